Background: an optimization exercise with open tools, aiming at small area, a short achievable clock period and few clock cycles. Do not read the settings as production practice. Where RTL was checked, it was by simulation tests only, not by an equivalence proof against the original. The runs stand in the order in which they began. Some may have run side by side, so a run need not build on the results above it, and the first need not be the original design. Some runs may be left out. An edit can pass the tests and still lose a function that they never use. No functional check of the RTL was part of runs 23, 26 to 29, 31, 32 and 34.

## design/flow/run.sh

```bash
#!/bin/bash
# synth_recipe.tcl (not shown) runs the flow's synth.tcl, then flattens the netlist and writes it again
# the make line also repeats each setting of config.mk as NAME=value (left out here)
make -C /OpenROAD-flow-scripts/flow DESIGN_CONFIG=/design/flow/config.mk WORK_HOME=/design/flow/orfs CLKGATE_MAP_FILE= SYNTH_SCRIPT=/design/flow/synth_recipe.tcl finish
```

## design/flow/design.v

```verilog
`timescale 1ns/1ps
module gcn_sequencer (
    input  logic                   clk,
    input  logic                   rst_n,
    input  logic                   start,
    input  logic                   result_ready,
    output logic                   clear,
    output logic                   build_en,
    output logic                   feat_re,
    output logic                   col_valid,
    output logic                   col_last,
    output logic [4-1:0] feat_addr
);
    localparam int BUILD_W = $clog2(6);
    localparam logic [1:0] st_idle   = 2'd0;
    localparam logic [1:0] st_build  = 2'd1;
    localparam logic [1:0] st_stream = 2'd2;
    localparam logic [1:0] st_wait   = 2'd3;
    logic [1:0]             state, state_nxt;
    logic [BUILD_W-1:0]     build_cnt;
    logic [4-1:0] col_cnt;
    logic                   build_done, stream_done;
    assign build_done  = (build_cnt == BUILD_W'(6 - 1));
    assign stream_done = (col_cnt == 4'(16 - 1));
    always_comb begin
        state_nxt = state;
        case (state)
            st_idle:   if (start) state_nxt = st_build;
            st_build:  if (build_done) state_nxt = st_stream;
            st_stream: if (stream_done) state_nxt = st_wait;
            st_wait:   if (result_ready) state_nxt = st_idle;
            default:   state_nxt = st_idle;
        endcase
    end
    always_ff @(posedge clk or negedge rst_n) begin
        if (!rst_n) begin
            state     <= st_idle;
            build_cnt <= '0;
            col_cnt   <= '0;
        end else begin
            state <= state_nxt;
            if (clear)
                build_cnt <= '0;
            else if (build_en)
                build_cnt <= build_cnt + 1'b1;
            if (build_en)
                col_cnt <= '0;    
            else if (feat_re)
                col_cnt <= col_cnt + 1'b1;
        end
    end
    assign clear     = start && (state == st_idle);
    assign build_en  = (state == st_build);
    assign feat_re   = (state == st_stream);
    assign feat_addr = col_cnt;
    always_ff @(posedge clk or negedge rst_n) begin
        if (!rst_n) begin
            col_valid <= 1'b0;
            col_last  <= 1'b0;
        end else begin
            col_valid <= feat_re;
            col_last  <= feat_re && stream_done;
        end
    end
endmodule
`timescale 1ns/1ps
module gcn_adjacency (
    input  logic                                      clk,
    input  logic                                      rst_n,
    input  logic                                      start,
    input  logic                                      clear,
    input  logic                                      build_en,
    input  logic [6-1:0][3-1:0]    edge_src,
    input  logic [6-1:0][3-1:0]    edge_dst,
    output logic [6-1:0][6-1:0]     adj
);
    localparam int PTR_W = $clog2(6);
    logic [6-1:0][3-1:0] src_r, dst_r;    
    logic [PTR_W-1:0]                       ptr;
    logic [3-1:0]                 a, b;
    logic [3-1:0]                 ia, ib;
    assign a  = src_r[ptr];
    assign b  = dst_r[ptr];
    assign ia = a - 3'(1);    
    assign ib = b - 3'(1);
    always_ff @(posedge clk) begin
        if (clear) begin
            src_r <= edge_src;
            dst_r <= edge_dst;
        end
    end
    always_ff @(posedge clk or negedge rst_n) begin
        if (!rst_n) begin
            adj <= '0;
            ptr <= '0;
        end else if (clear) begin
            adj <= '0;
            ptr <= '0;
        end else if (build_en) begin
            ptr <= ptr + 1'b1;
            if (a != '0 && b != '0) begin    
                adj[ia][ib] <= 1'b1;
                adj[ib][ia] <= 1'b1;
            end
        end
    end
endmodule
`timescale 1ns/1ps
module gcn_aggregate (
    input  logic                                      clk,
    input  logic                                      rst_n,
    input  logic                                      col_valid,
    input  logic                                      col_last,
    input  logic [6-1:0][6-1:0]     adj,
    input  logic [6-1:0][5-1:0]    feat_col,
    input  logic [3-1:0][5-1:0]  weight_row,
    output logic                                      agg_valid,
    output logic                                      agg_last,
    output logic [6-1:0][8-1:0]     agg_sum,
    output logic [3-1:0][5-1:0]  agg_weight
);
    logic [6-1:0][8-1:0] sum_nxt;
    always_comb begin
        for (int n = 0; n < 6; n++) begin
            sum_nxt[n] = '0;
            for (int m = 0; m < 6; m++)
                if (adj[n][m])
                    sum_nxt[n] = sum_nxt[n] + 8'(feat_col[m]);
        end
    end
    always_ff @(posedge clk) begin
        if (col_valid) begin
            agg_sum    <= sum_nxt;
            agg_weight <= weight_row;    
        end
    end
    always_ff @(posedge clk or negedge rst_n) begin
        if (!rst_n) begin
            agg_valid <= 1'b0;
            agg_last  <= 1'b0;
        end else begin
            agg_valid <= col_valid;
            agg_last  <= col_valid && col_last;
        end
    end
endmodule
`timescale 1ns/1ps
module gcn_transform (
    input  logic                                                     clk,
    input  logic                                                     rst_n,
    input  logic                                                     clear,
    input  logic                                                     agg_valid,
    input  logic                                                     agg_last,
    input  logic [6-1:0][8-1:0]                    agg_sum,
    input  logic [3-1:0][5-1:0]                 agg_weight,
    output logic [6-1:0][3-1:0][17-1:0]  score,
    output logic                                                     score_last
);
    logic [6-1:0][3-1:0][17-1:0] prod;
    always_comb begin
        for (int n = 0; n < 6; n++)
            for (int c = 0; c < 3; c++)
                prod[n][c] = 17'(agg_sum[n]) * 17'(agg_weight[c]);
    end
    always_ff @(posedge clk or negedge rst_n) begin
        if (!rst_n) begin
            score      <= '0;
            score_last <= 1'b0;
        end else begin
            score_last <= agg_valid && agg_last;    
            if (clear) begin
                score <= '0;
            end else if (agg_valid) begin
                for (int n = 0; n < 6; n++)
                    for (int c = 0; c < 3; c++)
                        score[n][c] <= score[n][c] + prod[n][c];
            end
        end
    end
endmodule
`timescale 1ns/1ps
module gcn_argmax (
    input  logic                                                     clk,
    input  logic                                                     rst_n,
    input  logic                                                     clear,
    input  logic                                                     score_last,
    input  logic [6-1:0][3-1:0][17-1:0]  score,
    output logic [6-1:0][2-1:0]                  y,
    output logic                                                     done,
    output logic                                                     result_ready
);
    localparam logic [2-1:0] LAST_CLS = 2'(3 - 1);
    logic                                   busy;
    logic [2-1:0]                cls;         
    logic [6-1:0][17-1:0]  best_val, val_nxt;
    logic [6-1:0][2-1:0] best_idx, idx_nxt;
    always_comb begin
        for (int n = 0; n < 6; n++) begin
            if (cls == '0 || score[n][cls] > best_val[n]) begin
                val_nxt[n] = score[n][cls];
                idx_nxt[n] = cls;
            end else begin
                val_nxt[n] = best_val[n];
                idx_nxt[n] = best_idx[n];
            end
        end
    end
    always_ff @(posedge clk) begin
        if (busy) begin
            best_val <= val_nxt;
            best_idx <= idx_nxt;
        end
    end
    always_ff @(posedge clk or negedge rst_n) begin
        if (!rst_n) begin
            busy         <= 1'b0;
            cls          <= '0;
            y            <= '0;
            done         <= 1'b0;
            result_ready <= 1'b0;
        end else begin
            result_ready <= 1'b0;
            if (clear) begin
                busy <= 1'b0;
                done <= 1'b0;
            end else if (score_last) begin
                busy <= 1'b1;
                cls  <= '0;
            end else if (busy) begin
                if (cls == LAST_CLS) begin
                    busy         <= 1'b0;
                    y            <= idx_nxt;    
                    done         <= 1'b1;
                    result_ready <= 1'b1;
                end else begin
                    cls <= cls + 1'b1;
                end
            end
        end
    end
endmodule
`timescale 1ns/1ps
module gcn_top (
    input  logic                                      clk,
    input  logic                                      rst_n,
    input  logic                                      start,
    input  logic [6-1:0][3-1:0]    edge_src,
    input  logic [6-1:0][3-1:0]    edge_dst,
    input  logic [6-1:0][5-1:0]    feat_col,
    input  logic [3-1:0][5-1:0]  weight_row,
    output logic                                      feat_re,
    output logic [4-1:0]                    feat_addr,
    output logic [6-1:0][2-1:0]   y,
    output logic                                      done
);
    logic                                     clear;
    logic                                     build_en;
    logic                                     col_valid, col_last;
    logic [6-1:0][6-1:0]    adj;
    logic                                     agg_valid, agg_last;
    logic [6-1:0][8-1:0]    agg_sum;
    logic [3-1:0][5-1:0] agg_weight;
    logic [6-1:0][3-1:0][17-1:0] score;
    logic                                     score_last;
    logic                                     result_ready;
    gcn_sequencer i_seq (
        .clk          (clk),
        .rst_n        (rst_n),
        .start        (start),
        .result_ready (result_ready),
        .clear        (clear),
        .build_en     (build_en),
        .feat_re      (feat_re),
        .col_valid    (col_valid),
        .col_last     (col_last),
        .feat_addr    (feat_addr)
    );
    gcn_adjacency i_adj (
        .clk      (clk),
        .rst_n    (rst_n),
        .start    (start),
        .clear    (clear),
        .build_en (build_en),
        .edge_src (edge_src),
        .edge_dst (edge_dst),
        .adj      (adj)
    );
    gcn_aggregate i_agg (
        .clk        (clk),
        .rst_n      (rst_n),
        .col_valid  (col_valid),
        .col_last   (col_last),
        .adj        (adj),
        .feat_col   (feat_col),
        .weight_row (weight_row),
        .agg_valid  (agg_valid),
        .agg_last   (agg_last),
        .agg_sum    (agg_sum),
        .agg_weight (agg_weight)
    );
    gcn_transform i_xfm (
        .clk        (clk),
        .rst_n      (rst_n),
        .clear      (clear),
        .agg_valid  (agg_valid),
        .agg_last   (agg_last),
        .agg_sum    (agg_sum),
        .agg_weight (agg_weight),
        .score      (score),
        .score_last (score_last)
    );
    gcn_argmax i_argmax (
        .clk          (clk),
        .rst_n        (rst_n),
        .clear        (clear),
        .score_last   (score_last),
        .score        (score),
        .y            (y),
        .done         (done),
        .result_ready (result_ready)
    );
endmodule
```

## design/flow/constraint.sdc

```tcl
create_clock -name core_clock -period 7.5 [get_ports {clk}]
set_input_delay 1.5000 -clock core_clock [delete_from_list [all_inputs] [get_ports {clk}]]
set_output_delay 1.5000 -clock core_clock [all_outputs]
set_load 0.01 [all_outputs]
```

## design/flow/config.mk

```make
export PLATFORM = sky130hd
export DESIGN_NAME = gcn_top
export DESIGN_NICKNAME = gcn_top
export VERILOG_FILES = /design/flow/design.v
export SDC_FILE = /design/flow/constraint.sdc
export NUM_CORES = 4
export LEC_CHECK = 0
export CAP_MARGIN = 20
export CORE_MARGIN = 2
export CORE_UTILIZATION = 40
export SLEW_MARGIN = 20
```

==> reports/summary.md, run 1 <==
• timing/DRC/antenna clean — outcome
• 0.1832 sq mm — floorplan die area
• 0 — Post-CTS Setup Bufs
• 3 — Bufs and invs on worst path
• reg -> reg — Hold Crit Class
• 0 ps — post-route setup TNS
• 0 — final number of max-transition violations
• 56433 — number of global-route vias before repair
• ha_1 — most common cell after layout, fill and taps aside
• 7940 ps — required time of the critical path
• dfrtp_1 — Post-synth top flop
• primary input — launching element type of the critical path
• 0 — post-cts hold buffer count
• 1250 ps — worst setup slack for register-to-register paths
• 8.496% — layout overhead on the synthesized area
• 3 — antenna violations before repair
• 101 — input/output buffers
• 9310 — number of nets produced by synthesis
• clkbuf_16 — root buffer cell
• 0 — antenna violation net count after detailed routing
• 0.07193 sq mm — combined area of all synthesized cells
• i_adj.ptr[0]$_DFFE_PN0P_ — launching point of the worst reg2reg path
• 7959 — synthesized instance count
• 198900 um — Total Wirelength
• 57941 — via count
• clkdlybuf4s50_1 — master of the slowest instance on the critical path
• built — CTS tree
• in -> reg — classification of the worst setup path
• 7.021% — fraction of layout cells with a size suffix above 1
• 428.1 um — Chip Height
• 7130 ps — arrival time reported for the critical path endpoint
• 0 — Remaining Overflow, GRT
• 3 — number of levels in the clock H-tree
• 710 ps — Clk Latency, worst-skew pair
• 152100 um — final HPWL from detailed placement
• flop — endpoint class of the critical path
• 0 — DRC
• 0.9080 — gp weighted congestion
• 2 — Cells on Worst Hold Path
• i_argmax.y[7]$_DFFE_PN0P_ — Hold Crit Endpoint
• 5 — Synth warnings
• ha_1, inv_1, nand2_1 — leading cell types in the layout, fill and taps excluded
• 213 — number of enable-type register cells in the synthesized netlist
• 0 — final setup violation count
• 155 — number of placement rows
• 19 — worst r2r path cells
• 500 ps — largest incremental delay on the critical path
• 5 — CP Max Fanout
• 3996 — drt initial violations
• i_argmax.y[7]$_DFFE_PN0P_ — Hold Startpoint
• 0.1786 sq mm — CORE AREA
• 589 — CTS sink count
• 60 ps — Clock transition at path regs
• 63.84% — Async SR Flop Fraction
• 3 — maximum buffer depth of the clock tree
• 6686 ps — Min Clock Period, post-route
• 5.607 — via count normalized by instance count
• 0 — final hold violations
• 19.25 um — detailed-route wire length per cell
• 314200 um — wire length of the first global-routing pass
• 589 — register bit count reported by yosys
• 1049 ps — pin slew with the least headroom to its limit
• 102 — number of ports placed on the die boundary
• 89.15% — fraction of the cycle the final worst path needs
• 6 — total iterations of the first detailed-routing run
• 0 — count of max-cap constraint violations
• false — unrepaired setup endpoints after global routing
• 21.97% — sequential element share of the synthesized area
• 0 — cells resized by post-CTS repair
• 35.31 ps — Final Skew
• i_adj.adj[16]$_DFFE_PN0P_ — worst reg2reg endpoint
• 0.1496 GHz — upper clock frequency limit
• 91 — Cell variety after synth
• 21.40% — Overall Global Routing Usage
• 75 — total clock buffers created by CTS
• 496.7 ps — Worst Hold Slack
• adder cells — dominant delay contributor by cell family on the critical path
• 9264 — final net count
• 428.1 um — chip width
• 29.66% — headroom to the max-slew limit
• ha_1 — cell occurring most often along the worst timing path
• 9.037 sq um — Avg Cell Area, Syn
• 40.27% — initial core utilization
• 143 — largest net degree at the start of global routing
==> logic make-up after synthesis <==
| kind of cell | after synthesis | share of synthesized area [%] |
|---|---|---|
| XOR/XNOR | 446 | 5.492 |
| AO/OA/AOI/OAI | 1493 | 13.09 |
| AND/OR/NAND/NOR | 2496 | 17.04 |
| flip-flops | 589 | 21.97 |
| adder cells (fa/ha/maj) | 1267 | 25.96 |
| multiplexers | 491 | 10.27 |
| buffers and inverters | 1177 | 6.174 |
==> through the flow <==
stage	utilization [%]	area (sq um)	cells	setup slack (ps)
after floorplan	-	71930	7959	1106
after global placement	42.32	75580	10191	145.9
after detailed placement	42.32	75580	10191	115.7
after global routing	43.69	78030	10331	387.3
final	43.69	78040	10333	813.8
after CTS	43.68	78020	10331	863.8
==> cell usage after synthesis, types with 70 or more instances <==
cell	count	area, sq um
a211oi_1	103	773.2
mux4_2	184	4144
a21oi_1	407	2037
nor2b_1	103	644.4
ha_1	891	11150
xnor2_1	326	2855
clkbuf_1	256	960.9
nand3_1	128	640.6
fa_1	376	7527
mux2_2	118	1329
xor2_1	117	1025
nand3b_1	73	548.0
o211ai_1	72	540.5
a21o_1	137	1028
and2_1	400	2502
dfrtp_1	376	9409
and3_1	80	500.5
nand2_1	760	2853
inv_1	862	3236
nor3_1	154	770.7
edfxtp_1	213	6396
o21ai_0	400	2002
nor2_1	537	2016
nand2b_1	70	437.9
o21a_1	81	608.1
mux2i_1	187	1872
==> worst register-to-register path: cells and delay by family (launching register included) <==
kind | cells | cell delay, ps
AO/OA/AOI/OAI | 4 | 850
XOR/XNOR | 1 | 240
adder cells (fa/ha/maj) | 3 | 1260
flip-flops | 1 | 550
multiplexers | 3 | 1270
AND/OR/NAND/NOR | 8 | 1990
==> per-layer routing <==
metal / vias up / global-route usage (%) / part of all wire (%)
met5: - / 0 / 0
met4: 0 / 6.470 / 2.7
met3: 252 / 2.459 / 5.6
met2: 1484 / 34.39 / 45
met1: 28587 / 30.18 / 47
li1: 27618 / - / -
==> worst max-delay path by stage <==
stage	from	to	cells past startpoint
2_1_floorplan	i_argmax.cls[0]$_DFFE_PN0P_	i_argmax.best_val[100]$_DFFE_PP_	20
5_1_grt	feat_col[0]	i_agg.agg_sum[15]$_DFFE_PP_	28
4_1_cts	feat_col[0]	i_agg.agg_sum[39]$_DFFE_PP_	25
3_5_place_dp	feat_col[0]	i_agg.agg_sum[39]$_DFFE_PP_	25
6_report	feat_col[0]	i_agg.agg_sum[15]$_DFFE_PP_	28
3_3_place_gp	feat_col[0]	i_agg.agg_sum[39]$_DFFE_PP_	28
==> registers in the layout (all words and copies together) (netlist names) <==
name                   count
i_argmax.best_val        102
i_agg.agg_last             1
i_agg.agg_valid            1
i_argmax.busy              1
i_agg.agg_sum             48
i_argmax.result_ready      1
i_argmax.done              1
i_seq.build_cnt            3
i_adj.src_r               18
i_xfm.score              306
i_adj.dst_r               18
i_argmax.cls               2
i_adj.ptr                  3
i_seq.state                2
i_seq.col_last             1
i_adj.adj                 36
i_seq.col_cnt              4
i_xfm.score_last           1
i_argmax.best_idx         12
i_seq.col_valid            1
i_agg.agg_weight          15
i_argmax.y                12
==> final cells by class <==
class / instances / area (sq um)
Clock buffer: 103 / 2105
Clock inverter: 37 / 335.3
Multi-Input combinational cell: 6193 / 51720
Fill cell: 17105 / 100600
Antenna cell: 2 / 5.005
Tap cell: 2355 / 2947
Timing Repair Buffer: 189 / 1852
Sequential cell: 589 / 15820
Inverter: 865 / 3254
Testbench counts, summed over its fixed seeds: cycles 11,520.
Power of run 1 is not shown: default switching activity piles up to over one toggle a cycle in this logic, so the estimate is an artifact.
--- run 2: outline of the changes from run 1 ---
design/flow/design.v: 322 -> 1604 lines; modules unchanged: 0
  gcn_sequencer: edited, 64 -> 28 lines
  gcn_adjacency: edited, 41 -> 29 lines
  gcn_aggregate: edited, 38 -> 297 lines, not shown
  gcn_transform: edited, 33 -> 1140 lines, shown in part
  gcn_argmax: edited, 60 -> 39 lines
  gcn_top: edited, 80 -> 65 lines, not shown
==> module gcn_sequencer as of run 2 <==
module gcn_sequencer (
    input  logic                   clk,
    input  logic                   rst_n,
    input  logic                   start,
    output logic                   accept,
    output logic                   first_mac,
    output logic                   last_cyc,
    output logic                   feat_re,
    output logic [4-1:0] feat_addr
);
    logic [5-1:0] cnt;
    logic                  idle;
    assign idle      = (cnt == '0);
    assign accept    = idle && start;
    assign last_cyc  = (cnt == 5'(19));
    always_ff @(posedge clk or negedge rst_n) begin
        if (!rst_n)
            cnt <= '0;
        else if (last_cyc)
            cnt <= '0;
        else if (!idle || start)
            cnt <= cnt + 1'b1;
    end
    always_ff @(posedge clk)
        first_mac <= (cnt == 5'(3 - 1));
    assign feat_re   = 1'b1;
    assign feat_addr = cnt[4-1:0];
endmodule
==> module gcn_adjacency as of run 2 <==
module gcn_adjacency (
    input  logic                                      clk,
    input  logic                                      accept,
    input  logic [6-1:0][3-1:0]    edge_src,
    input  logic [6-1:0][3-1:0]    edge_dst,
    output logic [6-1:0][6-1:0]     adj
);
    logic [6-1:0][6-1:0] tri_nxt, tri_r;
    always_comb begin
        tri_nxt = '0;
        for (int e = 0; e < 6; e++)
            for (int i = 0; i < 6; i++)
                for (int j = i; j < 6; j++)
                    if ((edge_src[e] == 3'(i + 1) && edge_dst[e] == 3'(j + 1)) ||
                        (edge_src[e] == 3'(j + 1) && edge_dst[e] == 3'(i + 1)))
                        tri_nxt[i][j] = 1'b1;
    end
    always_ff @(posedge clk) begin
        for (int i = 0; i < 6; i++)
            for (int j = i; j < 6; j++)
                if (accept)
                    tri_r[i][j] <= tri_nxt[i][j];
    end
    always_comb begin
        for (int i = 0; i < 6; i++)
            for (int j = 0; j < 6; j++)
                adj[i][j] = (i <= j) ? tri_r[i][j] : tri_r[j][i];
    end
endmodule
==> module gcn_transform, changes in run 2, first 36 of 1167 lines <==
@@ -1,33 +1,1140 @@
 module gcn_transform (
-    input  logic                                                     clk,
-    input  logic                                                     rst_n,
-    input  logic                                                     clear,
-    input  logic                                                     agg_valid,
-    input  logic                                                     agg_last,
-    input  logic [6-1:0][8-1:0]                    agg_sum,
-    input  logic [3-1:0][5-1:0]                 agg_weight,
-    output logic [6-1:0][3-1:0][17-1:0]  score,
-    output logic                                                     score_last
+    input  logic                                                      clk,
+    input  logic                                                      first_mac,
+    input  logic [6-1:0][8-1:0]                     agg_sum,
+    input  logic [3-1:1][6-1:0]                    wdiff,
+    output logic [6-1:0][3-1:1][18-1:0]   acc,
+    output logic [6-1:0][3-1:1][3-1:0]          pend
 );
-    logic [6-1:0][3-1:0][17-1:0] prod;
+    localparam logic [18-1:0] INIT = 18'(131583);
+    logic [6-1:0][3-1:1][18-1:0] acc_in, acc_nxt;
+    logic [6-1:0][3-1:1][3-1:0]        pend_in, pend_nxt;
     always_comb begin
         for (int n = 0; n < 6; n++)
-            for (int c = 0; c < 3; c++)
-                prod[n][c] = 17'(agg_sum[n]) * 17'(agg_weight[c]);
-    end
-    always_ff @(posedge clk or negedge rst_n) begin
-        if (!rst_n) begin
-            score      <= '0;
-            score_last <= 1'b0;
-        end else begin
-            score_last <= agg_valid && agg_last;    
-            if (clear) begin
-                score <= '0;
-            end else if (agg_valid) begin
==> module gcn_argmax as of run 2 <==
module gcn_argmax (
    input  logic                                                      clk,
    input  logic                                                      rst_n,
    input  logic                                                      accept,
    input  logic                                                      last_cyc,
    input  logic [6-1:0][3-1:1][18-1:0]   acc,
    input  logic [6-1:0][3-1:1][3-1:0]  pend,
    output logic [6-1:0][2-1:0]                   y,
    output logic                                                      done
);
    logic [6-1:0][2-1:0] y_nxt;
    always_comb begin
        for (int n = 0; n < 6; n++) begin
            logic [18-1:0] e1, e2;
            logic gt10, gt20, gt21;
            e1 = acc[n][1] + (18'(pend[n][1][1]) << 6) + (18'(pend[n][1][2]) << 12);
            e2 = acc[n][2] + (18'(pend[n][2][1]) << 6) + (18'(pend[n][2][2]) << 12);
            gt10 = !e1[18-1];
            gt20 = !e2[18-1];
            gt21 = {~e2[18-1], e2[18-2:0]} > {~e1[18-1], e1[18-2:0]};
            if (gt10)
                y_nxt[n] = gt21 ? 2'd2 : 2'd1;
            else
                y_nxt[n] = gt20 ? 2'd2 : 2'd0;
        end
    end
    always_ff @(posedge clk) begin
        if (last_cyc)
            y <= y_nxt;
    end
    always_ff @(posedge clk or negedge rst_n) begin
        if (!rst_n)
            done <= 1'b0;
        else if (accept)
            done <= 1'b0;
        else if (last_cyc)
            done <= 1'b1;
    end
endmodule
==> reports/summary.md, run 2 <==
• 328.7 um — Chip Height, -23%
• 50 — CP Max Fanout, +45
• 31605 — number of global-route vias before repair, -44%
• flop — launching element type of the critical path
• fa_1 — cell type with the highest aggregate area in the netlist
• 0 — cells resized by post-CTS repair, unchanged
• 51 — largest net degree at the start of global routing, -64%
• 0 — count of max-cap constraint violations, unchanged
• 0.1602% — mux cell area share after synthesis, -10 points
• 610 ps — Clk Latency, worst-skew pair, -100 ps
• 0.1050 sq mm — CORE AREA, -41%
• 0 — Remaining Overflow, GRT, unchanged
• 4464 um — sum of met3 wire segment lengths after detailed routing, -60%
• adder cells — main combinational cell family by area after synthesis
• 5671 — final net count, -39%
• 169400 um — wire length of the first global-routing pass, -46%
• 48780 um — wire length on met2, -46%
• i_seq.first_mac$_DFF_P_ — launching point of the worst reg2reg path
• 46730 um — wire length on met1, -50%
• 0 — antenna violation net count after detailed routing, unchanged
• built — CTS tree
• 60 ps — Clock transition at path regs, about the same
• 0 — Post-CTS Setup Bufs, unchanged
• 0 — final setup violation count, unchanged
• 1718 — drt initial violations, -57%
• 0 — final number of max-transition violations, unchanged
• 19.38% — basic-gate share of the synthesized area counting and, or, nand and nor cells, +2.3 points
• 78120 um — final HPWL from detailed placement, -49%
• 4.998 — via count normalized by instance count, -11%
• 26.95 ps — Final Skew, -8.360 ps
• 382 — register bit count reported by yosys, -35%
• 4634 ps — Min Clock Period, post-route, -2052 ps
• clkbuf_16 — root buffer cell
• 382 — CTS sink count, -35%
• 7.368% — compound-cell area share of the yosys netlist, -5.7 points
• 100 — input/output buffers, -0.99%
• 61.78% — fraction of the cycle the final worst path needs, -27 points
• 4.509% — fraction of layout cells with a size suffix above 1, -2.5 points
• 917.9 ps — pin slew with the least headroom to its limit, -131.0 ps
• 38.81% — headroom to the max-slew limit, +9.2 points
• 18.99% — sequential element share of the synthesized area, -3.0 points
• 10265 — Fill cells, -40%
• 328.7 um — chip width, -23%
• met4 — top metal layer carrying routed signals
• inv_1, fa_1, nand2_1 — leading cell types in the layout, fill and taps excluded
• 2 — antenna violations before repair, -1
• 216 — number of flip-flops in the largest register, -29%
• 2866 ps — worst setup margin, +2052 ps
• 0 — Cells on Worst Hold Path, -2
• 33 — number of enable-type register cells in the synthesized netlist, -85%
• 6.074% — synthesized-area fraction occupied by xor and xnor cells, +0.58 points
• 102 — number of ports placed on the die boundary, unchanged
• 119 — number of placement rows, -23%
• 5140 ps — arrival time reported for the critical path endpoint, -1990 ps
• 3 — maximum buffer depth of the clock tree, unchanged
• 0 ps — post-route setup TNS, unchanged
• dfxtp_1 — Post-synth top flop
• 5 — Synth warnings, unchanged
• 0 — antenna fix cells, -2
• 17.07 um — detailed-route wire length per cell, -11%
• 4585 — synthesized instance count, -42%
• i_xfm.pend[32]$_DFF_P_ — worst reg2reg endpoint
• 1.571% — Async SR Flop Fraction, -62 points
• 49 — total clock buffers created by CTS, -35%
• reg -> reg — Hold Crit Class
• 2 — number of levels in the clock H-tree, -1
• inv_1 — most common cell after layout, fill and taps aside
• 40.17% — initial core utilization, -0.098 points
• 0.1080 sq mm — floorplan die area, -41%
• inv_1 — most common cell in the synthesized netlist
• 40.11% — synthesized-area fraction occupied by adder cells, +14 points
• 9.041% — layout overhead on the synthesized area
• 0.9115 — gp weighted congestion, +0.39%
• 2832 ps — post-place setup slack, +2716 ps
• 0.2158 GHz — upper clock frequency limit, +44%
• 0 — post-cts hold buffer count, unchanged
• i_xfm.acc x216, i_agg.agg_sum x48, i_agg.xr x30 — biggest registers after layout
• i_agg.wdiff[11]$_DFF_P_ — Hold Crit Endpoint
• i_agg.wd_in[11]$_DFF_P_ — Hold Startpoint
• 102500 um — Total Wirelength, -48%
• false — unrepaired setup endpoints after global routing
• 73 — Cell variety after synth, -20%
• 2870 ps — worst setup slack for register-to-register paths, +1620 ps
• 30005 — via count, -48%
• 0 — final hold violations, unchanged
• 0 — DRC, unchanged
• reg -> reg — classification of the worst setup path
• 9.197 sq um — Avg Cell Area, Syn, +1.8%
• timing/DRC/antenna clean — outcome
• 5 — total iterations of the first detailed-routing run, -1
• 19.66% — Overall Global Routing Usage, -1.7 points
• 0.04217 sq mm — combined area of all synthesized cells, -41%
• inv_1, fa_1, nand2_1 — most frequent cells after synthesis
• fa_1, dfxtp_1, ha_1, and2_1, inv_1 — synth top area cells
• 8010 ps — required time of the critical path, +70 ps
• 5674 — number of nets produced by synthesis, -39%
• i_xfm.acc — register with the highest flop count
• flop — endpoint class of the critical path
• 15 — worst r2r path cells, -4
• 27.44% — share of Yosys cell area claimed by the top area cell type, +12 points
-- run 2: cell count changes in the layout (fill, tap and decap cells not counted), sizes merged, moves of 320 or more --
cell   previous run  this run
dfxtp             0       343
dfrtp           376         6
ha              891       427
o21ai           401        62
nor2            537       147
nand2           760       440
-- run 2: cell type report --
class	count	area [sq um]	area share [%]
repair buffers	122	1174	2.552
clock buffers	67	1406	3.059
well taps	1391	1740	3.785
multi-input cells	3320	30830	67.05
flip-flops and latches	382	8026	17.46
clock inverters	15	150.1	0.3265
inverters	707	2654	5.772
-- run 2: how the worst max path moves through the flow --
stage                                  from                endpoint  slack (ps)  cells after the start
finish              i_seq.first_mac$_DFF_P_  i_xfm.pend[32]$_DFF_P_        2870                     15
global route        i_seq.first_mac$_DFF_P_   i_xfm.pend[8]$_DFF_P_        2570                     15
CTS                 i_seq.first_mac$_DFF_P_   i_xfm.pend[8]$_DFF_P_        2840                     16
detailed placement  i_seq.first_mac$_DFF_P_  i_xfm.pend[32]$_DFF_P_        2830                     15
global placement    i_seq.first_mac$_DFF_P_  i_xfm.pend[32]$_DFF_P_        2870                     15
floorplan           i_seq.first_mac$_DFF_P_  i_xfm.pend[29]$_DFF_P_        3310                     16
-- run 2: cells by family after synthesis --
group                    Yosys count
buffers and inverters            883
XOR/XNOR                         289
multiplexers                       6
AO/OA/AOI/OAI                    482
adder cells (fa/ha/maj)         1005
AND/OR/NAND/NOR                 1537
flip-flops                       382
other                              1
-- run 2: worst max-delay path: stages, from the launching register on --
cell	delay, ps
dfxtp_4	790
buf_4	390
nor2_1	110
fa_1	530
inv_1	50
fa_1	370
fa_1	480
inv_1	50
fa_1	470
inv_1	70
fa_1	450
a21o_1	180
a21oi_1	210
nor2b_1	70
o21ai_0	160
nand2b_1	70
-- run 2: metrics by stage --
stage	instance area (sq um)	utilization, %	std cells	hold WS [ps]
2_1_floorplan	42170	-	4585	309.6
3_3_place_gp	44410	42.31	5921	313.0
3_5_place_dp	44410	42.31	5921	312.0
4_1_cts	45970	43.79	6003	332.6
5_1_grt	45980	43.80	6004	335.5
6_report	45980	43.80	6004	328.3
-- run 2: per-layer routing --
metal / global-route usage (%) / vias to the layer above
met5: 0 / -
met4: 4.874 / 0
met3: 2.255 / 150
met2: 33.60 / 638
met1: 26.49 / 14844
li1: - / 14373
Testbench counts for the RTL of run 2, summed over its fixed seeds: cycles 8,064.
Power of run 2 is left out for the same reason.
## Run 3: large edit since run 2, in outline
design/flow/design.v: 1604 -> 1605 lines; modules unchanged: 3
  gcn_sequencer: edited, 28 -> 28 lines
  gcn_aggregate: edited, 297 -> 291 lines, shown in part
  gcn_argmax: edited, 39 -> 46 lines
==> module gcn_sequencer, changes in run 3 <==
@@ -12,7 +12,7 @@
     logic                  idle;
     assign idle      = (cnt == '0);
     assign accept    = idle && start;
-    assign last_cyc  = (cnt == 5'(19));
+    assign last_cyc  = (cnt == 5'(18));
     always_ff @(posedge clk or negedge rst_n) begin
         if (!rst_n)
             cnt <= '0;
@@ -22,7 +22,7 @@
             cnt <= cnt + 1'b1;
     end
     always_ff @(posedge clk)
-        first_mac <= (cnt == 5'(3 - 1));
+        first_mac <= (cnt == 5'(2 - 1));
     assign feat_re   = 1'b1;
     assign feat_addr = cnt[4-1:0];
 endmodule
==> module gcn_aggregate as of run 3, first 30 of 291 lines <==
module gcn_aggregate (
    input  logic                                      clk,
    input  logic [6-1:0][6-1:0]     adj,
    input  logic [6-1:0][5-1:0]    feat_col,
    input  logic [3-1:0][5-1:0]  weight_row,
    output logic [6-1:0][8-1:0]     agg_sum,
    output logic [3-1:1][6-1:0]    wdiff
);
    logic [6-1:0][8-1:0]   sum_nxt;
    logic ag_0, ag_1, ag_2, ag_3, ag_4, ag_5, ag_6, ag_7;
    logic ag_8, ag_9, ag_10, ag_11, ag_12, ag_13, ag_14, ag_15;
    logic ag_16, ag_17, ag_18, ag_19, ag_20, ag_21, ag_22, ag_23;
    logic ag_24, ag_25, ag_26, ag_27, ag_28, ag_29, ag_30, ag_31;
    logic ag_32, ag_33, ag_34, ag_35, ag_36, ag_37, ag_38, ag_39;
    logic ag_40, ag_41, ag_42, ag_43, ag_44, ag_45, ag_46, ag_47;
    logic ag_48, ag_49, ag_50, ag_51, ag_52, ag_53, ag_54, ag_55;
    logic ag_56, ag_57, ag_58, ag_59, ag_60, ag_61, ag_62, ag_63;
    logic ag_64, ag_65, ag_66, ag_67, ag_68, ag_69, ag_70, ag_71;
    logic ag_72, ag_73, ag_74, ag_75, ag_76, ag_77, ag_78, ag_79;
    logic ag_80, ag_81, ag_82, ag_83, ag_84, ag_85, ag_86, ag_87;
    logic ag_88, ag_89, ag_90, ag_91, ag_92, ag_93, ag_94, ag_95;
    logic ag_96, ag_97, ag_98, ag_99, ag_100, ag_101, ag_102, ag_103;
    logic ag_104, ag_105, ag_106, ag_107, ag_108, ag_109, ag_110, ag_111;
    logic ag_112, ag_113, ag_114, ag_115, ag_116, ag_117, ag_118, ag_119;
    logic ag_120, ag_121, ag_122, ag_123, ag_124, ag_125, ag_126, ag_127;
    logic ag_128, ag_129, ag_130, ag_131, ag_132, ag_133, ag_134, ag_135;
    logic ag_136, ag_137, ag_138, ag_139, ag_140, ag_141, ag_142, ag_143;
    logic ag_144, ag_145, ag_146, ag_147, ag_148, ag_149, ag_150, ag_151;
    logic ag_152, ag_153, ag_154, ag_155, ag_156, ag_157, ag_158, ag_159;
    logic ag_160, ag_161, ag_162, ag_163, ag_164, ag_165, ag_166, ag_167;
==> module gcn_argmax, changes in run 3 <==
@@ -13,8 +13,15 @@
         for (int n = 0; n < 6; n++) begin
             logic [18-1:0] e1, e2;
             logic gt10, gt20, gt21;
-            e1 = acc[n][1] + (18'(pend[n][1][1]) << 6) + (18'(pend[n][1][2]) << 12);
-            e2 = acc[n][2] + (18'(pend[n][2][1]) << 6) + (18'(pend[n][2][2]) << 12);
+            logic [3-1:0] c1, c2;
+            e1[5:0] = acc[n][1][5:0];
+            c1[0] = 1'b0;
+            e2[5:0] = acc[n][2][5:0];
+            c2[0] = 1'b0;
+            {c1[1], e1[11:6]} = 7'(acc[n][1][11:6]) + 7'(pend[n][1][1]) + 7'(c1[0]);
+            {c2[1], e2[11:6]} = 7'(acc[n][2][11:6]) + 7'(pend[n][2][1]) + 7'(c2[0]);
+            e1[17:12] = 6'(acc[n][1][17:12]) + 6'(pend[n][1][2]) + 6'(c1[1]);
+            e2[17:12] = 6'(acc[n][2][17:12]) + 6'(pend[n][2][2]) + 6'(c2[1]);
             gt10 = !e1[18-1];
             gt20 = !e2[18-1];
             gt21 = {~e2[18-1], e2[18-2:0]} > {~e1[18-1], e1[18-2:0]};
==> reports/summary.md, run 3 <==
• i_argmax.done$_DFFE_PN0P_ — Hold Startpoint
• 340 — CTS sink count, -11%
• 15 — worst r2r path cells, unchanged
• false — unrepaired setup endpoints after global routing
• 17.34% — sequential element share of the synthesized area, -1.7 points
• 5.040 — via count normalized by instance count, +0.84%
• 0 — final setup violation count, unchanged
• 29.03 ps — Final Skew, +2.088 ps
• i_xfm.acc — register with the highest flop count
• 5617 — final net count, -0.95%
• 340 — register bit count reported by yosys, -11%
• fa_1 — cell occurring most often along the worst timing path
• 0 — Post-CTS Setup Bufs, unchanged
• 0 — post-cts hold buffer count, unchanged
• 0 — antenna fix cells, unchanged
• 15 — number of cells on the critical path, unchanged
• 4 — Bufs and invs on worst path, unchanged
• 0.1059 sq mm — floorplan die area, -1.9%
• 26.77% — met1 layer usage reported by global route, +0.28 points
• 0 ps — post-route setup TNS, unchanged
• 0.03069 sq mm — area taken by multi-input logic gates, -0.46%
• 0 — final number of max-transition violations, unchanged
• 3.055% — Global Route met3 Usage, +0.80 points
• 0.9046 — gp weighted congestion, -0.76%
• buf_4, nand2_1, fa_1, inv_1, fa_1, fa_1, inv_1, fa_1, inv_1, ha_1, nor2b_1, o21ai_0, a21boi_0, or4_1, nand3_1 — critical path, cell by cell
• 1072 ps — pin slew with the least headroom to its limit, +154.2 ps
• 5 — Synth warnings, unchanged
• 4724 ps — Min Clock Period, post-route, +89.70 ps
• reg -> reg — Hold Crit Class
• clkbuf_16 — root buffer cell
• dfxtp_2 — master of the slowest instance on the critical path
• 0 — cells resized by post-CTS repair, unchanged
• 100700 um — Total Wirelength, -1.7%
• dfxtp_1 — Post-synth top flop
• 0 — count of max-cap constraint violations, unchanged
• 32.56% — GRT met2 Usage, -1.0 points
• adder cells — dominant delay contributor by cell family on the critical path
• 0.007186 sq mm — Sequential Area, -10%
• 5626 — number of nets produced by synthesis, -0.85%
• 1.765% — Async SR Flop Fraction, +0.19 points
• i_agg.wdiff[1]$_DFF_P_ — launching point of the worst reg2reg path
• 4524 — synthesized instance count, -1.3%
• 3 — maximum buffer depth of the clock tree, unchanged
• 325.5 um — Chip Height, -0.98%
• 0 — final hold violations, unchanged
• 19.70% — Overall Global Routing Usage, +0.041 points
• 28.57% — share of Yosys cell area claimed by the top area cell type, +1.1 points
• 9.210% — layout overhead on the synthesized area
• 0.2117 GHz — upper clock frequency limit, -1.9%
• 17.02 um — detailed-route wire length per cell, -0.32%
• 4.568% — fraction of layout cells with a size suffix above 1, +0.059 points
• 8040 ps — required time of the critical path, +30 ps
• 37 — CP Max Fanout, -26%
• 62.98% — fraction of the cycle the final worst path needs, +1.2 points
• 9.138 sq um — Avg Cell Area, Syn, -0.65%
• inv_1, fa_1, nand2_1 — leading cell types in the layout, fill and taps excluded
• 33 — number of enable-type register cells in the synthesized netlist, unchanged
• 325.5 um — chip width, -0.98%
• 5270 ps — arrival time reported for the critical path endpoint, +130 ps
• 124 — largest net degree at the start of global routing, +140%
• 0 — Remaining Overflow, GRT, unchanged
• i_argmax.done$_DFFE_PN0P_ — Hold Crit Endpoint
• 28.37% — headroom to the max-slew limit, -10 points
• 168800 um — wire length of the first global-routing pass, -0.37%
• 560 ps — largest incremental delay on the critical path, -230 ps
• 117 — number of placement rows, -1.7%
• fa_1, dfxtp_1, ha_1, inv_1, and2_1 — synth top area cells
• 610 ps — Clk Latency, worst-skew pair, about the same
• 77630 um — final HPWL from detailed placement, -0.63%
• 1640 — drt initial violations, -4.5%
• 3 — antenna violations before repair, +1
• 29839 — via count, -0.55%
• fa_1 — cell type with the highest aggregate area in the netlist
• 74 — Cell variety after synth, +1.4%
• 2 — Cells on Worst Hold Path, +2
• 60 ps — Clock transition at path regs, about the same
• reg -> reg — classification of the worst setup path
• 0.1022 sq mm — CORE AREA, -2.7%
• 0 — DRC, unchanged
• 2 — number of levels in the clock H-tree, unchanged
• 100 — input/output buffers, unchanged
• inv_1 — most common cell after layout, fill and taps aside
• built — CTS tree
• i_xfm.acc[155]$_DFF_P_ — worst reg2reg endpoint
• flop — endpoint class of the critical path
• inv_1, fa_1, nand2_1 — most frequent cells after synthesis
• i_xfm.acc x216, i_agg.agg_sum x48, i_xfm.pend x24 — biggest registers after layout
• 2780 ps — worst setup slack for register-to-register paths, -90 ps
• 5 — total iterations of the first detailed-routing run, unchanged
• 216 — number of flip-flops in the largest register, unchanged
• 40.46% — initial core utilization, +0.28 points
• flop — launching element type of the critical path
• timing/DRC/antenna clean — outcome
• 10123 — Fill cells, -1.4%
• 32102 — number of global-route vias before repair, +1.6%
• 46 — total clock buffers created by CTS, -6.1%
• met2 — global route hottest layer
• 102 — number of ports placed on the die boundary, unchanged
• 0 — antenna violation net count after detailed routing, unchanged
• 0.04134 sq mm — combined area of all synthesized cells, -2.0%
• inv_1 — most common cell in the synthesized netlist
[run 3: worst max-delay path by stage]
stage,startpoint,endpoint,slack [ps]
2_1_floorplan,i_seq.first_mac$_DFF_P_,i_xfm.acc[119]$_DFF_P_,3080
4_1_cts,i_seq.first_mac$_DFF_P_,i_xfm.acc[119]$_DFF_P_,2780
3_3_place_gp,feat_col[0],i_agg.agg_sum[38]$_DFF_P_,2330
5_1_grt,i_agg.wdiff[1]$_DFF_P_,i_xfm.acc[155]$_DFF_P_,2480
3_5_place_dp,feat_col[0],i_agg.agg_sum[30]$_DFF_P_,2260
6_report,i_agg.wdiff[1]$_DFF_P_,i_xfm.acc[155]$_DFF_P_,2780
[run 3: cell families (layout without fill, tap and decap cells)]
logic type                 count (synthesis)  count (layout)  share of synthesized area, %
xor gates and xnor gates                 272             272                         5.763
AOI/OAI and AO/OA                        472             472                         7.337
and+or+nand+nor                         1497            1497                         19.41
buffers and inverters                    917             946                         8.426
muxes                                      7               7                        0.1907
other                                      1               1                      0.009071
adders and majority gates               1018            1018                         41.53
DFF                                      340             340                         17.34
[run 3: cell type report]
cell class | count | share of cell area, %
Tap cell | 1368 | 3.791
Timing Repair Buffer | 120 | 2.605
Sequential cell | 340 | 15.92
Clock buffer | 63 | 3.007
Multi-Input combinational cell | 3267 | 67.98
Clock inverter | 23 | 0.5515
Inverter | 740 | 6.153
[run 3: through the flow]
step           util (%)  instances  setup slack (ps)  instance area, sq um  hold slack, ps
5_1_grt           44.18       5921              2482                 45150           535.6
2_1_floorplan         -       4524              3082                 41340           478.4
4_1_cts           44.18       5921              2779                 45150           516.4
3_5_place_dp      42.61       5835              2255                 43540           496.8
6_report          44.18       5921              2776                 45150           507.6
3_3_place_gp      42.61       5835              2333                 43540           489.4
[run 3: tightest hold or removal path: cells and delay by family, from the launching register on]
| family | cells | cell delay (ps) |
|---|---|---|
| flip-flops | 1 | 340 |
| AND/OR/NAND/NOR | 2 | 130 |
[run 3: per-layer routing]
metal	wire length, um	up-vias	part of all wire (%)
met4	2654	0	2.6
met1	46550	14815	46
met5	0	-	0
met3	5052	168	5.0
met2	46490	670	46
li1	-	14186	-
Testbench counts for the RTL of run 3, summed over its fixed seeds: cycles 7,680.
Power of run 3 is left out for the same reason.
==> run 4, diff against run 3 <==
--- a/design/flow/config.mk
+++ b/design/flow/config.mk
@@ -8,4 +8,5 @@
 export CAP_MARGIN = 20
 export CORE_MARGIN = 2
 export CORE_UTILIZATION = 40
+export SETUP_SLACK_MARGIN = 4.0
 export SLEW_MARGIN = 20
==> reports/summary.md, run 4 <==
• timing/DRC/antenna clean — outcome
• 0 — final setup violation count, unchanged
• clkbuf_16 — root buffer cell
• 5 — Synth warnings, unchanged
• 0 ps — post-route setup TNS, unchanged
• 4530 ps — arrival time reported for the critical path endpoint, -740 ps
• 3480 ps — worst setup slack for register-to-register paths, +710 ps
• 0.9731 — gp weighted congestion, +7.6%
• i_argmax.done$_DFFE_PN0P_ — Hold Startpoint
• inv_1, fa_1, nand2_1 — leading cell types in the layout, fill and taps excluded
• i_xfm.acc — register with the highest flop count
• 18.95 um — detailed-route wire length per cell, +11%
• 4524 — synthesized instance count, unchanged
• 28.57% — share of Yosys cell area claimed by the top area cell type, unchanged
• 33160 — number of global-route vias before repair, +3.3%
• 0 — post-cts hold buffer count, unchanged
• built — CTS tree
• 325.5 um — chip width, unchanged
• 1143 ps — pin slew with the least headroom to its limit, +70.98 ps
• 33 — number of enable-type register cells in the synthesized netlist, unchanged
• 74 — Cell variety after synth, unchanged
• met2 — global route hottest layer
• 60 ps — Clock transition at path regs, about the same
• dfxtp_1 — Post-synth top flop
• 9.138 sq um — Avg Cell Area, Syn, unchanged
• 100 — input/output buffers, unchanged
• reg -> reg — Hold Crit Class
• 498.3 ps — Worst Hold Slack, -9.296 ps
• 31286 — via count, +4.8%
• 5838 — cell count after placement, +0.051%
• 53.54% — fraction of the cycle the final worst path needs, -9.4 points
• 2 — number of levels in the clock H-tree, unchanged
• 1710 — drt initial violations, +4.3%
• 184100 um — wire length of the first global-routing pass, +9.1%
• i_argmax.done$_DFFE_PN0P_ — Hold Crit Endpoint
• 49 — total clock buffers created by CTS, +6.5%
• 116100 um — Total Wirelength, +15%
• 490 ps — largest incremental delay on the critical path, -70 ps
• 4.439% — Global Route met3 Usage, +1.4 points
• 5.106 — via count normalized by instance count, +1.3%
• 0 — antenna violation net count after detailed routing, unchanged
• 40.46% — initial core utilization, unchanged
• 4016 ps — Min Clock Period, post-route, -707.8 ps
• 19.86% — layout overhead on the synthesized area
• 79160 um — final HPWL from detailed placement, +2.0%
• 0 — count of max-cap constraint violations, unchanged
• i_xfm.acc x216, i_agg.agg_sum x48, i_xfm.pend x24 — biggest registers after layout
• 5814 — final net count, +3.5%
• 0.1022 sq mm — CORE AREA, unchanged
• 620 ps — Clk Latency, worst-skew pair, about the same
• 216 — number of flip-flops in the largest register, unchanged
• buf_12, buf_16, or2_4, ha_4, fa_2, fa_1, inv_1, fa_1, inv_2, fa_2, fa_2, a21o_1, a21oi_2, nor2b_1, o21ai_1, nand2b_1 — critical path, cell by cell
• 32.35 ps — Final Skew, +3.312 ps
• 0 — final number of max-transition violations, unchanged
• reg -> reg — classification of the worst setup path
• 0.2490 GHz — upper clock frequency limit, +18%
• 18.75% — fraction of layout cells with a size suffix above 1, +14 points
• flop — endpoint class of the critical path
• 5 — total iterations of the first detailed-routing run, unchanged
• 6 — CP Max Fanout, -84%
• 17.34% — sequential element share of the synthesized area, unchanged
• flop — launching element type of the critical path
• true — unrepaired setup endpoints after global routing
• 0 — final hold violations, unchanged
• 27 — antenna violations before repair, +24
• 22.01% — Overall Global Routing Usage, +2.3 points
• 36.35% — GRT met2 Usage, +3.8 points
• 0.04134 sq mm — combined area of all synthesized cells, unchanged
• 29.25% — met1 layer usage reported by global route, +2.5 points
• 2 — Cells on Worst Hold Path, unchanged
• inv_1 — most common cell in the synthesized netlist
• 16 — worst r2r path cells, +1
• 340 — CTS sink count, unchanged
• 31 — largest net degree at the start of global routing, -75%
• 3 — maximum buffer depth of the clock tree, unchanged
• 102 — number of ports placed on the die boundary, unchanged
• 0 — Remaining Overflow, GRT, unchanged
• fa_1 — cell type with the highest aggregate area in the netlist
• 0 — DRC, unchanged
• 0.1059 sq mm — floorplan die area, unchanged
• 325.5 um — Chip Height, unchanged
• 5626 — number of nets produced by synthesis, unchanged
• 6127 — Final Instance Count excl. Fillers, +3.5%
• i_seq.first_mac$_DFF_P_ — launching point of the worst reg2reg path
• fa_1, dfxtp_1, ha_1, inv_1, and2_1 — synth top area cells
• inv_1, fa_1, nand2_1 — most frequent cells after synthesis
• i_xfm.pend[14]$_DFF_P_ — worst reg2reg endpoint
• 117 — number of placement rows, unchanged
• inv_1 — most common cell after layout, fill and taps aside
• 340 — register bit count reported by yosys, unchanged
• fa_2 — cell occurring most often along the worst timing path
• 8020 ps — required time of the critical path, -20 ps
• 23.63% — headroom to the max-slew limit, -4.7 points
• 1.765% — Async SR Flop Fraction, unchanged
• fa_1 — master of the slowest instance on the critical path
## run 4: cell counts after synthesis
Identical to the previous run, type by type.
## run 4: layout make-up
| class | count | area (sq um) |
|---|---|---|
| diodes | 6 | 15.01 |
| clock buffers | 65 | 1409 |
| clock inverters | 27 | 271.5 |
| fillers | 9667 | 52630 |
| inverters | 740 | 2778 |
| multi-input cells | 3267 | 32600 |
| flip-flops and latches | 340 | 7251 |
| well taps | 1368 | 1712 |
| repair buffers | 314 | 3511 |
## run 4: repair_timing
| item | in CTS | in global routing |
|---|---|---|
| setup endpoints to repair | 207 | 143 |
| pin swaps | 161 | 166 |
| setup buffers | 126 | 51 |
| resized for setup | 308 | 252 |
| gates cloned | 13 | 1 |
## run 4: how the worst max path moves through the flow
stage | depth (start not counted) | start | slack, ps | endpoint
floorplan | 12 | feat_col[10] | 3370 | i_agg.agg_sum[22]$_DFF_P_
global placement | 12 | feat_col[2] | 2550 | i_agg.agg_sum[38]$_DFF_P_
global route | 16 | i_seq.first_mac$_DFF_P_ | 3370 | i_xfm.pend[14]$_DFF_P_
CTS | 16 | i_seq.first_mac$_DFF_P_ | 3500 | i_xfm.pend[14]$_DFF_P_
finish | 16 | i_seq.first_mac$_DFF_P_ | 3480 | i_xfm.pend[14]$_DFF_P_
detailed placement | 12 | feat_col[2] | 2520 | i_agg.agg_sum[38]$_DFF_P_
## run 4: metrics by stage
step | util, % | setup slack [ps] | area, sq um
2_1_floorplan | - | 3367 | 42230
3_3_place_gp | 43.24 | 2553 | 44190
3_5_place_dp | 43.24 | 2522 | 44190
4_1_cts | 47.25 | 3497 | 48280
5_1_grt | 48.48 | 3374 | 49540
6_report | 48.49 | 3484 | 49550
## run 4: cells by family (layout without fill, tap and decap cells)
kind of cell    after synthesis  count (layout)  share of synthesized area [%]
xor+xnor                    272             272                          5.763
other cells                   1               7                       0.009071
buf+inv                     917            1146                          8.426
simple gates               1497            1497                          19.41
fa+ha+maj                  1018            1018                          41.53
flops                       340             340                          17.34
compound gates              472             472                          7.337
mux                           7               7                         0.1907
## run 4: metal layers
metal,share of wire (%),up-vias
met2,46,744
met5,0.20,-
met1,45,15656
met3,6.0,236
li1,-,14614
met4,3.1,36
## run 4: critical path, delay by kind of cell (launching register included)
family / cells / cell delay [ps]
AND/OR/NAND/NOR: 3 / 370
flip-flops: 1 / 370
AO/OA/AOI/OAI: 3 / 450
adder cells (fa/ha/maj): 6 / 2300
buffers and inverters: 4 / 400
Power of run 4 is left out for the same reason.
## Run 5: large edit since run 4, in outline
design/flow/design.v: 1605 -> 856 lines; modules unchanged: 3
  gcn_aggregate: edited, 291 -> 183 lines, not shown
  gcn_transform: edited, 1140 -> 480 lines, shown in part
  gcn_fa: new, 10 lines
  gcn_ha: new, 9 lines
  gcn_top: edited, 65 -> 65 lines
==> module gcn_transform as of run 5, first 33 of 480 lines <==
module gcn_transform (
    input  logic                                                      clk,
    input  logic                                                      first_mac,
    input  logic [6-1:0][8-1:0]                     agg_sum,
    input  logic [3-1:1][9-1:0]                    wdiff,
    output logic [6-1:0][3-1:1][18-1:0]   acc,
    output logic [6-1:0][3-1:1][3-1:0]          pend
);
    localparam logic [18-1:0] INIT = 18'(90111);
    logic [6-1:0][3-1:1][18-1:0] acc_in, acc_nxt;
    logic [6-1:0][3-1:1][3-1:0]        pend_in, pend_nxt;
    always_comb begin
        for (int n = 0; n < 6; n++)
            for (int c = 1; c < 3; c++) begin
                acc_in[n][c]  = first_mac ? INIT : acc[n][c];
                pend_in[n][c] = first_mac ? '0 : pend[n][c];
                pend_nxt[n][c][0] = 1'b0;
            end
    end
    logic mc_0, mc_1, mc_2, mc_3, mc_4, mc_5, mc_6, mc_7;
    logic mc_8, mc_9, mc_10, mc_11, mc_12, mc_13, mc_14, mc_15;
    logic mc_16, mc_17, mc_18, mc_19, mc_20, mc_21, mc_22, mc_23;
    logic mc_24, mc_25, mc_26, mc_27, mc_28, mc_29, mc_30, mc_31;
    logic mc_32, mc_33, mc_34, mc_35, mc_36, mc_37, mc_38, mc_39;
    logic mc_40, mc_41, mc_42, mc_43, mc_44, mc_45, mc_46, mc_47;
    logic mc_48, mc_49, mc_50, mc_51, mc_52, mc_53, mc_54, mc_55;
    logic mc_56, mc_57, mc_58, mc_59, mc_60, mc_61, mc_62, mc_63;
    logic mc_64, mc_65, mc_66, mc_67, mc_68, mc_69, mc_70, mc_71;
    logic mc_72, mc_73, mc_74, mc_75, mc_76, mc_77, mc_78, mc_79;
    logic mc_80, mc_81, mc_82, mc_83, mc_84, mc_85, mc_86, mc_87;
    logic mc_88, mc_89, mc_90, mc_91, mc_92, mc_93, mc_94, mc_95;
    logic mc_96, mc_97, mc_98, mc_99, mc_100, mc_101, mc_102, mc_103;
    logic mc_104, mc_105, mc_106, mc_107, mc_108, mc_109, mc_110, mc_111;
==> module gcn_fa as of run 5 <==
module gcn_fa (
    input  logic a,
    input  logic b,
    input  logic c,
    output logic s,
    output logic co
);
    assign s  = a ^ b ^ c;
    assign co = (a & b) | (c & (a ^ b));
endmodule
==> module gcn_ha as of run 5 <==
module gcn_ha (
    input  logic a,
    input  logic b,
    output logic s,
    output logic co
);
    assign s  = a ^ b;
    assign co = a & b;
endmodule
==> module gcn_top, changes in run 5 <==
@@ -16,7 +16,7 @@
     logic                                                     last_cyc;
     logic [6-1:0][6-1:0]                    adj;
     logic [6-1:0][8-1:0]                    agg_sum;
-    logic [3-1:1][6-1:0]                   wdiff;
+    logic [3-1:1][9-1:0]                   wdiff;
     logic [6-1:0][3-1:1][18-1:0]  acc;
     logic [6-1:0][3-1:1][3-1:0] pend;
     gcn_sequencer i_seq (
--- a/design/flow/config.mk
+++ b/design/flow/config.mk
@@ -10,3 +10,4 @@
 export CORE_UTILIZATION = 40
 export SETUP_SLACK_MARGIN = 4.0
 export SLEW_MARGIN = 20
+export SYNTH_HIERARCHICAL = 1
==> reports/summary.md, run 5 <==
• timing/DRC/antenna clean — outcome
• 0 — count of max-cap constraint violations, unchanged
• i_xfm.acc — register with the highest flop count
• 0.09871 sq mm — CORE AREA, -3.4%
• 0.2500 GHz — upper clock frequency limit, +0.38%
• 600 ps — Clk Latency, worst-skew pair, -20 ps
• 2 — number of levels in the clock H-tree, unchanged
• 1000 ps — pin slew with the least headroom to its limit, -142.7 ps
• 320.2 um — Chip Height, -1.6%
• 0 — final hold violations, unchanged
• 2333 ps — post-place setup slack, -188.8 ps
• 24.63 ps — Final Skew, -7.717 ps
• 3499 ps — worst setup margin, +15.21 ps
• 6 — total iterations of the first detailed-routing run, +1
• 31145 — via count, -0.45%
• i_adj.tri_r[1]$_SDFFCE_PP1P_ — launching point of the worst reg2reg path
• 0 — antenna fix cells, -6
• 0 — antenna violation net count after detailed routing, unchanged
• 18.47% — fraction of layout cells with a size suffix above 1, -0.28 points
• 4470 ps — arrival time reported for the critical path endpoint, -60 ps
• 10 — worst r2r path cells, -6
• 53.34% — fraction of the cycle the final worst path needs, -0.20 points
• 2 — Cells on Worst Hold Path, unchanged
• 120300 um — Total Wirelength, +3.6%
• 78760 um — final HPWL from detailed placement, -0.51%
• 11 — Synth warnings, +6
• 2332 — drt initial violations, +36%
• in -> reg — classification of the worst setup path
• xnor2_1, ha_1, fa_1 — leading cell types in the layout, fill and taps excluded
• 3 — antenna violations before repair, -89%
• 0 — final setup violation count, unchanged
• clkbuf_16 — root buffer cell
• i_xfm.acc[161]$_DFF_P_ — Hold Crit Endpoint
• 178900 um — wire length of the first global-routing pass, -2.8%
• 22.23% — Overall Global Routing Usage, +0.21 points
• 216 — number of flip-flops in the largest register, unchanged
• 5.614 — via count normalized by instance count, +9.9%
• flop — endpoint class of the critical path
• 0.007420 sq mm — Sequential Area, +2.3%
• 346 — CTS sink count, +1.8%
• 40.52% — initial core utilization, +0.065 points
• 46 — total clock buffers created by CTS, -6.1%
• reg -> reg — Hold Crit Class
• 499.1 ps — Worst Hold Slack, +0.7560 ps
• built — CTS tree
• 320.2 um — chip width, -1.6%
• 0.03237 sq mm — area taken by multi-input logic gates, -0.71%
• 0 ps — post-route setup TNS, unchanged
• 33.23% — headroom to the max-slew limit, +9.6 points
• 0.1025 sq mm — floorplan die area, -3.2%
• 86 — largest net degree at the start of global routing, +180%
• 9217 — Fill cells, -4.7%
• 3 — maximum buffer depth of the clock tree, unchanged
• 4001 ps — Min Clock Period, post-route, -15.21 ps
• 0.9586 — gp weighted congestion, -1.5%
• 60 ps — Clock transition at path regs, about the same
• 31223 — number of global-route vias before repair, -5.8%
• 0 — Remaining Overflow, GRT, unchanged
• 102 — number of ports placed on the die boundary, unchanged
• 4149 — synthesized instance count, -8.3%
• true — unrepaired setup endpoints after global routing
• 100 — input/output buffers, unchanged
• 0 — DRC, unchanged
• 0 — post-cts hold buffer count, unchanged
• i_xfm.acc[161]$_DFF_P_ — Hold Startpoint
• primary input — launching element type of the critical path
• 3900 ps — worst setup slack for register-to-register paths, +420 ps
• 16.85% — layout overhead on the synthesized area
• i_xfm.acc x216, i_agg.agg_sum x48, i_xfm.pend x24 — biggest registers after layout
• 0 — final number of max-transition violations, unchanged
• xnor2_1 — most common cell after layout, fill and taps aside
• 21.68 um — detailed-route wire length per cell, +14%
• 3 — CP Max Fanout, -3
• i_agg.agg_sum[6]$_DFF_P_ — worst reg2reg endpoint
• 0.04000 sq mm — combined area of all synthesized cells, -3.2%
• 9.640 sq um — Avg Cell Area, Syn, +5.5%
• 115 — number of placement rows, -1.7%
• 5185 — final net count, -11%
• 5109 — number of nets produced by synthesis, -9.2%
• 7970 ps — required time of the critical path, -50 ps
## run 5: per-layer routing
layer / GRT usage (%) / wire length [um] / vias to the layer above
met3: 3.801 / 8931 / 217
met4: 6.781 / 4054 / 2
li1: - / - / 14551
met2: 35.88 / 54280 / 1100
met5: 0 / 10 / -
met1: 30.36 / 53010 / 15275
## run 5: area by class of cell
type                            instances  share of cell area [%]
Inverter                              168                   1.357
Sequential cell                       346                   15.88
Tap cell                             1287                   3.445
Clock buffer                           62                   2.814
Timing Repair Buffer                  261                   6.521
Multi-Input combinational cell       3402                   69.26
Clock inverter                         22                  0.7282
## run 5: worst max-delay path by stage
| stage | start | endpoint | slack (ps) |
|---|---|---|---|
| floorplan | feat_col[2] | i_agg.agg_sum[6]$_DFF_P_ | 3160 |
| global placement | feat_col[2] | i_agg.agg_sum[6]$_DFF_P_ | 2390 |
| detailed placement | feat_col[2] | i_agg.agg_sum[6]$_DFF_P_ | 2330 |
| CTS | feat_col[12] | i_agg.agg_sum[6]$_DFF_P_ | 3460 |
| global route | feat_col[2] | i_agg.agg_sum[6]$_DFF_P_ | 3420 |
| finish | feat_col[12] | i_agg.agg_sum[46]$_DFF_P_ | 3500 |
## run 5: what timing repair did
item / 4_1_cts / 5_1_grt
pin swaps: 61 / 162
setup buffers: 49 / 74
endpoints found under the hold margin: 0 / 0
gates cloned: 5 / 12
resized for setup: 277 / 248
endpoints found under the setup margin: 165 / 89
## run 5: per-stage QoR
step	instances	area (sq um)	utilization, %
final	5548	46740	47.35
after detailed placement	5324	41950	42.50
after global routing	5548	46740	47.35
after CTS	5462	44860	45.45
after floorplan	4149	40320	-
after global placement	5324	41950	42.50
## run 5: worst max-delay path, stage by stage
cell and delay, ps:
buf_8 100, buf_6 120, buf_12 110, and2_4 130, fa_1 480, fa_2 550
fa_2 450, ha_4 290, nor2b_4 150, o21ai_4 80, a21boi_4 150, nor4_1 60
a311o_1 280
Testbench counts for the RTL of run 5, summed over its fixed seeds: cycles 7,680.
Power of run 5 is left out for the same reason.
==> run 6, diff against run 5 <==
--- a/design/flow/design.v
+++ b/design/flow/design.v
@@ -13,7 +13,7 @@
     logic                  idle;
     assign idle      = (cnt == '0);
     assign accept    = idle && start;
-    assign last_cyc  = (cnt == 5'(18));
+    assign last_cyc  = (cnt == 5'(19));
     always_ff @(posedge clk or negedge rst_n) begin
         if (!rst_n)
             cnt <= '0;
@@ -23,7 +23,7 @@
             cnt <= cnt + 1'b1;
     end
     always_ff @(posedge clk)
-        first_mac <= (cnt == 5'(2 - 1));
+        first_mac <= (cnt == 5'(3 - 1));
     assign feat_re   = 1'b1;
     assign feat_addr = cnt[4-1:0];
 endmodule
@@ -66,8 +66,9 @@
     output logic [6-1:0][8-1:0]     agg_sum,
     output logic [3-1:1][9-1:0]    wdiff
 );
+    logic [6-1:0][5-1:0]  xr;
+    logic [3-1:1][9-1:0]  wd_nxt, wd_r;
     logic [6-1:0][8-1:0]   sum_nxt;
-    logic [3-1:1][9-1:0]  wd_nxt;
     always_comb begin
         for (int c = 1; c < 3; c++) begin
             logic [6:0] d;
@@ -80,6 +81,10 @@
             end
         end
     end
+    always_ff @(posedge clk) begin
+        xr   <= feat_col;
+        wd_r <= wd_nxt;
+    end
     logic ag_0, ag_1, ag_2, ag_3, ag_4, ag_5, ag_6, ag_7;
     logic ag_8, ag_9, ag_10, ag_11, ag_12, ag_13, ag_14, ag_15;
     logic ag_16, ag_17, ag_18, ag_19, ag_20, ag_21, ag_22, ag_23;
@@ -110,121 +115,121 @@
     logic ag_216, ag_217, ag_218, ag_219, ag_220, ag_221, ag_222, ag_223;
     logic ag_224, ag_225, ag_226, ag_227, ag_228, ag_229, ag_230, ag_231;
     logic ag_232, ag_233, ag_234, ag_235, ag_236, ag_237, ag_238, ag_239;
-    gcn_fa u_ag_0 (.a((feat_col[0][0] & adj[0][0])), .b((feat_col[1][0] & adj[0][1])), .c((feat_col[2][0] & adj[0][2])), .s(ag_0), .co(ag_1));
-    gcn_fa u_ag_2 (.a((feat_col[0][1] & adj[0][0])), .b((feat_col[1][1] & adj[0][1])), .c((feat_col[2][1] & adj[0][2])), .s(ag_2), .co(ag_3));
-    gcn_ha u_ag_4 (.a((feat_col[3][1] & adj[0][3])), .b((feat_col[4][1] & adj[0][4])), .s(ag_4), .co(ag_5));
-    gcn_fa u_ag_6 (.a((feat_col[0][2] & adj[0][0])), .b((feat_col[1][2] & adj[0][1])), .c((feat_col[2][2] & adj[0][2])), .s(ag_6), .co(ag_7));
-    gcn_fa u_ag_8 (.a((feat_col[3][2] & adj[0][3])), .b((feat_col[4][2] & adj[0][4])), .c((feat_col[5][2] & adj[0][5])), .s(ag_8), .co(ag_9));
-    gcn_fa u_ag_10 (.a((feat_col[0][3] & adj[0][0])), .b((feat_col[1][3] & adj[0][1])), .c((feat_col[2][3] & adj[0][2])), .s(ag_10), .co(ag_11));
-    gcn_fa u_ag_12 (.a((feat_col[3][3] & adj[0][3])), .b((feat_col[4][3] & adj[0][4])), .c((feat_col[5][3] & adj[0][5])), .s(ag_12), .co(ag_13));
-    gcn_fa u_ag_14 (.a((feat_col[0][4] & adj[0][0])), .b((feat_col[1][4] & adj[0][1])), .c((feat_col[2][4] & adj[0][2])), .s(ag_14), .co(ag_15));
-    gcn_fa u_ag_16 (.a((feat_col[3][4] & adj[0][3])), .b((feat_col[4][4] & adj[0][4])), .c((feat_col[5][4] & adj[0][5])), .s(ag_16), .co(ag_17));
-    gcn_ha u_ag_18 (.a((feat_col[3][0] & adj[0][3])), .b((feat_col[4][0] & adj[0][4])), .s(ag_18), .co(ag_19));
-    gcn_fa u_ag_20 (.a((feat_col[5][1] & adj[0][5])), .b(ag_4), .c(ag_1), .s(ag_20), .co(ag_21));
+    gcn_fa u_ag_0 (.a((xr[0][0] & adj[0][0])), .b((xr[1][0] & adj[0][1])), .c((xr[2][0] & adj[0][2])), .s(ag_0), .co(ag_1));
+    gcn_fa u_ag_2 (.a((xr[0][1] & adj[0][0])), .b((xr[1][1] & adj[0][1])), .c((xr[2][1] & adj[0][2])), .s(ag_2), .co(ag_3));
+    gcn_ha u_ag_4 (.a((xr[3][1] & adj[0][3])), .b((xr[4][1] & adj[0][4])), .s(ag_4), .co(ag_5));
+    gcn_fa u_ag_6 (.a((xr[0][2] & adj[0][0])), .b((xr[1][2] & adj[0][1])), .c((xr[2][2] & adj[0][2])), .s(ag_6), .co(ag_7));
+    gcn_fa u_ag_8 (.a((xr[3][2] & adj[0][3])), .b((xr[4][2] & adj[0][4])), .c((xr[5][2] & adj[0][5])), .s(ag_8), .co(ag_9));
+    gcn_fa u_ag_10 (.a((xr[0][3] & adj[0][0])), .b((xr[1][3] & adj[0][1])), .c((xr[2][3] & adj[0][2])), .s(ag_10), .co(ag_11));
+    gcn_fa u_ag_12 (.a((xr[3][3] & adj[0][3])), .b((xr[4][3] & adj[0][4])), .c((xr[5][3] & adj[0][5])), .s(ag_12), .co(ag_13));
+    gcn_fa u_ag_14 (.a((xr[0][4] & adj[0][0])), .b((xr[1][4] & adj[0][1])), .c((xr[2][4] & adj[0][2])), .s(ag_14), .co(ag_15));
+    gcn_fa u_ag_16 (.a((xr[3][4] & adj[0][3])), .b((xr[4][4] & adj[0][4])), .c((xr[5][4] & adj[0][5])), .s(ag_16), .co(ag_17));
+    gcn_ha u_ag_18 (.a((xr[3][0] & adj[0][3])), .b((xr[4][0] & adj[0][4])), .s(ag_18), .co(ag_19));
+    gcn_fa u_ag_20 (.a((xr[5][1] & adj[0][5])), .b(ag_4), .c(ag_1), .s(ag_20), .co(ag_21));
     gcn_fa u_ag_22 (.a(ag_5), .b(ag_3), .c(ag_6), .s(ag_22), .co(ag_23));
     gcn_fa u_ag_24 (.a(ag_7), .b(ag_9), .c(ag_10), .s(ag_24), .co(ag_25));
     gcn_fa u_ag_26 (.a(ag_11), .b(ag_13), .c(ag_14), .s(ag_26), .co(ag_27));
-    gcn_ha u_ag_28 (.a((feat_col[5][0] & adj[0][5])), .b(ag_18), .s(ag_28), .co(ag_29));
+    gcn_ha u_ag_28 (.a((xr[5][0] & adj[0][5])), .b(ag_18), .s(ag_28), .co(ag_29));
     gcn_fa u_ag_30 (.a(ag_19), .b(ag_2), .c(ag_20), .s(ag_30), .co(ag_31));
     gcn_fa u_ag_32 (.a(ag_8), .b(ag_21), .c(ag_22), .s(ag_32), .co(ag_33));
     gcn_fa u_ag_34 (.a(ag_12), .b(ag_23), .c(ag_24), .s(ag_34), .co(ag_35));
     gcn_fa u_ag_36 (.a(ag_16), .b(ag_25), .c(ag_26), .s(ag_36), .co(ag_37));
     gcn_fa u_ag_38 (.a(ag_15), .b(ag_17), .c(ag_27), .s(ag_38), .co(ag_39));
-    gcn_fa u_ag_40 (.a((feat_col[0][0] & adj[1][0])), .b((feat_col[1][0] & adj[1][1])), .c((feat_col[2][0] & adj[1][2])), .s(ag_40), .co(ag_41));
-    gcn_fa u_ag_42 (.a((feat_col[0][1] & adj[1][0])), .b((feat_col[1][1] & adj[1][1])), .c((feat_col[2][1] & adj[1][2])), .s(ag_42), .co(ag_43));
-    gcn_ha u_ag_44 (.a((feat_col[3][1] & adj[1][3])), .b((feat_col[4][1] & adj[1][4])), .s(ag_44), .co(ag_45));
-    gcn_fa u_ag_46 (.a((feat_col[0][2] & adj[1][0])), .b((feat_col[1][2] & adj[1][1])), .c((feat_col[2][2] & adj[1][2])), .s(ag_46), .co(ag_47));
-    gcn_fa u_ag_48 (.a((feat_col[3][2] & adj[1][3])), .b((feat_col[4][2] & adj[1][4])), .c((feat_col[5][2] & adj[1][5])), .s(ag_48), .co(ag_49));
-    gcn_fa u_ag_50 (.a((feat_col[0][3] & adj[1][0])), .b((feat_col[1][3] & adj[1][1])), .c((feat_col[2][3] & adj[1][2])), .s(ag_50), .co(ag_51));
-    gcn_fa u_ag_52 (.a((feat_col[3][3] & adj[1][3])), .b((feat_col[4][3] & adj[1][4])), .c((feat_col[5][3] & adj[1][5])), .s(ag_52), .co(ag_53));
-    gcn_fa u_ag_54 (.a((feat_col[0][4] & adj[1][0])), .b((feat_col[1][4] & adj[1][1])), .c((feat_col[2][4] & adj[1][2])), .s(ag_54), .co(ag_55));
-    gcn_fa u_ag_56 (.a((feat_col[3][4] & adj[1][3])), .b((feat_col[4][4] & adj[1][4])), .c((feat_col[5][4] & adj[1][5])), .s(ag_56), .co(ag_57));
-    gcn_ha u_ag_58 (.a((feat_col[3][0] & adj[1][3])), .b((feat_col[4][0] & adj[1][4])), .s(ag_58), .co(ag_59));
-    gcn_fa u_ag_60 (.a((feat_col[5][1] & adj[1][5])), .b(ag_44), .c(ag_41), .s(ag_60), .co(ag_61));
+    gcn_fa u_ag_40 (.a((xr[0][0] & adj[1][0])), .b((xr[1][0] & adj[1][1])), .c((xr[2][0] & adj[1][2])), .s(ag_40), .co(ag_41));
+    gcn_fa u_ag_42 (.a((xr[0][1] & adj[1][0])), .b((xr[1][1] & adj[1][1])), .c((xr[2][1] & adj[1][2])), .s(ag_42), .co(ag_43));
+    gcn_ha u_ag_44 (.a((xr[3][1] & adj[1][3])), .b((xr[4][1] & adj[1][4])), .s(ag_44), .co(ag_45));
+    gcn_fa u_ag_46 (.a((xr[0][2] & adj[1][0])), .b((xr[1][2] & adj[1][1])), .c((xr[2][2] & adj[1][2])), .s(ag_46), .co(ag_47));
+    gcn_fa u_ag_48 (.a((xr[3][2] & adj[1][3])), .b((xr[4][2] & adj[1][4])), .c((xr[5][2] & adj[1][5])), .s(ag_48), .co(ag_49));
+    gcn_fa u_ag_50 (.a((xr[0][3] & adj[1][0])), .b((xr[1][3] & adj[1][1])), .c((xr[2][3] & adj[1][2])), .s(ag_50), .co(ag_51));
+    gcn_fa u_ag_52 (.a((xr[3][3] & adj[1][3])), .b((xr[4][3] & adj[1][4])), .c((xr[5][3] & adj[1][5])), .s(ag_52), .co(ag_53));
+    gcn_fa u_ag_54 (.a((xr[0][4] & adj[1][0])), .b((xr[1][4] & adj[1][1])), .c((xr[2][4] & adj[1][2])), .s(ag_54), .co(ag_55));
+    gcn_fa u_ag_56 (.a((xr[3][4] & adj[1][3])), .b((xr[4][4] & adj[1][4])), .c((xr[5][4] & adj[1][5])), .s(ag_56), .co(ag_57));
+    gcn_ha u_ag_58 (.a((xr[3][0] & adj[1][3])), .b((xr[4][0] & adj[1][4])), .s(ag_58), .co(ag_59));
+    gcn_fa u_ag_60 (.a((xr[5][1] & adj[1][5])), .b(ag_44), .c(ag_41), .s(ag_60), .co(ag_61));
     gcn_fa u_ag_62 (.a(ag_45), .b(ag_43), .c(ag_46), .s(ag_62), .co(ag_63));
     gcn_fa u_ag_64 (.a(ag_47), .b(ag_49), .c(ag_50), .s(ag_64), .co(ag_65));
     gcn_fa u_ag_66 (.a(ag_51), .b(ag_53), .c(ag_54), .s(ag_66), .co(ag_67));
-    gcn_ha u_ag_68 (.a((feat_col[5][0] & adj[1][5])), .b(ag_58), .s(ag_68), .co(ag_69));
+    gcn_ha u_ag_68 (.a((xr[5][0] & adj[1][5])), .b(ag_58), .s(ag_68), .co(ag_69));
     gcn_fa u_ag_70 (.a(ag_59), .b(ag_42), .c(ag_60), .s(ag_70), .co(ag_71));
     gcn_fa u_ag_72 (.a(ag_48), .b(ag_61), .c(ag_62), .s(ag_72), .co(ag_73));
     gcn_fa u_ag_74 (.a(ag_52), .b(ag_63), .c(ag_64), .s(ag_74), .co(ag_75));
     gcn_fa u_ag_76 (.a(ag_56), .b(ag_65), .c(ag_66), .s(ag_76), .co(ag_77));
     gcn_fa u_ag_78 (.a(ag_55), .b(ag_57), .c(ag_67), .s(ag_78), .co(ag_79));
-    gcn_fa u_ag_80 (.a((feat_col[0][0] & adj[2][0])), .b((feat_col[1][0] & adj[2][1])), .c((feat_col[2][0] & adj[2][2])), .s(ag_80), .co(ag_81));
-    gcn_fa u_ag_82 (.a((feat_col[0][1] & adj[2][0])), .b((feat_col[1][1] & adj[2][1])), .c((feat_col[2][1] & adj[2][2])), .s(ag_82), .co(ag_83));
-    gcn_ha u_ag_84 (.a((feat_col[3][1] & adj[2][3])), .b((feat_col[4][1] & adj[2][4])), .s(ag_84), .co(ag_85));
-    gcn_fa u_ag_86 (.a((feat_col[0][2] & adj[2][0])), .b((feat_col[1][2] & adj[2][1])), .c((feat_col[2][2] & adj[2][2])), .s(ag_86), .co(ag_87));
-    gcn_fa u_ag_88 (.a((feat_col[3][2] & adj[2][3])), .b((feat_col[4][2] & adj[2][4])), .c((feat_col[5][2] & adj[2][5])), .s(ag_88), .co(ag_89));
-    gcn_fa u_ag_90 (.a((feat_col[0][3] & adj[2][0])), .b((feat_col[1][3] & adj[2][1])), .c((feat_col[2][3] & adj[2][2])), .s(ag_90), .co(ag_91));
-    gcn_fa u_ag_92 (.a((feat_col[3][3] & adj[2][3])), .b((feat_col[4][3] & adj[2][4])), .c((feat_col[5][3] & adj[2][5])), .s(ag_92), .co(ag_93));
-    gcn_fa u_ag_94 (.a((feat_col[0][4] & adj[2][0])), .b((feat_col[1][4] & adj[2][1])), .c((feat_col[2][4] & adj[2][2])), .s(ag_94), .co(ag_95));
-    gcn_fa u_ag_96 (.a((feat_col[3][4] & adj[2][3])), .b((feat_col[4][4] & adj[2][4])), .c((feat_col[5][4] & adj[2][5])), .s(ag_96), .co(ag_97));
-    gcn_ha u_ag_98 (.a((feat_col[3][0] & adj[2][3])), .b((feat_col[4][0] & adj[2][4])), .s(ag_98), .co(ag_99));
-    gcn_fa u_ag_100 (.a((feat_col[5][1] & adj[2][5])), .b(ag_84), .c(ag_81), .s(ag_100), .co(ag_101));
+    gcn_fa u_ag_80 (.a((xr[0][0] & adj[2][0])), .b((xr[1][0] & adj[2][1])), .c((xr[2][0] & adj[2][2])), .s(ag_80), .co(ag_81));
+    gcn_fa u_ag_82 (.a((xr[0][1] & adj[2][0])), .b((xr[1][1] & adj[2][1])), .c((xr[2][1] & adj[2][2])), .s(ag_82), .co(ag_83));
+    gcn_ha u_ag_84 (.a((xr[3][1] & adj[2][3])), .b((xr[4][1] & adj[2][4])), .s(ag_84), .co(ag_85));
+    gcn_fa u_ag_86 (.a((xr[0][2] & adj[2][0])), .b((xr[1][2] & adj[2][1])), .c((xr[2][2] & adj[2][2])), .s(ag_86), .co(ag_87));
+    gcn_fa u_ag_88 (.a((xr[3][2] & adj[2][3])), .b((xr[4][2] & adj[2][4])), .c((xr[5][2] & adj[2][5])), .s(ag_88), .co(ag_89));
+    gcn_fa u_ag_90 (.a((xr[0][3] & adj[2][0])), .b((xr[1][3] & adj[2][1])), .c((xr[2][3] & adj[2][2])), .s(ag_90), .co(ag_91));
+    gcn_fa u_ag_92 (.a((xr[3][3] & adj[2][3])), .b((xr[4][3] & adj[2][4])), .c((xr[5][3] & adj[2][5])), .s(ag_92), .co(ag_93));
+    gcn_fa u_ag_94 (.a((xr[0][4] & adj[2][0])), .b((xr[1][4] & adj[2][1])), .c((xr[2][4] & adj[2][2])), .s(ag_94), .co(ag_95));
+    gcn_fa u_ag_96 (.a((xr[3][4] & adj[2][3])), .b((xr[4][4] & adj[2][4])), .c((xr[5][4] & adj[2][5])), .s(ag_96), .co(ag_97));
+    gcn_ha u_ag_98 (.a((xr[3][0] & adj[2][3])), .b((xr[4][0] & adj[2][4])), .s(ag_98), .co(ag_99));
+    gcn_fa u_ag_100 (.a((xr[5][1] & adj[2][5])), .b(ag_84), .c(ag_81), .s(ag_100), .co(ag_101));
     gcn_fa u_ag_102 (.a(ag_85), .b(ag_83), .c(ag_86), .s(ag_102), .co(ag_103));
     gcn_fa u_ag_104 (.a(ag_87), .b(ag_89), .c(ag_90), .s(ag_104), .co(ag_105));
     gcn_fa u_ag_106 (.a(ag_91), .b(ag_93), .c(ag_94), .s(ag_106), .co(ag_107));
-    gcn_ha u_ag_108 (.a((feat_col[5][0] & adj[2][5])), .b(ag_98), .s(ag_108), .co(ag_109));
+    gcn_ha u_ag_108 (.a((xr[5][0] & adj[2][5])), .b(ag_98), .s(ag_108), .co(ag_109));
     gcn_fa u_ag_110 (.a(ag_99), .b(ag_82), .c(ag_100), .s(ag_110), .co(ag_111));
     gcn_fa u_ag_112 (.a(ag_88), .b(ag_101), .c(ag_102), .s(ag_112), .co(ag_113));
     gcn_fa u_ag_114 (.a(ag_92), .b(ag_103), .c(ag_104), .s(ag_114), .co(ag_115));
     gcn_fa u_ag_116 (.a(ag_96), .b(ag_105), .c(ag_106), .s(ag_116), .co(ag_117));
     gcn_fa u_ag_118 (.a(ag_95), .b(ag_97), .c(ag_107), .s(ag_118), .co(ag_119));
-    gcn_fa u_ag_120 (.a((feat_col[0][0] & adj[3][0])), .b((feat_col[1][0] & adj[3][1])), .c((feat_col[2][0] & adj[3][2])), .s(ag_120), .co(ag_121));
-    gcn_fa u_ag_122 (.a((feat_col[0][1] & adj[3][0])), .b((feat_col[1][1] & adj[3][1])), .c((feat_col[2][1] & adj[3][2])), .s(ag_122), .co(ag_123));
-    gcn_ha u_ag_124 (.a((feat_col[3][1] & adj[3][3])), .b((feat_col[4][1] & adj[3][4])), .s(ag_124), .co(ag_125));
-    gcn_fa u_ag_126 (.a((feat_col[0][2] & adj[3][0])), .b((feat_col[1][2] & adj[3][1])), .c((feat_col[2][2] & adj[3][2])), .s(ag_126), .co(ag_127));
-    gcn_fa u_ag_128 (.a((feat_col[3][2] & adj[3][3])), .b((feat_col[4][2] & adj[3][4])), .c((feat_col[5][2] & adj[3][5])), .s(ag_128), .co(ag_129));
-    gcn_fa u_ag_130 (.a((feat_col[0][3] & adj[3][0])), .b((feat_col[1][3] & adj[3][1])), .c((feat_col[2][3] & adj[3][2])), .s(ag_130), .co(ag_131));
-    gcn_fa u_ag_132 (.a((feat_col[3][3] & adj[3][3])), .b((feat_col[4][3] & adj[3][4])), .c((feat_col[5][3] & adj[3][5])), .s(ag_132), .co(ag_133));
-    gcn_fa u_ag_134 (.a((feat_col[0][4] & adj[3][0])), .b((feat_col[1][4] & adj[3][1])), .c((feat_col[2][4] & adj[3][2])), .s(ag_134), .co(ag_135));
-    gcn_fa u_ag_136 (.a((feat_col[3][4] & adj[3][3])), .b((feat_col[4][4] & adj[3][4])), .c((feat_col[5][4] & adj[3][5])), .s(ag_136), .co(ag_137));
-    gcn_ha u_ag_138 (.a((feat_col[3][0] & adj[3][3])), .b((feat_col[4][0] & adj[3][4])), .s(ag_138), .co(ag_139));
-    gcn_fa u_ag_140 (.a((feat_col[5][1] & adj[3][5])), .b(ag_124), .c(ag_121), .s(ag_140), .co(ag_141));
+    gcn_fa u_ag_120 (.a((xr[0][0] & adj[3][0])), .b((xr[1][0] & adj[3][1])), .c((xr[2][0] & adj[3][2])), .s(ag_120), .co(ag_121));
+    gcn_fa u_ag_122 (.a((xr[0][1] & adj[3][0])), .b((xr[1][1] & adj[3][1])), .c((xr[2][1] & adj[3][2])), .s(ag_122), .co(ag_123));
+    gcn_ha u_ag_124 (.a((xr[3][1] & adj[3][3])), .b((xr[4][1] & adj[3][4])), .s(ag_124), .co(ag_125));
+    gcn_fa u_ag_126 (.a((xr[0][2] & adj[3][0])), .b((xr[1][2] & adj[3][1])), .c((xr[2][2] & adj[3][2])), .s(ag_126), .co(ag_127));
+    gcn_fa u_ag_128 (.a((xr[3][2] & adj[3][3])), .b((xr[4][2] & adj[3][4])), .c((xr[5][2] & adj[3][5])), .s(ag_128), .co(ag_129));
+    gcn_fa u_ag_130 (.a((xr[0][3] & adj[3][0])), .b((xr[1][3] & adj[3][1])), .c((xr[2][3] & adj[3][2])), .s(ag_130), .co(ag_131));
+    gcn_fa u_ag_132 (.a((xr[3][3] & adj[3][3])), .b((xr[4][3] & adj[3][4])), .c((xr[5][3] & adj[3][5])), .s(ag_132), .co(ag_133));
+    gcn_fa u_ag_134 (.a((xr[0][4] & adj[3][0])), .b((xr[1][4] & adj[3][1])), .c((xr[2][4] & adj[3][2])), .s(ag_134), .co(ag_135));
+    gcn_fa u_ag_136 (.a((xr[3][4] & adj[3][3])), .b((xr[4][4] & adj[3][4])), .c((xr[5][4] & adj[3][5])), .s(ag_136), .co(ag_137));
+    gcn_ha u_ag_138 (.a((xr[3][0] & adj[3][3])), .b((xr[4][0] & adj[3][4])), .s(ag_138), .co(ag_139));
+    gcn_fa u_ag_140 (.a((xr[5][1] & adj[3][5])), .b(ag_124), .c(ag_121), .s(ag_140), .co(ag_141));
     gcn_fa u_ag_142 (.a(ag_125), .b(ag_123), .c(ag_126), .s(ag_142), .co(ag_143));
     gcn_fa u_ag_144 (.a(ag_127), .b(ag_129), .c(ag_130), .s(ag_144), .co(ag_145));
     gcn_fa u_ag_146 (.a(ag_131), .b(ag_133), .c(ag_134), .s(ag_146), .co(ag_147));
-    gcn_ha u_ag_148 (.a((feat_col[5][0] & adj[3][5])), .b(ag_138), .s(ag_148), .co(ag_149));
+    gcn_ha u_ag_148 (.a((xr[5][0] & adj[3][5])), .b(ag_138), .s(ag_148), .co(ag_149));
     gcn_fa u_ag_150 (.a(ag_139), .b(ag_122), .c(ag_140), .s(ag_150), .co(ag_151));
     gcn_fa u_ag_152 (.a(ag_128), .b(ag_141), .c(ag_142), .s(ag_152), .co(ag_153));
     gcn_fa u_ag_154 (.a(ag_132), .b(ag_143), .c(ag_144), .s(ag_154), .co(ag_155));
     gcn_fa u_ag_156 (.a(ag_136), .b(ag_145), .c(ag_146), .s(ag_156), .co(ag_157));
     gcn_fa u_ag_158 (.a(ag_135), .b(ag_137), .c(ag_147), .s(ag_158), .co(ag_159));
-    gcn_fa u_ag_160 (.a((feat_col[0][0] & adj[4][0])), .b((feat_col[1][0] & adj[4][1])), .c((feat_col[2][0] & adj[4][2])), .s(ag_160), .co(ag_161));
-    gcn_fa u_ag_162 (.a((feat_col[0][1] & adj[4][0])), .b((feat_col[1][1] & adj[4][1])), .c((feat_col[2][1] & adj[4][2])), .s(ag_162), .co(ag_163));
-    gcn_ha u_ag_164 (.a((feat_col[3][1] & adj[4][3])), .b((feat_col[4][1] & adj[4][4])), .s(ag_164), .co(ag_165));
-    gcn_fa u_ag_166 (.a((feat_col[0][2] & adj[4][0])), .b((feat_col[1][2] & adj[4][1])), .c((feat_col[2][2] & adj[4][2])), .s(ag_166), .co(ag_167));
-    gcn_fa u_ag_168 (.a((feat_col[3][2] & adj[4][3])), .b((feat_col[4][2] & adj[4][4])), .c((feat_col[5][2] & adj[4][5])), .s(ag_168), .co(ag_169));
-    gcn_fa u_ag_170 (.a((feat_col[0][3] & adj[4][0])), .b((feat_col[1][3] & adj[4][1])), .c((feat_col[2][3] & adj[4][2])), .s(ag_170), .co(ag_171));
-    gcn_fa u_ag_172 (.a((feat_col[3][3] & adj[4][3])), .b((feat_col[4][3] & adj[4][4])), .c((feat_col[5][3] & adj[4][5])), .s(ag_172), .co(ag_173));
-    gcn_fa u_ag_174 (.a((feat_col[0][4] & adj[4][0])), .b((feat_col[1][4] & adj[4][1])), .c((feat_col[2][4] & adj[4][2])), .s(ag_174), .co(ag_175));
-    gcn_fa u_ag_176 (.a((feat_col[3][4] & adj[4][3])), .b((feat_col[4][4] & adj[4][4])), .c((feat_col[5][4] & adj[4][5])), .s(ag_176), .co(ag_177));
-    gcn_ha u_ag_178 (.a((feat_col[3][0] & adj[4][3])), .b((feat_col[4][0] & adj[4][4])), .s(ag_178), .co(ag_179));
-    gcn_fa u_ag_180 (.a((feat_col[5][1] & adj[4][5])), .b(ag_164), .c(ag_161), .s(ag_180), .co(ag_181));
+    gcn_fa u_ag_160 (.a((xr[0][0] & adj[4][0])), .b((xr[1][0] & adj[4][1])), .c((xr[2][0] & adj[4][2])), .s(ag_160), .co(ag_161));
+    gcn_fa u_ag_162 (.a((xr[0][1] & adj[4][0])), .b((xr[1][1] & adj[4][1])), .c((xr[2][1] & adj[4][2])), .s(ag_162), .co(ag_163));
+    gcn_ha u_ag_164 (.a((xr[3][1] & adj[4][3])), .b((xr[4][1] & adj[4][4])), .s(ag_164), .co(ag_165));
+    gcn_fa u_ag_166 (.a((xr[0][2] & adj[4][0])), .b((xr[1][2] & adj[4][1])), .c((xr[2][2] & adj[4][2])), .s(ag_166), .co(ag_167));
+    gcn_fa u_ag_168 (.a((xr[3][2] & adj[4][3])), .b((xr[4][2] & adj[4][4])), .c((xr[5][2] & adj[4][5])), .s(ag_168), .co(ag_169));
+    gcn_fa u_ag_170 (.a((xr[0][3] & adj[4][0])), .b((xr[1][3] & adj[4][1])), .c((xr[2][3] & adj[4][2])), .s(ag_170), .co(ag_171));
+    gcn_fa u_ag_172 (.a((xr[3][3] & adj[4][3])), .b((xr[4][3] & adj[4][4])), .c((xr[5][3] & adj[4][5])), .s(ag_172), .co(ag_173));
+    gcn_fa u_ag_174 (.a((xr[0][4] & adj[4][0])), .b((xr[1][4] & adj[4][1])), .c((xr[2][4] & adj[4][2])), .s(ag_174), .co(ag_175));
+    gcn_fa u_ag_176 (.a((xr[3][4] & adj[4][3])), .b((xr[4][4] & adj[4][4])), .c((xr[5][4] & adj[4][5])), .s(ag_176), .co(ag_177));
+    gcn_ha u_ag_178 (.a((xr[3][0] & adj[4][3])), .b((xr[4][0] & adj[4][4])), .s(ag_178), .co(ag_179));
+    gcn_fa u_ag_180 (.a((xr[5][1] & adj[4][5])), .b(ag_164), .c(ag_161), .s(ag_180), .co(ag_181));
     gcn_fa u_ag_182 (.a(ag_165), .b(ag_163), .c(ag_166), .s(ag_182), .co(ag_183));
     gcn_fa u_ag_184 (.a(ag_167), .b(ag_169), .c(ag_170), .s(ag_184), .co(ag_185));
     gcn_fa u_ag_186 (.a(ag_171), .b(ag_173), .c(ag_174), .s(ag_186), .co(ag_187));
-    gcn_ha u_ag_188 (.a((feat_col[5][0] & adj[4][5])), .b(ag_178), .s(ag_188), .co(ag_189));
+    gcn_ha u_ag_188 (.a((xr[5][0] & adj[4][5])), .b(ag_178), .s(ag_188), .co(ag_189));
     gcn_fa u_ag_190 (.a(ag_179), .b(ag_162), .c(ag_180), .s(ag_190), .co(ag_191));
     gcn_fa u_ag_192 (.a(ag_168), .b(ag_181), .c(ag_182), .s(ag_192), .co(ag_193));
     gcn_fa u_ag_194 (.a(ag_172), .b(ag_183), .c(ag_184), .s(ag_194), .co(ag_195));
     gcn_fa u_ag_196 (.a(ag_176), .b(ag_185), .c(ag_186), .s(ag_196), .co(ag_197));
     gcn_fa u_ag_198 (.a(ag_175), .b(ag_177), .c(ag_187), .s(ag_198), .co(ag_199));
-    gcn_fa u_ag_200 (.a((feat_col[0][0] & adj[5][0])), .b((feat_col[1][0] & adj[5][1])), .c((feat_col[2][0] & adj[5][2])), .s(ag_200), .co(ag_201));
-    gcn_fa u_ag_202 (.a((feat_col[0][1] & adj[5][0])), .b((feat_col[1][1] & adj[5][1])), .c((feat_col[2][1] & adj[5][2])), .s(ag_202), .co(ag_203));
-    gcn_ha u_ag_204 (.a((feat_col[3][1] & adj[5][3])), .b((feat_col[4][1] & adj[5][4])), .s(ag_204), .co(ag_205));
-    gcn_fa u_ag_206 (.a((feat_col[0][2] & adj[5][0])), .b((feat_col[1][2] & adj[5][1])), .c((feat_col[2][2] & adj[5][2])), .s(ag_206), .co(ag_207));
-    gcn_fa u_ag_208 (.a((feat_col[3][2] & adj[5][3])), .b((feat_col[4][2] & adj[5][4])), .c((feat_col[5][2] & adj[5][5])), .s(ag_208), .co(ag_209));
-    gcn_fa u_ag_210 (.a((feat_col[0][3] & adj[5][0])), .b((feat_col[1][3] & adj[5][1])), .c((feat_col[2][3] & adj[5][2])), .s(ag_210), .co(ag_211));
-    gcn_fa u_ag_212 (.a((feat_col[3][3] & adj[5][3])), .b((feat_col[4][3] & adj[5][4])), .c((feat_col[5][3] & adj[5][5])), .s(ag_212), .co(ag_213));
-    gcn_fa u_ag_214 (.a((feat_col[0][4] & adj[5][0])), .b((feat_col[1][4] & adj[5][1])), .c((feat_col[2][4] & adj[5][2])), .s(ag_214), .co(ag_215));
-    gcn_fa u_ag_216 (.a((feat_col[3][4] & adj[5][3])), .b((feat_col[4][4] & adj[5][4])), .c((feat_col[5][4] & adj[5][5])), .s(ag_216), .co(ag_217));
-    gcn_ha u_ag_218 (.a((feat_col[3][0] & adj[5][3])), .b((feat_col[4][0] & adj[5][4])), .s(ag_218), .co(ag_219));
-    gcn_fa u_ag_220 (.a((feat_col[5][1] & adj[5][5])), .b(ag_204), .c(ag_201), .s(ag_220), .co(ag_221));
+    gcn_fa u_ag_200 (.a((xr[0][0] & adj[5][0])), .b((xr[1][0] & adj[5][1])), .c((xr[2][0] & adj[5][2])), .s(ag_200), .co(ag_201));
+    gcn_fa u_ag_202 (.a((xr[0][1] & adj[5][0])), .b((xr[1][1] & adj[5][1])), .c((xr[2][1] & adj[5][2])), .s(ag_202), .co(ag_203));
+    gcn_ha u_ag_204 (.a((xr[3][1] & adj[5][3])), .b((xr[4][1] & adj[5][4])), .s(ag_204), .co(ag_205));
+    gcn_fa u_ag_206 (.a((xr[0][2] & adj[5][0])), .b((xr[1][2] & adj[5][1])), .c((xr[2][2] & adj[5][2])), .s(ag_206), .co(ag_207));
+    gcn_fa u_ag_208 (.a((xr[3][2] & adj[5][3])), .b((xr[4][2] & adj[5][4])), .c((xr[5][2] & adj[5][5])), .s(ag_208), .co(ag_209));
+    gcn_fa u_ag_210 (.a((xr[0][3] & adj[5][0])), .b((xr[1][3] & adj[5][1])), .c((xr[2][3] & adj[5][2])), .s(ag_210), .co(ag_211));
+    gcn_fa u_ag_212 (.a((xr[3][3] & adj[5][3])), .b((xr[4][3] & adj[5][4])), .c((xr[5][3] & adj[5][5])), .s(ag_212), .co(ag_213));
+    gcn_fa u_ag_214 (.a((xr[0][4] & adj[5][0])), .b((xr[1][4] & adj[5][1])), .c((xr[2][4] & adj[5][2])), .s(ag_214), .co(ag_215));
+    gcn_fa u_ag_216 (.a((xr[3][4] & adj[5][3])), .b((xr[4][4] & adj[5][4])), .c((xr[5][4] & adj[5][5])), .s(ag_216), .co(ag_217));
+    gcn_ha u_ag_218 (.a((xr[3][0] & adj[5][3])), .b((xr[4][0] & adj[5][4])), .s(ag_218), .co(ag_219));
+    gcn_fa u_ag_220 (.a((xr[5][1] & adj[5][5])), .b(ag_204), .c(ag_201), .s(ag_220), .co(ag_221));
     gcn_fa u_ag_222 (.a(ag_205), .b(ag_203), .c(ag_206), .s(ag_222), .co(ag_223));
     gcn_fa u_ag_224 (.a(ag_207), .b(ag_209), .c(ag_210), .s(ag_224), .co(ag_225));
     gcn_fa u_ag_226 (.a(ag_211), .b(ag_213), .c(ag_214), .s(ag_226), .co(ag_227));
-    gcn_ha u_ag_228 (.a((feat_col[5][0] & adj[5][5])), .b(ag_218), .s(ag_228), .co(ag_229));
+    gcn_ha u_ag_228 (.a((xr[5][0] & adj[5][5])), .b(ag_218), .s(ag_228), .co(ag_229));
     gcn_fa u_ag_230 (.a(ag_219), .b(ag_202), .c(ag_220), .s(ag_230), .co(ag_231));
     gcn_fa u_ag_232 (.a(ag_208), .b(ag_221), .c(ag_222), .s(ag_232), .co(ag_233));
     gcn_fa u_ag_234 (.a(ag_212), .b(ag_223), .c(ag_224), .s(ag_234), .co(ag_235));
@@ -238,7 +243,7 @@
     assign sum_nxt[5] = {1'b0, ag_239, ag_237, ag_235, ag_233, ag_231, ag_229, ag_228} + {1'b0, 1'b0, ag_238, ag_236, ag_234, ag_232, ag_230, ag_200};
     always_ff @(posedge clk) begin
         agg_sum <= sum_nxt;
-        wdiff   <= wd_nxt;
+        wdiff   <= wd_r;
     end
 endmodule
 `timescale 1ns/1ps
==> reports/summary.md, run 6 <==
• 0.9055 — gp weighted congestion, -5.5%
• adder cells — dominant delay contributor by cell family on the critical path
• 5165 — number of nets produced by synthesis, +1.1%
• flop — endpoint class of the critical path
• 7 — total iterations of the first detailed-routing run, +1
• 3 — maximum buffer depth of the clock tree, unchanged
• xnor2_1 — most common cell after layout, fill and taps aside
• i_agg.agg_sum[38]$_DFF_P_ — worst reg2reg endpoint
• 0.2774 GHz — upper clock frequency limit, +11%
• flop — launching element type of the critical path
• 0 — final number of max-transition violations, unchanged
• 394 — CTS sink count, +14%
• reg -> reg — Hold Crit Class
• 22.01% — Overall Global Routing Usage, -0.22 points
• 7 — CP Max Fanout, +4
• 550 ps — largest incremental delay on the critical path, about the same
• 11 — worst r2r path cells, +1
• 0 — final hold violations, unchanged
• xnor2_1, ha_1, fa_1 — leading cell types in the layout, fill and taps excluded
• 0.1017 sq mm — CORE AREA, +3.1%
• clkbuf_16 — root buffer cell
• buf_6, and2_4, fa_1, fa_2, fa_2, ha_4, nor2b_4, o21ai_2, a21boi_2, nor4_1, a311o_1 — critical path, cell by cell
• 0 — antenna violation net count after detailed routing, unchanged
• 0 — count of max-cap constraint violations, unchanged
• 3900 ps — worst setup slack for register-to-register paths, about the same
• 38.82% — headroom to the max-slew limit, +5.6 points
• 3 — antenna violations before repair, unchanged
• reg -> reg — classification of the worst setup path
• 4206 — synthesized instance count, +1.4%
• fa_2 — cell occurring most often along the worst timing path
• 31650 — number of global-route vias before repair, +1.4%
• 0 ps — post-route setup TNS, unchanged
• 9.740 sq um — Avg Cell Area, Syn, +1.0%
• 5.503 — via count normalized by instance count, -2.0%
• 0.1050 sq mm — floorplan die area, +2.4%
• i_adj.tri_r[10]$_SDFFCE_PP1P_ — launching point of the worst reg2reg path
• 16.27% — fraction of layout cells with a size suffix above 1, -2.2 points
• 120400 um — Total Wirelength, about the same
• 100 — input/output buffers, unchanged
• 0 — Cells on Worst Hold Path, -2
• fa_2 — master of the slowest instance on the critical path
• 324.0 um — Chip Height, +1.2%
• 102 — number of ports placed on the die boundary, unchanged
• 117 — number of placement rows, +1.7%
• 640 ps — Clk Latency, worst-skew pair, +40 ps
• 0 — DRC, unchanged
• timing/DRC/antenna clean — outcome
• 48.06% — fraction of the cycle the final worst path needs, -5.3 points
• 0.04097 sq mm — combined area of all synthesized cells, +2.4%
• 0 — final setup violation count, unchanged
• i_agg.wdiff[4]$_DFF_P_ — Hold Crit Endpoint
• 0 — Remaining Overflow, GRT, unchanged
• 21.08 um — detailed-route wire length per cell, -2.8%
• 16.37% — layout overhead on the synthesized area
• 5253 — final net count, +1.3%
• 179800 um — wire length of the first global-routing pass, +0.51%
• 2 — number of levels in the clock H-tree, unchanged
• 2140 — drt initial violations, -8.2%
• 216 — number of flip-flops in the largest register, unchanged
• 1 — Bufs and invs on worst path, -2
• 8010 ps — required time of the critical path, +40 ps
• 52 — total clock buffers created by CTS, +13%
• built — CTS tree
• 60 ps — Clock transition at path regs, about the same
• 28.38 ps — Final Skew, +3.755 ps
• 40.27% — initial core utilization, -0.26 points
• 916.7 ps — pin slew with the least headroom to its limit, -83.71 ps
• 61 — largest net degree at the start of global routing, -29%
• 78200 um — final HPWL from detailed placement, -0.71%
• 11 — Synth warnings, unchanged
• i_xfm.acc — register with the highest flop count
• 0 — post-cts hold buffer count, unchanged
• 4110 ps — arrival time reported for the critical path endpoint, -360 ps
• i_agg.wd_r[4]$_DFF_P_ — Hold Startpoint
• 3605 ps — Min Clock Period, post-route, -395.7 ps
• i_xfm.acc x216, i_agg.agg_sum x48, i_agg.xr x30 — biggest registers after layout
• true — unrepaired setup endpoints after global routing
• 31419 — via count, +0.88%
• 324.0 um — chip width, +1.2%
==> run 6: how the worst max path moves through the flow <==
stage / from / endpoint / slack [ps] / cells after the start
6_report: i_adj.tri_r[10]$_SDFFCE_PP1P_ / i_agg.agg_sum[38]$_DFF_P_ / 3900 / 11
5_1_grt: i_adj.tri_r[10]$_SDFFCE_PP1P_ / i_agg.agg_sum[38]$_DFF_P_ / 3820 / 11
4_1_cts: i_adj.tri_r[8]$_SDFFCE_PP1P_ / i_agg.agg_sum[22]$_DFF_P_ / 3890 / 12
3_5_place_dp: i_agg.wdiff[9]$_DFF_P_ / i_xfm.pend[35]$_DFF_P_ / 3290 / 11
3_3_place_gp: i_agg.wdiff[9]$_DFF_P_ / i_xfm.pend[35]$_DFF_P_ / 3350 / 11
2_1_floorplan: i_seq.first_mac$_DFF_P_ / i_xfm.pend[20]$_DFF_P_ / 3990 / 12
==> run 6: final cells by class <==
type | count | area, sq um
clock inverter | 24 | 324.1
fill | 9419 | 54070
multi-input combinational | 3403 | 31790
timing repair buffer | 269 | 3239
inverter | 174 | 660.6
antenna | 3 | 7.507
sequential | 394 | 8359
clock buffer | 74 | 1580
tap | 1368 | 1712
==> run 6: layer usage <==
| layer | wire length, um | GRT usage, % | vias up |
|---|---|---|---|
| met5 | 0 | 0 | - |
| met4 | 4540 | 7.901 | 0 |
| met3 | 8200 | 3.065 | 218 |
| met2 | 55240 | 36.24 | 1088 |
| met1 | 52390 | 29.43 | 15383 |
| li1 | - | - | 14730 |
==> run 6: per-stage QoR <==
step | std cells | area [sq um] | hold WS (ps) | util (%) | worst slack [ps]
after floorplan | 4206 | 41040 | 309.6 | - | 3990
after global placement | 5461 | 42790 | 310.8 | 42.06 | 3348
after detailed placement | 5461 | 42790 | 314.3 | 42.06 | 3292
after CTS | 5628 | 46090 | 325.9 | 45.30 | 3888
after global routing | 5706 | 47660 | 328.4 | 46.85 | 3825
final | 5709 | 47670 | 323.6 | 46.86 | 3895
==> run 6: repair_timing <==
action,4_1_cts,5_1_grt
gates resized for setup,126,198
setup buffers,60,66
cloned,9,12
setup endpoints to repair,122,71
pin swaps,37,113
Testbench counts for the RTL of run 6, summed over its fixed seeds: cycles 8,064.
Power of run 6 is left out for the same reason.
==> run 7, diff against run 6 <==
--- a/design/flow/config.mk
+++ b/design/flow/config.mk
@@ -8,6 +8,6 @@
 export CAP_MARGIN = 20
 export CORE_MARGIN = 2
 export CORE_UTILIZATION = 40
-export SETUP_SLACK_MARGIN = 4.0
+export SETUP_SLACK_MARGIN = 3
 export SLEW_MARGIN = 20
 export SYNTH_HIERARCHICAL = 1
==> reports/summary.md, run 7 <==
• 78530 um — final HPWL from detailed placement, +0.42%
• 4710 ps — arrival time reported for the critical path endpoint, +600 ps
• 102 — number of ports placed on the die boundary, unchanged
• 3330 ps — post-place setup slack, +38.16 ps
• 0.1050 sq mm — floorplan die area, unchanged
• 106600 um — Total Wirelength, -11%
• reg -> reg — Hold Crit Class
• 1 — antenna violations before repair, -2
• 5104 — final net count, -2.8%
• 19.19 um — detailed-route wire length per cell, -9.0%
• 989.0 ps — pin slew with the least headroom to its limit, +72.34 ps
• 0 — final number of max-transition violations, unchanged
• 40 — CP Max Fanout, +33
• 0 — DRC, unchanged
• i_xfm.pend[5]$_DFF_P_ — worst reg2reg endpoint
• 1 — Bufs and invs on worst path, unchanged
• built — CTS tree
• 9800 — Fill cells, +4.0%
• 0 — Cells on Worst Hold Path, unchanged
• 216 — number of flip-flops in the largest register, unchanged
• flop — endpoint class of the critical path
• 9.740 sq um — Avg Cell Area, Syn, unchanged
• 3280 ps — worst setup margin, -615.4 ps
• ha_1, xnor2_1, fa_1 — leading cell types in the layout, fill and taps excluded
• 8.359% — layout overhead on the synthesized area
• 4220 ps — Min Clock Period, post-route, +615.4 ps
• 600 ps — largest incremental delay on the critical path, +50 ps
• 20.68% — Overall Global Routing Usage, -1.3 points
• 11 — Synth warnings, unchanged
• 0.1017 sq mm — CORE AREA, unchanged
• 394 — CTS sink count, unchanged
• i_agg.wdiff[13]$_DFF_P_ — Hold Crit Endpoint
• 0 — final hold violations, unchanged
• 0 — antenna violation net count after detailed routing, unchanged
• 33.99% — headroom to the max-slew limit, -4.8 points
• 0 — Post-CTS Setup Bufs, -100%
• 324.0 um — chip width, unchanged
• 11 — worst r2r path cells, unchanged
• buf_4, a22oi_1, xnor2_1, ha_1, fa_1, fa_1, fa_1, fa_1, a21o_1, a21oi_1, o21ai_0 — critical path, cell by cell
• fa_1 — cell occurring most often along the worst timing path
• 0.2370 GHz — upper clock frequency limit, -15%
• 2 — number of levels in the clock H-tree, unchanged
• 31.79 ps — Final Skew, +3.406 ps
• adder cells — dominant delay contributor by cell family on the critical path
• 0 — Remaining Overflow, GRT, unchanged
• 5165 — number of nets produced by synthesis, unchanged
• 127 — largest net degree at the start of global routing, +110%
• i_agg.wd_r[13]$_DFF_P_ — Hold Startpoint
• 7.766% — fraction of layout cells with a size suffix above 1, -8.5 points
• dfxtp_2 — master of the slowest instance on the critical path
• 6 — total iterations of the first detailed-routing run, -1
• flop — launching element type of the critical path
• 60 ps — Clock transition at path regs, about the same
• 0 — antenna fix cells, -3
• 171600 um — wire length of the first global-routing pass, -4.5%
• 0 — post-cts hold buffer count, unchanged
• 1921 — drt initial violations, -10%
• clkbuf_16 — root buffer cell
• 3 — maximum buffer depth of the clock tree, unchanged
• 43.63% — post-route core utilization, -3.2 points
• 0 — count of max-cap constraint violations, unchanged
• 0.9387 — gp weighted congestion, +3.7%
• 29878 — via count, -4.9%
• 0.04097 sq mm — combined area of all synthesized cells, unchanged
• false — unrepaired setup endpoints after global routing
• 7990 ps — required time of the critical path, -20 ps
• ha_1 — most common cell after layout, fill and taps aside
• 117 — number of placement rows, unchanged
• timing/DRC/antenna clean — outcome
• 40.27% — initial core utilization, unchanged
• 0 ps — post-route setup TNS, unchanged
• 0 — cells resized by post-CTS repair, -100%
• 3280 ps — worst setup slack for register-to-register paths, -620 ps
• 326.4 ps — Worst Hold Slack, +2.744 ps
• 324.0 um — Chip Height, unchanged
• 100 — input/output buffers, unchanged
• 50 — total clock buffers created by CTS, -3.8%
• reg -> reg — classification of the worst setup path
• 630 ps — Clk Latency, worst-skew pair, about the same
• 30760 — number of global-route vias before repair, -2.8%
• 56.27% — fraction of the cycle the final worst path needs, +8.2 points
• i_agg.wdiff[9]$_DFF_P_ — launching point of the worst reg2reg path
• 4206 — synthesized instance count, unchanged
• i_xfm.acc — register with the highest flop count
• 5.381 — via count normalized by instance count, -2.2%
• 0 — final setup violation count, unchanged
• i_xfm.acc x216, i_agg.agg_sum x48, i_agg.xr x30 — biggest registers after layout
[run 7: worst max path at each step]
| stage | end | cells past startpoint | from |
|---|---|---|---|
| after floorplan | i_xfm.pend[20]$_DFF_P_ | 12 | i_seq.first_mac$_DFF_P_ |
| after global placement | i_xfm.pend[5]$_DFF_P_ | 11 | i_agg.wdiff[9]$_DFF_P_ |
| after detailed placement | i_xfm.pend[5]$_DFF_P_ | 11 | i_agg.wdiff[10]$_DFF_P_ |
| after CTS | i_xfm.pend[5]$_DFF_P_ | 11 | i_agg.wdiff[10]$_DFF_P_ |
| after global routing | i_xfm.pend[5]$_DFF_P_ | 11 | i_agg.wdiff[9]$_DFF_P_ |
| final | i_xfm.pend[5]$_DFF_P_ | 11 | i_agg.wdiff[9]$_DFF_P_ |
[run 7: layer usage]
metal | global-route usage, % | vias to the layer above | share of wire (%)
met5 | 0 | - | 0
met2 | 33.48 | 753 | 45
li1 | - | 14401 | -
met4 | 6.800 | 0 | 3.4
met1 | 28.56 | 14553 | 46
met3 | 2.572 | 171 | 5.1
[run 7: worst register-to-register path: stages (launching register included)]
cell	delay, ps
dfxtp_2	600
buf_4	520
a22oi_1	240
xnor2_1	170
ha_1	220
fa_1	510
fa_1	440
fa_1	440
fa_1	430
a21o_1	190
a21oi_1	210
o21ai_0	120
[run 7: cell type report]
| type | count | area, sq um | share of cell area, % |
|---|---|---|---|
| clock buffers | 69 | 1489 | 3.354 |
| clock inverters | 23 | 171.4 | 0.3861 |
| inverters | 174 | 653.1 | 1.471 |
| multi-input cells | 3403 | 30890 | 69.58 |
| flip-flops and latches | 394 | 8289 | 18.67 |
| well taps | 1368 | 1712 | 3.856 |
| repair buffers | 122 | 1191 | 2.683 |
[run 7: metrics by stage]
step	cell area, sq um	cells
6_report	44390	5553
5_1_grt	44390	5553
4_1_cts	44390	5553
3_5_place_dp	42730	5461
3_3_place_gp	42730	5461
2_1_floorplan	40970	4206
Power of run 7 is left out for the same reason.
==> run 8, diff against run 7 <==
--- a/design/flow/config.mk
+++ b/design/flow/config.mk
@@ -8,6 +8,6 @@
 export CAP_MARGIN = 20
 export CORE_MARGIN = 2
 export CORE_UTILIZATION = 40
-export SETUP_SLACK_MARGIN = 3
+export SETUP_SLACK_MARGIN = 5
 export SLEW_MARGIN = 20
 export SYNTH_HIERARCHICAL = 1
==> reports/summary.md, run 8 <==
• timing/DRC/antenna clean — outcome
• 83200 um — final HPWL from detailed placement, +5.9%
• 60 ps — Clock transition at path regs, about the same
• 0.05548 sq mm — final std cell area, no fill, +25%
• 0 — final setup violation count, unchanged
• 0.008448 sq mm — Sequential Area, +1.9%
• 35.95% — fraction of layout cells with a size suffix above 1, +28 points
• xnor2_1, ha_1, dfxtp_1 — leading cell types in the layout, fill and taps excluded
• 324.0 um — Chip Height, unchanged
• 35.43% — layout overhead on the synthesized area
• built — CTS tree
• 0.9255 — gp weighted congestion, -1.4%
• 143100 um — Total Wirelength, +34%
• 0 — Remaining Overflow, GRT, unchanged
• 0.1050 sq mm — floorplan die area, unchanged
• 5461 — cell count after placement, unchanged
• 6 — antenna violations before repair, +5
• 0.04541 sq mm — instance area at placement, +6.3%
• 0 ps — post-route setup TNS, unchanged
• 47.03% — fraction of the cycle the final worst path needs, -9.2 points
• 0.03633 sq mm — area taken by multi-input logic gates, +18%
• 0 — DRC, unchanged
• 5535 — final net count, +8.4%
• 2 — number of levels in the clock H-tree, unchanged
• 2 — Bufs and invs on worst path, +1
• reg -> reg — Hold Crit Class
• 5986 — Final Instance Count excl. Fillers, +7.8%
• 5 — CP Max Fanout, -88%
• 610 ps — largest incremental delay on the critical path, about the same
• 34121 — number of global-route vias before repair, +11%
• 40.27% — initial core utilization, unchanged
• 0.04097 sq mm — combined area of all synthesized cells, unchanged
• 3970 ps — worst setup slack for register-to-register paths, +690 ps
• 3 — maximum buffer depth of the clock tree, unchanged
• 0 — count of max-cap constraint violations, unchanged
• fa_1 — cell occurring most often along the worst timing path
• i_xfm.acc x216, i_agg.agg_sum x48, i_agg.xr x30 — biggest registers after layout
• reg -> reg — classification of the worst setup path
• 6 — total iterations of the first detailed-routing run, unchanged
• 5165 — number of nets produced by synthesis, unchanged
• 52 — total clock buffers created by CTS, +4.0%
• flop — launching element type of the critical path
• buf_6, and2_4, fa_1, fa_1, fa_1, ha_4, a21boi_2, buf_4, a311o_1 — critical path, cell by cell
• 8000 ps — required time of the critical path, about the same
• 209400 um — wire length of the first global-routing pass, +22%
• 4206 — synthesized instance count, unchanged
• clkbuf_16 — root buffer cell
• 33638 — via count, +13%
• 0 — post-cts hold buffer count, unchanged
• 0 — final hold violations, unchanged
• flop — endpoint class of the critical path
• 39.27% — headroom to the max-slew limit, +5.3 points
• 0 — antenna violation net count after detailed routing, unchanged
• 4020 ps — arrival time reported for the critical path endpoint, -690 ps
• 49.57 ps — Final Skew, +17.78 ps
• 102 — number of ports placed on the die boundary, unchanged
• 0.1017 sq mm — CORE AREA, unchanged
• 394 — CTS sink count, unchanged
• fa_1 — master of the slowest instance on the critical path
• 9.740 sq um — Avg Cell Area, Syn, unchanged
• 324.0 um — chip width, unchanged
• 3527 ps — Min Clock Period, post-route, -693.3 ps
• 216 — number of flip-flops in the largest register, unchanged
• 49 — largest net degree at the start of global routing, -61%
• 23.90 um — detailed-route wire length per cell, +25%
• 11 — Synth warnings, unchanged
• xnor2_1 — most common cell after layout, fill and taps aside
• true — unrepaired setup endpoints after global routing
• 910.0 ps — pin slew with the least headroom to its limit, -79.02 ps
• 117 — number of placement rows, unchanged
• 100 — input/output buffers, unchanged
• 680 ps — Clk Latency, worst-skew pair, +50 ps
• 0.2835 GHz — upper clock frequency limit, +20%
• adder cells — dominant delay contributor by cell family on the critical path
• 26.37% — Overall Global Routing Usage, +5.7 points
• 0 — final number of max-transition violations, unchanged
• 8529 — Fill cells, -13%
• 5.619 — via count normalized by instance count, +4.4%
• 324.9 ps — Worst Hold Slack, -1.487 ps
• 2752 — drt initial violations, +43%
• i_xfm.acc — register with the highest flop count
[run 8: repair_timing]
item,CTS,global route
resized for setup,759,291
pin swaps,461,304
cloned,33,6
endpoints found under the setup margin,329,296
setup buffers,298,92
[run 8: through the flow]
step	utilization (%)	worst slack [ps]
global route	54.53	3884
finish	54.53	3973
CTS	52.44	4027
global placement	44.63	3301
floorplan	-	4102
detailed placement	44.63	3265
[run 8: path summary, 6_finish.rpt]
| kind | startpoint | endpoint | cells past startpoint |
|---|---|---|---|
| setup / recovery | i_adj.tri_r[2]$_SDFFCE_PP1P_ | i_agg.agg_sum[22]$_DFF_P_ | 9 |
| hold / removal | i_agg.wd_r[14]$_DFF_P_ | i_agg.wdiff[14]$_DFF_P_ | 0 |
| setup reg to reg | i_adj.tri_r[2]$_SDFFCE_PP1P_ | i_agg.agg_sum[22]$_DFF_P_ | 9 |
| hold reg to reg | i_agg.wd_r[14]$_DFF_P_ | i_agg.wdiff[14]$_DFF_P_ | 0 |
| max in group asynchronous | rst_n | i_seq.cnt[2]$_DFFE_PN0P_ | 1 |
| min in group asynchronous | rst_n | i_seq.cnt[4]$_DFFE_PN0P_ | 1 |
[run 8: worst register-to-register path, cell delays in order, from the launching register on]
cell and delay, ps:
edfxtp_1 490, buf_6 180, and2_4 150, fa_1 540, fa_1 450, fa_1 610
ha_4 220, a21boi_2 170, buf_4 140, a311o_1 430
[run 8: final cells by class]
cell class | count | area share, %
multi-input combinational | 3403 | 65.48
clock buffer | 69 | 2.643
timing repair buffer | 551 | 11.67
clock inverter | 26 | 0.6202
tap | 1368 | 3.085
antenna | 1 | 0.004510
inverter | 174 | 1.267
sequential | 394 | 15.23
[run 8: per-layer routing]
layer	vias to the layer above	track usage, %	wire length, um
met5	-	0	36
met4	6	12.76	9558
met3	410	4.314	10730
met2	1368	42.12	63790
met1	16537	34.68	58940
li1	15317	-	-
Power of run 8 is left out for the same reason.
## Run 9: large edit since run 8, in outline
design/flow/design.v: 861 -> 742 lines; modules unchanged: 4
  gcn_sequencer: edited, 28 -> 27 lines
  gcn_aggregate: edited, 188 -> 395 lines, shown in part
  gcn_transform: edited, 480 -> 21 lines
  gcn_mac: new, 134 lines, not shown
  gcn_top: edited, 65 -> 65 lines
==> module gcn_sequencer as of run 9 <==
module gcn_sequencer (
    input  logic                   clk,
    input  logic                   rst_n,
    input  logic                   start,
    output logic                   accept,
    output logic                   pre_first,
    output logic                   last_cyc,
    output logic                   feat_re,
    output logic [4-1:0] feat_addr
);
    logic [5-1:0] cnt;
    logic                  idle;
    assign idle      = (cnt == '0);
    assign accept    = idle && start;
    assign last_cyc  = (cnt == 5'(19));
    always_ff @(posedge clk or negedge rst_n) begin
        if (!rst_n)
            cnt <= '0;
        else if (last_cyc)
            cnt <= '0;
        else if (!idle || start)
            cnt <= cnt + 1'b1;
    end
    assign pre_first = (cnt == 5'(3 - 1));
    assign feat_re   = 1'b1;
    assign feat_addr = cnt[4-1:0];
endmodule
==> module gcn_aggregate, changes in run 9, first 24 of 433 lines <==
@@ -55,6 +55,33 @@
     logic ag_216, ag_217, ag_218, ag_219, ag_220, ag_221, ag_222, ag_223;
     logic ag_224, ag_225, ag_226, ag_227, ag_228, ag_229, ag_230, ag_231;
     logic ag_232, ag_233, ag_234, ag_235, ag_236, ag_237, ag_238, ag_239;
+    logic ag_240, ag_241, ag_242, ag_243, ag_244, ag_245, ag_246, ag_247;
+    logic ag_248, ag_249, ag_250, ag_251, ag_252, ag_253, ag_254, ag_255;
+    logic ag_256, ag_257, ag_258, ag_259, ag_260, ag_261, ag_262, ag_263;
+    logic ag_264, ag_265, ag_266, ag_267, ag_268, ag_269, ag_270, ag_271;
+    logic ag_272, ag_273, ag_274, ag_275, ag_276, ag_277, ag_278, ag_279;
+    logic ag_280, ag_281, ag_282, ag_283, ag_284, ag_285, ag_286, ag_287;
+    logic ag_288, ag_289, ag_290, ag_291, ag_292, ag_293, ag_294, ag_295;
+    logic ag_296, ag_297, ag_298, ag_299, ag_300, ag_301, ag_302, ag_303;
+    logic ag_304, ag_305, ag_306, ag_307, ag_308, ag_309, ag_310, ag_311;
+    logic ag_312, ag_313, ag_314, ag_315, ag_316, ag_317, ag_318, ag_319;
+    logic ag_320, ag_321, ag_322, ag_323, ag_324, ag_325, ag_326, ag_327;
+    logic ag_328, ag_329, ag_330, ag_331, ag_332, ag_333, ag_334, ag_335;
+    logic ag_336, ag_337, ag_338, ag_339, ag_340, ag_341, ag_342, ag_343;
+    logic ag_344, ag_345, ag_346, ag_347, ag_348, ag_349, ag_350, ag_351;
+    logic ag_352, ag_353, ag_354, ag_355, ag_356, ag_357, ag_358, ag_359;
+    logic ag_360, ag_361, ag_362, ag_363, ag_364, ag_365, ag_366, ag_367;
+    logic ag_368, ag_369, ag_370, ag_371, ag_372, ag_373, ag_374, ag_375;
+    logic ag_376, ag_377, ag_378, ag_379, ag_380, ag_381, ag_382, ag_383;
+    logic ag_384, ag_385, ag_386, ag_387, ag_388, ag_389, ag_390, ag_391;
+    logic ag_392, ag_393, ag_394, ag_395, ag_396, ag_397, ag_398, ag_399;
==> module gcn_transform as of run 9 <==
module gcn_transform (
    input  logic                                                      clk,
    input  logic                                                      pre_first,
    input  logic [6-1:0][8-1:0]                     agg_sum,
    input  logic [3-1:1][9-1:0]                    wdiff,
    output logic [6-1:0][3-1:1][18-1:0]   acc,
    output logic [6-1:0][3-1:1][3-1:0]  pend
);
    for (genvar n = 0; n < 6; n++) begin : g_node
        for (genvar c = 1; c < 3; c++) begin : g_cls
            gcn_mac u_mac (
                .clk       (clk),
                .pre_first (pre_first),
                .agg       (agg_sum[n]),
                .wd        (wdiff[c]),
                .acc       (acc[n][c]),
                .pend      (pend[n][c])
            );
        end
    end
endmodule
==> module gcn_top, changes in run 9 <==
@@ -12,7 +12,7 @@
     output logic                                      done
 );
     logic                                                     accept;
-    logic                                                     first_mac;
+    logic                                                     pre_first;
     logic                                                     last_cyc;
     logic [6-1:0][6-1:0]                    adj;
     logic [6-1:0][8-1:0]                    agg_sum;
@@ -24,7 +24,7 @@
         .rst_n     (rst_n),
         .start     (start),
         .accept    (accept),
-        .first_mac (first_mac),
+        .pre_first (pre_first),
         .last_cyc  (last_cyc),
         .feat_re   (feat_re),
         .feat_addr (feat_addr)
@@ -46,7 +46,7 @@
     );
     gcn_transform i_xfm (
         .clk       (clk),
-        .first_mac (first_mac),
+        .pre_first (pre_first),
         .agg_sum   (agg_sum),
         .wdiff     (wdiff),
         .acc       (acc),
--- a/design/flow/config.mk
+++ b/design/flow/config.mk
@@ -8,6 +8,6 @@
 export CAP_MARGIN = 20
 export CORE_MARGIN = 2
 export CORE_UTILIZATION = 40
-export SETUP_SLACK_MARGIN = 5
+export SETUP_SLACK_MARGIN = 4.0
 export SLEW_MARGIN = 20
 export SYNTH_HIERARCHICAL = 1
==> reports/summary.md, run 9 <==
• timing/DRC/antenna clean — outcome
• adder cells — dominant delay contributor by cell family on the critical path
• 46.24% — fraction of the cycle the final worst path needs, -0.78 points
• 78250 um — final HPWL from detailed placement, -5.9%
• i_argmax.y[5]$_DFFE_PP_ — worst reg2reg endpoint
• 5490 — cell count after placement, +0.53%
• 116600 um — Total Wirelength, -19%
• 20.15% — Overall Global Routing Usage, -6.2 points
• 9.807 sq um — Avg Cell Area, Syn, +0.68%
• 7880 ps — required time of the critical path, -120 ps
• 70 ps — Clock transition at path regs, about the same
• 0 ps — post-route setup TNS, unchanged
• 4030 ps — worst setup slack for register-to-register paths, +60 ps
• 1 — antenna violations before repair, -5
• 5 — total iterations of the first detailed-routing run, -1
• 102 — number of ports placed on the die boundary, unchanged
• 171500 um — wire length of the first global-routing pass, -18%
• 11 — Synth warnings, unchanged
• 0 — final number of max-transition violations, unchanged
• 0.2883 GHz — upper clock frequency limit, +1.7%
• 5242 — number of nets produced by synthesis, +1.5%
• 2 — number of levels in the clock H-tree, unchanged
• 1032 ps — pin slew with the least headroom to its limit, +121.8 ps
• 31323 — via count, -6.9%
• built — CTS tree
• i_agg.wdiff[5]$_DFF_P_ — Hold Crit Endpoint
• 660 ps — Clk Latency, worst-skew pair, -20 ps
• 0.1054 sq mm — floorplan die area, +0.37%
• 1 — Bufs and invs on worst path, -1
• 3 — CP Max Fanout, -2
• 0 — final hold violations, unchanged
• ha_1 — most common cell after layout, fill and taps aside
• 405 — CTS sink count, +2.8%
• 13.76% — fraction of layout cells with a size suffix above 1, -22 points
• 14 — number of cells on the critical path, +5
• 324.6 um — Chip Height, +0.18%
• 216 — number of flip-flops in the largest register, unchanged
• flop — launching element type of the critical path
• 52 — total clock buffers created by CTS, unchanged
• i_xfm.g_node.g_cls.u_mac.acc — register with the highest flop count
• fa_1 — master of the slowest instance on the critical path
• 0 — Remaining Overflow, GRT, unchanged
• 0 — Cells on Worst Hold Path, unchanged
• 5.502 — via count normalized by instance count, -2.1%
• 3850 ps — arrival time reported for the critical path endpoint, -170 ps
• 0 — post-cts hold buffer count, unchanged
• 117 — number of placement rows, unchanged
• 0.1019 sq mm — CORE AREA, +0.14%
• 2309 — drt initial violations, -16%
• flop — endpoint class of the critical path
• ha_1, ha_2, and3_1, fa_1, and3_1, nand3_1, xor2_2, inv_1, ha_1, nand4_1, nor2_2, nand4_1, mux2_2, o21a_1 — critical path, cell by cell
• 49 — largest net degree at the start of global routing, unchanged
• 1.006 — gp weighted congestion, +8.7%
• 3 — maximum buffer depth of the clock tree, unchanged
• 20.48 um — detailed-route wire length per cell, -14%
• true — unrepaired setup endpoints after global routing
• 0 — count of max-cap constraint violations, unchanged
• 37.91 ps — Final Skew, -11.66 ps
• 3468 ps — Min Clock Period, post-route, -58.56 ps
• 380 ps — largest incremental delay on the critical path, -230 ps
• 40.36% — initial core utilization, +0.092 points
• 13.90% — layout overhead on the synthesized area
• ha_1, xnor2_1, fa_1 — leading cell types in the layout, fill and taps excluded
• i_agg.wd_r[5]$_DFF_P_ — Hold Startpoint
• i_xfm.g_node.g_cls.u_mac.acc x216, i_agg.agg_sum x48, i_agg.xr x30 — biggest registers after layout
• 31.16% — headroom to the max-slew limit, -8.1 points
• 5693 — Final Instance Count excl. Fillers, -4.9%
• 0 — antenna violation net count after detailed routing, unchanged
• 14 — worst r2r path cells, +5
• 0 — DRC, unchanged
• reg -> reg — classification of the worst setup path
• 100 — input/output buffers, unchanged
• 30950 — number of global-route vias before repair, -9.3%
• 324.6 um — chip width, +0.18%
• 5329 — final net count, -3.7%
• clkbuf_16 — root buffer cell
• i_xfm.g_node[2].g_cls[1].u_mac.acc[6]$_DFF_P_ — launching point of the worst reg2reg path
• 0 — final setup violation count, unchanged
• reg -> reg — Hold Crit Class
• 0.04112 sq mm — combined area of all synthesized cells, +0.37%
• 4193 — synthesized instance count, -0.31%
## run 9: layout make-up
| cell class | count | area [sq um] |
|---|---|---|
| flip-flops and latches | 405 | 8608 |
| repair buffers | 224 | 2650 |
| fillers | 9580 | 55050 |
| well taps | 1368 | 1712 |
| diodes | 1 | 2.502 |
| clock inverters | 24 | 375.4 |
| clock buffers | 74 | 1600 |
| inverters | 151 | 566.8 |
| multi-input cells | 3446 | 31320 |
## run 9: metal layers
layer	part of all wire, %	vias to the layer above	global-route usage (%)
li1	-	14832	-
met1	47	15271	28.62
met2	44	997	31.74
met3	6.5	223	3.084
met4	3.3	0	5.475
met5	0	-	0
## run 9: what timing repair did
| action | 4_1_cts | 5_1_grt |
|---|---|---|
| pin swaps | 0 | 38 |
| setup endpoints to repair | 131 | 76 |
| cloned | 0 | 19 |
| gates resized for setup | 48 | 133 |
| endpoints found under the hold margin | 0 | 0 |
| setup buffers | 19 | 66 |
## run 9: worst max-delay path by stage
| stage | startpoint | endpoint | slack, ps |
|---|---|---|---|
| 6_report | i_xfm.g_node[2].g_cls[1].u_mac.acc[6]$_DFF_P_ | i_argmax.y[5]$_DFFE_PP_ | 4030 |
| 5_1_grt | i_xfm.g_node[2].g_cls[1].u_mac.acc[6]$_DFF_P_ | i_argmax.y[5]$_DFFE_PP_ | 3920 |
| 4_1_cts | i_agg.agg_sum[21]$_DFF_P_ | i_xfm.g_node[2].g_cls[1].u_mac.acc[10]$_DFF_P_ | 4000 |
| 3_5_place_dp | i_agg.wdiff[11]$_DFF_P_ | i_xfm.g_node[0].g_cls[2].u_mac.acc[10]$_DFF_P_ | 3460 |
| 3_3_place_gp | i_agg.wdiff[11]$_DFF_P_ | i_xfm.g_node[0].g_cls[2].u_mac.acc[10]$_DFF_P_ | 3530 |
| 2_1_floorplan | i_adj.tri_r[1]$_SDFFCE_PP1P_ | i_agg.agg_sum[14]$_DFF_P_ | 4260 |
## run 9: stage by stage
step	area, sq um	hold slack [ps]	setup WS [ps]	utilization (%)
4_1_cts	45490	323.4	4004	44.64
6_report	46830	321.6	4032	45.97
2_1_floorplan	41120	309.6	4264	-
3_5_place_dp	43060	314.0	3457	42.26
3_3_place_gp	43060	311.4	3533	42.26
5_1_grt	46830	333.3	3916	45.96
Testbench counts for the RTL of run 9, summed over its fixed seeds: cycles 8,064.
Power of run 9 is left out for the same reason.
==> run 10, diff against run 9 <==
--- a/design/flow/config.mk
+++ b/design/flow/config.mk
@@ -8,6 +8,6 @@
 export CAP_MARGIN = 20
 export CORE_MARGIN = 2
 export CORE_UTILIZATION = 40
-export SETUP_SLACK_MARGIN = 4.0
+export SETUP_SLACK_MARGIN = 3.6
 export SLEW_MARGIN = 20
 export SYNTH_HIERARCHICAL = 1
==> reports/summary.md, run 10 <==
• 324.6 um — Chip Height, unchanged
• reg -> reg — Hold Crit Class
• 0 ps — post-route setup TNS, unchanged
• 30398 — via count, -3.0%
• ha_1, xnor2_1, dfxtp_1 — leading cell types in the layout, fill and taps excluded
• false — unrepaired setup endpoints after global routing
• 102 — number of ports placed on the die boundary, unchanged
• 5242 — number of nets produced by synthesis, unchanged
• 3776 ps — worst setup margin, -255.8 ps
• 25 — CP Max Fanout, +22
• 5229 — final net count, -1.9%
• 0 — DRC, unchanged
• dfxtp_4 — master of the slowest instance on the critical path
• built — CTS tree
• 9.807 sq um — Avg Cell Area, Syn, unchanged
• 0 — final hold violations, unchanged
• 0.04306 sq mm — instance area at placement, unchanged
• 4290 ps — arrival time reported for the critical path endpoint, +440 ps
• 5 — total iterations of the first detailed-routing run, unchanged
• 0.04112 sq mm — combined area of all synthesized cells, unchanged
• 8060 ps — required time of the critical path, +180 ps
• 0.1019 sq mm — CORE AREA, unchanged
• 570 ps — largest incremental delay on the critical path, +190 ps
• buf_6, a22oi_1, xnor2_1, ha_1, fa_1, fa_1, ha_1, ha_1, o211ai_1, nand2_1, ha_1, nor2_1, xnor2_1 — critical path, cell by cell
• 35.88 ps — Final Skew, -2.027 ps
• 2 — number of levels in the clock H-tree, unchanged
• 117 — number of placement rows, unchanged
• 1.006 — gp weighted congestion, unchanged
• 1999 — drt initial violations, -13%
• 1 — Bufs and invs on worst path, unchanged
• 0.04519 sq mm — final std cell area, no fill, -3.5%
• 0 — final number of max-transition violations, unchanged
• 1 — antenna violations before repair, unchanged
• i_xfm.g_node.g_cls.u_mac.acc x216, i_agg.agg_sum x48, i_agg.xr x30 — biggest registers after layout
• 40.36% — initial core utilization, unchanged
• 3724 ps — Min Clock Period, post-route, +255.8 ps
• 9.399% — fraction of layout cells with a size suffix above 1, -4.4 points
• 1036 ps — pin slew with the least headroom to its limit, +4.195 ps
• flop — launching element type of the critical path
• reg -> reg — classification of the worst setup path
• clkbuf_16 — root buffer cell
• i_xfm.g_node.g_cls.u_mac.acc — register with the highest flop count
• 0.1054 sq mm — floorplan die area, unchanged
• 70 ps — Clock transition at path regs, about the same
• 49 — largest net degree at the start of global routing, unchanged
• 3 — maximum buffer depth of the clock tree, unchanged
• 30.88% — headroom to the max-slew limit, -0.28 points
• ha_1 — most common cell after layout, fill and taps aside
• 0.2685 GHz — upper clock frequency limit, -6.9%
• 324.6 um — chip width, unchanged
• 0 — Remaining Overflow, GRT, unchanged
• 3457 ps — post-place setup slack, unchanged
• adder cells — dominant delay contributor by cell family on the critical path
• 49.66% — fraction of the cycle the final worst path needs, +3.4 points
• timing/DRC/antenna clean — outcome
• 322.7 ps — Worst Hold Slack, +1.066 ps
• 11 — Synth warnings, unchanged
• 0 — count of max-cap constraint violations, unchanged
• 0 — final setup violation count, unchanged
• 216 — number of flip-flops in the largest register, unchanged
• 405 — CTS sink count, unchanged
• 4193 — synthesized instance count, unchanged
• 650 ps — Clk Latency, worst-skew pair, about the same
• 78250 um — final HPWL from detailed placement, unchanged
• 52 — total clock buffers created by CTS, unchanged
• 9.911% — layout overhead on the synthesized area
• 105500 um — Total Wirelength, -9.5%
• 18.87 um — detailed-route wire length per cell, -7.9%
• 5.434 — via count normalized by instance count, -1.2%
• ha_1 — cell occurring most often along the worst timing path
• 100 — input/output buffers, unchanged
• 0 — antenna violation net count after detailed routing, unchanged
• 19.85% — Overall Global Routing Usage, -0.31 points
• flop — endpoint class of the critical path
• 30746 — number of global-route vias before repair, -0.66%
• 169500 um — wire length of the first global-routing pass, -1.2%
## run 10: cell types whose count changed in the layout (fill, tap and decap cells not counted), sizes merged
| cell | before | now |
|---|---|---|
| clkbuf | 94 | 74 |
| diode | 1 | 2 |
| buf | 104 | 24 |
## run 10: final cells by class
| cell class | count | area [sq um] |
|---|---|---|
| fill | 9748 | 56690 |
| multi-input combinational | 3446 | 31130 |
| sequential | 405 | 8513 |
| tap | 1368 | 1712 |
| clock buffer | 74 | 1600 |
| timing repair buffer | 124 | 1295 |
| inverter | 151 | 566.8 |
| clock inverter | 24 | 375.4 |
| antenna | 2 | 5.005 |
## run 10: per-layer routing
layer / up-vias / wire, um / global-route usage, % / part of all wire, %
met5: - / 0 / 0 / 0
met4: 0 / 2749 / 5.374 / 2.6
met3: 169 / 5862 / 2.986 / 5.6
met2: 846 / 45960 / 31.30 / 44
met1: 14751 / 50980 / 28.19 / 48
li1: 14632 / - / - / -
## run 10: final timing paths
kind,start,end,slack (ps),cells past startpoint
max in group asynchronous,rst_n,i_seq.cnt[4]$_DFFE_PN0P_,6170,1
max,i_agg.wdiff[9]$_DFF_P_,i_xfm.g_node[1].g_cls[2].u_mac.acc[10]$_DFF_P_,3780,13
min reg2reg,i_agg.wd_r[5]$_DFF_P_,i_agg.wdiff[5]$_DFF_P_,320,0
max reg2reg,i_agg.wdiff[9]$_DFF_P_,i_xfm.g_node[1].g_cls[2].u_mac.acc[10]$_DFF_P_,3780,13
min,i_agg.wd_r[5]$_DFF_P_,i_agg.wdiff[5]$_DFF_P_,320,0
min in group asynchronous,rst_n,i_argmax.done$_DFFE_PN0P_,1110,1
## run 10: repair_timing
item                       CTS  global route
setup buffers                2             2
hold buffers                 0             0
hold endpoints to repair     0             0
setup endpoints to repair   31            52
gates resized for setup      5            16
## run 10: worst reg2reg max path: cells and delay by family, from the launching register on
family                     cells  cell delay (ps)
DFF                            1              570
buffers and inverters          1              300
AOI/OAI and AO/OA              2              430
adders and majority gates      6             1820
and+or+nand+nor                2              210
xor gates and xnor gates       2              300
## run 10: metrics by stage
| stage | instances | utilization [%] |
|---|---|---|
| finish | 5594 | 44.36 |
| global route | 5592 | 44.35 |
| CTS | 5590 | 44.26 |
| detailed placement | 5490 | 42.26 |
| global placement | 5490 | 42.26 |
| floorplan | 4193 | - |
Power of run 10 is left out for the same reason.
==> run 11, diff against run 10 <==
--- a/design/flow/config.mk
+++ b/design/flow/config.mk
@@ -8,6 +8,6 @@
 export CAP_MARGIN = 20
 export CORE_MARGIN = 2
 export CORE_UTILIZATION = 40
-export SETUP_SLACK_MARGIN = 3.6
+export SETUP_SLACK_MARGIN = 4.3
 export SLEW_MARGIN = 20
 export SYNTH_HIERARCHICAL = 1
==> reports/summary.md, run 11 <==
• i_agg.wd_r[4]$_DFF_P_ — Hold Startpoint
• 0.04112 sq mm — combined area of all synthesized cells, unchanged
• 0.008647 sq mm — Sequential Area, +1.6%
• 9.807 sq um — Avg Cell Area, Syn, unchanged
• 41.50% — headroom to the max-slew limit, +11 points
• 31980 — via count, +5.2%
• 4040 ps — worst setup slack for register-to-register paths, +270 ps
• 11 — Synth warnings, unchanged
• flop — launching element type of the critical path
• 4193 — synthesized instance count, unchanged
• 0.2894 GHz — upper clock frequency limit, +7.8%
• 5.551 — via count normalized by instance count, +2.2%
• 0.03359 sq mm — area taken by multi-input logic gates, +7.9%
• built — CTS tree
• 8070 ps — required time of the critical path, about the same
• 52 — total clock buffers created by CTS, unchanged
• fa_1 — master of the slowest instance on the critical path
• 0 — final hold violations, unchanged
• 22.13% — Overall Global Routing Usage, +2.3 points
• ha_1, xnor2_1, dfxtp_1 — leading cell types in the layout, fill and taps excluded
• flop — endpoint class of the critical path
• 2425 — drt initial violations, +21%
• 4020 ps — arrival time reported for the critical path endpoint, -270 ps
• 0.9271 — gp weighted congestion, -7.9%
• 216 — number of flip-flops in the largest register, unchanged
• 0 — Cells on Worst Hold Path, unchanged
• 3456 ps — Min Clock Period, post-route, -268.6 ps
• 560 ps — largest incremental delay on the critical path, about the same
• clkbuf_16 — root buffer cell
• 2 — number of levels in the clock H-tree, unchanged
• 22.26 um — detailed-route wire length per cell, +18%
• 0.1054 sq mm — floorplan die area, unchanged
• reg -> reg — Hold Crit Class
• 0 — final number of max-transition violations, unchanged
• 32186 — number of global-route vias before repair, +4.7%
• 0 ps — post-route setup TNS, unchanged
• 46.07% — fraction of the cycle the final worst path needs, -3.6 points
• ha_1 — most common cell after layout, fill and taps aside
• 660 ps — Clk Latency, worst-skew pair, about the same
• 9324 — Fill cells, -4.3%
• 0.1019 sq mm — CORE AREA, unchanged
• 21.30% — layout overhead on the synthesized area
• 0 — antenna violation net count after detailed routing, unchanged
• 5242 — number of nets produced by synthesis, unchanged
• 13 — worst r2r path cells, unchanged
• 0 — DRC, unchanged
• 117 — number of placement rows, unchanged
• 3 — antenna violations before repair, +2
• reg -> reg — classification of the worst setup path
• 405 — CTS sink count, unchanged
• 0 — count of max-cap constraint violations, unchanged
• 42.20 ps — Final Skew, +6.313 ps
• 128200 um — Total Wirelength, +21%
• 6 — CP Max Fanout, -76%
• 40.36% — initial core utilization, unchanged
• 60 ps — Clock transition at path regs, about the same
• 3 — maximum buffer depth of the clock tree, unchanged
• 0 — Remaining Overflow, GRT, unchanged
• i_agg.wdiff[4]$_DFF_P_ — Hold Crit Endpoint
• 49 — largest net degree at the start of global routing, unchanged
• 100 — input/output buffers, unchanged
• timing/DRC/antenna clean — outcome
• 7 — total iterations of the first detailed-routing run, +2
• 5400 — final net count, +3.3%
• i_agg.wdiff[10]$_DFF_P_ — launching point of the worst reg2reg path
• 324.6 um — Chip Height, unchanged
• 102 — number of ports placed on the die boundary, unchanged
• 324.6 um — chip width, unchanged
• true — unrepaired setup endpoints after global routing
• i_xfm.g_node[1].g_cls[2].u_mac.acc[10]$_DFF_P_ — worst reg2reg endpoint
• buf_12, a22oi_2, xnor2_1, ha_2, fa_1, fa_1, ha_1, ha_2, o211ai_1, nand2_1, ha_2, nor2_2, xnor2_1 — critical path, cell by cell
• 0 — final setup violation count, unchanged
• ha_2 — cell occurring most often along the worst timing path
• i_xfm.g_node.g_cls.u_mac.acc x216, i_agg.agg_sum x48, i_agg.xr x30 — biggest registers after layout
• 24.18% — fraction of layout cells with a size suffix above 1, +15 points
• 184800 um — wire length of the first global-routing pass, +9.0%
• 79920 um — final HPWL from detailed placement, +2.1%
• i_xfm.g_node.g_cls.u_mac.acc — register with the highest flop count
• 877.6 ps — pin slew with the least headroom to its limit, -158.5 ps
run 11: changes by cell type in the layout (fill, tap and decap cells not counted), sizes merged, moves of 2 or more:
| cell | previous run | this run |
|---|---|---|
| buf | 24 | 175 |
| bufinv | 8 | 2 |
| clkbuf | 74 | 85 |
| clkinvlp | 3 | 5 |
| bufbuf | 0 | 8 |
| clkinv | 8 | 11 |
run 11: how the worst max path moves through the flow:
stage / startpoint / to / slack [ps] / cells past startpoint
2_1_floorplan: i_agg.wdiff[0]$_DFF_P_ / i_xfm.g_node[0].g_cls[1].u_mac.acc[10]$_DFF_P_ / 4310 / 13
3_3_place_gp: i_agg.wdiff[11]$_DFF_P_ / i_xfm.g_node[4].g_cls[2].u_mac.acc[10]$_DFF_P_ / 3520 / 12
3_5_place_dp: i_agg.wdiff[11]$_DFF_P_ / i_xfm.g_node[2].g_cls[2].u_mac.acc[10]$_DFF_P_ / 3490 / 12
4_1_cts: i_agg.agg_sum[6]$_DFF_P_ / i_xfm.g_node[0].g_cls[2].u_mac.acc[10]$_DFF_P_ / 4090 / 11
5_1_grt: i_agg.wdiff[10]$_DFF_P_ / i_xfm.g_node[1].g_cls[2].u_mac.acc[10]$_DFF_P_ / 3940 / 13
6_report: i_agg.wdiff[10]$_DFF_P_ / i_xfm.g_node[1].g_cls[2].u_mac.acc[10]$_DFF_P_ / 4040 / 13
run 11: per-stage QoR:
stage	util, %	instance area [sq um]	setup slack, ps	std cells	hold slack (ps)
6_report	48.96	49880	4044	5761	322.5
2_1_floorplan	-	41120	4314	4193	309.6
3_3_place_gp	42.26	43060	3520	5489	311.8
5_1_grt	48.95	49880	3944	5760	330.2
3_5_place_dp	42.26	43060	3489	5489	314.2
4_1_cts	46.36	47240	4089	5692	327.2
run 11: cell type report:
cell class                      count  share of cell area, %
Multi-Input combinational cell   3446                  67.34
Tap cell                         1368                  3.432
Clock inverter                     22                 0.3888
Inverter                          151                  1.136
Timing Repair Buffer              295                  7.285
Antenna cell                        1               0.005017
Clock buffer                       73                  3.075
Sequential cell                   405                  17.34
run 11: worst max-delay path: cells and delay by family (launching register included):
family                   cells  cell delay (ps)
AO/OA/AOI/OAI                2              370
XOR/XNOR                     2              310
adder cells (fa/ha/maj)      6             1850
buffers and inverters        1              190
flip-flops                   1              430
AND/OR/NAND/NOR              2              210
run 11: what timing repair did:
| action | in CTS | in global routing |
|---|---|---|
| setup endpoints to repair | 209 | 168 |
| resized for setup | 319 | 387 |
| hold buffers | 0 | 0 |
| pin swaps | 135 | 277 |
| cloned | 15 | 18 |
| setup buffers | 93 | 50 |
run 11: routing by layer:
layer	global-route usage (%)	routed length [um]
met1	30.54	56260
met3	3.359	8949
met4	7.287	6171
met2	35.34	56820
met5	0	12
Power of run 11 is left out for the same reason.
==> run 12, diff against run 11 <==
--- a/design/flow/design.v
+++ b/design/flow/design.v
@@ -304,9 +304,9 @@
     assign ag_56 = ag_39 & ag_51;
     assign ag_57 = ag_39 & ag_50;
     assign ag_58 = ag_43 | (ag_42 & ag_41);
-    assign ag_59 = ag_42 & ag_40;
+    assign ag_59 = ag_42 & 1'b0;
     assign ag_60 = ag_52 | (ag_53 & ag_41);
-    assign ag_61 = ag_53 & ag_40;
+    assign ag_61 = ag_53 & 1'b0;
     assign ag_62 = ag_51 | (ag_50 & ag_54);
     assign ag_63 = ag_50 & ag_55;
     assign ag_64 = ag_56 | (ag_57 & ag_54);
@@ -329,9 +329,9 @@
     assign ag_132 = ag_115 & ag_127;
     assign ag_133 = ag_115 & ag_126;
     assign ag_134 = ag_119 | (ag_118 & ag_117);
-    assign ag_135 = ag_118 & ag_116;
+    assign ag_135 = ag_118 & 1'b0;
     assign ag_136 = ag_128 | (ag_129 & ag_117);
-    assign ag_137 = ag_129 & ag_116;
+    assign ag_137 = ag_129 & 1'b0;
     assign ag_138 = ag_127 | (ag_126 & ag_130);
     assign ag_139 = ag_126 & ag_131;
     assign ag_140 = ag_132 | (ag_133 & ag_130);
@@ -354,9 +354,9 @@
     assign ag_208 = ag_191 & ag_203;
     assign ag_209 = ag_191 & ag_202;
     assign ag_210 = ag_195 | (ag_194 & ag_193);
-    assign ag_211 = ag_194 & ag_192;
+    assign ag_211 = ag_194 & 1'b0;
     assign ag_212 = ag_204 | (ag_205 & ag_193);
-    assign ag_213 = ag_205 & ag_192;
+    assign ag_213 = ag_205 & 1'b0;
     assign ag_214 = ag_203 | (ag_202 & ag_206);
     assign ag_215 = ag_202 & ag_207;
     assign ag_216 = ag_208 | (ag_209 & ag_206);
@@ -379,9 +379,9 @@
     assign ag_284 = ag_267 & ag_279;
     assign ag_285 = ag_267 & ag_278;
     assign ag_286 = ag_271 | (ag_270 & ag_269);
-    assign ag_287 = ag_270 & ag_268;
+    assign ag_287 = ag_270 & 1'b0;
     assign ag_288 = ag_280 | (ag_281 & ag_269);
-    assign ag_289 = ag_281 & ag_268;
+    assign ag_289 = ag_281 & 1'b0;
     assign ag_290 = ag_279 | (ag_278 & ag_282);
     assign ag_291 = ag_278 & ag_283;
     assign ag_292 = ag_284 | (ag_285 & ag_282);
@@ -404,9 +404,9 @@
     assign ag_360 = ag_343 & ag_355;
     assign ag_361 = ag_343 & ag_354;
     assign ag_362 = ag_347 | (ag_346 & ag_345);
-    assign ag_363 = ag_346 & ag_344;
+    assign ag_363 = ag_346 & 1'b0;
     assign ag_364 = ag_356 | (ag_357 & ag_345);
-    assign ag_365 = ag_357 & ag_344;
+    assign ag_365 = ag_357 & 1'b0;
     assign ag_366 = ag_355 | (ag_354 & ag_358);
     assign ag_367 = ag_354 & ag_359;
     assign ag_368 = ag_360 | (ag_361 & ag_358);
@@ -429,9 +429,9 @@
     assign ag_436 = ag_419 & ag_431;
     assign ag_437 = ag_419 & ag_430;
     assign ag_438 = ag_423 | (ag_422 & ag_421);
-    assign ag_439 = ag_422 & ag_420;
+    assign ag_439 = ag_422 & 1'b0;
     assign ag_440 = ag_432 | (ag_433 & ag_421);
-    assign ag_441 = ag_433 & ag_420;
+    assign ag_441 = ag_433 & 1'b0;
     assign ag_442 = ag_431 | (ag_430 & ag_434);
     assign ag_443 = ag_430 & ag_435;
     assign ag_444 = ag_436 | (ag_437 & ag_434);
@@ -507,7 +507,7 @@
     logic mc_104, mc_105, mc_106, mc_107, mc_108, mc_109, mc_110, mc_111;
     logic mc_112, mc_113, mc_114, mc_115, mc_116, mc_117, mc_118, mc_119;
     logic mc_120, mc_121, mc_122, mc_123, mc_124, mc_125, mc_126, mc_127;
-    logic mc_128, mc_129, mc_130, mc_131, mc_132;
+    logic mc_128, mc_129, mc_130, mc_131, mc_132, mc_133, mc_134;
     gcn_ha u_mc_0 (.a(acc_in[4]), .b(wd[8]), .s(mc_0), .co(mc_1));
     gcn_ha u_mc_2 (.a(acc_in[5]), .b((((wd[0] & agg[5]) | (wd[1] & agg[4])) ^ wd[2])), .s(mc_2), .co(mc_3));
     gcn_ha u_mc_4 (.a(acc_in[6]), .b((((wd[0] & agg[6]) | (wd[1] & agg[5])) ^ wd[2])), .s(mc_4), .co(mc_5));
@@ -592,17 +592,19 @@
     assign mc_120 = mc_115 | (mc_114 & pend_in[2]);
     assign mc_121 = mc_119 | (mc_118 & mc_117);
     assign mc_122 = mc_118 & mc_116;
-    assign mc_123 = mc_117 | (mc_116 & mc_120);
-    assign mc_124 = mc_116 & 1'b0;
-    assign mc_125 = mc_121 | (mc_122 & mc_120);
-    assign mc_126 = mc_122 & 1'b0;
-    assign mc_127 = acc_in[15] & mc_125;
-    assign mc_128 = acc_in[15] & mc_126;
-    assign mc_129 = acc_in[16] & mc_125;
-    assign mc_130 = acc_in[16] & mc_126;
-    assign mc_131 = acc_in[17] & mc_125;
-    assign mc_132 = acc_in[17] & mc_126;
-    assign acc_nxt[17:12] = {(acc_in[17] ^ mc_129), (acc_in[16] ^ mc_127), (acc_in[15] ^ mc_125), (mc_118 ^ mc_123), (mc_116 ^ mc_120), (mc_114 ^ pend_in[2])};
+    assign mc_123 = acc_in[16] & acc_in[15];
+    assign mc_124 = mc_117 | (mc_116 & mc_120);
+    assign mc_125 = mc_116 & 1'b0;
+    assign mc_126 = mc_121 | (mc_122 & mc_120);
+    assign mc_127 = mc_122 & 1'b0;
+    assign mc_128 = acc_in[17] & mc_123;
+    assign mc_129 = acc_in[15] & mc_126;
+    assign mc_130 = acc_in[15] & mc_127;
+    assign mc_131 = mc_123 & mc_126;
+    assign mc_132 = mc_123 & mc_127;
+    assign mc_133 = mc_128 & mc_126;
+    assign mc_134 = mc_128 & mc_127;
+    assign acc_nxt[17:12] = {(acc_in[17] ^ mc_131), (acc_in[16] ^ mc_129), (acc_in[15] ^ mc_126), (mc_118 ^ mc_124), (mc_116 ^ mc_120), (mc_114 ^ pend_in[2])};
     always_ff @(posedge clk) begin
         acc  <= acc_nxt;
         pend <= pend_nxt;
@@ -639,27 +641,14 @@
     output logic                                                      done
 );
     logic [6-1:0][2-1:0] y_nxt;
-    always_comb begin
-        for (int n = 0; n < 6; n++) begin
-            logic [18-1:0] e1, e2;
-            logic gt10, gt20, gt21;
-            logic [3-1:0] c1, c2;
-            e1[5:0] = acc[n][1][5:0];
-            c1[0] = 1'b0;
-            e2[5:0] = acc[n][2][5:0];
-            c2[0] = 1'b0;
-            {c1[1], e1[11:6]} = 7'(acc[n][1][11:6]) + 7'(pend[n][1][1]) + 7'(c1[0]);
-            {c2[1], e2[11:6]} = 7'(acc[n][2][11:6]) + 7'(pend[n][2][1]) + 7'(c2[0]);
-            e1[17:12] = 6'(acc[n][1][17:12]) + 6'(pend[n][1][2]) + 6'(c1[1]);
-            e2[17:12] = 6'(acc[n][2][17:12]) + 6'(pend[n][2][2]) + 6'(c2[1]);
-            gt10 = !e1[18-1];
-            gt20 = !e2[18-1];
-            gt21 = {~e2[18-1], e2[18-2:0]} > {~e1[18-1], e1[18-2:0]};
-            if (gt10)
-                y_nxt[n] = gt21 ? 2'd2 : 2'd1;
-            else
-                y_nxt[n] = gt20 ? 2'd2 : 2'd0;
-        end
+    for (genvar n = 0; n < 6; n++) begin : g_node
+        gcn_cls u_cls (
+            .acc1  (acc[n][1]),
+            .acc2  (acc[n][2]),
+            .pend1 (pend[n][1]),
+            .pend2 (pend[n][2]),
+            .y     (y_nxt[n])
+        );
     end
     always_ff @(posedge clk) begin
         if (last_cyc)
@@ -674,6 +663,178 @@
             done <= 1'b1;
     end
 endmodule
+module gcn_cls (
+    input  logic [18-1:0]   acc1,
+    input  logic [18-1:0]   acc2,
+    input  logic [3-1:0]  pend1,
+    input  logic [3-1:0]  pend2,
+    output logic [2-1:0] y
+);
+    logic [18-1:0] e1, e2;
+    logic                  gt10, gt20, gt21;
+    logic am_0, am_1, am_2, am_3, am_4, am_5, am_6, am_7;
+    logic am_8, am_9, am_10, am_11, am_12, am_13, am_14, am_15;
+    logic am_16, am_17, am_18, am_19, am_20, am_21, am_22, am_23;
+    logic am_24, am_25, am_26, am_27, am_28, am_29, am_30, am_31;
+    logic am_32, am_33, am_34, am_35, am_36, am_37, am_38, am_39;
+    logic am_40, am_41, am_42, am_43, am_44, am_45, am_46, am_47;
+    logic am_48, am_49, am_50, am_51, am_52, am_53, am_54, am_55;
+    logic am_56, am_57, am_58, am_59, am_60, am_61, am_62, am_63;
+    logic am_64, am_65, am_66, am_67, am_68, am_69, am_70, am_71;
+    logic am_72, am_73, am_74, am_75, am_76, am_77, am_78, am_79;
+    logic am_80, am_81, am_82, am_83, am_84, am_85, am_86, am_87;
+    logic am_88, am_89, am_90, am_91, am_92, am_93, am_94, am_95;
+    logic am_96, am_97, am_98, am_99, am_100, am_101, am_102, am_103;
+    logic am_104, am_105, am_106, am_107, am_108, am_109, am_110, am_111;
+    logic am_112, am_113, am_114, am_115, am_116, am_117, am_118, am_119;
+    logic am_120, am_121, am_122, am_123, am_124, am_125, am_126, am_127;
+    logic am_128, am_129, am_130, am_131, am_132, am_133, am_134, am_135;
+    logic am_136, am_137, am_138, am_139, am_140, am_141;
+    gcn_ha u_am_0 (.a(acc1[6]), .b(pend1[1]), .s(am_0), .co(am_1));
+    gcn_ha u_am_2 (.a(acc1[12]), .b(pend1[2]), .s(am_2), .co(am_3));
+    gcn_ha u_am_36 (.a(acc2[6]), .b(pend2[1]), .s(am_36), .co(am_37));
+    gcn_ha u_am_38 (.a(acc2[12]), .b(pend2[2]), .s(am_38), .co(am_39));
+    assign am_4 = acc1[8] & acc1[7];
+    assign am_5 = acc1[10] & acc1[9];
+    assign am_6 = am_2 & acc1[11];
+    assign am_7 = acc1[14] & acc1[13];
+    assign am_8 = acc1[16] & acc1[15];
+    assign am_9 = acc1[7] & am_1;
+    assign am_10 = acc1[7] & 1'b0;
+    assign am_11 = am_4 & am_1;
+    assign am_12 = am_4 & 1'b0;
+    assign am_13 = acc1[11] & am_5;
+    assign am_14 = am_6 & am_5;
+    assign am_15 = acc1[15] & am_7;
+    assign am_16 = am_8 & am_7;
+    assign am_17 = acc1[9] & am_11;
+    assign am_18 = acc1[9] & am_12;
+    assign am_19 = am_5 & am_11;
+    assign am_20 = am_5 & am_12;
+    assign am_21 = am_13 & am_11;
+    assign am_22 = am_13 & am_12;
+    assign am_23 = am_3 | (am_14 & am_11);
+    assign am_24 = am_14 & am_12;
+    assign am_25 = acc1[17] & am_16;
+    assign am_26 = acc1[13] & am_23;
+    assign am_27 = acc1[13] & am_24;
+    assign am_28 = am_7 & am_23;
+    assign am_29 = am_7 & am_24;
+    assign am_30 = am_15 & am_23;
+    assign am_31 = am_15 & am_24;
+    assign am_32 = am_16 & am_23;
+    assign am_33 = am_16 & am_24;
+    assign am_34 = am_25 & am_23;
+    assign am_35 = am_25 & am_24;
+    assign e1 = {(acc1[17] ^ am_32), (acc1[16] ^ am_30), (acc1[15] ^ am_28), (acc1[14] ^ am_26), (acc1[13] ^ am_23), (am_2 ^ am_21), (acc1[11] ^ am_19), (acc1[10] ^ am_17), (acc1[9] ^ am_11), (acc1[8] ^ am_9), (acc1[7] ^ am_1), am_0, acc1[5], acc1[4], acc1[3], acc1[2], acc1[1], acc1[0]};
+    assign am_40 = acc2[8] & acc2[7];
+    assign am_41 = acc2[10] & acc2[9];
+    assign am_42 = am_38 & acc2[11];
+    assign am_43 = acc2[14] & acc2[13];
+    assign am_44 = acc2[16] & acc2[15];
+    assign am_45 = acc2[7] & am_37;
+    assign am_46 = acc2[7] & 1'b0;
+    assign am_47 = am_40 & am_37;
+    assign am_48 = am_40 & 1'b0;
+    assign am_49 = acc2[11] & am_41;
+    assign am_50 = am_42 & am_41;
+    assign am_51 = acc2[15] & am_43;
+    assign am_52 = am_44 & am_43;
+    assign am_53 = acc2[9] & am_47;
+    assign am_54 = acc2[9] & am_48;
+    assign am_55 = am_41 & am_47;
+    assign am_56 = am_41 & am_48;
+    assign am_57 = am_49 & am_47;
+    assign am_58 = am_49 & am_48;
+    assign am_59 = am_39 | (am_50 & am_47);
+    assign am_60 = am_50 & am_48;
+    assign am_61 = acc2[17] & am_52;
+    assign am_62 = acc2[13] & am_59;
+    assign am_63 = acc2[13] & am_60;
+    assign am_64 = am_43 & am_59;
+    assign am_65 = am_43 & am_60;
+    assign am_66 = am_51 & am_59;
+    assign am_67 = am_51 & am_60;
+    assign am_68 = am_52 & am_59;
+    assign am_69 = am_52 & am_60;
+    assign am_70 = am_61 & am_59;
+    assign am_71 = am_61 & am_60;
+    assign e2 = {(acc2[17] ^ am_68), (acc2[16] ^ am_66), (acc2[15] ^ am_64), (acc2[14] ^ am_62), (acc2[13] ^ am_59), (am_38 ^ am_57), (acc2[11] ^ am_55), (acc2[10] ^ am_53), (acc2[9] ^ am_47), (acc2[8] ^ am_45), (acc2[7] ^ am_37), am_36, acc2[5], acc2[4], acc2[3], acc2[2], acc2[1], acc2[0]};
+    assign am_72 = e2[0] & ~e1[0];
+    assign am_73 = e2[0] | ~e1[0];
+    assign am_74 = e2[1] & ~e1[1];
+    assign am_75 = e2[1] | ~e1[1];
+    assign am_76 = e2[2] & ~e1[2];
+    assign am_77 = e2[2] | ~e1[2];
+    assign am_78 = e2[3] & ~e1[3];
+    assign am_79 = e2[3] | ~e1[3];
+    assign am_80 = e2[4] & ~e1[4];
+    assign am_81 = e2[4] | ~e1[4];
+    assign am_82 = e2[5] & ~e1[5];
+    assign am_83 = e2[5] | ~e1[5];
+    assign am_84 = e2[6] & ~e1[6];
+    assign am_85 = e2[6] | ~e1[6];
+    assign am_86 = e2[7] & ~e1[7];
+    assign am_87 = e2[7] | ~e1[7];
+    assign am_88 = e2[8] & ~e1[8];
+    assign am_89 = e2[8] | ~e1[8];
+    assign am_90 = e2[9] & ~e1[9];
+    assign am_91 = e2[9] | ~e1[9];
+    assign am_92 = e2[10] & ~e1[10];
+    assign am_93 = e2[10] | ~e1[10];
+    assign am_94 = e2[11] & ~e1[11];
+    assign am_95 = e2[11] | ~e1[11];
+    assign am_96 = e2[12] & ~e1[12];
+    assign am_97 = e2[12] | ~e1[12];
+    assign am_98 = e2[13] & ~e1[13];
+    assign am_99 = e2[13] | ~e1[13];
+    assign am_100 = e2[14] & ~e1[14];
+    assign am_101 = e2[14] | ~e1[14];
+    assign am_102 = e2[15] & ~e1[15];
+    assign am_103 = e2[15] | ~e1[15];
+    assign am_104 = e2[16] & ~e1[16];
+    assign am_105 = e2[16] | ~e1[16];
+    assign am_106 = e2[17] & ~e1[17];
+    assign am_107 = e2[17] | ~e1[17];
+    assign am_108 = am_74 | (am_75 & am_72);
+    assign am_109 = am_75 & am_73;
+    assign am_110 = am_78 | (am_79 & am_76);
+    assign am_111 = am_79 & am_77;
+    assign am_112 = am_82 | (am_83 & am_80);
+    assign am_113 = am_83 & am_81;
+    assign am_114 = am_86 | (am_87 & am_84);
+    assign am_115 = am_87 & am_85;
+    assign am_116 = am_90 | (am_91 & am_88);
+    assign am_117 = am_91 & am_89;
+    assign am_118 = am_94 | (am_95 & am_92);
+    assign am_119 = am_95 & am_93;
+    assign am_120 = am_98 | (am_99 & am_96);
+    assign am_121 = am_99 & am_97;
+    assign am_122 = am_102 | (am_103 & am_100);
+    assign am_123 = am_103 & am_101;
+    assign am_124 = am_106 | (am_107 & am_104);
+    assign am_125 = am_107 & am_105;
+    assign am_126 = am_110 | (am_111 & am_108);
+    assign am_127 = am_111 & am_109;
+    assign am_128 = am_114 | (am_115 & am_112);
+    assign am_129 = am_115 & am_113;
+    assign am_130 = am_118 | (am_119 & am_116);
+    assign am_131 = am_119 & am_117;
+    assign am_132 = am_122 | (am_123 & am_120);
+    assign am_133 = am_123 & am_121;
+    assign am_134 = am_128 | (am_129 & am_126);
+    assign am_135 = am_129 & am_127;
+    assign am_136 = am_132 | (am_133 & am_130);
+    assign am_137 = am_133 & am_131;
+    assign am_138 = am_136 | (am_137 & am_134);
+    assign am_139 = am_137 & am_135;
+    assign am_140 = am_124 | (am_125 & am_138);
+    assign am_141 = am_125 & am_139;
+    assign gt21 = ~(e2[17] ^ ~e1[17] ^ am_140);
+    assign gt10 = ~e1[17];
+    assign gt20 = ~e2[17];
+    assign y    = gt10 ? (gt21 ? 2'd2 : 2'd1) : (gt20 ? 2'd2 : 2'd0);
+endmodule
 `timescale 1ns/1ps
 module gcn_top (
     input  logic                                      clk,
--- a/design/flow/config.mk
+++ b/design/flow/config.mk
@@ -8,6 +8,6 @@
 export CAP_MARGIN = 20
 export CORE_MARGIN = 2
 export CORE_UTILIZATION = 40
-export SETUP_SLACK_MARGIN = 4.3
+export SETUP_SLACK_MARGIN = 4.0
 export SLEW_MARGIN = 20
 export SYNTH_HIERARCHICAL = 1
==> reports/summary.md, run 12 <==
• flop — endpoint class of the critical path
• ha_1, xnor2_1, fa_1 — leading cell types in the layout, fill and taps excluded
• 319.9 ps — Worst Hold Slack, -2.567 ps
• 405 — CTS sink count, unchanged
• 0 — DRC, unchanged
• 0 — final hold violations, unchanged
• 70 ps — Clock transition at path regs, about the same
• 45.74% — fraction of the cycle the final worst path needs, -0.33 points
• 6 — CP Max Fanout, unchanged
• 3431 ps — Min Clock Period, post-route, -24.89 ps
• 0.2915 GHz — upper clock frequency limit, +0.73%
• 216 — number of flip-flops in the largest register, unchanged
• buf_12, a22oi_2, xnor2_2, ha_1, fa_1, fa_1, ha_1, ha_1, o211ai_1, buf_4, a21oi_1, or3_1 — critical path, cell by cell
• 6 — total iterations of the first detailed-routing run, -1
• 2 — Bufs and invs on worst path, +1
• 325.6 um — Chip Height, +0.30%
• 510 ps — largest incremental delay on the critical path, -50 ps
• 885.0 ps — pin slew with the least headroom to its limit, +7.408 ps
• 0 — final number of max-transition violations, unchanged
• 13.71% — fraction of layout cells with a size suffix above 1, -10 points
• 325.6 um — chip width, +0.30%
• 0.04652 sq mm — final std cell area, no fill, -6.7%
• 0 — Remaining Overflow, GRT, unchanged
• ha_1 — most common cell after layout, fill and taps aside
• 0 ps — post-route setup TNS, unchanged
• fa_1 — master of the slowest instance on the critical path
• 0.1060 sq mm — floorplan die area, +0.61%
• 58.75 ps — Final Skew, +16.55 ps
• i_xfm.g_node.g_cls.u_mac.acc x216, i_agg.agg_sum x48, i_agg.xr x30 — biggest registers after layout
• 4283 — synthesized instance count, +2.1%
• 174300 um — wire length of the first global-routing pass, -5.7%
• 0 — antenna violation net count after detailed routing, unchanged
• 690 ps — Clk Latency, worst-skew pair, +30 ps
• 9.660 sq um — Avg Cell Area, Syn, -1.5%
• built — CTS tree
• 54 — total clock buffers created by CTS, +3.8%
• 3.081% — Global Route met3 Usage, -0.28 points
• 31924 — via count, -0.18%
• 0.04137 sq mm — combined area of all synthesized cells, +0.62%
• 3950 ps — arrival time reported for the critical path endpoint, -70 ps
• 40.49% — initial core utilization, +0.13 points
• 12.44% — layout overhead on the synthesized area
• 5307 — final net count, -1.7%
• 0 — final setup violation count, unchanged
• 0 — post-cts hold buffer count, unchanged
• 40.60% — headroom to the max-slew limit, -0.89 points
• 78820 um — final HPWL from detailed placement, -1.4%
• 0.1022 sq mm — CORE AREA, +0.29%
• true — unrepaired setup endpoints after global routing
• 31498 — number of global-route vias before repair, -2.1%
• 8020 ps — required time of the critical path, -50 ps
• reg -> reg — Hold Crit Class
• 49 — largest net degree at the start of global routing, unchanged
• 3477 ps — post-place setup slack, -12.30 ps
• i_xfm.g_node.g_cls.u_mac.acc — register with the highest flop count
• 0.9797 — gp weighted congestion, +5.7%
• 5.548 — via count normalized by instance count, about the same
• 4 — antenna violations before repair, +1
• 29.18% — met1 layer usage reported by global route, -1.4 points
• 100 — input/output buffers, unchanged
• 20.43% — Overall Global Routing Usage, -1.7 points
• clkbuf_16 — root buffer cell
• 20.42 um — detailed-route wire length per cell, -8.2%
• 5248 — number of nets produced by synthesis, +0.11%
• 102 — number of ports placed on the die boundary, unchanged
• ha_1 — cell occurring most often along the worst timing path
• 32.00% — GRT met2 Usage, -3.3 points
• 117500 um — Total Wirelength, -8.3%
• timing/DRC/antenna clean — outcome
• 0.04327 sq mm — instance area at placement, +0.50%
• 117 — number of placement rows, unchanged
• 2303 — drt initial violations, -5.0%
• 2 — number of levels in the clock H-tree, unchanged
• 11 — Synth warnings, unchanged
• met2 — global route hottest layer
• 4069 ps — worst setup margin, +24.89 ps
• flop — launching element type of the critical path
• reg -> reg — classification of the worst setup path
• adder cells — dominant delay contributor by cell family on the critical path
• 0 — count of max-cap constraint violations, unchanged
• 3 — maximum buffer depth of the clock tree, unchanged
[run 12: changes by cell type in the layout (fill, tap and decap cells not counted), sizes merged, moves of 31 or more]
| cell | previous run | this run |
|---|---|---|
| ha | 645 | 573 |
| inv | 155 | 124 |
| buf | 175 | 79 |
| nor2b | 71 | 106 |
| nand2b | 45 | 76 |
| nand2 | 195 | 255 |
[run 12: layout make-up]
type | instances | area, sq um
inverter | 123 | 461.7
sequential | 405 | 8591
clock buffer | 78 | 1605
timing repair buffer | 200 | 2426
multi-input combinational | 3558 | 31480
antenna | 1 | 2.502
clock inverter | 21 | 242.7
tap | 1368 | 1712
fill | 9805 | 55660
[run 12: timing repair]
item | 4_1_cts | 5_1_grt
resized for setup | 42 | 90
cloned | 0 | 18
endpoints found under the setup margin | 144 | 64
pin swaps | 0 | 16
setup buffers | 20 | 41
[run 12: per-stage QoR]
step	util [%]	std cells
2_1_floorplan	-	4283
3_3_place_gp	42.32	5573
3_5_place_dp	42.35	5574
4_1_cts	44.56	5693
5_1_grt	45.53	5753
6_report	45.53	5754
[run 12: metal layers]
metal	part of all wire, %	up-vias
li1	-	15172
met1	47	15586
met2	43	958
met3	6.6	208
met4	3.3	0
met5	0	-
[run 12: final timing paths]
kind	start	to	slack (ps)	cells after the start
setup / recovery	i_agg.wdiff[9]$_DFF_P_	i_xfm.g_node[0].g_cls[2].u_mac.pend[2]$_DFF_P_	4070	12
hold / removal	i_agg.wd_r[2]$_DFF_P_	i_agg.wdiff[2]$_DFF_P_	320	0
setup reg to reg	i_agg.wdiff[9]$_DFF_P_	i_xfm.g_node[0].g_cls[2].u_mac.pend[2]$_DFF_P_	4070	12
hold reg to reg	i_agg.wd_r[2]$_DFF_P_	i_agg.wdiff[2]$_DFF_P_	320	0
max in group asynchronous	rst_n	i_seq.cnt[2]$_DFFE_PN0P_	6180	1
min in group asynchronous	rst_n	i_seq.cnt[1]$_DFFE_PN0P_	1100	1
Testbench counts for the RTL of run 12, summed over its fixed seeds: cycles 8,064.
Power of run 12 is left out for the same reason.
==> run 13, diff against run 12 <==
--- a/design/flow/config.mk
+++ b/design/flow/config.mk
@@ -8,6 +8,6 @@
 export CAP_MARGIN = 20
 export CORE_MARGIN = 2
 export CORE_UTILIZATION = 40
-export SETUP_SLACK_MARGIN = 4.0
+export SETUP_SLACK_MARGIN = 4.3
 export SLEW_MARGIN = 20
 export SYNTH_HIERARCHICAL = 1
==> reports/summary.md, run 13 <==
• 40.49% — initial core utilization, unchanged
• 0 ps — post-route setup TNS, unchanged
• 405 — CTS sink count, unchanged
• 19.44% — layout overhead on the synthesized area
• 0 — post-cts hold buffer count, unchanged
• ha_1, xnor2_1, dfxtp_1 — leading cell types in the layout, fill and taps excluded
• 0.2947 GHz — upper clock frequency limit, +1.1%
• 0.1022 sq mm — CORE AREA, unchanged
• 6 — CP Max Fanout, unchanged
• flop — launching element type of the critical path
• 129800 um — Total Wirelength, +10%
• 0 — count of max-cap constraint violations, unchanged
• 5389 — final net count, +1.5%
• 0 — antenna violation net count after detailed routing, unchanged
• 191000 um — wire length of the first global-routing pass, +9.6%
• 325.6 um — chip width, unchanged
• 117 — number of placement rows, unchanged
• 0.04323 sq mm — instance area at placement, about the same
• 9436 — Fill cells, -3.8%
• 0 — final number of max-transition violations, unchanged
• 5.643 — via count normalized by instance count, +1.7%
• 60 ps — Clock transition at path regs, about the same
• 0.04942 sq mm — final std cell area, no fill, +6.2%
• 9.660 sq um — Avg Cell Area, Syn, unchanged
• true — unrepaired setup endpoints after global routing
• flop — endpoint class of the critical path
• 752.3 ps — pin slew with the least headroom to its limit, -132.7 ps
• 3 — maximum buffer depth of the clock tree, unchanged
• ha_1 — most common cell after layout, fill and taps aside
• 8060 ps — required time of the critical path, +40 ps
• 49 — largest net degree at the start of global routing, unchanged
• 0 — final hold violations, unchanged
• 0.1060 sq mm — floorplan die area, unchanged
• 52 — total clock buffers created by CTS, -3.7%
• 3441 ps — post-place setup slack, -36.05 ps
• 45.25% — fraction of the cycle the final worst path needs, -0.50 points
• reg -> reg — Hold Crit Class
• i_xfm.g_node.g_cls.u_mac.acc — register with the highest flop count
• 660 ps — Clk Latency, worst-skew pair, -30 ps
• 32643 — number of global-route vias before repair, +3.6%
• 22.24 um — detailed-route wire length per cell, +8.9%
• timing/DRC/antenna clean — outcome
• reg -> reg — classification of the worst setup path
• 323.7 ps — Worst Hold Slack, +3.740 ps
• clkbuf_16 — root buffer cell
• 102 — number of ports placed on the die boundary, unchanged
• 4283 — synthesized instance count, unchanged
• 5 — total iterations of the first detailed-routing run, -1
• 0 — Remaining Overflow, GRT, unchanged
• 34.04 ps — Final Skew, -24.71 ps
• 325.6 um — Chip Height, unchanged
• 2 — number of levels in the clock H-tree, unchanged
• 0 — DRC, unchanged
• 32931 — via count, +3.2%
• 22.55% — fraction of layout cells with a size suffix above 1, +8.8 points
• 79470 um — final HPWL from detailed placement, +0.83%
• 216 — number of flip-flops in the largest register, unchanged
• i_xfm.g_node.g_cls.u_mac.acc x216, i_agg.agg_sum x48, i_agg.xr x30 — biggest registers after layout
• 0.9743 — gp weighted congestion, -0.55%
• 0.04137 sq mm — combined area of all synthesized cells, unchanged
• 5248 — number of nets produced by synthesis, unchanged
• built — CTS tree
• 5 — antenna violations before repair, +1
• 4107 ps — worst setup margin, +37.18 ps
• 22.79% — Overall Global Routing Usage, +2.4 points
• 11 — Synth warnings, unchanged
• 2566 — drt initial violations, +11%
• 100 — input/output buffers, unchanged
• 3950 ps — arrival time reported for the critical path endpoint, about the same
• 3393 ps — Min Clock Period, post-route, -37.18 ps
• 0 — final setup violation count, unchanged
• 49.69% — headroom to the max-slew limit, +9.1 points
-- run 13: metal layers --
layer | wire (um) | track usage, %
met4 | 6945 | 9.417
met2 | 55120 | 34.49
met5 | 10 | 0
met3 | 9957 | 3.562
met1 | 57790 | 32.25
-- run 13: worst paths after layout --
kind | from | to | slack, ps | depth (start not counted)
worst max-delay path | i_agg.wdiff[10]$_DFF_P_ | i_xfm.g_node[0].g_cls[2].u_mac.acc[11]$_DFF_P_ | 4110 | 14
worst min-delay path | i_agg.wd_r[17]$_DFF_P_ | i_agg.wdiff[17]$_DFF_P_ | 320 | 0
worst min register to register | i_agg.wd_r[17]$_DFF_P_ | i_agg.wdiff[17]$_DFF_P_ | 320 | 0
worst max register to register | i_agg.wdiff[10]$_DFF_P_ | i_xfm.g_node[0].g_cls[2].u_mac.acc[11]$_DFF_P_ | 4110 | 14
max in group asynchronous | rst_n | i_seq.cnt[2]$_DFFE_PN0P_ | 6110 | 1
min in group asynchronous | rst_n | i_seq.cnt[1]$_DFFE_PN0P_ | 1130 | 1
-- run 13: worst max-delay path, stage by stage (launching register included) --
cell and delay [ps]:
dfxtp_4 380, buf_6 130, buf_16 150, a22oi_2 170
xnor2_1 150, ha_1 190, fa_1 430, fa_1 530
ha_4 320, o211ai_1 100, buf_4 170, buf_4 130
buf_4 120, a21o_1 150, a211oi_2 170
-- run 13: final cells by class --
cell class	instances	area, sq um	share of cell area [%]
Clock inverter	31	342.8	0.6937
Antenna cell	2	5.005	0.01013
Sequential cell	405	8647	17.50
Inverter	123	461.7	0.9343
Tap cell	1368	1712	3.464
Timing Repair Buffer	284	3585	7.254
Multi-Input combinational cell	3558	33180	67.14
Clock buffer	65	1484	3.003
-- run 13: per-stage QoR --
step                util [%]  std cells
floorplan                  -       4283
detailed placement     42.30       5571
global route           48.36       5834
finish                 48.36       5836
global placement       42.30       5571
CTS                    46.52       5791
-- run 13: repair_timing --
action	CTS	global route
setup buffers	109	29
pin swaps	77	196
setup endpoints to repair	196	153
cloned	15	14
endpoints found under the hold margin	0	0
resized for setup	261	269
Power of run 13 is left out for the same reason.
==> run 14, diff against run 13 <==
--- a/design/flow/design.v
+++ b/design/flow/design.v
@@ -66,12 +66,18 @@
     output logic [3-1:1][9-1:0]    wdiff
 );
     logic [6-1:0][5-1:0]  xr;
-    logic [3-1:1][9-1:0]  wd_nxt, wd_r;
+    logic [3-1:1][5:0]            wd_r;
+    logic [3-1:1][9-1:0]  wd_nxt;
     logic [6-1:0][8-1:0]   sum_nxt;
+    always_ff @(posedge clk) begin
+        xr <= feat_col;
+        for (int c = 1; c < 3; c++)
+            wd_r[c] <= 6'(weight_row[c]) - 6'(weight_row[0]);
+    end
     always_comb begin
         for (int c = 1; c < 3; c++) begin
             logic [6:0] d;
-            d = {6'(weight_row[c]) - 6'(weight_row[0]), 1'b0};
+            d = {wd_r[c], 1'b0};
             for (int i = 0; i < 3; i++) begin
                 wd_nxt[c][3 * i]     = d[2 * i + 1] ^ d[2 * i];
                 wd_nxt[c][3 * i + 1] = (d[2 * i + 2] & ~d[2 * i + 1] & ~d[2 * i]) |
@@ -80,10 +86,6 @@
             end
         end
     end
-    always_ff @(posedge clk) begin
-        xr   <= feat_col;
-        wd_r <= wd_nxt;
-    end
     logic ag_0, ag_1, ag_2, ag_3, ag_4, ag_5, ag_6, ag_7;
     logic ag_8, ag_9, ag_10, ag_11, ag_12, ag_13, ag_14, ag_15;
     logic ag_16, ag_17, ag_18, ag_19, ag_20, ag_21, ag_22, ag_23;
@@ -449,7 +451,7 @@
     assign sum_nxt[5] = {(1'b0 ^ ag_452), (ag_419 ^ ag_450), (ag_430 ^ ag_448), (ag_428 ^ ag_446), (ag_426 ^ ag_440), (ag_424 ^ ag_438), (ag_422 ^ ag_421), ag_420};
     always_ff @(posedge clk) begin
         agg_sum <= sum_nxt;
-        wdiff   <= wd_r;
+        wdiff   <= wd_nxt;
     end
 endmodule
 `timescale 1ns/1ps
--- a/design/flow/config.mk
+++ b/design/flow/config.mk
@@ -7,7 +7,8 @@
 export LEC_CHECK = 0
 export CAP_MARGIN = 20
 export CORE_MARGIN = 2
-export CORE_UTILIZATION = 40
-export SETUP_SLACK_MARGIN = 4.3
+export CORE_UTILIZATION = 60
+export PLACE_DENSITY = 0.7
+export SETUP_SLACK_MARGIN = 4.0
 export SLEW_MARGIN = 20
 export SYNTH_HIERARCHICAL = 1
==> reports/summary.md, run 14 <==
• 3 — maximum buffer depth of the clock tree, unchanged
• 3 — antenna violations before repair, -2
• 14.46% — fraction of layout cells with a size suffix above 1, -8.1 points
• 0 — count of max-cap constraint violations, unchanged
• 70 ps — Clock transition at path regs, about the same
• 50 — total clock buffers created by CTS, -3.8%
• 0 — final hold violations, unchanged
• 46.06% — fraction of the cycle the final worst path needs, +0.82 points
• 399 — CTS sink count, -1.5%
• true — unrepaired setup endpoints after global routing
• 169000 um — wire length of the first global-routing pass, -12%
• 111500 um — Total Wirelength, -14%
• ha_1, xnor2_1, fa_1 — leading cell types in the layout, fill and taps excluded
• 21.30 um — detailed-route wire length per cell, -4.3%
• 100 — input/output buffers, unchanged
• 75350 um — final HPWL from detailed placement, -5.2%
• reg -> reg — Hold Crit Class
• i_xfm.g_node.g_cls.u_mac.acc — register with the highest flop count
• 60.39% — initial core utilization, +20 points
• 0 — DRC, unchanged
• 5278 — final net count, -2.1%
• 49 — largest net degree at the start of global routing, unchanged
• 0 ps — post-route setup TNS, unchanged
• i_adj.tri_r[4]$_SDFFCE_PP1P_ — launching instance or port of the critical path
• 620 ps — Clk Latency, worst-skew pair, -40 ps
• 884.4 ps — pin slew with the least headroom to its limit, +132.1 ps
• timing/DRC/antenna clean — outcome
• 5225 — number of nets produced by synthesis, -0.44%
• 29.72% — Overall Global Routing Usage, +6.9 points
• 11.07% — layout overhead on the synthesized area
• built — CTS tree
• 9.693 sq um — Avg Cell Area, Syn, +0.34%
• 6.115 — via count normalized by instance count, +8.4%
• i_agg.wd_r[6]$_DFF_P_ — Hold Startpoint
• 19.09 ps — Final Skew, -14.95 ps
• 102 — number of ports placed on the die boundary, unchanged
• ha_1 — most common cell after layout, fill and taps aside
• 0.06835 sq mm — CORE AREA, -33%
• flop — endpoint class of the critical path
• 2 — number of levels in the clock H-tree, unchanged
• 32025 — via count, -2.8%
• 266.3 um — chip width, -18%
• 0.2894 GHz — upper clock frequency limit, -1.8%
• 0.07090 sq mm — floorplan die area, -33%
• 31890 — number of global-route vias before repair, -2.3%
• clkbuf_16 — root buffer cell
• 0 — post-cts hold buffer count, unchanged
• flop — launching element type of the critical path
• 11 — Synth warnings, unchanged
• 0 — Remaining Overflow, GRT, unchanged
• 0.04127 sq mm — combined area of all synthesized cells, -0.25%
• 0 — final setup violation count, unchanged
• 3455 ps — Min Clock Period, post-route, +61.38 ps
• 9 — CP Max Fanout, +3
• i_adj.tri_r[4]$_SDFFCE_PP1P_ — launching point of the worst reg2reg path
• 4258 — synthesized instance count, -0.58%
• 0 — antenna violation net count after detailed routing, unchanged
• 40.23% — headroom to the max-slew limit, -9.5 points
• reg -> reg — classification of the worst setup path
• 0 — final number of max-transition violations, unchanged
• 266.3 um — Chip Height, -18%
• 1.037 — gp weighted congestion, +6.4%
• 5 — total iterations of the first detailed-routing run, unchanged
• 8020 ps — required time of the critical path, -40 ps
• 2624 — drt initial violations, +2.3%
• i_xfm.g_node.g_cls.u_mac.acc x216, i_agg.agg_sum x48, i_agg.xr x30 — biggest registers after layout
• 96 — number of placement rows, -18%
• 216 — number of flip-flops in the largest register, unchanged
• 3980 ps — arrival time reported for the critical path endpoint, +30 ps
run 14: changes by cell type in the layout (fill, tap and decap cells not counted), sizes merged, moves of 4 or more:
cell,before,now
bufinv,5,11
dfxtp,366,360
bufbuf,5,0
a211oi,39,43
nor2b,106,112
buf,166,85
o211ai,49,55
nand2,255,235
clkinv,17,10
run 14: cell type report:
type / count / area [sq um]
clock inverters: 27 / 426.7
inverters: 122 / 457.9
diodes: 4 / 10.01
well taps: 882 / 1104
clock buffers: 65 / 1465
fillers: 5412 / 22510
flip-flops and latches: 399 / 8479
repair buffers: 198 / 2375
multi-input cells: 3540 / 31520
run 14: repair_timing:
action | in CTS | in global routing
setup buffers | 19 | 45
endpoints found under the hold margin | 0 | 0
setup endpoints to repair | 143 | 60
resized for setup | 39 | 101
pin swaps | 1 | 19
cloned | 0 | 13
run 14: final timing paths:
path,depth (start not counted),slack [ps],to
max reg2reg,11,4050,i_agg.agg_sum[36]$_DFF_P_
min reg2reg,0,340,i_agg.wdiff[9]$_DFF_P_
min in group asynchronous,1,1140,i_argmax.done$_DFFE_PN0P_
max in group asynchronous,1,6140,i_seq.cnt[0]$_DFFE_PN0P_
max,11,4050,i_agg.agg_sum[36]$_DFF_P_
min,0,340,i_agg.wdiff[9]$_DFF_P_
run 14: worst max-delay path: stages (launching register included):
cell and delay (ps):
edfxtp_1 390, buf_4 200, and2_1 180, fa_1 460
fa_1 540, fa_1 420, ha_1 330, a21o_2 200
a21o_1 170, ha_1 170, nor2_1 110, xnor2_1 170
run 14: per-layer routing:
metal | wire, um | up-vias | GRT usage, %
met4 | 4500 | 2 | 9.429
met5 | 12 | - | 0
li1 | - | 15098 | -
met3 | 9482 | 265 | 5.028
met2 | 49220 | 1215 | 47.99
met1 | 48310 | 15445 | 40.65
run 14: stage by stage:
stage	util, %	std cells	hold slack, ps	instance area [sq um]	worst slack [ps]
global placement	62.24	5063	347.5	42540	3552
global route	67.05	5233	347.9	45830	3969
CTS	65.62	5175	342.0	44850	3997
detailed placement	62.28	5064	338.1	42570	3506
floorplan	-	4258	331.4	41270	4314
finish	67.07	5237	338.3	45840	4045
Testbench counts for the RTL of run 14, summed over its fixed seeds: cycles 8,064.
Power of run 14 is left out for the same reason.
==> run 15, diff against run 14 <==
==> design/flow/config.mk (replaced) <==
export PLATFORM = sky130hd
export DESIGN_NAME = gcn_top
export DESIGN_NICKNAME = gcn_top
export VERILOG_FILES = /design/flow/design.v
export SDC_FILE = /design/flow/constraint.sdc
export NUM_CORES = 4
export LEC_CHECK = 0
export ABC_CLOCK_PERIOD_IN_PS = 3000
export CAP_MARGIN = 20
export CORE_MARGIN = 2
export CORE_UTILIZATION = 40
export SETUP_SLACK_MARGIN = 4.0
export SLEW_MARGIN = 20
export SYNTH_HIERARCHICAL = 1
==> reports/summary.md, run 15 <==
• 5267 — final net count, -0.21%
• 102 — number of ports placed on the die boundary, unchanged
• 50 — total clock buffers created by CTS, unchanged
• 325.2 um — Chip Height, +22%
• 45.04% — fraction of the cycle the final worst path needs, -1.0 points
• 963.6 ps — pin slew with the least headroom to its limit, +79.20 ps
• 2.945% — Global Route met3 Usage, -2.1 points
• 3930 ps — arrival time reported for the critical path endpoint, -50 ps
• 28.55% — met1 layer usage reported by global route, -12 points
• 0 — antenna violation net count after detailed routing, unchanged
• 49 — largest net degree at the start of global routing, unchanged
• 31.29% — GRT met2 Usage, -17 points
• flop — endpoint class of the critical path
• 0 — final hold violations, unchanged
• 20.18 um — detailed-route wire length per cell, -5.2%
• 100 — input/output buffers, unchanged
• 45.43% — post-route core utilization, -22 points
• i_xfm.g_node.g_cls.u_mac.acc x216, i_agg.agg_sum x48, i_agg.xr x30 — biggest registers after layout
• 20.08% — Overall Global Routing Usage, -9.6 points
• 70 ps — Clock transition at path regs, about the same
• i_xfm.g_node.g_cls.u_mac.acc — register with the highest flop count
• 3378 ps — Min Clock Period, post-route, -76.72 ps
• built — CTS tree
• 5 — CP Max Fanout, -4
• 325.2 um — chip width, +22%
• 5.530 — via count normalized by instance count, -9.6%
• 14.44% — fraction of layout cells with a size suffix above 1, about the same
• 5550 — cell count after placement, +9.6%
• 115300 um — Total Wirelength, +3.4%
• 2357 — drt initial violations, -10%
• 399 — CTS sink count, unchanged
• 0.9868 — gp weighted congestion, -4.8%
• reg -> reg — classification of the worst setup path
• 6 — total iterations of the first detailed-routing run, +1
• 16.55 ps — Final Skew, -2.538 ps
• 216 — number of flip-flops in the largest register, unchanged
• 5225 — number of nets produced by synthesis, unchanged
• 0 — DRC, unchanged
• 0.04127 sq mm — combined area of all synthesized cells, unchanged
• timing/DRC/antenna clean — outcome
• 77620 um — final HPWL from detailed placement, +3.0%
• 630 ps — Clk Latency, worst-skew pair, about the same
• 0 — post-cts hold buffer count, unchanged
• met2 — global route hottest layer
• 9.693 sq um — Avg Cell Area, Syn, unchanged
• 12.32% — layout overhead on the synthesized area
• clkbuf_16 — root buffer cell
• 0.1020 sq mm — CORE AREA, +49%
• 0.1058 sq mm — floorplan die area, +49%
• 3 — maximum buffer depth of the clock tree, unchanged
• ha_1, xnor2_1, fa_1 — leading cell types in the layout, fill and taps excluded
• 31097 — number of global-route vias before repair, -2.5%
• 0 — Remaining Overflow, GRT, unchanged
• 3457 ps — post-place setup slack, -48.69 ps
• 8050 ps — required time of the critical path, +30 ps
• true — unrepaired setup endpoints after global routing
• 171600 um — wire length of the first global-routing pass, +1.6%
• 4122 ps — worst setup margin, +76.72 ps
• 4258 — synthesized instance count, unchanged
• 5714 — Final Instance Count excl. Fillers, +9.1%
• 31596 — via count, -1.3%
• ha_1 — most common cell after layout, fill and taps aside
• 0 ps — post-route setup TNS, unchanged
• 2 — number of levels in the clock H-tree, unchanged
• 34.88% — headroom to the max-slew limit, -5.4 points
• 0.2960 GHz — upper clock frequency limit, +2.3%
• 5 — antenna violations before repair, +2
• 0 — final setup violation count, unchanged
• 117 — number of placement rows, +22%
• flop — launching element type of the critical path
• reg -> reg — Hold Crit Class
• 40.45% — initial core utilization, -20 points
• 0 — final number of max-transition violations, unchanged
• 0 — count of max-cap constraint violations, unchanged
• 11 — Synth warnings, unchanged
run 15: cell count changes in the layout (fill, tap and decap cells not counted), moves of 4 or more:
cell / before / now
buf_16: 5 / 1
buf_4: 50 / 36
clkbuf_16: 69 / 73
clkinv_4: 0 / 5
ha_1: 570 / 566
ha_2: 5 / 9
run 15: worst paths after layout:
path | slack [ps] | to | cells past startpoint | from
max | 4120 | i_xfm.g_node[2].g_cls[1].u_mac.acc[10]$_DFF_P_ | 13 | i_agg.wdiff[0]$_DFF_P_
min | 390 | i_agg.wdiff[9]$_DFF_P_ | 0 | i_agg.wd_r[6]$_DFF_P_
max reg2reg | 4120 | i_xfm.g_node[2].g_cls[1].u_mac.acc[10]$_DFF_P_ | 13 | i_agg.wdiff[0]$_DFF_P_
min reg2reg | 390 | i_agg.wdiff[9]$_DFF_P_ | 0 | i_agg.wd_r[6]$_DFF_P_
max in group asynchronous | 6080 | i_seq.cnt[2]$_DFFE_PN0P_ | 1 | rst_n
min in group asynchronous | 1160 | i_seq.cnt[3]$_DFFE_PN0P_ | 1 | rst_n
run 15: area by class of cell:
cell class	count	area [sq um]
sequential	399	8476
fill	9658	55680
tap	1368	1712
antenna	5	12.51
clock inverter	31	391.6
clock buffer	62	1454
timing repair buffer	187	2302
multi-input combinational	3540	31550
inverter	122	457.9
run 15: repair_timing:
item,CTS,global route
endpoints found under the setup margin,139,54
cloned,0,17
gates resized for setup,42,108
setup buffers,31,18
pin swaps,0,33
run 15: routing by layer:
layer | wire, um | vias to the layer above
met4 | 4139 | 0
met5 | 0 | -
met3 | 8568 | 200
li1 | - | 15075
met2 | 49880 | 977
met1 | 52730 | 15344
run 15: worst max-delay path, cell delays in order (launching register included):
cell and delay (ps):
dfxtp_4 410, buf_6 150, a22oi_2 80, xnor2_1 220, ha_2 210, fa_1 450
fa_1 470, ha_1 310, ha_2 190, o211ai_1 300, nand2_1 110, ha_2 180
nor2_2 110, xnor2_1 110
run 15: through the flow:
step / hold WS, ps / cell area [sq um]
after global placement: 371.0 / 43150
after detailed placement: 373.4 / 43150
after CTS: 382.7 / 45470
final: 389.6 / 46350
after floorplan: 331.4 / 41270
after global routing: 386.7 / 46340
Power of run 15 is left out for the same reason.
==> run 16, diff against run 15 <==
--- a/design/flow/config.mk
+++ b/design/flow/config.mk
@@ -9,6 +9,9 @@
 export CAP_MARGIN = 20
 export CORE_MARGIN = 2
 export CORE_UTILIZATION = 40
+export CTS_BUF_LIST = sky130_fd_sc_hd__clkbuf_16
+export CTS_CLUSTER_DIAMETER = 80
+export CTS_CLUSTER_SIZE = 20
 export SETUP_SLACK_MARGIN = 4.0
 export SLEW_MARGIN = 20
 export SYNTH_HIERARCHICAL = 1
==> reports/summary.md, run 16 <==
• timing/DRC/antenna clean — outcome
• 9.693 sq um — Avg Cell Area, Syn, unchanged
• 325.2 um — Chip Height, unchanged
• ha_1, xnor2_1, fa_1 — leading cell types in the layout, fill and taps excluded
• 20.08 um — detailed-route wire length per cell, -0.49%
• 5225 — number of nets produced by synthesis, unchanged
• 49 — largest net degree at the start of global routing, unchanged
• 0.2908 GHz — upper clock frequency limit, -1.8%
• i_agg.wdiff[4]$_DFF_P_ — launching point of the worst reg2reg path
• 45.86% — fraction of the cycle the final worst path needs, +0.82 points
• 3439 ps — Min Clock Period, post-route, +61.21 ps
• 100 — input/output buffers, unchanged
• 216 — number of flip-flops in the largest register, unchanged
• 9763 — Fill cells, +1.1%
• 4258 — synthesized instance count, unchanged
• 992.2 ps — pin slew with the least headroom to its limit, +28.56 ps
• 2162 — drt initial violations, -8.3%
• 0 ps — post-route setup TNS, unchanged
• 3 — maximum buffer depth of the clock tree, unchanged
• 31435 — via count, -0.51%
• 0 — count of max-cap constraint violations, unchanged
• 0 — final hold violations, unchanged
• flop — launching element type of the critical path
• i_agg.wdiff[9]$_DFF_P_ — Hold Crit Endpoint
• 325.2 um — chip width, unchanged
• 0 — post-cts hold buffer count, unchanged
• 0 — Remaining Overflow, GRT, unchanged
• 394.1 ps — Worst Hold Slack, +4.572 ps
• 0 — final number of max-transition violations, unchanged
• 102 — number of ports placed on the die boundary, unchanged
• reg -> reg — Hold Crit Class
• 4060 ps — worst setup slack for register-to-register paths, -60 ps
• 170300 um — wire length of the first global-routing pass, -0.80%
• 5550 — cell count after placement, unchanged
• 5680 — Final Instance Count excl. Fillers, -0.60%
• 30811 — number of global-route vias before repair, -0.92%
• 30.52 ps — Final Skew, +13.97 ps
• 34 — total clock buffers created by CTS, -32%
• ha_1 — most common cell after layout, fill and taps aside
• 5.534 — via count normalized by instance count, about the same
• i_xfm.g_node.g_cls.u_mac.acc — register with the highest flop count
• 0.1058 sq mm — floorplan die area, unchanged
• 114100 um — Total Wirelength, -1.1%
• 11 — Synth warnings, unchanged
• 44.68% — post-route core utilization, -0.75 points
• 8020 ps — required time of the critical path, -30 ps
• 0 — DRC, unchanged
• clkbuf_16 — root buffer cell
• 12 — worst r2r path cells, -1
• 5252 — final net count, -0.28%
• 610 ps — Clk Latency, worst-skew pair, -20 ps
• 13.69% — fraction of layout cells with a size suffix above 1, -0.76 points
• 117 — number of placement rows, unchanged
• built — CTS tree
• 40.45% — initial core utilization, unchanged
• 48 — CP Max Fanout, +43
• 0 — Cells on Worst Hold Path, unchanged
• 4 — antenna violations before repair, -1
• 77620 um — final HPWL from detailed placement, unchanged
• 32.95% — headroom to the max-slew limit, -1.9 points
• 0.9868 — gp weighted congestion, unchanged
• i_xfm.g_node.g_cls.u_mac.acc x216, i_agg.agg_sum x48, i_agg.xr x30 — biggest registers after layout
• 0.1020 sq mm — CORE AREA, unchanged
• 3960 ps — arrival time reported for the critical path endpoint, +30 ps
• 399 — CTS sink count, unchanged
• 90 ps — Clock transition at path regs, +20 ps
• reg -> reg — classification of the worst setup path
• i_agg.wd_r[6]$_DFF_P_ — Hold Startpoint
• 2 — number of levels in the clock H-tree, unchanged
• 10.47% — layout overhead on the synthesized area
• true — unrepaired setup endpoints after global routing
• 0 — antenna violation net count after detailed routing, unchanged
• 19.89% — Overall Global Routing Usage, -0.19 points
• flop — endpoint class of the critical path
• 5 — total iterations of the first detailed-routing run, -1
• 0 — final setup violation count, unchanged
• i_xfm.g_node[0].g_cls[1].u_mac.acc[10]$_DFF_P_ — worst reg2reg endpoint
• 0.04127 sq mm — combined area of all synthesized cells, unchanged
## run 16: critical path, stage by stage (launching register included)
cell,delay (ps)
dfxtp_2,350
buf_12,270
a22oi_1,180
xnor2_2,190
fa_1,590
fa_1,420
ha_1,280
ha_1,200
o211ai_1,290
nand2_1,100
ha_1,190
nor2_1,120
xnor2_1,120
## run 16: worst max-delay path by stage
stage	start	to	slack, ps	cells after the start
final	i_agg.wdiff[4]$_DFF_P_	i_xfm.g_node[0].g_cls[1].u_mac.acc[10]$_DFF_P_	4060	12
after global placement	i_agg.wdiff[11]$_DFF_P_	i_xfm.g_node[0].g_cls[2].u_mac.acc[10]$_DFF_P_	3500	12
after CTS	i_agg.wdiff[17]$_DFF_P_	i_xfm.g_node[0].g_cls[2].u_mac.acc[10]$_DFF_P_	4000	11
after floorplan	i_agg.wdiff[0]$_DFF_P_	i_xfm.g_node[0].g_cls[1].u_mac.acc[10]$_DFF_P_	4310	13
after detailed placement	i_agg.wdiff[11]$_DFF_P_	i_xfm.g_node[0].g_cls[2].u_mac.acc[10]$_DFF_P_	3460	12
after global routing	i_agg.wdiff[0]$_DFF_P_	i_xfm.g_node[2].g_cls[1].u_mac.acc[10]$_DFF_P_	3900	13
## run 16: timing repair
action                                  4_1_cts  5_1_grt
endpoints found under the setup margin      140       57
gates resized for setup                      42      104
pin swaps                                     0       24
setup buffers                                33       19
gates cloned                                  0       15
## run 16: cell type report
class | count | area, sq um | area share, %
antenna | 1 | 2.502 | 0.005489
sequential | 399 | 8481 | 18.60
clock inverter | 24 | 200.2 | 0.4391
inverter | 122 | 457.9 | 1.004
timing repair buffer | 188 | 2253 | 4.943
multi-input combinational | 3540 | 31540 | 69.17
clock buffer | 38 | 950.9 | 2.086
tap | 1368 | 1712 | 3.754
## run 16: metrics by stage
step	instance area [sq um]	setup WS, ps
global route	45590	3898
CTS	44800	3995
detailed placement	43150	3457
floorplan	41270	4314
global placement	43150	3500
finish	45590	4061
## run 16: metal layers
metal / global-route usage, % / wire length (um) / up-vias / share of wire, %
met2: 31.20 / 49460 / 888 / 43
met3: 2.701 / 7476 / 194 / 6.6
met4: 5.415 / 3775 / 0 / 3.3
met5: 0 / 0 / - / 0
li1: - / - / 15022 / -
met1: 28.52 / 53370 / 15331 / 47
Power of run 16 is left out for the same reason.
==> run 17, diff against run 16 <==
--- a/design/flow/config.mk
+++ b/design/flow/config.mk
@@ -9,9 +9,9 @@
 export CAP_MARGIN = 20
 export CORE_MARGIN = 2
 export CORE_UTILIZATION = 40
-export CTS_BUF_LIST = sky130_fd_sc_hd__clkbuf_16
-export CTS_CLUSTER_DIAMETER = 80
-export CTS_CLUSTER_SIZE = 20
+export CTS_BUF_LIST = sky130_fd_sc_hd__clkbuf_8
+export CTS_CLUSTER_DIAMETER = 60
+export CTS_CLUSTER_SIZE = 16
 export SETUP_SLACK_MARGIN = 4.0
 export SLEW_MARGIN = 20
 export SYNTH_HIERARCHICAL = 1
==> reports/summary.md, run 17 <==
• 47 — total clock buffers created by CTS, +38%
• 117 — number of placement rows, unchanged
• 10.80% — layout overhead on the synthesized area
• and2_1, fa_1, fa_1, fa_1, ha_1, a21o_2, a21o_1, ha_1, nor2_1, xnor2_1 — critical path, cell by cell
• 399 — CTS sink count, unchanged
• 0 — Remaining Overflow, GRT, unchanged
• i_xfm.g_node.g_cls.u_mac.acc x216, i_agg.agg_sum x48, i_agg.xr x30 — biggest registers after layout
• timing/DRC/antenna clean — outcome
• fa_1 — cell occurring most often along the worst timing path
• 730 ps — Clk Latency, worst-skew pair, +120 ps
• 100 — input/output buffers, unchanged
• 560 ps — largest incremental delay on the critical path, -30 ps
• clkbuf_8 — root buffer cell
• 102 — number of ports placed on the die boundary, unchanged
• 3396 ps — Min Clock Period, post-route, -43.56 ps
• 0 — final setup violation count, unchanged
• 325.2 um — chip width, unchanged
• flop — launching element type of the critical path
• 0.04127 sq mm — combined area of all synthesized cells, unchanged
• 77620 um — final HPWL from detailed placement, unchanged
• 8130 ps — required time of the critical path, +110 ps
• ha_1, xnor2_1, fa_1 — leading cell types in the layout, fill and taps excluded
• 40.45% — initial core utilization, unchanged
• 10 — worst r2r path cells, -2
• ha_1 — most common cell after layout, fill and taps aside
• 0 — DRC, unchanged
• 1007 ps — pin slew with the least headroom to its limit, +14.81 ps
• 216 — number of flip-flops in the largest register, unchanged
• 5 — antenna violations before repair, +1
• 0.03153 sq mm — area taken by multi-input logic gates, about the same
• 10 — number of cells on the critical path, -2
• 10 — CP Max Fanout, -79%
• 0.1058 sq mm — floorplan die area, unchanged
• 0 — Cells on Worst Hold Path, unchanged
• 0 — Bufs and invs on worst path, -1
• 170400 um — wire length of the first global-routing pass, about the same
• 5225 — number of nets produced by synthesis, unchanged
• 0 — antenna violation net count after detailed routing, unchanged
• true — unrepaired setup endpoints after global routing
• 0 ps — post-route setup TNS, unchanged
• 31.95% — headroom to the max-slew limit, -1.0 points
• 100 ps — Clock transition at path regs, about the same
• 0 — count of max-cap constraint violations, unchanged
• 20.31 um — detailed-route wire length per cell, +1.1%
• 4020 ps — arrival time reported for the critical path endpoint, +60 ps
• reg -> reg — classification of the worst setup path
• 31651 — via count, +0.69%
• 7 — total iterations of the first detailed-routing run, +2
• 4258 — synthesized instance count, unchanged
• i_xfm.g_node.g_cls.u_mac.acc — register with the highest flop count
• 49 — largest net degree at the start of global routing, unchanged
• 0 — final number of max-transition violations, unchanged
• 2086 — drt initial violations, -3.5%
• 14.40% — fraction of layout cells with a size suffix above 1, +0.72 points
• 0.9868 — gp weighted congestion, unchanged
• 44.81% — post-route core utilization, +0.13 points
• built — CTS tree
• 5.541 — via count normalized by instance count, +0.12%
• 9755 — Fill cells, -0.082%
• 325.2 um — Chip Height, unchanged
• 0 — post-cts hold buffer count, unchanged
• 0.1020 sq mm — CORE AREA, unchanged
• 11 — Synth warnings, unchanged
• 2 — number of levels in the clock H-tree, unchanged
• 9.693 sq um — Avg Cell Area, Syn, unchanged
• 0.2945 GHz — upper clock frequency limit, +1.3%
• 59.18 ps — Final Skew, +28.66 ps
• flop — endpoint class of the critical path
• 45.28% — fraction of the cycle the final worst path needs, -0.58 points
• adder cells — dominant delay contributor by cell family on the critical path
• 0.008489 sq mm — Sequential Area, +0.10%
• edfxtp_1 — master of the slowest instance on the critical path
• 30879 — number of global-route vias before repair, +0.22%
• 19.91% — Overall Global Routing Usage, +0.021 points
• 3 — maximum buffer depth of the clock tree, unchanged
• 0 — final hold violations, unchanged
• 5269 — final net count, +0.32%
• reg -> reg — Hold Crit Class
• 116000 um — Total Wirelength, +1.7%
[run 17: final timing paths]
path	from	end	slack [ps]
max in group asynchronous	rst_n	i_seq.cnt[2]$_DFFE_PN0P_	6170
hold reg to reg	i_agg.wd_r[6]$_DFF_P_	i_agg.wdiff[9]$_DFF_P_	400
setup / recovery	i_adj.tri_r[5]$_SDFFCE_PP1P_	i_agg.agg_sum[44]$_DFF_P_	4100
hold / removal	i_agg.wd_r[6]$_DFF_P_	i_agg.wdiff[9]$_DFF_P_	400
setup reg to reg	i_adj.tri_r[5]$_SDFFCE_PP1P_	i_agg.agg_sum[44]$_DFF_P_	4100
min in group asynchronous	rst_n	i_seq.cnt[3]$_DFFE_PN0P_	1050
[run 17: metrics by stage]
stage                     hold WS (ps)  area, sq um  std cells  setup slack, ps
after floorplan                  331.4        41270       4258             4314
after global placement           371.0        43150       5550             3500
after detailed placement         373.4        43150       5550             3457
after CTS                        393.1        44820       5672             3982
after global routing             391.9        45720       5709             3927
final                            401.6        45730       5712             4104
[run 17: per-layer routing]
metal | track usage, % | share of wire, % | wire length [um]
met1 | 28.60 | 46 | 53730
met2 | 30.84 | 43 | 49690
met3 | 2.707 | 7.3 | 8430
met4 | 6.149 | 3.6 | 4184
met5 | 0 | 0 | 0
[run 17: what timing repair did]
action	in CTS	in global routing
setup buffers	35	16
setup endpoints to repair	140	57
cloned	0	20
gates resized for setup	40	107
pin swaps	0	24
[run 17: area by class of cell]
cell class              instances  share of cell area [%]
multi-input cells            3540                   68.96
flip-flops and latches        399                   18.57
repair buffers                192                   5.161
well taps                    1368                   3.743
clock buffers                  50                   1.505
clock inverters                37                   1.043
inverters                     122                   1.001
diodes                          4                 0.02189
Power of run 17 is left out for the same reason.
==> run 18, diff against run 17 <==
--- a/design/flow/config.mk
+++ b/design/flow/config.mk
@@ -12,6 +12,6 @@
 export CTS_BUF_LIST = sky130_fd_sc_hd__clkbuf_8
 export CTS_CLUSTER_DIAMETER = 60
 export CTS_CLUSTER_SIZE = 16
-export SETUP_SLACK_MARGIN = 4.0
+export SETUP_SLACK_MARGIN = 3.8
 export SLEW_MARGIN = 20
 export SYNTH_HIERARCHICAL = 1
==> reports/summary.md, run 18 <==
• 169100 um — wire length of the first global-routing pass, -0.78%
• reg -> reg — classification of the worst setup path
• 30826 — via count, -2.6%
• 9866 — Fill cells, +1.1%
• reg -> reg — Hold Crit Class
• 47 — total clock buffers created by CTS, unchanged
• 0.2854 GHz — upper clock frequency limit, -3.1%
• 46.72% — fraction of the cycle the final worst path needs, +1.4 points
• built — CTS tree
• 216 — number of flip-flops in the largest register, unchanged
• 11 — Synth warnings, unchanged
• 77620 um — final HPWL from detailed placement, unchanged
• 4140 ps — arrival time reported for the critical path endpoint, +120 ps
• 30712 — number of global-route vias before repair, -0.54%
• 5225 — number of nets produced by synthesis, unchanged
• ha_1, xnor2_1, dfxtp_1 — leading cell types in the layout, fill and taps excluded
• 0.04127 sq mm — combined area of all synthesized cells, unchanged
• 18.60 um — detailed-route wire length per cell, -8.4%
• 105400 um — Total Wirelength, -9.1%
• 11.92% — fraction of layout cells with a size suffix above 1, -2.5 points
• 5.440 — via count normalized by instance count, -1.8%
• 325.2 um — Chip Height, unchanged
• 117 — number of placement rows, unchanged
• 399 — CTS sink count, unchanged
• 0 — post-cts hold buffer count, unchanged
• 100 ps — Clock transition at path regs, about the same
• clkbuf_8 — root buffer cell
• 3504 ps — Min Clock Period, post-route, +108.0 ps
• 12 — CP Max Fanout, +2
• 8.525% — layout overhead on the synthesized area
• 409.9 ps — Worst Hold Slack, +8.293 ps
• 0 — Remaining Overflow, GRT, unchanged
• timing/DRC/antenna clean — outcome
• 2 — number of levels in the clock H-tree, unchanged
• flop — endpoint class of the critical path
• 4000 ps — worst setup slack for register-to-register paths, -110 ps
• 0 — DRC, unchanged
• 0.1058 sq mm — floorplan die area, unchanged
• 19.72% — Overall Global Routing Usage, -0.19 points
• 32.70% — headroom to the max-slew limit, +0.74 points
• 3996 ps — worst setup margin, -108.0 ps
• 4258 — synthesized instance count, unchanged
• 9.693 sq um — Avg Cell Area, Syn, unchanged
• 710 ps — Clk Latency, worst-skew pair, -20 ps
• flop — launching element type of the critical path
• 0 — count of max-cap constraint violations, unchanged
• 5224 — final net count, -0.85%
• 0 ps — post-route setup TNS, unchanged
• 8140 ps — required time of the critical path, about the same
• 996.0 ps — pin slew with the least headroom to its limit, -11.02 ps
• 3457 ps — post-place setup slack, unchanged
• 102 — number of ports placed on the die boundary, unchanged
• 0 — antenna violation net count after detailed routing, unchanged
• i_xfm.g_node.g_cls.u_mac.acc x216, i_agg.agg_sum x48, i_agg.xr x30 — biggest registers after layout
• 0 — final number of max-transition violations, unchanged
• 46.49 ps — Final Skew, -12.69 ps
• 0.03144 sq mm — area taken by multi-input logic gates, -0.29%
• 0.008402 sq mm — Sequential Area, -1.0%
• 5 — total iterations of the first detailed-routing run, -2
• true — unrepaired setup endpoints after global routing
• 49 — largest net degree at the start of global routing, unchanged
• 40.45% — initial core utilization, unchanged
• 0.9868 — gp weighted congestion, unchanged
• 0.1020 sq mm — CORE AREA, unchanged
• 325.2 um — chip width, unchanged
• i_xfm.g_node.g_cls.u_mac.acc — register with the highest flop count
• 5 — antenna violations before repair, unchanged
• ha_1 — most common cell after layout, fill and taps aside
• 0 — final hold violations, unchanged
• 3 — maximum buffer depth of the clock tree, unchanged
• 1916 — drt initial violations, -8.1%
• 0 — final setup violation count, unchanged
• 100 — input/output buffers, unchanged
run 18: what timing repair did:
action	in CTS	in global routing
cloned	0	0
setup endpoints to repair	89	49
setup buffers	6	20
resized for setup	13	49
pin swaps	0	0
run 18: area by class of cell:
cell class	count	area share (%)
timing repair buffer	147	3.579
clock buffer	50	1.536
tap	1368	3.822
multi-input combinational	3540	70.20
clock inverter	37	1.064
sequential	399	18.76
antenna	4	0.02235
inverter	122	1.022
run 18: per-layer routing:
metal	vias up	global-route usage [%]	wire length (um)
li1	14976	-	-
met1	15016	28.47	51670
met2	688	30.63	45910
met3	146	2.573	5059
met4	0	5.737	2793
met5	-	0	0
run 18: path summary, 6_finish.rpt:
| kind | from | end | cells past startpoint |
|---|---|---|---|
| worst min register to register | i_agg.wd_r[6]$_DFF_P_ | i_agg.wdiff[9]$_DFF_P_ | 0 |
| min in group asynchronous | rst_n | i_seq.cnt[4]$_DFFE_PN0P_ | 1 |
| worst max register to register | i_agg.agg_sum[44]$_DFF_P_ | i_xfm.g_node[5].g_cls[1].u_mac.acc[10]$_DFF_P_ | 12 |
| worst min-delay path | i_agg.wd_r[6]$_DFF_P_ | i_agg.wdiff[9]$_DFF_P_ | 0 |
| worst max-delay path | i_agg.agg_sum[44]$_DFF_P_ | i_xfm.g_node[5].g_cls[1].u_mac.acc[10]$_DFF_P_ | 12 |
| max in group asynchronous | rst_n | i_seq.cnt[2]$_DFFE_PN0P_ | 1 |
run 18: through the flow:
step	cell area, sq um	cells	util [%]
after CTS	44490	5643	43.60
final	44790	5667	43.90
after detailed placement	43150	5550	42.29
after floorplan	41270	4258	-
after global routing	44780	5664	43.89
after global placement	43150	5550	42.29
run 18: critical path: stages (launching register included):
cell      delay [ps]
dfxtp_1          710
a22oi_1          160
xnor2_1          180
ha_1             210
fa_1             500
fa_1             410
ha_1             290
ha_1             210
o211ai_1         260
nand2_1          110
ha_1             190
nor2_1           110
xnor2_1          120
Power of run 18 is left out for the same reason.
--- run 19: outline of the changes from run 18 ---
design/flow/design.v: 905 -> 840 lines; modules unchanged: 9
  gcn_aggregate: edited, 397 -> 332 lines, shown in part
==> module gcn_aggregate, changes in run 19, first 37 of 609 lines <==
@@ -15,6 +15,10 @@
         for (int c = 1; c < 3; c++)
             wd_r[c] <= 6'(weight_row[c]) - 6'(weight_row[0]);
     end
+    logic [6/2-1:0][5:0]  psr;
+    always_ff @(posedge clk)
+        for (int j = 0; j < 6 / 2; j++)
+            psr[j] <= (5+1)'(feat_col[2 * j]) + (5+1)'(feat_col[2 * j + 1]);
     always_comb begin
         for (int c = 1; c < 3; c++) begin
             logic [6:0] d;
@@ -27,6 +31,42 @@
             end
         end
     end
+    logic [2:0] sel_0_0;
+    assign sel_0_0 = {adj[0][0] & adj[0][1], adj[0][0] & ~adj[0][1], ~adj[0][0] & adj[0][1]};
+    logic [2:0] sel_0_1;
+    assign sel_0_1 = {adj[0][2] & adj[0][3], adj[0][2] & ~adj[0][3], ~adj[0][2] & adj[0][3]};
+    logic [2:0] sel_0_2;
+    assign sel_0_2 = {adj[0][4] & adj[0][5], adj[0][4] & ~adj[0][5], ~adj[0][4] & adj[0][5]};
+    logic [2:0] sel_1_0;
+    assign sel_1_0 = {adj[1][0] & adj[1][1], adj[1][0] & ~adj[1][1], ~adj[1][0] & adj[1][1]};
+    logic [2:0] sel_1_1;
+    assign sel_1_1 = {adj[1][2] & adj[1][3], adj[1][2] & ~adj[1][3], ~adj[1][2] & adj[1][3]};
+    logic [2:0] sel_1_2;
+    assign sel_1_2 = {adj[1][4] & adj[1][5], adj[1][4] & ~adj[1][5], ~adj[1][4] & adj[1][5]};
+    logic [2:0] sel_2_0;
+    assign sel_2_0 = {adj[2][0] & adj[2][1], adj[2][0] & ~adj[2][1], ~adj[2][0] & adj[2][1]};
+    logic [2:0] sel_2_1;
+    assign sel_2_1 = {adj[2][2] & adj[2][3], adj[2][2] & ~adj[2][3], ~adj[2][2] & adj[2][3]};
+    logic [2:0] sel_2_2;
+    assign sel_2_2 = {adj[2][4] & adj[2][5], adj[2][4] & ~adj[2][5], ~adj[2][4] & adj[2][5]};
+    logic [2:0] sel_3_0;
+    assign sel_3_0 = {adj[3][0] & adj[3][1], adj[3][0] & ~adj[3][1], ~adj[3][0] & adj[3][1]};
+    logic [2:0] sel_3_1;
+    assign sel_3_1 = {adj[3][2] & adj[3][3], adj[3][2] & ~adj[3][3], ~adj[3][2] & adj[3][3]};
--- a/design/flow/config.mk
+++ b/design/flow/config.mk
@@ -12,6 +12,6 @@
 export CTS_BUF_LIST = sky130_fd_sc_hd__clkbuf_8
 export CTS_CLUSTER_DIAMETER = 60
 export CTS_CLUSTER_SIZE = 16
-export SETUP_SLACK_MARGIN = 3.8
+export SETUP_SLACK_MARGIN = 4.0
 export SLEW_MARGIN = 20
 export SYNTH_HIERARCHICAL = 1
==> reports/summary.md, run 19 <==
• timing/DRC/antenna clean — outcome
• 11 — Synth warnings, unchanged
• 116100 um — Total Wirelength, +10%
• 417 — CTS sink count, +4.5%
• 0 — DRC, unchanged
• 32.69 ps — Final Skew, -13.80 ps
• 0 — final hold violations, unchanged
• 6 — total iterations of the first detailed-routing run, +1
• clkbuf_8 — root buffer cell
• 0.9460 — gp weighted congestion, -4.1%
• 20.22 um — detailed-route wire length per cell, +8.7%
• 0 — post-cts hold buffer count, unchanged
• i_xfm.g_node.g_cls.u_mac.acc x216, i_agg.agg_sum x48, i_agg.xr x30 — biggest registers after layout
• 5.609 — via count normalized by instance count, +3.1%
• 1013 ps — pin slew with the least headroom to its limit, +16.76 ps
• 32225 — via count, +4.5%
• 0 — final setup violation count, unchanged
• reg -> reg — classification of the worst setup path
• 0.04178 sq mm — combined area of all synthesized cells, +1.2%
• 5226 — final net count, +0.038%
• 0 ps — post-route setup TNS, unchanged
• 0.2940 GHz — upper clock frequency limit, +3.0%
• 4314 — synthesized instance count, +1.3%
• 0 — antenna violation net count after detailed routing, unchanged
• 327.2 um — chip width, +0.61%
• 0 — Remaining Overflow, GRT, unchanged
• 100 — input/output buffers, unchanged
• 0.1035 sq mm — CORE AREA, +1.4%
• 9.499% — layout overhead on the synthesized area
• 45.36% — fraction of the cycle the final worst path needs, -1.4 points
• flop — endpoint class of the critical path
• 5745 — Final Instance Count excl. Fillers, +1.4%
• 9.685 sq um — Avg Cell Area, Syn, about the same
• 49 — largest net degree at the start of global routing, unchanged
• 3980 ps — arrival time reported for the critical path endpoint, -160 ps
• 49 — total clock buffers created by CTS, +4.3%
• 40.37% — initial core utilization, -0.077 points
• i_xfm.g_node.g_cls.u_mac.acc — register with the highest flop count
• 3402 ps — Min Clock Period, post-route, -101.9 ps
• 177700 um — wire length of the first global-routing pass, +5.1%
• 118 — number of placement rows, +0.85%
• 102 — number of ports placed on the die boundary, unchanged
• reg -> reg — Hold Crit Class
• 5599 — cell count after placement, +0.88%
• 5215 — number of nets produced by synthesis, -0.19%
• 700 ps — Clk Latency, worst-skew pair, about the same
• flop — launching element type of the critical path
• 13 — CP Max Fanout, +1
• 0.04346 sq mm — instance area at placement, +0.72%
• true — unrepaired setup endpoints after global routing
• 31967 — number of global-route vias before repair, +4.1%
• 32.48% — headroom to the max-slew limit, -0.21 points
• 8070 ps — required time of the critical path, -70 ps
• ha_1 — most common cell after layout, fill and taps aside
• 0.04575 sq mm — final std cell area, no fill, +2.1%
• 0.1071 sq mm — floorplan die area, +1.2%
• 216 — number of flip-flops in the largest register, unchanged
• 2587 — drt initial violations, +35%
• 3 — antenna violations before repair, -2
• 0 — count of max-cap constraint violations, unchanged
• i_agg.wdiff[0]$_DFF_P_ — launching point of the worst reg2reg path
• 2 — number of levels in the clock H-tree, unchanged
• 0 — final number of max-transition violations, unchanged
• i_agg.wd_r[6]$_DFF_P_ — Hold Startpoint
• 3 — maximum buffer depth of the clock tree, unchanged
• 20.64% — Overall Global Routing Usage, +0.92 points
• built — CTS tree
• ha_1, xnor2_1, dfxtp_1 — leading cell types in the layout, fill and taps excluded
• 327.2 um — Chip Height, +0.61%
• 100 ps — Clock transition at path regs, about the same
• 16.14% — fraction of layout cells with a size suffix above 1, +4.2 points
• i_agg.wdiff[0]$_DFF_P_ — launching instance or port of the critical path
• 80730 um — final HPWL from detailed placement, +4.0%
## run 19: layout make-up
cell class              count  area (sq um)
clock inverters            37         437.9
multi-input cells        3546         31420
well taps                1380          1727
flip-flops and latches    417          8850
diodes                      2         5.005
clock buffers              52         715.7
inverters                 136         510.5
fillers                  9889         57750
repair buffers            175          2086
## run 19: path summary, 6_finish.rpt
kind                                                                  end  slack (ps)  depth (start not counted)
min in group asynchronous                        i_seq.cnt[4]$_DFFE_PN0P_        1040                          1
min                                                i_agg.wdiff[9]$_DFF_P_         370                          0
max                        i_xfm.g_node[4].g_cls[1].u_mac.pend[2]$_DFF_P_        4100                         12
max reg2reg                i_xfm.g_node[4].g_cls[1].u_mac.pend[2]$_DFF_P_        4100                         12
max in group asynchronous                       i_argmax.done$_DFFE_PN0P_        6220                          1
min reg2reg                                        i_agg.wdiff[9]$_DFF_P_         370                          0
## run 19: what timing repair did
item                                    CTS  global route
resized for setup                        43           109
gates cloned                              0            11
setup buffers                            28            16
pin swaps                                 0            27
endpoints found under the setup margin  153            59
## run 19: layer usage
| layer | vias up | global-route usage [%] | wire, um |
|---|---|---|---|
| met5 | - | 0 | 12 |
| met4 | 2 | 6.701 | 3745 |
| met3 | 200 | 2.834 | 7614 |
| met2 | 1047 | 32.07 | 49840 |
| met1 | 15514 | 29.46 | 54920 |
| li1 | 15462 | - | - |
## run 19: stage by stage
| stage | setup slack, ps | utilization (%) | hold slack [ps] |
|---|---|---|---|
| after global routing | 3948 | 44.21 | 378.9 |
| after floorplan | 4314 | - | 331.4 |
| final | 4098 | 44.21 | 370.2 |
| after CTS | 4000 | 43.55 | 371.7 |
| after detailed placement | 3482 | 42.00 | 350.2 |
| after global placement | 3532 | 42.00 | 353.0 |
## run 19: worst max-delay path: stages, from the launching register on
cell and delay [ps]:
dfxtp_4 390, buf_12 150, a22oi_2 190, xnor2_1 160, ha_2 200, fa_1 420
fa_1 460, ha_1 310, ha_2 190, o211ai_1 260, buf_4 170, a21oi_1 60
or3_1 310
Testbench counts for the RTL of run 19, summed over its fixed seeds: cycles 8,064.
Power of run 19 is left out for the same reason.
==> run 20, diff against run 19 <==
--- a/design/flow/config.mk
+++ b/design/flow/config.mk
@@ -12,6 +12,6 @@
 export CTS_BUF_LIST = sky130_fd_sc_hd__clkbuf_8
 export CTS_CLUSTER_DIAMETER = 60
 export CTS_CLUSTER_SIZE = 16
-export SETUP_SLACK_MARGIN = 4.0
+export SETUP_SLACK_MARGIN = 4.2
 export SLEW_MARGIN = 20
 export SYNTH_HIERARCHICAL = 1
==> reports/summary.md, run 20 <==
• ha_1, xnor2_1, dfxtp_1 — leading cell types in the layout, fill and taps excluded
• 0 — antenna violation net count after detailed routing, unchanged
• 3980 ps — arrival time reported for the critical path endpoint, about the same
• 33.71 ps — Final Skew, +1.019 ps
• 2 — Bufs and invs on worst path, unchanged
• 2 — number of levels in the clock H-tree, unchanged
• 100 ps — Clock transition at path regs, about the same
• 119800 um — Total Wirelength, +3.2%
• fa_1 — master of the slowest instance on the critical path
• 1010 ps — pin slew with the least headroom to its limit, -2.561 ps
• 40.37% — initial core utilization, unchanged
• 51790 um — wire length on met2, +3.9%
• i_xfm.g_node.g_cls.u_mac.acc x216, i_agg.agg_sum x48, i_agg.xr x30 — biggest registers after layout
• 118 — number of placement rows, unchanged
• 3 — maximum buffer depth of the clock tree, unchanged
• 0.1071 sq mm — floorplan die area, unchanged
• 327.2 um — chip width, unchanged
• 417 — CTS sink count, unchanged
• 8080 ps — required time of the critical path, about the same
• 100 — input/output buffers, unchanged
• 11.67% — layout overhead on the synthesized area
• 3401 ps — Min Clock Period, post-route, -1.050 ps
• 20.79 um — detailed-route wire length per cell, +2.8%
• 0 — final number of max-transition violations, unchanged
• 2427 — drt initial violations, -6.2%
• 0 ps — post-route setup TNS, unchanged
• 0.008865 sq mm — Sequential Area, +0.17%
• 0.04178 sq mm — combined area of all synthesized cells, unchanged
• true — unrepaired setup endpoints after global routing
• 8241 um — sum of met3 wire segment lengths after detailed routing, +8.2%
• 5246 — final net count, +0.38%
• clkbuf_8 — root buffer cell
• 460 ps — largest incremental delay on the critical path, about the same
• 21.29% — Overall Global Routing Usage, +0.65 points
• reg -> reg — classification of the worst setup path
• 49 — total clock buffers created by CTS, unchanged
• flop — endpoint class of the critical path
• 32.66% — headroom to the max-slew limit, +0.17 points
• 5215 — number of nets produced by synthesis, unchanged
• 9804 — Fill cells, -0.86%
• 18.78% — fraction of layout cells with a size suffix above 1, +2.6 points
• 182000 um — wire length of the first global-routing pass, +2.4%
• flop — launching element type of the critical path
• 5 — total iterations of the first detailed-routing run, -1
• 216 — number of flip-flops in the largest register, unchanged
• 0.9460 — gp weighted congestion, unchanged
• built — CTS tree
• 0.2940 GHz — upper clock frequency limit, about the same
• 4100 ps — worst setup slack for register-to-register paths, about the same
• 0 — final hold violations, unchanged
• 5.649 — via count normalized by instance count, +0.72%
• ha_1 — most common cell after layout, fill and taps aside
• 80730 um — final HPWL from detailed placement, unchanged
• reg -> reg — Hold Crit Class
• 5 — CP Max Fanout, -8
• 0 — Remaining Overflow, GRT, unchanged
• adder cells — dominant delay contributor by cell family on the critical path
• 0.03196 sq mm — area taken by multi-input logic gates, +1.7%
• 0 — DRC, unchanged
• 327.2 um — Chip Height, unchanged
• 102 — number of ports placed on the die boundary, unchanged
• 9.685 sq um — Avg Cell Area, Syn, unchanged
• 45.34% — fraction of the cycle the final worst path needs, about the same
• 49 — largest net degree at the start of global routing, unchanged
• i_xfm.g_node.g_cls.u_mac.acc — register with the highest flop count
• buf_12, a22oi_2, xnor2_1, ha_2, fa_1, fa_1, ha_1, ha_2, o211ai_1, buf_4, a21oi_2, or3_1 — critical path, cell by cell
• 32563 — via count, +1.0%
• 55430 um — wire length on met1, +0.91%
• 2 — antenna violations before repair, -1
• 4314 — synthesized instance count, unchanged
• 0 — count of max-cap constraint violations, unchanged
• 32218 — number of global-route vias before repair, +0.79%
• 0.1035 sq mm — CORE AREA, unchanged
• 11 — Synth warnings, unchanged
• met5 — top metal layer carrying routed signals
• 0 — final setup violation count, unchanged
• timing/DRC/antenna clean — outcome
• 710 ps — Clk Latency, worst-skew pair, about the same
## run 20: cell type report
cell class | count | share of cell area, %
diodes | 1 | 0.005363
clock inverters | 37 | 0.9385
inverters | 136 | 1.094
well taps | 1380 | 3.701
clock buffers | 52 | 1.534
multi-input cells | 3546 | 68.49
repair buffers | 195 | 5.240
flip-flops and latches | 417 | 19.00
## run 20: metrics by stage
stage	std cells	area, sq um	util (%)	worst slack (ps)	hold WS, ps
2_1_floorplan	4314	41780	-	4314	331.4
3_3_place_gp	5599	43460	42.00	3532	353.0
3_5_place_dp	5599	43460	42.00	3482	350.2
4_1_cts	5740	45680	44.14	4142	370.6
5_1_grt	5764	46660	45.08	3989	378.6
6_report	5764	46660	45.08	4099	366.4
## run 20: repair_timing
action                                  CTS  global route
setup buffers                            45            11
gates resized for setup                 135           137
pin swaps                                21            85
cloned                                    7            12
hold buffers                              0             0
endpoints found under the setup margin  166            73
## run 20: worst paths after layout
path,endpoint,from,cells past startpoint
min in group asynchronous,i_seq.cnt[4]$_DFFE_PN0P_,rst_n,1
setup / recovery,i_xfm.g_node[4].g_cls[1].u_mac.pend[2]$_DFF_P_,i_agg.wdiff[0]$_DFF_P_,12
max in group asynchronous,i_seq.cnt[2]$_DFFE_PN0P_,rst_n,1
setup reg to reg,i_xfm.g_node[4].g_cls[1].u_mac.pend[2]$_DFF_P_,i_agg.wdiff[0]$_DFF_P_,12
hold reg to reg,i_agg.wdiff[9]$_DFF_P_,i_agg.wd_r[6]$_DFF_P_,0
hold / removal,i_agg.wdiff[9]$_DFF_P_,i_agg.wd_r[6]$_DFF_P_,0
## run 20: per-layer routing
metal	track usage [%]	up-vias
li1	-	15519
met3	2.967	232
met5	0	-
met1	30.28	15751
met2	33.15	1059
met4	6.941	2
Power of run 20 is left out for the same reason.
==> run 21, diff against run 20 <==
--- a/design/flow/design.v
+++ b/design/flow/design.v
@@ -384,10 +384,9 @@
     assign ag_286 = 1'b0 & ag_284;
     assign ag_287 = 1'b0 & ag_285;
     assign sum_nxt[5] = {(1'b0 ^ ag_284), (ag_251 ^ ag_282), (ag_262 ^ ag_280), (ag_260 ^ ag_278), (ag_258 ^ ag_272), (ag_256 ^ ag_270), (ag_254 ^ ag_253), ag_252};
-    always_ff @(posedge clk) begin
+    always_ff @(posedge clk)
         agg_sum <= sum_nxt;
-        wdiff   <= wd_nxt;
-    end
+    assign wdiff = wd_nxt;    
 endmodule
 `timescale 1ns/1ps
 module gcn_transform (
@@ -398,19 +397,36 @@
     output logic [6-1:0][3-1:1][18-1:0]   acc,
     output logic [6-1:0][3-1:1][3-1:0]  pend
 );
+    localparam int WGRP = 2;
+    logic [6/WGRP-1:0][3-1:1][9-1:0] wd_q;
+    for (genvar g = 0; g < 6 / WGRP; g++) begin : g_wreg
+        gcn_wreg u_wreg (
+            .clk (clk),
+            .d   (wdiff),
+            .q   (wd_q[g])
+        );
+    end
     for (genvar n = 0; n < 6; n++) begin : g_node
         for (genvar c = 1; c < 3; c++) begin : g_cls
             gcn_mac u_mac (
                 .clk       (clk),
                 .pre_first (pre_first),
                 .agg       (agg_sum[n]),
-                .wd        (wdiff[c]),
+                .wd        (wd_q[n / WGRP][c]),
                 .acc       (acc[n][c]),
                 .pend      (pend[n][c])
             );
         end
     end
 endmodule
+module gcn_wreg (
+    input  logic                                      clk,
+    input  logic [3-1:1][9-1:0]    d,
+    output logic [3-1:1][9-1:0]    q
+);
+    always_ff @(posedge clk)
+        q <= d;
+endmodule
 module gcn_mac (
     input  logic                      clk,
     input  logic                      pre_first,
--- a/design/flow/config.mk
+++ b/design/flow/config.mk
@@ -12,6 +12,6 @@
 export CTS_BUF_LIST = sky130_fd_sc_hd__clkbuf_8
 export CTS_CLUSTER_DIAMETER = 60
 export CTS_CLUSTER_SIZE = 16
-export SETUP_SLACK_MARGIN = 4.2
+export SETUP_SLACK_MARGIN = 4.0
 export SLEW_MARGIN = 20
 export SYNTH_HIERARCHICAL = 1
==> reports/summary.md, run 21 <==
• clkbuf_8 — root buffer cell
• 4122 ps — worst setup margin, +23.35 ps
• 3378 ps — Min Clock Period, post-route, -23.35 ps
• 43.54% — post-route core utilization, -1.5 points
• 0.2961 GHz — upper clock frequency limit, +0.69%
• 0 — final number of max-transition violations, unchanged
• 540 ps — largest incremental delay on the critical path, +80 ps
• 62.35 ps — Final Skew, +28.64 ps
• 12 — worst r2r path cells, unchanged
• 0.04253 sq mm — combined area of all synthesized cells, +1.8%
• 0 — final hold violations, unchanged
• 4120 ps — worst setup slack for register-to-register paths, +20 ps
• 5.530 — via count normalized by instance count, -2.1%
• 83620 um — final HPWL from detailed placement, +3.6%
• 45.03% — fraction of the cycle the final worst path needs, -0.31 points
• reg -> reg — Hold Crit Class
• 453 — CTS sink count, +8.6%
• dfxtp_2 — master of the slowest instance on the critical path
• 2 — number of levels in the clock H-tree, unchanged
• 19 — total iterations of the first detailed-routing run, +14
• 216 — number of flip-flops in the largest register, unchanged
• flop — endpoint class of the critical path
• 0.04590 sq mm — final std cell area, no fill, -1.6%
• 3768 ps — post-place setup slack, +286.3 ps
• i_xfm.g_node.g_cls.u_mac.acc — register with the highest flop count
• 102 — number of ports placed on the die boundary, unchanged
• i_xfm.g_wreg[0].u_wreg.q[9]$_DFF_P_ — launching instance or port of the critical path
• 100 — input/output buffers, unchanged
• 10 — antenna violations before repair, +8
• a22oi_1, xnor2_1, ha_1, fa_1, fa_1, ha_1, ha_1, o211ai_1, nand2_1, ha_1, nor2_1, xnor2_1 — critical path, cell by cell
• 0 — Remaining Overflow, GRT, unchanged
• ha_1, xnor2_1, dfxtp_1 — leading cell types in the layout, fill and taps excluded
• 0.1054 sq mm — CORE AREA, +1.9%
• 0 — count of max-cap constraint violations, unchanged
• 7.904% — layout overhead on the synthesized area
• 61 — total clock buffers created by CTS, +24%
• 171700 um — wire length of the first global-routing pass, -5.6%
• true — unrepaired setup endpoints after global routing
• 8180 ps — required time of the critical path, +100 ps
• 31.93% — GRT met2 Usage, -1.2 points
• 40.35% — initial core utilization, about the same
• 0.9491 — gp weighted congestion, +0.33%
• 100 ps — Clock transition at path regs, about the same
• ha_1 — most common cell after layout, fill and taps aside
• reg -> reg — classification of the worst setup path
• 0 — antenna violation net count after detailed routing, unchanged
• 107700 um — Total Wirelength, -10%
• 0.1090 sq mm — floorplan die area, +1.8%
• i_xfm.g_node[0].g_cls[2].u_mac.acc[10]$_DFF_P_ — CP endpoint
• 4354 — synthesized instance count, +0.93%
• 26.56% — met1 layer usage reported by global route, -3.7 points
• 12 — Synth warnings, +1
• 5222 — final net count, -0.46%
• 19.73% — Overall Global Routing Usage, -1.6 points
• ha_1 — cell occurring most often along the worst timing path
• i_xfm.g_wreg[0].u_wreg.q[9]$_DFF_P_ — launching point of the worst reg2reg path
• 31899 — via count, -2.0%
• 2249 — drt initial violations, -7.3%
• 3.141% — Global Route met3 Usage, +0.17 points
• 28.47% — headroom to the max-slew limit, -4.2 points
• 330.1 um — Chip Height, +0.88%
• met2 — global route hottest layer
• 790 ps — Clk Latency, worst-skew pair, +80 ps
• 31282 — number of global-route vias before repair, -2.9%
• 119 — number of placement rows, +0.85%
• 16 — CP Max Fanout, +11
• 15.48% — fraction of layout cells with a size suffix above 1, -3.3 points
• 5255 — number of nets produced by synthesis, +0.77%
• 0.04416 sq mm — instance area at placement, +1.6%
• 23 — largest net degree at the start of global routing, -53%
• 18.66 um — detailed-route wire length per cell, -10%
• built — CTS tree
• 330.1 um — chip width, +0.88%
• 0 — DRC, unchanged
• flop — launching element type of the critical path
• i_xfm.g_node[0].g_cls[2].u_mac.acc[10]$_DFF_P_ — worst reg2reg endpoint
• 4060 ps — arrival time reported for the critical path endpoint, +80 ps
• 0 — post-cts hold buffer count, unchanged
• timing/DRC/antenna clean — outcome
• i_xfm.g_node.g_cls.u_mac.acc x216, i_xfm.g_wreg.u_wreg.q x54, i_agg.agg_sum x48 — biggest registers after layout
• 0 — final setup violation count, unchanged
• 1062 ps — pin slew with the least headroom to its limit, +51.53 ps
• 0 ps — post-route setup TNS, unchanged
• 9.769 sq um — Avg Cell Area, Syn, +0.86%
• 3 — maximum buffer depth of the clock tree, unchanged
run 21: how the worst min path moves through the flow:
stage | slack (ps) | from | end | cells past startpoint
2_1_floorplan | 410 | i_agg.wd_r[6]$_DFF_P_ | i_xfm.g_wreg[0].u_wreg.q[10]$_DFF_P_ | 1
3_3_place_gp | 450 | i_agg.wd_r[1]$_DFF_P_ | i_xfm.g_wreg[2].u_wreg.q[2]$_DFF_P_ | 0
3_5_place_dp | 450 | i_agg.wd_r[1]$_DFF_P_ | i_xfm.g_wreg[2].u_wreg.q[2]$_DFF_P_ | 0
4_1_cts | 460 | i_agg.wd_r[7]$_DFF_P_ | i_xfm.g_wreg[1].u_wreg.q[11]$_DFF_P_ | 0
5_1_grt | 470 | i_agg.wd_r[7]$_DFF_P_ | i_xfm.g_wreg[1].u_wreg.q[11]$_DFF_P_ | 0
6_report | 440 | i_agg.wd_r[7]$_DFF_P_ | i_xfm.g_wreg[1].u_wreg.q[11]$_DFF_P_ | 0
run 21: routing by layer:
layer	part of all wire [%]	routed length (um)	vias to the layer above
li1	-	-	15509
met1	45	48760	15341
met2	46	49000	831
met3	5.4	5832	210
met4	3.7	4007	8
met5	0.049	53	-
run 21: area by class of cell:
cell class / count / area [sq um]
Fill cell: 10296 / 59520
Inverter: 136 / 510.5
Clock inverter: 50 / 625.6
Clock buffer: 64 / 880.8
Timing Repair Buffer: 123 / 1189
Tap cell: 1391 / 1740
Sequential cell: 453 / 9600
Antenna cell: 5 / 12.51
Multi-Input combinational cell: 3546 / 31340
run 21: worst max-delay path, delay by kind of cell (launching register included):
| kind | cells | cell delay [ps] |
|---|---|---|
| adder cells (fa/ha/maj) | 6 | 1810 |
| flip-flops | 1 | 540 |
| AO/OA/AOI/OAI | 2 | 450 |
| XOR/XNOR | 2 | 260 |
| AND/OR/NAND/NOR | 2 | 200 |
run 21: repair_timing:
| item | CTS | global route |
|---|---|---|
| setup endpoints to repair | 55 | 59 |
| setup buffers | 0 | 3 |
| gates resized for setup | 39 | 83 |
| endpoints found under the hold margin | 0 | 0 |
| pin swaps | 0 | 1 |
run 21: through the flow:
| step | hold WS, ps | instances |
|---|---|---|
| 3_5_place_dp | 448.6 | 5646 |
| 4_1_cts | 460.7 | 5760 |
| 6_report | 436.1 | 5768 |
| 2_1_floorplan | 410.1 | 4354 |
| 5_1_grt | 468.6 | 5766 |
| 3_3_place_gp | 448.9 | 5646 |
Testbench counts for the RTL of run 21, summed over its fixed seeds: cycles 8,064.
Power of run 21 is left out for the same reason.
==> run 22, diff against run 21 <==
--- a/design/flow/config.mk
+++ b/design/flow/config.mk
@@ -12,6 +12,6 @@
 export CTS_BUF_LIST = sky130_fd_sc_hd__clkbuf_8
 export CTS_CLUSTER_DIAMETER = 60
 export CTS_CLUSTER_SIZE = 16
-export SETUP_SLACK_MARGIN = 4.0
+export SETUP_SLACK_MARGIN = 4.2
 export SLEW_MARGIN = 20
 export SYNTH_HIERARCHICAL = 1
==> reports/summary.md, run 22 <==
• clkbuf_8 — root buffer cell
• 61 — total clock buffers created by CTS, unchanged
• true — unrepaired setup endpoints after global routing
• ha_2 — cell occurring most often along the worst timing path
• 7 — CP Max Fanout, -9
• 119 — number of placement rows, unchanged
• 100 — input/output buffers, unchanged
• 3255 ps — Min Clock Period, post-route, -122.7 ps
• 0 — final number of max-transition violations, unchanged
• 12 — Synth warnings, unchanged
• 330.1 um — Chip Height, unchanged
• 0.04253 sq mm — combined area of all synthesized cells, unchanged
• ha_1 — most common cell after layout, fill and taps aside
• 16 — total iterations of the first detailed-routing run, -3
• 330.1 um — chip width, unchanged
• 0 — final hold violations, unchanged
• 18.35% — fraction of layout cells with a size suffix above 1, +2.9 points
• 3940 ps — arrival time reported for the critical path endpoint, -120 ps
• 0 — count of max-cap constraint violations, unchanged
• 32545 — via count, +2.0%
• 800 ps — Clk Latency, worst-skew pair, about the same
• 102 — number of ports placed on the die boundary, unchanged
• 0 — final setup violation count, unchanged
• reg -> reg — Hold Crit Class
• 9.769 sq um — Avg Cell Area, Syn, unchanged
• 2 — number of levels in the clock H-tree, unchanged
• 10207 — Fill cells, -0.86%
• 5308 — final net count, +1.6%
• 65.56 ps — Final Skew, +3.204 ps
• 0 — post-cts hold buffer count, unchanged
• 2261 — drt initial violations, +0.53%
• 5.560 — via count normalized by instance count, +0.54%
• 0.3072 GHz — upper clock frequency limit, +3.8%
• 1 — Bufs and invs on worst path, +1
• reg -> reg — classification of the worst setup path
• 40.35% — initial core utilization, unchanged
• 23 — largest net degree at the start of global routing, unchanged
• 19.03 um — detailed-route wire length per cell, +1.9%
• 3 — maximum buffer depth of the clock tree, unchanged
• ha_1, xnor2_1, dfxtp_1 — leading cell types in the layout, fill and taps excluded
• 216 — number of flip-flops in the largest register, unchanged
• i_xfm.g_node.g_cls.u_mac.acc x216, i_xfm.g_wreg.u_wreg.q x54, i_agg.agg_sum x48 — biggest registers after layout
• adder cells — dominant delay contributor by cell family on the critical path
• i_xfm.g_node.g_cls.u_mac.acc — register with the highest flop count
• 172400 um — wire length of the first global-routing pass, +0.40%
• 5255 — number of nets produced by synthesis, unchanged
• 11 — antenna violations before repair, +1
• 0.1054 sq mm — CORE AREA, unchanged
• 19.82% — Overall Global Routing Usage, +0.092 points
• 31351 — number of global-route vias before repair, +0.22%
• 4354 — synthesized instance count, unchanged
• 43.40% — fraction of the cycle the final worst path needs, -1.6 points
• 0.1090 sq mm — floorplan die area, unchanged
• flop — launching element type of the critical path
• 100 ps — Clock transition at path regs, about the same
• built — CTS tree
• 83620 um — final HPWL from detailed placement, unchanged
• 111400 um — Total Wirelength, +3.4%
• 24.79% — headroom to the max-slew limit, -3.7 points
• timing/DRC/antenna clean — outcome
• 0.9491 — gp weighted congestion, unchanged
• 1116 ps — pin slew with the least headroom to its limit, +54.61 ps
• buf_12, a22oi_2, xnor2_1, ha_2, fa_1, fa_1, ha_1, ha_2, o211ai_1, nand2_1, ha_2, nor2_2, xnor2_1 — critical path, cell by cell
• 10.67% — layout overhead on the synthesized area
• 0.009764 sq mm — Sequential Area, +1.7%
• 0 — antenna violation net count after detailed routing, unchanged
• 0 — DRC, unchanged
• flop — endpoint class of the critical path
• 0 ps — post-route setup TNS, unchanged
• 0.03153 sq mm — area taken by multi-input logic gates, +0.61%
• 450 ps — largest incremental delay on the critical path, -90 ps
• 0 — Remaining Overflow, GRT, unchanged
• 8180 ps — required time of the critical path, about the same
• fa_1 — master of the slowest instance on the critical path
• 453 — CTS sink count, unchanged
-- run 22: stage by stage --
| stage | utilization (%) | instance area (sq um) | hold slack, ps | instances | setup slack, ps |
|---|---|---|---|---|---|
| finish | 44.65 | 47070 | 436.4 | 5853 | 4245 |
| global route | 44.65 | 47070 | 470.1 | 5852 | 4144 |
| detailed placement | 41.89 | 44160 | 448.6 | 5646 | 3768 |
| CTS | 43.60 | 45970 | 459.4 | 5772 | 4168 |
| global placement | 41.89 | 44160 | 448.9 | 5646 | 3779 |
| floorplan | - | 42530 | 410.1 | 4354 | 4391 |
-- run 22: worst paths after layout --
kind / start / endpoint / slack, ps / cells after the start
worst max register to register: i_agg.agg_sum[5]$_DFF_P_ / i_xfm.g_node[0].g_cls[2].u_mac.acc[10]$_DFF_P_ / 4250 / 13
max in group asynchronous: rst_n / i_seq.cnt[2]$_DFFE_PN0P_ / 6290 / 1
worst min-delay path: i_agg.wd_r[7]$_DFF_P_ / i_xfm.g_wreg[1].u_wreg.q[11]$_DFF_P_ / 440 / 0
min in group asynchronous: rst_n / i_seq.cnt[4]$_DFFE_PN0P_ / 970 / 1
worst max-delay path: i_agg.agg_sum[5]$_DFF_P_ / i_xfm.g_node[0].g_cls[2].u_mac.acc[10]$_DFF_P_ / 4250 / 13
worst min register to register: i_agg.wd_r[7]$_DFF_P_ / i_xfm.g_wreg[1].u_wreg.q[11]$_DFF_P_ / 440 / 0
-- run 22: timing repair --
| action | CTS | global route |
|---|---|---|
| gates cloned | 0 | 3 |
| endpoints found under the setup margin | 113 | 61 |
| setup buffers | 12 | 74 |
| gates resized for setup | 127 | 135 |
| pin swaps | 1 | 30 |
-- run 22: final cells by class --
type | instances | share of cell area [%]
antenna | 4 | 0.02126
inverter | 136 | 1.084
clock buffer | 64 | 1.871
multi-input combinational | 3546 | 66.98
clock inverter | 50 | 1.329
timing repair buffer | 209 | 4.274
tap | 1391 | 3.697
sequential | 453 | 20.74
-- run 22: per-layer routing --
metal  GRT usage (%)  vias to the layer above  share of wire [%]
li1                -                    15705                  -
met1           26.72                    15727                 45
met2           32.08                      899                 46
met3           3.135                      206                5.3
met4           7.122                        8                3.5
met5               0                        -              0.045
Power of run 22 is left out for the same reason.
==> run 23, diff against run 22 <==
--- a/design/flow/design.v
+++ b/design/flow/design.v
@@ -395,7 +395,7 @@
     input  logic [6-1:0][8-1:0]                     agg_sum,
     input  logic [3-1:1][9-1:0]                    wdiff,
     output logic [6-1:0][3-1:1][18-1:0]   acc,
-    output logic [6-1:0][3-1:1][3-1:0]  pend
+    output logic [6-1:0][3-1:1][4-1:0]  pend
 );
     localparam int WGRP = 2;
     logic [6/WGRP-1:0][3-1:1][9-1:0] wd_q;
@@ -433,12 +433,12 @@
     input  logic [8-1:0]     agg,
     input  logic [9-1:0]      wd,
     output logic [18-1:0]     acc,
-    output logic [3-1:0]    pend
+    output logic [4-1:0]    pend
 );
     localparam logic [18-1:0] INIT = 18'(90111);
     logic                      first;    
     logic [18-1:0]     acc_in, acc_nxt;
-    logic [3-1:0]    pend_in, pend_nxt;
+    logic [4-1:0]    pend_in, pend_nxt;
     always_ff @(posedge clk)
         first <= pre_first;
     assign acc_in      = first ? INIT : acc;
@@ -460,7 +460,7 @@
     logic mc_104, mc_105, mc_106, mc_107, mc_108, mc_109, mc_110, mc_111;
     logic mc_112, mc_113, mc_114, mc_115, mc_116, mc_117, mc_118, mc_119;
     logic mc_120, mc_121, mc_122, mc_123, mc_124, mc_125, mc_126, mc_127;
-    logic mc_128, mc_129, mc_130, mc_131, mc_132, mc_133, mc_134;
+    logic mc_128, mc_129, mc_130, mc_131;
     gcn_ha u_mc_0 (.a(acc_in[4]), .b(wd[8]), .s(mc_0), .co(mc_1));
     gcn_ha u_mc_2 (.a(acc_in[5]), .b((((wd[0] & agg[5]) | (wd[1] & agg[4])) ^ wd[2])), .s(mc_2), .co(mc_3));
     gcn_ha u_mc_4 (.a(acc_in[6]), .b((((wd[0] & agg[6]) | (wd[1] & agg[5])) ^ wd[2])), .s(mc_4), .co(mc_5));
@@ -498,12 +498,12 @@
     gcn_ha u_mc_85 (.a(mc_39), .b(mc_40), .s(mc_85), .co(mc_86));
     gcn_ha u_mc_87 (.a(mc_41), .b(mc_42), .s(mc_87), .co(mc_88));
     gcn_ha u_mc_89 (.a(mc_43), .b(mc_44), .s(mc_89), .co(mc_90));
-    gcn_ha u_mc_91 (.a(mc_45), .b(mc_46), .s(mc_91), .co(mc_92));
-    gcn_ha u_mc_93 (.a(mc_47), .b(mc_48), .s(mc_93), .co(mc_94));
-    gcn_ha u_mc_95 (.a(mc_49), .b(mc_50), .s(mc_95), .co(mc_96));
-    gcn_ha u_mc_114 (.a(mc_51), .b(mc_52), .s(mc_114), .co(mc_115));
-    gcn_ha u_mc_116 (.a(mc_53), .b(mc_54), .s(mc_116), .co(mc_117));
-    gcn_ha u_mc_118 (.a(mc_55), .b(acc_in[14]), .s(mc_118), .co(mc_119));
+    gcn_ha u_mc_98 (.a(mc_45), .b(mc_46), .s(mc_98), .co(mc_99));
+    gcn_ha u_mc_100 (.a(mc_47), .b(mc_48), .s(mc_100), .co(mc_101));
+    gcn_ha u_mc_102 (.a(mc_49), .b(mc_50), .s(mc_102), .co(mc_103));
+    gcn_ha u_mc_111 (.a(mc_51), .b(mc_52), .s(mc_111), .co(mc_112));
+    gcn_ha u_mc_113 (.a(mc_53), .b(mc_54), .s(mc_113), .co(mc_114));
+    gcn_ha u_mc_115 (.a(mc_55), .b(acc_in[14]), .s(mc_115), .co(mc_116));
     assign mc_68 = mc_57 | (mc_56 & wd[2]);
     assign mc_69 = mc_61 | (mc_60 & mc_59);
     assign mc_70 = mc_60 & mc_58;
@@ -523,41 +523,40 @@
     assign mc_84 = mc_78 & mc_76;
     assign acc_nxt[5:0] = {(mc_66 ^ mc_81), (mc_64 ^ mc_79), (mc_62 ^ mc_75), (mc_60 ^ mc_73), (mc_58 ^ mc_68), (mc_56 ^ wd[2])};
     assign pend_nxt[1] = mc_83;
-    assign mc_97 = mc_86 | (mc_85 & pend_in[1]);
-    assign mc_98 = mc_90 | (mc_89 & mc_88);
-    assign mc_99 = mc_89 & mc_87;
-    assign mc_100 = mc_94 | (mc_93 & mc_92);
-    assign mc_101 = mc_93 & mc_91;
-    assign mc_102 = mc_88 | (mc_87 & mc_97);
-    assign mc_103 = mc_87 & 1'b0;
-    assign mc_104 = mc_98 | (mc_99 & mc_97);
-    assign mc_105 = mc_99 & 1'b0;
-    assign mc_106 = mc_96 | (mc_95 & mc_100);
-    assign mc_107 = mc_95 & mc_101;
-    assign mc_108 = mc_92 | (mc_91 & mc_104);
-    assign mc_109 = mc_91 & mc_105;
-    assign mc_110 = mc_100 | (mc_101 & mc_104);
-    assign mc_111 = mc_101 & mc_105;
-    assign mc_112 = mc_106 | (mc_107 & mc_104);
-    assign mc_113 = mc_107 & mc_105;
-    assign acc_nxt[11:6] = {(mc_95 ^ mc_110), (mc_93 ^ mc_108), (mc_91 ^ mc_104), (mc_89 ^ mc_102), (mc_87 ^ mc_97), (mc_85 ^ pend_in[1])};
-    assign pend_nxt[2] = mc_112;
-    assign mc_120 = mc_115 | (mc_114 & pend_in[2]);
-    assign mc_121 = mc_119 | (mc_118 & mc_117);
-    assign mc_122 = mc_118 & mc_116;
-    assign mc_123 = acc_in[16] & acc_in[15];
-    assign mc_124 = mc_117 | (mc_116 & mc_120);
-    assign mc_125 = mc_116 & 1'b0;
-    assign mc_126 = mc_121 | (mc_122 & mc_120);
-    assign mc_127 = mc_122 & 1'b0;
-    assign mc_128 = acc_in[17] & mc_123;
-    assign mc_129 = acc_in[15] & mc_126;
-    assign mc_130 = acc_in[15] & mc_127;
-    assign mc_131 = mc_123 & mc_126;
-    assign mc_132 = mc_123 & mc_127;
-    assign mc_133 = mc_128 & mc_126;
-    assign mc_134 = mc_128 & mc_127;
-    assign acc_nxt[17:12] = {(acc_in[17] ^ mc_131), (acc_in[16] ^ mc_129), (acc_in[15] ^ mc_126), (mc_118 ^ mc_124), (mc_116 ^ mc_120), (mc_114 ^ pend_in[2])};
+    assign mc_91 = mc_86 | (mc_85 & pend_in[1]);
+    assign mc_92 = mc_90 | (mc_89 & mc_88);
+    assign mc_93 = mc_89 & mc_87;
+    assign mc_94 = mc_88 | (mc_87 & mc_91);
+    assign mc_95 = mc_87 & 1'b0;
+    assign mc_96 = mc_92 | (mc_93 & mc_91);
+    assign mc_97 = mc_93 & 1'b0;
+    assign acc_nxt[8:6] = {(mc_89 ^ mc_94), (mc_87 ^ mc_91), (mc_85 ^ pend_in[1])};
+    assign pend_nxt[2] = mc_96;
+    assign mc_104 = mc_99 | (mc_98 & pend_in[2]);
+    assign mc_105 = mc_103 | (mc_102 & mc_101);
+    assign mc_106 = mc_102 & mc_100;
+    assign mc_107 = mc_101 | (mc_100 & mc_104);
+    assign mc_108 = mc_100 & 1'b0;
+    assign mc_109 = mc_105 | (mc_106 & mc_104);
+    assign mc_110 = mc_106 & 1'b0;
+    assign acc_nxt[11:9] = {(mc_102 ^ mc_107), (mc_100 ^ mc_104), (mc_98 ^ pend_in[2])};
+    assign pend_nxt[3] = mc_109;
+    assign mc_117 = mc_112 | (mc_111 & pend_in[3]);
+    assign mc_118 = mc_116 | (mc_115 & mc_114);
+    assign mc_119 = mc_115 & mc_113;
+    assign mc_120 = acc_in[16] & acc_in[15];
+    assign mc_121 = mc_114 | (mc_113 & mc_117);
+    assign mc_122 = mc_113 & 1'b0;
+    assign mc_123 = mc_118 | (mc_119 & mc_117);
+    assign mc_124 = mc_119 & 1'b0;
+    assign mc_125 = acc_in[17] & mc_120;
+    assign mc_126 = acc_in[15] & mc_123;
+    assign mc_127 = acc_in[15] & mc_124;
+    assign mc_128 = mc_120 & mc_123;
+    assign mc_129 = mc_120 & mc_124;
+    assign mc_130 = mc_125 & mc_123;
+    assign mc_131 = mc_125 & mc_124;
+    assign acc_nxt[17:12] = {(acc_in[17] ^ mc_128), (acc_in[16] ^ mc_126), (acc_in[15] ^ mc_123), (mc_115 ^ mc_121), (mc_113 ^ mc_117), (mc_111 ^ pend_in[3])};
     always_ff @(posedge clk) begin
         acc  <= acc_nxt;
         pend <= pend_nxt;
@@ -589,7 +588,7 @@
     input  logic                                                      accept,
     input  logic                                                      last_cyc,
     input  logic [6-1:0][3-1:1][18-1:0]   acc,
-    input  logic [6-1:0][3-1:1][3-1:0]  pend,
+    input  logic [6-1:0][3-1:1][4-1:0]  pend,
     output logic [6-1:0][2-1:0]                   y,
     output logic                                                      done
 );
@@ -619,8 +618,8 @@
 module gcn_cls (
     input  logic [18-1:0]   acc1,
     input  logic [18-1:0]   acc2,
-    input  logic [3-1:0]  pend1,
-    input  logic [3-1:0]  pend2,
+    input  logic [4-1:0]  pend1,
+    input  logic [4-1:0]  pend2,
     output logic [2-1:0] y
 );
     logic [18-1:0] e1, e2;
@@ -642,148 +641,157 @@
     logic am_112, am_113, am_114, am_115, am_116, am_117, am_118, am_119;
     logic am_120, am_121, am_122, am_123, am_124, am_125, am_126, am_127;
     logic am_128, am_129, am_130, am_131, am_132, am_133, am_134, am_135;
-    logic am_136, am_137, am_138, am_139, am_140, am_141;
+    logic am_136, am_137, am_138, am_139, am_140, am_141, am_142, am_143;
+    logic am_144, am_145, am_146, am_147, am_148, am_149, am_150, am_151;
     gcn_ha u_am_0 (.a(acc1[6]), .b(pend1[1]), .s(am_0), .co(am_1));
-    gcn_ha u_am_2 (.a(acc1[12]), .b(pend1[2]), .s(am_2), .co(am_3));
-    gcn_ha u_am_36 (.a(acc2[6]), .b(pend2[1]), .s(am_36), .co(am_37));
-    gcn_ha u_am_38 (.a(acc2[12]), .b(pend2[2]), .s(am_38), .co(am_39));
-    assign am_4 = acc1[8] & acc1[7];
-    assign am_5 = acc1[10] & acc1[9];
-    assign am_6 = am_2 & acc1[11];
-    assign am_7 = acc1[14] & acc1[13];
-    assign am_8 = acc1[16] & acc1[15];
-    assign am_9 = acc1[7] & am_1;
-    assign am_10 = acc1[7] & 1'b0;
-    assign am_11 = am_4 & am_1;
-    assign am_12 = am_4 & 1'b0;
-    assign am_13 = acc1[11] & am_5;
-    assign am_14 = am_6 & am_5;
-    assign am_15 = acc1[15] & am_7;
-    assign am_16 = am_8 & am_7;
-    assign am_17 = acc1[9] & am_11;
-    assign am_18 = acc1[9] & am_12;
-    assign am_19 = am_5 & am_11;
-    assign am_20 = am_5 & am_12;
-    assign am_21 = am_13 & am_11;
-    assign am_22 = am_13 & am_12;
-    assign am_23 = am_3 | (am_14 & am_11);
-    assign am_24 = am_14 & am_12;
-    assign am_25 = acc1[17] & am_16;
-    assign am_26 = acc1[13] & am_23;
-    assign am_27 = acc1[13] & am_24;
-    assign am_28 = am_7 & am_23;
-    assign am_29 = am_7 & am_24;
-    assign am_30 = am_15 & am_23;
-    assign am_31 = am_15 & am_24;
-    assign am_32 = am_16 & am_23;
-    assign am_33 = am_16 & am_24;
-    assign am_34 = am_25 & am_23;
-    assign am_35 = am_25 & am_24;
-    assign e1 = {(acc1[17] ^ am_32), (acc1[16] ^ am_30), (acc1[15] ^ am_28), (acc1[14] ^ am_26), (acc1[13] ^ am_23), (am_2 ^ am_21), (acc1[11] ^ am_19), (acc1[10] ^ am_17), (acc1[9] ^ am_11), (acc1[8] ^ am_9), (acc1[7] ^ am_1), am_0, acc1[5], acc1[4], acc1[3], acc1[2], acc1[1], acc1[0]};
-    assign am_40 = acc2[8] & acc2[7];
-    assign am_41 = acc2[10] & acc2[9];
-    assign am_42 = am_38 & acc2[11];
-    assign am_43 = acc2[14] & acc2[13];
-    assign am_44 = acc2[16] & acc2[15];
-    assign am_45 = acc2[7] & am_37;
-    assign am_46 = acc2[7] & 1'b0;
-    assign am_47 = am_40 & am_37;
-    assign am_48 = am_40 & 1'b0;
-    assign am_49 = acc2[11] & am_41;
-    assign am_50 = am_42 & am_41;
-    assign am_51 = acc2[15] & am_43;
-    assign am_52 = am_44 & am_43;
-    assign am_53 = acc2[9] & am_47;
-    assign am_54 = acc2[9] & am_48;
-    assign am_55 = am_41 & am_47;
-    assign am_56 = am_41 & am_48;
-    assign am_57 = am_49 & am_47;
-    assign am_58 = am_49 & am_48;
-    assign am_59 = am_39 | (am_50 & am_47);
-    assign am_60 = am_50 & am_48;
-    assign am_61 = acc2[17] & am_52;
-    assign am_62 = acc2[13] & am_59;
-    assign am_63 = acc2[13] & am_60;
-    assign am_64 = am_43 & am_59;
-    assign am_65 = am_43 & am_60;
-    assign am_66 = am_51 & am_59;
-    assign am_67 = am_51 & am_60;
-    assign am_68 = am_52 & am_59;
-    assign am_69 = am_52 & am_60;
-    assign am_70 = am_61 & am_59;
-    assign am_71 = am_61 & am_60;
-    assign e2 = {(acc2[17] ^ am_68), (acc2[16] ^ am_66), (acc2[15] ^ am_64), (acc2[14] ^ am_62), (acc2[13] ^ am_59), (am_38 ^ am_57), (acc2[11] ^ am_55), (acc2[10] ^ am_53), (acc2[9] ^ am_47), (acc2[8] ^ am_45), (acc2[7] ^ am_37), am_36, acc2[5], acc2[4], acc2[3], acc2[2], acc2[1], acc2[0]};
-    assign am_72 = e2[0] & ~e1[0];
-    assign am_73 = e2[0] | ~e1[0];
-    assign am_74 = e2[1] & ~e1[1];
-    assign am_75 = e2[1] | ~e1[1];
-    assign am_76 = e2[2] & ~e1[2];
-    assign am_77 = e2[2] | ~e1[2];
-    assign am_78 = e2[3] & ~e1[3];
-    assign am_79 = e2[3] | ~e1[3];
-    assign am_80 = e2[4] & ~e1[4];
-    assign am_81 = e2[4] | ~e1[4];
-    assign am_82 = e2[5] & ~e1[5];
-    assign am_83 = e2[5] | ~e1[5];
-    assign am_84 = e2[6] & ~e1[6];
-    assign am_85 = e2[6] | ~e1[6];
-    assign am_86 = e2[7] & ~e1[7];
-    assign am_87 = e2[7] | ~e1[7];
-    assign am_88 = e2[8] & ~e1[8];
-    assign am_89 = e2[8] | ~e1[8];
-    assign am_90 = e2[9] & ~e1[9];
-    assign am_91 = e2[9] | ~e1[9];
-    assign am_92 = e2[10] & ~e1[10];
-    assign am_93 = e2[10] | ~e1[10];
-    assign am_94 = e2[11] & ~e1[11];
-    assign am_95 = e2[11] | ~e1[11];
-    assign am_96 = e2[12] & ~e1[12];
-    assign am_97 = e2[12] | ~e1[12];
-    assign am_98 = e2[13] & ~e1[13];
-    assign am_99 = e2[13] | ~e1[13];
-    assign am_100 = e2[14] & ~e1[14];
-    assign am_101 = e2[14] | ~e1[14];
-    assign am_102 = e2[15] & ~e1[15];
-    assign am_103 = e2[15] | ~e1[15];
-    assign am_104 = e2[16] & ~e1[16];
-    assign am_105 = e2[16] | ~e1[16];
-    assign am_106 = e2[17] & ~e1[17];
-    assign am_107 = e2[17] | ~e1[17];
-    assign am_108 = am_74 | (am_75 & am_72);
-    assign am_109 = am_75 & am_73;
-    assign am_110 = am_78 | (am_79 & am_76);
-    assign am_111 = am_79 & am_77;
-    assign am_112 = am_82 | (am_83 & am_80);
-    assign am_113 = am_83 & am_81;
-    assign am_114 = am_86 | (am_87 & am_84);
-    assign am_115 = am_87 & am_85;
-    assign am_116 = am_90 | (am_91 & am_88);
-    assign am_117 = am_91 & am_89;
-    assign am_118 = am_94 | (am_95 & am_92);
-    assign am_119 = am_95 & am_93;
-    assign am_120 = am_98 | (am_99 & am_96);
-    assign am_121 = am_99 & am_97;
-    assign am_122 = am_102 | (am_103 & am_100);
-    assign am_123 = am_103 & am_101;
-    assign am_124 = am_106 | (am_107 & am_104);
-    assign am_125 = am_107 & am_105;
-    assign am_126 = am_110 | (am_111 & am_108);
-    assign am_127 = am_111 & am_109;
-    assign am_128 = am_114 | (am_115 & am_112);
-    assign am_129 = am_115 & am_113;
-    assign am_130 = am_118 | (am_119 & am_116);
-    assign am_131 = am_119 & am_117;
-    assign am_132 = am_122 | (am_123 & am_120);
-    assign am_133 = am_123 & am_121;
-    assign am_134 = am_128 | (am_129 & am_126);
-    assign am_135 = am_129 & am_127;
-    assign am_136 = am_132 | (am_133 & am_130);
-    assign am_137 = am_133 & am_131;
-    assign am_138 = am_136 | (am_137 & am_134);
-    assign am_139 = am_137 & am_135;
-    assign am_140 = am_124 | (am_125 & am_138);
-    assign am_141 = am_125 & am_139;
-    assign gt21 = ~(e2[17] ^ ~e1[17] ^ am_140);
+    gcn_ha u_am_2 (.a(acc1[9]), .b(pend1[2]), .s(am_2), .co(am_3));
+    gcn_ha u_am_4 (.a(acc1[12]), .b(pend1[3]), .s(am_4), .co(am_5));
+    gcn_ha u_am_41 (.a(acc2[6]), .b(pend2[1]), .s(am_41), .co(am_42));
+    gcn_ha u_am_43 (.a(acc2[9]), .b(pend2[2]), .s(am_43), .co(am_44));
+    gcn_ha u_am_45 (.a(acc2[12]), .b(pend2[3]), .s(am_45), .co(am_46));
+    assign am_6 = acc1[8] & acc1[7];
+    assign am_7 = acc1[10] & am_3;
+    assign am_8 = acc1[10] & am_2;
+    assign am_9 = am_4 & acc1[11];
+    assign am_10 = acc1[14] & acc1[13];
+    assign am_11 = acc1[16] & acc1[15];
+    assign am_12 = acc1[7] & am_1;
+    assign am_13 = acc1[7] & 1'b0;
+    assign am_14 = am_6 & am_1;
+    assign am_15 = am_6 & 1'b0;
+    assign am_16 = acc1[11] & am_7;
+    assign am_17 = acc1[11] & am_8;
+    assign am_18 = am_5 | (am_9 & am_7);
+    assign am_19 = am_9 & am_8;
+    assign am_20 = acc1[15] & am_10;
+    assign am_21 = am_11 & am_10;
+    assign am_22 = am_3 | (am_2 & am_14);
+    assign am_23 = am_2 & am_15;
+    assign am_24 = am_7 | (am_8 & am_14);
+    assign am_25 = am_8 & am_15;
+    assign am_26 = am_16 | (am_17 & am_14);
+    assign am_27 = am_17 & am_15;
+    assign am_28 = am_18 | (am_19 & am_14);
+    assign am_29 = am_19 & am_15;
+    assign am_30 = acc1[17] & am_21;
+    assign am_31 = acc1[13] & am_28;
+    assign am_32 = acc1[13] & am_29;
+    assign am_33 = am_10 & am_28;
+    assign am_34 = am_10 & am_29;
+    assign am_35 = am_20 & am_28;
+    assign am_36 = am_20 & am_29;
+    assign am_37 = am_21 & am_28;
+    assign am_38 = am_21 & am_29;
+    assign am_39 = am_30 & am_28;
+    assign am_40 = am_30 & am_29;
+    assign e1 = {(acc1[17] ^ am_37), (acc1[16] ^ am_35), (acc1[15] ^ am_33), (acc1[14] ^ am_31), (acc1[13] ^ am_28), (am_4 ^ am_26), (acc1[11] ^ am_24), (acc1[10] ^ am_22), (am_2 ^ am_14), (acc1[8] ^ am_12), (acc1[7] ^ am_1), am_0, acc1[5], acc1[4], acc1[3], acc1[2], acc1[1], acc1[0]};
+    assign am_47 = acc2[8] & acc2[7];
+    assign am_48 = acc2[10] & am_44;
+    assign am_49 = acc2[10] & am_43;
+    assign am_50 = am_45 & acc2[11];
+    assign am_51 = acc2[14] & acc2[13];
+    assign am_52 = acc2[16] & acc2[15];
+    assign am_53 = acc2[7] & am_42;
+    assign am_54 = acc2[7] & 1'b0;
+    assign am_55 = am_47 & am_42;
+    assign am_56 = am_47 & 1'b0;
+    assign am_57 = acc2[11] & am_48;
+    assign am_58 = acc2[11] & am_49;
+    assign am_59 = am_46 | (am_50 & am_48);
+    assign am_60 = am_50 & am_49;
+    assign am_61 = acc2[15] & am_51;
+    assign am_62 = am_52 & am_51;
+    assign am_63 = am_44 | (am_43 & am_55);
+    assign am_64 = am_43 & am_56;
+    assign am_65 = am_48 | (am_49 & am_55);
+    assign am_66 = am_49 & am_56;
+    assign am_67 = am_57 | (am_58 & am_55);
+    assign am_68 = am_58 & am_56;
+    assign am_69 = am_59 | (am_60 & am_55);
+    assign am_70 = am_60 & am_56;
+    assign am_71 = acc2[17] & am_62;
+    assign am_72 = acc2[13] & am_69;
+    assign am_73 = acc2[13] & am_70;
+    assign am_74 = am_51 & am_69;
+    assign am_75 = am_51 & am_70;
+    assign am_76 = am_61 & am_69;
+    assign am_77 = am_61 & am_70;
+    assign am_78 = am_62 & am_69;
+    assign am_79 = am_62 & am_70;
+    assign am_80 = am_71 & am_69;
+    assign am_81 = am_71 & am_70;
+    assign e2 = {(acc2[17] ^ am_78), (acc2[16] ^ am_76), (acc2[15] ^ am_74), (acc2[14] ^ am_72), (acc2[13] ^ am_69), (am_45 ^ am_67), (acc2[11] ^ am_65), (acc2[10] ^ am_63), (am_43 ^ am_55), (acc2[8] ^ am_53), (acc2[7] ^ am_42), am_41, acc2[5], acc2[4], acc2[3], acc2[2], acc2[1], acc2[0]};
+    assign am_82 = e2[0] & ~e1[0];
+    assign am_83 = e2[0] | ~e1[0];
+    assign am_84 = e2[1] & ~e1[1];
+    assign am_85 = e2[1] | ~e1[1];
+    assign am_86 = e2[2] & ~e1[2];
+    assign am_87 = e2[2] | ~e1[2];
+    assign am_88 = e2[3] & ~e1[3];
+    assign am_89 = e2[3] | ~e1[3];
+    assign am_90 = e2[4] & ~e1[4];
+    assign am_91 = e2[4] | ~e1[4];
+    assign am_92 = e2[5] & ~e1[5];
+    assign am_93 = e2[5] | ~e1[5];
+    assign am_94 = e2[6] & ~e1[6];
+    assign am_95 = e2[6] | ~e1[6];
+    assign am_96 = e2[7] & ~e1[7];
+    assign am_97 = e2[7] | ~e1[7];
+    assign am_98 = e2[8] & ~e1[8];
+    assign am_99 = e2[8] | ~e1[8];
+    assign am_100 = e2[9] & ~e1[9];
+    assign am_101 = e2[9] | ~e1[9];
+    assign am_102 = e2[10] & ~e1[10];
+    assign am_103 = e2[10] | ~e1[10];
+    assign am_104 = e2[11] & ~e1[11];
+    assign am_105 = e2[11] | ~e1[11];
+    assign am_106 = e2[12] & ~e1[12];
+    assign am_107 = e2[12] | ~e1[12];
+    assign am_108 = e2[13] & ~e1[13];
+    assign am_109 = e2[13] | ~e1[13];
+    assign am_110 = e2[14] & ~e1[14];
+    assign am_111 = e2[14] | ~e1[14];
+    assign am_112 = e2[15] & ~e1[15];
+    assign am_113 = e2[15] | ~e1[15];
+    assign am_114 = e2[16] & ~e1[16];
+    assign am_115 = e2[16] | ~e1[16];
+    assign am_116 = e2[17] & ~e1[17];
+    assign am_117 = e2[17] | ~e1[17];
+    assign am_118 = am_84 | (am_85 & am_82);
+    assign am_119 = am_85 & am_83;
+    assign am_120 = am_88 | (am_89 & am_86);
+    assign am_121 = am_89 & am_87;
+    assign am_122 = am_92 | (am_93 & am_90);
+    assign am_123 = am_93 & am_91;
+    assign am_124 = am_96 | (am_97 & am_94);
+    assign am_125 = am_97 & am_95;
+    assign am_126 = am_100 | (am_101 & am_98);
+    assign am_127 = am_101 & am_99;
+    assign am_128 = am_104 | (am_105 & am_102);
+    assign am_129 = am_105 & am_103;
+    assign am_130 = am_108 | (am_109 & am_106);
+    assign am_131 = am_109 & am_107;
+    assign am_132 = am_112 | (am_113 & am_110);
+    assign am_133 = am_113 & am_111;
+    assign am_134 = am_116 | (am_117 & am_114);
+    assign am_135 = am_117 & am_115;
+    assign am_136 = am_120 | (am_121 & am_118);
+    assign am_137 = am_121 & am_119;
+    assign am_138 = am_124 | (am_125 & am_122);
+    assign am_139 = am_125 & am_123;
+    assign am_140 = am_128 | (am_129 & am_126);
+    assign am_141 = am_129 & am_127;
+    assign am_142 = am_132 | (am_133 & am_130);
+    assign am_143 = am_133 & am_131;
+    assign am_144 = am_138 | (am_139 & am_136);
+    assign am_145 = am_139 & am_137;
+    assign am_146 = am_142 | (am_143 & am_140);
+    assign am_147 = am_143 & am_141;
+    assign am_148 = am_146 | (am_147 & am_144);
+    assign am_149 = am_147 & am_145;
+    assign am_150 = am_134 | (am_135 & am_148);
+    assign am_151 = am_135 & am_149;
+    assign gt21 = ~(e2[17] ^ ~e1[17] ^ am_150);
     assign gt10 = ~e1[17];
     assign gt20 = ~e2[17];
     assign y    = gt10 ? (gt21 ? 2'd2 : 2'd1) : (gt20 ? 2'd2 : 2'd0);
@@ -809,7 +817,7 @@
     logic [6-1:0][8-1:0]                    agg_sum;
     logic [3-1:1][9-1:0]                   wdiff;
     logic [6-1:0][3-1:1][18-1:0]  acc;
-    logic [6-1:0][3-1:1][3-1:0] pend;
+    logic [6-1:0][3-1:1][4-1:0] pend;
     gcn_sequencer i_seq (
         .clk       (clk),
         .rst_n     (rst_n),
--- a/design/flow/config.mk
+++ b/design/flow/config.mk
@@ -12,6 +12,6 @@
 export CTS_BUF_LIST = sky130_fd_sc_hd__clkbuf_8
 export CTS_CLUSTER_DIAMETER = 60
 export CTS_CLUSTER_SIZE = 16
-export SETUP_SLACK_MARGIN = 4.2
+export SETUP_SLACK_MARGIN = 4.3
 export SLEW_MARGIN = 20
 export SYNTH_HIERARCHICAL = 1
==> reports/summary.md, run 23 <==
• 0 — Remaining Overflow, GRT, unchanged
• 69 — total clock buffers created by CTS, +13%
• 0.03242 sq mm — area taken by multi-input logic gates, +2.8%
• flop — endpoint class of the critical path
• 3650 ps — arrival time reported for the critical path endpoint, -290 ps
• 0 — final hold violations, unchanged
• ha_1 — most common cell after layout, fill and taps aside
• 0.1068 sq mm — CORE AREA, +1.3%
• reg -> reg — Hold Crit Class
• 40.24% — initial core utilization, -0.11 points
• 19.24 um — detailed-route wire length per cell, +1.2%
• 14.09% — layout overhead on the synthesized area
• 120 — number of placement rows, +0.84%
• 23.62% — fraction of layout cells with a size suffix above 1, +5.3 points
• 12 — Synth warnings, unchanged
• 4 — CP Max Fanout, -3
• 113500 um — Total Wirelength, +1.9%
• i_argmax.y[2]$_DFFE_PP_ — worst reg2reg endpoint
• 19.73% — Overall Global Routing Usage, -0.096 points
• 31691 — number of global-route vias before repair, +1.1%
• clkbuf_8 — root buffer cell
• 0 — Cells on Worst Hold Path, unchanged
• 5.483 — via count normalized by instance count, -1.4%
• 3 — maximum buffer depth of the clock tree, unchanged
• 2118 — drt initial violations, -6.3%
• 1027 ps — pin slew with the least headroom to its limit, -89.79 ps
• i_agg.wd_r[0]$_DFF_P_ — Hold Startpoint
• built — CTS tree
• i_xfm.g_wreg[0].u_wreg.q[0]$_DFF_P_ — Hold Crit Endpoint
• 0 — antenna violation net count after detailed routing, unchanged
• 216 — number of flip-flops in the largest register, unchanged
• true — unrepaired setup endpoints after global routing
• 100 ps — Clock transition at path regs, about the same
• 9.975 sq um — Avg Cell Area, Syn, +2.1%
• 23 — largest net degree at the start of global routing, unchanged
• 102 — number of ports placed on the die boundary, unchanged
• 331.7 um — chip width, +0.49%
• reg -> reg — classification of the worst setup path
• 0 — count of max-cap constraint violations, unchanged
• 331.7 um — Chip Height, +0.49%
• 7 — total iterations of the first detailed-routing run, -9
• 12 — worst r2r path cells, -1
• 10000 — Fill cells, -2.0%
• 740 ps — Clk Latency, worst-skew pair, -60 ps
• 100 — input/output buffers, unchanged
• i_xfm.g_node[1].g_cls[2].u_mac.pend[2]$_DFF_P_ — launching point of the worst reg2reg path
• ha_1, xnor2_1, dfxtp_1 — leading cell types in the layout, fill and taps excluded
• 8 — antenna violations before repair, -3
• 7960 ps — required time of the critical path, -220 ps
• 0.3137 GHz — upper clock frequency limit, +2.1%
• 4306 — synthesized instance count, -1.1%
• 3 — number of levels in the clock H-tree, +1
• 0 — DRC, unchanged
• 175100 um — wire length of the first global-routing pass, +1.6%
• timing/DRC/antenna clean — outcome
• 42.51% — fraction of the cycle the final worst path needs, -0.89 points
• 0 — final setup violation count, unchanged
• 0 — final number of max-transition violations, unchanged
• 31.57% — headroom to the max-slew limit, +6.8 points
• i_xfm.g_node.g_cls.u_mac.acc x216, i_xfm.g_wreg.u_wreg.q x54, i_agg.agg_sum x48 — biggest registers after layout
• 5355 — final net count, +0.89%
• flop — launching element type of the critical path
• 0 ps — post-route setup TNS, unchanged
• 0.04295 sq mm — combined area of all synthesized cells, +0.99%
• 54.27 ps — Final Skew, -11.28 ps
• 0.01005 sq mm — Sequential Area, +2.9%
• 0.1100 sq mm — floorplan die area, +0.98%
• 32339 — via count, -0.63%
• 3188 ps — Min Clock Period, post-route, -66.62 ps
• 5225 — number of nets produced by synthesis, -0.57%
• 4310 ps — worst setup slack for register-to-register paths, +70 ps
• 0.9949 — gp weighted congestion, +4.8%
• i_xfm.g_node.g_cls.u_mac.acc — register with the highest flop count
• 80850 um — final HPWL from detailed placement, -3.3%
• 465 — CTS sink count, +2.6%
run 23: area by class of cell:
| type | instances | share of cell area (%) |
|---|---|---|
| flip-flops and latches | 465 | 20.50 |
| multi-input cells | 3456 | 66.16 |
| well taps | 1403 | 3.582 |
| diodes | 3 | 0.01532 |
| clock inverters | 53 | 1.192 |
| repair buffers | 278 | 5.203 |
| clock buffers | 74 | 2.078 |
| inverters | 166 | 1.271 |
run 23: how the worst max path moves through the flow:
stage,start,to,slack [ps],depth (start not counted)
after floorplan,i_xfm.g_node[0].g_cls[1].u_mac.first$_DFF_P_,i_xfm.g_node[0].g_cls[1].u_mac.acc[11]$_DFF_P_,4340,11
after global placement,edge_dst[16],i_adj.tri_r[7]$_SDFFCE_PP1P_,3730,5
after detailed placement,edge_dst[16],i_adj.tri_r[7]$_SDFFCE_PP1P_,3760,5
after CTS,i_xfm.g_node[3].g_cls[1].u_mac.first$_DFF_P_,i_xfm.g_node[3].g_cls[1].u_mac.acc[11]$_DFF_P_,4220,10
after global routing,i_xfm.g_node[1].g_cls[2].u_mac.pend[2]$_DFF_P_,i_argmax.y[2]$_DFFE_PP_,4180,12
final,i_xfm.g_node[1].g_cls[2].u_mac.pend[2]$_DFF_P_,i_argmax.y[2]$_DFFE_PP_,4310,12
run 23: through the flow:
step | instance area [sq um] | std cells | utilization, % | setup WS (ps) | hold slack [ps]
2_1_floorplan | 42950 | 4306 | - | 4340 | 410.1
3_3_place_gp | 44620 | 5610 | 41.80 | 3735 | 469.6
3_5_place_dp | 44620 | 5610 | 41.80 | 3761 | 456.3
4_1_cts | 47040 | 5781 | 44.06 | 4218 | 456.9
5_1_grt | 49000 | 5896 | 45.90 | 4176 | 462.6
6_report | 49010 | 5898 | 45.91 | 4312 | 453.3
run 23: worst max-delay path: stages, from the launching register on:
cell and delay, ps:
dfxtp_2 340, ha_4 240, a41o_1 290, a41o_1 250, ha_2 190, xor2_2 150, nor2_2 170, a2111o_1 140
o311ai_2 110, maj3_2 350, o41ai_4 410, a211oi_2 140, a21o_1 170
run 23: routing by layer:
layer,part of all wire [%],global-route usage [%],routed length [um]
met3,5.7,2.633,6469
met1,46,27.11,52090
met5,0.023,0,26
met4,3.6,7.976,4119
met2,45,31.23,50800
run 23: repair_timing:
item                       4_1_cts  5_1_grt
setup buffers                   44      110
gates resized for setup        198      253
pin swaps                       31      101
gates cloned                     0        4
hold buffers                     0        0
setup endpoints to repair      156       66
Power of run 23 is left out for the same reason.
==> run 24, diff against run 23 <==
==> design/flow/design.v: back to that of run 21 <==
--- a/design/flow/config.mk
+++ b/design/flow/config.mk
@@ -12,6 +12,7 @@
 export CTS_BUF_LIST = sky130_fd_sc_hd__clkbuf_8
 export CTS_CLUSTER_DIAMETER = 60
 export CTS_CLUSTER_SIZE = 16
-export SETUP_SLACK_MARGIN = 4.3
+export PLACE_DENSITY = 0.75
+export SETUP_SLACK_MARGIN = 4.2
 export SLEW_MARGIN = 20
 export SYNTH_HIERARCHICAL = 1
==> reports/summary.md, run 24 <==
• timing/DRC/antenna clean — outcome
• 102 — number of ports placed on the die boundary, unchanged
• 12 — Synth warnings, unchanged
• 750 ps — Clk Latency, worst-skew pair, about the same
• i_xfm.g_node[5].g_cls[2].u_mac.acc[10]$_DFF_P_ — CP endpoint
• 9915 — Fill cells, -0.85%
• 0 — count of max-cap constraint violations, unchanged
• 111500 um — Total Wirelength, -1.8%
• 32809 — number of global-route vias before repair, +3.5%
• 0 — antenna violation net count after detailed routing, unchanged
• 0.9726 — gp weighted congestion, -2.2%
• 0 — DRC, unchanged
• 27.87% — headroom to the max-slew limit, -3.7 points
• 18.04% — fraction of layout cells with a size suffix above 1, -5.6 points
• 176400 um — wire length of the first global-routing pass, +0.72%
• 65.86 ps — Final Skew, +11.59 ps
• 5255 — number of nets produced by synthesis, +0.57%
• 3260 ps — Min Clock Period, post-route, +71.41 ps
• 83270 um — final HPWL from detailed placement, +3.0%
• i_xfm.g_node[5].g_cls[2].u_mac.acc[10]$_DFF_P_ — worst reg2reg endpoint
• 44.30% — post-route core utilization, -1.6 points
• 9.769 sq um — Avg Cell Area, Syn, -2.1%
• 9.790% — layout overhead on the synthesized area
• 43.46% — fraction of the cycle the final worst path needs, +0.95 points
• 0.04412 sq mm — instance area at placement, -1.1%
• 2703 — drt initial violations, +28%
• 0 — Remaining Overflow, GRT, unchanged
• true — unrepaired setup endpoints after global routing
• i_agg.agg_sum[45]$_DFF_P_ — launching point of the worst reg2reg path
• i_xfm.g_node.g_cls.u_mac.acc x216, i_xfm.g_wreg.u_wreg.q x54, i_agg.agg_sum x48 — biggest registers after layout
• 0.04670 sq mm — final std cell area, no fill, -4.7%
• 100 — input/output buffers, unchanged
• 0 — post-cts hold buffer count, unchanged
• 13 — worst r2r path cells, +1
• ha_1 — most common cell after layout, fill and taps aside
• flop — endpoint class of the critical path
• 13 — antenna violations before repair, +5
• 330.1 um — Chip Height, -0.49%
• 40.35% — initial core utilization, +0.11 points
• 0.1090 sq mm — floorplan die area, -0.97%
• 53 — total clock buffers created by CTS, -23%
• 4240 ps — worst setup slack for register-to-register paths, -70 ps
• 216 — number of flip-flops in the largest register, unchanged
• 0.04253 sq mm — combined area of all synthesized cells, -0.98%
• 1082 ps — pin slew with the least headroom to its limit, +55.49 ps
• 5291 — final net count, -1.2%
• 2 — number of levels in the clock H-tree, -1
• 5.661 — via count normalized by instance count, +3.3%
• 5640 — cell count after placement, +0.53%
• i_xfm.g_node.g_cls.u_mac.acc — register with the highest flop count
• 0 — final number of max-transition violations, unchanged
• built — CTS tree
• 3 — maximum buffer depth of the clock tree, unchanged
• 5828 — Final Instance Count excl. Fillers, -1.2%
• 0 — final hold violations, unchanged
• 5 — CP Max Fanout, +1
• 0.3068 GHz — upper clock frequency limit, -2.2%
• ha_1, xnor2_1, dfxtp_1 — leading cell types in the layout, fill and taps excluded
• reg -> reg — Hold Crit Class
• 23 — largest net degree at the start of global routing, unchanged
• flop — launching element type of the critical path
• clkbuf_8 — root buffer cell
• 0 ps — post-route setup TNS, unchanged
• 119 — number of placement rows, -0.83%
• 330.1 um — chip width, -0.49%
• 8160 ps — required time of the critical path, +200 ps
• 3910 ps — arrival time reported for the critical path endpoint, +260 ps
• 100 ps — Clock transition at path regs, about the same
• 16 — total iterations of the first detailed-routing run, +9
• 19.13 um — detailed-route wire length per cell, -0.59%
• 0 — final setup violation count, unchanged
• 453 — CTS sink count, -2.6%
• 4354 — synthesized instance count, +1.1%
• reg -> reg — classification of the worst setup path
• 0.1054 sq mm — CORE AREA, -1.3%
• 32994 — via count, +2.0%
• i_agg.agg_sum[45]$_DFF_P_ — launching instance or port of the critical path
• 20.03% — Overall Global Routing Usage, +0.31 points
## run 24: worst min-delay path by stage
stage                                         start                                    to  slack [ps]  cells after the start
after global routing          i_agg.wd_r[0]$_DFF_P_   i_xfm.g_wreg[0].u_wreg.q[0]$_DFF_P_         530                      0
final                         i_agg.wd_r[0]$_DFF_P_   i_xfm.g_wreg[2].u_wreg.q[0]$_DFF_P_         500                      0
after detailed placement  i_argmax.done$_DFFE_PN0P_             i_argmax.done$_DFFE_PN0P_         490                      1
after global placement    i_argmax.done$_DFFE_PN0P_             i_argmax.done$_DFFE_PN0P_         500                      1
after CTS                     i_agg.wd_r[0]$_DFF_P_   i_xfm.g_wreg[0].u_wreg.q[0]$_DFF_P_         520                      0
after floorplan               i_agg.wd_r[6]$_DFF_P_  i_xfm.g_wreg[0].u_wreg.q[10]$_DFF_P_         410                      1
## run 24: critical path, stage by stage (launching register included)
cell      delay, ps
dfxtp_4         400
a22oi_2         220
xnor2_2         130
ha_2            210
fa_1            430
fa_1            450
ha_1            300
ha_1            210
o211ai_1        210
buf_4           160
nand2_1          60
ha_2            190
nor2_2           90
xnor2_1         110
## run 24: through the flow
step                      setup slack [ps]  hold slack, ps
after floorplan                       4391           410.1
after global placement                3762           500.9
after detailed placement              3717           489.3
after CTS                             4153           522.5
after global routing                  4121           532.1
final                                 4240           503.7
## run 24: area by class of cell
type                       count  area [sq um]  area share (%)
clock inverter                44         523.0           1.120
multi-input combinational   3546         31510           67.48
antenna                        3         7.507         0.01608
tap                         1391          1740           3.727
inverter                     136         510.5           1.093
timing repair buffer         200          1901           4.070
clock buffer                  55         757.0           1.621
sequential                   453          9746           20.87
## run 24: metal layers
metal  track usage (%)  up-vias  part of all wire, %
met4             8.342       14                  4.5
met5                 0        -                0.088
met1             26.50    16016                   44
met2             32.32     1048                   45
met3             3.405      274                  6.8
li1                  -    15642                    -
## run 24: repair_timing
item,4_1_cts,5_1_grt
pin swaps,2,41
hold endpoints to repair,0,0
cloned,0,2
setup buffers,13,71
resized for setup,130,116
setup endpoints to repair,122,59
Testbench counts for the RTL of run 24, summed over its fixed seeds: cycles 8,064.
Power of run 24 is left out for the same reason.
==> run 25, diff against run 24 <==
==> design/flow/config.mk (replaced) <==
export PLATFORM = sky130hd
export DESIGN_NAME = gcn_top
export DESIGN_NICKNAME = gcn_top
export VERILOG_FILES = /design/flow/design.v
export SDC_FILE = /design/flow/constraint.sdc
export NUM_CORES = 4
export LEC_CHECK = 0
export ABC_CLOCK_PERIOD_IN_PS = 2500
export CAP_MARGIN = 20
export CORE_MARGIN = 2
export CORE_UTILIZATION = 40
export CTS_BUF_LIST = sky130_fd_sc_hd__clkbuf_8
export CTS_CLUSTER_DIAMETER = 60
export CTS_CLUSTER_SIZE = 16
export SETUP_SLACK_MARGIN = 4.2
export SLEW_MARGIN = 20
export SYNTH_HIERARCHICAL = 1
==> reports/summary.md, run 25 <==
• timing/DRC/antenna clean — outcome
• built — CTS tree
• 0 — antenna violation net count after detailed routing, unchanged
• 3255 ps — Min Clock Period, post-route, -4.790 ps
• i_xfm.g_node.g_cls.u_mac.acc x216, i_xfm.g_wreg.u_wreg.q x54, i_agg.agg_sum x48 — biggest registers after layout
• 11 — antenna violations before repair, -2
• 4354 — synthesized instance count, unchanged
• flop — launching element type of the critical path
• 0.1054 sq mm — CORE AREA, unchanged
• 31351 — number of global-route vias before repair, -4.4%
• 0 — final hold violations, unchanged
• 26.72% — met1 layer usage reported by global route, +0.22 points
• 0 ps — post-route setup TNS, unchanged
• 0.1090 sq mm — floorplan die area, unchanged
• 23 — largest net degree at the start of global routing, unchanged
• 100 — input/output buffers, unchanged
• 0 — count of max-cap constraint violations, unchanged
• 83620 um — final HPWL from detailed placement, +0.42%
• 3.135% — Global Route met3 Usage, -0.27 points
• 8180 ps — required time of the critical path, +20 ps
• 0.9491 — gp weighted congestion, -2.4%
• 0 — DRC, unchanged
• 19.82% — Overall Global Routing Usage, -0.21 points
• 800 ps — Clk Latency, worst-skew pair, +50 ps
• 436.4 ps — Worst Hold Slack, -67.32 ps
• 61 — total clock buffers created by CTS, +15%
• 10207 — Fill cells, +2.9%
• clkbuf_8 — root buffer cell
• 330.1 um — chip width, unchanged
• 43.40% — fraction of the cycle the final worst path needs, -0.064 points
• 24.79% — headroom to the max-slew limit, -3.1 points
• 2 — number of levels in the clock H-tree, unchanged
• true — unrepaired setup endpoints after global routing
• reg -> reg — classification of the worst setup path
• met2 — global route hottest layer
• 1116 ps — pin slew with the least headroom to its limit, +34.30 ps
• 12 — Synth warnings, unchanged
• 0 — final setup violation count, unchanged
• 18.35% — fraction of layout cells with a size suffix above 1, +0.31 points
• 5308 — final net count, +0.32%
• 9.769 sq um — Avg Cell Area, Syn, unchanged
• reg -> reg — Hold Crit Class
• 216 — number of flip-flops in the largest register, unchanged
• 2261 — drt initial violations, -16%
• 0.04253 sq mm — combined area of all synthesized cells, unchanged
• 5646 — cell count after placement, +0.11%
• 330.1 um — Chip Height, unchanged
• 32.08% — GRT met2 Usage, -0.24 points
• 0.03153 sq mm — area taken by multi-input logic gates, about the same
• ha_1 — most common cell after layout, fill and taps aside
• 4250 ps — worst setup slack for register-to-register paths, about the same
• 5853 — Final Instance Count excl. Fillers, +0.43%
• 0.3072 GHz — upper clock frequency limit, +0.15%
• 65.56 ps — Final Skew, -0.3040 ps
• 3940 ps — arrival time reported for the critical path endpoint, +30 ps
• 32545 — via count, -1.4%
• 111400 um — Total Wirelength, -0.13%
• 3 — maximum buffer depth of the clock tree, unchanged
• 102 — number of ports placed on the die boundary, unchanged
• 16 — total iterations of the first detailed-routing run, unchanged
• 19.03 um — detailed-route wire length per cell, -0.55%
• 453 — CTS sink count, unchanged
• 10.67% — layout overhead on the synthesized area
• i_xfm.g_node.g_cls.u_mac.acc — register with the highest flop count
• 0 — Remaining Overflow, GRT, unchanged
• 0.009764 sq mm — Sequential Area, +0.19%
• 5255 — number of nets produced by synthesis, unchanged
• 40.35% — initial core utilization, unchanged
• 7 — CP Max Fanout, +2
• 5.560 — via count normalized by instance count, -1.8%
• 172400 um — wire length of the first global-routing pass, -2.2%
• ha_1, xnor2_1, dfxtp_1 — leading cell types in the layout, fill and taps excluded
• 119 — number of placement rows, unchanged
• 100 ps — Clock transition at path regs, about the same
• 0 — final number of max-transition violations, unchanged
• flop — endpoint class of the critical path
run 25: layout make-up:
type / count / area share (%)
repair buffers: 209 / 4.274
clock inverters: 50 / 1.329
multi-input cells: 3546 / 66.98
flip-flops and latches: 453 / 20.74
clock buffers: 64 / 1.871
inverters: 136 / 1.084
diodes: 4 / 0.02126
well taps: 1391 / 3.697
run 25: timing repair:
action                     4_1_cts  5_1_grt
pin swaps                        1       30
cloned                           0        3
setup buffers                   12       74
setup endpoints to repair      113       61
resized for setup              127      135
hold buffers                     0        0
run 25: through the flow:
stage | instance area [sq um] | utilization [%] | setup WS (ps)
final | 47070 | 44.65 | 4245
after global routing | 47070 | 44.65 | 4144
after CTS | 45970 | 43.60 | 4168
after detailed placement | 44160 | 41.89 | 3768
after global placement | 44160 | 41.89 | 3779
after floorplan | 42530 | - | 4391
run 25: critical path, cell delays in order, from the launching register on:
cell	delay (ps)
dfxtp_4	380
buf_12	140
a22oi_2	160
xnor2_1	140
ha_2	200
fa_1	420
fa_1	450
ha_1	310
ha_2	190
o211ai_1	300
nand2_1	100
ha_2	180
nor2_2	110
xnor2_1	110
run 25: worst paths after layout:
check | start | to | cells after the start
worst max-delay path | i_agg.agg_sum[5]$_DFF_P_ | i_xfm.g_node[0].g_cls[2].u_mac.acc[10]$_DFF_P_ | 13
worst min-delay path | i_agg.wd_r[7]$_DFF_P_ | i_xfm.g_wreg[1].u_wreg.q[11]$_DFF_P_ | 0
worst max register to register | i_agg.agg_sum[5]$_DFF_P_ | i_xfm.g_node[0].g_cls[2].u_mac.acc[10]$_DFF_P_ | 13
worst min register to register | i_agg.wd_r[7]$_DFF_P_ | i_xfm.g_wreg[1].u_wreg.q[11]$_DFF_P_ | 0
max in group asynchronous | rst_n | i_seq.cnt[2]$_DFFE_PN0P_ | 1
min in group asynchronous | rst_n | i_seq.cnt[4]$_DFFE_PN0P_ | 1
run 25: routing by layer:
layer  wire (um)  share of wire (%)
met5          50              0.045
met4        3949                3.5
met3        5934                5.3
met2       50850                 46
met1       50580                 45
Power of run 25 is left out for the same reason.
==> run 26, diff against run 25 <==
--- a/design/flow/design.v
+++ b/design/flow/design.v
@@ -460,104 +460,166 @@
     logic mc_104, mc_105, mc_106, mc_107, mc_108, mc_109, mc_110, mc_111;
     logic mc_112, mc_113, mc_114, mc_115, mc_116, mc_117, mc_118, mc_119;
     logic mc_120, mc_121, mc_122, mc_123, mc_124, mc_125, mc_126, mc_127;
-    logic mc_128, mc_129, mc_130, mc_131, mc_132, mc_133, mc_134;
-    gcn_ha u_mc_0 (.a(acc_in[4]), .b(wd[8]), .s(mc_0), .co(mc_1));
-    gcn_ha u_mc_2 (.a(acc_in[5]), .b((((wd[0] & agg[5]) | (wd[1] & agg[4])) ^ wd[2])), .s(mc_2), .co(mc_3));
-    gcn_ha u_mc_4 (.a(acc_in[6]), .b((((wd[0] & agg[6]) | (wd[1] & agg[5])) ^ wd[2])), .s(mc_4), .co(mc_5));
-    gcn_ha u_mc_6 (.a(acc_in[7]), .b((((wd[0] & agg[7]) | (wd[1] & agg[6])) ^ wd[2])), .s(mc_6), .co(mc_7));
-    gcn_ha u_mc_8 (.a(acc_in[8]), .b((((wd[1] & agg[7])) ^ wd[2])), .s(mc_8), .co(mc_9));
-    gcn_ha u_mc_10 (.a(acc_in[9]), .b(~wd[2]), .s(mc_10), .co(mc_11));
-    gcn_ha u_mc_12 (.a(acc_in[2]), .b(wd[5]), .s(mc_12), .co(mc_13));
-    gcn_ha u_mc_14 (.a(acc_in[3]), .b((((wd[0] & agg[3]) | (wd[1] & agg[2])) ^ wd[2])), .s(mc_14), .co(mc_15));
-    gcn_fa u_mc_16 (.a((((wd[0] & agg[4]) | (wd[1] & agg[3])) ^ wd[2])), .b((((wd[3] & agg[2]) | (wd[4] & agg[1])) ^ wd[5])), .c((((wd[6] & agg[0])) ^ wd[8])), .s(mc_16), .co(mc_17));
-    gcn_fa u_mc_18 (.a((((wd[3] & agg[3]) | (wd[4] & agg[2])) ^ wd[5])), .b((((wd[6] & agg[1]) | (wd[7] & agg[0])) ^ wd[8])), .c(mc_1), .s(mc_18), .co(mc_19));
-    gcn_fa u_mc_20 (.a((((wd[3] & agg[4]) | (wd[4] & agg[3])) ^ wd[5])), .b((((wd[6] & agg[2]) | (wd[7] & agg[1])) ^ wd[8])), .c(mc_3), .s(mc_20), .co(mc_21));
-    gcn_fa u_mc_22 (.a((((wd[3] & agg[5]) | (wd[4] & agg[4])) ^ wd[5])), .b((((wd[6] & agg[3]) | (wd[7] & agg[2])) ^ wd[8])), .c(mc_5), .s(mc_22), .co(mc_23));
-    gcn_fa u_mc_24 (.a((((wd[3] & agg[6]) | (wd[4] & agg[5])) ^ wd[5])), .b((((wd[6] & agg[4]) | (wd[7] & agg[3])) ^ wd[8])), .c(mc_7), .s(mc_24), .co(mc_25));
-    gcn_fa u_mc_26 (.a((((wd[3] & agg[7]) | (wd[4] & agg[6])) ^ wd[5])), .b((((wd[6] & agg[5]) | (wd[7] & agg[4])) ^ wd[8])), .c(mc_10), .s(mc_26), .co(mc_27));
-    gcn_fa u_mc_28 (.a(acc_in[10]), .b((((wd[4] & agg[7])) ^ wd[5])), .c((((wd[6] & agg[6]) | (wd[7] & agg[5])) ^ wd[8])), .s(mc_28), .co(mc_29));
-    gcn_ha u_mc_30 (.a(acc_in[11]), .b(~wd[5]), .s(mc_30), .co(mc_31));
-    gcn_ha u_mc_32 (.a((((wd[0] & agg[2]) | (wd[1] & agg[1])) ^ wd[2])), .b((((wd[3] & agg[0])) ^ wd[5])), .s(mc_32), .co(mc_33));
-    gcn_fa u_mc_34 (.a((((wd[3] & agg[1]) | (wd[4] & agg[0])) ^ wd[5])), .b(mc_13), .c(mc_14), .s(mc_34), .co(mc_35));
-    gcn_fa u_mc_36 (.a(mc_0), .b(mc_15), .c(mc_16), .s(mc_36), .co(mc_37));
-    gcn_fa u_mc_38 (.a(mc_2), .b(mc_17), .c(mc_18), .s(mc_38), .co(mc_39));
-    gcn_fa u_mc_40 (.a(mc_4), .b(mc_19), .c(mc_20), .s(mc_40), .co(mc_41));
-    gcn_fa u_mc_42 (.a(mc_6), .b(mc_21), .c(mc_22), .s(mc_42), .co(mc_43));
-    gcn_fa u_mc_44 (.a(mc_8), .b(mc_23), .c(mc_24), .s(mc_44), .co(mc_45));
-    gcn_fa u_mc_46 (.a(mc_9), .b(mc_26), .c(mc_25), .s(mc_46), .co(mc_47));
-    gcn_fa u_mc_48 (.a(mc_11), .b(mc_28), .c(mc_27), .s(mc_48), .co(mc_49));
-    gcn_fa u_mc_50 (.a((((wd[6] & agg[7]) | (wd[7] & agg[6])) ^ wd[8])), .b(mc_30), .c(mc_29), .s(mc_50), .co(mc_51));
-    gcn_fa u_mc_52 (.a(acc_in[12]), .b((((wd[7] & agg[7])) ^ wd[8])), .c(mc_31), .s(mc_52), .co(mc_53));
-    gcn_ha u_mc_54 (.a(acc_in[13]), .b(~wd[8]), .s(mc_54), .co(mc_55));
-    gcn_ha u_mc_56 (.a(acc_in[0]), .b((((wd[0] & agg[0])) ^ wd[2])), .s(mc_56), .co(mc_57));
-    gcn_ha u_mc_58 (.a(acc_in[1]), .b((((wd[0] & agg[1]) | (wd[1] & agg[0])) ^ wd[2])), .s(mc_58), .co(mc_59));
-    gcn_ha u_mc_60 (.a(mc_32), .b(mc_12), .s(mc_60), .co(mc_61));
-    gcn_ha u_mc_62 (.a(mc_33), .b(mc_34), .s(mc_62), .co(mc_63));
-    gcn_ha u_mc_64 (.a(mc_35), .b(mc_36), .s(mc_64), .co(mc_65));
-    gcn_ha u_mc_66 (.a(mc_37), .b(mc_38), .s(mc_66), .co(mc_67));
-    gcn_ha u_mc_85 (.a(mc_39), .b(mc_40), .s(mc_85), .co(mc_86));
-    gcn_ha u_mc_87 (.a(mc_41), .b(mc_42), .s(mc_87), .co(mc_88));
-    gcn_ha u_mc_89 (.a(mc_43), .b(mc_44), .s(mc_89), .co(mc_90));
-    gcn_ha u_mc_91 (.a(mc_45), .b(mc_46), .s(mc_91), .co(mc_92));
-    gcn_ha u_mc_93 (.a(mc_47), .b(mc_48), .s(mc_93), .co(mc_94));
-    gcn_ha u_mc_95 (.a(mc_49), .b(mc_50), .s(mc_95), .co(mc_96));
-    gcn_ha u_mc_114 (.a(mc_51), .b(mc_52), .s(mc_114), .co(mc_115));
-    gcn_ha u_mc_116 (.a(mc_53), .b(mc_54), .s(mc_116), .co(mc_117));
-    gcn_ha u_mc_118 (.a(mc_55), .b(acc_in[14]), .s(mc_118), .co(mc_119));
-    assign mc_68 = mc_57 | (mc_56 & wd[2]);
-    assign mc_69 = mc_61 | (mc_60 & mc_59);
-    assign mc_70 = mc_60 & mc_58;
-    assign mc_71 = mc_65 | (mc_64 & mc_63);
-    assign mc_72 = mc_64 & mc_62;
-    assign mc_73 = mc_59 | (mc_58 & mc_68);
-    assign mc_74 = mc_58 & 1'b0;
-    assign mc_75 = mc_69 | (mc_70 & mc_68);
-    assign mc_76 = mc_70 & 1'b0;
-    assign mc_77 = mc_67 | (mc_66 & mc_71);
-    assign mc_78 = mc_66 & mc_72;
-    assign mc_79 = mc_63 | (mc_62 & mc_75);
-    assign mc_80 = mc_62 & mc_76;
-    assign mc_81 = mc_71 | (mc_72 & mc_75);
-    assign mc_82 = mc_72 & mc_76;
-    assign mc_83 = mc_77 | (mc_78 & mc_75);
-    assign mc_84 = mc_78 & mc_76;
-    assign acc_nxt[5:0] = {(mc_66 ^ mc_81), (mc_64 ^ mc_79), (mc_62 ^ mc_75), (mc_60 ^ mc_73), (mc_58 ^ mc_68), (mc_56 ^ wd[2])};
-    assign pend_nxt[1] = mc_83;
-    assign mc_97 = mc_86 | (mc_85 & pend_in[1]);
-    assign mc_98 = mc_90 | (mc_89 & mc_88);
-    assign mc_99 = mc_89 & mc_87;
-    assign mc_100 = mc_94 | (mc_93 & mc_92);
-    assign mc_101 = mc_93 & mc_91;
-    assign mc_102 = mc_88 | (mc_87 & mc_97);
-    assign mc_103 = mc_87 & 1'b0;
-    assign mc_104 = mc_98 | (mc_99 & mc_97);
-    assign mc_105 = mc_99 & 1'b0;
-    assign mc_106 = mc_96 | (mc_95 & mc_100);
-    assign mc_107 = mc_95 & mc_101;
-    assign mc_108 = mc_92 | (mc_91 & mc_104);
-    assign mc_109 = mc_91 & mc_105;
-    assign mc_110 = mc_100 | (mc_101 & mc_104);
-    assign mc_111 = mc_101 & mc_105;
-    assign mc_112 = mc_106 | (mc_107 & mc_104);
-    assign mc_113 = mc_107 & mc_105;
-    assign acc_nxt[11:6] = {(mc_95 ^ mc_110), (mc_93 ^ mc_108), (mc_91 ^ mc_104), (mc_89 ^ mc_102), (mc_87 ^ mc_97), (mc_85 ^ pend_in[1])};
-    assign pend_nxt[2] = mc_112;
-    assign mc_120 = mc_115 | (mc_114 & pend_in[2]);
-    assign mc_121 = mc_119 | (mc_118 & mc_117);
-    assign mc_122 = mc_118 & mc_116;
-    assign mc_123 = acc_in[16] & acc_in[15];
-    assign mc_124 = mc_117 | (mc_116 & mc_120);
-    assign mc_125 = mc_116 & 1'b0;
-    assign mc_126 = mc_121 | (mc_122 & mc_120);
-    assign mc_127 = mc_122 & 1'b0;
-    assign mc_128 = acc_in[17] & mc_123;
-    assign mc_129 = acc_in[15] & mc_126;
-    assign mc_130 = acc_in[15] & mc_127;
-    assign mc_131 = mc_123 & mc_126;
-    assign mc_132 = mc_123 & mc_127;
-    assign mc_133 = mc_128 & mc_126;
-    assign mc_134 = mc_128 & mc_127;
-    assign acc_nxt[17:12] = {(acc_in[17] ^ mc_131), (acc_in[16] ^ mc_129), (acc_in[15] ^ mc_126), (mc_118 ^ mc_124), (mc_116 ^ mc_120), (mc_114 ^ pend_in[2])};
+    logic mc_128, mc_129, mc_130, mc_131, mc_132, mc_133, mc_134, mc_135;
+    logic mc_136, mc_137, mc_138, mc_139, mc_140, mc_141, mc_142, mc_143;
+    logic mc_144, mc_145, mc_146, mc_147, mc_148, mc_149, mc_150, mc_151;
+    gcn_xor2 u_mc_0 (.a(acc_in[4]), .b(wd[8]), .y(mc_0));
+    assign mc_1 = acc_in[4] & wd[8];
+    gcn_xor2 u_mc_2 (.a(acc_in[5]), .b((((wd[0] & agg[5]) | (wd[1] & agg[4])) ^ wd[2])), .y(mc_2));
+    assign mc_3 = acc_in[5] & (((wd[0] & agg[5]) | (wd[1] & agg[4])) ^ wd[2]);
+    gcn_xor2 u_mc_4 (.a(acc_in[6]), .b((((wd[0] & agg[6]) | (wd[1] & agg[5])) ^ wd[2])), .y(mc_4));
+    assign mc_5 = acc_in[6] & (((wd[0] & agg[6]) | (wd[1] & agg[5])) ^ wd[2]);
+    gcn_xor2 u_mc_6 (.a(acc_in[7]), .b((((wd[0] & agg[7]) | (wd[1] & agg[6])) ^ wd[2])), .y(mc_6));
+    assign mc_7 = acc_in[7] & (((wd[0] & agg[7]) | (wd[1] & agg[6])) ^ wd[2]);
+    gcn_xor2 u_mc_8 (.a(acc_in[8]), .b((((wd[1] & agg[7])) ^ wd[2])), .y(mc_8));
+    assign mc_9 = acc_in[8] & (((wd[1] & agg[7])) ^ wd[2]);
+    gcn_xor2 u_mc_10 (.a(acc_in[9]), .b(~wd[2]), .y(mc_10));
+    assign mc_11 = acc_in[9] & ~wd[2];
+    gcn_xor2 u_mc_12 (.a(acc_in[2]), .b(wd[5]), .y(mc_12));
+    assign mc_13 = acc_in[2] & wd[5];
+    gcn_xor2 u_mc_14 (.a(acc_in[3]), .b((((wd[0] & agg[3]) | (wd[1] & agg[2])) ^ wd[2])), .y(mc_14));
+    assign mc_15 = acc_in[3] & (((wd[0] & agg[3]) | (wd[1] & agg[2])) ^ wd[2]);
+    gcn_xor2 u_mc_18 (.a((((wd[0] & agg[4]) | (wd[1] & agg[3])) ^ wd[2])), .b((((wd[3] & agg[2]) | (wd[4] & agg[1])) ^ wd[5])), .y(mc_18));
+    gcn_xor2 u_mc_16 (.a(mc_18), .b((((wd[6] & agg[0])) ^ wd[8])), .y(mc_16));
+    gcn_maj3 u_mc_17 (.a((((wd[0] & agg[4]) | (wd[1] & agg[3])) ^ wd[2])), .b((((wd[3] & agg[2]) | (wd[4] & agg[1])) ^ wd[5])), .c((((wd[6] & agg[0])) ^ wd[8])), .y(mc_17));
+    gcn_xor2 u_mc_21 (.a((((wd[3] & agg[3]) | (wd[4] & agg[2])) ^ wd[5])), .b((((wd[6] & agg[1]) | (wd[7] & agg[0])) ^ wd[8])), .y(mc_21));
+    gcn_xor2 u_mc_19 (.a(mc_21), .b(mc_1), .y(mc_19));
+    gcn_maj3 u_mc_20 (.a((((wd[3] & agg[3]) | (wd[4] & agg[2])) ^ wd[5])), .b((((wd[6] & agg[1]) | (wd[7] & agg[0])) ^ wd[8])), .c(mc_1), .y(mc_20));
+    gcn_xor2 u_mc_24 (.a((((wd[3] & agg[4]) | (wd[4] & agg[3])) ^ wd[5])), .b((((wd[6] & agg[2]) | (wd[7] & agg[1])) ^ wd[8])), .y(mc_24));
+    gcn_xor2 u_mc_22 (.a(mc_24), .b(mc_3), .y(mc_22));
+    gcn_maj3 u_mc_23 (.a((((wd[3] & agg[4]) | (wd[4] & agg[3])) ^ wd[5])), .b((((wd[6] & agg[2]) | (wd[7] & agg[1])) ^ wd[8])), .c(mc_3), .y(mc_23));
+    gcn_xor2 u_mc_27 (.a((((wd[3] & agg[5]) | (wd[4] & agg[4])) ^ wd[5])), .b((((wd[6] & agg[3]) | (wd[7] & agg[2])) ^ wd[8])), .y(mc_27));
+    gcn_xor2 u_mc_25 (.a(mc_27), .b(mc_5), .y(mc_25));
+    gcn_maj3 u_mc_26 (.a((((wd[3] & agg[5]) | (wd[4] & agg[4])) ^ wd[5])), .b((((wd[6] & agg[3]) | (wd[7] & agg[2])) ^ wd[8])), .c(mc_5), .y(mc_26));
+    gcn_xor2 u_mc_30 (.a((((wd[3] & agg[6]) | (wd[4] & agg[5])) ^ wd[5])), .b((((wd[6] & agg[4]) | (wd[7] & agg[3])) ^ wd[8])), .y(mc_30));
+    gcn_xor2 u_mc_28 (.a(mc_30), .b(mc_7), .y(mc_28));
+    gcn_maj3 u_mc_29 (.a((((wd[3] & agg[6]) | (wd[4] & agg[5])) ^ wd[5])), .b((((wd[6] & agg[4]) | (wd[7] & agg[3])) ^ wd[8])), .c(mc_7), .y(mc_29));
+    gcn_xor2 u_mc_33 (.a((((wd[3] & agg[7]) | (wd[4] & agg[6])) ^ wd[5])), .b((((wd[6] & agg[5]) | (wd[7] & agg[4])) ^ wd[8])), .y(mc_33));
+    gcn_xor2 u_mc_31 (.a(mc_33), .b(mc_10), .y(mc_31));
+    gcn_maj3 u_mc_32 (.a((((wd[3] & agg[7]) | (wd[4] & agg[6])) ^ wd[5])), .b((((wd[6] & agg[5]) | (wd[7] & agg[4])) ^ wd[8])), .c(mc_10), .y(mc_32));
+    gcn_xor2 u_mc_36 (.a(acc_in[10]), .b((((wd[4] & agg[7])) ^ wd[5])), .y(mc_36));
+    gcn_xor2 u_mc_34 (.a(mc_36), .b((((wd[6] & agg[6]) | (wd[7] & agg[5])) ^ wd[8])), .y(mc_34));
+    gcn_maj3 u_mc_35 (.a(acc_in[10]), .b((((wd[4] & agg[7])) ^ wd[5])), .c((((wd[6] & agg[6]) | (wd[7] & agg[5])) ^ wd[8])), .y(mc_35));
+    gcn_xor2 u_mc_37 (.a(acc_in[11]), .b(~wd[5]), .y(mc_37));
+    assign mc_38 = acc_in[11] & ~wd[5];
+    gcn_xor2 u_mc_39 (.a((((wd[0] & agg[2]) | (wd[1] & agg[1])) ^ wd[2])), .b((((wd[3] & agg[0])) ^ wd[5])), .y(mc_39));
+    assign mc_40 = (((wd[0] & agg[2]) | (wd[1] & agg[1])) ^ wd[2]) & (((wd[3] & agg[0])) ^ wd[5]);
+    gcn_xor2 u_mc_43 (.a((((wd[3] & agg[1]) | (wd[4] & agg[0])) ^ wd[5])), .b(mc_13), .y(mc_43));
+    gcn_xor2 u_mc_41 (.a(mc_43), .b(mc_14), .y(mc_41));
+    gcn_maj3 u_mc_42 (.a((((wd[3] & agg[1]) | (wd[4] & agg[0])) ^ wd[5])), .b(mc_13), .c(mc_14), .y(mc_42));
+    gcn_xor2 u_mc_46 (.a(mc_0), .b(mc_15), .y(mc_46));
+    gcn_xor2 u_mc_44 (.a(mc_46), .b(mc_16), .y(mc_44));
+    gcn_maj3 u_mc_45 (.a(mc_0), .b(mc_15), .c(mc_16), .y(mc_45));
+    gcn_xor2 u_mc_49 (.a(mc_2), .b(mc_17), .y(mc_49));
+    gcn_xor2 u_mc_47 (.a(mc_49), .b(mc_19), .y(mc_47));
+    gcn_maj3 u_mc_48 (.a(mc_2), .b(mc_17), .c(mc_19), .y(mc_48));
+    gcn_xor2 u_mc_52 (.a(mc_4), .b(mc_20), .y(mc_52));
+    gcn_xor2 u_mc_50 (.a(mc_52), .b(mc_22), .y(mc_50));
+    gcn_maj3 u_mc_51 (.a(mc_4), .b(mc_20), .c(mc_22), .y(mc_51));
+    gcn_xor2 u_mc_55 (.a(mc_6), .b(mc_23), .y(mc_55));
+    gcn_xor2 u_mc_53 (.a(mc_55), .b(mc_25), .y(mc_53));
+    gcn_maj3 u_mc_54 (.a(mc_6), .b(mc_23), .c(mc_25), .y(mc_54));
+    gcn_xor2 u_mc_58 (.a(mc_8), .b(mc_26), .y(mc_58));
+    gcn_xor2 u_mc_56 (.a(mc_58), .b(mc_28), .y(mc_56));
+    gcn_maj3 u_mc_57 (.a(mc_8), .b(mc_26), .c(mc_28), .y(mc_57));
+    gcn_xor2 u_mc_61 (.a(mc_9), .b(mc_31), .y(mc_61));
+    gcn_xor2 u_mc_59 (.a(mc_61), .b(mc_29), .y(mc_59));
+    gcn_maj3 u_mc_60 (.a(mc_9), .b(mc_31), .c(mc_29), .y(mc_60));
+    gcn_xor2 u_mc_64 (.a(mc_11), .b(mc_34), .y(mc_64));
+    gcn_xor2 u_mc_62 (.a(mc_64), .b(mc_32), .y(mc_62));
+    gcn_maj3 u_mc_63 (.a(mc_11), .b(mc_34), .c(mc_32), .y(mc_63));
+    gcn_xor2 u_mc_67 (.a((((wd[6] & agg[7]) | (wd[7] & agg[6])) ^ wd[8])), .b(mc_37), .y(mc_67));
+    gcn_xor2 u_mc_65 (.a(mc_67), .b(mc_35), .y(mc_65));
+    gcn_maj3 u_mc_66 (.a((((wd[6] & agg[7]) | (wd[7] & agg[6])) ^ wd[8])), .b(mc_37), .c(mc_35), .y(mc_66));
+    gcn_xor2 u_mc_70 (.a(acc_in[12]), .b((((wd[7] & agg[7])) ^ wd[8])), .y(mc_70));
+    gcn_xor2 u_mc_68 (.a(mc_70), .b(mc_38), .y(mc_68));
+    gcn_maj3 u_mc_69 (.a(acc_in[12]), .b((((wd[7] & agg[7])) ^ wd[8])), .c(mc_38), .y(mc_69));
+    gcn_xor2 u_mc_71 (.a(acc_in[13]), .b(~wd[8]), .y(mc_71));
+    assign mc_72 = acc_in[13] & ~wd[8];
+    gcn_xor2 u_mc_73 (.a(acc_in[0]), .b((((wd[0] & agg[0])) ^ wd[2])), .y(mc_73));
+    assign mc_74 = acc_in[0] & (((wd[0] & agg[0])) ^ wd[2]);
+    gcn_xor2 u_mc_75 (.a(acc_in[1]), .b((((wd[0] & agg[1]) | (wd[1] & agg[0])) ^ wd[2])), .y(mc_75));
+    assign mc_76 = acc_in[1] & (((wd[0] & agg[1]) | (wd[1] & agg[0])) ^ wd[2]);
+    gcn_xor2 u_mc_77 (.a(mc_39), .b(mc_12), .y(mc_77));
+    assign mc_78 = mc_39 & mc_12;
+    gcn_xor2 u_mc_79 (.a(mc_40), .b(mc_41), .y(mc_79));
+    assign mc_80 = mc_40 & mc_41;
+    gcn_xor2 u_mc_81 (.a(mc_42), .b(mc_44), .y(mc_81));
+    assign mc_82 = mc_42 & mc_44;
+    gcn_xor2 u_mc_83 (.a(mc_45), .b(mc_47), .y(mc_83));
+    assign mc_84 = mc_45 & mc_47;
+    gcn_xor2 u_mc_102 (.a(mc_48), .b(mc_50), .y(mc_102));
+    assign mc_103 = mc_48 & mc_50;
+    gcn_xor2 u_mc_104 (.a(mc_51), .b(mc_53), .y(mc_104));
+    assign mc_105 = mc_51 & mc_53;
+    gcn_xor2 u_mc_106 (.a(mc_54), .b(mc_56), .y(mc_106));
+    assign mc_107 = mc_54 & mc_56;
+    gcn_xor2 u_mc_108 (.a(mc_57), .b(mc_59), .y(mc_108));
+    assign mc_109 = mc_57 & mc_59;
+    gcn_xor2 u_mc_110 (.a(mc_60), .b(mc_62), .y(mc_110));
+    assign mc_111 = mc_60 & mc_62;
+    gcn_xor2 u_mc_112 (.a(mc_63), .b(mc_65), .y(mc_112));
+    assign mc_113 = mc_63 & mc_65;
+    gcn_xor2 u_mc_131 (.a(mc_66), .b(mc_68), .y(mc_131));
+    assign mc_132 = mc_66 & mc_68;
+    gcn_xor2 u_mc_133 (.a(mc_69), .b(mc_71), .y(mc_133));
+    assign mc_134 = mc_69 & mc_71;
+    gcn_xor2 u_mc_135 (.a(mc_72), .b(acc_in[14]), .y(mc_135));
+    assign mc_136 = mc_72 & acc_in[14];
+    assign mc_85 = mc_74 | (mc_73 & wd[2]);
+    assign mc_86 = mc_78 | (mc_77 & mc_76);
+    assign mc_87 = mc_77 & mc_75;
+    assign mc_88 = mc_82 | (mc_81 & mc_80);
+    assign mc_89 = mc_81 & mc_79;
+    assign mc_90 = mc_76 | (mc_75 & mc_85);
+    assign mc_91 = mc_75 & 1'b0;
+    assign mc_92 = mc_86 | (mc_87 & mc_85);
+    assign mc_93 = mc_87 & 1'b0;
+    assign mc_94 = mc_84 | (mc_83 & mc_88);
+    assign mc_95 = mc_83 & mc_89;
+    assign mc_96 = mc_80 | (mc_79 & mc_92);
+    assign mc_97 = mc_79 & mc_93;
+    assign mc_98 = mc_88 | (mc_89 & mc_92);
+    assign mc_99 = mc_89 & mc_93;
+    assign mc_100 = mc_94 | (mc_95 & mc_92);
+    assign mc_101 = mc_95 & mc_93;
+    assign acc_nxt[5:0] = {(mc_83 ^ mc_98), (mc_81 ^ mc_96), (mc_79 ^ mc_92), (mc_77 ^ mc_90), (mc_75 ^ mc_85), (mc_73 ^ wd[2])};
+    assign pend_nxt[1] = mc_100;
+    assign mc_114 = mc_103 | (mc_102 & pend_in[1]);
+    assign mc_115 = mc_107 | (mc_106 & mc_105);
+    assign mc_116 = mc_106 & mc_104;
+    assign mc_117 = mc_111 | (mc_110 & mc_109);
+    assign mc_118 = mc_110 & mc_108;
+    assign mc_119 = mc_105 | (mc_104 & mc_114);
+    assign mc_120 = mc_104 & 1'b0;
+    assign mc_121 = mc_115 | (mc_116 & mc_114);
+    assign mc_122 = mc_116 & 1'b0;
+    assign mc_123 = mc_113 | (mc_112 & mc_117);
+    assign mc_124 = mc_112 & mc_118;
+    assign mc_125 = mc_109 | (mc_108 & mc_121);
+    assign mc_126 = mc_108 & mc_122;
+    assign mc_127 = mc_117 | (mc_118 & mc_121);
+    assign mc_128 = mc_118 & mc_122;
+    assign mc_129 = mc_123 | (mc_124 & mc_121);
+    assign mc_130 = mc_124 & mc_122;
+    assign acc_nxt[11:6] = {(mc_112 ^ mc_127), (mc_110 ^ mc_125), (mc_108 ^ mc_121), (mc_106 ^ mc_119), (mc_104 ^ mc_114), (mc_102 ^ pend_in[1])};
+    assign pend_nxt[2] = mc_129;
+    assign mc_137 = mc_132 | (mc_131 & pend_in[2]);
+    assign mc_138 = mc_136 | (mc_135 & mc_134);
+    assign mc_139 = mc_135 & mc_133;
+    assign mc_140 = acc_in[16] & acc_in[15];
+    assign mc_141 = mc_134 | (mc_133 & mc_137);
+    assign mc_142 = mc_133 & 1'b0;
+    assign mc_143 = mc_138 | (mc_139 & mc_137);
+    assign mc_144 = mc_139 & 1'b0;
+    assign mc_145 = acc_in[17] & mc_140;
+    assign mc_146 = acc_in[15] & mc_143;
+    assign mc_147 = acc_in[15] & mc_144;
+    assign mc_148 = mc_140 & mc_143;
+    assign mc_149 = mc_140 & mc_144;
+    assign mc_150 = mc_145 & mc_143;
+    assign mc_151 = mc_145 & mc_144;
+    assign acc_nxt[17:12] = {(acc_in[17] ^ mc_148), (acc_in[16] ^ mc_146), (acc_in[15] ^ mc_143), (mc_135 ^ mc_141), (mc_133 ^ mc_137), (mc_131 ^ pend_in[2])};
     always_ff @(posedge clk) begin
         acc  <= acc_nxt;
         pend <= pend_nxt;
@@ -573,6 +635,21 @@
     assign s  = a ^ b ^ c;
     assign co = (a & b) | (c & (a ^ b));
 endmodule
+module gcn_xor2 (
+    input  logic a,
+    input  logic b,
+    output logic y
+);
+    assign y = a ^ b;
+endmodule
+module gcn_maj3 (
+    input  logic a,
+    input  logic b,
+    input  logic c,
+    output logic y
+);
+    assign y = (a & b) | (a & c) | (b & c);
+endmodule
 module gcn_ha (
     input  logic a,
     input  logic b,
--- a/design/flow/config.mk
+++ b/design/flow/config.mk
@@ -5,13 +5,14 @@
 export SDC_FILE = /design/flow/constraint.sdc
 export NUM_CORES = 4
 export LEC_CHECK = 0
-export ABC_CLOCK_PERIOD_IN_PS = 2500
+export ABC_CLOCK_PERIOD_IN_PS = 3000
 export CAP_MARGIN = 20
 export CORE_MARGIN = 2
 export CORE_UTILIZATION = 40
 export CTS_BUF_LIST = sky130_fd_sc_hd__clkbuf_8
 export CTS_CLUSTER_DIAMETER = 60
 export CTS_CLUSTER_SIZE = 16
+export PLACE_DENSITY = 0.75
 export SETUP_SLACK_MARGIN = 4.2
 export SLEW_MARGIN = 20
 export SYNTH_HIERARCHICAL = 1
==> reports/summary.md, run 26 <==
• timing/DRC/antenna clean — outcome
• 18.76% — Overall Global Routing Usage, -1.1 points
• 40.29% — initial core utilization, -0.056 points
• 15.86% — fraction of layout cells with a size suffix above 1, -2.5 points
• 453 — CTS sink count, unchanged
• 46.92 ps — Final Skew, -18.63 ps
• i_xfm.g_node[2].g_cls[1].u_mac.first$_DFF_P_ — launching point of the worst reg2reg path
• 82870 um — final HPWL from detailed placement, -0.90%
• 9.201 sq um — Avg Cell Area, Syn, -5.8%
• 0 — DRC, unchanged
• 3222 ps — Min Clock Period, post-route, -32.50 ps
• xor2_1, xnor2_1, dfxtp_1 — leading cell types in the layout, fill and taps excluded
• flop — launching element type of the critical path
• 0 — post-cts hold buffer count, unchanged
• 0.1142 sq mm — floorplan die area, +4.8%
• i_seq.cnt[1]$_DFFE_PN0P_ — launching instance or port of the critical path
• 0.9669 — gp weighted congestion, +1.9%
• 100 ps — Clock transition at path regs, about the same
• 0 ps — post-route setup TNS, unchanged
• clkdlybuf4s50_1 — master of the slowest instance on the critical path
• 5269 — final net count, -0.73%
• 1 — Bufs and invs on worst path, unchanged
• 2 — number of levels in the clock H-tree, unchanged
• 0 — antenna violation net count after detailed routing, unchanged
• 0.1107 sq mm — CORE AREA, +5.0%
• 10395 — Fill cells, +1.8%
• buffers and inverters — dominant delay contributor by cell family on the critical path
• 6 — total iterations of the first detailed-routing run, -10
• 0.04459 sq mm — combined area of all synthesized cells, +4.8%
• 3 — maximum buffer depth of the clock tree, unchanged
• 30.76% — headroom to the max-slew limit, +6.0 points
• i_xfm.g_node.g_cls.u_mac.acc x216, i_xfm.g_wreg.u_wreg.q x54, i_agg.agg_sum x48 — biggest registers after layout
• 35720 — via count, +9.8%
• 175900 um — wire length of the first global-routing pass, +2.0%
• true — unrepaired setup endpoints after global routing
• 6000 ps — required time of the critical path, -2180 ps
• 42.96% — fraction of the cycle the final worst path needs, -0.43 points
• 5.566 — via count normalized by instance count, +0.11%
• reg -> reg — Hold Crit Class
• 100 — input/output buffers, unchanged
• 27 — largest net degree at the start of global routing, +17%
• reg -> out — classification of the worst setup path
• 52 — total clock buffers created by CTS, -15%
• 1039 ps — pin slew with the least headroom to its limit, -77.74 ps
• 0 — count of max-cap constraint violations, unchanged
• built — CTS tree
• feat_addr[1] — CP endpoint
• 4846 — synthesized instance count, +11%
• 2578 — drt initial violations, +14%
• 5231 — number of nets produced by synthesis, -0.46%
• 5 — CP Max Fanout, -2
• 34850 — number of global-route vias before repair, +11%
• i_xfm.g_node.g_cls.u_mac.acc — register with the highest flop count
• 0.3103 GHz — upper clock frequency limit, +1.0%
• 0 — final setup violation count, unchanged
• 0 — final number of max-transition violations, unchanged
• 1720 ps — arrival time reported for the critical path endpoint, -2220 ps
• 112600 um — Total Wirelength, +1.1%
• 216 — number of flip-flops in the largest register, unchanged
• clkbuf_8 — root buffer cell
• 4330 ps — worst setup slack for register-to-register paths, +80 ps
• xor2_1 — most common cell after layout, fill and taps aside
• 1 — number of cells on the critical path, -12
• 9 — antenna violations before repair, -2
• 9.181% — layout overhead on the synthesized area
• 17.55 um — detailed-route wire length per cell, -7.8%
• 337.9 um — chip width, +2.4%
• 12 — Synth warnings, unchanged
• 0 — Remaining Overflow, GRT, unchanged
• 560 ps — largest incremental delay on the critical path, +110 ps
• i_xfm.g_node[2].g_cls[1].u_mac.acc[10]$_DFF_P_ — worst reg2reg endpoint
• 14 — worst r2r path cells, +1
• 122 — number of placement rows, +2.5%
• clkdlybuf4s50_1 — critical path, cell by cell
• output port — endpoint class of the critical path
• 0 — final hold violations, unchanged
• 730 ps — Clk Latency, worst-skew pair, -70 ps
• 337.9 um — Chip Height, +2.4%
• 102 — number of ports placed on the die boundary, unchanged
==> run 26: routing by layer <==
metal	vias to the layer above	wire [um]	global-route usage, %
li1	17197	-	-
met1	17168	48030	23.53
met2	1072	52430	31.59
met3	277	7604	3.215
met4	6	4488	8.028
met5	-	45	0
==> run 26: final cells by class <==
class	count	area [sq um]	area share [%]
tap	1488	1862	3.824
sequential	453	9767	20.06
multi-input combinational	4002	33210	68.21
clock inverter	39	469.2	0.9638
antenna	4	10.01	0.02056
clock buffer	56	770.7	1.583
inverter	160	600.6	1.234
timing repair buffer	215	1999	4.107
==> run 26: how the worst min path moves through the flow <==
stage / slack (ps) / depth (start not counted) / start / endpoint
global placement: 460 / 0 / i_agg.wd_r[0]$_DFF_P_ / i_xfm.g_wreg[1].u_wreg.q[0]$_DFF_P_
floorplan: 410 / 1 / i_agg.wd_r[6]$_DFF_P_ / i_xfm.g_wreg[0].u_wreg.q[10]$_DFF_P_
finish: 470 / 0 / i_agg.wd_r[0]$_DFF_P_ / i_xfm.g_wreg[0].u_wreg.q[0]$_DFF_P_
CTS: 460 / 0 / i_agg.wd_r[0]$_DFF_P_ / i_xfm.g_wreg[0].u_wreg.q[0]$_DFF_P_
detailed placement: 450 / 0 / i_agg.wd_r[0]$_DFF_P_ / i_xfm.g_wreg[1].u_wreg.q[0]$_DFF_P_
global route: 470 / 0 / i_agg.wd_r[0]$_DFF_P_ / i_xfm.g_wreg[0].u_wreg.q[0]$_DFF_P_
==> run 26: timing repair <==
item                                    in CTS  in global routing
endpoints found under the hold margin        0                  0
resized for setup                           86                141
pin swaps                                    0                 30
endpoints found under the setup margin      61                 59
setup buffers                                2                 90
==> run 26: through the flow <==
stage	instances	setup slack, ps	util, %	hold WS [ps]	area, sq um
global placement	6226	3864	41.72	457.6	46170
finish	6417	4278	43.99	466.6	48680
detailed placement	6226	3882	41.72	448.7	46170
floorplan	4846	4378	-	410.1	44590
global route	6414	4105	43.98	465.6	48680
CTS	6323	4153	42.95	464.0	47540
Power of run 26 is left out for the same reason.
==> run 27, diff against run 26 <==
--- a/design/flow/config.mk
+++ b/design/flow/config.mk
@@ -13,6 +13,6 @@
 export CTS_CLUSTER_DIAMETER = 60
 export CTS_CLUSTER_SIZE = 16
 export PLACE_DENSITY = 0.75
-export SETUP_SLACK_MARGIN = 4.2
+export SETUP_SLACK_MARGIN = 4.4
 export SLEW_MARGIN = 20
 export SYNTH_HIERARCHICAL = 1
==> reports/summary.md, run 27 <==
• 27 — largest net degree at the start of global routing, unchanged
• xor2_1 — most common cell after layout, fill and taps aside
• 0.009792 sq mm — Sequential Area, +0.26%
• 847.7 ps — pin slew with the least headroom to its limit, -190.9 ps
• 216 — number of flip-flops in the largest register, unchanged
• 3161 — drt initial violations, +23%
• 49.64 ps — Final Skew, +2.724 ps
• 0 — final hold violations, unchanged
• 5231 — number of nets produced by synthesis, unchanged
• 337.9 um — Chip Height, unchanged
• 9.201 sq um — Avg Cell Area, Syn, unchanged
• 8120 ps — required time of the critical path, +2120 ps
• reg -> reg — classification of the worst setup path
• 7 — CP Max Fanout, +2
• i_xfm.g_wreg[1].u_wreg.q[16]$_DFF_P_ — launching instance or port of the critical path
• 34922 — number of global-route vias before repair, +0.21%
• 46.77% — post-route core utilization, +2.8 points
• flop — endpoint class of the critical path
• 4846 — synthesized instance count, unchanged
• reg -> reg — Hold Crit Class
• 4342 ps — worst setup margin, +64.49 ps
• xor2_1, xnor2_1, dfxtp_1 — leading cell types in the layout, fill and taps excluded
• clkbuf_8 — root buffer cell
• 0.03418 sq mm — area taken by multi-input logic gates, +2.9%
• 0 — DRC, unchanged
• 100 ps — Clock transition at path regs, about the same
• flop — launching element type of the critical path
• built — CTS tree
• 3780 ps — arrival time reported for the critical path endpoint, +2060 ps
• 0 — antenna violation net count after detailed routing, unchanged
• 0.3167 GHz — upper clock frequency limit, +2.0%
• xor2_1 — cell occurring most often along the worst timing path
• i_xfm.g_node.g_cls.u_mac.acc x216, i_xfm.g_wreg.u_wreg.q x54, i_agg.agg_sum x48 — biggest registers after layout
• 16.07% — layout overhead on the synthesized area
• 12 — Synth warnings, unchanged
• 18.95% — Overall Global Routing Usage, +0.19 points
• i_xfm.g_wreg[1].u_wreg.q[16]$_DFF_P_ — launching point of the worst reg2reg path
• 0 — post-cts hold buffer count, unchanged
• 0 — final setup violation count, unchanged
• 6226 — cell count after placement, unchanged
• timing/DRC/antenna clean — outcome
• 337.9 um — chip width, unchanged
• i_agg.wd_r[0]$_DFF_P_ — Hold Startpoint
• dfxtp_4 — master of the slowest instance on the critical path
• 23.43% — fraction of layout cells with a size suffix above 1, +7.6 points
• 3 — maximum buffer depth of the clock tree, unchanged
• 5517 — final net count, +4.7%
• 9855 — Fill cells, -5.2%
• XOR/XNOR gates — dominant delay contributor by cell family on the critical path
• 2 — Bufs and invs on worst path, +1
• 0.1142 sq mm — floorplan die area, unchanged
• i_xfm.g_node.g_cls.u_mac.acc — register with the highest flop count
• buf_4, a22oi_2, xnor2_1, xor2_1, xor2_1, xor2_1, xor2_1, ha_1, a21o_1, a22o_1, a22oi_2, inv_1, ha_1, a21oi_2, xnor2_1 — critical path, cell by cell
• 0 — final number of max-transition violations, unchanged
• 10 — antenna violations before repair, +1
• 3885 ps — post-place setup slack, +3.000 ps
• 3158 ps — Min Clock Period, post-route, -64.49 ps
• 122 — number of placement rows, unchanged
• 178000 um — wire length of the first global-routing pass, +1.2%
• 5.688 — via count normalized by instance count, +2.2%
• true — unrepaired setup endpoints after global routing
• 125100 um — Total Wirelength, +11%
• 0.9683 — gp weighted congestion, +0.14%
• 100 — input/output buffers, unchanged
• 43.11% — headroom to the max-slew limit, +12 points
• 390 ps — largest incremental delay on the critical path, -170 ps
• 82160 um — final HPWL from detailed placement, -0.85%
• 7 — total iterations of the first detailed-routing run, +1
• 740 ps — Clk Latency, worst-skew pair, about the same
• 37931 — via count, +6.2%
• 6669 — Final Instance Count excl. Fillers, +3.9%
• 0.1107 sq mm — CORE AREA, unchanged
• 40.29% — initial core utilization, unchanged
• 18.76 um — detailed-route wire length per cell, +6.9%
• 54 — total clock buffers created by CTS, +3.8%
• 0 ps — post-route setup TNS, unchanged
• 0 — Remaining Overflow, GRT, unchanged
• 0.04459 sq mm — combined area of all synthesized cells, unchanged
• 2 — number of levels in the clock H-tree, unchanged
• 102 — number of ports placed on the die boundary, unchanged
• 42.10% — fraction of the cycle the final worst path needs, -0.86 points
• 453 — CTS sink count, unchanged
• 0 — count of max-cap constraint violations, unchanged
[run 27: stage by stage]
step           hold WS [ps]  cell area (sq um)
2_1_floorplan         410.1              44620
3_3_place_gp          468.3              46170
3_5_place_dp          455.5              46170
4_1_cts               466.2              48010
5_1_grt               485.4              51740
6_report              445.3              51760
[run 27: timing repair]
action,4_1_cts,5_1_grt
resized for setup,219,272
pin swaps,1,183
cloned,0,4
setup buffers,23,311
setup endpoints to repair,113,86
[run 27: worst register-to-register path: cells and delay by family, from the launching register on]
kind | cells | cell delay, ps
AO/OA/AOI/OAI | 5 | 780
adder cells (fa/ha/maj) | 2 | 400
flip-flops | 1 | 390
XOR/XNOR | 6 | 1290
buffers and inverters | 2 | 200
[run 27: final cells by class]
cell class,count,share of cell area (%)
diodes,9,0.04351
clock buffers,55,1.463
clock inverters,41,0.9283
inverters,160,1.160
multi-input cells,4002,66.04
flip-flops and latches,453,18.92
well taps,1488,3.597
repair buffers,461,7.845
[run 27: final timing paths]
check,endpoint,slack [ps],cells past startpoint
worst min register to register,i_xfm.g_wreg[0].u_wreg.q[0]$_DFF_P_,450,0
max in group asynchronous,i_seq.cnt[2]$_DFFE_PN0P_,6280,1
worst max-delay path,i_xfm.g_node[2].g_cls[2].u_mac.acc[10]$_DFF_P_,4340,15
min in group asynchronous,i_argmax.done$_DFFE_PN0P_,990,1
worst min-delay path,i_xfm.g_wreg[0].u_wreg.q[0]$_DFF_P_,450,0
worst max register to register,i_xfm.g_node[2].g_cls[2].u_mac.acc[10]$_DFF_P_,4340,15
[run 27: metal layers]
| metal | GRT usage, % | share of wire (%) | up-vias | routed length, um |
|---|---|---|---|---|
| li1 | - | - | 17697 | - |
| met1 | 23.92 | 41 | 18215 | 50880 |
| met2 | 31.91 | 46 | 1552 | 57720 |
| met3 | 3.026 | 7.8 | 463 | 9756 |
| met4 | 8.047 | 5.4 | 4 | 6730 |
| met5 | 0 | 0.020 | - | 25 |
Power of run 27 is left out for the same reason.
==> run 28, diff against run 27 <==
--- a/design/flow/design.v
+++ b/design/flow/design.v
@@ -463,6 +463,9 @@
     logic mc_128, mc_129, mc_130, mc_131, mc_132, mc_133, mc_134, mc_135;
     logic mc_136, mc_137, mc_138, mc_139, mc_140, mc_141, mc_142, mc_143;
     logic mc_144, mc_145, mc_146, mc_147, mc_148, mc_149, mc_150, mc_151;
+    logic mc_152, mc_153, mc_154, mc_155, mc_156, mc_157, mc_158, mc_159;
+    logic mc_160, mc_161, mc_162, mc_163, mc_164, mc_165, mc_166, mc_167;
+    logic mc_168, mc_169;
     gcn_xor2 u_mc_0 (.a(acc_in[4]), .b(wd[8]), .y(mc_0));
     assign mc_1 = acc_in[4] & wd[8];
     gcn_xor2 u_mc_2 (.a(acc_in[5]), .b((((wd[0] & agg[5]) | (wd[1] & agg[4])) ^ wd[2])), .y(mc_2));
@@ -548,24 +551,24 @@
     assign mc_82 = mc_42 & mc_44;
     gcn_xor2 u_mc_83 (.a(mc_45), .b(mc_47), .y(mc_83));
     assign mc_84 = mc_45 & mc_47;
-    gcn_xor2 u_mc_102 (.a(mc_48), .b(mc_50), .y(mc_102));
-    assign mc_103 = mc_48 & mc_50;
-    gcn_xor2 u_mc_104 (.a(mc_51), .b(mc_53), .y(mc_104));
-    assign mc_105 = mc_51 & mc_53;
-    gcn_xor2 u_mc_106 (.a(mc_54), .b(mc_56), .y(mc_106));
-    assign mc_107 = mc_54 & mc_56;
-    gcn_xor2 u_mc_108 (.a(mc_57), .b(mc_59), .y(mc_108));
-    assign mc_109 = mc_57 & mc_59;
-    gcn_xor2 u_mc_110 (.a(mc_60), .b(mc_62), .y(mc_110));
-    assign mc_111 = mc_60 & mc_62;
-    gcn_xor2 u_mc_112 (.a(mc_63), .b(mc_65), .y(mc_112));
-    assign mc_113 = mc_63 & mc_65;
-    gcn_xor2 u_mc_131 (.a(mc_66), .b(mc_68), .y(mc_131));
-    assign mc_132 = mc_66 & mc_68;
-    gcn_xor2 u_mc_133 (.a(mc_69), .b(mc_71), .y(mc_133));
-    assign mc_134 = mc_69 & mc_71;
-    gcn_xor2 u_mc_135 (.a(mc_72), .b(acc_in[14]), .y(mc_135));
-    assign mc_136 = mc_72 & acc_in[14];
+    gcn_xor2 u_mc_108 (.a(mc_48), .b(mc_50), .y(mc_108));
+    assign mc_109 = mc_48 & mc_50;
+    gcn_xor2 u_mc_110 (.a(mc_51), .b(mc_53), .y(mc_110));
+    assign mc_111 = mc_51 & mc_53;
+    gcn_xor2 u_mc_112 (.a(mc_54), .b(mc_56), .y(mc_112));
+    assign mc_113 = mc_54 & mc_56;
+    gcn_xor2 u_mc_114 (.a(mc_57), .b(mc_59), .y(mc_114));
+    assign mc_115 = mc_57 & mc_59;
+    gcn_xor2 u_mc_116 (.a(mc_60), .b(mc_62), .y(mc_116));
+    assign mc_117 = mc_60 & mc_62;
+    gcn_xor2 u_mc_118 (.a(mc_63), .b(mc_65), .y(mc_118));
+    assign mc_119 = mc_63 & mc_65;
+    gcn_xor2 u_mc_143 (.a(mc_66), .b(mc_68), .y(mc_143));
+    assign mc_144 = mc_66 & mc_68;
+    gcn_xor2 u_mc_145 (.a(mc_69), .b(mc_71), .y(mc_145));
+    assign mc_146 = mc_69 & mc_71;
+    gcn_xor2 u_mc_147 (.a(mc_72), .b(acc_in[14]), .y(mc_147));
+    assign mc_148 = mc_72 & acc_in[14];
     assign mc_85 = mc_74 | (mc_73 & wd[2]);
     assign mc_86 = mc_78 | (mc_77 & mc_76);
     assign mc_87 = mc_77 & mc_75;
@@ -583,43 +586,61 @@
     assign mc_99 = mc_89 & mc_93;
     assign mc_100 = mc_94 | (mc_95 & mc_92);
     assign mc_101 = mc_95 & mc_93;
-    assign acc_nxt[5:0] = {(mc_83 ^ mc_98), (mc_81 ^ mc_96), (mc_79 ^ mc_92), (mc_77 ^ mc_90), (mc_75 ^ mc_85), (mc_73 ^ wd[2])};
+    gcn_xor2 u_mc_102 (.a(mc_73), .b(wd[2]), .y(mc_102));
+    gcn_xor2 u_mc_103 (.a(mc_75), .b(mc_85), .y(mc_103));
+    gcn_xor2 u_mc_104 (.a(mc_77), .b(mc_90), .y(mc_104));
+    gcn_xor2 u_mc_105 (.a(mc_79), .b(mc_92), .y(mc_105));
+    gcn_xor2 u_mc_106 (.a(mc_81), .b(mc_96), .y(mc_106));
+    gcn_xor2 u_mc_107 (.a(mc_83), .b(mc_98), .y(mc_107));
+    assign acc_nxt[5:0] = {mc_107, mc_106, mc_105, mc_104, mc_103, mc_102};
     assign pend_nxt[1] = mc_100;
-    assign mc_114 = mc_103 | (mc_102 & pend_in[1]);
-    assign mc_115 = mc_107 | (mc_106 & mc_105);
-    assign mc_116 = mc_106 & mc_104;
-    assign mc_117 = mc_111 | (mc_110 & mc_109);
-    assign mc_118 = mc_110 & mc_108;
-    assign mc_119 = mc_105 | (mc_104 & mc_114);
-    assign mc_120 = mc_104 & 1'b0;
-    assign mc_121 = mc_115 | (mc_116 & mc_114);
-    assign mc_122 = mc_116 & 1'b0;
-    assign mc_123 = mc_113 | (mc_112 & mc_117);
-    assign mc_124 = mc_112 & mc_118;
-    assign mc_125 = mc_109 | (mc_108 & mc_121);
-    assign mc_126 = mc_108 & mc_122;
-    assign mc_127 = mc_117 | (mc_118 & mc_121);
-    assign mc_128 = mc_118 & mc_122;
-    assign mc_129 = mc_123 | (mc_124 & mc_121);
-    assign mc_130 = mc_124 & mc_122;
-    assign acc_nxt[11:6] = {(mc_112 ^ mc_127), (mc_110 ^ mc_125), (mc_108 ^ mc_121), (mc_106 ^ mc_119), (mc_104 ^ mc_114), (mc_102 ^ pend_in[1])};
-    assign pend_nxt[2] = mc_129;
-    assign mc_137 = mc_132 | (mc_131 & pend_in[2]);
-    assign mc_138 = mc_136 | (mc_135 & mc_134);
-    assign mc_139 = mc_135 & mc_133;
-    assign mc_140 = acc_in[16] & acc_in[15];
-    assign mc_141 = mc_134 | (mc_133 & mc_137);
-    assign mc_142 = mc_133 & 1'b0;
-    assign mc_143 = mc_138 | (mc_139 & mc_137);
-    assign mc_144 = mc_139 & 1'b0;
-    assign mc_145 = acc_in[17] & mc_140;
-    assign mc_146 = acc_in[15] & mc_143;
-    assign mc_147 = acc_in[15] & mc_144;
-    assign mc_148 = mc_140 & mc_143;
-    assign mc_149 = mc_140 & mc_144;
-    assign mc_150 = mc_145 & mc_143;
-    assign mc_151 = mc_145 & mc_144;
-    assign acc_nxt[17:12] = {(acc_in[17] ^ mc_148), (acc_in[16] ^ mc_146), (acc_in[15] ^ mc_143), (mc_135 ^ mc_141), (mc_133 ^ mc_137), (mc_131 ^ pend_in[2])};
+    assign mc_120 = mc_109 | (mc_108 & pend_in[1]);
+    assign mc_121 = mc_113 | (mc_112 & mc_111);
+    assign mc_122 = mc_112 & mc_110;
+    assign mc_123 = mc_117 | (mc_116 & mc_115);
+    assign mc_124 = mc_116 & mc_114;
+    assign mc_125 = mc_111 | (mc_110 & mc_120);
+    assign mc_126 = mc_110 & 1'b0;
+    assign mc_127 = mc_121 | (mc_122 & mc_120);
+    assign mc_128 = mc_122 & 1'b0;
+    assign mc_129 = mc_119 | (mc_118 & mc_123);
+    assign mc_130 = mc_118 & mc_124;
+    assign mc_131 = mc_115 | (mc_114 & mc_127);
+    assign mc_132 = mc_114 & mc_128;
+    assign mc_133 = mc_123 | (mc_124 & mc_127);
+    assign mc_134 = mc_124 & mc_128;
+    assign mc_135 = mc_129 | (mc_130 & mc_127);
+    assign mc_136 = mc_130 & mc_128;
+    gcn_xor2 u_mc_137 (.a(mc_108), .b(pend_in[1]), .y(mc_137));
+    gcn_xor2 u_mc_138 (.a(mc_110), .b(mc_120), .y(mc_138));
+    gcn_xor2 u_mc_139 (.a(mc_112), .b(mc_125), .y(mc_139));
+    gcn_xor2 u_mc_140 (.a(mc_114), .b(mc_127), .y(mc_140));
+    gcn_xor2 u_mc_141 (.a(mc_116), .b(mc_131), .y(mc_141));
+    gcn_xor2 u_mc_142 (.a(mc_118), .b(mc_133), .y(mc_142));
+    assign acc_nxt[11:6] = {mc_142, mc_141, mc_140, mc_139, mc_138, mc_137};
+    assign pend_nxt[2] = mc_135;
+    assign mc_149 = mc_144 | (mc_143 & pend_in[2]);
+    assign mc_150 = mc_148 | (mc_147 & mc_146);
+    assign mc_151 = mc_147 & mc_145;
+    assign mc_152 = acc_in[16] & acc_in[15];
+    assign mc_153 = mc_146 | (mc_145 & mc_149);
+    assign mc_154 = mc_145 & 1'b0;
+    assign mc_155 = mc_150 | (mc_151 & mc_149);
+    assign mc_156 = mc_151 & 1'b0;
+    assign mc_157 = acc_in[17] & mc_152;
+    assign mc_158 = acc_in[15] & mc_155;
+    assign mc_159 = acc_in[15] & mc_156;
+    assign mc_160 = mc_152 & mc_155;
+    assign mc_161 = mc_152 & mc_156;
+    assign mc_162 = mc_157 & mc_155;
+    assign mc_163 = mc_157 & mc_156;
+    gcn_xor2 u_mc_164 (.a(mc_143), .b(pend_in[2]), .y(mc_164));
+    gcn_xor2 u_mc_165 (.a(mc_145), .b(mc_149), .y(mc_165));
+    gcn_xor2 u_mc_166 (.a(mc_147), .b(mc_153), .y(mc_166));
+    gcn_xor2 u_mc_167 (.a(acc_in[15]), .b(mc_155), .y(mc_167));
+    gcn_xor2 u_mc_168 (.a(acc_in[16]), .b(mc_158), .y(mc_168));
+    gcn_xor2 u_mc_169 (.a(acc_in[17]), .b(mc_160), .y(mc_169));
+    assign acc_nxt[17:12] = {mc_169, mc_168, mc_167, mc_166, mc_165, mc_164};
     always_ff @(posedge clk) begin
         acc  <= acc_nxt;
         pend <= pend_nxt;
--- a/design/flow/config.mk
+++ b/design/flow/config.mk
@@ -13,6 +13,6 @@
 export CTS_CLUSTER_DIAMETER = 60
 export CTS_CLUSTER_SIZE = 16
 export PLACE_DENSITY = 0.75
-export SETUP_SLACK_MARGIN = 4.4
+export SETUP_SLACK_MARGIN = 4.3
 export SLEW_MARGIN = 20
 export SYNTH_HIERARCHICAL = 1
==> reports/summary.md, run 28 <==
• 0 — DRC, unchanged
• 1640 ps — arrival time reported for the critical path endpoint, -2140 ps
• 4894 — synthesized instance count, +0.99%
• 56.30 ps — Final Skew, +6.656 ps
• 41.89% — fraction of the cycle the final worst path needs, -0.22 points
• timing/DRC/antenna clean — outcome
• 740 ps — Clk Latency, worst-skew pair, about the same
• clkdlybuf4s50_1 — master of the slowest instance on the critical path
• 337.1 um — Chip Height, -0.23%
• 2 — number of levels in the clock H-tree, unchanged
• reg -> out — classification of the worst setup path
• 10568 — Fill cells, +7.2%
• 5171 — number of nets produced by synthesis, -1.1%
• built — CTS tree
• 5129 — final net count, -7.0%
• 6 — total iterations of the first detailed-routing run, -1
• 9.068 sq um — Avg Cell Area, Syn, -1.4%
• 180000 um — wire length of the first global-routing pass, +1.1%
• 337.1 um — chip width, -0.23%
• 52 — total clock buffers created by CTS, -3.7%
• xor2_1 — most common cell after layout, fill and taps aside
• clkdlybuf4s50_1 — critical path, cell by cell
• 113400 um — Total Wirelength, -9.4%
• 19.38% — Overall Global Routing Usage, +0.43 points
• 102 — number of ports placed on the die boundary, unchanged
• 0 — post-cts hold buffer count, unchanged
• 34853 — number of global-route vias before repair, -0.20%
• 2316 — drt initial violations, -27%
• 1 — Bufs and invs on worst path, -1
• 0.03312 sq mm — area taken by multi-input logic gates, -3.1%
• 0 — Remaining Overflow, GRT, unchanged
• 35329 — via count, -6.9%
• 3142 ps — Min Clock Period, post-route, -16.20 ps
• reg -> reg — Hold Crit Class
• 40.21% — initial core utilization, -0.079 points
• 0.1104 sq mm — CORE AREA, -0.28%
• output port — endpoint class of the critical path
• 3 — maximum buffer depth of the clock tree, unchanged
• 0 — final setup violation count, unchanged
• false — unrepaired setup endpoints after global routing
• 0.04438 sq mm — combined area of all synthesized cells, -0.47%
• 0.009693 sq mm — Sequential Area, -1.0%
• 6271 — cell count after placement, +0.72%
• 100 — input/output buffers, unchanged
• 7.592% — layout overhead on the synthesized area
• 2 — CP Max Fanout, -5
• 0 ps — post-route setup TNS, unchanged
• 453 — CTS sink count, unchanged
• 13 — antenna violations before repair, +3
• 434.0 ps — Worst Hold Slack, -11.35 ps
• clkbuf_8 — root buffer cell
• 0.9499 — gp weighted congestion, -1.9%
• 85120 um — final HPWL from detailed placement, +3.6%
• 122 — number of placement rows, unchanged
• 1046 ps — pin slew with the least headroom to its limit, +198.8 ps
• 29.50% — headroom to the max-slew limit, -14 points
• buffers and inverters — dominant delay contributor by cell family on the critical path
• 0.3183 GHz — upper clock frequency limit, +0.52%
• 5.531 — via count normalized by instance count, -2.7%
• 0 — final hold violations, unchanged
• 6000 ps — required time of the critical path, -2120 ps
• flop — launching element type of the critical path
• 0 — count of max-cap constraint violations, unchanged
• 216 — number of flip-flops in the largest register, unchanged
• 17.41% — fraction of layout cells with a size suffix above 1, -6.0 points
• 0 — final number of max-transition violations, unchanged
• 530 ps — largest incremental delay on the critical path, +140 ps
• 12 — Synth warnings, unchanged
• 0.1136 sq mm — floorplan die area, -0.47%
• 29 — largest net degree at the start of global routing, +7.4%
• 6387 — Final Instance Count excl. Fillers, -4.2%
• 100 ps — Clock transition at path regs, about the same
• i_xfm.g_node.g_cls.u_mac.acc — register with the highest flop count
• i_xfm.g_node.g_cls.u_mac.acc x216, i_xfm.g_wreg.u_wreg.q x54, i_agg.agg_sum x48 — biggest registers after layout
• 0 — antenna violation net count after detailed routing, unchanged
• xor2_1, xnor2_1, dfxtp_1 — leading cell types in the layout, fill and taps excluded
• 17.75 um — detailed-route wire length per cell, -5.4%
[run 28: final cells by class]
| cell class | instances | area share (%) |
|---|---|---|
| clock inverters | 38 | 0.9512 |
| flip-flops and latches | 453 | 20.30 |
| diodes | 6 | 0.03144 |
| multi-input cells | 4074 | 69.37 |
| repair buffers | 135 | 2.741 |
| inverters | 136 | 1.069 |
| clock buffers | 57 | 1.643 |
| well taps | 1488 | 3.899 |
[run 28: repair_timing]
item / CTS / global route
setup buffers: 4 / 11
endpoints found under the setup margin: 72 / 73
gates resized for setup: 73 / 144
pin swaps: 0 / 9
[run 28: path summary, 6_finish.rpt]
check,from,cells past startpoint,end,slack [ps]
max,i_seq.cnt[3]$_DFFE_PN0P_,1,feat_addr[3],4360
min,i_agg.wd_r[0]$_DFF_P_,0,i_xfm.g_wreg[1].u_wreg.q[0]$_DFF_P_,430
max reg2reg,i_adj.tri_r[8]$_SDFFCE_PP1P_,9,i_agg.agg_sum[20]$_DFF_P_,4400
min reg2reg,i_agg.wd_r[0]$_DFF_P_,0,i_xfm.g_wreg[1].u_wreg.q[0]$_DFF_P_,430
max in group asynchronous,rst_n,1,i_seq.cnt[3]$_DFFE_PN0P_,6280
min in group asynchronous,rst_n,1,i_argmax.done$_DFFE_PN0P_,990
[run 28: layer usage]
metal / vias to the layer above / global-route usage [%] / wire (um) / part of all wire (%)
met5: - / 0 / 98 / 0.086
li1: 17127 / - / - / -
met4: 16 / 9.176 / 5246 / 4.6
met2: 1033 / 31.87 / 51540 / 45
met1: 16863 / 24.12 / 48460 / 43
met3: 290 / 4.078 / 8013 / 7.1
[run 28: through the flow]
step,setup WS [ps],area [sq um],utilization (%)
floorplan,4571,44380,-
global route,4298,47740,43.26
CTS,4294,47330,42.88
global placement,3702,45960,41.65
finish,4358,47750,43.27
detailed placement,3767,45970,41.65
[run 28: worst register-to-register path, cell delays in order (launching register included)]
cell,delay [ps]
edfxtp_1,770
mux2_2,410
a22o_1,230
fa_1,490
ha_1,340
a21o_2,200
a21o_1,170
ha_1,170
nor2_1,110
xnor2_1,120
Power of run 28 is left out for the same reason.
==> run 29, diff against run 28 <==
--- a/design/flow/config.mk
+++ b/design/flow/config.mk
@@ -13,6 +13,6 @@
 export CTS_CLUSTER_DIAMETER = 60
 export CTS_CLUSTER_SIZE = 16
 export PLACE_DENSITY = 0.75
-export SETUP_SLACK_MARGIN = 4.3
+export SETUP_SLACK_MARGIN = 4.5
 export SLEW_MARGIN = 20
 export SYNTH_HIERARCHICAL = 1
==> reports/summary.md, run 29 <==
• 0.1136 sq mm — floorplan die area, unchanged
• met5 — top metal layer carrying routed signals
• 2992 ps — Min Clock Period, post-route, -149.8 ps
• 1157 ps — pin slew with the least headroom to its limit, +110.6 ps
• 6271 — cell count after placement, unchanged
• 9 — total iterations of the first detailed-routing run, +3
• 9 — CP Max Fanout, +7
• 122700 um — Total Wirelength, +8.3%
• 0 — antenna violation net count after detailed routing, unchanged
• 0 — count of max-cap constraint violations, unchanged
• 50770 um — wire length on met1, +4.7%
• 0 — final setup violation count, unchanged
• 39.89% — fraction of the cycle the final worst path needs, -2.0 points
• clkbuf_8 — root buffer cell
• 22.73% — fraction of layout cells with a size suffix above 1, +5.3 points
• 0 ps — post-route setup TNS, unchanged
• 4894 — synthesized instance count, unchanged
• i_xfm.g_node.g_cls.u_mac.acc — register with the highest flop count
• 9587 um — sum of met3 wire segment lengths after detailed routing, +20%
• timing/DRC/antenna clean — outcome
• 431.9 ps — Worst Hold Slack, -2.075 ps
• 57.92 ps — Final Skew, +1.623 ps
• 29 — largest net degree at the start of global routing, unchanged
• 55910 um — wire length on met2, +8.5%
• 750 ps — Clk Latency, worst-skew pair, about the same
• 102 — number of ports placed on the die boundary, unchanged
• 0 — final hold violations, unchanged
• 337.1 um — Chip Height, unchanged
• 0.9499 — gp weighted congestion, unchanged
• 0 — Remaining Overflow, GRT, unchanged
• xor2_1, xnor2_1, dfxtp_1 — leading cell types in the layout, fill and taps excluded
• flop — endpoint class of the critical path
• 85120 um — final HPWL from detailed placement, unchanged
• 122 — number of placement rows, unchanged
• 4510 ps — worst setup slack for register-to-register paths, +110 ps
• 2 — number of levels in the clock H-tree, unchanged
• 52 — total clock buffers created by CTS, unchanged
• 0.1104 sq mm — CORE AREA, unchanged
• reg -> reg — classification of the worst setup path
• 3 — maximum buffer depth of the clock tree, unchanged
• 453 — CTS sink count, unchanged
• 216 — number of flip-flops in the largest register, unchanged
• 0.04438 sq mm — combined area of all synthesized cells, unchanged
• 5322 — final net count, +3.8%
• 40.21% — initial core utilization, unchanged
• 100 ps — Clock transition at path regs, about the same
• 6578 — Final Instance Count excl. Fillers, +3.0%
• 19.46% — Overall Global Routing Usage, +0.082 points
• true — unrepaired setup endpoints after global routing
• built — CTS tree
• 0.3343 GHz — upper clock frequency limit, +5.0%
• 22.05% — headroom to the max-slew limit, -7.5 points
• 337.1 um — chip width, unchanged
• flop — launching element type of the critical path
• 180800 um — wire length of the first global-routing pass, +0.43%
• 9.068 sq um — Avg Cell Area, Syn, unchanged
• 0 — post-cts hold buffer count, unchanged
• i_xfm.g_node.g_cls.u_mac.acc x216, i_xfm.g_wreg.u_wreg.q x54, i_agg.agg_sum x48 — biggest registers after layout
• 18.66 um — detailed-route wire length per cell, +5.1%
• 100 — input/output buffers, unchanged
• xor2_1 — most common cell after layout, fill and taps aside
• 14 — antenna violations before repair, +1
• 0 — DRC, unchanged
• 36742 — via count, +4.0%
• 5171 — number of nets produced by synthesis, unchanged
• 12 — Synth warnings, unchanged
• 0 — final number of max-transition violations, unchanged
• 2394 — drt initial violations, +3.4%
• 34933 — number of global-route vias before repair, +0.23%
• 5.586 — via count normalized by instance count, +0.98%
• reg -> reg — Hold Crit Class
• 8120 ps — required time of the critical path, +2120 ps
• 13.04% — layout overhead on the synthesized area
• 3620 ps — arrival time reported for the critical path endpoint, +1980 ps
## run 29: worst paths after layout
kind / cells after the start / end / from
worst max-delay path: 11 / i_xfm.g_node[4].g_cls[2].u_mac.acc[17]$_DFF_P_ / i_xfm.g_wreg[2].u_wreg.q[15]$_DFF_P_
worst min-delay path: 0 / i_xfm.g_wreg[1].u_wreg.q[0]$_DFF_P_ / i_agg.wd_r[0]$_DFF_P_
worst max register to register: 11 / i_xfm.g_node[4].g_cls[2].u_mac.acc[17]$_DFF_P_ / i_xfm.g_wreg[2].u_wreg.q[15]$_DFF_P_
worst min register to register: 0 / i_xfm.g_wreg[1].u_wreg.q[0]$_DFF_P_ / i_agg.wd_r[0]$_DFF_P_
max in group asynchronous: 1 / i_seq.cnt[3]$_DFFE_PN0P_ / rst_n
min in group asynchronous: 1 / i_argmax.done$_DFFE_PN0P_ / rst_n
## run 29: per-layer routing
metal | vias to the layer above | GRT usage [%]
met5 | - | 0
met3 | 373 | 4.004
met4 | 20 | 8.891
met2 | 1259 | 32.16
met1 | 17617 | 24.27
li1 | 17473 | -
## run 29: repair_timing
item                                   4_1_cts  5_1_grt
pin swaps                                    5      121
setup endpoints to repair                  145      103
endpoints found under the hold margin        0        0
gates resized for setup                    183      262
setup buffers                               16      192
## run 29: layout make-up
type	instances	area (sq um)
Multi-Input combinational cell	4074	33800
Fill cell	10166	60200
Timing Repair Buffer	328	2962
Antenna cell	4	10.01
Sequential cell	453	9789
Inverter	136	510.5
Clock inverter	38	454.2
Clock buffer	57	784.5
Tap cell	1488	1862
## run 29: worst max-delay path: stages, from the launching register on
cell and delay [ps]:
dfxtp_4 460, buf_4 240, a22oi_1 120, xnor2_1 170, maj3_2 350, maj3_2 330, xor2_1 170, a22o_1 220
a22o_1 240, a22o_1 220, and3_1 200, xor2_1 150
## run 29: through the flow
step | util [%] | worst slack (ps) | area [sq um]
6_report | 45.46 | 4508 | 50170
5_1_grt | 45.46 | 4374 | 50170
4_1_cts | 43.13 | 4352 | 47600
3_5_place_dp | 41.65 | 3767 | 45970
3_3_place_gp | 41.65 | 3702 | 45960
2_1_floorplan | - | 4571 | 44380
Power of run 29 is left out for the same reason.
==> run 30, diff against run 29 <==
--- a/design/flow/design.v
+++ b/design/flow/design.v
@@ -34,15 +34,18 @@
     input  logic [6-1:0][3-1:0]    edge_dst,
     output logic [6-1:0][6-1:0]     adj
 );
+    logic [6-1:0][6-1:0] src_oh, dst_oh;
     logic [6-1:0][6-1:0] tri_nxt, tri_r;
+    for (genvar e = 0; e < 6; e++) begin : g_edge
+        gcn_id_dec u_src (.id(edge_src[e]), .oh(src_oh[e]));
+        gcn_id_dec u_dst (.id(edge_dst[e]), .oh(dst_oh[e]));
+    end
     always_comb begin
         tri_nxt = '0;
         for (int e = 0; e < 6; e++)
             for (int i = 0; i < 6; i++)
                 for (int j = i; j < 6; j++)
-                    if ((edge_src[e] == 3'(i + 1) && edge_dst[e] == 3'(j + 1)) ||
-                        (edge_src[e] == 3'(j + 1) && edge_dst[e] == 3'(i + 1)))
-                        tri_nxt[i][j] = 1'b1;
+                    tri_nxt[i][j] = tri_nxt[i][j] | (src_oh[e][i] & dst_oh[e][j]) | (src_oh[e][j] & dst_oh[e][i]);
     end
     always_ff @(posedge clk) begin
         for (int i = 0; i < 6; i++)
@@ -56,6 +59,14 @@
                 adj[i][j] = (i <= j) ? tri_r[i][j] : tri_r[j][i];
     end
 endmodule
+module gcn_id_dec (
+    input  logic [3-1:0] id,
+    output logic [6-1:0]  oh
+);
+    always_comb
+        for (int i = 0; i < 6; i++)
+            oh[i] = (id == 3'(i + 1));
+endmodule
 `timescale 1ns/1ps
 module gcn_aggregate (
     input  logic                                      clk,
==> reports/summary.md, run 30 <==
• 0 — Remaining Overflow, GRT, unchanged
• 19.35% — Overall Global Routing Usage, -0.11 points
• xor2_1 — most common cell after layout, fill and taps aside
• 2 — number of levels in the clock H-tree, unchanged
• 117100 um — Total Wirelength, -4.6%
• 453 — CTS sink count, unchanged
• 770 ps — Clk Latency, worst-skew pair, +20 ps
• true — unrepaired setup endpoints after global routing
• flop — endpoint class of the critical path
• built — CTS tree
• 102 — number of ports placed on the die boundary, unchanged
• 58 — total clock buffers created by CTS, +12%
• 8 — CP Max Fanout, -1
• 35790 — via count, -2.6%
• 9.233 sq um — Avg Cell Area, Syn, +1.8%
• 21.35% — headroom to the max-slew limit, -0.69 points
• 6 — antenna violations before repair, -8
• 2792 — drt initial violations, +17%
• flop — launching element type of the critical path
• clkbuf_8 — root buffer cell
• i_xfm.g_wreg[1].u_wreg.q[3]$_DFF_P_ — launching instance or port of the critical path
• 13 — Synth warnings, +1
• 80920 um — final HPWL from detailed placement, -4.9%
• 8150 ps — required time of the critical path, +30 ps
• 0 — final number of max-transition violations, unchanged
• 216 — number of flip-flops in the largest register, unchanged
• xor2_1, xnor2_1, dfxtp_1 — leading cell types in the layout, fill and taps excluded
• 0 ps — post-route setup TNS, unchanged
• 18.47 um — detailed-route wire length per cell, -1.0%
• 1177 ps — pin slew with the least headroom to its limit, +20.10 ps
• 3007 ps — Min Clock Period, post-route, +15.02 ps
• 40.17% — initial core utilization, -0.042 points
• 427.3 ps — Worst Hold Slack, -4.622 ps
• i_agg.wd_r[6]$_DFF_P_ — Hold Startpoint
• 4716 — synthesized instance count, -3.6%
• 13.35% — layout overhead on the synthesized area
• 3660 ps — arrival time reported for the critical path endpoint, +40 ps
• i_xfm.g_node.g_cls.u_mac.acc — register with the highest flop count
• 110 ps — Clock transition at path regs, about the same
• 37.48 ps — Final Skew, -20.44 ps
• 100 — input/output buffers, unchanged
• reg -> reg — Hold Crit Class
• 333.9 um — chip width, -0.93%
• i_xfm.g_node.g_cls.u_mac.acc x216, i_xfm.g_wreg.u_wreg.q x54, i_agg.agg_sum x48 — biggest registers after layout
• 6 — total iterations of the first detailed-routing run, -3
• 3 — maximum buffer depth of the clock tree, unchanged
• 0 — final setup violation count, unchanged
• 34632 — number of global-route vias before repair, -0.86%
• reg -> reg — classification of the worst setup path
• 9983 — Fill cells, -1.8%
• 5.643 — via count normalized by instance count, +1.0%
• 29 — largest net degree at the start of global routing, unchanged
• 23.42% — fraction of layout cells with a size suffix above 1, +0.69 points
• 0 — Cells on Worst Hold Path, unchanged
• 11 — worst r2r path cells, unchanged
• 0 — DRC, unchanged
• 121 — number of placement rows, -0.82%
• 0 — final hold violations, unchanged
• 178300 um — wire length of the first global-routing pass, -1.4%
• 4993 — number of nets produced by synthesis, -3.4%
• timing/DRC/antenna clean — outcome
• 0.3326 GHz — upper clock frequency limit, -0.50%
• i_xfm.g_wreg[1].u_wreg.q[3]$_DFF_P_ — launching point of the worst reg2reg path
• 0.9533 — gp weighted congestion, +0.36%
• 0.1115 sq mm — floorplan die area, -1.9%
• 5157 — final net count, -3.1%
• 0.04354 sq mm — combined area of all synthesized cells, -1.9%
• 0.1084 sq mm — CORE AREA, -1.8%
• 40.09% — fraction of the cycle the final worst path needs, +0.20 points
• 333.9 um — Chip Height, -0.93%
• 0 — antenna violation net count after detailed routing, unchanged
• 0 — count of max-cap constraint violations, unchanged
run 30: area by class of cell:
cell class	instances	area (sq um)	area share (%)
Inverter	132	495.5	1.004
Clock inverter	47	551.8	1.118
Timing Repair Buffer	296	2714	5.499
Clock buffer	60	825.8	1.673
Tap cell	1414	1769	3.585
Multi-Input combinational cell	3939	33220	67.32
Sequential cell	453	9773	19.80
Antenna cell	1	2.502	0.005070
run 30: what timing repair did:
action,CTS,global route
endpoints found under the setup margin,145,89
pin swaps,2,96
hold endpoints to repair,0,0
gates resized for setup,191,246
setup buffers,24,151
hold buffers,0,0
run 30: through the flow:
step | setup WS, ps | util [%] | area, sq um | instances
6_report | 4493 | 45.53 | 49360 | 6342
5_1_grt | 4360 | 45.53 | 49360 | 6342
4_1_cts | 4460 | 43.52 | 47180 | 6190
3_5_place_dp | 3875 | 41.81 | 45320 | 6059
3_3_place_gp | 3856 | 41.80 | 45310 | 6058
2_1_floorplan | 4571 | - | 43540 | 4716
run 30: final timing paths:
path,to,slack (ps)
worst max-delay path,i_xfm.g_node[2].g_cls[1].u_mac.pend[2]$_DFF_P_,4490
worst min-delay path,i_xfm.g_wreg[1].u_wreg.q[9]$_DFF_P_,430
min in group asynchronous,i_seq.cnt[4]$_DFFE_PN0P_,980
worst min register to register,i_xfm.g_wreg[1].u_wreg.q[9]$_DFF_P_,430
max in group asynchronous,i_seq.cnt[2]$_DFFE_PN0P_,6260
worst max register to register,i_xfm.g_node[2].g_cls[1].u_mac.pend[2]$_DFF_P_,4490
run 30: critical path, cell delays in order, from the launching register on:
cell     delay (ps)
dfxtp_4         460
buf_4           250
a22oi_1         140
xnor2_1         340
xor2_1          210
xor2_1          130
maj3_2          370
xor2_2          210
a32o_1          290
a22oi_1         190
o21ai_2         100
a22o_1          200
run 30: layer usage:
| layer | share of wire, % | global-route usage [%] |
|---|---|---|
| met1 | 43 | 24.69 |
| met2 | 47 | 32.62 |
| met3 | 7.0 | 3.305 |
| met4 | 3.3 | 7.111 |
| met5 | 0.023 | 0 |
Testbench counts for the RTL of run 30, summed over its fixed seeds: cycles 8,064.
Power of run 30 is left out for the same reason.
==> run 31, diff against run 30 <==
--- a/design/flow/design.v
+++ b/design/flow/design.v
@@ -102,41 +102,41 @@
         end
     end
     logic [2:0] sel_0_0;
-    assign sel_0_0 = {adj[0][0] & adj[0][1], adj[0][0] & ~adj[0][1], ~adj[0][0] & adj[0][1]};
+    gcn_sel u_sel_0_0 (.a(adj[0][0]), .b(adj[0][1]), .sel(sel_0_0));
     logic [2:0] sel_0_1;
-    assign sel_0_1 = {adj[0][2] & adj[0][3], adj[0][2] & ~adj[0][3], ~adj[0][2] & adj[0][3]};
+    gcn_sel u_sel_0_1 (.a(adj[0][2]), .b(adj[0][3]), .sel(sel_0_1));
     logic [2:0] sel_0_2;
-    assign sel_0_2 = {adj[0][4] & adj[0][5], adj[0][4] & ~adj[0][5], ~adj[0][4] & adj[0][5]};
+    gcn_sel u_sel_0_2 (.a(adj[0][4]), .b(adj[0][5]), .sel(sel_0_2));
     logic [2:0] sel_1_0;
-    assign sel_1_0 = {adj[1][0] & adj[1][1], adj[1][0] & ~adj[1][1], ~adj[1][0] & adj[1][1]};
+    gcn_sel u_sel_1_0 (.a(adj[1][0]), .b(adj[1][1]), .sel(sel_1_0));
     logic [2:0] sel_1_1;
-    assign sel_1_1 = {adj[1][2] & adj[1][3], adj[1][2] & ~adj[1][3], ~adj[1][2] & adj[1][3]};
+    gcn_sel u_sel_1_1 (.a(adj[1][2]), .b(adj[1][3]), .sel(sel_1_1));
     logic [2:0] sel_1_2;
-    assign sel_1_2 = {adj[1][4] & adj[1][5], adj[1][4] & ~adj[1][5], ~adj[1][4] & adj[1][5]};
+    gcn_sel u_sel_1_2 (.a(adj[1][4]), .b(adj[1][5]), .sel(sel_1_2));
     logic [2:0] sel_2_0;
-    assign sel_2_0 = {adj[2][0] & adj[2][1], adj[2][0] & ~adj[2][1], ~adj[2][0] & adj[2][1]};
+    gcn_sel u_sel_2_0 (.a(adj[2][0]), .b(adj[2][1]), .sel(sel_2_0));
     logic [2:0] sel_2_1;
-    assign sel_2_1 = {adj[2][2] & adj[2][3], adj[2][2] & ~adj[2][3], ~adj[2][2] & adj[2][3]};
+    gcn_sel u_sel_2_1 (.a(adj[2][2]), .b(adj[2][3]), .sel(sel_2_1));
     logic [2:0] sel_2_2;
-    assign sel_2_2 = {adj[2][4] & adj[2][5], adj[2][4] & ~adj[2][5], ~adj[2][4] & adj[2][5]};
+    gcn_sel u_sel_2_2 (.a(adj[2][4]), .b(adj[2][5]), .sel(sel_2_2));
     logic [2:0] sel_3_0;
-    assign sel_3_0 = {adj[3][0] & adj[3][1], adj[3][0] & ~adj[3][1], ~adj[3][0] & adj[3][1]};
+    gcn_sel u_sel_3_0 (.a(adj[3][0]), .b(adj[3][1]), .sel(sel_3_0));
     logic [2:0] sel_3_1;
-    assign sel_3_1 = {adj[3][2] & adj[3][3], adj[3][2] & ~adj[3][3], ~adj[3][2] & adj[3][3]};
+    gcn_sel u_sel_3_1 (.a(adj[3][2]), .b(adj[3][3]), .sel(sel_3_1));
     logic [2:0] sel_3_2;
-    assign sel_3_2 = {adj[3][4] & adj[3][5], adj[3][4] & ~adj[3][5], ~adj[3][4] & adj[3][5]};
+    gcn_sel u_sel_3_2 (.a(adj[3][4]), .b(adj[3][5]), .sel(sel_3_2));
     logic [2:0] sel_4_0;
-    assign sel_4_0 = {adj[4][0] & adj[4][1], adj[4][0] & ~adj[4][1], ~adj[4][0] & adj[4][1]};
+    gcn_sel u_sel_4_0 (.a(adj[4][0]), .b(adj[4][1]), .sel(sel_4_0));
     logic [2:0] sel_4_1;
-    assign sel_4_1 = {adj[4][2] & adj[4][3], adj[4][2] & ~adj[4][3], ~adj[4][2] & adj[4][3]};
+    gcn_sel u_sel_4_1 (.a(adj[4][2]), .b(adj[4][3]), .sel(sel_4_1));
     logic [2:0] sel_4_2;
-    assign sel_4_2 = {adj[4][4] & adj[4][5], adj[4][4] & ~adj[4][5], ~adj[4][4] & adj[4][5]};
+    gcn_sel u_sel_4_2 (.a(adj[4][4]), .b(adj[4][5]), .sel(sel_4_2));
     logic [2:0] sel_5_0;
-    assign sel_5_0 = {adj[5][0] & adj[5][1], adj[5][0] & ~adj[5][1], ~adj[5][0] & adj[5][1]};
+    gcn_sel u_sel_5_0 (.a(adj[5][0]), .b(adj[5][1]), .sel(sel_5_0));
     logic [2:0] sel_5_1;
-    assign sel_5_1 = {adj[5][2] & adj[5][3], adj[5][2] & ~adj[5][3], ~adj[5][2] & adj[5][3]};
+    gcn_sel u_sel_5_1 (.a(adj[5][2]), .b(adj[5][3]), .sel(sel_5_1));
     logic [2:0] sel_5_2;
-    assign sel_5_2 = {adj[5][4] & adj[5][5], adj[5][4] & ~adj[5][5], ~adj[5][4] & adj[5][5]};
+    gcn_sel u_sel_5_2 (.a(adj[5][4]), .b(adj[5][5]), .sel(sel_5_2));
     logic ag_0, ag_1, ag_2, ag_3, ag_4, ag_5, ag_6, ag_7;
     logic ag_8, ag_9, ag_10, ag_11, ag_12, ag_13, ag_14, ag_15;
     logic ag_16, ag_17, ag_18, ag_19, ag_20, ag_21, ag_22, ag_23;
@@ -399,6 +399,13 @@
         agg_sum <= sum_nxt;
     assign wdiff = wd_nxt;    
 endmodule
+module gcn_sel (
+    input  logic       a,
+    input  logic       b,
+    output logic [2:0] sel
+);
+    assign sel = {a & b, a & ~b, ~a & b};
+endmodule
 `timescale 1ns/1ps
 module gcn_transform (
     input  logic                                                      clk,
--- a/design/flow/config.mk
+++ b/design/flow/config.mk
@@ -13,6 +13,6 @@
 export CTS_CLUSTER_DIAMETER = 60
 export CTS_CLUSTER_SIZE = 16
 export PLACE_DENSITY = 0.75
-export SETUP_SLACK_MARGIN = 4.5
+export SETUP_SLACK_MARGIN = 4.3
 export SLEW_MARGIN = 20
 export SYNTH_HIERARCHICAL = 1
==> reports/summary.md, run 31 <==
• timing/DRC/antenna clean — outcome
• 18.92% — Overall Global Routing Usage, -0.42 points
• 108300 um — Total Wirelength, -7.5%
• 4734 — synthesized instance count, +0.38%
• 80510 um — final HPWL from detailed placement, -0.51%
• 9.502% — layout overhead on the synthesized area
• 42.05% — fraction of the cycle the final worst path needs, +2.0 points
• 0 — DRC, unchanged
• 750 ps — Clk Latency, worst-skew pair, -20 ps
• 174600 um — wire length of the first global-routing pass, -2.1%
• clkdlybuf4s50_1 — master of the slowest instance on the critical path
• 26.68 ps — Final Skew, -10.80 ps
• reg -> out — classification of the worst setup path
• 453 — CTS sink count, unchanged
• 6222 — Final Instance Count excl. Fillers, -1.9%
• 1190 ps — pin slew with the least headroom to its limit, +12.85 ps
• 17.79% — fraction of layout cells with a size suffix above 1, -5.6 points
• 0 — final hold violations, unchanged
• 61 — total clock buffers created by CTS, +5.2%
• 17 — total iterations of the first detailed-routing run, +11
• i_xfm.g_node.g_cls.u_mac.acc x216, i_xfm.g_wreg.u_wreg.q x54, i_agg.agg_sum x48 — biggest registers after layout
• 2 — antenna violations before repair, -4
• 6000 ps — required time of the critical path, -2150 ps
• 0 ps — post-route setup TNS, unchanged
• 0.3170 GHz — upper clock frequency limit, -4.7%
• 1650 ps — arrival time reported for the critical path endpoint, -2010 ps
• 216 — number of flip-flops in the largest register, unchanged
• 0 — final number of max-transition violations, unchanged
• 5011 — number of nets produced by synthesis, +0.36%
• 102 — number of ports placed on the die boundary, unchanged
• 0 — final setup violation count, unchanged
• 80 ps — Clock transition at path regs, -30 ps
• 3154 ps — Min Clock Period, post-route, +147.3 ps
• output port — endpoint class of the critical path
• 0 — count of max-cap constraint violations, unchanged
• 19.83% — headroom to the max-slew limit, -1.5 points
• 1 — Bufs and invs on worst path, unchanged
• 40.26% — initial core utilization, +0.092 points
• buffers and inverters — dominant delay contributor by cell family on the critical path
• 0.9495 — gp weighted congestion, -0.40%
• 33966 — number of global-route vias before repair, -1.9%
• 540 ps — largest incremental delay on the critical path, +80 ps
• 9.079 sq um — Avg Cell Area, Syn, -1.7%
• reg -> reg — Hold Crit Class
• xor2_1, xnor2_1, dfxtp_1 — leading cell types in the layout, fill and taps excluded
• 29 — largest net degree at the start of global routing, unchanged
• i_xfm.g_node.g_cls.u_mac.acc — register with the highest flop count
• built — CTS tree
• 0.1068 sq mm — CORE AREA, -1.5%
• 34814 — via count, -2.7%
• 44.09% — post-route core utilization, -1.4 points
• clkdlybuf4s50_1 — critical path, cell by cell
• 120 — number of placement rows, -0.83%
• 331.8 um — Chip Height, -0.64%
• 5.595 — via count normalized by instance count, -0.85%
• 100 — input/output buffers, unchanged
• 0 — antenna violation net count after detailed routing, unchanged
• 6090 — cell count after placement, +0.51%
• 3906 ps — post-place setup slack, +30.74 ps
• 2 — CP Max Fanout, -6
• flop — launching element type of the critical path
• 0 — Remaining Overflow, GRT, unchanged
• 3 — maximum buffer depth of the clock tree, unchanged
• 331.8 um — chip width, -0.64%
• 0.1101 sq mm — floorplan die area, -1.3%
• 4346 ps — worst setup margin, -147.3 ps
• 17.41 um — detailed-route wire length per cell, -5.7%
• 0.04298 sq mm — combined area of all synthesized cells, -1.3%
• 13 — Synth warnings, unchanged
• 2 — number of levels in the clock H-tree, unchanged
• clkbuf_8 — root buffer cell
• false — unrepaired setup endpoints after global routing
• 5043 — final net count, -2.2%
• xor2_1 — most common cell after layout, fill and taps aside
• 2840 — drt initial violations, +1.7%
[run 31: area by class of cell]
type                       instances  area [sq um]
timing repair buffer             143          1371
clock inverter                    50         593.1
fill                           10043         59690
clock buffer                      64         880.8
tap                             1403          1755
inverter                         222         833.3
multi-input combinational       3885         31950
antenna                            2         5.005
sequential                       453          9681
[run 31: metrics by stage]
stage	instance area [sq um]	hold WS [ps]
finish	47070	491.9
floorplan	42980	410.1
CTS	46600	493.4
global route	47060	517.1
global placement	44990	468.9
detailed placement	45000	474.4
[run 31: layer usage]
metal	share of wire, %	track usage, %	wire [um]
met5	0	0	0
met4	2.9	6.519	3128
met3	6.5	2.797	6987
met2	47	32.46	51010
met1	44	24.12	47200
[run 31: final timing paths]
kind                                           start                         to  slack, ps  cells after the start
setup reg to reg           i_adj.tri_r[17]$_DFFE_PP_  i_agg.agg_sum[44]$_DFF_P_       4390                     10
setup / recovery            i_seq.cnt[0]$_DFFE_PN0P_               feat_addr[0]       4350                      1
max in group asynchronous                      rst_n   i_seq.cnt[2]$_DFFE_PN0P_       6260                      1
hold / removal             i_argmax.done$_DFFE_PN0P_  i_argmax.done$_DFFE_PN0P_        490                      1
min in group asynchronous                      rst_n   i_seq.cnt[4]$_DFFE_PN0P_        990                      1
hold reg to reg            i_argmax.done$_DFFE_PN0P_  i_argmax.done$_DFFE_PN0P_        490                      1
[run 31: what timing repair did]
action / CTS / global route
endpoints found under the setup margin: 64 / 86
gates resized for setup: 73 / 145
hold buffers: 0 / 0
setup buffers: 4 / 12
pin swaps: 0 / 16
Power of run 31 is left out for the same reason.
==> run 32, diff against run 31 <==
--- a/design/flow/config.mk
+++ b/design/flow/config.mk
@@ -13,6 +13,6 @@
 export CTS_CLUSTER_DIAMETER = 60
 export CTS_CLUSTER_SIZE = 16
 export PLACE_DENSITY = 0.75
-export SETUP_SLACK_MARGIN = 4.3
+export SETUP_SLACK_MARGIN = 4.4
 export SLEW_MARGIN = 20
 export SYNTH_HIERARCHICAL = 1
==> reports/summary.md, run 32 <==
• 0 — DRC, unchanged
• clkbuf_8 — root buffer cell
• built — CTS tree
• i_adj.tri_r[17]$_DFFE_PP_ — launching point of the worst reg2reg path
• 3031 — drt initial violations, +6.7%
• 174900 um — wire length of the first global-routing pass, +0.16%
• 1361 ps — pin slew with the least headroom to its limit, +170.9 ps
• 0.9495 — gp weighted congestion, unchanged
• 0 — final number of max-transition violations, unchanged
• 13 — total iterations of the first detailed-routing run, -4
• 3067 ps — Min Clock Period, post-route, -87.25 ps
• 0 — post-cts hold buffer count, unchanged
• 8.315% — headroom to the max-slew limit, -12 points
• flop — endpoint class of the critical path
• 29 — largest net degree at the start of global routing, unchanged
• timing/DRC/antenna clean — outcome
• 34021 — number of global-route vias before repair, +0.16%
• 0.1068 sq mm — CORE AREA, unchanged
• 331.8 um — Chip Height, unchanged
• i_argmax.done$_DFFE_PN0P_ — Hold Startpoint
• 61 — total clock buffers created by CTS, unchanged
• 2 — number of levels in the clock H-tree, unchanged
• 0.3261 GHz — upper clock frequency limit, +2.8%
• i_adj.tri_r[17]$_DFFE_PP_ — launching instance or port of the critical path
• 18.96% — Overall Global Routing Usage, +0.031 points
• 17.47 um — detailed-route wire length per cell, +0.33%
• 487.1 ps — Worst Hold Slack, -4.800 ps
• true — unrepaired setup endpoints after global routing
• 5107 — final net count, +1.3%
• 6 — CP Max Fanout, +4
• 0 — final setup violation count, unchanged
• reg -> reg — Hold Crit Class
• 102 — number of ports placed on the die boundary, unchanged
• reg -> reg — classification of the worst setup path
• 100 ps — Clock transition at path regs, +20 ps
• 0 — final hold violations, unchanged
• xor2_1, xnor2_1, dfxtp_1 — leading cell types in the layout, fill and taps excluded
• 100 — input/output buffers, unchanged
• 0 — count of max-cap constraint violations, unchanged
• 0 — antenna violation net count after detailed routing, unchanged
• 9.079 sq um — Avg Cell Area, Syn, unchanged
• 35064 — via count, +0.72%
• 2 — antenna violations before repair, unchanged
• 40.26% — initial core utilization, unchanged
• 11.46% — layout overhead on the synthesized area
• 19.63% — fraction of layout cells with a size suffix above 1, +1.8 points
• 5011 — number of nets produced by synthesis, unchanged
• 13 — Synth warnings, unchanged
• 8140 ps — required time of the critical path, +2140 ps
• 0.04298 sq mm — combined area of all synthesized cells, unchanged
• 5.576 — via count normalized by instance count, -0.34%
• 331.8 um — chip width, unchanged
• 109800 um — Total Wirelength, +1.4%
• 216 — number of flip-flops in the largest register, unchanged
• 4734 — synthesized instance count, unchanged
• xor2_1 — most common cell after layout, fill and taps aside
• 3710 ps — arrival time reported for the critical path endpoint, +2060 ps
• 0 ps — post-route setup TNS, unchanged
• i_xfm.g_node.g_cls.u_mac.acc — register with the highest flop count
• flop — launching element type of the critical path
• 120 — number of placement rows, unchanged
• 453 — CTS sink count, unchanged
• 40.89% — fraction of the cycle the final worst path needs, -1.2 points
• 80510 um — final HPWL from detailed placement, unchanged
• i_xfm.g_node.g_cls.u_mac.acc x216, i_xfm.g_wreg.u_wreg.q x54, i_agg.agg_sum x48 — biggest registers after layout
• 3 — maximum buffer depth of the clock tree, unchanged
• 44.88% — post-route core utilization, +0.79 points
• 29.46 ps — Final Skew, +2.777 ps
• 0.1101 sq mm — floorplan die area, unchanged
• 0 — Remaining Overflow, GRT, unchanged
• 740 ps — Clk Latency, worst-skew pair, about the same
[run 32: changes by cell type in the layout (fill, tap and decap cells not counted), sizes merged]
cell,before,now
clkdlybuf4s50,96,83
clkbuf,64,65
dlygate4sd2,4,17
diode,2,4
buf,43,106
[run 32: area by class of cell]
cell class / count / area, sq um
Fill cell: 9938 / 58850
Multi-Input combinational cell: 3885 / 32190
Sequential cell: 453 / 9738
Timing Repair Buffer: 207 / 1909
Tap cell: 1403 / 1755
Clock buffer: 64 / 880.8
Inverter: 222 / 833.3
Clock inverter: 50 / 593.1
Antenna cell: 4 / 10.01
[run 32: metal layers]
layer | up-vias | routed length [um] | share of wire [%] | track usage (%)
met1 | 16764 | 47440 | 43 | 24.20
met2 | 1078 | 51520 | 47 | 32.53
met5 | - | 0 | 0 | 0
met4 | 0 | 3663 | 3.3 | 6.519
met3 | 263 | 7205 | 6.6 | 2.727
li1 | 16959 | - | - | -
[run 32: path summary, 6_finish.rpt]
kind | to | slack (ps) | cells after the start
max in group asynchronous | i_seq.cnt[2]$_DFFE_PN0P_ | 6250 | 1
max | i_agg.agg_sum[44]$_DFF_P_ | 4430 | 10
max reg2reg | i_agg.agg_sum[44]$_DFF_P_ | 4430 | 10
min reg2reg | i_argmax.done$_DFFE_PN0P_ | 490 | 1
min | i_argmax.done$_DFFE_PN0P_ | 490 | 1
min in group asynchronous | i_seq.cnt[4]$_DFFE_PN0P_ | 1010 | 1
[run 32: critical path: stages, from the launching register on]
cell and delay, ps:
edfxtp_1 470, and2_2 270, a222oi_1 420, inv_1 130
fa_1 510, ha_1 350, a21o_2 200, a21o_1 170
ha_1 180, nor2_2 120, xnor2_2 160
[run 32: repair_timing]
item                       4_1_cts  5_1_grt
setup buffers                    6       74
gates resized for setup        132      191
cloned                           0        0
hold endpoints to repair         0        0
setup endpoints to repair      124       81
pin swaps                        1       57
[run 32: through the flow]
step                      setup slack, ps  instances  cell area (sq um)
final                                4433       6288              47910
after global routing                 4328       6285              47900
after CTS                            4390       6210              46690
after detailed placement             3906       6090              45000
after global placement               3863       6090              44990
after floorplan                      4571       4734              42980
Power of run 32 is left out for the same reason.
==> run 33, diff against run 32 <==
==> design/flow/design.v: back to that of run 30 <==
--- a/design/flow/config.mk
+++ b/design/flow/config.mk
@@ -13,6 +13,6 @@
 export CTS_CLUSTER_DIAMETER = 60
 export CTS_CLUSTER_SIZE = 16
 export PLACE_DENSITY = 0.75
-export SETUP_SLACK_MARGIN = 4.4
+export SETUP_SLACK_MARGIN = 4.3
 export SLEW_MARGIN = 20
 export SYNTH_HIERARCHICAL = 1
==> reports/summary.md, run 33 <==
• 121 — number of placement rows, +0.83%
• 0 — final number of max-transition violations, unchanged
• 770 ps — Clk Latency, worst-skew pair, +30 ps
• 1 — CP Max Fanout, -5
• 17.89 um — detailed-route wire length per cell, +2.4%
• i_agg.agg_sum[20]$_DFF_P_ — worst reg2reg endpoint
• reg -> out — classification of the worst setup path
• 6 — antenna violations before repair, +4
• 0 ps — post-route setup TNS, unchanged
• 0.1115 sq mm — floorplan die area, +1.3%
• 0.3218 GHz — upper clock frequency limit, -1.3%
• 3107 ps — Min Clock Period, post-route, +40.25 ps
• 19.25% — Overall Global Routing Usage, +0.30 points
• 3 — maximum buffer depth of the clock tree, unchanged
• 9 — worst r2r path cells, -1
• 5.621 — via count normalized by instance count, +0.81%
• 18.63% — fraction of layout cells with a size suffix above 1, -0.99 points
• flop — launching element type of the critical path
• buffers and inverters — dominant delay contributor by cell family on the critical path
• 2583 — drt initial violations, -15%
• 0.9533 — gp weighted congestion, +0.40%
• 110700 um — Total Wirelength, +0.80%
• 0 — DRC, unchanged
• 58 — total clock buffers created by CTS, -4.9%
• 4400 ps — worst setup slack for register-to-register paths, -30 ps
• xor2_1 — most common cell after layout, fill and taps aside
• i_xfm.g_node.g_cls.u_mac.acc — register with the highest flop count
• 29 — largest net degree at the start of global routing, unchanged
• 100 ps — Clock transition at path regs, about the same
• false — unrepaired setup endpoints after global routing
• i_xfm.g_node.g_cls.u_mac.acc x216, i_xfm.g_wreg.u_wreg.q x54, i_agg.agg_sum x48 — biggest registers after layout
• 31.91 ps — Final Skew, +2.456 ps
• 13 — Synth warnings, unchanged
• 6 — total iterations of the first detailed-routing run, -7
• 1 — Bufs and invs on worst path, unchanged
• 2 — number of levels in the clock H-tree, unchanged
• reg -> reg — Hold Crit Class
• output port — endpoint class of the critical path
• y[11] — CP endpoint
• 19.99% — headroom to the max-slew limit, +12 points
• 40.17% — initial core utilization, -0.092 points
• 5001 — final net count, -2.1%
• clkdlybuf4s50_1 — critical path, cell by cell
• 41.43% — fraction of the cycle the final worst path needs, +0.54 points
• 333.9 um — Chip Height, +0.64%
• 0 — Remaining Overflow, GRT, unchanged
• built — CTS tree
• 4716 — synthesized instance count, -0.38%
• 4993 — number of nets produced by synthesis, -0.36%
• 333.9 um — chip width, +0.64%
• 0 — count of max-cap constraint violations, unchanged
• clkdlybuf4s50_1 — master of the slowest instance on the critical path
• 34796 — via count, -0.76%
• 10286 — Fill cells, +3.5%
• 1 — number of cells on the critical path, -9
• 0 — final setup violation count, unchanged
• 80920 um — final HPWL from detailed placement, +0.51%
• 100 — input/output buffers, unchanged
• 8.491% — layout overhead on the synthesized area
• 177500 um — wire length of the first global-routing pass, +1.5%
• 9.233 sq um — Avg Cell Area, Syn, +1.7%
• 34403 — number of global-route vias before repair, +1.1%
• 0.1084 sq mm — CORE AREA, +1.5%
• 1610 ps — arrival time reported for the critical path endpoint, -2100 ps
• i_argmax.y[11]$_DFFE_PP_ — launching instance or port of the critical path
• 216 — number of flip-flops in the largest register, unchanged
• xor2_1, xnor2_1, dfxtp_1 — leading cell types in the layout, fill and taps excluded
• 530 ps — largest incremental delay on the critical path, +20 ps
• i_adj.tri_r[8]$_DFFE_PP_ — launching point of the worst reg2reg path
• 0.04354 sq mm — combined area of all synthesized cells, +1.3%
• 1197 ps — pin slew with the least headroom to its limit, -163.4 ps
• 0 — final hold violations, unchanged
• timing/DRC/antenna clean — outcome
• 6000 ps — required time of the critical path, -2140 ps
• 0 — antenna violation net count after detailed routing, unchanged
• 453 — CTS sink count, unchanged
• 0 — post-cts hold buffer count, unchanged
• 102 — number of ports placed on the die boundary, unchanged
• clkbuf_8 — root buffer cell
run 33: layout make-up:
cell class | instances | area [sq um] | share of cell area (%)
Inverter | 132 | 495.5 | 1.049
Multi-Input combinational cell | 3939 | 32550 | 68.90
Antenna cell | 5 | 12.51 | 0.02649
Tap cell | 1414 | 1769 | 3.745
Clock inverter | 47 | 551.8 | 1.168
Sequential cell | 453 | 9671 | 20.47
Clock buffer | 60 | 825.8 | 1.748
Timing Repair Buffer | 140 | 1365 | 2.890
run 33: how the worst min path moves through the flow:
stage	startpoint	to	slack, ps	cells past startpoint
after floorplan	i_agg.wd_r[6]$_DFF_P_	i_xfm.g_wreg[0].u_wreg.q[10]$_DFF_P_	410	1
after global placement	i_agg.wd_r[6]$_DFF_P_	i_xfm.g_wreg[2].u_wreg.q[9]$_DFF_P_	450	0
after detailed placement	i_agg.wd_r[6]$_DFF_P_	i_xfm.g_wreg[2].u_wreg.q[9]$_DFF_P_	440	0
after CTS	i_agg.wd_r[6]$_DFF_P_	i_xfm.g_wreg[2].u_wreg.q[9]$_DFF_P_	460	0
after global routing	i_agg.wd_r[6]$_DFF_P_	i_xfm.g_wreg[1].u_wreg.q[9]$_DFF_P_	460	0
final	i_agg.wd_r[6]$_DFF_P_	i_xfm.g_wreg[1].u_wreg.q[9]$_DFF_P_	450	0
run 33: per-layer routing:
metal / track usage (%) / routed length (um) / vias to the layer above
met5: 0 / 27 / -
met4: 6.440 / 3319 / 4
met3: 2.946 / 7685 / 227
met2: 32.60 / 51480 / 1101
met1: 24.90 / 48200 / 16766
li1: - / - / 16698
run 33: repair_timing:
item,in CTS,in global routing
gates resized for setup,72,135
pin swaps,0,12
gates cloned,0,0
setup buffers,2,17
endpoints found under the hold margin,0,0
setup endpoints to repair,66,68
run 33: through the flow:
stage / utilization, % / hold WS (ps) / instance area, sq um / setup WS, ps / instances
after global routing: 43.57 / 456.6 / 47230 / 4258 / 6186
after CTS: 43.15 / 456.1 / 46770 / 4301 / 6168
after global placement: 41.80 / 453.7 / 45310 / 3856 / 6058
after detailed placement: 41.81 / 442.0 / 45320 / 3875 / 6059
final: 43.58 / 446.8 / 47240 / 4393 / 6190
after floorplan: - / 410.1 / 43540 / 4571 / 4716
Testbench counts for the RTL of run 33, summed over its fixed seeds: cycles 8,064.
Power of run 33 is left out for the same reason.
==> run 34, diff against run 33 <==
==> design/flow/design.v: back to that of run 31 <==
--- a/design/flow/config.mk
+++ b/design/flow/config.mk
@@ -12,7 +12,6 @@
 export CTS_BUF_LIST = sky130_fd_sc_hd__clkbuf_8
 export CTS_CLUSTER_DIAMETER = 60
 export CTS_CLUSTER_SIZE = 16
-export PLACE_DENSITY = 0.75
 export SETUP_SLACK_MARGIN = 4.3
 export SLEW_MARGIN = 20
 export SYNTH_HIERARCHICAL = 1
==> reports/summary.md, run 34 <==
• timing/DRC/antenna clean — outcome
• i_xfm.g_node.g_cls.u_mac.acc x216, i_xfm.g_wreg.u_wreg.q x54, i_agg.agg_sum x48 — biggest registers after layout
• 17.88 um — detailed-route wire length per cell, about the same
• 482.4 ps — Worst Hold Slack, +35.64 ps
• 510 ps — largest incremental delay on the critical path, -20 ps
• 5.457 — via count normalized by instance count, -2.9%
• 120 — number of placement rows, -0.83%
• 111200 um — Total Wirelength, +0.46%
• 0.9500 — gp weighted congestion, -0.35%
• 9.103% — layout overhead on the synthesized area
• flop — endpoint class of the critical path
• 1190 ps — pin slew with the least headroom to its limit, -7.221 ps
• 100 — input/output buffers, unchanged
• 8150 ps — required time of the critical path, +2150 ps
• 177100 um — wire length of the first global-routing pass, -0.24%
• 40.26% — initial core utilization, +0.092 points
• 0 — Cells on Worst Hold Path, unchanged
• 2 — number of levels in the clock H-tree, unchanged
• i_agg.wd_r[1]$_DFF_P_ — Hold Startpoint
• 331.8 um — chip width, -0.64%
• reg -> reg — classification of the worst setup path
• 6 — CP Max Fanout, +5
• 0 — final hold violations, unchanged
• 17.34% — fraction of layout cells with a size suffix above 1, -1.3 points
• 0 — antenna violation net count after detailed routing, unchanged
• 0.04689 sq mm — final std cell area, no fill, -0.74%
• 0.1101 sq mm — floorplan die area, -1.3%
• 19.51% — Overall Global Routing Usage, +0.26 points
• ha_1 — cell occurring most often along the worst timing path
• i_adj.tri_r[3]$_DFFE_PP_ — launching point of the worst reg2reg path
• i_agg.agg_sum[28]$_DFF_P_ — worst reg2reg endpoint
• 0.04298 sq mm — combined area of all synthesized cells, -1.3%
• 33945 — via count, -2.4%
• and2_2, a222oi_1, inv_1, fa_1, ha_1, a21o_2, a21o_1, ha_1, nor2_1, xnor2_1 — critical path, cell by cell
• 6 — antenna violations before repair, unchanged
• 0 — DRC, unchanged
• 81900 um — final HPWL from detailed placement, +1.2%
• flop — launching element type of the critical path
• 0.04504 sq mm — instance area at placement, -0.62%
• 102 — number of ports placed on the die boundary, unchanged
• 32781 — number of global-route vias before repair, -4.7%
• reg -> reg — Hold Crit Class
• 20.48% — headroom to the max-slew limit, +0.48 points
• 41.65% — fraction of the cycle the final worst path needs, +0.22 points
• true — unrepaired setup endpoints after global routing
• clkbuf_8 — root buffer cell
• 10 — worst r2r path cells, +1
• edfxtp_1 — master of the slowest instance on the critical path
• 29 — largest net degree at the start of global routing, unchanged
• 0 — count of max-cap constraint violations, unchanged
• 4734 — synthesized instance count, +0.38%
• 0.3201 GHz — upper clock frequency limit, -0.54%
• 3770 ps — arrival time reported for the critical path endpoint, +2160 ps
• 60 — total clock buffers created by CTS, +3.4%
• 0 ps — post-route setup TNS, unchanged
• 740 ps — Clk Latency, worst-skew pair, -30 ps
• 22.52 ps — Final Skew, -9.390 ps
• 0.1068 sq mm — CORE AREA, -1.5%
• 3 — maximum buffer depth of the clock tree, unchanged
• 331.8 um — Chip Height, -0.64%
• 0 — final setup violation count, unchanged
• 0 — final number of max-transition violations, unchanged
• 9.079 sq um — Avg Cell Area, Syn, -1.7%
• adder cells — dominant delay contributor by cell family on the critical path
• 5039 — final net count, +0.76%
• 453 — CTS sink count, unchanged
• 3124 ps — Min Clock Period, post-route, +16.87 ps
• xor2_1, xnor2_1, dfxtp_1 — leading cell types in the layout, fill and taps excluded
• 2277 — drt initial violations, -12%
• 5011 — number of nets produced by synthesis, +0.36%
• 12 — total iterations of the first detailed-routing run, +6
• i_xfm.g_node.g_cls.u_mac.acc — register with the highest flop count
• built — CTS tree
• 4380 ps — worst setup slack for register-to-register paths, -20 ps
• i_xfm.g_wreg[0].u_wreg.q[2]$_DFF_P_ — Hold Crit Endpoint
• 216 — number of flip-flops in the largest register, unchanged
• 0 — Remaining Overflow, GRT, unchanged
• xor2_1 — most common cell after layout, fill and taps aside
• 100 ps — Clock transition at path regs, about the same
• 1 — Bufs and invs on worst path, unchanged
• 13 — Synth warnings, unchanged
-- run 34: cell count changes in the layout (fill, tap and decap cells not counted), sizes merged, moves of 36 or more --
cell / before / now
mux2: 92 / 2
a22o: 232 / 142
and2: 198 / 234
a222oi: 0 / 90
inv: 158 / 252
-- run 34: cell type report --
cell class                 instances  area, sq um
tap                             1403         1755
fill                           10407        59860
sequential                       453         9686
timing repair buffer             140         1335
clock buffer                      62        853.3
multi-input combinational       3885        31830
inverter                         222        833.3
antenna                            6        15.01
clock inverter                    49        589.3
-- run 34: how the worst max path moves through the flow --
stage	slack, ps	startpoint	end	cells past startpoint
global placement	3740	edge_src[7]	i_adj.tri_r[10]$_DFFE_PP_	5
floorplan	4570	i_xfm.g_wreg[0].u_wreg.q[5]$_DFF_P_	i_xfm.g_node[0].g_cls[1].u_mac.acc[17]$_DFF_P_	10
global route	4290	i_agg.agg_sum[16]$_DFF_P_	i_xfm.g_node[2].g_cls[2].u_mac.acc[11]$_DFF_P_	11
detailed placement	3950	edge_src[6]	i_adj.tri_r[5]$_DFFE_PP_	5
CTS	4300	i_seq.cnt[2]$_DFFE_PN0P_	feat_addr[2]	1
finish	4380	i_adj.tri_r[3]$_DFFE_PP_	i_agg.agg_sum[28]$_DFF_P_	10
-- run 34: timing repair --
item	CTS	global route
hold buffers	0	0
setup buffers	0	9
endpoints found under the setup margin	68	56
resized for setup	75	124
pin swaps	0	7
-- run 34: stage by stage --
stage | setup slack (ps) | utilization (%) | cells
after floorplan | 4571 | - | 4734
after global placement | 3745 | 42.18 | 6094
after detailed placement | 3947 | 42.19 | 6094
after CTS | 4301 | 43.61 | 6205
after global routing | 4289 | 43.92 | 6217
final | 4376 | 43.93 | 6220
-- run 34: worst register-to-register path: stages (launching register included) --
cell and delay (ps):
edfxtp_1 510, and2_2 290, a222oi_1 470, inv_1 120
fa_1 500, ha_1 330, a21o_2 200, a21o_1 170
ha_1 170, nor2_1 120, xnor2_1 150
-- run 34: metal layers --
layer,share of wire (%),global-route usage [%]
met1,46,26.14
met5,0,0
met3,5.2,2.621
met4,3.2,6.480
met2,45,32.23
Power of run 34 is left out for the same reason.
==> run 35, diff against run 34 <==
==> design/flow/design.v: back to that of run 30 <==
--- a/design/flow/config.mk
+++ b/design/flow/config.mk
@@ -8,10 +8,11 @@
 export ABC_CLOCK_PERIOD_IN_PS = 3000
 export CAP_MARGIN = 20
 export CORE_MARGIN = 2
-export CORE_UTILIZATION = 40
+export CORE_UTILIZATION = 65
 export CTS_BUF_LIST = sky130_fd_sc_hd__clkbuf_8
 export CTS_CLUSTER_DIAMETER = 60
 export CTS_CLUSTER_SIZE = 16
+export PLACE_DENSITY = 0.8
 export SETUP_SLACK_MARGIN = 4.3
 export SLEW_MARGIN = 20
 export SYNTH_HIERARCHICAL = 1
==> reports/summary.md, run 35 <==
• 9 — worst r2r path cells, -1
• 4993 — number of nets produced by synthesis, -0.36%
• 173500 um — wire length of the first global-routing pass, -2.0%
• 0.9867 — gp weighted congestion, +3.9%
• 3117 ps — Min Clock Period, post-route, -6.900 ps
• 0.3208 GHz — upper clock frequency limit, +0.22%
• output port — endpoint class of the critical path
• 29 — largest net degree at the start of global routing, unchanged
• flip-flops — dominant delay contributor by cell family on the critical path
• timing/DRC/antenna clean — outcome
• 0 — post-cts hold buffer count, unchanged
• i_xfm.g_node.g_cls.u_mac.acc x216, i_xfm.g_wreg.u_wreg.q x54, i_agg.agg_sum x48 — biggest registers after layout
• 22.34 ps — Final Skew, -0.1824 ps
• dlygate4sd2_1 — critical path, cell by cell
• 18.57% — fraction of layout cells with a size suffix above 1, +1.2 points
• met2 — global route hottest layer
• 17.37% — headroom to the max-slew limit, -3.1 points
• 216 — number of flip-flops in the largest register, unchanged
• 100 — input/output buffers, unchanged
• built — CTS tree
• 2 — number of levels in the clock H-tree, unchanged
• 6000 ps — required time of the critical path, -2150 ps
• 8 — total iterations of the first detailed-routing run, -4
• flop — launching element type of the critical path
• 4.638% — Global Route met3 Usage, +2.0 points
• 51 — total clock buffers created by CTS, -15%
• 94 — number of placement rows, -22%
• 50.38% — GRT met2 Usage, +18 points
• feat_addr[3] — CP endpoint
• 6.172 — via count normalized by instance count, +13%
• 79560 um — final HPWL from detailed placement, -2.9%
• false — unrepaired setup endpoints after global routing
• xor2_1, xnor2_1, dfxtp_1 — leading cell types in the layout, fill and taps excluded
• 4716 — synthesized instance count, -0.38%
• 262.8 um — Chip Height, -21%
• 38.93% — met1 layer usage reported by global route, +13 points
• 262.8 um — chip width, -21%
• 1 — number of cells on the critical path, -9
• 102 — number of ports placed on the die boundary, unchanged
• 0.06908 sq mm — floorplan die area, -37%
• 453 — CTS sink count, unchanged
• 0 — antenna violation net count after detailed routing, unchanged
• 0 — final setup violation count, unchanged
• 108500 um — Total Wirelength, -2.4%
• 6.477% — layout overhead on the synthesized area
• 100 ps — Clock transition at path regs, about the same
• 34730 — via count, +2.3%
• 65.88% — initial core utilization, +26 points
• 7 — CP Max Fanout, +1
• 19.29 um — detailed-route wire length per cell, +7.8%
• 0 — final number of max-transition violations, unchanged
• reg -> reg — Hold Crit Class
• 3 — maximum buffer depth of the clock tree, unchanged
• 30.22% — Overall Global Routing Usage, +11 points
• 4390 ps — worst setup slack for register-to-register paths, about the same
• 5139 — Fill cells, -51%
• 0 — final hold violations, unchanged
• 9.233 sq um — Avg Cell Area, Syn, +1.7%
• i_seq.cnt[3]$_DFFE_PN0P_ — launching instance or port of the critical path
• 0.04354 sq mm — combined area of all synthesized cells, +1.3%
• xor2_1 — most common cell after layout, fill and taps aside
• i_xfm.g_node.g_cls.u_mac.acc — register with the highest flop count
• 0 ps — post-route setup TNS, unchanged
• 690 ps — Clk Latency, worst-skew pair, -50 ps
• 1620 ps — arrival time reported for the critical path endpoint, -2150 ps
• 5 — antenna violations before repair, -1
• i_agg.agg_sum[12]$_DFF_P_ — worst reg2reg endpoint
• 4999 — final net count, -0.79%
• 2394 — drt initial violations, +5.1%
• 0 — Remaining Overflow, GRT, unchanged
• 0.06610 sq mm — CORE AREA, -38%
• reg -> out — classification of the worst setup path
• 0 — count of max-cap constraint violations, unchanged
• 41.56% — fraction of the cycle the final worst path needs, -0.092 points
• i_adj.tri_r[9]$_DFFE_PP_ — launching point of the worst reg2reg path
• dfrtp_1 — master of the slowest instance on the critical path
• clkbuf_8 — root buffer cell
• 34044 — number of global-route vias before repair, +3.9%
• 500 ps — largest incremental delay on the critical path, about the same
• 13 — Synth warnings, unchanged
• 1 — Bufs and invs on worst path, unchanged
• 0 — DRC, unchanged
• 1237 ps — pin slew with the least headroom to its limit, +46.58 ps
## run 35: metal layers
layer  vias to the layer above  routed length, um
li1                      16715                  -
met1                     16629              47480
met2                      1097              49650
met3                       285               6794
met4                         4               4570
met5                         -                 27
## run 35: cell type report
cell class | count | area, sq um | area share [%]
diodes | 2 | 5.005 | 0.01079
well taps | 864 | 1081 | 2.332
clock buffers | 54 | 743.2 | 1.603
repair buffers | 145 | 1404 | 3.028
multi-input cells | 3939 | 32580 | 70.27
inverters | 132 | 495.5 | 1.069
clock inverters | 38 | 370.4 | 0.7988
flip-flops and latches | 453 | 9686 | 20.89
## run 35: how the worst min path moves through the flow
stage / start / cells past startpoint / to
2_1_floorplan: i_agg.wd_r[6]$_DFF_P_ / 1 / i_xfm.g_wreg[0].u_wreg.q[10]$_DFF_P_
3_3_place_gp: i_agg.wd_r[6]$_DFF_P_ / 0 / i_xfm.g_wreg[2].u_wreg.q[9]$_DFF_P_
3_5_place_dp: i_agg.wd_r[6]$_DFF_P_ / 0 / i_xfm.g_wreg[2].u_wreg.q[9]$_DFF_P_
4_1_cts: i_agg.wd_r[6]$_DFF_P_ / 0 / i_xfm.g_wreg[0].u_wreg.q[9]$_DFF_P_
5_1_grt: i_agg.wd_r[6]$_DFF_P_ / 0 / i_xfm.g_wreg[0].u_wreg.q[9]$_DFF_P_
6_report: i_agg.wd_r[6]$_DFF_P_ / 0 / i_xfm.g_wreg[2].u_wreg.q[9]$_DFF_P_
## run 35: timing repair
| item | in CTS | in global routing |
|---|---|---|
| gates resized for setup | 73 | 137 |
| setup buffers | 1 | 16 |
| pin swaps | 0 | 12 |
| setup endpoints to repair | 71 | 74 |
## run 35: metrics by stage
stage | instance area [sq um] | hold WS [ps] | setup WS, ps | util, % | std cells
floorplan | 43540 | 410.1 | 4571 | - | 4716
global placement | 44690 | 477.8 | 3929 | 67.61 | 5516
detailed placement | 44690 | 470.5 | 3934 | 67.61 | 5516
CTS | 45900 | 450.9 | 4302 | 69.43 | 5609
global route | 46360 | 462.6 | 4199 | 70.14 | 5626
finish | 46360 | 453.6 | 4383 | 70.14 | 5627
Testbench counts for the RTL of run 35, summed over its fixed seeds: cycles 8,064.
Power of run 35 is left out for the same reason.
==> run 36, diff against run 35 <==
--- a/design/flow/config.mk
+++ b/design/flow/config.mk
@@ -8,11 +8,11 @@
 export ABC_CLOCK_PERIOD_IN_PS = 3000
 export CAP_MARGIN = 20
 export CORE_MARGIN = 2
-export CORE_UTILIZATION = 65
+export CORE_UTILIZATION = 55
 export CTS_BUF_LIST = sky130_fd_sc_hd__clkbuf_8
 export CTS_CLUSTER_DIAMETER = 60
 export CTS_CLUSTER_SIZE = 16
-export PLACE_DENSITY = 0.8
+export PLACE_DENSITY = 0.75
 export SETUP_SLACK_MARGIN = 4.3
 export SLEW_MARGIN = 20
 export SYNTH_HIERARCHICAL = 1
==> reports/summary.md, run 36 <==
• timing/DRC/antenna clean — outcome
• 285.4 um — chip width, +8.6%
• 49150 um — wire length on met2, -0.99%
• 6492 um — sum of met3 wire segment lengths after detailed routing, -4.4%
• 710 ps — Clk Latency, worst-skew pair, +20 ps
• 29 — largest net degree at the start of global routing, unchanged
• 103 — number of placement rows, +9.6%
• xor2_1, xnor2_1, dfxtp_1 — leading cell types in the layout, fill and taps excluded
• 3923 ps — post-place setup slack, -10.79 ps
• built — CTS tree
• false — unrepaired setup endpoints after global routing
• 0 ps — post-route setup TNS, unchanged
• 0 — final hold violations, unchanged
• 6 — antenna violations before repair, +1
• 102 — number of ports placed on the die boundary, unchanged
• 3119 ps — Min Clock Period, post-route, +2.130 ps
• 460 ps — largest incremental delay on the critical path, -40 ps
• 0.3206 GHz — upper clock frequency limit, about the same
• 453 — CTS sink count, unchanged
• met5 — top metal layer carrying routed signals
• 0 — antenna violation net count after detailed routing, unchanged
• dfrtp_1 — master of the slowest instance on the critical path
• flop — launching element type of the critical path
• 0.04492 sq mm — instance area at placement, +0.53%
• reg -> reg — Hold Crit Class
• reg -> out — classification of the worst setup path
• 25.56% — Overall Global Routing Usage, -4.7 points
• 33489 — number of global-route vias before repair, -1.6%
• 1 — Bufs and invs on worst path, unchanged
• 41.59% — fraction of the cycle the final worst path needs, about the same
• 0.9848 — gp weighted congestion, -0.19%
• 48320 um — wire length on met1, +1.8%
• 5002 — final net count, +0.060%
• 79250 um — final HPWL from detailed placement, -0.38%
• 0 — count of max-cap constraint violations, unchanged
• 4381 ps — worst setup margin, -2.130 ps
• xor2_1 — most common cell after layout, fill and taps aside
• i_xfm.g_node.g_cls.u_mac.acc — register with the highest flop count
• flip-flops — dominant delay contributor by cell family on the critical path
• 17.30% — headroom to the max-slew limit, -0.065 points
• 34366 — via count, -1.0%
• i_xfm.g_node.g_cls.u_mac.acc x216, i_xfm.g_wreg.u_wreg.q x54, i_agg.agg_sum x48 — biggest registers after layout
• 0.04354 sq mm — combined area of all synthesized cells, unchanged
• clkbuf_8 — root buffer cell
• 0 — Remaining Overflow, GRT, unchanged
• 2396 — drt initial violations, +0.084%
• 0 — final setup violation count, unchanged
• 6 — total iterations of the first detailed-routing run, -2
• 0.07874 sq mm — CORE AREA, +19%
• 6000 ps — required time of the critical path, about the same
• 30.36 ps — Final Skew, +8.020 ps
• 285.4 um — Chip Height, +8.6%
• 2 — number of levels in the clock H-tree, unchanged
• 4993 — number of nets produced by synthesis, unchanged
• 6 — CP Max Fanout, -1
• clkdlybuf4s15_1 — critical path, cell by cell
• 5.906 — via count normalized by instance count, -4.3%
• 55.30% — initial core utilization, -11 points
• 0.04673 sq mm — final std cell area, no fill, +0.78%
• 53 — total clock buffers created by CTS, +3.9%
• 107800 um — Total Wirelength, -0.69%
• 4716 — synthesized instance count, unchanged
• 18.60% — fraction of layout cells with a size suffix above 1, +0.036 points
• 100 — input/output buffers, unchanged
• 1620 ps — arrival time reported for the critical path endpoint, about the same
• 100 ps — Clock transition at path regs, about the same
• 3 — maximum buffer depth of the clock tree, unchanged
• 216 — number of flip-flops in the largest register, unchanged
• 9.233 sq um — Avg Cell Area, Syn, unchanged
• 0 — final number of max-transition violations, unchanged
• 13 — Synth warnings, unchanged
• 0 — DRC, unchanged
• 6762 — Fill cells, +32%
• 18.52 um — detailed-route wire length per cell, -4.0%
• 7.310% — layout overhead on the synthesized area
• 0.08144 sq mm — floorplan die area, +18%
• 0 — post-cts hold buffer count, unchanged
• 173100 um — wire length of the first global-routing pass, -0.22%
• 1238 ps — pin slew with the least headroom to its limit, +0.9762 ps
• output port — endpoint class of the critical path
[run 36: through the flow]
step / utilization (%) / hold WS, ps / instances
after floorplan: - / 410.1 / 4716
after global placement: 57.05 / 490.2 / 5702
after detailed placement: 57.05 / 499.4 / 5702
after CTS: 58.77 / 526.0 / 5800
after global routing: 59.34 / 503.1 / 5819
final: 59.34 / 516.5 / 5819
[run 36: final cells by class]
cell class	count	area, sq um	share of cell area (%)
Antenna cell	1	2.502	0.005355
Clock buffer	61	839.6	1.797
Clock inverter	37	444.2	0.9506
Inverter	132	495.5	1.060
Multi-Input combinational cell	3939	32560	69.68
Sequential cell	453	9667	20.69
Tap cell	1050	1314	2.812
Timing Repair Buffer	146	1406	3.010
[run 36: metal layers]
metal,vias up,GRT usage [%]
met5,-,0
met1,16436,34.16
met2,995,42.32
met4,8,8.730
met3,239,3.440
li1,16688,-
[run 36: worst paths after layout]
path	from	endpoint	slack, ps	depth (start not counted)
setup / recovery	i_seq.cnt[0]$_DFFE_PN0P_	feat_addr[0]	4380	1
min in group asynchronous	rst_n	i_argmax.done$_DFFE_PN0P_	1030	1
max in group asynchronous	rst_n	i_seq.cnt[1]$_DFFE_PN0P_	6230	1
hold reg to reg	i_argmax.done$_DFFE_PN0P_	i_argmax.done$_DFFE_PN0P_	520	1
hold / removal	i_argmax.done$_DFFE_PN0P_	i_argmax.done$_DFFE_PN0P_	520	1
setup reg to reg	i_adj.tri_r[23]$_DFFE_PP_	i_agg.agg_sum[44]$_DFF_P_	4440	9
[run 36: timing repair]
action	CTS	global route
setup buffers	0	18
resized for setup	63	137
pin swaps	0	12
setup endpoints to repair	68	72
Power of run 36 is left out for the same reason.
==> run 37, diff against run 36 <==
--- a/design/flow/config.mk
+++ b/design/flow/config.mk
@@ -5,7 +5,6 @@
 export SDC_FILE = /design/flow/constraint.sdc
 export NUM_CORES = 4
 export LEC_CHECK = 0
-export ABC_CLOCK_PERIOD_IN_PS = 3000
 export CAP_MARGIN = 20
 export CORE_MARGIN = 2
 export CORE_UTILIZATION = 55
==> reports/summary.md, run 37 <==
• 29 — largest net degree at the start of global routing, unchanged
• 13 — Synth warnings, unchanged
• 0.07874 sq mm — CORE AREA, unchanged
• 285.4 um — Chip Height, unchanged
• 285.4 um — chip width, unchanged
• 34366 — via count, unchanged
• 0.9848 — gp weighted congestion, unchanged
• 0.04492 sq mm — instance area at placement, unchanged
• 55.30% — initial core utilization, unchanged
• 6 — total iterations of the first detailed-routing run, unchanged
• 102 — number of ports placed on the die boundary, unchanged
• 0 — Remaining Overflow, GRT, unchanged
• 30.36 ps — Final Skew, unchanged
• 0 — post-cts hold buffer count, unchanged
• 4381 ps — worst setup margin, unchanged
• 3 — maximum buffer depth of the clock tree, unchanged
• 6762 — Fill cells, unchanged
• 100 — input/output buffers, unchanged
• 0 — DRC, unchanged
• xor2_1 — most common cell after layout, fill and taps aside
• 0.04354 sq mm — combined area of all synthesized cells, unchanged
• 6 — antenna violations before repair, unchanged
• 100 ps — Clock transition at path regs, about the same
• reg -> out — classification of the worst setup path
• 5002 — final net count, unchanged
• 17.30% — headroom to the max-slew limit, unchanged
• 33489 — number of global-route vias before repair, unchanged
• 3923 ps — post-place setup slack, unchanged
• 41.59% — fraction of the cycle the final worst path needs, unchanged
• 79250 um — final HPWL from detailed placement, unchanged
• 0 — final hold violations, unchanged
• reg -> reg — Hold Crit Class
• clkbuf_8 — root buffer cell
• 710 ps — Clk Latency, worst-skew pair, about the same
• 0 — final number of max-transition violations, unchanged
• 216 — number of flip-flops in the largest register, unchanged
• 103 — number of placement rows, unchanged
• 7.310% — layout overhead on the synthesized area, unchanged
• flip-flops — dominant delay contributor by cell family on the critical path
• 0 — final setup violation count, unchanged
• 5.906 — via count normalized by instance count, unchanged
• 0.08144 sq mm — floorplan die area, unchanged
• 0.04673 sq mm — final std cell area, no fill, unchanged
• flop — launching element type of the critical path
• 18.52 um — detailed-route wire length per cell, unchanged
• 1238 ps — pin slew with the least headroom to its limit, unchanged
• 2396 — drt initial violations, unchanged
• 4716 — synthesized instance count, unchanged
• 2 — number of levels in the clock H-tree, unchanged
• 9.233 sq um — Avg Cell Area, Syn, unchanged
• 516.5 ps — Worst Hold Slack, unchanged
• 18.60% — fraction of layout cells with a size suffix above 1, unchanged
• i_xfm.g_node.g_cls.u_mac.acc — register with the highest flop count
• 0 — antenna violation net count after detailed routing, unchanged
• dfrtp_1 — master of the slowest instance on the critical path
• 6000 ps — required time of the critical path, about the same
• 3119 ps — Min Clock Period, post-route, unchanged
• false — unrepaired setup endpoints after global routing
• 1 — Bufs and invs on worst path, unchanged
• 453 — CTS sink count, unchanged
• 460 ps — largest incremental delay on the critical path, about the same
• 107800 um — Total Wirelength, unchanged
• 0.3206 GHz — upper clock frequency limit, unchanged
• clkdlybuf4s15_1 — critical path, cell by cell
• xor2_1, xnor2_1, dfxtp_1 — leading cell types in the layout, fill and taps excluded
• i_xfm.g_node.g_cls.u_mac.acc x216, i_xfm.g_wreg.u_wreg.q x54, i_agg.agg_sum x48 — biggest registers after layout
• 6 — CP Max Fanout, unchanged
• 4993 — number of nets produced by synthesis, unchanged
• 0 ps — post-route setup TNS, unchanged
• timing/DRC/antenna clean — outcome
• 25.56% — Overall Global Routing Usage, unchanged
• 53 — total clock buffers created by CTS, unchanged
• 173100 um — wire length of the first global-routing pass, unchanged
• 0 — count of max-cap constraint violations, unchanged
• output port — endpoint class of the critical path
• 1620 ps — arrival time reported for the critical path endpoint, about the same
• built — CTS tree
==> run 37: per-stage QoR <==
step	std cells	util, %
after floorplan	4716	-
after detailed placement	5702	57.05
final	5819	59.34
after global placement	5702	57.05
after CTS	5800	58.77
after global routing	5819	59.34
==> run 37: layout make-up <==
class | count | area, sq um | area share [%]
clock buffer | 61 | 839.6 | 1.797
antenna | 1 | 2.502 | 0.005355
timing repair buffer | 146 | 1406 | 3.010
multi-input combinational | 3939 | 32560 | 69.68
sequential | 453 | 9667 | 20.69
tap | 1050 | 1314 | 2.812
clock inverter | 37 | 444.2 | 0.9506
inverter | 132 | 495.5 | 1.060
==> run 37: worst paths after layout <==
| kind | startpoint | endpoint | slack (ps) | cells after the start |
|---|---|---|---|---|
| worst max-delay path | i_seq.cnt[0]$_DFFE_PN0P_ | feat_addr[0] | 4380 | 1 |
| worst min register to register | i_argmax.done$_DFFE_PN0P_ | i_argmax.done$_DFFE_PN0P_ | 520 | 1 |
| min in group asynchronous | rst_n | i_argmax.done$_DFFE_PN0P_ | 1030 | 1 |
| max in group asynchronous | rst_n | i_seq.cnt[1]$_DFFE_PN0P_ | 6230 | 1 |
| worst min-delay path | i_argmax.done$_DFFE_PN0P_ | i_argmax.done$_DFFE_PN0P_ | 520 | 1 |
| worst max register to register | i_adj.tri_r[23]$_DFFE_PP_ | i_agg.agg_sum[44]$_DFF_P_ | 4440 | 9 |
==> run 37: repair_timing <==
item | CTS | global route
setup buffers | 0 | 18
gates resized for setup | 63 | 137
endpoints found under the setup margin | 68 | 72
gates cloned | 0 | 0
pin swaps | 0 | 12
==> run 37: layer usage <==
layer	track usage, %	up-vias	part of all wire (%)
li1	-	16688	-
met5	0	-	0.047
met4	8.730	8	3.5
met1	34.16	16436	45
met2	42.32	995	46
met3	3.440	239	6.0
Power of run 37 is left out for the same reason.
==> run 38, diff against run 37 <==
--- a/design/flow/config.mk
+++ b/design/flow/config.mk
@@ -5,6 +5,7 @@
 export SDC_FILE = /design/flow/constraint.sdc
 export NUM_CORES = 4
 export LEC_CHECK = 0
+export ABC_CLOCK_PERIOD_IN_PS = 5000
 export CAP_MARGIN = 20
 export CORE_MARGIN = 2
 export CORE_UTILIZATION = 55
==> reports/summary.md, run 38 <==
• timing/DRC/antenna clean — outcome
• 0 — Remaining Overflow, GRT, unchanged
• 0 — antenna violation net count after detailed routing, unchanged
• 285.4 um — chip width, unchanged
• 0.04673 sq mm — final std cell area, no fill, unchanged
• 9.233 sq um — Avg Cell Area, Syn, unchanged
• false — unrepaired setup endpoints after global routing
• 18.60% — fraction of layout cells with a size suffix above 1, unchanged
• 4716 — synthesized instance count, unchanged
• 33489 — number of global-route vias before repair, unchanged
• 3923 ps — post-place setup slack, unchanged
• 1 — Bufs and invs on worst path, unchanged
• 0 — final hold violations, unchanged
• 6 — CP Max Fanout, unchanged
• 7.310% — layout overhead on the synthesized area, unchanged
• 0 — count of max-cap constraint violations, unchanged
• 30.36 ps — Final Skew, unchanged
• 13 — Synth warnings, unchanged
• 41.59% — fraction of the cycle the final worst path needs, unchanged
• xor2_1, xnor2_1, dfxtp_1 — leading cell types in the layout, fill and taps excluded
• 6762 — Fill cells, unchanged
• 100 — input/output buffers, unchanged
• 5002 — final net count, unchanged
• 0.3206 GHz — upper clock frequency limit, unchanged
• 173100 um — wire length of the first global-routing pass, unchanged
• 516.5 ps — Worst Hold Slack, unchanged
• 6 — antenna violations before repair, unchanged
• 103 — number of placement rows, unchanged
• 453 — CTS sink count, unchanged
• output port — endpoint class of the critical path
• 4381 ps — worst setup margin, unchanged
• 34366 — via count, unchanged
• xor2_1 — most common cell after layout, fill and taps aside
• 2 — number of levels in the clock H-tree, unchanged
• reg -> out — classification of the worst setup path
• dfrtp_1 — master of the slowest instance on the critical path
• 25.56% — Overall Global Routing Usage, unchanged
• 53 — total clock buffers created by CTS, unchanged
• 55.30% — initial core utilization, unchanged
• 29 — largest net degree at the start of global routing, unchanged
• i_xfm.g_node.g_cls.u_mac.acc x216, i_xfm.g_wreg.u_wreg.q x54, i_agg.agg_sum x48 — biggest registers after layout
• 0.04492 sq mm — instance area at placement, unchanged
• reg -> reg — Hold Crit Class
• 285.4 um — Chip Height, unchanged
• 3 — maximum buffer depth of the clock tree, unchanged
• 0.04354 sq mm — combined area of all synthesized cells, unchanged
• 0.9848 — gp weighted congestion, unchanged
• 107800 um — Total Wirelength, unchanged
• 100 ps — Clock transition at path regs, about the same
• 0 ps — post-route setup TNS, unchanged
• 0 — final number of max-transition violations, unchanged
• 102 — number of ports placed on the die boundary, unchanged
• 79250 um — final HPWL from detailed placement, unchanged
• flip-flops — dominant delay contributor by cell family on the critical path
• 0.07874 sq mm — CORE AREA, unchanged
• 460 ps — largest incremental delay on the critical path, about the same
• 1620 ps — arrival time reported for the critical path endpoint, about the same
• clkbuf_8 — root buffer cell
• clkdlybuf4s15_1 — critical path, cell by cell
• 3119 ps — Min Clock Period, post-route, unchanged
• 6 — total iterations of the first detailed-routing run, unchanged
• 0.08144 sq mm — floorplan die area, unchanged
• flop — launching element type of the critical path
• 18.52 um — detailed-route wire length per cell, unchanged
• 216 — number of flip-flops in the largest register, unchanged
• 0 — DRC, unchanged
• 0 — final setup violation count, unchanged
• 17.30% — headroom to the max-slew limit, unchanged
• 6000 ps — required time of the critical path, about the same
• 710 ps — Clk Latency, worst-skew pair, about the same
• 2396 — drt initial violations, unchanged
• i_xfm.g_node.g_cls.u_mac.acc — register with the highest flop count
• 5.906 — via count normalized by instance count, unchanged
• 1238 ps — pin slew with the least headroom to its limit, unchanged
• 4993 — number of nets produced by synthesis, unchanged
• built — CTS tree
-- run 38: final cells by class --
type / count / area, sq um / area share, %
multi-input combinational: 3939 / 32560 / 69.68
sequential: 453 / 9667 / 20.69
timing repair buffer: 146 / 1406 / 3.010
tap: 1050 / 1314 / 2.812
clock buffer: 61 / 839.6 / 1.797
inverter: 132 / 495.5 / 1.060
clock inverter: 37 / 444.2 / 0.9506
antenna: 1 / 2.502 / 0.005355
-- run 38: per-stage QoR --
step,std cells,utilization (%)
3_5_place_dp,5702,57.05
2_1_floorplan,4716,-
6_report,5819,59.34
4_1_cts,5800,58.77
3_3_place_gp,5702,57.05
5_1_grt,5819,59.34
-- run 38: routing by layer --
metal / track usage, % / wire, um
met5: 0 / 51
met4: 8.730 / 3750
met3: 3.440 / 6492
met2: 42.32 / 49150
met1: 34.16 / 48320
-- run 38: path summary, 6_finish.rpt --
check	from	endpoint	slack [ps]	cells past startpoint
setup reg to reg	i_adj.tri_r[23]$_DFFE_PP_	i_agg.agg_sum[44]$_DFF_P_	4440	9
min in group asynchronous	rst_n	i_argmax.done$_DFFE_PN0P_	1030	1
hold reg to reg	i_argmax.done$_DFFE_PN0P_	i_argmax.done$_DFFE_PN0P_	520	1
hold / removal	i_argmax.done$_DFFE_PN0P_	i_argmax.done$_DFFE_PN0P_	520	1
setup / recovery	i_seq.cnt[0]$_DFFE_PN0P_	feat_addr[0]	4380	1
max in group asynchronous	rst_n	i_seq.cnt[1]$_DFFE_PN0P_	6230	1
-- run 38: timing repair --
item                                    4_1_cts  5_1_grt
gates resized for setup                      63      137
hold endpoints to repair                      0        0
hold buffers                                  0        0
setup buffers                                 0       18
endpoints found under the setup margin       68       72
pin swaps                                     0       12
Power of run 38 is left out for the same reason.

## separate check: timing with driven ports
The results above use ideal ports. As a check the final layouts listed here were re-extracted and re-timed, cells and wires unchanged.
Step 1 assumes that a clkbuf_16 drives the clock port and a buf_2 every other input.
Step 2 adds t to the input delays and takes it off the output delays; t is the mean of the earliest and latest rising clock arrival at the registers after step 1. Input paths then give back, and output paths get back, about the clock's delay inside the block.
Three values: no drivers, after step 1, after step 2; two values: the first two.
run	shift t [ns]	setup slack, ns	hold WS [ns]	latest minus earliest clock arrival (ns)	cell pins on the clock port's net
run 1	0.776	0.814 / 0.873 / 0.098	0.497 / 0.497 / 0.497	0.037 / 0.037	1
run 2	0.673	2.866 / 2.866 / 2.866	0.328 / 0.328 / 0.328	0.029 / 0.029	1
run 3	0.668	2.776 / 2.776 / 2.235	0.508 / 0.508 / 0.508	0.030 / 0.030	1
run 4	0.673	3.484 / 3.484 / 2.988	0.498 / 0.498 / 0.498	0.033 / 0.033	1
run 5	0.663	3.499 / 3.530 / 2.866	0.499 / 0.499 / 0.499	0.025 / 0.025	1
run 6	0.702	3.895 / 3.895 / 3.538	0.324 / 0.324 / 0.324	0.034 / 0.033	1
run 7	0.682	3.280 / 3.280 / 3.280	0.326 / 0.326 / 0.326	0.033 / 0.032	1
run 8	0.722	3.973 / 3.973 / 3.973	0.325 / 0.325 / 0.325	0.050 / 0.050	1
run 9	0.706	4.032 / 4.032 / 3.681	0.322 / 0.322 / 0.322	0.038 / 0.039	1
run 10	0.701	3.776 / 3.776 / 3.606	0.323 / 0.323 / 0.323	0.036 / 0.037	1
run 11	0.708	4.044 / 4.044 / 3.722	0.323 / 0.323 / 0.323	0.043 / 0.043	1
run 12	0.726	4.069 / 4.069 / 3.413	0.320 / 0.320 / 0.320	0.059 / 0.059	1
run 13	0.710	4.107 / 4.107 / 3.663	0.324 / 0.324 / 0.324	0.034 / 0.034	1
run 14	0.678	4.045 / 4.045 / 3.481	0.338 / 0.338 / 0.338	0.020 / 0.019	1
run 15	0.692	4.122 / 4.122 / 3.583	0.390 / 0.390 / 0.390	0.017 / 0.017	1
run 16	0.665	4.061 / 4.061 / 3.563	0.394 / 0.394 / 0.394	0.033 / 0.032	1
run 17	0.768	4.104 / 4.061 / 3.553	0.402 / 0.402 / 0.402	0.059 / 0.059	1
run 18	0.752	3.996 / 3.996 / 3.578	0.410 / 0.410 / 0.410	0.047 / 0.048	1
run 19	0.754	4.098 / 4.032 / 3.607	0.370 / 0.370 / 0.370	0.038 / 0.038	1
run 20	0.760	4.099 / 4.099 / 3.544	0.366 / 0.366 / 0.366	0.039 / 0.038	1
run 21	0.825	4.122 / 4.122 / 3.806	0.436 / 0.436 / 0.436	0.064 / 0.064	1
run 22	0.826	4.245 / 4.243 / 3.833	0.436 / 0.436 / 0.436	0.066 / 0.066	1
run 23	0.777	4.312 / 4.312 / 3.697	0.453 / 0.453 / 0.453	0.058 / 0.058	1
run 24	0.791	4.240 / 4.240 / 3.685	0.504 / 0.504 / 0.504	0.074 / 0.075	1
run 25	0.826	4.245 / 4.243 / 3.833	0.436 / 0.436 / 0.436	0.066 / 0.066	1
run 26	0.774	4.278 / 4.206 / 3.744	0.467 / 0.467 / 0.467	0.055 / 0.055	1
run 27	0.778	4.342 / 4.342 / 3.835	0.445 / 0.445 / 0.445	0.065 / 0.065	1
run 28	0.778	4.358 / 4.293 / 3.634	0.434 / 0.434 / 0.434	0.064 / 0.064	1
run 29	0.784	4.508 / 4.489 / 3.815	0.432 / 0.432 / 0.432	0.065 / 0.065	1
run 30	0.824	4.493 / 4.493 / 3.788	0.427 / 0.427 / 0.427	0.041 / 0.041	1
run 31	0.803	4.346 / 4.283 / 3.886	0.492 / 0.492 / 0.492	0.034 / 0.035	1
run 32	0.801	4.433 / 4.431 / 3.900	0.487 / 0.487 / 0.487	0.039 / 0.039	1
run 33	0.817	4.393 / 4.325 / 3.787	0.447 / 0.447 / 0.447	0.037 / 0.038	1
run 34	0.798	4.376 / 4.317 / 3.818	0.482 / 0.482 / 0.482	0.031 / 0.031	1
run 35	0.744	4.383 / 4.320 / 3.779	0.454 / 0.454 / 0.454	0.028 / 0.027	1
run 36	0.755	4.381 / 4.317 / 3.815	0.517 / 0.517 / 0.517	0.036 / 0.036	1
run 37	0.755	4.381 / 4.317 / 3.815	0.517 / 0.517 / 0.517	0.036 / 0.036	1
run 38	0.755	4.381 / 4.317 / 3.815	0.517 / 0.517 / 0.517	0.036 / 0.036	1
After both steps every run listed still meets setup and hold. For run 28, which loses most, drivers alone change the setup slack by -0.065 ns; drivers and shift together by -0.724 ns.
